This design comes from an exercise in tuning for small area, a short achievable clock period and few clock cycles per item on the open sky130 flow, not from production work. RTL that was checked went through simulation tests only; none was proved equivalent to the original. Runs are listed by start time; runs that overlapped did not see each other's results, and the first one shown may already differ from the original design. Not every run is shown, and edits may drop behaviour that the tests do not exercise. Function not checked in runs 3, 7, 10, 14, 17, 18, 26 and 34: the RTL went through the layout flow alone.

==> design/flow/config.mk <==
export PLATFORM = sky130hd
export DESIGN_NAME = rx_data_handler
export DESIGN_NICKNAME = rx_data_handler
export VERILOG_FILES = /design/flow/design.v
export SDC_FILE = /design/flow/constraint.sdc
export NUM_CORES = 4
export LEC_CHECK = 0
export CAP_MARGIN = 20
export CORE_MARGIN = 2
export CORE_UTILIZATION = 40
export PLACE_DENSITY = 0.6
export SLEW_MARGIN = 20
==> design/flow/constraint.sdc <==
create_clock -name core_clock -period 8.0 [get_ports {clk_i}]
set_input_delay 1.6000 -clock core_clock [delete_from_list [all_inputs] [get_ports {clk_i}]]
set_output_delay 1.6000 -clock core_clock [all_outputs]
set_load 0.01 [all_outputs]
==> design/flow/design.v <==
`default_nettype none
package rx_phy_pkg;
  localparam int lane_bytes = 4;
  localparam logic [7:0] sym_stp = 8'hFB;
  localparam logic [7:0] sym_sdp = 8'h5C;
  localparam logic [7:0] sym_end = 8'hFD;
  localparam logic [7:0] sym_edb = 8'hFE;
  typedef enum logic [2:0] {
    data     = 3'd0,
    stp      = 3'd1,
    sdp      = 3'd2,
    end_good = 3'd3,
    end_edb  = 3'd4,
    other_k  = 3'd5
  } byte_class_e;
  typedef struct packed {
    logic [lane_bytes-1:0][7:0] byte_data;
    byte_class_e [lane_bytes-1:0] byte_cls;
    logic valid;
  } dec_beat_t;
  typedef struct packed {
    logic nullified;
    logic tlp;
  } pkt_user_t;
  typedef struct packed {
    logic [8*lane_bytes-1:0] tdata;
    logic [lane_bytes-1:0] tkeep;
    logic tlast;
    pkt_user_t tuser;
  } axis_beat_t;
endpackage
`default_nettype wire
`timescale 1ns/1ns
`default_nettype none
module rx_symbol_decode (
  input  logic                  clk_i,
  input  logic                  rst_i,
  input  logic                  data_valid_i,
  input  logic [31:0]           data_i,
  input  logic [3:0]            data_k_i,
  output rx_phy_pkg::dec_beat_t dec_o
);
  rx_phy_pkg::byte_class_e [rx_phy_pkg::lane_bytes-1:0] cls_d;
  function automatic rx_phy_pkg::byte_class_e classify(
    input logic [7:0] value,
    input logic       is_k
  );
    rx_phy_pkg::byte_class_e c;
    c = rx_phy_pkg::data;
    if (is_k) begin
      case (value)
        rx_phy_pkg::sym_stp: c = rx_phy_pkg::stp;
        rx_phy_pkg::sym_sdp: c = rx_phy_pkg::sdp;
        rx_phy_pkg::sym_end: c = rx_phy_pkg::end_good;
        rx_phy_pkg::sym_edb: c = rx_phy_pkg::end_edb;
        default: c = rx_phy_pkg::other_k;
      endcase
    end
    classify = c;
  endfunction
  always_comb begin
    for (int i = 0; i < rx_phy_pkg::lane_bytes; i++) begin
      cls_d[i] = classify(data_i[8*i +: 8], data_k_i[i]);
    end
  end
  always_ff @(posedge clk_i) begin
    if (rst_i) begin
      dec_o.valid <= 1'b0;
    end else begin
      dec_o.valid <= data_valid_i;
    end
    dec_o.byte_data <= data_i;
    dec_o.byte_cls  <= cls_d;
  end
endmodule
`default_nettype wire
`timescale 1ns/1ns
`default_nettype none
module rx_frame_align (
  input  logic                   clk_i,
  input  logic                   rst_i,
  input  logic                   phy_link_up_i,
  input  logic                   phy_fifo_empty_i,
  input  rx_phy_pkg::dec_beat_t  dec_i,
  input  logic [3:0]             free_slots_i,
  output logic                   phy_fifo_rd_en_o,
  output rx_phy_pkg::axis_beat_t beat_o,
  output logic                   beat_wr_o
);
  logic                   in_pkt_q;
  logic                   tlp_q;
  logic [3:0][7:0]        left_q;
  logic [2:0]             left_cnt_q;
  rx_phy_pkg::axis_beat_t pend_q;
  logic                   pend_vld_q;
  logic [1:0]             out_cnt_q;
  logic                   rd_q;
  logic [7:0][7:0]        acc;
  logic [3:0]             acc_cnt;
  logic                   open_pkt;
  logic                   open_tlp;
  logic                   closing;
  logic                   nullify;
  rx_phy_pkg::byte_class_e cls;
  rx_phy_pkg::axis_beat_t beat0;
  rx_phy_pkg::axis_beat_t beat1;
  logic [1:0]             n_beats;
  logic [2:0]             need_slots;
  function automatic rx_phy_pkg::axis_beat_t make_beat(
    input logic [31:0] bytes,
    input logic [2:0]  n,
    input logic        last,
    input logic        is_tlp,
    input logic        nul
  );
    rx_phy_pkg::axis_beat_t b;
    b.tdata           = bytes;
    b.tkeep           = 4'hF >> (3'd4 - n);
    b.tlast           = last;
    b.tuser.tlp       = is_tlp;
    b.tuser.nullified = nul & last;
    make_beat = b;
  endfunction
  always_comb begin
    acc      = '0;
    acc[3:0] = left_q;
    acc_cnt  = {1'b0, left_cnt_q};
    open_pkt = in_pkt_q;
    open_tlp = tlp_q;
    closing  = 1'b0;
    nullify  = 1'b0;
    cls      = rx_phy_pkg::data;
    n_beats  = '0;
    beat0    = '0;
    beat1    = '0;
    for (int i = 0; i < rx_phy_pkg::lane_bytes; i++) begin
      cls = dec_i.byte_cls[i];
      if (cls == rx_phy_pkg::data && open_pkt) begin
        acc[acc_cnt[2:0]] = dec_i.byte_data[i];
        acc_cnt           = acc_cnt + 4'd1;
      end
      closing = open_pkt && cls != rx_phy_pkg::data && cls != rx_phy_pkg::other_k;
      if (closing) begin
        nullify = (cls != rx_phy_pkg::end_good);
        if (acc_cnt > 4'd4) begin
          beat0    = make_beat(acc[3:0], 3'd4, 1'b0, open_tlp, 1'b0);
          beat1    = make_beat(acc[7:4], 3'(acc_cnt - 4'd4), 1'b1, open_tlp, nullify);
          n_beats  = 2'd2;
        end else if (acc_cnt != 4'd0) begin
          if (n_beats < 2'd2) begin
            if (n_beats[0]) beat1 = make_beat(acc[3:0], acc_cnt[2:0], 1'b1, open_tlp, nullify);
            else            beat0 = make_beat(acc[3:0], acc_cnt[2:0], 1'b1, open_tlp, nullify);
          end
          n_beats = n_beats + 2'd1;
        end
        open_pkt = 1'b0;
        acc      = '0;
        acc_cnt  = '0;
      end
      if (cls == rx_phy_pkg::stp || cls == rx_phy_pkg::sdp) begin
        open_pkt = 1'b1;
        open_tlp = (cls == rx_phy_pkg::stp);
        acc      = '0;
        acc_cnt  = '0;
      end
    end
    if (acc_cnt > 4'd4) begin
      if (n_beats < 2'd2) begin
        if (n_beats[0]) beat1 = make_beat(acc[3:0], 3'd4, 1'b0, open_tlp, 1'b0);
        else            beat0 = make_beat(acc[3:0], 3'd4, 1'b0, open_tlp, 1'b0);
      end
      n_beats = n_beats + 2'd1;
      acc     = acc >> 32;
      acc_cnt = acc_cnt - 4'd4;
    end
  end
  assign need_slots = {out_cnt_q, 1'b0} + 3'd2 + {2'b00, pend_vld_q};
  assign phy_fifo_rd_en_o = phy_link_up_i && !phy_fifo_empty_i && !rd_q &&
                            (free_slots_i >= {1'b0, need_slots});
  assign beat_wr_o = pend_vld_q || (dec_i.valid && n_beats != 2'd0);
  assign beat_o    = pend_vld_q ? pend_q : beat0;
  always_ff @(posedge clk_i) begin
    if (rst_i) begin
      in_pkt_q   <= 1'b0;
      tlp_q      <= 1'b0;
      left_cnt_q <= '0;
      pend_vld_q <= 1'b0;
      out_cnt_q  <= '0;
      rd_q       <= 1'b0;
    end else begin
      rd_q       <= phy_fifo_rd_en_o;
      out_cnt_q  <= out_cnt_q + {1'b0, phy_fifo_rd_en_o} - {1'b0, dec_i.valid};
      pend_vld_q <= dec_i.valid && n_beats >= 2'd2;
      if (dec_i.valid) begin
        in_pkt_q   <= open_pkt;
        tlp_q      <= open_tlp;
        left_cnt_q <= acc_cnt[2:0];
      end
    end
    if (dec_i.valid) begin
      left_q <= acc[3:0];
      pend_q <= beat1;
    end
  end
endmodule
`default_nettype wire
`timescale 1ns/1ns
`default_nettype none
module rx_axis_fifo #(
  parameter int fifo_depth = 8
) (
  input  logic                   clk_i,
  input  logic                   rst_i,
  input  logic                   wr_i,
  input  rx_phy_pkg::axis_beat_t beat_i,
  input  logic                   m_axis_tready_i,
  output logic [3:0]             free_slots_o,
  output rx_phy_pkg::axis_beat_t m_axis_beat_o,
  output logic                   m_axis_tvalid_o
);
  localparam int addr_w = $clog2(fifo_depth);
  localparam int cnt_w = addr_w + 1;
  logic [8*rx_phy_pkg::lane_bytes+6:0] mem [fifo_depth];
  logic [addr_w-1:0]      wr_ptr_q;
  logic [addr_w-1:0]      rd_ptr_q;
  logic [cnt_w-1:0]       count_q;
  logic [cnt_w-1:0]       free;
  logic                   push;
  logic                   pop;
  assign pop  = m_axis_tvalid_o && m_axis_tready_i;
  assign push = wr_i && (count_q != cnt_w'(fifo_depth));
  assign free = cnt_w'(fifo_depth) - count_q;
  assign free_slots_o = (int'(free) > 15) ? 4'd15 : 4'(free);
  assign m_axis_tvalid_o = (count_q != '0);
  assign m_axis_beat_o   = mem[rd_ptr_q];
  always_ff @(posedge clk_i) begin
    if (rst_i) begin
      wr_ptr_q <= '0;
      rd_ptr_q <= '0;
      count_q  <= '0;
    end else begin
      if (push) begin
        wr_ptr_q <= wr_ptr_q + addr_w'(1);
      end
      if (pop) begin
        rd_ptr_q <= rd_ptr_q + addr_w'(1);
      end
      count_q <= count_q + cnt_w'(push) - cnt_w'(pop);
    end
  end
  always_ff @(posedge clk_i) begin
    if (push) begin
      mem[wr_ptr_q] <= beat_i;
    end
  end
endmodule
`default_nettype wire
`timescale 1ns/1ns
`default_nettype none
module rx_data_handler #(
  parameter int fifo_depth = 8
) (
  input  logic                  clk_i,
  input  logic                  rst_i,
  input  logic                  phy_link_up_i,
  input  logic                  phy_fifo_empty_i,
  output logic                  phy_fifo_rd_en_o,
  input  logic                  data_valid_i,
  input  logic [31:0]           data_i,
  input  logic [3:0]            data_k_i,
  output logic [31:0]           m_axis_tdata_o,
  output logic [3:0]            m_axis_tkeep_o,
  output logic                  m_axis_tvalid_o,
  output logic                  m_axis_tlast_o,
  output logic [1:0]            m_axis_tuser_o,
  input  logic                  m_axis_tready_i
);
  rx_phy_pkg::dec_beat_t  dec;
  rx_phy_pkg::axis_beat_t beat;
  logic                   beat_wr;
  logic [3:0]             free_slots;
  rx_phy_pkg::axis_beat_t head;
  rx_symbol_decode i_decode (
    .clk_i        (clk_i),
    .rst_i        (rst_i),
    .data_valid_i (data_valid_i),
    .data_i       (data_i),
    .data_k_i     (data_k_i),
    .dec_o        (dec)
  );
  rx_frame_align i_align (
    .clk_i            (clk_i),
    .rst_i            (rst_i),
    .phy_link_up_i    (phy_link_up_i),
    .phy_fifo_empty_i (phy_fifo_empty_i),
    .dec_i            (dec),
    .free_slots_i     (free_slots),
    .phy_fifo_rd_en_o (phy_fifo_rd_en_o),
    .beat_o           (beat),
    .beat_wr_o        (beat_wr)
  );
  rx_axis_fifo #(
    .fifo_depth (fifo_depth)
  ) i_fifo (
    .clk_i           (clk_i),
    .rst_i           (rst_i),
    .wr_i            (beat_wr),
    .beat_i          (beat),
    .m_axis_tready_i (m_axis_tready_i),
    .free_slots_o    (free_slots),
    .m_axis_beat_o   (head),
    .m_axis_tvalid_o (m_axis_tvalid_o)
  );
  assign m_axis_tdata_o = head.tdata;
  assign m_axis_tkeep_o = head.tkeep;
  assign m_axis_tlast_o = head.tlast;
  assign m_axis_tuser_o = head.tuser;
endmodule
`default_nettype wire
==> design/flow/run.sh <==
#!/bin/bash
# synth_recipe.tcl (not shown) runs the flow's synth.tcl, then flattens the netlist and writes it again
# the make line also repeats each setting of config.mk as NAME=value (left out here)
make -C /OpenROAD-flow-scripts/flow DESIGN_CONFIG=/design/flow/config.mk WORK_HOME=/design/flow/orfs CLKGATE_MAP_FILE= SYNTH_SCRIPT=/design/flow/synth_recipe.tcl finish
==> results of run 1 <==
-- worst max-delay path by stage --
| stage | slack, ns | startpoint | to |
|---|---|---|---|
| detailed placement | 0.92 | i_align.left_cnt_q[0]$_SDFFE_PP0P_ | i_fifo.mem[5][20]$_DFFE_PP_ |
| global placement | 1.22 | i_align.left_cnt_q[0]$_SDFFE_PP0P_ | i_fifo.count_q[2]$_SDFF_PP0_ |
| global route | 0.08 | i_align.left_cnt_q[0]$_SDFFE_PP0P_ | i_fifo.mem[7][20]$_DFFE_PP_ |
| CTS | 0.88 | i_align.left_cnt_q[0]$_SDFFE_PP0P_ | i_fifo.mem[7][20]$_DFFE_PP_ |
| floorplan | -1.12 | i_align.left_cnt_q[0]$_SDFFE_PP0P_ | i_fifo.mem[0][0]$_DFFE_PP_ |
| finish | 0.70 | i_align.left_cnt_q[0]$_SDFFE_PP0P_ | i_fifo.mem[7][20]$_DFFE_PP_ |
-- stage by stage --
step | util | cells | hold WS [ns] | TNS [ns] | setup WS [ns]
after floorplan | - | 2134 | 0.4847 | -98.08 | -1.124
after global placement | 0.4313 | 2926 | 0.5059 | 0 | 1.222
after detailed placement | 0.4313 | 2926 | 0.5247 | 0 | 0.9248
after CTS | 0.4577 | 3017 | 0.5434 | 0 | 0.8762
after global routing | 0.4582 | 3018 | 0.5727 | 0 | 0.08029
final | 0.4582 | 3018 | 0.5374 | 0 | 0.6980
-- cells in the final DEF, fill, tap and decap left out, drive strengths merged, types with 35 or more instances in the layout --
cell and count:
edfxtp 383, nand2 175, o21ai 138, nor2 102, clkdlybuf4s50 82, mux4 78, a21oi 69, dfxtp 67
clkbuf 65, ha 62, inv 61, a22oi 60, a32oi 55, nor2b 55, a211oi 55, o22ai 50
mux2 47, nor3 44, buf 43, a31oi 38, a21o 37, nand3 35
-- cell usage after synthesis (18+ instances only) --
master	number
a32oi_1	55
o21ai_1	35
a22o_1	18
a22oi_1	59
o21ai_0	100
clkbuf_1	121
nand3_1	35
a21o_1	37
edfxtp_1	383
nor2b_1	54
nand2_1	175
mux2i_1	20
o22ai_1	49
ha_1	62
nor2_1	100
dfxtp_1	67
mux4_2	78
a31oi_1	37
buf_1	28
mux2_2	44
and3_1	18
inv_1	53
a211oi_1	53
a32o_1	23
and2_1	20
a21oi_1	68
nor3_1	44
-- cell type report --
cell class	instances	area share
sequential	450	0.4546
multi-input combinational	1457	0.4018
tap	837	0.03704
timing repair buffer	125	0.04115
clock buffer	65	0.05004
clock inverter	26	0.007566
inverter	58	0.007788
-- worst min-delay path, stage by stage, from the launching register on --
cell	delay [ns]
dfxtp_1	0.32
xor2_1	0.07
nor2_1	0.11
-- state kept, by name, indices dropped and copies added, names as in the netlist, named ones only --
signal,flops
i_fifo.count_q,4
i_decode.dec_o,45
i_align.in_pkt_q,1
i_align.left_q,32
i_align.pend_q,39
i_fifo.rd_ptr_q,3
i_align.left_cnt_q,3
i_align.tlp_q,1
i_align.out_cnt_q,2
i_align.pend_vld_q,1
i_fifo.mem,312
i_fifo.wr_ptr_q,3
i_align.rd_q,1
-- routing by layer --
| metal | wire length [µm] | part of all wire | track usage | up-vias |
|---|---|---|---|---|
| met2 | 35710 | 0.44 | 0.3778 | 1046 |
| li1 | - | - | - | 8481 |
| met3 | 7513 | 0.093 | 0.05470 | 221 |
| met4 | 3570 | 0.044 | 0.1082 | 2 |
| met1 | 34120 | 0.42 | 0.3418 | 9426 |
| met5 | 13 | 0.00016 | 0 | - |
-- cell families (layout without fill, tap and decap cells) --
group | after synthesis | in the layout | synth area share
adder cells (fa/ha/maj) | 66 | 66 | 0.03307
AND/OR/NAND/NOR | 518 | 518 | 0.1021
multiplexers | 146 | 146 | 0.1006
flip-flops | 450 | 450 | 0.5143
XOR/XNOR | 26 | 26 | 0.01062
AO/OA/AOI/OAI | 701 | 701 | 0.2035
buffers and inverters | 227 | 274 | 0.03592
==> results_dict.tcl, run 1 <==
set metrics [dict create \
    worst_pin_slew_ns 1.277 \
    maxSlewHeadroom 0.1484 \
    min_path_cells 2 \
    required_ns 8.29 \
    synthArstFlopShare 0 \
    ant_nets 0 \
    die_h_um 253.9 \
    clockRootBuffer "clkbuf_16" \
    syn_to_final_growth_pct 13.23 \
    slew_violations 0 \
    seqCellArea_mm2 0.01286 \
    grt_pass1_vias 18310 \
    placed_area_mm2 0.02662 \
    synth_edf_count 383 \
    grt_pass1_wl_mm 119.5 \
    cts_htree_levels 2 \
    syn-num-nets 2239 \
    synth.top_cell.area_share 0.4605 \
    netlist_area_mm2 0.02497 \
    fillCellCount 5620 \
    critPathLaunchType "flop" \
    hp-start "i_fifo.rd_ptr_q[2]$_SDFFE_PP0P_" \
    first_pass_iters 8 \
    cts_sinks 450 \
    outcome "timing/DRC/antenna clean" \
    clock_latency_ns 0.61 \
    ys_seq_area_frac 0.5143 \
    drive_gt1_frac 0.1417 \
    ys_seq_elements 450 \
    fmax_mhz 137.0 \
    initial_core_util 0.4047 \
    synthFlopType "edfxtp_1" \
    grt_max_degree 78 \
    synth_area_leaders "edfxtp_1, mux4_2, dfxtp_1" \
    cp_common_cell "ha_1" \
    vias_per_cell 6.354 \
    diodes 0 \
    fin_skew_ns 0.03209 \
    cts_hold_buf 0 \
    grt_usage 0.2485 \
    synth.distinct_cells 104 \
    r2r_cells 23 \
    worst-path-stages 23 \
    ys_warn_count 3 \
    min_to "i_fifo.rd_ptr_q[2]$_SDFFE_PP0P_" \
    hpwl_mm 55.82 \
    grt_setup_unrepaired "no" \
    std_cell_rows 91 \
    period_share 0.9127 \
    wl_per_cell_um 26.81 \
    clockBufferDepth 3 \
    final_area_mm2 0.02828 \
    drc 0 \
    worstSetupPathType "reg2reg" \
    r2r-end "i_fifo.mem[7][20]$_DFFE_PP_" \
    regToRegStartpoint "i_align.left_cnt_q[0]$_SDFFE_PP0P_" \
    cts_made_buffers 49 \
    gp_congestion 1.016 \
    gr-total-overflow 0 \
    die_area_mm2 0.06445 \
    wl_mm 80.92 \
    cts_tree "built" \
    crit_buf_inv 6 \
    cts_setup_buffers 0 \
    reg2reg_slack_ns 0.70 \
    cap_violations 0 \
    setup_viol 0 \
    num_vias 19180 \
    arrival_ns 7.59 \
    finalCriticalPeriod_ns 7.302 \
    dieWidth_um 253.9 \
    drt_iter0_drc 2355 \
    fin_nets 2246 \
    cts_resized 0 \
    portBuffers 82 \
    critPathTopFamily "compound AO/OA/AOI/OAI gates" \
    synth.avg_cell_area_um2 11.70 \
    core_area_mm2 0.06171 \
    cp_slowest_cell "dfxtp_1" \
    multi_input_area_mm2 0.01136 \
    timing_hold_violations_final 0 \
    slowest_delay_ns 0.69 \
    cp_max_fo 45 \
    ioPinCount 83 \
    clkTransAtPathRegs_ns 0.06 \
    crit_chain "inv_1, ha_1, inv_1, o32a_1, and2_1, ha_1, a22oi_1, ha_1, mux2i_1, nor2_1, inv_1, ha_1, a21oi_1, ha_1, inv_1, o21ai_0, a31oi_2, buf_4, a21oi_1, o21ai_4, buf_4, mux2i_1, o21ai_1" \
    cp-end-kind "flop" \
    antenna_found_initial 1 \
    synth_cells 2134 \
    min-delay-path-class "reg2reg" \
    synth_top_cell_by_area "edfxtp_1" \
]
Testbench counts, summed over its fixed seeds: cycles 64,613, items 32,299.
Power of run 1 is not shown: the default activity estimate is doubtful for this run.
==> inputs of run 2 (changes only) <==
==> design/flow/design.v (replaced) <==
`default_nettype none
package rx_phy_pkg;
  localparam logic [7:0] sym_stp = 8'hFB;
  localparam logic [7:0] sym_sdp = 8'h5C;
  localparam logic [7:0] sym_end = 8'hFD;
  localparam logic [7:0] sym_edb = 8'hFE;
endpackage
`default_nettype wire
`timescale 1ns/1ns
`default_nettype none
module rx_symbol_decode (
  input  logic [31:0] data_i,
  input  logic [3:0]  data_k_i,
  output logic [35:0] word_o
);
  always_comb begin
    for (int i = 0; i < 4; i++) begin
      logic [7:0] v;
      logic       s, t, g, f;
      v = data_i[8*i +: 8];
      t = (v == rx_phy_pkg::sym_stp);
      s = t || (v == rx_phy_pkg::sym_sdp);
      g = (v == rx_phy_pkg::sym_end);
      f = s || g || (v == rx_phy_pkg::sym_edb);
      word_o[9*i +: 9] = data_k_i[i] ? {1'b1, v[7:4], t, g, f, s} : {1'b0, v};
    end
  end
endmodule
`default_nettype wire
`timescale 1ns/1ns
`default_nettype none
module rx_data_handler (
  input  logic                  clk_i,
  input  logic                  rst_i,
  input  logic                  phy_link_up_i,
  input  logic                  phy_fifo_empty_i,
  output logic                  phy_fifo_rd_en_o,
  input  logic                  data_valid_i,
  input  logic [31:0]           data_i,
  input  logic [3:0]            data_k_i,
  output logic [31:0]           m_axis_tdata_o,
  output logic [3:0]            m_axis_tkeep_o,
  output logic                  m_axis_tvalid_o,
  output logic                  m_axis_tlast_o,
  output logic [1:0]            m_axis_tuser_o,
  input  logic                  m_axis_tready_i
);
  logic [35:0] word_in;
  rx_symbol_decode i_decode (
    .data_i   (data_i),
    .data_k_i (data_k_i),
    .word_o   (word_in)
  );
  logic [35:0] w0_q, w1_q;
  logic        w0v_q, w1v_q;
  logic        rd_q;
  logic [3:0]  m_q;
  logic        drop_q;
  logic        open_q;
  logic        tlp_q;
  logic [2:0]  h_q;
  logic [3:0][7:0] acc_q;
  logic [31:0] od_q;
  logic [3:1]  ok_q;
  logic        ol_q;
  logic [1:0]  ou_q;
  logic        ov_q;
  logic            open_n, tlp_n;
  logic [2:0]      h_n;
  logic [3:0][7:0] e_b, n_b;
  logic            seg;
  logic [1:0]      nemit;
  logic            stop;
  logic            cut;
  logic [3:0]      rem_m;
  logic [2:0]      e_cnt;
  logic            e_last, e_nul, e_tlp;
  logic            quirk;
  always_comb begin
    logic       k, act, is_d, is_f, is_s, em_a, em_b;
    logic [7:0] v;
    open_n = open_q;
    tlp_n  = tlp_q;
    h_n    = h_q;
    e_b    = acc_q;
    n_b    = acc_q;
    seg    = 1'b0;
    nemit  = 2'd0;
    stop   = 1'b0;
    cut    = 1'b0;
    rem_m  = 4'b1111;
    e_cnt  = 3'd4;
    e_last = 1'b0;
    e_nul  = 1'b0;
    e_tlp  = tlp_q;
    for (int i = 0; i < 4; i++) begin
      k    = w0_q[9*i+8];
      v    = w0_q[9*i +: 8];
      act  = m_q[i] && !stop;
      is_d = act && !k;
      is_f = act && k && v[1];
      is_s = act && k && v[0];
      em_a = is_d && open_n && (h_n == 3'd4);
      em_b = is_f && open_n && (h_n != 3'd0);
      if ((em_a || em_b) && nemit != 2'd0 && !drop_q) begin
        stop  = 1'b1;
        cut   = 1'b1;
        rem_m = m_q & (4'b1111 << i);
      end else begin
        if (em_a) begin
          nemit  = nemit + 2'd1;
          e_cnt  = 3'd4;
          e_last = 1'b0;
          e_nul  = 1'b0;
          e_tlp  = tlp_n;
          seg    = 1'b1;
          h_n    = 3'd0;
        end
        if (is_d && open_n) begin
          if (seg) n_b[h_n[1:0]] = v;
          else     e_b[h_n[1:0]] = v;
          h_n = h_n + 3'd1;
        end
        if (em_b) begin
          if (nemit == 2'd0) begin
            e_cnt  = h_n;
            e_last = 1'b1;
            e_nul  = !v[2];
            e_tlp  = tlp_n;
            seg    = 1'b1;
          end
          nemit = nemit + 2'd1;
        end
        if (is_f) begin
          open_n = 1'b0;
          h_n    = 3'd0;
        end
        if (is_s) begin
          open_n = 1'b1;
          tlp_n  = v[3];
          h_n    = 3'd0;
        end
      end
    end
  end
  assign quirk = (m_q == 4'b1111) && open_q && (h_q == 3'd4) &&
                 !w0_q[8] && w0_q[17] && w0_q[9] && !w0_q[26] && w0_q[35] && w0_q[28];
  logic emit, fire, cons, pop, free0;
  logic [1:0] tot;
  assign emit  = (nemit != 2'd0);
  assign pop   = ov_q && m_axis_tready_i;
  assign fire  = w0v_q && (!emit || !ov_q || m_axis_tready_i);
  assign cons  = fire && !cut;
  assign free0 = !w0v_q || cons;
  assign tot = {1'b0, w0v_q} + {1'b0, w1v_q} + {1'b0, rd_q};
  assign phy_fifo_rd_en_o = !rst_i && phy_link_up_i && !phy_fifo_empty_i &&
                            (tot[1] == 1'b0 || (tot == 2'd2 && cons));
  always_ff @(posedge clk_i) begin
    if (rst_i) begin
      w0v_q  <= 1'b0;
      w1v_q  <= 1'b0;
      rd_q   <= 1'b0;
      m_q    <= 4'b1111;
      drop_q <= 1'b0;
      open_q <= 1'b0;
      h_q    <= 3'd0;
      ov_q   <= 1'b0;
    end else begin
      rd_q <= phy_fifo_rd_en_o;
      if (free0) begin
        w0v_q <= w1v_q || data_valid_i;
        w1v_q <= w1v_q && data_valid_i;
      end else if (data_valid_i) begin
        w1v_q <= 1'b1;
      end
      if (fire) begin
        open_q <= open_n;
        h_q    <= h_n;
        m_q    <= cut ? rem_m : 4'b1111;
        drop_q <= cut && quirk;
      end
      ov_q <= (fire && emit) || (ov_q && !m_axis_tready_i);
    end
  end
  always_ff @(posedge clk_i) begin
    if (free0) begin
      w0_q <= w1v_q ? w1_q : word_in;
    end
    if (data_valid_i && (w1v_q || !free0)) begin
      w1_q <= word_in;
    end
    if (fire) begin
      tlp_q <= tlp_n;
      acc_q <= emit ? n_b : e_b;
    end
    if (fire && emit) begin
      od_q <= e_b;
      ok_q <= {e_cnt == 3'd4, e_cnt[2] || e_cnt[1:0] == 2'd3, e_cnt[2] || e_cnt[1]};
      ol_q <= e_last;
      ou_q <= {e_nul && e_last, e_tlp};
    end
  end
  assign m_axis_tvalid_o = ov_q;
  assign m_axis_tdata_o  = od_q;
  assign m_axis_tkeep_o  = {ok_q, 1'b1};
  assign m_axis_tlast_o  = ol_q;
  assign m_axis_tuser_o  = ou_q;
endmodule
`default_nettype wire
==> results_dict.tcl, run 2 <==
set metrics [dict create \
    outcome "timing/DRC/antenna clean" \
    slew_violations 0 \
    syn-num-nets 1207 \
    synth_area_leaders "edfxtp_1, a22o_1, nand2_1" \
    gp_congestion 0.9620 \
    clkTransAtPathRegs_ns 0.08 \
    synth.distinct_cells 94 \
    std_cell_rows 60 \
    diodes 0 \
    synth_cells 1132 \
    arrival_ns 6.09 \
    wl_per_cell_um 24.08 \
    initial_core_util 0.4075 \
    min_to "m_q[2]$_SDFFE_PP1P_" \
    fin_nets 1288 \
    grt_max_degree 39 \
    die_h_um 169.9 \
    synth_top_cell_by_area "edfxtp_1" \
    period_share 0.9612 \
    layout_commonest_cell "edfxtp_1" \
    ant_nets 0 \
    ys_seq_area_frac 0.4136 \
    drive_gt1_frac 0.1460 \
    synthXorXnorAreaFrac 0.007158 \
    finalCriticalPeriod_ns 7.689 \
    synthSimpleGateAreaFrac 0.1899 \
    synth_compound_area_frac 0.2592 \
    fmax_mhz 130.0 \
    fin_setup_tns_ns 0 \
    synth_common_cells "edfxtp_1, nand2_1, a22o_1" \
    synth_comb_area_leader "compound AO/OA/AOI/OAI gates" \
    cts_htree_levels 4 \
    clock_latency_ns 0.45 \
    first_pass_iters 5 \
    yosys-mux-area-fraction 0.05170 \
    dieWidth_um 169.9 \
    maxSlewHeadroom 0.3243 \
    synth_edf_count 143 \
    hpwl_mm 27.80 \
    synthArstFlopShare 0 \
    min-delay-path-class "reg2reg" \
    cts_tree "built" \
    cp-end-kind "output port" \
    reg.largest.list "w0_q (36), w1_q (36)" \
    setup_viol 0 \
    ys_seq_elements 156 \
    die_area_mm2 0.02887 \
    ioPinCount 83 \
    cp_max_fo 10 \
    fin_skew_ns 0.01650 \
    vias_per_cell 6.359 \
    num_vias 9965 \
    cts_sinks 156 \
    synth.avg_cell_area_um2 9.728 \
    wl_mm 37.73 \
    drc 0 \
    place_inst 1524 \
    timing_hold_violations_final 0 \
    regToRegStartpoint "w0_q[8]$_DFFE_PP_" \
    cts_made_buffers 17 \
    grt_pass1_wl_mm 56.76 \
    final_cell_mix "edfxtp_1, nand2_1, clkdlybuf4s50_1" \
    synth.top_cell.area_share 0.3900 \
    grt_pass1_vias 9293 \
    portBuffers 81 \
    synth_most_common_cell "edfxtp_1" \
    drt_iter0_drc 1129 \
    r2r-end "acc_q[10]$_DFFE_PN_" \
    required_ns 6.40 \
    synthAdderAreaFrac 0.03818 \
    core_area_mm2 0.02703 \
    gr-total-overflow 0 \
    grt_usage 0.2621 \
    hp-start "m_q[2]$_SDFFE_PP1P_" \
    clockBufferDepth 2 \
    antenna_found_initial 1 \
    worst_pin_slew_ns 1.006 \
    clockRootBuffer "clkbuf_16" \
    finalNonFillerCells 1567 \
    syn_to_final_growth_pct 18.74 \
    reg2reg_slack_ns 1.25 \
    critPathLaunchType "flop" \
    synthFlopType "edfxtp_1" \
    min_path_cells 2 \
    worstSetupPathType "reg2out" \
    r2r_cells 25 \
    ys_warn_count 2 \
    netlist_area_mm2 0.01101 \
    cap_violations 0 \
]
[run 2: cell families (layout without fill, tap and decap cells)]
| group | count (synthesis) | count (layout) |
|---|---|---|
| other | 1 | 1 |
| and+or+nand+nor | 400 | 400 |
| buffers and inverters | 102 | 196 |
| DFF | 156 | 156 |
| adders and majority gates | 33 | 33 |
| muxes | 51 | 51 |
| xor gates and xnor gates | 9 | 9 |
| AOI/OAI and AO/OA | 380 | 380 |
[run 2: worst max path at each step]
stage / from / to / slack, ns / cells after the start
floorplan: h_q[0]$_SDFFE_PP0N_ / phy_fifo_rd_en_o / 0.54 / 25
global placement: w0_q[8]$_DFFE_PP_ / phy_fifo_rd_en_o / 0.23 / 23
detailed placement: w0_q[8]$_DFFE_PP_ / phy_fifo_rd_en_o / 0.1 / 23
CTS: w0_q[8]$_DFFE_PP_ / phy_fifo_rd_en_o / 0.24 / 23
global route: w0_q[8]$_DFFE_PP_ / phy_fifo_rd_en_o / -0.02 / 23
finish: w0_q[8]$_DFFE_PP_ / phy_fifo_rd_en_o / 0.31 / 24
[run 2: layer usage]
layer  vias to the layer above  GRT usage  share of wire
li1                       4590          -              -
met1                      4781     0.3611           0.43
met2                       499     0.4034           0.44
met3                        93    0.04791          0.083
met4                         2     0.1156          0.044
met5                         -          0        0.00042
[run 2: stage by stage]
step | setup WS [ns] | utilization | cell area (µm²) | hold slack, ns
2_1_floorplan | 0.5381 | - | 11020 | 0.4473
3_3_place_gp | 0.2264 | 0.4535 | 12260 | 0.4894
3_5_place_dp | 0.09949 | 0.4535 | 12260 | 0.4975
4_1_cts | 0.2369 | 0.4783 | 12930 | 0.5129
5_1_grt | -0.02243 | 0.4838 | 13080 | 0.5462
6_report | 0.3105 | 0.4838 | 13080 | 0.5177
[run 2: timing repair]
action                                  CTS  global route
resized for setup                        11             9
hold buffers                              0             0
endpoints found under the hold margin     0             0
gates cloned                              0             0
pin swaps                                 1             5
endpoints found under the setup margin    1             1
setup buffers                             1             9
[run 2: cell type report]
class	count	area, µm²
well taps	341	426.7
clock buffers	17	425.4
repair buffers	131	1205
multi-input cells	874	6127
fillers	2567	13950
inverters	33	127.6
flip-flops and latches	156	4554
clock inverters	15	209.0
[run 2: worst max-delay path: stages, from the launching register on]
cell and delay (ns):
edfxtp_1 0.48, and3b_2 0.35, buf_4 0.16, mux2_4 0.34, nand2b_4 0.22, clkinvlp_4 0.18, ha_1 0.23, nor4_1 0.08
o31a_1 0.30, nor3_4 0.23, nor2_4 0.07, xor2_1 0.14, ha_1 0.30, a211oi_1 0.05, o21ba_2 0.22, or2_2 0.31
ha_1 0.31, a21oi_1 0.16, ha_1 0.26, nor4_1 0.25, o21ai_1 0.14, nand4_2 0.13, a41oi_1 0.15, nor4b_1 0.31
dlygate4sd2_1 0.30
Testbench counts for the RTL of run 2, summed over its fixed seeds: cycles 34,654, items 32,299.
Power of run 2 is not shown: the default activity estimate is doubtful for this run.
==> inputs of run 3 (changes only) <==
--- a/design/flow/design.v
+++ b/design/flow/design.v
@@ -59,5 +59,5 @@
   logic        open_q;
   logic        tlp_q;
-  logic [2:0]  h_q;
+  logic [4:0]  hc_q;
   logic [3:0][7:0] acc_q;
   logic [31:0] od_q;
@@ -67,93 +67,145 @@
   logic        ov_q;
   logic            open_n, tlp_n;
-  logic [2:0]      h_n;
-  logic [3:0][7:0] e_b, n_b;
-  logic            seg;
-  logic [1:0]      nemit;
-  logic            stop;
+  logic [4:0]      hc_n;
+  logic [3:0][3:0] tgt;
+  logic [3:0]      w_e, w_n;
+  logic            emit;
   logic            cut;
   logic [3:0]      rem_m;
-  logic [2:0]      e_cnt;
+  logic [3:1]      e_keep;
   logic            e_last, e_nul, e_tlp;
   logic            quirk;
   always_comb begin
-    logic       k, act, is_d, is_f, is_s, em_a, em_b;
+    logic       k, act, is_d, is_f, is_s, em_a, em_b, pay, clash, stop, go;
     logic [7:0] v;
+    logic [3:0] lane;
     open_n = open_q;
     tlp_n  = tlp_q;
-    h_n    = h_q;
-    e_b    = acc_q;
-    n_b    = acc_q;
-    seg    = 1'b0;
-    nemit  = 2'd0;
+    hc_n   = hc_q;
+    tgt    = '0;
+    w_e    = '0;
+    w_n    = '0;
+    emit   = 1'b0;
     stop   = 1'b0;
     cut    = 1'b0;
     rem_m  = 4'b1111;
-    e_cnt  = 3'd4;
+    e_keep = 3'b111;
     e_last = 1'b0;
     e_nul  = 1'b0;
     e_tlp  = tlp_q;
     for (int i = 0; i < 4; i++) begin
-      k    = w0_q[9*i+8];
-      v    = w0_q[9*i +: 8];
-      act  = m_q[i] && !stop;
-      is_d = act && !k;
-      is_f = act && k && v[1];
-      is_s = act && k && v[0];
-      em_a = is_d && open_n && (h_n == 3'd4);
-      em_b = is_f && open_n && (h_n != 3'd0);
-      if ((em_a || em_b) && nemit != 2'd0 && !drop_q) begin
+      k     = w0_q[9*i+8];
+      v     = w0_q[9*i +: 8];
+      act   = m_q[i] && !stop;
+      is_d  = act && !k;
+      is_f  = act && k && v[1];
+      is_s  = act && k && v[0];
+      pay   = is_d && open_n;
+      em_a  = pay && hc_n[4];
+      em_b  = is_f && open_n && !hc_n[0];
+      lane  = em_a ? 4'b0001 : hc_n[3:0];
+      clash = pay && emit && ((w_e & lane) != 4'b0000);
+      if (((em_a || em_b) && emit && !drop_q) || clash) begin
         stop  = 1'b1;
         cut   = 1'b1;
         rem_m = m_q & (4'b1111 << i);
-      end else begin
-        if (em_a) begin
-          nemit  = nemit + 2'd1;
-          e_cnt  = 3'd4;
-          e_last = 1'b0;
-          e_nul  = 1'b0;
-          e_tlp  = tlp_n;
-          seg    = 1'b1;
-          h_n    = 3'd0;
-        end
-        if (is_d && open_n) begin
-          if (seg) n_b[h_n[1:0]] = v;
-          else     e_b[h_n[1:0]] = v;
-          h_n = h_n + 3'd1;
-        end
-        if (em_b) begin
-          if (nemit == 2'd0) begin
-            e_cnt  = h_n;
-            e_last = 1'b1;
-            e_nul  = !v[2];
-            e_tlp  = tlp_n;
-            seg    = 1'b1;
-          end
-          nemit = nemit + 2'd1;
-        end
-        if (is_f) begin
-          open_n = 1'b0;
-          h_n    = 3'd0;
-        end
-        if (is_s) begin
-          open_n = 1'b1;
-          tlp_n  = v[3];
-          h_n    = 3'd0;
-        end
-      end
-    end
-  end
-  assign quirk = (m_q == 4'b1111) && open_q && (h_q == 3'd4) &&
+      end
+      go = act && !stop;
+      if (go && em_a) begin
+        e_keep = 3'b111;
+        e_last = 1'b0;
+        e_nul  = 1'b0;
+        e_tlp  = tlp_n;
+      end
+      if (go && em_b && !emit) begin
+        e_keep = {hc_n[4], hc_n[4] | hc_n[3], hc_n[4] | hc_n[3] | hc_n[2]};
+        e_last = 1'b1;
+        e_nul  = !v[2];
+        e_tlp  = tlp_n;
+      end
+      if (go && pay) begin
+        tgt[i] = lane;
+        if (emit || em_a) w_n = w_n | lane;
+        else              w_e = w_e | lane;
+        hc_n = {lane, 1'b0};
+      end
+      if (go && (em_a || em_b)) emit = 1'b1;
+      if (go && is_f) begin
+        open_n = 1'b0;
+        hc_n   = 5'b00001;
+      end
+      if (go && is_s) begin
+        open_n = 1'b1;
+        tlp_n  = v[3];
+        hc_n   = 5'b00001;
+      end
+    end
+  end
+  assign quirk = (m_q == 4'b1111) && open_q && hc_q[4] &&
                  !w0_q[8] && w0_q[17] && w0_q[9] && !w0_q[26] && w0_q[35] && w0_q[28];
-  logic emit, fire, cons, pop, free0;
+  logic [3:0][7:0] sel, e_b;
+  always_comb begin
+    for (int j = 0; j < 4; j++) begin
+      sel[j] = '0;
+      for (int i = 0; i < 4; i++) begin
+        sel[j] = sel[j] | ({8{tgt[i][j]}} & w0_q[9*i +: 8]);
+      end
+      e_b[j] = w_e[j] ? sel[j] : acc_q[j];
+    end
+  end
+  logic fire, cons, pop, free0;
   logic [1:0] tot;
-  assign emit  = (nemit != 2'd0);
   assign pop   = ov_q && m_axis_tready_i;
   assign fire  = w0v_q && (!emit || !ov_q || m_axis_tready_i);
   assign cons  = fire && !cut;
   assign free0 = !w0v_q || cons;
+  function automatic logic splits(input logic [3:0][1:0] cls, input logic is_open,
+                                  input logic [4:0] h0);
+    logic op, e1, res;
+    logic [3:0] we;
+    logic [4:0] h;
+    op  = is_open;
+    h   = h0;
+    e1  = 1'b0;
+    we  = '0;
+    res = 1'b0;
+    for (int i = 0; i < 4; i++) begin
+      if (cls[i] == 2'd0 && op) begin
+        if (h[4]) begin
+          res = res || e1;
+          e1  = 1'b1;
+          h   = 5'b00010;
+        end else begin
+          res = res || (e1 && ((we & h[3:0]) != 4'd0));
+          if (!e1) we = we | h[3:0];
+          h = {h[3:0], 1'b0};
+        end
+      end else if (cls[i] == 2'd1 || cls[i] == 2'd2) begin
+        if (op && !h[0]) begin
+          res = res || e1;
+          e1  = 1'b1;
+        end
+        op = (cls[i] == 2'd1);
+        h  = 5'b00001;
+      end
+    end
+    splits = res;
+  endfunction
+  logic [3:0][1:0] hcls;
+  logic [5:0]      split_at;
+  logic            may_cut, pred;
+  always_comb begin
+    for (int i = 0; i < 4; i++) begin
+      hcls[i] = !w0_q[9*i+8] ? 2'd0 : w0_q[9*i] ? 2'd1 : w0_q[9*i+1] ? 2'd2 : 2'd3;
+    end
+    split_at[5] = splits(hcls, 1'b0, 5'b00001);
+    for (int h = 0; h < 5; h++) split_at[h] = splits(hcls, 1'b1, 5'(1 << h));
+  end
+  assign may_cut = (m_q == 4'b1111) &&
+                   (open_q ? ((split_at[4:0] & hc_q) != 5'd0) : split_at[5]);
+  assign pred = w0v_q && !may_cut && (!ov_q || m_axis_tready_i);
   assign tot = {1'b0, w0v_q} + {1'b0, w1v_q} + {1'b0, rd_q};
   assign phy_fifo_rd_en_o = !rst_i && phy_link_up_i && !phy_fifo_empty_i &&
-                            (tot[1] == 1'b0 || (tot == 2'd2 && cons));
+                            (tot[1] == 1'b0 || (tot == 2'd2 && pred));
   always_ff @(posedge clk_i) begin
     if (rst_i) begin
@@ -164,5 +216,5 @@
       drop_q <= 1'b0;
       open_q <= 1'b0;
-      h_q    <= 3'd0;
+      hc_q   <= 5'b00001;
       ov_q   <= 1'b0;
     end else begin
@@ -176,5 +228,5 @@
       if (fire) begin
         open_q <= open_n;
-        h_q    <= h_n;
+        hc_q   <= hc_n;
         m_q    <= cut ? rem_m : 4'b1111;
         drop_q <= cut && quirk;
@@ -187,14 +239,16 @@
       w0_q <= w1v_q ? w1_q : word_in;
     end
-    if (data_valid_i && (w1v_q || !free0)) begin
+    if (data_valid_i) begin
       w1_q <= word_in;
     end
     if (fire) begin
       tlp_q <= tlp_n;
-      acc_q <= emit ? n_b : e_b;
+    end
+    for (int j = 0; j < 4; j++) begin
+      if (fire && (w_e[j] || w_n[j])) acc_q[j] <= sel[j];
     end
     if (fire && emit) begin
       od_q <= e_b;
-      ok_q <= {e_cnt == 3'd4, e_cnt[2] || e_cnt[1:0] == 2'd3, e_cnt[2] || e_cnt[1]};
+      ok_q <= e_keep;
       ol_q <= e_last;
       ou_q <= {e_nul && e_last, e_tlp};
--- a/design/flow/config.mk
+++ b/design/flow/config.mk
@@ -10,3 +10,4 @@
 export CORE_UTILIZATION = 40
 export PLACE_DENSITY = 0.6
+export SETUP_SLACK_MARGIN = 4.0
 export SLEW_MARGIN = 20
==> results_dict.tcl, run 3 <==
set metrics [dict create \
    outcome "timing/DRC/antenna clean" \
    cap_violations 0 \
    hpwl_mm 19.15 \
    first_pass_iters 10 \
    fin_skew_ns 0.01329 \
    met2_usage 0.3749 \
    syn_to_final_growth_pct 43.52 \
    ys_warn_count 2 \
    cts_hold_buf 0 \
    synth_most_common_cell "edfxtp_1" \
    synth_cells 839 \
    gr-total-overflow 0 \
    finalCriticalPeriod_ns 5.249 \
    drc 0 \
    core_area_mm2 0.02278 \
    cts_made_buffers 17 \
    vias_per_cell 6.329 \
    grt_max_degree 41 \
    die_area_mm2 0.02460 \
    cts_sinks 158 \
    clockRootBuffer "clkbuf_16" \
    gr-usage-met3 0.04736 \
    r2r-end "acc_q[12]$_DFFE_PP_" \
    period_share 0.6561 \
    drive_gt1_frac 0.3782 \
    regToRegStartpoint "w0_q[8]$_DFFE_PP_" \
    cp-end-kind "flop" \
    synthArstFlopShare 0 \
    initial_core_util 0.4102 \
    min_to "od_q[11]$_DFFE_PP_" \
    synth_area_leaders "edfxtp_1, mux2_2, dfxtp_1" \
    synth.distinct_cells 101 \
    antenna_found_initial 0 \
    wl_mm 32.37 \
    top_usage_layer "met2" \
    required_ns 8.15 \
    drt_iter0_drc 1377 \
    wl_per_cell_um 23.64 \
    timing_hold_violations_final 0 \
    critPathLaunchType "flop" \
    clkTransAtPathRegs_ns 0.07 \
    min-delay-path-class "reg2reg" \
    fillCellCount 1776 \
    synth_edf_count 143 \
    grt_util_met1 0.3370 \
    ant_nets 0 \
    slew_violations 0 \
    min_path_cells 1 \
    fmax_mhz 190.5 \
    num_vias 8664 \
    ys_seq_area_frac 0.4918 \
    maxSlewHeadroom 0.3845 \
    final_cell_mix "edfxtp_1, buf_4, clkdlybuf4s50_1" \
    synth_common_cells "edfxtp_1, nand2_1, mux2_2" \
    r2r_cells 21 \
    fin_setup_tns_ns 0 \
    grt_usage 0.2463 \
    worst_pin_slew_ns 0.9199 \
    netlist_area_mm2 0.009343 \
    grt_setup_unrepaired "yes" \
    setup_viol 0 \
    grt_pass1_wl_mm 46.20 \
    std_cell_rows 55 \
    cp_max_fo 14 \
    synth.top_cell.area_share 0.4596 \
    ys_seq_elements 158 \
    clock_latency_ns 0.43 \
    worstSetupPathType "reg2reg" \
    reg2reg_slack_ns 2.75 \
    dieWidth_um 156.8 \
    synth_top_cell_by_area "edfxtp_1" \
    syn-num-nets 890 \
    hp-start "acc_q[11]$_DFFE_PP_" \
    cts_tree "built" \
    fin_nets 1093 \
    ioPinCount 83 \
    gp_congestion 0.9439 \
    layout_commonest_cell "edfxtp_1" \
    reg.largest.list "w0_q (36), w1_q (36)" \
    synth.avg_cell_area_um2 11.14 \
    arrival_ns 5.40 \
    clockBufferDepth 2 \
    synthFlopType "edfxtp_1" \
    cts_htree_levels 4 \
    grt_pass1_vias 7909 \
    portBuffers 81 \
    die_h_um 156.8 \
]
[run 3: cell types whose count changed in the layout (fill, tap and decap cells not counted), sizes merged, moves of 24 or more]
cell / delta
a22oi: -53
mux2: +28
ha: -24
buf: +91
a222oi: +24
a22o: -69
nand2: -60
[run 3: layout make-up]
class | instances | area (µm²) | area share
multi-input combinational | 609 | 5553 | 0.4141
sequential | 158 | 4596 | 0.3427
timing repair buffer | 221 | 2181 | 0.1626
clock buffer | 17 | 425.4 | 0.03173
tap | 313 | 391.6 | 0.02921
inverter | 35 | 133.9 | 0.009984
clock inverter | 15 | 126.4 | 0.009424
antenna | 1 | 2.502 | 0.0001866
[run 3: worst max path at each step]
stage | endpoint | startpoint | cells past startpoint
global placement | phy_fifo_rd_en_o | w0_q[0]$_DFFE_PP_ | 15
detailed placement | phy_fifo_rd_en_o | w0_q[0]$_DFFE_PP_ | 15
finish | acc_q[12]$_DFFE_PP_ | w0_q[8]$_DFFE_PP_ | 21
floorplan | phy_fifo_rd_en_o | w0_q[0]$_DFFE_PP_ | 15
global route | acc_q[12]$_DFFE_PP_ | w0_q[8]$_DFFE_PP_ | 21
CTS | phy_fifo_rd_en_o | w0_q[9]$_DFFE_PP_ | 14
[run 3: logic make-up (layout without fill, tap and decap cells)]
family	count (synthesis)	after routing	share of synthesized area
adders and majority gates	10	10	0.01393
muxes	80	80	0.09709
buffers and inverters	73	288	0.03750
other	1	2	0.0004014
AOI/OAI and AO/OA	253	253	0.2154
DFF	158	158	0.4918
and+or+nand+nor	264	265	0.1440
[run 3: per-stage QoR]
stage / cells / hold slack [ns] / worst slack, ns / instance area, µm² / util
after CTS: 1328 / 0.5414 / 2.874 / 12600 / 0.5533
final: 1369 / 0.5373 / 2.751 / 13410 / 0.5887
after global routing: 1368 / 0.5610 / 2.569 / 13410 / 0.5886
after floorplan: 839 / 0.4668 / 3.589 / 9420 / -
after global placement: 1201 / 0.5253 / 2.445 / 10450 / 0.4587
after detailed placement: 1201 / 0.5297 / 2.412 / 10450 / 0.4587
[run 3: routing by layer]
layer | part of all wire | wire length [µm]
met1 | 0.40 | 12980
met2 | 0.45 | 14480
met3 | 0.096 | 3110
met4 | 0.056 | 1799
met5 | 0 | 0
[run 3: worst max-delay path, stage by stage, from the launching register on]
cell and delay (ns):
edfxtp_1 0.50, buf_4 0.19, buf_6 0.10, buf_6 0.10, buf_6 0.10, buf_6 0.10, buf_6 0.11, buf_6 0.12
o211ai_1 0.07, buf_4 0.26, nand2_1 0.24, o32ai_1 0.80, and4_1 0.29, o31a_1 0.19, buf_4 0.15, o31ai_4 0.10
o32ai_4 0.24, o2bb2ai_4 0.13, or4_4 0.59, nor4b_1 0.20, nor2_2 0.21, buf_4 0.16
[run 3: repair_timing]
item / 4_1_cts / 5_1_grt
pin swaps: 43 / 37
endpoints found under the setup margin: 190 / 192
cloned: 4 / 1
setup buffers: 91 / 38
resized for setup: 169 / 97
Power of run 3 is not shown: the default activity estimate is doubtful for this run.
==> inputs of run 4 (changes only) <==
==> design/flow/design.v (replaced) <==
`default_nettype none
package rx_phy_pkg;
  localparam logic [7:0] sym_stp = 8'hFB;
  localparam logic [7:0] sym_sdp = 8'h5C;
  localparam logic [7:0] sym_end = 8'hFD;
  localparam logic [7:0] sym_edb = 8'hFE;
endpackage
`default_nettype wire
`timescale 1ns/1ns
`default_nettype none
module rx_symbol_decode (
  input  logic [31:0] data_i,
  input  logic [3:0]  data_k_i,
  output logic [35:0] word_o
);
  always_comb begin
    for (int i = 0; i < 4; i++) begin
      logic [7:0] v;
      logic       s, t, g, f;
      v = data_i[8*i +: 8];
      t = (v == rx_phy_pkg::sym_stp);
      s = t || (v == rx_phy_pkg::sym_sdp);
      g = (v == rx_phy_pkg::sym_end);
      f = s || g || (v == rx_phy_pkg::sym_edb);
      word_o[9*i +: 9] = data_k_i[i] ? {1'b1, v[7:4], t, g, f, s} : {1'b0, v};
    end
  end
endmodule
`default_nettype wire
`timescale 1ns/1ns
`default_nettype none
module rx_data_handler (
  input  logic                  clk_i,
  input  logic                  rst_i,
  input  logic                  phy_link_up_i,
  input  logic                  phy_fifo_empty_i,
  output logic                  phy_fifo_rd_en_o,
  input  logic                  data_valid_i,
  input  logic [31:0]           data_i,
  input  logic [3:0]            data_k_i,
  output logic [31:0]           m_axis_tdata_o,
  output logic [3:0]            m_axis_tkeep_o,
  output logic                  m_axis_tvalid_o,
  output logic                  m_axis_tlast_o,
  output logic [1:0]            m_axis_tuser_o,
  input  logic                  m_axis_tready_i
);
  logic [35:0] word_in;
  rx_symbol_decode i_decode (
    .data_i   (data_i),
    .data_k_i (data_k_i),
    .word_o   (word_in)
  );
  logic [35:0] w0_q, w1_q, w2_q;
  logic [1:0]  wc_q;
  logic        w0v_q;
  logic        rd_ok_q;
  logic        rd_q;
  logic [3:0]  m_q;
  logic        drop_q;
  logic        open_q;
  logic        tlp_q;
  logic [4:0]  hc_q;
  logic [3:0][7:0] acc_q;
  logic [31:0] od_q;
  logic [3:1]  ok_q;
  logic        ol_q;
  logic [1:0]  ou_q;
  logic        ov_q;
  logic            open_n, tlp_n;
  logic [4:0]      hc_n;
  logic [3:0][3:0] tgt;
  logic [3:0]      w_e, w_n;
  logic            emit;
  logic            cut;
  logic [3:0]      rem_m;
  logic [3:1]      e_keep;
  logic            e_last, e_nul, e_tlp;
  logic            quirk;
  logic [3:0]      d, f, s, g, t;
  logic [4:0]      ob, tb;
  logic [4:0][4:0] hb;
  logic [3:0]      ea, eb, em, pay, segn, prior, clash, cutb, go, first;
  logic [4:0]      stopb;
  logic [3:0][3:0] ln;
  logic [3:0]      we_all;
  always_comb begin
    for (int i = 0; i < 4; i++) begin
      d[i] = m_q[i] && !w0_q[9*i+8];
      f[i] = m_q[i] &&  w0_q[9*i+8] && w0_q[9*i+1];
      s[i] = m_q[i] &&  w0_q[9*i+8] && w0_q[9*i];
      g[i] = w0_q[9*i+2];
      t[i] = w0_q[9*i+3];
    end
    ob[0] = open_q;
    hb[0] = hc_q;
    tb[0] = tlp_q;
    for (int i = 0; i < 4; i++) begin
      pay[i]   = d[i] && ob[i];
      ea[i]    = pay[i] && hb[i][4];
      eb[i]    = f[i] && ob[i] && !hb[i][0];
      ln[i]    = ea[i] ? 4'b0001 : hb[i][3:0];
      ob[i+1]  = f[i] ? s[i] : ob[i];
      tb[i+1]  = s[i] ? t[i] : tb[i];
      hb[i+1]  = f[i] ? 5'b00001 : pay[i] ? {ln[i], 1'b0} : hb[i];
    end
    em = ea | eb;
    prior[0] = 1'b0;
    for (int i = 1; i < 4; i++) prior[i] = prior[i-1] || em[i-1];
    segn  = prior | ea;
    first = em & ~prior;
    we_all = '0;
    for (int i = 0; i < 4; i++) begin
      if (pay[i] && !segn[i]) we_all = we_all | ln[i];
    end
    for (int i = 0; i < 4; i++) begin
      clash[i] = pay[i] && segn[i] && ((ln[i] & we_all) != 4'b0000);
      cutb[i]  = (em[i] && prior[i] && !drop_q) || clash[i];
    end
    stopb[0] = 1'b0;
    for (int i = 0; i < 4; i++) stopb[i+1] = stopb[i] || cutb[i];
    go    = ~stopb[4:1];
    cut   = stopb[4];
    rem_m = m_q & stopb[4:1];
    open_n = ob[4];
    hc_n   = hb[4];
    tlp_n  = tb[4];
    for (int i = 3; i >= 0; i--) begin
      if (cutb[i] && !stopb[i]) begin
        open_n = ob[i];
        hc_n   = hb[i];
        tlp_n  = tb[i];
      end
    end
    emit   = (em & go) != 4'b0000;
    e_keep = 3'b111;
    e_last = 1'b0;
    e_nul  = 1'b0;
    e_tlp  = tlp_q;
    for (int i = 0; i < 4; i++) begin
      if (first[i]) begin
        e_tlp = tb[i];
        if (eb[i]) begin
          e_keep = {hb[i][4], hb[i][4] | hb[i][3], hb[i][4] | hb[i][3] | hb[i][2]};
          e_last = 1'b1;
          e_nul  = !g[i];
        end
      end
    end
    tgt = '0;
    w_e = '0;
    w_n = '0;
    for (int i = 0; i < 4; i++) begin
      if (pay[i] && go[i]) begin
        tgt[i] = ln[i];
        if (segn[i]) w_n = w_n | ln[i];
        else         w_e = w_e | ln[i];
      end
    end
  end
  assign quirk = (m_q == 4'b1111) && open_q && hc_q[4] &&
                 !w0_q[8] && w0_q[17] && w0_q[9] && !w0_q[26] && w0_q[35] && w0_q[28];
  logic [3:0][7:0] sel, e_b;
  always_comb begin
    for (int j = 0; j < 4; j++) begin
      sel[j] = '0;
      for (int i = 0; i < 4; i++) begin
        sel[j] = sel[j] | ({8{tgt[i][j]}} & w0_q[9*i +: 8]);
      end
      e_b[j] = w_e[j] ? sel[j] : acc_q[j];
    end
  end
  logic fire, cons;
  logic [1:0] wc_rem;
  logic [2:0] wc_n;
  assign fire   = w0v_q && (!ov_q || m_axis_tready_i);
  assign cons   = fire && !cut;
  assign wc_rem = wc_q - {1'b0, cons};
  assign wc_n   = {1'b0, wc_rem} + {2'b00, data_valid_i};
  assign phy_fifo_rd_en_o = !rst_i && phy_link_up_i && !phy_fifo_empty_i && rd_ok_q;
  always_ff @(posedge clk_i) begin
    if (rst_i) begin
      wc_q    <= 2'd0;
      w0v_q   <= 1'b0;
      rd_q    <= 1'b0;
      rd_ok_q <= 1'b0;
      m_q     <= 4'b1111;
      drop_q  <= 1'b0;
      open_q  <= 1'b0;
      hc_q    <= 5'b00001;
      ov_q    <= 1'b0;
    end else begin
      rd_q    <= phy_fifo_rd_en_o;
      wc_q    <= wc_n[1:0];
      w0v_q   <= (wc_n != 3'd0);
      rd_ok_q <= (wc_n + {2'b00, phy_fifo_rd_en_o}) <= 3'd2;
      if (fire) begin
        open_q <= open_n;
        hc_q   <= hc_n;
        m_q    <= cut ? rem_m : 4'b1111;
        drop_q <= cut && quirk;
      end
      ov_q <= (fire && emit) || (ov_q && !m_axis_tready_i);
    end
  end
  always_ff @(posedge clk_i) begin
    if (cons || !w0v_q) begin
      w0_q <= (wc_rem == 2'd0) ? word_in : w1_q;
    end
    if (cons || wc_q == 2'd1) begin
      w1_q <= (wc_rem == 2'd1) ? word_in : w2_q;
    end
    if (data_valid_i) begin
      w2_q <= word_in;
    end
    if (fire) begin
      tlp_q <= tlp_n;
    end
    for (int j = 0; j < 4; j++) begin
      if (fire && (w_e[j] || w_n[j])) acc_q[j] <= sel[j];
    end
    if (fire && emit) begin
      od_q <= e_b;
      ok_q <= e_keep;
      ol_q <= e_last;
      ou_q <= {e_nul && e_last, e_tlp};
    end
  end
  assign m_axis_tvalid_o = ov_q;
  assign m_axis_tdata_o  = od_q;
  assign m_axis_tkeep_o  = {ok_q, 1'b1};
  assign m_axis_tlast_o  = ol_q;
  assign m_axis_tuser_o  = ou_q;
endmodule
`default_nettype wire
--- a/design/flow/config.mk
+++ b/design/flow/config.mk
@@ -10,4 +10,4 @@
 export CORE_UTILIZATION = 40
 export PLACE_DENSITY = 0.6
-export SETUP_SLACK_MARGIN = 4.0
+export SETUP_SLACK_MARGIN = 4.3
 export SLEW_MARGIN = 20
==> results_dict.tcl, run 4 <==
set metrics [dict create \
    outcome "timing/DRC/antenna clean" \
    grt_usage 0.2432 \
    synth.distinct_cells 83 \
    ant_nets 0 \
    grt_pass1_wl_mm 48.37 \
    cp_max_fo 7 \
    hpwl_mm 20.34 \
    ioPinCount 83 \
    period_share 0.5063 \
    clockBufferDepth 2 \
    synth.top_cell.area_share 0.5362 \
    finalCriticalPeriod_ns 4.050 \
    synth.avg_cell_area_um2 11.00 \
    clock_latency_ns 0.45 \
    initial_core_util 0.4098 \
    clockRootBuffer "clkbuf_16" \
    vias_per_cell 6.121 \
    required_ns 8.19 \
    syn_to_final_growth_pct 42.86 \
    cp_slowest_cell "edfxtp_1" \
    critPathLaunchType "flop" \
    antenna_found_initial 0 \
    placed_area_mm2 0.01128 \
    cp-end-kind "flop" \
    dieWidth_um 162.3 \
    worst_pin_slew_ns 0.9430 \
    synthFlopType "edfxtp_1" \
    drc 0 \
    critPathTopFamily "compound AO/OA/AOI/OAI gates" \
    synth_common_cells "edfxtp_1, nand2_1, o21ai_0" \
    die_area_mm2 0.02634 \
    num_vias 8729 \
    min-delay-path-class "reg2reg" \
    synthArstFlopShare 0 \
    fillCellCount 1937 \
    ys_warn_count 2 \
    wl_per_cell_um 23.51 \
    first_pass_iters 12 \
    setup_viol 0 \
    std_cell_rows 57 \
    netlist_area_mm2 0.01002 \
    synth_area_leaders "edfxtp_1, nand2_1, mux2_2" \
    cp_common_cell "buf_4" \
    drt_iter0_drc 1323 \
    final_area_mm2 0.01432 \
    wl_mm 33.53 \
    crit_buf_inv 7 \
    fin_nets 1135 \
    gp_congestion 0.9396 \
    core_area_mm2 0.02446 \
    cts_hold_buf 0 \
    grt_max_degree 39 \
    whs_ns 0.5268 \
    cts_sinks 195 \
    fmax_mhz 246.9 \
    grt_setup_unrepaired "yes" \
    reg.largest.list "w0_q (36), w1_q (36), w2_q (36)" \
    slew_violations 0 \
    slowest_delay_ns 0.41 \
    grt_pass1_vias 7965 \
    fin_setup_tns_ns 0 \
    layout_commonest_cell "edfxtp_1" \
    fin_skew_ns 0.01607 \
    portBuffers 81 \
    final_cell_mix "edfxtp_1, nand2_1, clkdlybuf4s50_1" \
    cts_htree_levels 4 \
    synth_most_common_cell "edfxtp_1" \
    synth_cells 911 \
    gr-total-overflow 0 \
    maxSlewHeadroom 0.3713 \
    place_worst_setup_slack_ns 2.664 \
    cap_violations 0 \
    diodes 0 \
    arrival_ns 4.24 \
    cts_tree "built" \
    drive_gt1_frac 0.3639 \
    die_h_um 162.3 \
    cts_made_buffers 17 \
    multi_input_area_mm2 0.005218 \
    seqCellArea_mm2 0.005708 \
    timing_hold_violations_final 0 \
    ys_seq_area_frac 0.5681 \
    synth_top_cell_by_area "edfxtp_1" \
    crit_chain "buf_4, buf_2, buf_4, a21oi_4, a2111o_1, a21oi_2, o21a_2, or2_2, a21oi_4, buf_12, nand2_8, nor2_4, ha_4, buf_4, buf_4, nand2_8, buf_12, mux2_4" \
    worstSetupPathType "reg2reg" \
    syn-num-nets 957 \
    ys_seq_elements 195 \
    setup_ws_ns 3.950 \
    synth_edf_count 179 \
    clkTransAtPathRegs_ns 0.08 \
]
-- run 4: worst paths after layout --
check	slack, ns	start	endpoint	cells past startpoint
worst min register to register	0.53	w2_q[7]$_DFFE_PP_	w1_q[7]$_DFFE_PP_	2
worst max register to register	3.95	w0_q[8]$_DFFE_PP_	w0_q[25]$_DFFE_PP_	18
worst max-delay path	3.95	w0_q[8]$_DFFE_PP_	w0_q[25]$_DFFE_PP_	18
worst min-delay path	0.53	w2_q[7]$_DFFE_PP_	w1_q[7]$_DFFE_PP_	2
-- run 4: what timing repair did --
item | CTS | global route
resized for setup | 131 | 228
pin swaps | 18 | 91
setup buffers | 44 | 44
setup endpoints to repair | 288 | 256
gates cloned | 13 | 8
-- run 4: worst reg2reg max path, stage by stage (launching register included) --
cell and delay, ns:
edfxtp_1 0.41, buf_4 0.15, buf_2 0.14, buf_4 0.14
a21oi_4 0.23, a2111o_1 0.31, a21oi_2 0.12, o21a_2 0.25
or2_2 0.34, a21oi_4 0.20, buf_12 0.14, nand2_8 0.06
nor2_4 0.14, ha_4 0.23, buf_4 0.14, buf_4 0.15
nand2_8 0.15, buf_12 0.18, mux2_4 0.31
-- run 4: cells by family after synthesis --
family          synth area share
compound gates            0.1762
buf+inv                  0.02995
simple gates              0.1583
flops                     0.5681
other cells            0.0003741
fa+ha+maj               0.005742
mux                      0.05866
xor+xnor                0.002622
-- run 4: final cells by class --
type                    count  share of cell area
flip-flops and latches    195              0.3986
multi-input cells         643              0.3643
repair buffers            203              0.1601
clock buffers              17             0.02970
well taps                 324             0.02831
clock inverters            15             0.01083
inverters                  29            0.008213
-- run 4: per-layer routing --
layer | vias to the layer above | track usage | wire [µm]
li1 | 3888 | - | -
met1 | 4315 | 0.3345 | 13790
met5 | - | 0 | 0
met2 | 460 | 0.3917 | 16120
met4 | 0 | 0.07200 | 1124
met3 | 66 | 0.04852 | 2492
-- run 4: through the flow --
step | cells | util
after floorplan | 911 | -
after CTS | 1373 | 0.5292
after global placement | 1284 | 0.4611
final | 1426 | 0.5854
after detailed placement | 1284 | 0.4613
after global routing | 1426 | 0.5854
Testbench counts for the RTL of run 4, summed over its fixed seeds: cycles 34,759, items 32,299.
Power of run 4 is not shown: the default activity estimate is doubtful for this run.
==> inputs of run 5 (changes only) <==
--- a/design/flow/config.mk
+++ b/design/flow/config.mk
@@ -6,4 +6,5 @@
 export NUM_CORES = 4
 export LEC_CHECK = 0
+export ABC_AREA = 1
 export CAP_MARGIN = 20
 export CORE_MARGIN = 2
==> results_dict.tcl, run 5 <==
set metrics [dict create \
    gp_congestion 0.9650 \
    cts_hold_buf 0 \
    final_util 0.5672 \
    grt_pass1_wl_mm 46.67 \
    wl_mm 30.49 \
    setup_ws_ns 4.118 \
    ioPinCount 83 \
    synth_cells 1136 \
    ys_seq_elements 195 \
    period_share 0.4853 \
    layout_commonest_cell "nand2_1" \
    setup_viol 0 \
    clockRootBuffer "clkbuf_16" \
    cap_violations 0 \
    fin_setup_tns_ns 0 \
    die_h_um 162.9 \
    antenna_found_initial 0 \
    grt_usage 0.2290 \
    portBuffers 81 \
    cp_max_fo 8 \
    cts_sinks 195 \
    std_cell_rows 58 \
    synth_comb_area_leader "simple AND/OR/NAND/NOR gates" \
    reg2reg_slack_ns 4.12 \
    outcome "timing/DRC/antenna clean" \
    ys_warn_count 2 \
    num_vias 9068 \
    grt_setup_unrepaired "yes" \
    dieWidth_um 162.9 \
    hpwl_mm 19.96 \
    ant_nets 0 \
    clock_latency_ns 0.44 \
    cp_slowest_cell "edfxtp_1" \
    grt_max_degree 39 \
    synth_most_common_cell "nand2_1" \
    place_worst_setup_slack_ns 2.810 \
    whs_ns 0.4994 \
    ys_seq_area_frac 0.5639 \
    min-delay-path-class "reg2reg" \
    grt_pass1_vias 8435 \
    drive_gt1_frac 0.2538 \
    clkTransAtPathRegs_ns 0.07 \
    maxSlewHeadroom 0.4349 \
    syn-num-nets 1182 \
    final_cell_mix "nand2_1, edfxtp_1, inv_1" \
    netlist_area_mm2 0.01010 \
    synth.distinct_cells 46 \
    synthAdderAreaFrac 0.005699 \
    cts_made_buffers 17 \
    critPathLaunchType "flop" \
    first_pass_iters 5 \
    worst_pin_slew_ns 0.8476 \
    diodes 0 \
    yosys-mux-area-fraction 0 \
    synth.avg_cell_area_um2 8.891 \
    synthFlopType "edfxtp_1" \
    critPathTopFamily "simple AND/OR/NAND/NOR gates" \
    fillCellCount 2164 \
    initial_core_util 0.4046 \
    synth_top_cell_by_area "edfxtp_1" \
    vias_per_cell 5.331 \
    cts_tree "built" \
    wl_per_cell_um 17.92 \
    reg.largest.list "w0_q (36), w1_q (36), w2_q (36)" \
    clockBufferDepth 2 \
    fmax_mhz 257.6 \
    timing_hold_violations_final 0 \
    gr-total-overflow 0 \
    synth_edf_count 179 \
    synthArstFlopShare 0 \
    fin_nets 1404 \
    slew_violations 0 \
    synthXorXnorAreaFrac 0.0008672 \
    synth_compound_area_frac 0.1095 \
    syn_to_final_growth_pct 40.20 \
    crit_buf_inv 9 \
    synth_common_cells "nand2_1, edfxtp_1, inv_1" \
    fin_skew_ns 0.01652 \
    synth_area_leaders "edfxtp_1, nand2_1, inv_1" \
    synth.top_cell.area_share 0.5322 \
    required_ns 8.19 \
    drc 0 \
    worstSetupPathType "reg2reg" \
    slowest_delay_ns 0.39 \
    cp-end-kind "flop" \
    cts_htree_levels 4 \
    die_area_mm2 0.02654 \
    drt_iter0_drc 930 \
    core_area_mm2 0.02496 \
    finalCriticalPeriod_ns 3.882 \
    cp_common_cell "nand2_4" \
    synthSimpleGateAreaFrac 0.2563 \
    arrival_ns 4.07 \
]
run 5: changes by cell type in the layout (fill, tap and decap cells not counted), sizes merged, moves of 9 or more:
cell	change
a222oi	-24
o41ai	-9
nand2	+222
mux2	-46
a31oi	-12
nand3	+46
and3	-11
buf	+24
o22ai	+10
nand2b	-9
inv	+105
nand4	+16
nor2	+17
o21ai	+26
run 5: worst paths after layout:
kind	to	start	cells after the start
worst max-delay path	w0_q[30]$_DFFE_PP_	w0_q[8]$_DFFE_PP_	26
worst min-delay path	flop	flop	2
worst max register to register	w0_q[30]$_DFFE_PP_	w0_q[8]$_DFFE_PP_	26
worst min register to register	flop	flop	2
run 5: timing repair:
item | 4_1_cts | 5_1_grt
setup endpoints to repair | 295 | 210
endpoints found under the hold margin | 0 | 0
cloned | 8 | 6
pin swaps | 56 | 40
resized for setup | 133 | 98
setup buffers | 79 | 43
run 5: cell families after synthesis:
kind of cell	after synthesis
adders and majority gates	4
xor gates and xnor gates	1
DFF	195
buffers and inverters	167
AOI/OAI and AO/OA	189
other	1
and+or+nand+nor	579
run 5: worst reg2reg max path: stages, from the launching register on:
cell      delay, ns
edfxtp_1       0.39
buf_6          0.16
inv_4          0.05
nand3_4        0.12
nand2_4        0.10
nand3_4        0.11
o21ai_4        0.28
nand2_8        0.15
nand2_4        0.09
nand2_2        0.06
nor2_4         0.20
nand2_4        0.12
buf_4          0.15
inv_1          0.04
nor2_1         0.05
nor3_1         0.20
inv_1          0.11
nand2_4        0.13
nor2_4         0.06
ha_4           0.16
or2_4          0.26
buf_6          0.12
nand3_4        0.10
buf_12         0.13
buf_12         0.11
buf_8          0.12
o21ai_0        0.08
run 5: per-stage QoR:
stage / instances / cell area [µm²]
6_report: 1701 / 14160
5_1_grt: 1701 / 14160
2_1_floorplan: 1136 / 10320
3_3_place_gp: 1532 / 11510
3_5_place_dp: 1533 / 11530
4_1_cts: 1652 / 13340
run 5: cell type report:
cell class | instances | area (µm²) | area share
sequential | 195 | 5702 | 0.4027
multi-input combinational | 776 | 4554 | 0.3216
timing repair buffer | 222 | 2311 | 0.1632
inverter | 144 | 579.3 | 0.04091
clock buffer | 17 | 425.4 | 0.03004
tap | 330 | 412.9 | 0.02916
clock inverter | 15 | 160.2 | 0.01131
timing repair inverter | 2 | 15.01 | 0.001060
run 5: per-layer routing:
layer  vias to the layer above  routed length (µm)  track usage
met5                         -                   0            0
met4                         0                1363      0.09533
met3                        99                1926      0.03005
met2                       440               14660       0.3829
met1                      4194               12540       0.3011
li1                       4335                   -            -
Power of run 5 is not shown: the default activity estimate is doubtful for this run.
==> inputs of run 6 (changes only) <==
--- a/design/flow/config.mk
+++ b/design/flow/config.mk
@@ -11,4 +11,4 @@
 export CORE_UTILIZATION = 40
 export PLACE_DENSITY = 0.6
-export SETUP_SLACK_MARGIN = 4.3
+export SETUP_SLACK_MARGIN = 0
 export SLEW_MARGIN = 20
==> results_dict.tcl, run 6 <==
set metrics [dict create \
    final_cell_mix "nand2_1, edfxtp_1, inv_1" \
    syn_to_final_growth_pct 18.06 \
    slew_violations 0 \
    synth_cells 1136 \
    maxSlewHeadroom 0.3268 \
    fmax_mhz 188.1 \
    cts_setup_buffers 0 \
    synth.distinct_cells 46 \
    ioPinCount 83 \
    outcome "timing/DRC/antenna clean" \
    antenna_found_initial 0 \
    clkTransAtPathRegs_ns 0.08 \
    r2r-end "rd_ok_q$_SDFF_PP0_" \
    clockBufferDepth 2 \
    clock_latency_ns 0.44 \
    cts_made_buffers 17 \
    synth_area_leaders "edfxtp_1, nand2_1, inv_1" \
    synth_top_cell_by_area "edfxtp_1" \
    cts_sinks 195 \
    dieWidth_um 162.9 \
    wl_mm 26.94 \
    cap_violations 0 \
    vias_per_cell 5.137 \
    setup_ws_ns 2.684 \
    whs_ns 0.5069 \
    synth_common_cells "nand2_1, edfxtp_1, inv_1" \
    ys_seq_area_frac 0.5639 \
    first_pass_iters 5 \
    drive_gt1_frac 0.07929 \
    diodes 0 \
    drt_iter0_drc 680 \
    clockRootBuffer "clkbuf_16" \
    fillCellCount 2409 \
    fin_skew_ns 0.01668 \
    critPathLaunchType "flop" \
    fin_setup_tns_ns 0 \
    grt_setup_unrepaired "no" \
    die_h_um 162.9 \
    std_cell_rows 58 \
    required_ns 8.33 \
    synth_edf_count 179 \
    grt_usage 0.2088 \
    period_share 0.6644 \
    worstSetupPathType "reg2reg" \
    ys_warn_count 2 \
    fin_nets 1270 \
    place_worst_setup_slack_ns 2.129 \
    cts_htree_levels 4 \
    setup_viol 0 \
    synth.avg_cell_area_um2 8.891 \
    grt_max_degree 62 \
    initial_core_util 0.4046 \
    min_path_cells 2 \
    die_area_mm2 0.02654 \
    grt_pass1_vias 7541 \
    cts_tree "built" \
    wl_per_cell_um 17.20 \
    grt_pass1_wl_mm 42.54 \
    synthArstFlopShare 0 \
    synth.top_cell.area_share 0.5322 \
    netlist_area_mm2 0.01010 \
    synth_most_common_cell "nand2_1" \
    num_vias 8045 \
    ys_seq_elements 195 \
    gr-total-overflow 0 \
    cts_resized 0 \
    arrival_ns 5.65 \
    cp_max_fo 12 \
    min-delay-path-class "reg2reg" \
    portBuffers 81 \
    core_area_mm2 0.02496 \
    finalCriticalPeriod_ns 5.316 \
    cts_hold_buf 0 \
    drc 0 \
    layout_commonest_cell "nand2_1" \
    gp_congestion 0.9100 \
    worst_pin_slew_ns 1.002 \
    cp-end-kind "flop" \
    reg.largest.list "w0_q (36), w1_q (36), w2_q (36)" \
    ant_nets 0 \
    hpwl_mm 20.45 \
    r2r_cells 22 \
    regToRegStartpoint "w0_q[8]$_DFFE_PP_" \
    syn-num-nets 1182 \
    reg2reg_slack_ns 2.68 \
    final_util 0.4776 \
    synthFlopType "edfxtp_1" \
    timing_hold_violations_final 0 \
]
[run 6: cell count changes in the layout (fill, tap and decap cells not counted), sizes merged]
cell / change
buf: -129
clkinvlp: -5
clkbuf: -4
clkdlybuf4s50: +4
clkinv: -2
inv: +2
nand3: -2
bufinv: +1
[run 6: stage by stage]
| stage | cell area, µm² | instances |
|---|---|---|
| 2_1_floorplan | 10100 | 1136 |
| 3_3_place_gp | 11310 | 1534 |
| 3_5_place_dp | 11310 | 1534 |
| 4_1_cts | 11900 | 1565 |
| 5_1_grt | 11920 | 1566 |
| 6_report | 11920 | 1566 |
[run 6: worst max path at each step]
stage	from	endpoint	slack [ns]	cells after the start
after floorplan	w0_q[8]$_DFFE_PP_	w1_q[0]$_DFFE_PP_	3.61	20
after global placement	w0_q[8]$_DFFE_PP_	w0_q[0]$_DFFE_PP_	2.26	21
after global routing	w0_q[8]$_DFFE_PP_	w1_q[35]$_DFFE_PP_	2.13	25
after CTS	w0_q[8]$_DFFE_PP_	w0_q[27]$_DFFE_PP_	2.12	21
after detailed placement	w0_q[8]$_DFFE_PP_	w0_q[27]$_DFFE_PP_	2.13	21
final	w0_q[8]$_DFFE_PP_	rd_ok_q$_SDFF_PP0_	2.68	22
[run 6: cell families (layout without fill, tap and decap cells)]
kind of cell    after synthesis  count (layout)  synth area share
compound gates              189             189            0.1095
xor+xnor                      1               1         0.0008674
fa+ha+maj                     4               4          0.005699
buf+inv                     167             267           0.06330
flops                       195             195            0.5639
other cells                   1               1         0.0003713
simple gates                579             579            0.2563
[run 6: layer usage]
metal	track usage	up-vias	wire length [µm]
met1	0.2902	3677	12480
li1	-	4048	-
met2	0.3344	269	12510
met3	0.03463	51	1321
met4	0.06798	0	633
met5	0	-	0
[run 6: cell type report]
| class | count | area, µm² | share of cell area |
|---|---|---|---|
| flip-flops and latches | 195 | 5695 | 0.4777 |
| multi-input cells | 774 | 3781 | 0.3171 |
| repair buffers | 92 | 900.9 | 0.07555 |
| inverters | 144 | 540.5 | 0.04533 |
| clock buffers | 18 | 429.2 | 0.03599 |
| well taps | 330 | 412.9 | 0.03463 |
| clock inverters | 13 | 163.9 | 0.01375 |
[run 6: critical path, cell delays in order, from the launching register on]
cell and delay, ns:
edfxtp_1 0.48, inv_1 0.10, nand3_2 0.15, nand2_1 0.14, nand3_2 0.14, nand3_1 0.44, a21oi_1 0.26, a21oi_1 0.83
nand2_2 0.28, nand2_1 0.13, nand2_1 0.09, o21bai_4 0.19, nand2_2 0.12, inv_2 0.15, nand2_1 0.09, nor2_1 0.18
ha_1 0.31, xnor2_1 0.19, ha_1 0.24, fa_1 0.54, a21oi_1 0.06, nand2_1 0.05, inv_1 0.04
Power of run 6 is not shown: the default activity estimate is doubtful for this run.
==> inputs of run 7 (changes only) <==
--- a/design/flow/design.v
+++ b/design/flow/design.v
@@ -52,8 +52,8 @@
     .word_o   (word_in)
   );
-  logic [35:0] w0_q, w1_q, w2_q;
+  logic [35:0] w0_q, w1_q;
   logic [1:0]  wc_q;
   logic        w0v_q;
-  logic        rd_ok_q;
+  logic [5:0]  sp_q, sp1_q;
   logic        rd_q;
   logic [3:0]  m_q;
@@ -171,12 +171,55 @@
     end
   end
-  logic fire, cons;
-  logic [1:0] wc_rem;
-  logic [2:0] wc_n;
+  function automatic logic splits(input logic [3:0][1:0] cls, input logic is_open,
+                                  input logic [4:0] h0);
+    logic op, e1, res;
+    logic [3:0] we;
+    logic [4:0] h;
+    op  = is_open;
+    h   = h0;
+    e1  = 1'b0;
+    we  = '0;
+    res = 1'b0;
+    for (int i = 0; i < 4; i++) begin
+      if (cls[i] == 2'd0 && op) begin
+        if (h[4]) begin
+          res = res || e1;
+          e1  = 1'b1;
+          h   = 5'b00010;
+        end else begin
+          res = res || (e1 && ((we & h[3:0]) != 4'd0));
+          if (!e1) we = we | h[3:0];
+          h = {h[3:0], 1'b0};
+        end
+      end else if (cls[i] == 2'd1 || cls[i] == 2'd2) begin
+        if (op && !h[0]) begin
+          res = res || e1;
+          e1  = 1'b1;
+        end
+        op = (cls[i] == 2'd1);
+        h  = 5'b00001;
+      end
+    end
+    splits = res;
+  endfunction
+  logic fire, cons, pred, sp_now;
+  logic [1:0] wc_rem, tot;
+  logic [3:0][1:0] cls_in;
+  logic [5:0] sp_in;
   assign fire   = w0v_q && (!ov_q || m_axis_tready_i);
   assign cons   = fire && !cut;
   assign wc_rem = wc_q - {1'b0, cons};
-  assign wc_n   = {1'b0, wc_rem} + {2'b00, data_valid_i};
-  assign phy_fifo_rd_en_o = !rst_i && phy_link_up_i && !phy_fifo_empty_i && rd_ok_q;
+  always_comb begin
+    for (int i = 0; i < 4; i++) begin
+      cls_in[i] = !data_k_i[i] ? 2'd0 : word_in[9*i] ? 2'd1 : word_in[9*i+1] ? 2'd2 : 2'd3;
+    end
+    sp_in[5] = splits(cls_in, 1'b0, 5'b00001);
+    for (int h = 0; h < 5; h++) sp_in[h] = splits(cls_in, 1'b1, 5'(1 << h));
+  end
+  assign sp_now = open_q ? ((sp_q[4:0] & hc_q) != 5'd0) : sp_q[5];
+  assign pred   = w0v_q && (m_q != 4'b1111 || !sp_now) && (!ov_q || m_axis_tready_i);
+  assign tot = wc_q + {1'b0, rd_q};
+  assign phy_fifo_rd_en_o = !rst_i && phy_link_up_i && !phy_fifo_empty_i &&
+                            (!tot[1] || (!tot[0] && pred));
   always_ff @(posedge clk_i) begin
     if (rst_i) begin
@@ -184,5 +227,4 @@
       w0v_q   <= 1'b0;
       rd_q    <= 1'b0;
-      rd_ok_q <= 1'b0;
       m_q     <= 4'b1111;
       drop_q  <= 1'b0;
@@ -192,7 +234,6 @@
     end else begin
       rd_q    <= phy_fifo_rd_en_o;
-      wc_q    <= wc_n[1:0];
-      w0v_q   <= (wc_n != 3'd0);
-      rd_ok_q <= (wc_n + {2'b00, phy_fifo_rd_en_o}) <= 3'd2;
+      wc_q    <= wc_rem + {1'b0, data_valid_i};
+      w0v_q   <= (wc_rem != 2'd0) || data_valid_i;
       if (fire) begin
         open_q <= open_n;
@@ -207,10 +248,9 @@
     if (cons || !w0v_q) begin
       w0_q <= (wc_rem == 2'd0) ? word_in : w1_q;
-    end
-    if (cons || wc_q == 2'd1) begin
-      w1_q <= (wc_rem == 2'd1) ? word_in : w2_q;
+      sp_q <= (wc_rem == 2'd0) ? sp_in : sp1_q;
     end
     if (data_valid_i) begin
-      w2_q <= word_in;
+      w1_q  <= word_in;
+      sp1_q <= sp_in;
     end
     if (fire) begin
--- a/design/flow/config.mk
+++ b/design/flow/config.mk
@@ -11,4 +11,4 @@
 export CORE_UTILIZATION = 40
 export PLACE_DENSITY = 0.6
-export SETUP_SLACK_MARGIN = 0
+export SETUP_SLACK_MARGIN = 4.3
 export SLEW_MARGIN = 20
==> results_dict.tcl, run 7 <==
set metrics [dict create \
    crit_buf_inv 7 \
    synth_common_cells "nand2_1, edfxtp_1, inv_1" \
    synth_edf_count 155 \
    std_cell_rows 57 \
    ys_warn_count 2 \
    gr-total-overflow 0 \
    slew_violations 0 \
    cts_sinks 171 \
    synth_most_common_cell "nand2_1" \
    drc 0 \
    seqCellArea_mm2 0.004981 \
    ys_seq_area_frac 0.5108 \
    grt_pass1_wl_mm 50.11 \
    synth_area_leaders "edfxtp_1, nand2_1, inv_1" \
    vias_per_cell 5.496 \
    cts_tree "built" \
    synth.top_cell.area_share 0.4779 \
    finalCriticalPeriod_ns 4.298 \
    grt_max_degree 45 \
    clockRootBuffer "clkbuf_16" \
    diodes 0 \
    arrival_ns 4.61 \
    num_vias 9761 \
    wl_mm 34.01 \
    min_path_cells 2 \
    fillCellCount 1925 \
    netlist_area_mm2 0.009739 \
    first_pass_iters 6 \
    grt_setup_unrepaired "yes" \
    initial_core_util 0.4040 \
    maxSlewHeadroom 0.4652 \
    synthArstFlopShare 0 \
    cp-end-kind "flop" \
    r2r-end "w0_q[0]$_DFFE_PP_" \
    dieWidth_um 160.0 \
    timing_hold_violations_final 0 \
    regToRegStartpoint "w0_q[8]$_DFFE_PP_" \
    clockBufferDepth 2 \
    ys_seq_elements 171 \
    slowest_delay_ns 0.29 \
    r2r_cells 29 \
    ant_nets 0 \
    hp-start "hc_q[3]$_SDFFE_PP0P_" \
    layout_commonest_cell "nand2_1" \
    cp_common_cell "nand2_1" \
    drive_gt1_frac 0.3884 \
    period_share 0.5373 \
    fmax_mhz 232.7 \
    reg2reg_slack_ns 3.73 \
    gp_congestion 0.9388 \
    grt_pass1_vias 9200 \
    synth_top_cell_by_area "edfxtp_1" \
    cap_violations 0 \
    min_to "hc_q[3]$_SDFFE_PP0P_" \
    syn-num-nets 1215 \
    critPathTopFamily "simple AND/OR/NAND/NOR gates" \
    grt_usage 0.2480 \
    min-delay-path-class "reg2reg" \
    synth_cells 1161 \
    ioPinCount 83 \
    syn_to_final_growth_pct 55.47 \
    portBuffers 81 \
    setup_viol 0 \
    die_area_mm2 0.02561 \
    drt_iter0_drc 835 \
    critPathLaunchType "input pin" \
    outcome "timing/DRC/antenna clean" \
    fin_nets 1493 \
    synth.distinct_cells 58 \
    die_h_um 160.0 \
    multi_input_area_mm2 0.005734 \
    worst_pin_slew_ns 0.7993 \
    final_cell_mix "nand2_1, edfxtp_1, buf_4" \
    clkTransAtPathRegs_ns 0.07 \
    clock_latency_ns 0.44 \
    synthFlopType "edfxtp_1" \
    required_ns 8.31 \
    cp_max_fo 4 \
    antenna_found_initial 0 \
    worstSetupPathType "in2reg" \
    cts_made_buffers 17 \
    hpwl_mm 20.34 \
    startpoint "data_i[6]" \
    core_area_mm2 0.02411 \
    cts_htree_levels 4 \
    synth.avg_cell_area_um2 8.389 \
    wl_per_cell_um 19.15 \
    reg.largest.list "w0_q (36), w1_q (36)" \
    fin_skew_ns 0.01334 \
    cp_slowest_cell "nor3_1" \
    fin_setup_tns_ns 0 \
]
[run 7: cell count changes after synthesis, sizes merged, moves of 8 or more]
cell | previous run | this run
a22oi | 8 | 16
nor3 | 20 | 36
ha | 3 | 12
o21ai | 88 | 64
nand4 | 29 | 16
nor2 | 65 | 85
inv | 138 | 153
a21oi | 47 | 61
edfxtp | 179 | 155
[run 7: layout make-up]
class / instances / area share
Multi-Input combinational cell: 818 / 0.3787
Sequential cell: 171 / 0.3290
Timing Repair Buffer: 273 / 0.1817
Inverter: 157 / 0.04198
Clock buffer: 18 / 0.02834
Tap cell: 324 / 0.02677
Clock inverter: 14 / 0.01306
Timing Repair inverter: 1 / 0.0004958
[run 7: routing by layer]
| metal | global-route usage | vias up | part of all wire |
|---|---|---|---|
| met5 | 0 | - | 0 |
| met1 | 0.3187 | 4649 | 0.40 |
| met2 | 0.4201 | 464 | 0.49 |
| met3 | 0.03039 | 106 | 0.061 |
| met4 | 0.1134 | 0 | 0.048 |
| li1 | - | 4542 | - |
[run 7: tightest hold or removal path, stage by stage, from the launching register on]
cell and delay, ns:
dfxtp_1 0.32, nand2_1 0.06, a21oi_1 0.06
[run 7: metrics by stage]
stage               std cells  setup slack (ns)  instance area (µm²)  hold WS (ns)    util
global route             1776             3.534                15140        0.5399  0.6282
floorplan                1161             3.614                10000        0.4588       -
CTS                      1733             3.943                13930        0.4962  0.5778
detailed placement       1552             2.350                11110        0.4861  0.4608
global placement         1552             2.306                11110        0.4720  0.4608
finish                   1776             3.702                15140        0.4973  0.6282
[run 7: repair_timing]
action | CTS | global route
gates resized for setup | 305 | 198
hold buffers | 0 | 0
setup buffers | 142 | 35
gates cloned | 7 | 8
pin swaps | 100 | 58
setup endpoints to repair | 241 | 191
[run 7: worst max path at each step]
| stage | to | cells after the start |
|---|---|---|
| after global placement | w0_q[0]$_DFFE_PP_ | 26 |
| after detailed placement | w0_q[0]$_DFFE_PP_ | 26 |
| after global routing | sp1_q[2]$_DFFE_PP_ | 27 |
| final | sp_q[2]$_DFFE_PP_ | 25 |
| after floorplan | sp_q[2]$_DFFE_PP_ | 27 |
| after CTS | w0_q[0]$_DFFE_PP_ | 30 |
[run 7: cells by family (layout without fill, tap and decap cells)]
| logic type | Yosys count | in the layout | synth area share |
|---|---|---|---|
| other | 1 | 1 | 0.0003850 |
| adder cells (fa/ha/maj) | 12 | 12 | 0.01542 |
| AO/OA/AOI/OAI | 199 | 199 | 0.1267 |
| XOR/XNOR | 2 | 2 | 0.001799 |
| flip-flops | 171 | 171 | 0.5108 |
| buffers and inverters | 174 | 463 | 0.06834 |
| multiplexers | 1 | 1 | 0.001028 |
| AND/OR/NAND/NOR | 601 | 603 | 0.2756 |
Power of run 7 is not shown: the default activity estimate is doubtful for this run.
==> inputs of run 8 (changes only) <==
==> design/flow/design.v: back to that of run 4 <==
--- a/design/flow/config.mk
+++ b/design/flow/config.mk
@@ -11,4 +11,4 @@
 export CORE_UTILIZATION = 40
 export PLACE_DENSITY = 0.6
-export SETUP_SLACK_MARGIN = 4.3
+export SETUP_SLACK_MARGIN = 5.0
 export SLEW_MARGIN = 20
==> results_dict.tcl, run 8 <==
set metrics [dict create \
    fin_skew_ns 0.01399 \
    vias_per_cell 5.435 \
    clockBufferDepth 2 \
    cts_made_buffers 17 \
    ys_warn_count 2 \
    fillCellCount 1996 \
    grt_max_degree 39 \
    grt_pass1_wl_mm 50.91 \
    cts_htree_levels 4 \
    num_vias 9414 \
    antenna_found_initial 0 \
    wl_mm 33.03 \
    drc 0 \
    drt_iter0_drc 942 \
    period_share 0.4970 \
    worstSetupPathType "reg2reg" \
    timing_hold_violations_final 0 \
    ant_nets 0 \
    synth.distinct_cells 46 \
    clkTransAtPathRegs_ns 0.08 \
    synthArstFlopShare 0 \
    grt_usage 0.2516 \
    min_path_cells 2 \
    portBuffers 81 \
    maxSlewHeadroom 0.4149 \
    min-delay-path-class "reg2reg" \
    hpwl_mm 19.47 \
    ioPinCount 83 \
    synth.avg_cell_area_um2 8.891 \
    critPathLaunchType "flop" \
    std_cell_rows 58 \
    synth_cells 1136 \
    finalCriticalPeriod_ns 3.976 \
    wl_per_cell_um 19.07 \
    synth_top_cell_by_area "edfxtp_1" \
    fin_setup_tns_ns 0 \
    first_pass_iters 5 \
    layout_commonest_cell "nand2_1" \
    synthFlopType "edfxtp_1" \
    fmax_mhz 251.5 \
    ys_seq_area_frac 0.5639 \
    arrival_ns 4.17 \
    ys_seq_elements 195 \
    gp_congestion 0.9077 \
    syn_to_final_growth_pct 52.99 \
    synth_common_cells "nand2_1, edfxtp_1, inv_1" \
    initial_core_util 0.4046 \
    grt_pass1_vias 9423 \
    final_util 0.6189 \
    drive_gt1_frac 0.3566 \
    cts_sinks 195 \
    die_h_um 162.9 \
    synth_edf_count 179 \
    required_ns 8.19 \
    cts_hold_buf 0 \
    cp-end-kind "flop" \
    cts_tree "built" \
    die_area_mm2 0.02654 \
    gr-total-overflow 0 \
    core_area_mm2 0.02496 \
    netlist_area_mm2 0.01010 \
    outcome "timing/DRC/antenna clean" \
    clockRootBuffer "clkbuf_16" \
    syn-num-nets 1182 \
    r2r_cells 27 \
    slew_violations 0 \
    synth.top_cell.area_share 0.5322 \
    setup_viol 0 \
    final_cell_mix "nand2_1, edfxtp_1, inv_1" \
    whs_ns 0.4591 \
    diodes 0 \
    fin_nets 1435 \
    reg.largest.list "w0_q (36), w1_q (36), w2_q (36)" \
    worst_pin_slew_ns 0.8776 \
    synth_area_leaders "edfxtp_1, nand2_1, inv_1" \
    dieWidth_um 162.9 \
    cp_max_fo 8 \
    synth_most_common_cell "nand2_1" \
    grt_setup_unrepaired "yes" \
    clock_latency_ns 0.45 \
    cap_violations 0 \
]
==> run 8: changes by cell type in the layout (fill, tap and decap cells not counted), sizes merged, moves of 15 or more <==
cell,previous run,this run
buf,201,169
edfxtp,155,179
nor3,36,21
o21ai,64,88
clkdlybuf4s50,52,73
nor2,87,65
==> run 8: worst paths after layout <==
check	end	startpoint	slack, ns
setup reg to reg	w0_q[17]$_DFFE_PP_	w0_q[8]$_DFFE_PP_	4.02
setup / recovery	w0_q[17]$_DFFE_PP_	w0_q[8]$_DFFE_PP_	4.02
hold reg to reg	flop	flop	0.46
hold / removal	flop	flop	0.46
==> run 8: timing repair <==
item	CTS	global route
setup buffers	123	22
resized for setup	368	76
pin swaps	100	49
cloned	26	1
endpoints found under the setup margin	304	301
==> run 8: worst max-delay path, stage by stage (launching register included) <==
cell      delay (ns)
edfxtp_1        0.51
nand3_4         0.15
buf_12          0.12
buf_6           0.09
nand3_4         0.09
nor2_4          0.20
nor2_4          0.08
nand3_4         0.14
nand2_4         0.09
nor2_4          0.22
buf_6           0.14
nand3_4         0.11
o21bai_4        0.18
nand2_2         0.06
nand2_2         0.08
o21bai_4        0.09
nand2_4         0.09
inv_6           0.04
nand2_4         0.06
nor2_4          0.04
ha_4            0.31
buf_6           0.11
nand3_4         0.10
buf_4           0.16
buf_12          0.13
buf_16          0.15
nand2_1         0.08
o21ai_2         0.08
==> run 8: cell type report <==
class	instances	area [µm²]	share of cell area
timing repair buffer	247	2810	0.1819
multi-input combinational	775	5164	0.3342
tap	330	412.9	0.02672
sequential	195	5698	0.3688
timing repair inverter	9	156.4	0.01012
clock inverter	15	181.4	0.01174
clock buffer	17	425.4	0.02753
inverter	144	603.1	0.03903
==> run 8: cell families (layout without fill, tap and decap cells) <==
logic type / count (synthesis) / count (layout) / share of synthesized area
flops: 195 / 195 / 0.5639
fa+ha+maj: 4 / 4 / 0.005699
buf+inv: 167 / 432 / 0.06330
other cells: 1 / 1 / 0.0003713
compound gates: 189 / 189 / 0.1095
xor+xnor: 1 / 1 / 0.0008674
simple gates: 579 / 580 / 0.2563
==> run 8: per-layer routing <==
| layer | share of wire | vias up | global-route usage |
|---|---|---|---|
| li1 | - | 4396 | - |
| met1 | 0.40 | 4490 | 0.3055 |
| met2 | 0.50 | 419 | 0.4361 |
| met3 | 0.060 | 109 | 0.03769 |
| met4 | 0.047 | 0 | 0.1263 |
| met5 | 0 | - | 0 |
==> run 8: metrics by stage <==
stage | instance area, µm² | std cells | setup slack [ns]
2_1_floorplan | 10470 | 1136 | 4.282
6_report | 15450 | 1732 | 4.024
5_1_grt | 15450 | 1732 | 3.861
4_1_cts | 14990 | 1709 | 4.160
3_5_place_dp | 11550 | 1528 | 2.304
3_3_place_gp | 11520 | 1526 | 2.510
Testbench counts for the RTL of run 8, summed over its fixed seeds: cycles 34,759, items 32,299.
Power of run 8 is not shown: the default activity estimate is doubtful for this run.
==> inputs of run 9 (changes only) <==
--- a/design/flow/design.v
+++ b/design/flow/design.v
@@ -52,5 +52,7 @@
     .word_o   (word_in)
   );
-  logic [35:0] w0_q, w1_q, w2_q;
+  logic [2:0][35:0] b_q;
+  logic [2:0]  wp_q, rp_q;
+  logic [35:0] w0_q;
   logic [1:0]  wc_q;
   logic        w0v_q;
@@ -133,5 +135,5 @@
       end
     end
-    emit   = (em & go) != 4'b0000;
+    emit   = em != 4'b0000;
     e_keep = 3'b111;
     e_last = 1'b0;
@@ -152,9 +154,7 @@
     w_n = '0;
     for (int i = 0; i < 4; i++) begin
-      if (pay[i] && go[i]) begin
-        tgt[i] = ln[i];
-        if (segn[i]) w_n = w_n | ln[i];
-        else         w_e = w_e | ln[i];
-      end
+      if (pay[i] && (!segn[i] || go[i])) tgt[i] = ln[i];
+      if (pay[i] && !segn[i])            w_e = w_e | ln[i];
+      if (pay[i] && segn[i] && go[i])    w_n = w_n | ln[i];
     end
   end
@@ -172,10 +172,15 @@
   end
   logic fire, cons;
-  logic [1:0] wc_rem;
+  always_comb begin
+    w0_q = '0;
+    for (int k = 0; k < 3; k++) w0_q = w0_q | ({36{rp_q[k]}} & b_q[k]);
+  end
   logic [2:0] wc_n;
   assign fire   = w0v_q && (!ov_q || m_axis_tready_i);
   assign cons   = fire && !cut;
-  assign wc_rem = wc_q - {1'b0, cons};
-  assign wc_n   = {1'b0, wc_rem} + {2'b00, data_valid_i};
+  logic [2:0] wc_in, wc_in_rd;
+  assign wc_in    = {1'b0, wc_q} + {2'b00, data_valid_i};
+  assign wc_in_rd = wc_in + {2'b00, phy_fifo_rd_en_o};
+  assign wc_n     = cons ? wc_in - 3'd1 : wc_in;
   assign phy_fifo_rd_en_o = !rst_i && phy_link_up_i && !phy_fifo_empty_i && rd_ok_q;
   always_ff @(posedge clk_i) begin
@@ -183,4 +188,6 @@
       wc_q    <= 2'd0;
       w0v_q   <= 1'b0;
+      wp_q    <= 3'b001;
+      rp_q    <= 3'b001;
       rd_q    <= 1'b0;
       rd_ok_q <= 1'b0;
@@ -193,6 +200,8 @@
       rd_q    <= phy_fifo_rd_en_o;
       wc_q    <= wc_n[1:0];
-      w0v_q   <= (wc_n != 3'd0);
-      rd_ok_q <= (wc_n + {2'b00, phy_fifo_rd_en_o}) <= 3'd2;
+      w0v_q   <= cons ? (wc_in > 3'd1) : (wc_in != 3'd0);
+      if (data_valid_i) wp_q <= {wp_q[1:0], wp_q[2]};
+      if (cons)         rp_q <= {rp_q[1:0], rp_q[2]};
+      rd_ok_q <= cons ? (wc_in_rd <= 3'd3) : (wc_in_rd <= 3'd2);
       if (fire) begin
         open_q <= open_n;
@@ -205,12 +214,6 @@
   end
   always_ff @(posedge clk_i) begin
-    if (cons || !w0v_q) begin
-      w0_q <= (wc_rem == 2'd0) ? word_in : w1_q;
-    end
-    if (cons || wc_q == 2'd1) begin
-      w1_q <= (wc_rem == 2'd1) ? word_in : w2_q;
-    end
-    if (data_valid_i) begin
-      w2_q <= word_in;
+    for (int k = 0; k < 3; k++) begin
+      if (data_valid_i && wp_q[k]) b_q[k] <= word_in;
     end
     if (fire) begin
--- a/design/flow/config.mk
+++ b/design/flow/config.mk
@@ -11,4 +11,4 @@
 export CORE_UTILIZATION = 40
 export PLACE_DENSITY = 0.6
-export SETUP_SLACK_MARGIN = 5.0
+export SETUP_SLACK_MARGIN = 4.5
 export SLEW_MARGIN = 20
==> results_dict.tcl, run 9 <==
set metrics [dict create \
    outcome "timing/DRC/antenna clean" \
    grt_pass1_wl_mm 48.87 \
    cap_violations 0 \
    ys_seq_elements 201 \
    top_layer "met4" \
    drt_iter0_drc 828 \
    netlist_area_mm2 0.01033 \
    first_pass_iters 5 \
    finalNonFillerCells 1709 \
    vias_per_cell 5.515 \
    synth_cells 1157 \
    drc 0 \
    maxSlewHeadroom 0.4027 \
    wl_met1_mm 13.33 \
    cts_tree "built" \
    syn-num-nets 1206 \
    ioPinCount 83 \
    dieWidth_um 164.7 \
    std_cell_rows 58 \
    gr-total-overflow 0 \
    num_vias 9425 \
    cp_slowest_cell "dfxtp_4" \
    largest_reg_flops 108 \
    period_share 0.4591 \
    grt_setup_unrepaired "yes" \
    timing_hold_violations_final 0 \
    clkTransAtPathRegs_ns 0.06 \
    synth_most_common_cell "nand2_1" \
    cts_made_buffers 23 \
    die_h_um 164.7 \
    place_inst 1547 \
    portBuffers 81 \
    fmax_mhz 272.3 \
    ant_nets 0 \
    cts_sinks 201 \
    reg.largest.list "b_q (108), acc_q (32), od_q (32)" \
    wl_met2_mm 15.13 \
    cp_max_fo 8 \
    hpwl_mm 22.27 \
    setup_viol 0 \
    synth.distinct_cells 52 \
    cts_htree_levels 1 \
    initial_core_util 0.4090 \
    final_cell_mix "nand2_1, edfxtp_1, inv_1" \
    die_area_mm2 0.02713 \
    critPathLaunchType "flop" \
    core_area_mm2 0.02525 \
    synth.avg_cell_area_um2 8.928 \
    min-delay-path-class "reg2reg" \
    ys_seq_area_frac 0.5630 \
    fillCellCount 2258 \
    synth_edf_count 179 \
    synth_common_cells "nand2_1, edfxtp_1, nor2_1" \
    multi_input_area_mm2 0.004852 \
    antenna_found_initial 0 \
    diodes 0 \
    fin_setup_tns_ns 0 \
    seqCellArea_mm2 0.005832 \
    grt_max_degree 39 \
    required_ns 8.18 \
    arrival_ns 3.86 \
    syn_to_final_growth_pct 37.95 \
    slew_violations 0 \
    layout_commonest_cell "nand2_1" \
    wl_met3_mm 2.620 \
    grt_pass1_vias 8650 \
    max_flop_register "b_q" \
    wl_per_cell_um 19.22 \
    crit_chain "nand2_4, nand3_4, buf_4, nand4_4, nand3_4, nor2_4, buf_6, nor2_4, nand2_4, a21oi_4, nand2_4, nand4_1, nand2_2, nand2_1, nand2_2, nor2_4, o21bai_4, nor2_4, nand2_4, nor2_4, buf_6, nand2_4, a21oi_4" \
    synthFlopType "edfxtp_1" \
    fin_nets 1412 \
    wl_mm 32.84 \
    grt_usage 0.2377 \
    ys_warn_count 2 \
    clockBufferDepth 3 \
    clock_latency_ns 0.52 \
    gp_congestion 0.9812 \
    finalCriticalPeriod_ns 3.673 \
    slowest_delay_ns 0.41 \
    cp-end-kind "flop" \
    worstSetupPathType "reg2reg" \
    clockRootBuffer "clkbuf_16" \
    synth_top_cell_by_area "edfxtp_1" \
    fin_skew_ns 0.01341 \
    crit_buf_inv 3 \
    critPathTopFamily "simple AND/OR/NAND/NOR gates" \
    drive_gt1_frac 0.2683 \
    synthArstFlopShare 0 \
    synth.top_cell.area_share 0.5203 \
    worst_pin_slew_ns 0.8959 \
    synth_area_leaders "edfxtp_1, nand2_1, nand3_1" \
]
run 9: tightest hold or removal path, stage by stage (launching register included):
cell	delay (ns)
dfxtp_1	0.32
nand2_1	0.05
nand3_1	0.05
run 9: repair_timing:
item	CTS	global route
hold buffers	0	0
setup endpoints to repair	157	137
pin swaps	56	41
cloned	7	3
setup buffers	81	30
hold endpoints to repair	0	0
resized for setup	145	127
run 9: final cells by class:
cell class | count | area share
clock inverter | 18 | 0.01633
inverter | 113 | 0.03082
sequential | 201 | 0.4093
multi-input combinational | 823 | 0.3405
timing repair buffer | 201 | 0.1337
clock buffer | 23 | 0.04039
tap | 330 | 0.02898
run 9: final timing paths:
kind / endpoint / cells past startpoint / start / slack (ns)
worst max-delay path: acc_q[31]$_DFFE_PP_ / 23 / rp_q[0]$_SDFFE_PP1N_ / 4.33
worst min-delay path: wp_q[0]$_SDFFE_PP1P_ / 2 / wp_q[0]$_SDFFE_PP1P_ / 0.46
worst max register to register: acc_q[31]$_DFFE_PP_ / 23 / rp_q[0]$_SDFFE_PP1N_ / 4.33
worst min register to register: wp_q[0]$_SDFFE_PP1P_ / 2 / wp_q[0]$_SDFFE_PP1P_ / 0.46
run 9: metrics by stage:
| stage | worst slack, ns | hold WS (ns) | cell area, µm² | utilization |
|---|---|---|---|---|
| finish | 4.328 | 0.4558 | 14250 | 0.5643 |
| global route | 4.192 | 0.4793 | 14250 | 0.5643 |
| CTS | 4.340 | 0.4624 | 13490 | 0.5342 |
| detailed placement | 2.198 | 0.4482 | 11470 | 0.4543 |
| global placement | 2.432 | 0.4429 | 11470 | 0.4543 |
| floorplan | 4.450 | 0.4292 | 10370 | - |
run 9: cells by family (layout without fill, tap and decap cells):
group           Yosys count  count (layout)  share of synthesized area
flops                   201             201                     0.5630
fa+ha+maj                 7               7                   0.009205
simple gates            672             681                     0.2935
buf+inv                 142             355                    0.05705
compound gates          133             133                    0.07595
other cells               1               1                  0.0003630
mux                       1               1                  0.0009690
run 9: routing by layer:
| layer | track usage | vias up |
|---|---|---|
| li1 | - | 4384 |
| met1 | 0.3128 | 4441 |
| met2 | 0.3891 | 468 |
| met3 | 0.04018 | 132 |
| met4 | 0.1012 | 0 |
| met5 | 0 | - |
Testbench counts for the RTL of run 9, summed over its fixed seeds: cycles 34,759, items 32,299.
Power of run 9 is not shown: the default activity estimate is doubtful for this run.
==> inputs of run 10 (changes only) <==
--- a/design/flow/design.v
+++ b/design/flow/design.v
@@ -52,10 +52,11 @@
     .word_o   (word_in)
   );
-  logic [2:0][35:0] b_q;
-  logic [2:0]  wp_q, rp_q;
+  logic [1:0][35:0] b_q;
+  logic [1:0][5:0]  sp_q;
+  logic [5:0]  sp_h;
+  logic        wp_q, rp_q;
   logic [35:0] w0_q;
   logic [1:0]  wc_q;
   logic        w0v_q;
-  logic        rd_ok_q;
   logic        rd_q;
   logic [3:0]  m_q;
@@ -172,24 +173,294 @@
   end
   logic fire, cons;
+  function automatic logic [5:0] split_table(input logic [7:0] c);
+    logic [5:0] r;
+    case (c)
+      8'd0: r = 6'b000000;
+      8'd64: r = 6'b111000;
+      8'd128: r = 6'b111000;
+      8'd192: r = 6'b000000;
+      8'd16: r = 6'b110010;
+      8'd80: r = 6'b110000;
+      8'd144: r = 6'b110000;
+      8'd208: r = 6'b110000;
+      8'd32: r = 6'b110000;
+      8'd96: r = 6'b110000;
+      8'd160: r = 6'b110000;
+      8'd224: r = 6'b110000;
+      8'd48: r = 6'b000000;
+      8'd112: r = 6'b110000;
+      8'd176: r = 6'b110000;
+      8'd240: r = 6'b000000;
+      8'd4: r = 6'b100110;
+      8'd68: r = 6'b111110;
+      8'd132: r = 6'b111110;
+      8'd196: r = 6'b100010;
+      8'd20: r = 6'b100010;
+      8'd84: r = 6'b100000;
+      8'd148: r = 6'b100000;
+      8'd212: r = 6'b100000;
+      8'd36: r = 6'b100000;
+      8'd100: r = 6'b100000;
+      8'd164: r = 6'b100000;
+      8'd228: r = 6'b100000;
+      8'd52: r = 6'b100010;
+      8'd116: r = 6'b100000;
+      8'd180: r = 6'b100000;
+      8'd244: r = 6'b100000;
+      8'd8: r = 6'b100000;
+      8'd72: r = 6'b100000;
+      8'd136: r = 6'b100000;
+      8'd200: r = 6'b100000;
+      8'd24: r = 6'b100010;
+      8'd88: r = 6'b100000;
+      8'd152: r = 6'b100000;
+      8'd216: r = 6'b100000;
+      8'd40: r = 6'b100000;
+      8'd104: r = 6'b100000;
+      8'd168: r = 6'b100000;
+      8'd232: r = 6'b100000;
+      8'd56: r = 6'b100000;
+      8'd120: r = 6'b100000;
+      8'd184: r = 6'b100000;
+      8'd248: r = 6'b100000;
+      8'd12: r = 6'b000000;
+      8'd76: r = 6'b110000;
+      8'd140: r = 6'b110000;
+      8'd204: r = 6'b000000;
+      8'd28: r = 6'b100010;
+      8'd92: r = 6'b100000;
+      8'd156: r = 6'b100000;
+      8'd220: r = 6'b100000;
+      8'd44: r = 6'b100000;
+      8'd108: r = 6'b100000;
+      8'd172: r = 6'b100000;
+      8'd236: r = 6'b100000;
+      8'd60: r = 6'b000000;
+      8'd124: r = 6'b100000;
+      8'd188: r = 6'b100000;
+      8'd252: r = 6'b000000;
+      8'd1: r = 6'b000000;
+      8'd65: r = 6'b111100;
+      8'd129: r = 6'b111100;
+      8'd193: r = 6'b000000;
+      8'd17: r = 6'b111111;
+      8'd81: r = 6'b111100;
+      8'd145: r = 6'b111100;
+      8'd209: r = 6'b111100;
+      8'd33: r = 6'b111100;
+      8'd97: r = 6'b111100;
+      8'd161: r = 6'b111100;
+      8'd225: r = 6'b111100;
+      8'd49: r = 6'b000000;
+      8'd113: r = 6'b111100;
+      8'd177: r = 6'b111100;
+      8'd241: r = 6'b000000;
+      8'd5: r = 6'b000000;
+      8'd69: r = 6'b111100;
+      8'd133: r = 6'b111100;
+      8'd197: r = 6'b000000;
+      8'd21: r = 6'b000000;
+      8'd85: r = 6'b000000;
+      8'd149: r = 6'b000000;
+      8'd213: r = 6'b000000;
+      8'd37: r = 6'b000000;
+      8'd101: r = 6'b000000;
+      8'd165: r = 6'b000000;
+      8'd229: r = 6'b000000;
+      8'd53: r = 6'b000000;
+      8'd117: r = 6'b000000;
+      8'd181: r = 6'b000000;
+      8'd245: r = 6'b000000;
+      8'd9: r = 6'b000000;
+      8'd73: r = 6'b000000;
+      8'd137: r = 6'b000000;
+      8'd201: r = 6'b000000;
+      8'd25: r = 6'b000000;
+      8'd89: r = 6'b000000;
+      8'd153: r = 6'b000000;
+      8'd217: r = 6'b000000;
+      8'd41: r = 6'b000000;
+      8'd105: r = 6'b000000;
+      8'd169: r = 6'b000000;
+      8'd233: r = 6'b000000;
+      8'd57: r = 6'b000000;
+      8'd121: r = 6'b000000;
+      8'd185: r = 6'b000000;
+      8'd249: r = 6'b000000;
+      8'd13: r = 6'b000000;
+      8'd77: r = 6'b111100;
+      8'd141: r = 6'b111100;
+      8'd205: r = 6'b000000;
+      8'd29: r = 6'b000000;
+      8'd93: r = 6'b000000;
+      8'd157: r = 6'b000000;
+      8'd221: r = 6'b000000;
+      8'd45: r = 6'b000000;
+      8'd109: r = 6'b000000;
+      8'd173: r = 6'b000000;
+      8'd237: r = 6'b000000;
+      8'd61: r = 6'b000000;
+      8'd125: r = 6'b000000;
+      8'd189: r = 6'b000000;
+      8'd253: r = 6'b000000;
+      8'd2: r = 6'b000000;
+      8'd66: r = 6'b000000;
+      8'd130: r = 6'b000000;
+      8'd194: r = 6'b000000;
+      8'd18: r = 6'b000000;
+      8'd82: r = 6'b000000;
+      8'd146: r = 6'b000000;
+      8'd210: r = 6'b000000;
+      8'd34: r = 6'b000000;
+      8'd98: r = 6'b000000;
+      8'd162: r = 6'b000000;
+      8'd226: r = 6'b000000;
+      8'd50: r = 6'b000000;
+      8'd114: r = 6'b000000;
+      8'd178: r = 6'b000000;
+      8'd242: r = 6'b000000;
+      8'd6: r = 6'b000000;
+      8'd70: r = 6'b111100;
+      8'd134: r = 6'b111100;
+      8'd198: r = 6'b000000;
+      8'd22: r = 6'b000000;
+      8'd86: r = 6'b000000;
+      8'd150: r = 6'b000000;
+      8'd214: r = 6'b000000;
+      8'd38: r = 6'b000000;
+      8'd102: r = 6'b000000;
+      8'd166: r = 6'b000000;
+      8'd230: r = 6'b000000;
+      8'd54: r = 6'b000000;
+      8'd118: r = 6'b000000;
+      8'd182: r = 6'b000000;
+      8'd246: r = 6'b000000;
+      8'd10: r = 6'b000000;
+      8'd74: r = 6'b000000;
+      8'd138: r = 6'b000000;
+      8'd202: r = 6'b000000;
+      8'd26: r = 6'b000000;
+      8'd90: r = 6'b000000;
+      8'd154: r = 6'b000000;
+      8'd218: r = 6'b000000;
+      8'd42: r = 6'b000000;
+      8'd106: r = 6'b000000;
+      8'd170: r = 6'b000000;
+      8'd234: r = 6'b000000;
+      8'd58: r = 6'b000000;
+      8'd122: r = 6'b000000;
+      8'd186: r = 6'b000000;
+      8'd250: r = 6'b000000;
+      8'd14: r = 6'b000000;
+      8'd78: r = 6'b000000;
+      8'd142: r = 6'b000000;
+      8'd206: r = 6'b000000;
+      8'd30: r = 6'b000000;
+      8'd94: r = 6'b000000;
+      8'd158: r = 6'b000000;
+      8'd222: r = 6'b000000;
+      8'd46: r = 6'b000000;
+      8'd110: r = 6'b000000;
+      8'd174: r = 6'b000000;
+      8'd238: r = 6'b000000;
+      8'd62: r = 6'b000000;
+      8'd126: r = 6'b000000;
+      8'd190: r = 6'b000000;
+      8'd254: r = 6'b000000;
+      8'd3: r = 6'b000000;
+      8'd67: r = 6'b110000;
+      8'd131: r = 6'b110000;
+      8'd195: r = 6'b000000;
+      8'd19: r = 6'b100010;
+      8'd83: r = 6'b100000;
+      8'd147: r = 6'b100000;
+      8'd211: r = 6'b100000;
+      8'd35: r = 6'b100000;
+      8'd99: r = 6'b100000;
+      8'd163: r = 6'b100000;
+      8'd227: r = 6'b100000;
+      8'd51: r = 6'b000000;
+      8'd115: r = 6'b100000;
+      8'd179: r = 6'b100000;
+      8'd243: r = 6'b000000;
+      8'd7: r = 6'b000000;
+      8'd71: r = 6'b111100;
+      8'd135: r = 6'b111100;
+      8'd199: r = 6'b000000;
+      8'd23: r = 6'b000000;
+      8'd87: r = 6'b000000;
+      8'd151: r = 6'b000000;
+      8'd215: r = 6'b000000;
+      8'd39: r = 6'b000000;
+      8'd103: r = 6'b000000;
+      8'd167: r = 6'b000000;
+      8'd231: r = 6'b000000;
+      8'd55: r = 6'b000000;
+      8'd119: r = 6'b000000;
+      8'd183: r = 6'b000000;
+      8'd247: r = 6'b000000;
+      8'd11: r = 6'b000000;
+      8'd75: r = 6'b000000;
+      8'd139: r = 6'b000000;
+      8'd203: r = 6'b000000;
+      8'd27: r = 6'b000000;
+      8'd91: r = 6'b000000;
+      8'd155: r = 6'b000000;
+      8'd219: r = 6'b000000;
+      8'd43: r = 6'b000000;
+      8'd107: r = 6'b000000;
+      8'd171: r = 6'b000000;
+      8'd235: r = 6'b000000;
+      8'd59: r = 6'b000000;
+      8'd123: r = 6'b000000;
+      8'd187: r = 6'b000000;
+      8'd251: r = 6'b000000;
+      8'd15: r = 6'b000000;
+      8'd79: r = 6'b100000;
+      8'd143: r = 6'b100000;
+      8'd207: r = 6'b000000;
+      8'd31: r = 6'b000000;
+      8'd95: r = 6'b000000;
+      8'd159: r = 6'b000000;
+      8'd223: r = 6'b000000;
+      8'd47: r = 6'b000000;
+      8'd111: r = 6'b000000;
+      8'd175: r = 6'b000000;
+      8'd239: r = 6'b000000;
+      8'd63: r = 6'b000000;
+      8'd127: r = 6'b000000;
+      8'd191: r = 6'b000000;
+      8'd255: r = 6'b000000;
+      default: r = 6'b000000;
+    endcase
+    split_table = r;
+  endfunction
+  logic [3:0][1:0] cls_in;
+  logic [5:0]      sp_in, tbl_in;
+  logic            sp_now, pred;
+  logic [1:0]      tot;
   always_comb begin
-    w0_q = '0;
-    for (int k = 0; k < 3; k++) w0_q = w0_q | ({36{rp_q[k]}} & b_q[k]);
+    for (int i = 0; i < 4; i++) begin
+      cls_in[i] = !data_k_i[i] ? 2'd0 : word_in[9*i] ? 2'd1 : word_in[9*i+1] ? 2'd2 : 2'd3;
+    end
+    tbl_in = split_table(cls_in);
+    sp_in  = {tbl_in[0], tbl_in[5:1]};
   end
-  logic [2:0] wc_n;
+  assign w0_q = rp_q ? b_q[1] : b_q[0];
+  assign sp_h = rp_q ? sp_q[1] : sp_q[0];
   assign fire   = w0v_q && (!ov_q || m_axis_tready_i);
   assign cons   = fire && !cut;
-  logic [2:0] wc_in, wc_in_rd;
-  assign wc_in    = {1'b0, wc_q} + {2'b00, data_valid_i};
-  assign wc_in_rd = wc_in + {2'b00, phy_fifo_rd_en_o};
-  assign wc_n     = cons ? wc_in - 3'd1 : wc_in;
-  assign phy_fifo_rd_en_o = !rst_i && phy_link_up_i && !phy_fifo_empty_i && rd_ok_q;
+  assign sp_now = open_q ? ((sp_h[4:0] & hc_q) != 5'd0) : sp_h[5];
+  assign pred   = w0v_q && (m_q != 4'b1111 || !sp_now) && (!ov_q || m_axis_tready_i);
+  assign tot = wc_q + {1'b0, rd_q};
+  assign phy_fifo_rd_en_o = !rst_i && phy_link_up_i && !phy_fifo_empty_i &&
+                            (!tot[1] || (!tot[0] && pred));
   always_ff @(posedge clk_i) begin
     if (rst_i) begin
       wc_q    <= 2'd0;
       w0v_q   <= 1'b0;
-      wp_q    <= 3'b001;
-      rp_q    <= 3'b001;
+      wp_q    <= 1'b0;
+      rp_q    <= 1'b0;
       rd_q    <= 1'b0;
-      rd_ok_q <= 1'b0;
       m_q     <= 4'b1111;
       drop_q  <= 1'b0;
@@ -199,9 +470,8 @@
     end else begin
       rd_q    <= phy_fifo_rd_en_o;
-      wc_q    <= wc_n[1:0];
-      w0v_q   <= cons ? (wc_in > 3'd1) : (wc_in != 3'd0);
-      if (data_valid_i) wp_q <= {wp_q[1:0], wp_q[2]};
-      if (cons)         rp_q <= {rp_q[1:0], rp_q[2]};
-      rd_ok_q <= cons ? (wc_in_rd <= 3'd3) : (wc_in_rd <= 3'd2);
+      wc_q    <= wc_q + {1'b0, data_valid_i} - {1'b0, cons};
+      w0v_q   <= cons ? (wc_q[1] || (wc_q[0] && data_valid_i)) : (wc_q != 2'd0 || data_valid_i);
+      if (data_valid_i) wp_q <= !wp_q;
+      if (cons)         rp_q <= !rp_q;
       if (fire) begin
         open_q <= open_n;
@@ -214,6 +484,9 @@
   end
   always_ff @(posedge clk_i) begin
-    for (int k = 0; k < 3; k++) begin
-      if (data_valid_i && wp_q[k]) b_q[k] <= word_in;
+    for (int k = 0; k < 2; k++) begin
+      if (data_valid_i && wp_q == k[0]) begin
+        b_q[k]  <= word_in;
+        sp_q[k] <= sp_in;
+      end
     end
     if (fire) begin
==> results_dict.tcl, run 10 <==
set metrics [dict create \
    synth.top_cell.area_share 0.4936 \
    synth_common_cells "nand2_1, edfxtp_1, inv_1" \
    cts_htree_levels 4 \
    required_ns 6.40 \
    ant_nets 0 \
    min-delay-path-class "reg2reg" \
    synth_cells 1105 \
    drt_iter0_drc 742 \
    synthArstFlopShare 0 \
    fin_setup_tns_ns 0 \
    grt_util_met1 0.3147 \
    netlist_area_mm2 0.009430 \
    setup_viol 0 \
    critPathLaunchType "input pin" \
    crit_chain "buf_6, inv_4, nand2_4, nand2_4, nor2_4, o21ai_2, a211oi_2, buf_2" \
    r2r_cells 25 \
    grt_setup_unrepaired "yes" \
    clock_latency_ns 0.44 \
    synth.distinct_cells 55 \
    synthFlopType "edfxtp_1" \
    r2r-end "acc_q[23]$_DFFE_PP_" \
    max_flop_register "b_q" \
    maxSlewHeadroom 0.3858 \
    min_path_cells 2 \
    grt_pass1_wl_mm 45.26 \
    drc 0 \
    vias_per_cell 5.348 \
    outcome "timing/DRC/antenna clean" \
    core_area_mm2 0.02333 \
    ys_warn_count 2 \
    gr-total-overflow 0 \
    worst_pin_slew_ns 0.9116 \
    initial_core_util 0.4042 \
    cap_violations 0 \
    ys_seq_elements 173 \
    cts_sinks 173 \
    largest_reg_flops 72 \
    timing_hold_violations_final 0 \
    portBuffers 81 \
    finalCriticalPeriod_ns 3.909 \
    fin_skew_ns 0.01428 \
    die_h_um 157.5 \
    top_usage_layer "met2" \
    diodes 0 \
    reg.largest.list "b_q (72), acc_q (32), od_q (32)" \
    cp_slowest_cell "a211oi_2" \
    synth_top_cell_by_area "edfxtp_1" \
    die_area_mm2 0.02482 \
    cp_max_fo 2 \
    grt_usage 0.2410 \
    wl_per_cell_um 18.66 \
    first_pass_iters 5 \
    syn-num-nets 1150 \
    gp_congestion 0.9807 \
    syn_to_final_growth_pct 44.81 \
    slowest_delay_ns 0.17 \
    ys_seq_area_frac 0.5318 \
    cp-end-kind "output port" \
    cts_hold_buf 0 \
    clockRootBuffer "clkbuf_16" \
    regToRegStartpoint "rp_q$_SDFFE_PP0P_" \
    fmax_mhz 255.8 \
    fin_nets 1352 \
    std_cell_rows 56 \
    drive_gt1_frac 0.3265 \
    synth_most_common_cell "nand2_1" \
    grt_max_degree 43 \
    synth_area_leaders "edfxtp_1, nand2_1, inv_1" \
    cp_common_cell "nand2_4" \
    arrival_ns 2.31 \
    synth_edf_count 155 \
    hpwl_mm 20.11 \
    cts_tree "built" \
    num_vias 8765 \
    gr-usage-met3 0.03882 \
    period_share 0.4887 \
    met2_usage 0.3986 \
    fillCellCount 1938 \
    wl_mm 30.58 \
    synth.avg_cell_area_um2 8.534 \
    layout_commonest_cell "nand2_1" \
    clkTransAtPathRegs_ns 0.06 \
    ioPinCount 83 \
    final_cell_mix "nand2_1, edfxtp_1, inv_1" \
    reg2reg_slack_ns 4.16 \
    slew_violations 0 \
    antenna_found_initial 0 \
    worstSetupPathType "in2out" \
    grt_pass1_vias 8280 \
    cts_made_buffers 17 \
    clockBufferDepth 2 \
    dieWidth_um 157.5 \
]
## run 10: cell types whose count changed after synthesis, sizes merged, moves of 9 or more
| cell | before | now |
|---|---|---|
| nand3 | 104 | 52 |
| nand4 | 47 | 16 |
| edfxtp | 179 | 155 |
| nor3 | 12 | 26 |
| buf | 22 | 9 |
| o21ai | 49 | 62 |
| or2 | 0 | 11 |
| o22ai | 5 | 14 |
## run 10: critical path: cells and delay by family
kind | cells | cell delay [ns]
AND/OR/NAND/NOR | 3 | 0.20
buffers and inverters | 3 | 0.26
AO/OA/AOI/OAI | 2 | 0.25
## run 10: metal layers
layer  vias to the layer above  wire, µm
met3                        85      1879
met2                       384     14750
met4                         0      1059
li1                       4162         -
met5                         -         0
met1                      4134     12890
## run 10: metrics by stage
stage / hold WS [ns] / instances / worst slack [ns] / cell area (µm²) / utilization
final: 0.4868 / 1639 / 4.091 / 13660 / 0.5853
after detailed placement: 0.4806 / 1491 / 2.574 / 10620 / 0.4550
after CTS: 0.4883 / 1597 / 4.011 / 12580 / 0.5394
after global routing: 0.5085 / 1639 / 4.011 / 13660 / 0.5853
after floorplan: 0.4446 / 1105 / 4.170 / 9455 / -
after global placement: 0.4801 / 1491 / 2.592 / 10620 / 0.4550
## run 10: worst max-delay path by stage
stage | from | end | cells after the start
3_5_place_dp | m_axis_tready_i | phy_fifo_rd_en_o | 8
4_1_cts | m_axis_tready_i | phy_fifo_rd_en_o | 8
6_report | m_axis_tready_i | phy_fifo_rd_en_o | 8
2_1_floorplan | m_axis_tready_i | phy_fifo_rd_en_o | 6
3_3_place_gp | m_axis_tready_i | phy_fifo_rd_en_o | 8
5_1_grt | rp_q$_SDFFE_PP0P_ | od_q[9]$_DFFE_PP_ | 27
## run 10: layout make-up
type | instances | area (µm²) | area share
multi-input combinational | 791 | 5162 | 0.3780
tap | 319 | 399.1 | 0.02923
sequential | 173 | 5021 | 0.3677
timing repair inverter | 2 | 20.02 | 0.001466
timing repair buffer | 200 | 1961 | 0.1436
clock buffer | 18 | 429.2 | 0.03143
inverter | 122 | 493.0 | 0.03610
clock inverter | 14 | 170.2 | 0.01246
## run 10: what timing repair did
item	in CTS	in global routing
gates resized for setup	205	187
setup buffers	69	42
pin swaps	91	92
setup endpoints to repair	153	138
gates cloned	5	0
## run 10: kinds of logic (layout without fill, tap and decap cells)
group                      after synthesis  in the layout  share of synthesized area
and+or+nand+nor                        613            613                     0.2912
DFF                                    173            173                     0.5318
AOI/OAI and AO/OA                      165            165                     0.1048
buffers and inverters                  141            356                    0.05838
muxes                                    7              7                   0.007563
adders and majority gates                3              3                   0.003981
xor gates and xnor gates                 2              2                   0.001858
other                                    1              1                  0.0003977
Power of run 10 is not shown: the default activity estimate is doubtful for this run.
==> inputs of run 11 (changes only) <==
==> design/flow/design.v: back to that of run 9 <==
--- a/design/flow/config.mk
+++ b/design/flow/config.mk
@@ -11,4 +11,4 @@
 export CORE_UTILIZATION = 40
 export PLACE_DENSITY = 0.6
-export SETUP_SLACK_MARGIN = 4.5
+export SETUP_SLACK_MARGIN = 3.8
 export SLEW_MARGIN = 20
==> results_dict.tcl, run 11 <==
set metrics [dict create \
    cp-end-kind "output port" \
    synth.avg_cell_area_um2 8.928 \
    clockRootBuffer "clkbuf_16" \
    hpwl_mm 21.86 \
    crit_buf_inv 2 \
    grt_usage 0.2210 \
    cts_sinks 201 \
    fmax_mhz 241.7 \
    maxSlewHeadroom 0.2985 \
    required_ns 6.40 \
    fin_skew_ns 0.01083 \
    netlist_area_mm2 0.01033 \
    worst-path-stages 4 \
    crit_path_end "phy_fifo_rd_en_o" \
    grt_pass1_vias 7983 \
    ant_nets 0 \
    reg.largest.list "b_q (108), acc_q (32), od_q (32)" \
    seqCellArea_mm2 0.005828 \
    startpoint "phy_link_up_i" \
    first_pass_iters 5 \
    synth_cells 1157 \
    cts_made_buffers 23 \
    slew_violations 0 \
    r2r-end "acc_q[20]$_DFFE_PP_" \
    core_area_mm2 0.02525 \
    reg2reg_slack_ns 4.06 \
    critPathLaunchType "input pin" \
    die_h_um 164.7 \
    ys_seq_elements 201 \
    final_cell_mix "nand2_1, edfxtp_1, nor2_1" \
    r2r_cells 24 \
    synth_top_cell_by_area "edfxtp_1" \
    clockBufferDepth 3 \
    num_vias 8621 \
    clkTransAtPathRegs_ns 0.06 \
    ys_warn_count 2 \
    syn_to_final_growth_pct 22.25 \
    synthFlopType "edfxtp_1" \
    cp_max_fo 2 \
    die_area_mm2 0.02713 \
    largest_reg_flops 108 \
    synth_edf_count 179 \
    outcome "timing/DRC/antenna clean" \
    drc 0 \
    min-delay-path-class "reg2reg" \
    drt_iter0_drc 914 \
    timing_hold_violations_final 0 \
    grt_max_degree 39 \
    grt_setup_unrepaired "no" \
    cts_tree "built" \
    cap_violations 0 \
    wl_mm 29.97 \
    antenna_found_initial 0 \
    max_flop_register "b_q" \
    worst_pin_slew_ns 1.050 \
    initial_core_util 0.4090 \
    syn-num-nets 1206 \
    gr-total-overflow 0 \
    diodes 0 \
    cp_slowest_cell "clkdlybuf4s50_1" \
    cts_hold_buf 0 \
    slowest_delay_ns 0.45 \
    vias_per_cell 5.358 \
    setup_viol 0 \
    synthArstFlopShare 0 \
    worstSetupPathType "in2out" \
    regToRegStartpoint "rp_q[1]$_SDFFE_PP0N_" \
    fin_nets 1313 \
    grt_pass1_wl_mm 45.49 \
    fin_setup_tns_ns 0 \
    period_share 0.5172 \
    arrival_ns 2.54 \
    layout_commonest_cell "nand2_1" \
    min_path_cells 2 \
    gp_congestion 0.9716 \
    portBuffers 81 \
    std_cell_rows 58 \
    crit_chain "clkdlybuf4s50_1, nand2_1, nor3_2, dlygate4sd2_1" \
    synth.distinct_cells 52 \
    ioPinCount 83 \
    synth_most_common_cell "nand2_1" \
    multi_input_area_mm2 0.004165 \
    fillCellCount 2366 \
    critPathTopFamily "buffers and inverters" \
    clock_latency_ns 0.54 \
    synth_common_cells "nand2_1, edfxtp_1, nor2_1" \
    synth_area_leaders "edfxtp_1, nand2_1, nand3_1" \
    wl_per_cell_um 18.63 \
    finalCriticalPeriod_ns 4.138 \
    cts_htree_levels 1 \
    dieWidth_um 164.7 \
    synth.top_cell.area_share 0.5203 \
    ys_seq_area_frac 0.5630 \
    drive_gt1_frac 0.1165 \
]
run 11: cells by family after synthesis:
group	share of synthesized area
AOI/OAI and AO/OA	0.07595
buffers and inverters	0.05705
DFF	0.5630
other	0.0003630
muxes	0.0009690
and+or+nand+nor	0.2935
adders and majority gates	0.009205
run 11: worst min-delay path by stage:
stage                                    start                    to  slack (ns)
after floorplan           wp_q[0]$_SDFFE_PP1P_  wp_q[0]$_SDFFE_PP1P_        0.43
after global placement    wp_q[0]$_SDFFE_PP1P_  wp_q[0]$_SDFFE_PP1P_        0.44
after detailed placement  wp_q[0]$_SDFFE_PP1P_  wp_q[0]$_SDFFE_PP1P_        0.45
after CTS                 wp_q[0]$_SDFFE_PP1P_  wp_q[0]$_SDFFE_PP1P_        0.46
after global routing      wp_q[0]$_SDFFE_PP1P_  wp_q[0]$_SDFFE_PP1P_        0.49
final                     wp_q[0]$_SDFFE_PP1P_  wp_q[0]$_SDFFE_PP1P_        0.46
run 11: tightest hold or removal path: stages, from the launching register on:
cell,delay [ns]
dfxtp_1,0.32
nand2_1,0.05
nand3_1,0.05
run 11: cell type report:
| class | instances | share of cell area |
|---|---|---|
| Sequential cell | 201 | 0.4615 |
| Timing Repair Buffer | 108 | 0.08550 |
| Inverter | 113 | 0.03398 |
| Tap cell | 330 | 0.03270 |
| Clock inverter | 15 | 0.01030 |
| Clock buffer | 25 | 0.04617 |
| Multi-Input combinational cell | 817 | 0.3298 |
run 11: repair_timing:
action | in CTS | in global routing
gates resized for setup | 40 | 27
pin swaps | 7 | 12
cloned | 3 | 1
endpoints found under the setup margin | 100 | 81
setup buffers | 7 | 12
run 11: layer usage:
| layer | part of all wire | GRT usage | routed length [µm] |
|---|---|---|---|
| met5 | 0 | 0 | 0 |
| met4 | 0.040 | 0.08656 | 1200 |
| met3 | 0.071 | 0.03792 | 2123 |
| met2 | 0.46 | 0.3507 | 13740 |
| met1 | 0.43 | 0.3031 | 12910 |
run 11: stage by stage:
| stage | hold WS (ns) | utilization | area, µm² | setup slack, ns | cells |
|---|---|---|---|---|---|
| 2_1_floorplan | 0.4292 | - | 10330 | 4.190 | 1157 |
| 3_3_place_gp | 0.4418 | 0.4531 | 11440 | 2.339 | 1546 |
| 3_5_place_dp | 0.4463 | 0.4531 | 11440 | 2.164 | 1546 |
| 4_1_cts | 0.4598 | 0.4907 | 12390 | 3.801 | 1596 |
| 5_1_grt | 0.4934 | 0.5001 | 12630 | 3.804 | 1609 |
| 6_report | 0.4555 | 0.5001 | 12630 | 3.862 | 1609 |
Testbench counts for the RTL of run 11, summed over its fixed seeds: cycles 34,759, items 32,299.
Power of run 11 is not shown: the default activity estimate is doubtful for this run.
==> inputs of run 12 (changes only) <==
--- a/design/flow/config.mk
+++ b/design/flow/config.mk
@@ -11,4 +11,4 @@
 export CORE_UTILIZATION = 40
 export PLACE_DENSITY = 0.6
-export SETUP_SLACK_MARGIN = 3.8
+export SETUP_SLACK_MARGIN = 4.0
 export SLEW_MARGIN = 20
==> results_dict.tcl, run 12 <==
set metrics [dict create \
    reg.largest.list "b_q (108), acc_q (32), od_q (32)" \
    num_vias 8671 \
    drt_iter0_drc 942 \
    drive_gt1_frac 0.1354 \
    setup_viol 0 \
    ioPinCount 83 \
    timing_hold_violations_final 0 \
    arrival_ns 2.31 \
    cts_tree "built" \
    ys_warn_count 2 \
    worst-path-stages 3 \
    fmax_mhz 255.5 \
    clockRootBuffer "clkbuf_16" \
    maxSlewHeadroom 0.3823 \
    synth.distinct_cells 52 \
    min-delay-path-class "reg2reg" \
    core_area_mm2 0.02525 \
    grt_setup_unrepaired "yes" \
    synthArstFlopShare 0 \
    synthFlopType "edfxtp_1" \
    crit_buf_inv 2 \
    cp_max_fo 11 \
    clockBufferDepth 3 \
    synth_most_common_cell "nand2_1" \
    cap_violations 0 \
    slew_violations 0 \
    grt_pass1_wl_mm 45.93 \
    grt_max_degree 39 \
    synth_edf_count 179 \
    crit_path_end "phy_fifo_rd_en_o" \
    synth.top_cell.area_share 0.5203 \
    antenna_found_initial 0 \
    crit_chain "clkdlybuf4s15_2, nor3_2, buf_2" \
    std_cell_rows 58 \
    ys_seq_area_frac 0.5630 \
    first_pass_iters 5 \
    grt_pass1_vias 8017 \
    drc 0 \
    period_share 0.4891 \
    diodes 0 \
    cts_made_buffers 23 \
    worstSetupPathType "in2out" \
    ys_seq_elements 201 \
    die_h_um 164.7 \
    finalCriticalPeriod_ns 3.913 \
    wl_per_cell_um 18.65 \
    fin_skew_ns 0.009989 \
    layout_commonest_cell "nand2_1" \
    synth_top_cell_by_area "edfxtp_1" \
    cts_sinks 201 \
    grt_usage 0.2232 \
    ant_nets 0 \
    cts_htree_levels 1 \
    vias_per_cell 5.346 \
    slowest_delay_ns 0.31 \
    critPathLaunchType "input pin" \
    worst_pin_slew_ns 0.9265 \
    gp_congestion 0.9716 \
    required_ns 6.40 \
    r2r-end "acc_q[0]$_DFFE_PP_" \
    cp_slowest_cell "clkdlybuf4s15_2" \
    clkTransAtPathRegs_ns 0.06 \
    clock_latency_ns 0.53 \
    synth_area_leaders "edfxtp_1, nand2_1, nand3_1" \
    dieWidth_um 164.7 \
    fin_setup_tns_ns 0 \
    final_cell_mix "nand2_1, edfxtp_1, inv_1" \
    hp-start "wp_q[0]$_SDFFE_PP1P_" \
    max_flop_register "b_q" \
    synth_common_cells "nand2_1, edfxtp_1, nor2_1" \
    startpoint "rst_i" \
    portBuffers 81 \
    largest_reg_flops 108 \
    initial_core_util 0.4090 \
    wl_mm 30.25 \
    hpwl_mm 21.86 \
    syn_to_final_growth_pct 24.47 \
    cp-end-kind "output port" \
    die_area_mm2 0.02713 \
    cts_hold_buf 0 \
    synth.avg_cell_area_um2 8.928 \
    fin_nets 1326 \
    outcome "timing/DRC/antenna clean" \
    regToRegStartpoint "rp_q[1]$_SDFFE_PP0N_" \
    r2r_cells 24 \
    reg2reg_slack_ns 4.22 \
    gr-total-overflow 0 \
    synth_cells 1157 \
    critPathTopFamily "buffers and inverters" \
    netlist_area_mm2 0.01033 \
    syn-num-nets 1206 \
]
==> run 12: worst min path at each step <==
stage                           endpoint  slack (ns)  cells past startpoint
CTS                 wp_q[0]$_SDFFE_PP1P_        0.46                      2
finish              wp_q[0]$_SDFFE_PP1P_        0.46                      2
global route        wp_q[0]$_SDFFE_PP1P_        0.49                      2
global placement    wp_q[0]$_SDFFE_PP1P_        0.44                      2
floorplan           wp_q[0]$_SDFFE_PP1P_        0.43                      2
detailed placement  wp_q[0]$_SDFFE_PP1P_        0.45                      2
==> run 12: stage by stage <==
step / instances / instance area [µm²] / setup WS [ns] / utilization / hold WS [ns]
CTS: 1603 / 12510 / 3.995 / 0.4953 / 0.4598
finish: 1622 / 12860 / 4.087 / 0.5091 / 0.4551
floorplan: 1157 / 10330 / 4.190 / - / 0.4292
detailed placement: 1546 / 11440 / 2.164 / 0.4531 / 0.4463
global placement: 1546 / 11440 / 2.339 / 0.4531 / 0.4418
global route: 1622 / 12860 / 3.960 / 0.5091 / 0.4934
==> run 12: worst reg2reg max path, stage by stage, from the launching register on <==
cell and delay [ns]:
dfxtp_4 0.39, nand2_2 0.10, nand3_4 0.15, nand3_4 0.17, nand2_4 0.13, nand3_4 0.12
buf_4 0.18, nand2_1 0.05, nand2_1 0.08, nor2_4 0.23, nand2_1 0.15, a21oi_4 0.21
nand4_1 0.16, nand2_2 0.13, buf_4 0.17, nand2_1 0.06, nand4_1 0.06, nand2_1 0.09
nand2_4 0.15, clkinv_8 0.12, nand2_4 0.15, nor2_4 0.07, buf_4 0.13, nor2_2 0.13
a21oi_4 0.11
==> run 12: kinds of logic (layout without fill, tap and decap cells) <==
group           Yosys count  after routing  synth area share
simple gates            672            675            0.2935
flops                   201            201            0.5630
buf+inv                 142            274           0.05705
compound gates          133            133           0.07595
fa+ha+maj                 7              7          0.009205
other cells               1              1         0.0003630
mux                       1              1         0.0009690
==> run 12: cell type report <==
type                            instances  area, µm²
Timing Repair Buffer                  121       1215
Tap cell                              330      412.9
Inverter                              113      436.7
Sequential cell                       201       5828
Clock buffer                           25      583.1
Fill cell                            2343      12400
Clock inverter                         15      130.1
Multi-Input combinational cell        817       4252
==> run 12: metal layers <==
layer | up-vias | GRT usage | wire length (µm) | share of wire
met3 | 80 | 0.03968 | 2220 | 0.073
met4 | 0 | 0.08933 | 1053 | 0.035
li1 | 4213 | - | - | -
met5 | - | 0 | 0 | 0
met2 | 351 | 0.3541 | 14010 | 0.46
met1 | 4027 | 0.3044 | 12970 | 0.43
==> run 12: what timing repair did <==
item	CTS	global route
cloned	4	1
setup buffers	13	18
gates resized for setup	54	40
pin swaps	12	17
endpoints found under the setup margin	138	134
Power of run 12 is not shown: the default activity estimate is doubtful for this run.
==> inputs of run 13 (changes only) <==
--- a/design/flow/config.mk
+++ b/design/flow/config.mk
@@ -11,4 +11,4 @@
 export CORE_UTILIZATION = 40
 export PLACE_DENSITY = 0.6
-export SETUP_SLACK_MARGIN = 4.0
+export SETUP_SLACK_MARGIN = 4.2
 export SLEW_MARGIN = 20
==> results_dict.tcl, run 13 <==
set metrics [dict create \
    outcome "timing/DRC/antenna clean" \
    final_cell_mix "nand2_1, edfxtp_1, nor2_1" \
    clockRootBuffer "clkbuf_16" \
    num_vias 8790 \
    syn-num-nets 1206 \
    synth.avg_cell_area_um2 8.928 \
    vias_per_cell 5.324 \
    wl_met2_mm 13.95 \
    worstSetupPathType "in2out" \
    die_h_um 164.7 \
    placed_area_mm2 0.01145 \
    period_share 0.4722 \
    fin_skew_ns 0.01586 \
    grt_usage 0.2225 \
    diodes 0 \
    worst_pin_slew_ns 0.9755 \
    drt_iter0_drc 937 \
    antenna_found_initial 0 \
    cp_max_fo 11 \
    ys_seq_area_frac 0.5630 \
    regToRegStartpoint "b_q[8]$_DFFE_PP_" \
    grt_pass1_vias 8227 \
    gp_congestion 0.9723 \
    first_pass_iters 7 \
    ioPinCount 83 \
    layout_commonest_cell "nand2_1" \
    synthArstFlopShare 0 \
    critPathLaunchType "input pin" \
    std_cell_rows 58 \
    cts_made_buffers 22 \
    fin_setup_tns_ns 0 \
    arrival_ns 2.18 \
    cap_violations 0 \
    clock_latency_ns 0.52 \
    ant_nets 0 \
    grt_pass1_wl_mm 46.06 \
    clockBufferDepth 3 \
    synth_cells 1157 \
    portBuffers 81 \
    fmax_mhz 264.7 \
    synth_top_cell_by_area "edfxtp_1" \
    ys_warn_count 2 \
    min-delay-path-class "reg2reg" \
    place_inst 1546 \
    reg.largest.list "b_q (108), acc_q (32), od_q (32)" \
    grt_max_degree 39 \
    finalNonFillerCells 1651 \
    final_area_mm2 0.01320 \
    wl_met1_mm 12.99 \
    cts_tree "built" \
    gr-total-overflow 0 \
    die_area_mm2 0.02713 \
    wl_per_cell_um 18.34 \
    netlist_area_mm2 0.01033 \
    ys_seq_elements 201 \
    cts_sinks 201 \
    timing_hold_violations_final 0 \
    drc 0 \
    setup_viol 0 \
    top_layer "met4" \
    required_ns 6.40 \
    wl_met3_mm 2.053 \
    clkTransAtPathRegs_ns 0.06 \
    initial_core_util 0.4090 \
    hpwl_mm 21.90 \
    synthFlopType "edfxtp_1" \
    synth.distinct_cells 52 \
    syn_to_final_growth_pct 27.79 \
    synth_common_cells "nand2_1, edfxtp_1, nor2_1" \
    max_flop_register "b_q" \
    wl_mm 30.29 \
    drive_gt1_frac 0.1718 \
    core_area_mm2 0.02525 \
    final_util 0.5227 \
    synth_most_common_cell "nand2_1" \
    finalCriticalPeriod_ns 3.778 \
    synth_area_leaders "edfxtp_1, nand2_1, nand3_1" \
    grt_setup_unrepaired "no" \
    hp-start "wp_q[2]$_SDFFE_PP0P_" \
    largest_reg_flops 108 \
    synth_edf_count 179 \
    reg2reg_slack_ns 4.32 \
    dieWidth_um 164.7 \
    maxSlewHeadroom 0.3496 \
    synth.top_cell.area_share 0.5203 \
    cp-end-kind "output port" \
    startpoint "rst_i" \
    slew_violations 0 \
    fin_nets 1355 \
    cts_htree_levels 1 \
]
==> run 13: final timing paths <==
check | endpoint | cells after the start
hold / removal | wp_q[2]$_SDFFE_PP0P_ | 2
setup / recovery | phy_fifo_rd_en_o | 3
hold reg to reg | wp_q[2]$_SDFFE_PP0P_ | 2
setup reg to reg | acc_q[30]$_DFFE_PP_ | 20
==> run 13: stage by stage <==
stage,setup WS [ns],hold WS [ns]
after floorplan,4.282,0.4292
after global placement,2.196,0.4394
after detailed placement,2.027,0.4529
after CTS,4.204,0.4682
after global routing,4.149,0.4812
final,4.222,0.4602
==> run 13: metal layers <==
layer  GRT usage  up-vias
met2      0.3606      364
met4     0.08972        0
li1            -     4270
met5           0        -
met3     0.03842       84
met1      0.2975     4072
==> run 13: cell type report <==
class / count / area, µm²
Clock buffer: 28 / 573.1
Fill cell: 2319 / 12050
Tap cell: 330 / 412.9
Sequential cell: 201 / 5832
Inverter: 113 / 439.2
Multi-Input combinational cell: 818 / 4384
Timing Repair Buffer: 150 / 1434
Clock inverter: 11 / 125.1
==> run 13: cell families (layout without fill, tap and decap cells) <==
kind of cell | Yosys count | in the layout | share of synthesized area
and+or+nand+nor | 672 | 676 | 0.2935
DFF | 201 | 201 | 0.5630
buffers and inverters | 142 | 302 | 0.05705
AOI/OAI and AO/OA | 133 | 133 | 0.07595
adders and majority gates | 7 | 7 | 0.009205
other | 1 | 1 | 0.0003630
muxes | 1 | 1 | 0.0009690
==> run 13: critical path, cell delays in order <==
cell and delay, ns:
buf_2 0.19, nor3_2 0.22, buf_2 0.16
==> run 13: what timing repair did <==
| action | in CTS | in global routing |
|---|---|---|
| setup buffers | 24 | 37 |
| gates cloned | 3 | 2 |
| resized for setup | 74 | 61 |
| setup endpoints to repair | 154 | 97 |
| pin swaps | 21 | 38 |
| hold buffers | 0 | 0 |
Power of run 13 is not shown: the default activity estimate is doubtful for this run.
==> inputs of run 14 (changes only) <==
--- a/design/flow/design.v
+++ b/design/flow/design.v
@@ -52,10 +52,11 @@
     .word_o   (word_in)
   );
-  logic [2:0][35:0] b_q;
-  logic [2:0]  wp_q, rp_q;
+  logic [1:0][35:0] b_q;
+  logic [1:0][5:0]  sp_q;
+  logic [5:0]  sp_h;
+  logic        wp_q, rp_q;
   logic [35:0] w0_q;
   logic [1:0]  wc_q;
   logic        w0v_q;
-  logic        rd_ok_q;
   logic        rd_q;
   logic [3:0]  m_q;
@@ -172,24 +173,297 @@
   end
   logic fire, cons;
+  function automatic logic [5:0] split_table(input logic [7:0] c);
+    logic [5:0] r;
+    case (c)
+      8'd0: r = 6'b000000;
+      8'd64: r = 6'b111000;
+      8'd128: r = 6'b111000;
+      8'd192: r = 6'b000000;
+      8'd16: r = 6'b110010;
+      8'd80: r = 6'b110000;
+      8'd144: r = 6'b110000;
+      8'd208: r = 6'b110000;
+      8'd32: r = 6'b110000;
+      8'd96: r = 6'b110000;
+      8'd160: r = 6'b110000;
+      8'd224: r = 6'b110000;
+      8'd48: r = 6'b000000;
+      8'd112: r = 6'b110000;
+      8'd176: r = 6'b110000;
+      8'd240: r = 6'b000000;
+      8'd4: r = 6'b100110;
+      8'd68: r = 6'b111110;
+      8'd132: r = 6'b111110;
+      8'd196: r = 6'b100010;
+      8'd20: r = 6'b100010;
+      8'd84: r = 6'b100000;
+      8'd148: r = 6'b100000;
+      8'd212: r = 6'b100000;
+      8'd36: r = 6'b100000;
+      8'd100: r = 6'b100000;
+      8'd164: r = 6'b100000;
+      8'd228: r = 6'b100000;
+      8'd52: r = 6'b100010;
+      8'd116: r = 6'b100000;
+      8'd180: r = 6'b100000;
+      8'd244: r = 6'b100000;
+      8'd8: r = 6'b100000;
+      8'd72: r = 6'b100000;
+      8'd136: r = 6'b100000;
+      8'd200: r = 6'b100000;
+      8'd24: r = 6'b100010;
+      8'd88: r = 6'b100000;
+      8'd152: r = 6'b100000;
+      8'd216: r = 6'b100000;
+      8'd40: r = 6'b100000;
+      8'd104: r = 6'b100000;
+      8'd168: r = 6'b100000;
+      8'd232: r = 6'b100000;
+      8'd56: r = 6'b100000;
+      8'd120: r = 6'b100000;
+      8'd184: r = 6'b100000;
+      8'd248: r = 6'b100000;
+      8'd12: r = 6'b000000;
+      8'd76: r = 6'b110000;
+      8'd140: r = 6'b110000;
+      8'd204: r = 6'b000000;
+      8'd28: r = 6'b100010;
+      8'd92: r = 6'b100000;
+      8'd156: r = 6'b100000;
+      8'd220: r = 6'b100000;
+      8'd44: r = 6'b100000;
+      8'd108: r = 6'b100000;
+      8'd172: r = 6'b100000;
+      8'd236: r = 6'b100000;
+      8'd60: r = 6'b000000;
+      8'd124: r = 6'b100000;
+      8'd188: r = 6'b100000;
+      8'd252: r = 6'b000000;
+      8'd1: r = 6'b000000;
+      8'd65: r = 6'b111100;
+      8'd129: r = 6'b111100;
+      8'd193: r = 6'b000000;
+      8'd17: r = 6'b111111;
+      8'd81: r = 6'b111100;
+      8'd145: r = 6'b111100;
+      8'd209: r = 6'b111100;
+      8'd33: r = 6'b111100;
+      8'd97: r = 6'b111100;
+      8'd161: r = 6'b111100;
+      8'd225: r = 6'b111100;
+      8'd49: r = 6'b000000;
+      8'd113: r = 6'b111100;
+      8'd177: r = 6'b111100;
+      8'd241: r = 6'b000000;
+      8'd5: r = 6'b000000;
+      8'd69: r = 6'b111100;
+      8'd133: r = 6'b111100;
+      8'd197: r = 6'b000000;
+      8'd21: r = 6'b000000;
+      8'd85: r = 6'b000000;
+      8'd149: r = 6'b000000;
+      8'd213: r = 6'b000000;
+      8'd37: r = 6'b000000;
+      8'd101: r = 6'b000000;
+      8'd165: r = 6'b000000;
+      8'd229: r = 6'b000000;
+      8'd53: r = 6'b000000;
+      8'd117: r = 6'b000000;
+      8'd181: r = 6'b000000;
+      8'd245: r = 6'b000000;
+      8'd9: r = 6'b000000;
+      8'd73: r = 6'b000000;
+      8'd137: r = 6'b000000;
+      8'd201: r = 6'b000000;
+      8'd25: r = 6'b000000;
+      8'd89: r = 6'b000000;
+      8'd153: r = 6'b000000;
+      8'd217: r = 6'b000000;
+      8'd41: r = 6'b000000;
+      8'd105: r = 6'b000000;
+      8'd169: r = 6'b000000;
+      8'd233: r = 6'b000000;
+      8'd57: r = 6'b000000;
+      8'd121: r = 6'b000000;
+      8'd185: r = 6'b000000;
+      8'd249: r = 6'b000000;
+      8'd13: r = 6'b000000;
+      8'd77: r = 6'b111100;
+      8'd141: r = 6'b111100;
+      8'd205: r = 6'b000000;
+      8'd29: r = 6'b000000;
+      8'd93: r = 6'b000000;
+      8'd157: r = 6'b000000;
+      8'd221: r = 6'b000000;
+      8'd45: r = 6'b000000;
+      8'd109: r = 6'b000000;
+      8'd173: r = 6'b000000;
+      8'd237: r = 6'b000000;
+      8'd61: r = 6'b000000;
+      8'd125: r = 6'b000000;
+      8'd189: r = 6'b000000;
+      8'd253: r = 6'b000000;
+      8'd2: r = 6'b000000;
+      8'd66: r = 6'b000000;
+      8'd130: r = 6'b000000;
+      8'd194: r = 6'b000000;
+      8'd18: r = 6'b000000;
+      8'd82: r = 6'b000000;
+      8'd146: r = 6'b000000;
+      8'd210: r = 6'b000000;
+      8'd34: r = 6'b000000;
+      8'd98: r = 6'b000000;
+      8'd162: r = 6'b000000;
+      8'd226: r = 6'b000000;
+      8'd50: r = 6'b000000;
+      8'd114: r = 6'b000000;
+      8'd178: r = 6'b000000;
+      8'd242: r = 6'b000000;
+      8'd6: r = 6'b000000;
+      8'd70: r = 6'b111100;
+      8'd134: r = 6'b111100;
+      8'd198: r = 6'b000000;
+      8'd22: r = 6'b000000;
+      8'd86: r = 6'b000000;
+      8'd150: r = 6'b000000;
+      8'd214: r = 6'b000000;
+      8'd38: r = 6'b000000;
+      8'd102: r = 6'b000000;
+      8'd166: r = 6'b000000;
+      8'd230: r = 6'b000000;
+      8'd54: r = 6'b000000;
+      8'd118: r = 6'b000000;
+      8'd182: r = 6'b000000;
+      8'd246: r = 6'b000000;
+      8'd10: r = 6'b000000;
+      8'd74: r = 6'b000000;
+      8'd138: r = 6'b000000;
+      8'd202: r = 6'b000000;
+      8'd26: r = 6'b000000;
+      8'd90: r = 6'b000000;
+      8'd154: r = 6'b000000;
+      8'd218: r = 6'b000000;
+      8'd42: r = 6'b000000;
+      8'd106: r = 6'b000000;
+      8'd170: r = 6'b000000;
+      8'd234: r = 6'b000000;
+      8'd58: r = 6'b000000;
+      8'd122: r = 6'b000000;
+      8'd186: r = 6'b000000;
+      8'd250: r = 6'b000000;
+      8'd14: r = 6'b000000;
+      8'd78: r = 6'b000000;
+      8'd142: r = 6'b000000;
+      8'd206: r = 6'b000000;
+      8'd30: r = 6'b000000;
+      8'd94: r = 6'b000000;
+      8'd158: r = 6'b000000;
+      8'd222: r = 6'b000000;
+      8'd46: r = 6'b000000;
+      8'd110: r = 6'b000000;
+      8'd174: r = 6'b000000;
+      8'd238: r = 6'b000000;
+      8'd62: r = 6'b000000;
+      8'd126: r = 6'b000000;
+      8'd190: r = 6'b000000;
+      8'd254: r = 6'b000000;
+      8'd3: r = 6'b000000;
+      8'd67: r = 6'b110000;
+      8'd131: r = 6'b110000;
+      8'd195: r = 6'b000000;
+      8'd19: r = 6'b100010;
+      8'd83: r = 6'b100000;
+      8'd147: r = 6'b100000;
+      8'd211: r = 6'b100000;
+      8'd35: r = 6'b100000;
+      8'd99: r = 6'b100000;
+      8'd163: r = 6'b100000;
+      8'd227: r = 6'b100000;
+      8'd51: r = 6'b000000;
+      8'd115: r = 6'b100000;
+      8'd179: r = 6'b100000;
+      8'd243: r = 6'b000000;
+      8'd7: r = 6'b000000;
+      8'd71: r = 6'b111100;
+      8'd135: r = 6'b111100;
+      8'd199: r = 6'b000000;
+      8'd23: r = 6'b000000;
+      8'd87: r = 6'b000000;
+      8'd151: r = 6'b000000;
+      8'd215: r = 6'b000000;
+      8'd39: r = 6'b000000;
+      8'd103: r = 6'b000000;
+      8'd167: r = 6'b000000;
+      8'd231: r = 6'b000000;
+      8'd55: r = 6'b000000;
+      8'd119: r = 6'b000000;
+      8'd183: r = 6'b000000;
+      8'd247: r = 6'b000000;
+      8'd11: r = 6'b000000;
+      8'd75: r = 6'b000000;
+      8'd139: r = 6'b000000;
+      8'd203: r = 6'b000000;
+      8'd27: r = 6'b000000;
+      8'd91: r = 6'b000000;
+      8'd155: r = 6'b000000;
+      8'd219: r = 6'b000000;
+      8'd43: r = 6'b000000;
+      8'd107: r = 6'b000000;
+      8'd171: r = 6'b000000;
+      8'd235: r = 6'b000000;
+      8'd59: r = 6'b000000;
+      8'd123: r = 6'b000000;
+      8'd187: r = 6'b000000;
+      8'd251: r = 6'b000000;
+      8'd15: r = 6'b000000;
+      8'd79: r = 6'b100000;
+      8'd143: r = 6'b100000;
+      8'd207: r = 6'b000000;
+      8'd31: r = 6'b000000;
+      8'd95: r = 6'b000000;
+      8'd159: r = 6'b000000;
+      8'd223: r = 6'b000000;
+      8'd47: r = 6'b000000;
+      8'd111: r = 6'b000000;
+      8'd175: r = 6'b000000;
+      8'd239: r = 6'b000000;
+      8'd63: r = 6'b000000;
+      8'd127: r = 6'b000000;
+      8'd191: r = 6'b000000;
+      8'd255: r = 6'b000000;
+      default: r = 6'b000000;
+    endcase
+    split_table = r;
+  endfunction
+  logic [3:0][1:0] cls_in;
+  logic [5:0]      sp_in, tbl_in;
+  logic            sp_now;
+  logic [1:0]      tot;
   always_comb begin
-    w0_q = '0;
-    for (int k = 0; k < 3; k++) w0_q = w0_q | ({36{rp_q[k]}} & b_q[k]);
+    for (int i = 0; i < 4; i++) begin
+      cls_in[i] = !data_k_i[i] ? 2'd0 : word_in[9*i] ? 2'd1 : word_in[9*i+1] ? 2'd2 : 2'd3;
+    end
+    tbl_in = split_table(cls_in);
+    sp_in  = {tbl_in[0], tbl_in[5:1]};
   end
-  logic [2:0] wc_n;
+  assign w0_q = rp_q ? b_q[1] : b_q[0];
+  assign sp_h = rp_q ? sp_q[1] : sp_q[0];
   assign fire   = w0v_q && (!ov_q || m_axis_tready_i);
   assign cons   = fire && !cut;
-  logic [2:0] wc_in, wc_in_rd;
-  assign wc_in    = {1'b0, wc_q} + {2'b00, data_valid_i};
-  assign wc_in_rd = wc_in + {2'b00, phy_fifo_rd_en_o};
-  assign wc_n     = cons ? wc_in - 3'd1 : wc_in;
-  assign phy_fifo_rd_en_o = !rst_i && phy_link_up_i && !phy_fifo_empty_i && rd_ok_q;
+  logic rd_any, rd_take, rd_free;
+  assign sp_now  = open_q ? ((sp_h[4:0] & hc_q) != 5'd0) : sp_h[5];
+  assign tot     = wc_q + {1'b0, rd_q};
+  assign rd_any  = !tot[1];
+  assign rd_take = !tot[0] && w0v_q && (m_q != 4'b1111 || !sp_now);
+  assign rd_free = rd_any || (rd_take && !ov_q);
+  assign phy_fifo_rd_en_o = !rst_i && phy_link_up_i && !phy_fifo_empty_i &&
+                            (rd_free || (rd_take && m_axis_tready_i));
   always_ff @(posedge clk_i) begin
     if (rst_i) begin
       wc_q    <= 2'd0;
       w0v_q   <= 1'b0;
-      wp_q    <= 3'b001;
-      rp_q    <= 3'b001;
+      wp_q    <= 1'b0;
+      rp_q    <= 1'b0;
       rd_q    <= 1'b0;
-      rd_ok_q <= 1'b0;
       m_q     <= 4'b1111;
       drop_q  <= 1'b0;
@@ -199,9 +473,8 @@
     end else begin
       rd_q    <= phy_fifo_rd_en_o;
-      wc_q    <= wc_n[1:0];
-      w0v_q   <= cons ? (wc_in > 3'd1) : (wc_in != 3'd0);
-      if (data_valid_i) wp_q <= {wp_q[1:0], wp_q[2]};
-      if (cons)         rp_q <= {rp_q[1:0], rp_q[2]};
-      rd_ok_q <= cons ? (wc_in_rd <= 3'd3) : (wc_in_rd <= 3'd2);
+      wc_q    <= wc_q + {1'b0, data_valid_i} - {1'b0, cons};
+      w0v_q   <= cons ? (wc_q[1] || (wc_q[0] && data_valid_i)) : (wc_q != 2'd0 || data_valid_i);
+      if (data_valid_i) wp_q <= !wp_q;
+      if (cons)         rp_q <= !rp_q;
       if (fire) begin
         open_q <= open_n;
@@ -214,6 +487,9 @@
   end
   always_ff @(posedge clk_i) begin
-    for (int k = 0; k < 3; k++) begin
-      if (data_valid_i && wp_q[k]) b_q[k] <= word_in;
+    for (int k = 0; k < 2; k++) begin
+      if (data_valid_i && wp_q == k[0]) begin
+        b_q[k]  <= word_in;
+        sp_q[k] <= sp_in;
+      end
     end
     if (fire) begin
==> results_dict.tcl, run 14 <==
set metrics [dict create \
    outcome "timing/DRC/antenna clean" \
    synth_top_cell_by_area "edfxtp_1" \
    synth_cells 1095 \
    cts_made_buffers 17 \
    largest_reg_flops 72 \
    ys_warn_count 2 \
    synth_area_leaders "edfxtp_1, nand2_1, inv_1" \
    grt_usage 0.2308 \
    synth.avg_cell_area_um2 8.605 \
    first_pass_iters 6 \
    fmax_mhz 254.2 \
    required_ns 6.40 \
    place_inst 1480 \
    num_vias 8490 \
    worstSetupPathType "in2out" \
    arrival_ns 2.33 \
    cts_tree "built" \
    gr-total-overflow 0 \
    syn-num-nets 1140 \
    max_flop_register "b_q" \
    syn_to_final_growth_pct 34.92 \
    drive_gt1_frac 0.2459 \
    diodes 0 \
    netlist_area_mm2 0.009423 \
    maxSlewHeadroom 0.4930 \
    die_area_mm2 0.02480 \
    ant_nets 0 \
    min-delay-path-class "reg2reg" \
    clkTransAtPathRegs_ns 0.07 \
    cp-end-kind "output port" \
    core_area_mm2 0.02333 \
    grt_setup_unrepaired "yes" \
    fin_skew_ns 0.01336 \
    clock_latency_ns 0.45 \
    layout_commonest_cell "nand2_1" \
    portBuffers 81 \
    synth_edf_count 155 \
    cts_htree_levels 4 \
    ys_seq_area_frac 0.5322 \
    synth_most_common_cell "nand2_1" \
    antenna_found_initial 0 \
    wl_mm 28.96 \
    wl_per_cell_um 18.14 \
    cap_violations 0 \
    gp_congestion 1.005 \
    worst_pin_slew_ns 0.7525 \
    synth.top_cell.area_share 0.4940 \
    slew_violations 0 \
    critPathLaunchType "input pin" \
    finalCriticalPeriod_ns 3.934 \
    grt_pass1_wl_mm 43.21 \
    die_h_um 157.5 \
    final_cell_mix "nand2_1, edfxtp_1, inv_1" \
    hpwl_mm 20.37 \
    synth.distinct_cells 56 \
    clockBufferDepth 2 \
    period_share 0.4918 \
    cts_sinks 173 \
    initial_core_util 0.4039 \
    cp_max_fo 2 \
    reg2reg_slack_ns 4.12 \
    reg.largest.list "b_q (72), acc_q (32), od_q (32)" \
    fin_setup_tns_ns 0 \
    vias_per_cell 5.320 \
    setup_viol 0 \
    synth_common_cells "nand2_1, edfxtp_1, inv_1" \
    std_cell_rows 56 \
    grt_max_degree 43 \
    grt_pass1_vias 7814 \
    ioPinCount 83 \
    dieWidth_um 157.5 \
    final_util 0.5449 \
    fin_nets 1309 \
    drt_iter0_drc 744 \
    clockRootBuffer "clkbuf_16" \
    timing_hold_violations_final 0 \
    fillCellCount 2073 \
    cts_hold_buf 0 \
    finalNonFillerCells 1596 \
    ys_seq_elements 173 \
    drc 0 \
    synthFlopType "edfxtp_1" \
    synthArstFlopShare 0 \
]
[run 14: cell count changes after synthesis, sizes merged, moves of 11 or more]
cell    previous run  this run
nand4             47        15
nor2             124       112
nor3              12        23
nand3            104        56
buf               22        11
o21ai             49        63
edfxtp           179       155
or2                0        12
[run 14: worst paths after layout]
check                                       endpoint  depth (start not counted)            startpoint
worst max-delay path                phy_fifo_rd_en_o                          8       m_axis_tready_i
worst min-delay path            hc_q[1]$_SDFFE_PP0P_                          2  hc_q[1]$_SDFFE_PP0P_
worst max register to register   acc_q[22]$_DFFE_PP_                         24     b_q[44]$_DFFE_PP_
worst min register to register  hc_q[1]$_SDFFE_PP0P_                          2  hc_q[1]$_SDFFE_PP0P_
[run 14: final cells by class]
type                            count  area [µm²]  area share
Sequential cell                   173        5020      0.3948
Multi-Input combinational cell    784        4547      0.3576
Timing Repair Buffer              169        1650      0.1298
Inverter                          118       465.4     0.03661
Clock buffer                       18       429.2     0.03376
Tap cell                          319       399.1     0.03139
Clock inverter                     14       193.9     0.01525
Timing Repair inverter              1       8.758   0.0006889
[run 14: metrics by stage]
stage | hold WS, ns | instance area [µm²] | worst slack [ns]
6_report | 0.4738 | 12710 | 4.066
5_1_grt | 0.5141 | 12710 | 3.929
4_1_cts | 0.4755 | 11750 | 4.049
3_5_place_dp | 0.4616 | 10590 | 2.803
3_3_place_gp | 0.4587 | 10590 | 2.845
2_1_floorplan | 0.4441 | 9433 | 4.161
[run 14: timing repair]
item / 4_1_cts / 5_1_grt
resized for setup: 79 / 139
gates cloned: 2 / 2
pin swaps: 30 / 80
setup buffers: 30 / 50
endpoints found under the setup margin: 147 / 94
[run 14: kinds of logic after synthesis]
kind of cell / share of synthesized area
AND/OR/NAND/NOR: 0.2904
flip-flops: 0.5322
AO/OA/AOI/OAI: 0.1070
buffers and inverters: 0.05763
multiplexers: 0.006507
adder cells (fa/ha/maj): 0.003984
XOR/XNOR: 0.001859
other: 0.0003980
[run 14: layer usage]
| metal | share of wire | vias to the layer above | global-route usage |
|---|---|---|---|
| met5 | 0 | - | 0 |
| met4 | 0.036 | 0 | 0.08095 |
| met3 | 0.053 | 81 | 0.03111 |
| met2 | 0.48 | 319 | 0.3839 |
| li1 | - | 4071 | - |
| met1 | 0.43 | 4019 | 0.3100 |
[run 14: worst max-delay path: stages]
cell and delay, ns:
buf_6 0.07, inv_4 0.03, nand2_4 0.05, nand2_4 0.05
nor2_4 0.08, o21ai_2 0.08, a211oi_2 0.21, buf_2 0.15
Power of run 14 is not shown: the default activity estimate is doubtful for this run.
==> inputs of run 15 (changes only) <==
==> design/flow/design.v: back to that of run 9 <==
--- a/design/flow/config.mk
+++ b/design/flow/config.mk
@@ -10,4 +10,5 @@
 export CORE_MARGIN = 2
 export CORE_UTILIZATION = 40
+export CTS_BUF_LIST = sky130_fd_sc_hd__clkbuf_8
 export PLACE_DENSITY = 0.6
 export SETUP_SLACK_MARGIN = 4.2
==> results_dict.tcl, run 15 <==
set metrics [dict create \
    fmax_mhz 264.9 \
    gr-total-overflow 0 \
    ant_nets 0 \
    grt_pass1_vias 8430 \
    portBuffers 81 \
    netlist_area_mm2 0.01033 \
    place_worst_setup_slack_ns 2.027 \
    required_ns 6.40 \
    ioPinCount 83 \
    drive_gt1_frac 0.1737 \
    dieWidth_um 164.7 \
    place_inst 1546 \
    synthFlopType "edfxtp_1" \
    reg.largest.list "b_q (108), acc_q (32), od_q (32)" \
    placed_area_mm2 0.01145 \
    syn_to_final_growth_pct 27.45 \
    crit_path_end "phy_fifo_rd_en_o" \
    synth.distinct_cells 52 \
    fin_nets 1368 \
    max_flop_register "b_q" \
    synth_edf_count 179 \
    grt_max_degree 39 \
    synth_top_cell_by_area "edfxtp_1" \
    cap_violations 0 \
    finalNonFillerCells 1677 \
    final_cell_mix "nand2_1, edfxtp_1, inv_1" \
    wl_mm 30.77 \
    hpwl_mm 21.90 \
    cp-end-kind "output port" \
    syn-num-nets 1206 \
    cp_max_fo 11 \
    die_h_um 164.7 \
    r2r-end "acc_q[0]$_DFFE_PP_" \
    timing_hold_violations_final 0 \
    ys_warn_count 2 \
    synth_area_leaders "edfxtp_1, nand2_1, nand3_1" \
    ys_seq_elements 201 \
    setup_ws_ns 4.225 \
    startpoint "rst_i" \
    synthArstFlopShare 0 \
    antenna_found_initial 0 \
    synth.avg_cell_area_um2 8.928 \
    num_vias 8956 \
    min-delay-path-class "reg2reg" \
    slew_violations 0 \
    drc 0 \
    vias_per_cell 5.340 \
    wl_per_cell_um 18.35 \
    fin_skew_ns 0.03262 \
    worst_pin_slew_ns 0.9602 \
    first_pass_iters 8 \
    setup_viol 0 \
    std_cell_rows 58 \
    core_area_mm2 0.02525 \
    clockBufferDepth 3 \
    grt_setup_unrepaired "yes" \
    cts_tree "built" \
    initial_core_util 0.4090 \
    grt_pass1_wl_mm 46.82 \
    cts_sinks 201 \
    outcome "timing/DRC/antenna clean" \
    cts_htree_levels 2 \
    critPathLaunchType "input pin" \
    grt_usage 0.2282 \
    reg2reg_slack_ns 4.29 \
    worstSetupPathType "in2out" \
    largest_reg_flops 108 \
    final_area_mm2 0.01317 \
    clockRootBuffer "clkbuf_8" \
    synth_most_common_cell "nand2_1" \
    period_share 0.4719 \
    layout_commonest_cell "nand2_1" \
    r2r_cells 22 \
    die_area_mm2 0.02713 \
    regToRegStartpoint "b_q[8]$_DFFE_PP_" \
    diodes 0 \
    gp_congestion 0.9723 \
    clock_latency_ns 0.54 \
    arrival_ns 2.18 \
    cts_made_buffers 36 \
    ys_seq_area_frac 0.5630 \
    synth.top_cell.area_share 0.5203 \
    synth_common_cells "nand2_1, edfxtp_1, nor2_1" \
    fin_setup_tns_ns 0 \
    maxSlewHeadroom 0.3599 \
    clkTransAtPathRegs_ns 0.06 \
    finalCriticalPeriod_ns 3.775 \
    drt_iter0_drc 852 \
    synth_cells 1157 \
]
run 15: changes by cell type after synthesis, moves of 11 or more:
cell      delta
nand2_1     +15
nand3_1     +49
or2_2       -12
o21ai_0     -16
nor2_1      +14
edfxtp_1    +24
nor3_1      -11
nand4_1     +30
run 15: what timing repair did:
item,CTS,global route
endpoints found under the setup margin,154,89
resized for setup,77,44
pin swaps,23,37
hold buffers,0,0
setup buffers,25,35
gates cloned,4,1
run 15: how the worst min path moves through the flow:
| stage | startpoint | endpoint | slack [ns] | cells after the start |
|---|---|---|---|---|
| 2_1_floorplan | wp_q[0]$_SDFFE_PP1P_ | wp_q[0]$_SDFFE_PP1P_ | 0.43 | 2 |
| 3_3_place_gp | wp_q[0]$_SDFFE_PP1P_ | wp_q[0]$_SDFFE_PP1P_ | 0.44 | 2 |
| 3_5_place_dp | wp_q[0]$_SDFFE_PP1P_ | wp_q[0]$_SDFFE_PP1P_ | 0.45 | 2 |
| 4_1_cts | wp_q[2]$_SDFFE_PP0P_ | wp_q[2]$_SDFFE_PP0P_ | 0.47 | 2 |
| 5_1_grt | wp_q[1]$_SDFFE_PP0P_ | wp_q[1]$_SDFFE_PP0P_ | 0.48 | 2 |
| 6_report | wp_q[0]$_SDFFE_PP1P_ | wp_q[0]$_SDFFE_PP1P_ | 0.46 | 2 |
run 15: kinds of logic after synthesis:
group | Yosys count | synth area share
AND/OR/NAND/NOR | 672 | 0.2935
AO/OA/AOI/OAI | 133 | 0.07595
flip-flops | 201 | 0.5630
other | 1 | 0.0003630
adder cells (fa/ha/maj) | 7 | 0.009205
multiplexers | 1 | 0.0009690
buffers and inverters | 142 | 0.05705
run 15: critical path, cell delays in order:
cell and delay (ns):
buf_2 0.19, nor3_2 0.22, buf_2 0.16
run 15: layer usage:
layer  routed length [µm]  part of all wire  vias up  global-route usage
met3                 2433             0.079       93             0.04847
li1                     -                 -     4294                   -
met2                14210              0.46      401              0.3686
met4                 1317             0.043        0             0.09565
met1                12810              0.42     4168              0.2989
met5                    0                 0        -                   0
run 15: final cells by class:
| class | count | area, µm² |
|---|---|---|
| clock buffer | 40 | 550.5 |
| timing repair buffer | 148 | 1366 |
| tap | 330 | 412.9 |
| sequential | 201 | 5831 |
| multi-input combinational | 819 | 4352 |
| fill | 2335 | 12090 |
| inverter | 113 | 439.2 |
| clock inverter | 26 | 214.0 |
run 15: stage by stage:
step                      hold WS [ns]  utilization
after CTS                       0.4683       0.5030
after global routing            0.4821       0.5213
final                           0.4593       0.5213
after detailed placement        0.4529       0.4533
after global placement          0.4394       0.4533
after floorplan                 0.4292            -
Testbench counts for the RTL of run 15, summed over its fixed seeds: cycles 34,759, items 32,299.
Power of run 15 is not shown: the default activity estimate is doubtful for this run.
==> inputs of run 16 (changes only) <==
--- a/design/flow/config.mk
+++ b/design/flow/config.mk
@@ -9,7 +9,6 @@
 export CAP_MARGIN = 20
 export CORE_MARGIN = 2
-export CORE_UTILIZATION = 40
-export CTS_BUF_LIST = sky130_fd_sc_hd__clkbuf_8
-export PLACE_DENSITY = 0.6
+export CORE_UTILIZATION = 60
+export PLACE_DENSITY = 0.75
 export SETUP_SLACK_MARGIN = 4.2
 export SLEW_MARGIN = 20
==> results_dict.tcl, run 16 <==
set metrics [dict create \
    synth_top_cell_by_area "edfxtp_1" \
    ys_seq_elements 201 \
    grt_max_degree 41 \
    ys_warn_count 2 \
    fin_setup_tns_ns 0 \
    crit_chain "nand2_4, nand3_4, nor2_4, nand2_1, nor2_1, nor2_1, a21oi_1, nor2_4, o21ai_0, nor2_2, nand4_1, nand2_4, nand2_1, nand2_2, nor2_1, nor2_1, nor2_2, nand2_1, nand3_1, nor2_1, a21oi_4" \
    syn-num-nets 1206 \
    clkTransAtPathRegs_ns 0.06 \
    slowest_delay_ns 0.44 \
    slew_violations 0 \
    max_flop_register "b_q" \
    syn_to_final_growth_pct 27.00 \
    grt_pass1_wl_mm 44.37 \
    dieWidth_um 135.2 \
    cp_slowest_cell "edfxtp_1" \
    cap_violations 0 \
    timing_hold_violations_final 0 \
    worstSetupPathType "reg2reg" \
    cp_max_fo 8 \
    setup_viol 0 \
    portBuffers 81 \
    finalCriticalPeriod_ns 3.760 \
    final_cell_mix "nand2_1, edfxtp_1, nor2_1" \
    outcome "timing/DRC/antenna clean" \
    synth_most_common_cell "nand2_1" \
    synth.top_cell.area_share 0.5203 \
    required_ns 8.17 \
    fillCellCount 1104 \
    num_vias 9244 \
    netlist_area_mm2 0.01033 \
    fin_nets 1347 \
    drc 0 \
    largest_reg_flops 108 \
    cts_hold_buf 0 \
    synth_area_leaders "edfxtp_1, nand2_1, nand3_1" \
    hpwl_mm 20.30 \
    gr-total-overflow 0 \
    worst_pin_slew_ns 0.9848 \
    place_inst 1437 \
    diodes 0 \
    layout_commonest_cell "nand2_1" \
    synth.avg_cell_area_um2 8.928 \
    synthArstFlopShare 0 \
    core_area_mm2 0.01670 \
    place_worst_setup_slack_ns 2.646 \
    grt_usage 0.3162 \
    fmax_mhz 265.9 \
    gp_congestion 1.031 \
    antenna_found_initial 0 \
    first_pass_iters 6 \
    ys_seq_area_frac 0.5630 \
    ioPinCount 83 \
    cts_tree "built" \
    setup_ws_ns 4.240 \
    period_share 0.4700 \
    fin_skew_ns 0.01232 \
    die_h_um 135.2 \
    maxSlewHeadroom 0.3435 \
    synthFlopType "edfxtp_1" \
    synth.distinct_cells 52 \
    initial_core_util 0.6185 \
    startpoint "b_q[8]$_DFFE_PP_" \
    hp-start "wp_q[2]$_SDFFE_PP0P_" \
    reg.largest.list "b_q (108), acc_q (32), od_q (32)" \
    grt_setup_unrepaired "yes" \
    grt_pass1_vias 8308 \
    cp-end-kind "flop" \
    cts_made_buffers 21 \
    arrival_ns 3.93 \
    wl_per_cell_um 19.66 \
    cts_sinks 201 \
    std_cell_rows 47 \
    whs_ns 0.4677 \
    drive_gt1_frac 0.1729 \
    wl_mm 30.14 \
    drt_iter0_drc 1017 \
    synth_edf_count 179 \
    critPathLaunchType "flop" \
    vias_per_cell 6.030 \
    finalNonFillerCells 1533 \
    clockBufferDepth 3 \
    cp_common_cell "nor2_1" \
    clockRootBuffer "clkbuf_16" \
    min-delay-path-class "reg2reg" \
    regToRegStartpoint "b_q[8]$_DFFE_PP_" \
    die_area_mm2 0.01828 \
    cts_htree_levels 1 \
    clock_latency_ns 0.50 \
    ant_nets 0 \
    synth_common_cells "nand2_1, edfxtp_1, nor2_1" \
    synth_cells 1157 \
]
run 16: per-layer routing:
metal | global-route usage | wire length [µm] | vias up
met1 | 0.4164 | 11350 | 4234
met2 | 0.5203 | 14340 | 623
met5 | 0 | 0 | -
li1 | - | - | 4246
met4 | 0.1510 | 1639 | 0
met3 | 0.04676 | 2812 | 141
run 16: path summary, 6_finish.rpt:
| check | to | slack, ns | depth (start not counted) |
|---|---|---|---|
| max | acc_q[3]$_DFFE_PP_ | 4.24 | 21 |
| min | wp_q[2]$_SDFFE_PP0P_ | 0.47 | 2 |
| max reg2reg | acc_q[3]$_DFFE_PP_ | 4.24 | 21 |
| min reg2reg | wp_q[2]$_SDFFE_PP0P_ | 0.47 | 2 |
run 16: critical path, delay by kind of cell (launching register included):
family | cells | cell delay (ns)
DFF | 1 | 0.44
and+or+nand+nor | 18 | 2.21
AOI/OAI and AO/OA | 3 | 0.77
run 16: layout make-up:
cell class | instances | area [µm²] | area share
tap | 220 | 275.3 | 0.02098
sequential | 201 | 5828 | 0.4443
clock buffer | 24 | 546.8 | 0.04168
inverter | 113 | 436.7 | 0.03329
multi-input combinational | 816 | 4405 | 0.3358
clock inverter | 14 | 181.4 | 0.01383
timing repair buffer | 145 | 1445 | 0.1102
run 16: repair_timing:
item                                    CTS  global route
gates cloned                              2             4
endpoints found under the setup margin  153            94
resized for setup                        68            74
pin swaps                                16            35
setup buffers                            21            31
run 16: logic make-up after synthesis:
group                    count (synthesis)  synth area share
other                                    1         0.0003630
AO/OA/AOI/OAI                          133           0.07595
buffers and inverters                  142           0.05705
adder cells (fa/ha/maj)                  7          0.009205
flip-flops                             201            0.5630
AND/OR/NAND/NOR                        672            0.2935
multiplexers                             1         0.0009690
run 16: through the flow:
stage,instance area [µm²],utilization
global route,13120,0.7855
finish,13120,0.7855
detailed placement,11320,0.6777
floorplan,10330,-
CTS,12480,0.7473
global placement,11320,0.6777
Power of run 16 is not shown: the default activity estimate is doubtful for this run.
==> inputs of run 17 (changes only) <==
--- a/design/flow/design.v
+++ b/design/flow/design.v
@@ -5,25 +5,34 @@
   localparam logic [7:0] sym_end = 8'hFD;
   localparam logic [7:0] sym_edb = 8'hFE;
+  function automatic logic [35:0] classify_word(input logic [31:0] data,
+                                                input logic [3:0]  k);
+    logic [35:0] w;
+    logic [7:0]  v;
+    logic        s, t, g, f;
+    for (int i = 0; i < 4; i++) begin
+      v = data[8*i +: 8];
+      t = (v == sym_stp);
+      s = t || (v == sym_sdp);
+      g = (v == sym_end);
+      f = s || g || (v == sym_edb);
+      w[9*i +: 9] = k[i] ? {1'b1, v[7:4], t, g, f, s} : {1'b0, v};
+    end
+    classify_word = w;
+  endfunction
 endpackage
 `default_nettype wire
 `timescale 1ns/1ns
 `default_nettype none
-module rx_symbol_decode (
-  input  logic [31:0] data_i,
-  input  logic [3:0]  data_k_i,
-  output logic [35:0] word_o
+module rx_axis_fifo (
+  input  logic rst_i,
+  input  logic phy_link_up_i,
+  input  logic phy_fifo_empty_i,
+  input  logic m_axis_tready_i,
+  input  logic rd_free_i,
+  input  logic rd_take_i,
+  output logic phy_fifo_rd_en_o
 );
-  always_comb begin
-    for (int i = 0; i < 4; i++) begin
-      logic [7:0] v;
-      logic       s, t, g, f;
-      v = data_i[8*i +: 8];
-      t = (v == rx_phy_pkg::sym_stp);
-      s = t || (v == rx_phy_pkg::sym_sdp);
-      g = (v == rx_phy_pkg::sym_end);
-      f = s || g || (v == rx_phy_pkg::sym_edb);
-      word_o[9*i +: 9] = data_k_i[i] ? {1'b1, v[7:4], t, g, f, s} : {1'b0, v};
-    end
-  end
+  assign phy_fifo_rd_en_o = !rst_i && phy_link_up_i && !phy_fifo_empty_i &&
+                            (rd_free_i || (rd_take_i && m_axis_tready_i));
 endmodule
 `default_nettype wire
@@ -47,15 +56,12 @@
 );
   logic [35:0] word_in;
-  rx_symbol_decode i_decode (
-    .data_i   (data_i),
-    .data_k_i (data_k_i),
-    .word_o   (word_in)
-  );
-  logic [2:0][35:0] b_q;
-  logic [2:0]  wp_q, rp_q;
+  assign word_in = rx_phy_pkg::classify_word(data_i, data_k_i);
+  logic [1:0][35:0] b_q;
+  logic [1:0][5:0]  sp_q;
+  logic [5:0]  sp_h;
+  logic        wp_q, rp_q;
   logic [35:0] w0_q;
   logic [1:0]  wc_q;
   logic        w0v_q;
-  logic        rd_ok_q;
   logic        rd_q;
   logic [3:0]  m_q;
@@ -172,24 +178,304 @@
   end
   logic fire, cons;
+  function automatic logic [5:0] split_table(input logic [7:0] c);
+    logic [5:0] r;
+    case (c)
+      8'd0: r = 6'b000000;
+      8'd64: r = 6'b111000;
+      8'd128: r = 6'b111000;
+      8'd192: r = 6'b000000;
+      8'd16: r = 6'b110010;
+      8'd80: r = 6'b110000;
+      8'd144: r = 6'b110000;
+      8'd208: r = 6'b110000;
+      8'd32: r = 6'b110000;
+      8'd96: r = 6'b110000;
+      8'd160: r = 6'b110000;
+      8'd224: r = 6'b110000;
+      8'd48: r = 6'b000000;
+      8'd112: r = 6'b110000;
+      8'd176: r = 6'b110000;
+      8'd240: r = 6'b000000;
+      8'd4: r = 6'b100110;
+      8'd68: r = 6'b111110;
+      8'd132: r = 6'b111110;
+      8'd196: r = 6'b100010;
+      8'd20: r = 6'b100010;
+      8'd84: r = 6'b100000;
+      8'd148: r = 6'b100000;
+      8'd212: r = 6'b100000;
+      8'd36: r = 6'b100000;
+      8'd100: r = 6'b100000;
+      8'd164: r = 6'b100000;
+      8'd228: r = 6'b100000;
+      8'd52: r = 6'b100010;
+      8'd116: r = 6'b100000;
+      8'd180: r = 6'b100000;
+      8'd244: r = 6'b100000;
+      8'd8: r = 6'b100000;
+      8'd72: r = 6'b100000;
+      8'd136: r = 6'b100000;
+      8'd200: r = 6'b100000;
+      8'd24: r = 6'b100010;
+      8'd88: r = 6'b100000;
+      8'd152: r = 6'b100000;
+      8'd216: r = 6'b100000;
+      8'd40: r = 6'b100000;
+      8'd104: r = 6'b100000;
+      8'd168: r = 6'b100000;
+      8'd232: r = 6'b100000;
+      8'd56: r = 6'b100000;
+      8'd120: r = 6'b100000;
+      8'd184: r = 6'b100000;
+      8'd248: r = 6'b100000;
+      8'd12: r = 6'b000000;
+      8'd76: r = 6'b110000;
+      8'd140: r = 6'b110000;
+      8'd204: r = 6'b000000;
+      8'd28: r = 6'b100010;
+      8'd92: r = 6'b100000;
+      8'd156: r = 6'b100000;
+      8'd220: r = 6'b100000;
+      8'd44: r = 6'b100000;
+      8'd108: r = 6'b100000;
+      8'd172: r = 6'b100000;
+      8'd236: r = 6'b100000;
+      8'd60: r = 6'b000000;
+      8'd124: r = 6'b100000;
+      8'd188: r = 6'b100000;
+      8'd252: r = 6'b000000;
+      8'd1: r = 6'b000000;
+      8'd65: r = 6'b111100;
+      8'd129: r = 6'b111100;
+      8'd193: r = 6'b000000;
+      8'd17: r = 6'b111111;
+      8'd81: r = 6'b111100;
+      8'd145: r = 6'b111100;
+      8'd209: r = 6'b111100;
+      8'd33: r = 6'b111100;
+      8'd97: r = 6'b111100;
+      8'd161: r = 6'b111100;
+      8'd225: r = 6'b111100;
+      8'd49: r = 6'b000000;
+      8'd113: r = 6'b111100;
+      8'd177: r = 6'b111100;
+      8'd241: r = 6'b000000;
+      8'd5: r = 6'b000000;
+      8'd69: r = 6'b111100;
+      8'd133: r = 6'b111100;
+      8'd197: r = 6'b000000;
+      8'd21: r = 6'b000000;
+      8'd85: r = 6'b000000;
+      8'd149: r = 6'b000000;
+      8'd213: r = 6'b000000;
+      8'd37: r = 6'b000000;
+      8'd101: r = 6'b000000;
+      8'd165: r = 6'b000000;
+      8'd229: r = 6'b000000;
+      8'd53: r = 6'b000000;
+      8'd117: r = 6'b000000;
+      8'd181: r = 6'b000000;
+      8'd245: r = 6'b000000;
+      8'd9: r = 6'b000000;
+      8'd73: r = 6'b000000;
+      8'd137: r = 6'b000000;
+      8'd201: r = 6'b000000;
+      8'd25: r = 6'b000000;
+      8'd89: r = 6'b000000;
+      8'd153: r = 6'b000000;
+      8'd217: r = 6'b000000;
+      8'd41: r = 6'b000000;
+      8'd105: r = 6'b000000;
+      8'd169: r = 6'b000000;
+      8'd233: r = 6'b000000;
+      8'd57: r = 6'b000000;
+      8'd121: r = 6'b000000;
+      8'd185: r = 6'b000000;
+      8'd249: r = 6'b000000;
+      8'd13: r = 6'b000000;
+      8'd77: r = 6'b111100;
+      8'd141: r = 6'b111100;
+      8'd205: r = 6'b000000;
+      8'd29: r = 6'b000000;
+      8'd93: r = 6'b000000;
+      8'd157: r = 6'b000000;
+      8'd221: r = 6'b000000;
+      8'd45: r = 6'b000000;
+      8'd109: r = 6'b000000;
+      8'd173: r = 6'b000000;
+      8'd237: r = 6'b000000;
+      8'd61: r = 6'b000000;
+      8'd125: r = 6'b000000;
+      8'd189: r = 6'b000000;
+      8'd253: r = 6'b000000;
+      8'd2: r = 6'b000000;
+      8'd66: r = 6'b000000;
+      8'd130: r = 6'b000000;
+      8'd194: r = 6'b000000;
+      8'd18: r = 6'b000000;
+      8'd82: r = 6'b000000;
+      8'd146: r = 6'b000000;
+      8'd210: r = 6'b000000;
+      8'd34: r = 6'b000000;
+      8'd98: r = 6'b000000;
+      8'd162: r = 6'b000000;
+      8'd226: r = 6'b000000;
+      8'd50: r = 6'b000000;
+      8'd114: r = 6'b000000;
+      8'd178: r = 6'b000000;
+      8'd242: r = 6'b000000;
+      8'd6: r = 6'b000000;
+      8'd70: r = 6'b111100;
+      8'd134: r = 6'b111100;
+      8'd198: r = 6'b000000;
+      8'd22: r = 6'b000000;
+      8'd86: r = 6'b000000;
+      8'd150: r = 6'b000000;
+      8'd214: r = 6'b000000;
+      8'd38: r = 6'b000000;
+      8'd102: r = 6'b000000;
+      8'd166: r = 6'b000000;
+      8'd230: r = 6'b000000;
+      8'd54: r = 6'b000000;
+      8'd118: r = 6'b000000;
+      8'd182: r = 6'b000000;
+      8'd246: r = 6'b000000;
+      8'd10: r = 6'b000000;
+      8'd74: r = 6'b000000;
+      8'd138: r = 6'b000000;
+      8'd202: r = 6'b000000;
+      8'd26: r = 6'b000000;
+      8'd90: r = 6'b000000;
+      8'd154: r = 6'b000000;
+      8'd218: r = 6'b000000;
+      8'd42: r = 6'b000000;
+      8'd106: r = 6'b000000;
+      8'd170: r = 6'b000000;
+      8'd234: r = 6'b000000;
+      8'd58: r = 6'b000000;
+      8'd122: r = 6'b000000;
+      8'd186: r = 6'b000000;
+      8'd250: r = 6'b000000;
+      8'd14: r = 6'b000000;
+      8'd78: r = 6'b000000;
+      8'd142: r = 6'b000000;
+      8'd206: r = 6'b000000;
+      8'd30: r = 6'b000000;
+      8'd94: r = 6'b000000;
+      8'd158: r = 6'b000000;
+      8'd222: r = 6'b000000;
+      8'd46: r = 6'b000000;
+      8'd110: r = 6'b000000;
+      8'd174: r = 6'b000000;
+      8'd238: r = 6'b000000;
+      8'd62: r = 6'b000000;
+      8'd126: r = 6'b000000;
+      8'd190: r = 6'b000000;
+      8'd254: r = 6'b000000;
+      8'd3: r = 6'b000000;
+      8'd67: r = 6'b110000;
+      8'd131: r = 6'b110000;
+      8'd195: r = 6'b000000;
+      8'd19: r = 6'b100010;
+      8'd83: r = 6'b100000;
+      8'd147: r = 6'b100000;
+      8'd211: r = 6'b100000;
+      8'd35: r = 6'b100000;
+      8'd99: r = 6'b100000;
+      8'd163: r = 6'b100000;
+      8'd227: r = 6'b100000;
+      8'd51: r = 6'b000000;
+      8'd115: r = 6'b100000;
+      8'd179: r = 6'b100000;
+      8'd243: r = 6'b000000;
+      8'd7: r = 6'b000000;
+      8'd71: r = 6'b111100;
+      8'd135: r = 6'b111100;
+      8'd199: r = 6'b000000;
+      8'd23: r = 6'b000000;
+      8'd87: r = 6'b000000;
+      8'd151: r = 6'b000000;
+      8'd215: r = 6'b000000;
+      8'd39: r = 6'b000000;
+      8'd103: r = 6'b000000;
+      8'd167: r = 6'b000000;
+      8'd231: r = 6'b000000;
+      8'd55: r = 6'b000000;
+      8'd119: r = 6'b000000;
+      8'd183: r = 6'b000000;
+      8'd247: r = 6'b000000;
+      8'd11: r = 6'b000000;
+      8'd75: r = 6'b000000;
+      8'd139: r = 6'b000000;
+      8'd203: r = 6'b000000;
+      8'd27: r = 6'b000000;
+      8'd91: r = 6'b000000;
+      8'd155: r = 6'b000000;
+      8'd219: r = 6'b000000;
+      8'd43: r = 6'b000000;
+      8'd107: r = 6'b000000;
+      8'd171: r = 6'b000000;
+      8'd235: r = 6'b000000;
+      8'd59: r = 6'b000000;
+      8'd123: r = 6'b000000;
+      8'd187: r = 6'b000000;
+      8'd251: r = 6'b000000;
+      8'd15: r = 6'b000000;
+      8'd79: r = 6'b100000;
+      8'd143: r = 6'b100000;
+      8'd207: r = 6'b000000;
+      8'd31: r = 6'b000000;
+      8'd95: r = 6'b000000;
+      8'd159: r = 6'b000000;
+      8'd223: r = 6'b000000;
+      8'd47: r = 6'b000000;
+      8'd111: r = 6'b000000;
+      8'd175: r = 6'b000000;
+      8'd239: r = 6'b000000;
+      8'd63: r = 6'b000000;
+      8'd127: r = 6'b000000;
+      8'd191: r = 6'b000000;
+      8'd255: r = 6'b000000;
+      default: r = 6'b000000;
+    endcase
+    split_table = r;
+  endfunction
+  logic [3:0][1:0] cls_in;
+  logic [5:0]      sp_in, tbl_in;
+  logic            sp_now;
+  logic [1:0]      tot;
   always_comb begin
-    w0_q = '0;
-    for (int k = 0; k < 3; k++) w0_q = w0_q | ({36{rp_q[k]}} & b_q[k]);
+    for (int i = 0; i < 4; i++) begin
+      cls_in[i] = !data_k_i[i] ? 2'd0 : word_in[9*i] ? 2'd1 : word_in[9*i+1] ? 2'd2 : 2'd3;
+    end
+    tbl_in = split_table(cls_in);
+    sp_in  = {tbl_in[0], tbl_in[5:1]};
   end
-  logic [2:0] wc_n;
+  assign w0_q = rp_q ? b_q[1] : b_q[0];
+  assign sp_h = rp_q ? sp_q[1] : sp_q[0];
   assign fire   = w0v_q && (!ov_q || m_axis_tready_i);
   assign cons   = fire && !cut;
-  logic [2:0] wc_in, wc_in_rd;
-  assign wc_in    = {1'b0, wc_q} + {2'b00, data_valid_i};
-  assign wc_in_rd = wc_in + {2'b00, phy_fifo_rd_en_o};
-  assign wc_n     = cons ? wc_in - 3'd1 : wc_in;
-  assign phy_fifo_rd_en_o = !rst_i && phy_link_up_i && !phy_fifo_empty_i && rd_ok_q;
+  logic rd_any, rd_take, rd_free;
+  assign sp_now  = open_q ? ((sp_h[4:0] & hc_q) != 5'd0) : sp_h[5];
+  assign tot     = wc_q + {1'b0, rd_q};
+  assign rd_any  = !tot[1];
+  assign rd_take = !tot[0] && w0v_q && (m_q != 4'b1111 || !sp_now);
+  assign rd_free = rd_any || (rd_take && !ov_q);
+  rx_axis_fifo i_rd (
+    .rst_i            (rst_i),
+    .phy_link_up_i    (phy_link_up_i),
+    .phy_fifo_empty_i (phy_fifo_empty_i),
+    .m_axis_tready_i  (m_axis_tready_i),
+    .rd_free_i        (rd_free),
+    .rd_take_i        (rd_take),
+    .phy_fifo_rd_en_o (phy_fifo_rd_en_o)
+  );
   always_ff @(posedge clk_i) begin
     if (rst_i) begin
       wc_q    <= 2'd0;
       w0v_q   <= 1'b0;
-      wp_q    <= 3'b001;
-      rp_q    <= 3'b001;
+      wp_q    <= 1'b0;
+      rp_q    <= 1'b0;
       rd_q    <= 1'b0;
-      rd_ok_q <= 1'b0;
       m_q     <= 4'b1111;
       drop_q  <= 1'b0;
@@ -199,9 +485,8 @@
     end else begin
       rd_q    <= phy_fifo_rd_en_o;
-      wc_q    <= wc_n[1:0];
-      w0v_q   <= cons ? (wc_in > 3'd1) : (wc_in != 3'd0);
-      if (data_valid_i) wp_q <= {wp_q[1:0], wp_q[2]};
-      if (cons)         rp_q <= {rp_q[1:0], rp_q[2]};
-      rd_ok_q <= cons ? (wc_in_rd <= 3'd3) : (wc_in_rd <= 3'd2);
+      wc_q    <= wc_q + {1'b0, data_valid_i} - {1'b0, cons};
+      w0v_q   <= cons ? (wc_q[1] || (wc_q[0] && data_valid_i)) : (wc_q != 2'd0 || data_valid_i);
+      if (data_valid_i) wp_q <= !wp_q;
+      if (cons)         rp_q <= !rp_q;
       if (fire) begin
         open_q <= open_n;
@@ -214,6 +499,9 @@
   end
   always_ff @(posedge clk_i) begin
-    for (int k = 0; k < 3; k++) begin
-      if (data_valid_i && wp_q[k]) b_q[k] <= word_in;
+    for (int k = 0; k < 2; k++) begin
+      if (data_valid_i && wp_q == k[0]) begin
+        b_q[k]  <= word_in;
+        sp_q[k] <= sp_in;
+      end
     end
     if (fire) begin
--- a/design/flow/config.mk
+++ b/design/flow/config.mk
@@ -9,6 +9,7 @@
 export CAP_MARGIN = 20
 export CORE_MARGIN = 2
-export CORE_UTILIZATION = 60
-export PLACE_DENSITY = 0.75
+export CORE_UTILIZATION = 40
+export PLACE_DENSITY = 0.6
 export SETUP_SLACK_MARGIN = 4.2
 export SLEW_MARGIN = 20
+export SYNTH_HIERARCHICAL = 1
==> results_dict.tcl, run 17 <==
set metrics [dict create \
    cts_sinks 173 \
    cts_tree "built" \
    die_area_mm2 0.02528 \
    largest_reg_flops 72 \
    synth.distinct_cells 52 \
    cts_htree_levels 4 \
    die_h_um 159.0 \
    drc 0 \
    period_share 0.4845 \
    synthXorXnorAreaFrac 0.002735 \
    worst_pin_slew_ns 0.8244 \
    synth_comb_area_leader "simple AND/OR/NAND/NOR gates" \
    finalNonFillerCells 1661 \
    timing_hold_violations_final 0 \
    fmax_mhz 258.0 \
    arrival_ns 2.28 \
    synth_cells 1152 \
    netlist_area_mm2 0.009608 \
    reg.largest.list "b_q (72), acc_q (32), od_q (32)" \
    diodes 0 \
    cap_violations 0 \
    maxSlewHeadroom 0.4446 \
    cp-end-kind "output port" \
    synth_common_cells "nand2_1, edfxtp_1, inv_1" \
    yosys-mux-area-fraction 0.004167 \
    cp_max_fo 6 \
    portBuffers 81 \
    min-delay-path-class "reg2reg" \
    worstSetupPathType "reg2out" \
    drt_iter0_drc 942 \
    synth_most_common_cell "nand2_1" \
    syn-num-nets 1197 \
    fillCellCount 2142 \
    grt_setup_unrepaired "yes" \
    synth.top_cell.area_share 0.4844 \
    clockRootBuffer "clkbuf_16" \
    fin_setup_tns_ns 0 \
    outcome "timing/DRC/antenna clean" \
    multi_input_area_mm2 0.004778 \
    first_pass_iters 5 \
    fin_skew_ns 0.01408 \
    clock_latency_ns 0.45 \
    finalCriticalPeriod_ns 3.876 \
    synthArstFlopShare 0 \
    max_flop_register "b_q" \
    grt_pass1_wl_mm 46.55 \
    core_area_mm2 0.02354 \
    gr-total-overflow 0 \
    drive_gt1_frac 0.2452 \
    required_ns 6.40 \
    clockBufferDepth 2 \
    ys_warn_count 7 \
    synth_top_cell_by_area "edfxtp_1" \
    wl_mm 31.36 \
    vias_per_cell 5.461 \
    syn_to_final_growth_pct 36.89 \
    hpwl_mm 21.63 \
    ys_seq_elements 173 \
    antenna_found_initial 0 \
    grt_usage 0.2374 \
    std_cell_rows 56 \
    fin_nets 1375 \
    synth_area_leaders "edfxtp_1, nand2_1, inv_1" \
    reg2reg_slack_ns 4.16 \
    ys_seq_area_frac 0.5219 \
    synthAdderAreaFrac 0.003907 \
    setup_viol 0 \
    final_cell_mix "nand2_1, edfxtp_1, inv_1" \
    synthFlopType "edfxtp_1" \
    layout_commonest_cell "nand2_1" \
    num_vias 9071 \
    gp_congestion 0.9654 \
    grt_max_degree 43 \
    ioPinCount 83 \
    seqCellArea_mm2 0.005021 \
    dieWidth_um 159.0 \
    synth_compound_area_frac 0.1026 \
    synth_edf_count 155 \
    clkTransAtPathRegs_ns 0.07 \
    cts_made_buffers 17 \
    synthSimpleGateAreaFrac 0.2937 \
    synth.avg_cell_area_um2 8.340 \
    place_inst 1533 \
    grt_pass1_vias 8106 \
    initial_core_util 0.4081 \
    wl_per_cell_um 18.88 \
    ant_nets 0 \
    slew_violations 0 \
    critPathLaunchType "flop" \
]
-- run 17: cell types whose count changed after synthesis, moves of 9 or more --
cell / before / now
a21oi_1: 41 / 59
nand2_1: 364 / 328
o21ai_0: 36 / 62
nor3_1: 10 / 19
inv_1: 101 / 127
edfxtp_1: 179 / 155
or2_2: 0 / 11
nand3_1: 97 / 72
-- run 17: repair_timing --
action                                  4_1_cts  5_1_grt
endpoints found under the setup margin      141      139
setup buffers                                38       50
pin swaps                                    28       75
gates resized for setup                     107      146
hold buffers                                  0        0
cloned                                        5        4
-- run 17: final cells by class --
| cell class | instances | share of cell area |
|---|---|---|
| clock buffer | 17 | 0.03234 |
| clock inverter | 14 | 0.01513 |
| inverter | 144 | 0.04357 |
| multi-input combinational | 815 | 0.3633 |
| sequential | 173 | 0.3818 |
| tap | 319 | 0.03035 |
| timing repair buffer | 178 | 0.1329 |
| timing repair inverter | 1 | 0.0006659 |
-- run 17: critical path: stages (launching register included) --
cell      delay (ns)
dfxtp_4         0.40
buf_6           0.15
buf_16          0.13
o21ai_4         0.14
o21ai_2         0.08
o311ai_4        0.32
nand2_2         0.10
o31ai_2         0.19
a21oi_1         0.06
nor2_1          0.12
buf_2           0.15
-- run 17: path summary, 6_finish.rpt --
path | endpoint | from | depth (start not counted)
max | phy_fifo_rd_en_o | rp_q$_SDFFE_PP0P_ | 10
min | flop | flop | 2
max reg2reg | wc_q[1]$_SDFF_PP0_ | rp_q$_SDFFE_PP0P_ | 26
min reg2reg | flop | flop | 2
-- run 17: routing by layer --
metal  vias up  routed length, µm  track usage
li1       4285                  -            -
met1      4250              13220       0.3250
met2       428              14520       0.3837
met3       108               2184      0.03360
met4         0               1436      0.09298
met5         -                  0            0
-- run 17: per-module statistics from Yosys (local to each module, per instance) --
module	flip-flops and latches	cell area, µm²	times used	cells inside
rx_axis_fifo	0	16.27	1	4
rx_data_handler	173	9592	1	1148
-- run 17: per-stage QoR --
| step | hold WS (ns) | setup slack, ns | utilization | instance area (µm²) |
|---|---|---|---|---|
| floorplan | 0.4446 | 4.394 | - | 9610 |
| global placement | 0.4972 | 2.813 | 0.4557 | 10730 |
| detailed placement | 0.5026 | 2.677 | 0.4557 | 10730 |
| CTS | 0.5121 | 4.087 | 0.5128 | 12070 |
| global route | 0.5351 | 3.980 | 0.5587 | 13150 |
| finish | 0.5117 | 4.124 | 0.5587 | 13150 |
-- run 17: logic make-up (layout without fill, tap and decap cells) --
logic type               count (synthesis)  count (layout)
AO/OA/AOI/OAI                          173             173
buffers and inverters                  168             354
AND/OR/NAND/NOR                        627             631
XOR/XNOR                                 3               3
multiplexers                             4               4
other                                    1               1
adder cells (fa/ha/maj)                  3               3
flip-flops                             173             173
Power of run 17 is not shown: the default activity estimate is doubtful for this run.
==> inputs of run 18 (changes only) <==
--- a/design/flow/design.v
+++ b/design/flow/design.v
@@ -478,8 +478,5 @@
       rp_q    <= 1'b0;
       rd_q    <= 1'b0;
-      m_q     <= 4'b1111;
-      drop_q  <= 1'b0;
       open_q  <= 1'b0;
-      hc_q    <= 5'b00001;
       ov_q    <= 1'b0;
     end else begin
@@ -491,7 +488,4 @@
       if (fire) begin
         open_q <= open_n;
-        hc_q   <= hc_n;
-        m_q    <= cut ? rem_m : 4'b1111;
-        drop_q <= cut && quirk;
       end
       ov_q <= (fire && emit) || (ov_q && !m_axis_tready_i);
@@ -507,4 +501,12 @@
     if (fire) begin
       tlp_q <= tlp_n;
+      hc_q  <= hc_n;
+    end
+    if (!w0v_q) begin
+      m_q    <= 4'b1111;
+      drop_q <= 1'b0;
+    end else if (fire) begin
+      m_q    <= cut ? rem_m : 4'b1111;
+      drop_q <= cut && quirk;
     end
     for (int j = 0; j < 4; j++) begin
==> results_dict.tcl, run 18 <==
set metrics [dict create \
    outcome "timing/DRC/antenna clean" \
    synth_cells 1102 \
    drt_iter0_drc 752 \
    critPathLaunchType "flop" \
    syn_to_final_growth_pct 34.57 \
    num_vias 8807 \
    cap_violations 0 \
    diodes 0 \
    finalCriticalPeriod_ns 3.869 \
    gr-total-overflow 0 \
    arrival_ns 4.24 \
    wl_mm 30.35 \
    cts_sinks 173 \
    synthFlopType "edfxtp_1" \
    fin_setup_tns_ns 0 \
    synth_common_cells "nand2_1, edfxtp_1, nor2_1" \
    ys_seq_elements 173 \
    clockBufferDepth 2 \
    synth_area_leaders "edfxtp_1, nand2_1, nor2_1" \
    cts_htree_levels 4 \
    drive_gt1_frac 0.2275 \
    layout_commonest_cell "nand2_1" \
    wl_per_cell_um 18.99 \
    largest_reg_flops 72 \
    die_h_um 158.7 \
    r2r_cells 27 \
    synth_edf_count 160 \
    required_ns 8.38 \
    synthArstFlopShare 0 \
    vias_per_cell 5.511 \
    ys_warn_count 7 \
    dieWidth_um 158.7 \
    grt_pass1_wl_mm 45.95 \
    worst_pin_slew_ns 0.7840 \
    cts_tree "built" \
    grt_setup_unrepaired "yes" \
    clkTransAtPathRegs_ns 0.08 \
    portBuffers 81 \
    synth.avg_cell_area_um2 8.689 \
    finalNonFillerCells 1598 \
    grt_max_degree 43 \
    grt_pass1_vias 8248 \
    slowest_delay_ns 0.37 \
    maxSlewHeadroom 0.4738 \
    timing_hold_violations_final 0 \
    cp-end-kind "flop" \
    first_pass_iters 5 \
    fmax_mhz 258.4 \
    min_path_cells 2 \
    final_cell_mix "nand2_1, edfxtp_1, nor2_1" \
    place_inst 1481 \
    synth_top_cell_by_area "edfxtp_1" \
    fin_nets 1311 \
    core_area_mm2 0.02347 \
    hpwl_mm 21.22 \
    ys_seq_area_frac 0.5289 \
    setup_viol 0 \
    ioPinCount 83 \
    synth.top_cell.area_share 0.5018 \
    cts_made_buffers 17 \
    gp_congestion 0.9537 \
    ant_nets 0 \
    clockRootBuffer "clkbuf_16" \
    max_flop_register "b_q" \
    slew_violations 0 \
    antenna_found_initial 0 \
    initial_core_util 0.4079 \
    die_area_mm2 0.02519 \
    cp_max_fo 8 \
    cp_slowest_cell "dfxtp_4" \
    reg.largest.list "b_q (72), acc_q (32), od_q (32)" \
    netlist_area_mm2 0.009575 \
    grt_usage 0.2361 \
    syn-num-nets 1147 \
    synth_most_common_cell "nand2_1" \
    worstSetupPathType "reg2reg" \
    std_cell_rows 56 \
    period_share 0.4837 \
    fin_skew_ns 0.01442 \
    clock_latency_ns 0.44 \
    drc 0 \
    min-delay-path-class "reg2reg" \
    synth.distinct_cells 58 \
]
run 18: cell types whose count changed in the layout (fill, tap and decap cells not counted), sizes merged, moves of 5 or more:
cell and change:
a22oi -6, a21oi -19, nand3 -17, buf -7
dfxtp -5, nand2 -11, a31oi +5, o22a +6
o21ai -18, inv -33, mux2i +9, nand4 +18
edfxtp +5
run 18: cell families (layout without fill, tap and decap cells):
| group | count (synthesis) | in the layout | synth area share |
|---|---|---|---|
| and+or+nand+nor | 621 | 621 | 0.2911 |
| DFF | 173 | 173 | 0.5289 |
| AOI/OAI and AO/OA | 150 | 151 | 0.09866 |
| buffers and inverters | 139 | 315 | 0.06154 |
| muxes | 13 | 13 | 0.01359 |
| adders and majority gates | 3 | 3 | 0.003920 |
| xor gates and xnor gates | 2 | 2 | 0.001830 |
| other | 1 | 1 | 0.0003916 |
run 18: repair_timing:
action	4_1_cts	5_1_grt
gates cloned	7	1
pin swaps	45	53
setup buffers	51	26
resized for setup	113	98
endpoints found under the hold margin	0	0
endpoints found under the setup margin	148	135
hold buffers	0	0
run 18: Yosys stat by module, one instance, submodules excluded:
module | cell area, µm² | cells inside | times used
rx_axis_fifo | 16.27 | 4 | 1
rx_data_handler | 9559 | 1098 | 1
run 18: final cells by class:
type                            instances  area, µm²
Fill cell                            2088      10590
Sequential cell                       173       5069
Multi-Input combinational cell        791       4659
Timing Repair Buffer                  171       1712
Inverter                              111      445.4
Clock buffer                           17      425.4
Tap cell                              319      399.1
Clock inverter                         15      167.7
Timing Repair inverter                  1      8.758
run 18: routing by layer:
metal  share of wire  vias to the layer above  GRT usage
met2            0.46                      404     0.3773
met3           0.063                       94    0.03631
met1            0.42                     4145     0.3077
met5               0                        -          0
met4           0.050                        0     0.1314
li1                -                     4164          -
run 18: path summary, 6_finish.rpt:
kind | from | to | slack [ns]
max | rp_q$_SDFFE_PP0P_ | wc_q[1]$_SDFF_PP0_ | 4.13
min | m_q[3]$_SDFFE_PN1P_ | m_q[3]$_SDFFE_PN1P_ | 0.50
max reg2reg | rp_q$_SDFFE_PP0P_ | wc_q[1]$_SDFF_PP0_ | 4.13
min reg2reg | m_q[3]$_SDFFE_PN1P_ | m_q[3]$_SDFFE_PN1P_ | 0.50
run 18: through the flow:
| stage | cell area [µm²] | worst slack (ns) | hold WS [ns] | util |
|---|---|---|---|---|
| floorplan | 9578 | 4.337 | 0.4355 | - |
| global placement | 10670 | 2.700 | 0.4691 | 0.4547 |
| detailed placement | 10670 | 2.628 | 0.4674 | 0.4547 |
| CTS | 12280 | 4.074 | 0.4880 | 0.5232 |
| global route | 12890 | 3.920 | 0.5344 | 0.5490 |
| finish | 12890 | 4.131 | 0.5006 | 0.5490 |
run 18: worst max-delay path, delay by kind of cell (launching register included):
kind | cells | cell delay, ns
adder cells (fa/ha/maj) | 2 | 0.30
AND/OR/NAND/NOR | 13 | 1.58
AO/OA/AOI/OAI | 4 | 0.64
flip-flops | 1 | 0.37
XOR/XNOR | 1 | 0.18
buffers and inverters | 7 | 0.70
Power of run 18 is not shown: the default activity estimate is doubtful for this run.
==> inputs of run 19 (changes only) <==
==> design/flow/design.v (replaced) <==
`default_nettype none
package rx_phy_pkg;
  localparam logic [7:0] sym_stp = 8'hFB;
  localparam logic [7:0] sym_sdp = 8'h5C;
  localparam logic [7:0] sym_end = 8'hFD;
  localparam logic [7:0] sym_edb = 8'hFE;
endpackage
`default_nettype wire
`timescale 1ns/1ns
`default_nettype none
module rx_symbol_decode (
  input  logic [31:0] data_i,
  input  logic [3:0]  data_k_i,
  output logic [35:0] word_o
);
  always_comb begin
    for (int i = 0; i < 4; i++) begin
      logic [7:0] v;
      logic       s, t, g, f;
      v = data_i[8*i +: 8];
      t = (v == rx_phy_pkg::sym_stp);
      s = t || (v == rx_phy_pkg::sym_sdp);
      g = (v == rx_phy_pkg::sym_end);
      f = s || g || (v == rx_phy_pkg::sym_edb);
      word_o[9*i +: 9] = data_k_i[i] ? {1'b1, v[7:4], t, g, f, s} : {1'b0, v};
    end
  end
endmodule
`default_nettype wire
`timescale 1ns/1ns
`default_nettype none
module rx_data_handler (
  input  logic                  clk_i,
  input  logic                  rst_i,
  input  logic                  phy_link_up_i,
  input  logic                  phy_fifo_empty_i,
  output logic                  phy_fifo_rd_en_o,
  input  logic                  data_valid_i,
  input  logic [31:0]           data_i,
  input  logic [3:0]            data_k_i,
  output logic [31:0]           m_axis_tdata_o,
  output logic [3:0]            m_axis_tkeep_o,
  output logic                  m_axis_tvalid_o,
  output logic                  m_axis_tlast_o,
  output logic [1:0]            m_axis_tuser_o,
  input  logic                  m_axis_tready_i
);
  logic [35:0] word_in;
  rx_symbol_decode i_decode (
    .data_i   (data_i),
    .data_k_i (data_k_i),
    .word_o   (word_in)
  );
  logic [2:0][35:0] b_q;
  logic [2:0]  wp_q, rp_q;
  logic [35:0] w0_q;
  logic [1:0]  wc_q;
  logic        w0v_q;
  logic        rd_ok_q;
  logic        rd_q;
  logic [3:0]  m_q;
  logic        drop_q;
  logic        open_q;
  logic        tlp_q;
  logic [4:0]  hc_q;
  logic [3:0][7:0] acc_q;
  logic [31:0] od_q;
  logic [3:1]  ok_q;
  logic        ol_q;
  logic [1:0]  ou_q;
  logic        ov_q;
  logic            open_n, tlp_n;
  logic [4:0]      hc_n;
  logic [3:0][3:0] tgt;
  logic [3:0]      w_e, w_n;
  logic            emit;
  logic            cut;
  logic [3:0]      rem_m;
  logic [3:1]      e_keep;
  logic            e_last, e_nul, e_tlp;
  logic            quirk;
  logic [3:0]      d, f, s, g, t;
  logic [4:0]      ob, tb;
  logic [4:0][4:0] hb;
  logic [3:0]      ea, eb, em, pay, segn, prior, clash, cutb, go, first;
  logic [4:0]      stopb;
  logic [3:0][3:0] ln;
  logic [3:0]      we_all;
  always_comb begin
    for (int i = 0; i < 4; i++) begin
      d[i] = m_q[i] && !w0_q[9*i+8];
      f[i] = m_q[i] &&  w0_q[9*i+8] && w0_q[9*i+1];
      s[i] = m_q[i] &&  w0_q[9*i+8] && w0_q[9*i];
      g[i] = w0_q[9*i+2];
      t[i] = w0_q[9*i+3];
    end
    ob[0] = open_q;
    hb[0] = hc_q;
    tb[0] = tlp_q;
    for (int i = 0; i < 4; i++) begin
      pay[i]   = d[i] && ob[i];
      ea[i]    = pay[i] && hb[i][4];
      eb[i]    = f[i] && ob[i] && !hb[i][0];
      ln[i]    = ea[i] ? 4'b0001 : hb[i][3:0];
      ob[i+1]  = f[i] ? s[i] : ob[i];
      tb[i+1]  = s[i] ? t[i] : tb[i];
      hb[i+1]  = f[i] ? 5'b00001 : pay[i] ? {ln[i], 1'b0} : hb[i];
    end
    em = ea | eb;
    prior[0] = 1'b0;
    for (int i = 1; i < 4; i++) prior[i] = prior[i-1] || em[i-1];
    segn  = prior | ea;
    first = em & ~prior;
    we_all = '0;
    for (int i = 0; i < 4; i++) begin
      if (pay[i] && !segn[i]) we_all = we_all | ln[i];
    end
    for (int i = 0; i < 4; i++) begin
      clash[i] = pay[i] && segn[i] && ((ln[i] & we_all) != 4'b0000);
      cutb[i]  = (em[i] && prior[i] && !drop_q) || clash[i];
    end
    stopb[0] = 1'b0;
    for (int i = 0; i < 4; i++) stopb[i+1] = stopb[i] || cutb[i];
    go    = ~stopb[4:1];
    cut   = stopb[4];
    rem_m = m_q & stopb[4:1];
    open_n = ob[4];
    hc_n   = hb[4];
    tlp_n  = tb[4];
    for (int i = 3; i >= 0; i--) begin
      if (cutb[i] && !stopb[i]) begin
        open_n = ob[i];
        hc_n   = hb[i];
        tlp_n  = tb[i];
      end
    end
    emit   = em != 4'b0000;
    e_keep = 3'b111;
    e_last = 1'b0;
    e_nul  = 1'b0;
    e_tlp  = tlp_q;
    for (int i = 0; i < 4; i++) begin
      if (first[i]) begin
        e_tlp = tb[i];
        if (eb[i]) begin
          e_keep = {hb[i][4], hb[i][4] | hb[i][3], hb[i][4] | hb[i][3] | hb[i][2]};
          e_last = 1'b1;
          e_nul  = !g[i];
        end
      end
    end
    tgt = '0;
    w_e = '0;
    w_n = '0;
    for (int i = 0; i < 4; i++) begin
      if (pay[i] && (!segn[i] || go[i])) tgt[i] = ln[i];
      if (pay[i] && !segn[i])            w_e = w_e | ln[i];
      if (pay[i] && segn[i] && go[i])    w_n = w_n | ln[i];
    end
  end
  assign quirk = (m_q == 4'b1111) && open_q && hc_q[4] &&
                 !w0_q[8] && w0_q[17] && w0_q[9] && !w0_q[26] && w0_q[35] && w0_q[28];
  logic [3:0][7:0] sel, e_b;
  always_comb begin
    for (int j = 0; j < 4; j++) begin
      sel[j] = '0;
      for (int i = 0; i < 4; i++) begin
        sel[j] = sel[j] | ({8{tgt[i][j]}} & w0_q[9*i +: 8]);
      end
      e_b[j] = w_e[j] ? sel[j] : acc_q[j];
    end
  end
  logic fire, cons;
  always_comb begin
    w0_q = '0;
    for (int k = 0; k < 3; k++) w0_q = w0_q | ({36{rp_q[k]}} & b_q[k]);
  end
  logic [2:0] wc_n;
  assign fire   = w0v_q && (!ov_q || m_axis_tready_i);
  assign cons   = fire && !cut;
  logic [2:0] wc_in, wc_in_rd;
  assign wc_in    = {1'b0, wc_q} + {2'b00, data_valid_i};
  assign wc_in_rd = wc_in + {2'b00, phy_fifo_rd_en_o};
  assign wc_n     = cons ? wc_in - 3'd1 : wc_in;
  assign phy_fifo_rd_en_o = !rst_i && phy_link_up_i && !phy_fifo_empty_i && rd_ok_q;
  always_ff @(posedge clk_i) begin
    if (rst_i) begin
      wc_q    <= 2'd0;
      w0v_q   <= 1'b0;
      wp_q    <= 3'b001;
      rp_q    <= 3'b001;
      rd_q    <= 1'b0;
      rd_ok_q <= 1'b0;
      open_q  <= 1'b0;
      ov_q    <= 1'b0;
    end else begin
      rd_q    <= phy_fifo_rd_en_o;
      wc_q    <= wc_n[1:0];
      w0v_q   <= cons ? (wc_in > 3'd1) : (wc_in != 3'd0);
      if (data_valid_i) wp_q <= {wp_q[1:0], wp_q[2]};
      if (cons)         rp_q <= {rp_q[1:0], rp_q[2]};
      rd_ok_q <= cons ? (wc_in_rd <= 3'd3) : (wc_in_rd <= 3'd2);
      if (fire) begin
        open_q <= open_n;
      end
      ov_q <= (fire && emit) || (ov_q && !m_axis_tready_i);
    end
  end
  always_ff @(posedge clk_i) begin
    for (int k = 0; k < 3; k++) begin
      if (data_valid_i && wp_q[k]) b_q[k] <= word_in;
    end
    if (fire) begin
      tlp_q <= tlp_n;
      hc_q  <= hc_n;
    end
    if (!w0v_q) begin
      m_q    <= 4'b1111;
      drop_q <= 1'b0;
    end else if (fire) begin
      m_q    <= cut ? rem_m : 4'b1111;
      drop_q <= cut && quirk;
    end
    for (int j = 0; j < 4; j++) begin
      if (fire && (w_e[j] || w_n[j])) acc_q[j] <= sel[j];
    end
    if (fire && emit) begin
      od_q <= e_b;
      ok_q <= e_keep;
      ol_q <= e_last;
      ou_q <= {e_nul && e_last, e_tlp};
    end
  end
  assign m_axis_tvalid_o = ov_q;
  assign m_axis_tdata_o  = od_q;
  assign m_axis_tkeep_o  = {ok_q, 1'b1};
  assign m_axis_tlast_o  = ol_q;
  assign m_axis_tuser_o  = ou_q;
endmodule
`default_nettype wire
==> design/flow/flow/run.sh (new file) <==
#!/bin/bash
# The standard layout, with the smallest buffer on each port instead of the
# delay buffer buffer_ports picks by default. Every port still gets a buffer.
set -euo pipefail
export BUFFER_PORTS_ARGS="-buffer_cell sky130_fd_sc_hd__buf_1"
bash standard.sh > standard_flow.log 2>&1
==> design/flow/standard.sh (new file) <==
#!/bin/bash
# synth_recipe.tcl (not shown) runs the flow's synth.tcl, then flattens the netlist and writes it again
# the make line also repeats each setting of config.mk as NAME=value (left out here)
make -C /OpenROAD-flow-scripts/flow DESIGN_CONFIG=/design/flow/config.mk WORK_HOME=/design/flow/orfs CLKGATE_MAP_FILE= SYNTH_SCRIPT=/design/flow/synth_recipe.tcl "${@:-finish}"
--- a/design/flow/config.mk
+++ b/design/flow/config.mk
@@ -10,6 +10,6 @@
 export CORE_MARGIN = 2
 export CORE_UTILIZATION = 40
+export CTS_BUF_LIST = sky130_fd_sc_hd__clkbuf_8
 export PLACE_DENSITY = 0.6
 export SETUP_SLACK_MARGIN = 4.2
 export SLEW_MARGIN = 20
-export SYNTH_HIERARCHICAL = 1
removed: design/flow/run.sh
==> results_dict.tcl, run 19 <==
set metrics [dict create \
    outcome "timing/DRC/antenna clean" \
    wl_mm 31.12 \
    synth_most_common_cell "nand2_1" \
    crit_path_end "phy_fifo_rd_en_o" \
    largest_reg_flops 108 \
    synthFlopType "edfxtp_1" \
    ant_nets 0 \
    crit_buf_inv 2 \
    fin_setup_tns_ns 0 \
    reg.largest.list "b_q (108), acc_q (32), od_q (32)" \
    clkTransAtPathRegs_ns 0.06 \
    required_ns 6.40 \
    first_pass_iters 6 \
    arrival_ns 2.12 \
    clockRootBuffer "clkbuf_8" \
    netlist_area_mm2 0.01031 \
    fin_skew_ns 0.03073 \
    r2r_cells 24 \
    synth_top_cell_by_area "edfxtp_1" \
    synthArstFlopShare 0 \
    cts_hold_buf 0 \
    finalCriticalPeriod_ns 3.721 \
    timing_hold_violations_final 0 \
    gp_congestion 1.023 \
    cts_htree_levels 2 \
    syn_to_final_growth_pct 23.73 \
    period_share 0.4651 \
    regToRegStartpoint "rp_q[1]$_SDFFE_PP0N_" \
    drc 0 \
    synth.avg_cell_area_um2 8.992 \
    worstSetupPathType "in2out" \
    fmax_mhz 268.8 \
    clockBufferDepth 3 \
    critPathLaunchType "input pin" \
    antenna_found_initial 0 \
    setup_viol 0 \
    r2r-end "od_q[1]$_DFFE_PP_" \
    max_flop_register "b_q" \
    grt_pass1_vias 8322 \
    hpwl_mm 21.41 \
    critPathTopFamily "buffers and inverters" \
    slew_violations 0 \
    fillCellCount 2385 \
    syn-num-nets 1196 \
    cp_slowest_cell "nor3_2" \
    ys_seq_elements 201 \
    cp_common_cell "buf_1" \
    synth.top_cell.area_share 0.5357 \
    final_cell_mix "nand2_1, edfxtp_1, inv_1" \
    synth_common_cells "nand2_1, edfxtp_1, inv_1" \
    gr-total-overflow 0 \
    synth.distinct_cells 46 \
    portBuffers 81 \
    ys_seq_area_frac 0.5687 \
    num_vias 9026 \
    grt_setup_unrepaired "no" \
    drt_iter0_drc 1083 \
    drive_gt1_frac 0.1818 \
    fin_nets 1368 \
    min-delay-path-class "reg2reg" \
    ys_warn_count 2 \
    startpoint "rst_i" \
    layout_commonest_cell "nand2_1" \
    dieWidth_um 164.6 \
    wl_per_cell_um 18.61 \
    die_area_mm2 0.02708 \
    diodes 0 \
    crit_chain "buf_1, nor3_2, buf_1" \
    worst_pin_slew_ns 0.8211 \
    slowest_delay_ns 0.18 \
    worst-path-stages 3 \
    grt_pass1_wl_mm 47.69 \
    core_area_mm2 0.02525 \
    die_h_um 164.6 \
    cts_made_buffers 36 \
    cp_max_fo 6 \
    grt_usage 0.2317 \
    std_cell_rows 58 \
    cp-end-kind "output port" \
    synth_area_leaders "edfxtp_1, nand2_1, nand3_1" \
    synth_cells 1147 \
    maxSlewHeadroom 0.4489 \
    reg2reg_slack_ns 4.31 \
    cap_violations 0 \
    vias_per_cell 5.398 \
    grt_max_degree 39 \
    ioPinCount 83 \
    synth_edf_count 184 \
    initial_core_util 0.4084 \
    cts_sinks 201 \
    cts_tree "built" \
    clock_latency_ns 0.55 \
]
[run 19: metal layers]
metal	GRT usage	wire [µm]
met1	0.3135	12980
met2	0.3606	14020
met3	0.04771	2568
met4	0.1028	1551
met5	0	0
[run 19: worst min-delay path: stages, from the launching register on]
cell,delay [ns]
dfxtp_1,0.31
nand2_1,0.06
a21oi_1,0.05
[run 19: repair_timing]
item | CTS | global route
cloned | 4 | 1
endpoints found under the hold margin | 0 | 0
gates resized for setup | 52 | 76
setup buffers | 28 | 40
endpoints found under the setup margin | 159 | 136
pin swaps | 15 | 42
[run 19: worst min path at each step]
stage / start / endpoint / slack, ns / depth (start not counted)
finish: wp_q[2]$_SDFFE_PP0P_ / wp_q[2]$_SDFFE_PP0P_ / 0.47 / 2
global route: wp_q[0]$_SDFFE_PP1P_ / wp_q[0]$_SDFFE_PP1P_ / 0.49 / 2
CTS: wp_q[2]$_SDFFE_PP0P_ / wp_q[2]$_SDFFE_PP0P_ / 0.47 / 2
global placement: wp_q[0]$_SDFFE_PP1P_ / wp_q[0]$_SDFFE_PP1P_ / 0.44 / 2
floorplan: w0v_q$_SDFF_PP0_ / drop_q$_SDFFE_PN0P_ / 0.43 / 2
detailed placement: wp_q[0]$_SDFFE_PP1P_ / wp_q[0]$_SDFFE_PP1P_ / 0.45 / 2
[run 19: kinds of logic (layout without fill, tap and decap cells)]
family / Yosys count / after routing / synth area share
multiplexers: 1 / 1 / 0.0009706
other: 1 / 1 / 0.0003636
flip-flops: 201 / 201 / 0.5687
AO/OA/AOI/OAI: 120 / 120 / 0.06988
adder cells (fa/ha/maj): 7 / 7 / 0.009220
buffers and inverters: 153 / 345 / 0.05981
AND/OR/NAND/NOR: 664 / 667 / 0.2910
[run 19: cell type report]
type | instances | area (µm²) | area share
multi-input combinational | 796 | 4273 | 0.3348
clock buffer | 36 | 495.5 | 0.03883
inverter | 126 | 483.0 | 0.03785
tap | 330 | 412.9 | 0.03236
timing repair buffer | 158 | 1025 | 0.08030
clock inverter | 25 | 195.2 | 0.01530
sequential | 201 | 5877 | 0.4605
[run 19: per-stage QoR]
stage	hold slack, ns	instances	cell area (µm²)	setup WS [ns]	util
2_1_floorplan	0.4274	1147	10310	4.412	-
3_3_place_gp	0.4434	1538	10940	2.392	0.4332
3_5_place_dp	0.4524	1538	10940	2.235	0.4332
4_1_cts	0.4678	1631	12140	4.199	0.4807
5_1_grt	0.4931	1672	12760	4.126	0.5053
6_report	0.4681	1672	12760	4.279	0.5053
Testbench counts for the RTL of run 19, summed over its fixed seeds: cycles 34,759, items 32,299.
Power of run 19 is not shown: the default activity estimate is doubtful for this run.
==> inputs of run 20 (changes only) <==
==> design/flow/run.sh (new file) <==
#!/bin/bash
# synth_recipe.tcl (not shown) runs the flow's synth.tcl, then flattens the netlist and writes it again
# the make line also repeats each setting of config.mk as NAME=value (left out here)
make -C /OpenROAD-flow-scripts/flow DESIGN_CONFIG=/design/flow/config.mk WORK_HOME=/design/flow/orfs CLKGATE_MAP_FILE= SYNTH_SCRIPT=/design/flow/synth_recipe.tcl finish
removed: design/flow/flow/run.sh
removed: design/flow/standard.sh
==> results_dict.tcl, run 20 <==
set metrics [dict create \
    synth_comb_area_leader "simple AND/OR/NAND/NOR gates" \
    hp-start "wp_q[2]$_SDFFE_PP0P_" \
    cp_max_fo 2 \
    clock_latency_ns 0.54 \
    drive_gt1_frac 0.1614 \
    syn_to_final_growth_pct 26.31 \
    cp_slowest_cell "dlygate4sd2_1" \
    ioPinCount 83 \
    initial_core_util 0.4084 \
    yosys-mux-area-fraction 0.0009705 \
    min-delay-path-class "reg2reg" \
    crit_buf_inv 2 \
    fillCellCount 2380 \
    grt_pass1_vias 8216 \
    synth_edf_count 184 \
    cts_tree "built" \
    multi_input_area_mm2 0.004188 \
    reg.largest.list "b_q (108), acc_q (32), od_q (32)" \
    clkTransAtPathRegs_ns 0.05 \
    finalNonFillerCells 1662 \
    grt_setup_unrepaired "no" \
    slowest_delay_ns 0.19 \
    maxSlewHeadroom 0.4125 \
    cp-end-kind "output port" \
    gr-total-overflow 0 \
    max_flop_register "b_q" \
    synthXorXnorAreaFrac 0 \
    layout_commonest_cell "nand2_1" \
    fin_setup_tns_ns 0 \
    min_path_cells 2 \
    r2r-end "hc_q[2]$_DFFE_PP_" \
    synth_cells 1147 \
    ys_seq_elements 201 \
    num_vias 8972 \
    clockRootBuffer "clkbuf_8" \
    gp_congestion 0.9934 \
    wl_mm 31.48 \
    ys_warn_count 2 \
    worstSetupPathType "in2out" \
    seqCellArea_mm2 0.005878 \
    synth_area_leaders "edfxtp_1, nand2_1, nand3_1" \
    drt_iter0_drc 890 \
    wl_per_cell_um 18.94 \
    synthAdderAreaFrac 0.009220 \
    std_cell_rows 58 \
    synthArstFlopShare 0 \
    cts_hold_buf 0 \
    ant_nets 0 \
    synthFlopType "edfxtp_1" \
    synth_compound_area_frac 0.06988 \
    die_h_um 164.6 \
    critPathTopFamily "buffers and inverters" \
    fin_nets 1355 \
    place_inst 1538 \
    r2r_cells 22 \
    cts_sinks 201 \
    outcome "timing/DRC/antenna clean" \
    syn-num-nets 1196 \
    synth_common_cells "nand2_1, edfxtp_1, inv_1" \
    largest_reg_flops 108 \
    fmax_mhz 267.1 \
    fin_skew_ns 0.01580 \
    hpwl_mm 21.85 \
    synth.top_cell.area_share 0.5357 \
    vias_per_cell 5.398 \
    min_to "wp_q[2]$_SDFFE_PP0P_" \
    grt_pass1_wl_mm 46.91 \
    synth.avg_cell_area_um2 8.992 \
    grt_usage 0.2304 \
    setup_viol 0 \
    grt_max_degree 39 \
    die_area_mm2 0.02708 \
    regToRegStartpoint "rp_q[1]$_SDFFE_PP0N_" \
    finalCriticalPeriod_ns 3.744 \
    crit_chain "dlygate4sd2_1, nand2_1, nor3_2, buf_2" \
    worst_pin_slew_ns 0.8754 \
    synth.distinct_cells 46 \
    drc 0 \
    required_ns 6.40 \
    netlist_area_mm2 0.01031 \
    final_cell_mix "nand2_1, edfxtp_1, inv_1" \
    cap_violations 0 \
    reg2reg_slack_ns 4.31 \
    timing_hold_violations_final 0 \
    cts_made_buffers 36 \
    first_pass_iters 7 \
    clockBufferDepth 3 \
    critPathLaunchType "input pin" \
    portBuffers 81 \
    cts_htree_levels 2 \
    synth_most_common_cell "nand2_1" \
    slew_violations 0 \
    core_area_mm2 0.02525 \
    synth_top_cell_by_area "edfxtp_1" \
    antenna_found_initial 0 \
    ys_seq_area_frac 0.5687 \
    diodes 0 \
    arrival_ns 2.14 \
    dieWidth_um 164.6 \
    synthSimpleGateAreaFrac 0.2910 \
    period_share 0.4680 \
]
[run 20: cell counts after synthesis]
No cell type changed its count.
[run 20: tightest hold or removal path: cells and delay by family (launching register included)]
family	cells	cell delay (ns)
compound gates	1	0.05
flops	1	0.30
simple gates	1	0.06
[run 20: timing repair]
item,4_1_cts,5_1_grt
pin swaps,19,27
setup buffers,25,30
resized for setup,75,41
setup endpoints to repair,160,128
gates cloned,5,0
[run 20: layer usage]
| layer | up-vias | GRT usage | wire [µm] |
|---|---|---|---|
| met5 | - | 0 | 0 |
| met4 | 0 | 0.1063 | 1373 |
| met3 | 111 | 0.05073 | 2635 |
| met2 | 432 | 0.3695 | 14520 |
| met1 | 4179 | 0.2989 | 12950 |
| li1 | 4250 | - | - |
[run 20: how the worst max path moves through the flow]
stage	startpoint	endpoint	slack, ns	depth (start not counted)
floorplan	b_q[44]$_DFFE_PP_	acc_q[10]$_DFFE_PP_	4.41	21
global placement	rp_q[1]$_SDFFE_PP0N_	acc_q[12]$_DFFE_PP_	2.28	22
detailed placement	rp_q[1]$_SDFFE_PP0N_	acc_q[0]$_DFFE_PP_	2.03	22
CTS	rp_q[2]$_SDFFE_PP0N_	acc_q[27]$_DFFE_PP_	4.20	23
global route	b_q[44]$_DFFE_PP_	acc_q[12]$_DFFE_PP_	4.14	21
finish	phy_link_up_i	phy_fifo_rd_en_o	4.26	4
[run 20: kinds of logic (layout without fill, tap and decap cells)]
group | Yosys count | in the layout
AOI/OAI and AO/OA | 120 | 120
adders and majority gates | 7 | 7
buffers and inverters | 153 | 335
DFF | 201 | 201
muxes | 1 | 1
other | 1 | 1
and+or+nand+nor | 664 | 667
[run 20: metrics by stage]
| stage | hold WS [ns] | setup slack, ns | cell area (µm²) | utilization |
|---|---|---|---|---|
| after detailed placement | 0.4486 | 2.027 | 11450 | 0.4532 |
| after floorplan | 0.4274 | 4.412 | 10310 | - |
| after global placement | 0.4490 | 2.275 | 11450 | 0.4532 |
| final | 0.4619 | 4.256 | 13030 | 0.5159 |
| after CTS | 0.4618 | 4.202 | 12620 | 0.4997 |
| after global routing | 0.5079 | 4.140 | 13030 | 0.5159 |
[run 20: area by class of cell]
class	instances	area share
flip-flops and latches	201	0.4512
repair buffers	145	0.1083
multi-input cells	796	0.3215
inverters	126	0.03755
clock inverters	28	0.01172
clock buffers	36	0.03803
well taps	330	0.03169
Power of run 20 is not shown: the default activity estimate is doubtful for this run.
==> inputs of run 21 (changes only) <==
--- a/design/flow/config.mk
+++ b/design/flow/config.mk
@@ -12,4 +12,4 @@
 export CTS_BUF_LIST = sky130_fd_sc_hd__clkbuf_8
 export PLACE_DENSITY = 0.6
-export SETUP_SLACK_MARGIN = 4.2
+export SETUP_SLACK_MARGIN = 4.1
 export SLEW_MARGIN = 20
==> results_dict.tcl, run 21 <==
set metrics [dict create \
    grt_pass1_wl_mm 46.58 \
    r2r_cells 23 \
    syn_to_final_growth_pct 25.35 \
    cts_made_buffers 36 \
    netlist_area_mm2 0.01031 \
    initial_core_util 0.4084 \
    fin_setup_tns_ns 0 \
    min_path_cells 2 \
    synth_comb_area_leader "simple AND/OR/NAND/NOR gates" \
    synth_compound_area_frac 0.06988 \
    min_to "wp_q[2]$_SDFFE_PP0P_" \
    core_area_mm2 0.02525 \
    ant_nets 0 \
    min-delay-path-class "reg2reg" \
    synth_cells 1147 \
    grt_pass1_vias 8167 \
    dieWidth_um 164.6 \
    ys_seq_area_frac 0.5687 \
    cts_hold_buf 0 \
    critPathLaunchType "input pin" \
    num_vias 9037 \
    clockBufferDepth 3 \
    hp-start "wp_q[2]$_SDFFE_PP0P_" \
    synthSimpleGateAreaFrac 0.2910 \
    setup_viol 0 \
    yosys-mux-area-fraction 0.0009705 \
    syn-num-nets 1196 \
    final_area_mm2 0.01293 \
    antenna_found_initial 0 \
    timing_hold_violations_final 0 \
    grt_setup_unrepaired "no" \
    portBuffers 81 \
    synth.distinct_cells 46 \
    wl_per_cell_um 18.98 \
    wl_mm 31.38 \
    worstSetupPathType "in2out" \
    drive_gt1_frac 0.1489 \
    grt_usage 0.2293 \
    std_cell_rows 58 \
    finalCriticalPeriod_ns 3.821 \
    max_flop_register "b_q" \
    finalNonFillerCells 1653 \
    drc 0 \
    maxSlewHeadroom 0.4423 \
    drt_iter0_drc 889 \
    cts_tree "built" \
    synthAdderAreaFrac 0.009220 \
    slowest_delay_ns 0.26 \
    layout_commonest_cell "nand2_1" \
    gr-total-overflow 0 \
    place_inst 1538 \
    placed_area_mm2 0.01145 \
    crit_buf_inv 2 \
    cp_max_fo 6 \
    reg.largest.list "b_q (108), acc_q (32), od_q (32)" \
    synth_edf_count 184 \
    synth.avg_cell_area_um2 8.992 \
    period_share 0.4776 \
    synthFlopType "edfxtp_1" \
    ioPinCount 83 \
    hpwl_mm 21.85 \
    final_cell_mix "nand2_1, edfxtp_1, inv_1" \
    synth_most_common_cell "nand2_1" \
    die_h_um 164.6 \
    cts_sinks 201 \
    synthArstFlopShare 0 \
    clockRootBuffer "clkbuf_8" \
    fmax_mhz 261.7 \
    fillCellCount 2391 \
    outcome "timing/DRC/antenna clean" \
    ys_seq_elements 201 \
    first_pass_iters 8 \
    fin_nets 1346 \
    cp_slowest_cell "clkdlybuf4s15_2" \
    synth_area_leaders "edfxtp_1, nand2_1, nand3_1" \
    die_area_mm2 0.02708 \
    fin_skew_ns 0.01668 \
    reg2reg_slack_ns 4.21 \
    synth_common_cells "nand2_1, edfxtp_1, inv_1" \
    regToRegStartpoint "b_q[44]$_DFFE_PP_" \
    largest_reg_flops 108 \
    diodes 0 \
    ys_warn_count 2 \
    cp-end-kind "output port" \
    required_ns 6.40 \
    clock_latency_ns 0.54 \
    synthXorXnorAreaFrac 0 \
    cts_htree_levels 2 \
    synth_top_cell_by_area "edfxtp_1" \
    r2r-end "hc_q[2]$_DFFE_PP_" \
    synth.top_cell.area_share 0.5357 \
    final_util 0.5119 \
    grt_max_degree 39 \
    critPathTopFamily "buffers and inverters" \
    clkTransAtPathRegs_ns 0.05 \
    gp_congestion 0.9934 \
    arrival_ns 2.22 \
    slew_violations 0 \
    cap_violations 0 \
    worst_pin_slew_ns 0.8310 \
    vias_per_cell 5.467 \
    crit_chain "clkdlybuf4s15_2, nor3_4, buf_2" \
]
run 21: how the worst max path moves through the flow:
stage	from	end	slack (ns)	depth (start not counted)
3_5_place_dp	rp_q[1]$_SDFFE_PP0N_	acc_q[0]$_DFFE_PP_	2.03	22
5_1_grt	b_q[44]$_DFFE_PP_	hc_q[2]$_DFFE_PP_	4.06	23
4_1_cts	rp_q[1]$_SDFFE_PP0N_	acc_q[12]$_DFFE_PP_	4.12	23
2_1_floorplan	b_q[44]$_DFFE_PP_	acc_q[10]$_DFFE_PP_	4.41	21
3_3_place_gp	rp_q[1]$_SDFFE_PP0N_	acc_q[12]$_DFFE_PP_	2.28	22
6_report	rst_i	phy_fifo_rd_en_o	4.18	3
run 21: kinds of logic after synthesis:
kind of cell	count (synthesis)
AND/OR/NAND/NOR	664
buffers and inverters	153
other	1
adder cells (fa/ha/maj)	7
multiplexers	1
AO/OA/AOI/OAI	120
flip-flops	201
run 21: final cells by class:
cell class	instances	area [µm²]	share of cell area
timing repair buffer	136	1345	0.1040
sequential	201	5878	0.4547
multi-input combinational	796	4158	0.3216
clock inverter	28	152.6	0.01181
clock buffer	36	495.5	0.03832
tap	330	412.9	0.03194
inverter	126	486.7	0.03765
run 21: routing by layer:
layer	GRT usage	vias up	routed length, µm	part of all wire
li1	-	4241	-	-
met1	0.2989	4196	12860	0.41
met2	0.3625	475	14260	0.45
met3	0.05048	125	2633	0.084
met4	0.1130	0	1636	0.052
met5	0	-	0	0
run 21: tightest hold or removal path, stage by stage, from the launching register on:
cell	delay (ns)
dfxtp_1	0.31
nand2_1	0.06
a21oi_1	0.05
run 21: metrics by stage:
stage	setup slack [ns]	hold WS, ns
6_report	4.179	0.4634
5_1_grt	4.060	0.5079
4_1_cts	4.119	0.4618
3_5_place_dp	2.027	0.4486
3_3_place_gp	2.275	0.4490
2_1_floorplan	4.412	0.4274
run 21: what timing repair did:
item,CTS,global route
setup buffers,17,29
pin swaps,14,26
resized for setup,58,45
gates cloned,4,1
endpoints found under the setup margin,159,135
Power of run 21 is not shown: the default activity estimate is doubtful for this run.
==> inputs of run 22 (changes only) <==
==> design/flow/flow/run.sh (new file) <==
#!/bin/bash
# The standard layout, with the smallest buffer on each port instead of the
# delay buffer buffer_ports picks by default. Every port still gets a buffer.
set -euo pipefail
export BUFFER_PORTS_ARGS="-buffer_cell sky130_fd_sc_hd__buf_1"
bash standard.sh > standard_flow.log 2>&1
==> design/flow/standard.sh (new file) <==
#!/bin/bash
# synth_recipe.tcl (not shown) runs the flow's synth.tcl, then flattens the netlist and writes it again
# the make line also repeats each setting of config.mk as NAME=value (left out here)
make -C /OpenROAD-flow-scripts/flow DESIGN_CONFIG=/design/flow/config.mk WORK_HOME=/design/flow/orfs CLKGATE_MAP_FILE= SYNTH_SCRIPT=/design/flow/synth_recipe.tcl "${@:-finish}"
--- a/design/flow/config.mk
+++ b/design/flow/config.mk
@@ -12,4 +12,4 @@
 export CTS_BUF_LIST = sky130_fd_sc_hd__clkbuf_8
 export PLACE_DENSITY = 0.6
-export SETUP_SLACK_MARGIN = 4.1
+export SETUP_SLACK_MARGIN = 4.3
 export SLEW_MARGIN = 20
removed: design/flow/run.sh
==> results_dict.tcl, run 22 <==
set metrics [dict create \
    die_h_um 164.6 \
    grt_pass1_wl_mm 47.86 \
    synth_cells 1147 \
    final_cell_mix "nand2_1, edfxtp_1, inv_1" \
    timing_hold_violations_final 0 \
    hpwl_mm 21.41 \
    ys_warn_count 2 \
    fillCellCount 2363 \
    synth.top_cell.area_share 0.5357 \
    reg.largest.list "b_q (108), acc_q (32), od_q (32)" \
    grt_max_degree 39 \
    arrival_ns 3.90 \
    grt_setup_unrepaired "yes" \
    placed_area_mm2 0.01094 \
    gr-total-overflow 0 \
    cp_max_fo 9 \
    cts_htree_levels 2 \
    std_cell_rows 58 \
    required_ns 8.20 \
    ys_seq_area_frac 0.5687 \
    min-delay-path-class "reg2reg" \
    fin_skew_ns 0.03455 \
    clkTransAtPathRegs_ns 0.06 \
    finalCriticalPeriod_ns 3.701 \
    synth.distinct_cells 46 \
    synth_common_cells "nand2_1, edfxtp_1, inv_1" \
    synth.avg_cell_area_um2 8.992 \
    cp-end-kind "flop" \
    clock_latency_ns 0.56 \
    syn-num-nets 1196 \
    fin_nets 1393 \
    clockRootBuffer "clkbuf_8" \
    setup_viol 0 \
    synth_most_common_cell "nand2_1" \
    drive_gt1_frac 0.2099 \
    ioPinCount 83 \
    first_pass_iters 6 \
    synthArstFlopShare 0 \
    outcome "timing/DRC/antenna clean" \
    reg2reg_slack_ns 4.30 \
    initial_core_util 0.4084 \
    slew_violations 0 \
    max_flop_register "b_q" \
    synth_edf_count 184 \
    grt_pass1_vias 8433 \
    cap_violations 0 \
    portBuffers 81 \
    drt_iter0_drc 1140 \
    cts_tree "built" \
    ant_nets 0 \
    worst_pin_slew_ns 0.8324 \
    final_area_mm2 0.01308 \
    wl_mm 32.24 \
    critPathLaunchType "flop" \
    fin_setup_tns_ns 0 \
    largest_reg_flops 108 \
    synthFlopType "edfxtp_1" \
    clockBufferDepth 3 \
    fmax_mhz 270.2 \
    layout_commonest_cell "nand2_1" \
    die_area_mm2 0.02708 \
    ys_seq_elements 201 \
    antenna_found_initial 0 \
    worstSetupPathType "reg2reg" \
    wl_per_cell_um 19.00 \
    grt_usage 0.2325 \
    drc 0 \
    seqCellArea_mm2 0.005877 \
    netlist_area_mm2 0.01031 \
    maxSlewHeadroom 0.4414 \
    period_share 0.4626 \
    cts_sinks 201 \
    vias_per_cell 5.464 \
    syn_to_final_growth_pct 26.82 \
    cts_hold_buf 0 \
    num_vias 9273 \
    cts_made_buffers 36 \
    dieWidth_um 164.6 \
    synth_top_cell_by_area "edfxtp_1" \
    synth_area_leaders "edfxtp_1, nand2_1, nand3_1" \
    diodes 0 \
    core_area_mm2 0.02525 \
    gp_congestion 1.023 \
    multi_input_area_mm2 0.004403 \
]
[run 22: cells by family after synthesis]
family	after synthesis	share of synthesized area
flip-flops	201	0.5687
buffers and inverters	153	0.05981
multiplexers	1	0.0009706
adder cells (fa/ha/maj)	7	0.009220
AND/OR/NAND/NOR	664	0.2910
other	1	0.0003636
AO/OA/AOI/OAI	120	0.06988
[run 22: layout make-up]
cell class / instances / share of cell area
tap: 330 / 0.03157
multi-input combinational: 796 / 0.3366
sequential: 201 / 0.4493
inverter: 126 / 0.03750
clock inverter: 25 / 0.01492
timing repair buffer: 183 / 0.09221
clock buffer: 36 / 0.03788
[run 22: final timing paths]
check	start	endpoint	depth (start not counted)
setup / recovery	rp_q[0]$_SDFFE_PP1N_	acc_q[28]$_DFFE_PP_	20
hold / removal	wp_q[2]$_SDFFE_PP0P_	wp_q[2]$_SDFFE_PP0P_	2
setup reg to reg	rp_q[0]$_SDFFE_PP1N_	acc_q[28]$_DFFE_PP_	20
hold reg to reg	wp_q[2]$_SDFFE_PP0P_	wp_q[2]$_SDFFE_PP0P_	2
[run 22: through the flow]
step / setup slack, ns / hold slack [ns] / util / cells
after floorplan: 4.412 / 0.4274 / - / 1147
after global placement: 2.392 / 0.4434 / 0.4332 / 1538
after detailed placement: 2.235 / 0.4524 / 0.4332 / 1538
after CTS: 4.280 / 0.4678 / 0.4869 / 1646
after global routing: 4.143 / 0.4931 / 0.5179 / 1697
final: 4.299 / 0.4676 / 0.5179 / 1697
[run 22: metal layers]
layer | track usage | vias up | wire length (µm)
li1 | - | 4328 | -
met1 | 0.3124 | 4293 | 13130
met2 | 0.3621 | 511 | 14550
met3 | 0.04671 | 141 | 2883
met4 | 0.1099 | 0 | 1676
met5 | 0 | - | 0
[run 22: worst max-delay path, cell delays in order (launching register included)]
cell	delay, ns
dfxtp_4	0.42
nand2_2	0.12
nand3_4	0.14
nand3_4	0.13
nor3_2	0.18
inv_1	0.13
nand2_1	0.25
nor2_1	0.14
nand2_1	0.14
o22ai_1	0.18
a31oi_4	0.20
nand2_2	0.11
nand2_2	0.08
nand2_2	0.08
o21bai_4	0.16
nand2_4	0.10
nor2_8	0.16
nand2_4	0.08
nor2_4	0.18
nand2_2	0.09
a21oi_4	0.28
[run 22: timing repair]
action,4_1_cts,5_1_grt
pin swaps,19,55
resized for setup,63,98
setup endpoints to repair,160,140
gates cloned,4,1
setup buffers,43,50
Power of run 22 is not shown: the default activity estimate is doubtful for this run.
==> inputs of run 23 (changes only) <==
==> design/flow/run.sh (new file) <==
#!/bin/bash
# synth_recipe.tcl (not shown) runs the flow's synth.tcl, then flattens the netlist and writes it again
# the make line also repeats each setting of config.mk as NAME=value (left out here)
make -C /OpenROAD-flow-scripts/flow DESIGN_CONFIG=/design/flow/config.mk WORK_HOME=/design/flow/orfs CLKGATE_MAP_FILE= SYNTH_SCRIPT=/design/flow/synth_recipe.tcl finish
--- a/design/flow/config.mk
+++ b/design/flow/config.mk
@@ -10,5 +10,5 @@
 export CORE_MARGIN = 2
 export CORE_UTILIZATION = 40
-export CTS_BUF_LIST = sky130_fd_sc_hd__clkbuf_8
+export CTS_BUF_LIST = sky130_fd_sc_hd__clkbuf_4
 export PLACE_DENSITY = 0.6
 export SETUP_SLACK_MARGIN = 4.3
removed: design/flow/flow/run.sh
removed: design/flow/standard.sh
==> results_dict.tcl, run 23 <==
set metrics [dict create \
    synthSimpleGateAreaFrac 0.2910 \
    crit_chain "buf_2, nand2_2, nor3_4, buf_2" \
    syn-num-nets 1196 \
    period_share 0.4567 \
    vias_per_cell 5.487 \
    fmax_mhz 273.7 \
    synth_compound_area_frac 0.06988 \
    initial_core_util 0.4084 \
    synthFlopType "edfxtp_1" \
    die_area_mm2 0.02708 \
    ioPinCount 83 \
    synthArstFlopShare 0 \
    num_vias 9383 \
    wl_per_cell_um 18.77 \
    drc 0 \
    hpwl_mm 21.85 \
    synth_comb_area_leader "simple AND/OR/NAND/NOR gates" \
    std_cell_rows 58 \
    cts_tree "built" \
    clock_latency_ns 0.67 \
    fin_skew_ns 0.02583 \
    ant_nets 0 \
    cts_made_buffers 53 \
    slew_violations 0 \
    synth_edf_count 184 \
    grt_setup_unrepaired "yes" \
    maxSlewHeadroom 0.4102 \
    layout_commonest_cell "nand2_1" \
    first_pass_iters 8 \
    cp_slowest_cell "nor3_4" \
    grt_usage 0.2316 \
    clockBufferDepth 3 \
    largest_reg_flops 108 \
    min-delay-path-class "reg2reg" \
    reg.largest.list "b_q (108), acc_q (32), od_q (32)" \
    die_h_um 164.6 \
    synth_top_cell_by_area "edfxtp_1" \
    fin_nets 1392 \
    cts_sinks 201 \
    synthAdderAreaFrac 0.009220 \
    slowest_delay_ns 0.16 \
    gp_congestion 0.9934 \
    setup_viol 0 \
    synth_area_leaders "edfxtp_1, nand2_1, nand3_1" \
    clkTransAtPathRegs_ns 0.06 \
    place_worst_setup_slack_ns 2.027 \
    fillCellCount 2330 \
    arrival_ns 2.05 \
    grt_max_degree 39 \
    core_area_mm2 0.02525 \
    yosys-mux-area-fraction 0.0009705 \
    synth_most_common_cell "nand2_1" \
    cp_common_cell "buf_2" \
    synth.avg_cell_area_um2 8.992 \
    cts_htree_levels 2 \
    synth.top_cell.area_share 0.5357 \
    antenna_found_initial 1 \
    fin_setup_tns_ns 0 \
    ys_seq_elements 201 \
    drive_gt1_frac 0.2270 \
    cap_violations 0 \
    portBuffers 81 \
    drt_iter0_drc 1013 \
    gr-total-overflow 0 \
    worstSetupPathType "in2out" \
    ys_warn_count 2 \
    setup_ws_ns 4.346 \
    synth.distinct_cells 46 \
    dieWidth_um 164.6 \
    syn_to_final_growth_pct 30.49 \
    critPathLaunchType "input pin" \
    final_cell_mix "nand2_1, edfxtp_1, inv_1" \
    clockRootBuffer "clkbuf_4" \
    netlist_area_mm2 0.01031 \
    ys_seq_area_frac 0.5687 \
    worst_pin_slew_ns 0.8788 \
    grt_pass1_vias 8415 \
    timing_hold_violations_final 0 \
    grt_pass1_wl_mm 47.18 \
    cp-end-kind "output port" \
    wl_mm 32.10 \
    outcome "timing/DRC/antenna clean" \
    required_ns 6.40 \
    synthXorXnorAreaFrac 0 \
    cp_max_fo 2 \
    synth_common_cells "nand2_1, edfxtp_1, inv_1" \
    r2r_cells 24 \
    max_flop_register "b_q" \
    synth_cells 1147 \
    finalCriticalPeriod_ns 3.654 \
    whs_ns 0.4633 \
    min_path_cells 2 \
]
==> run 23: per-layer routing <==
metal  GRT usage  share of wire
met5           0              0
met4      0.1182          0.050
met3     0.05098          0.083
met2      0.3693           0.46
met1      0.2976           0.40
==> run 23: worst max-delay path, delay by kind of cell <==
kind / cells / cell delay (ns)
buffers and inverters: 2 / 0.23
and+or+nand+nor: 2 / 0.21
==> run 23: cell families (layout without fill, tap and decap cells) <==
group                    Yosys count  in the layout
AO/OA/AOI/OAI                    120            120
adder cells (fa/ha/maj)            7              7
buffers and inverters            153            382
flip-flops                       201            201
multiplexers                       1              1
other                              1              2
AND/OR/NAND/NOR                  664            667
==> run 23: worst paths after layout <==
path | startpoint | endpoint | slack (ns)
setup / recovery | phy_link_up_i | phy_fifo_rd_en_o | 4.35
hold / removal | wp_q[2]$_SDFFE_PP0P_ | wp_q[2]$_SDFFE_PP0P_ | 0.46
setup reg to reg | rp_q[1]$_SDFFE_PP0N_ | acc_q[12]$_DFFE_PP_ | 4.40
hold reg to reg | wp_q[2]$_SDFFE_PP0P_ | wp_q[2]$_SDFFE_PP0P_ | 0.46
==> run 23: layout make-up <==
type / instances / area, µm² / share of cell area
Multi-Input combinational cell: 796 / 4424 / 0.3287
Sequential cell: 201 / 5878 / 0.4368
Clock buffer: 75 / 563.0 / 0.04184
Inverter: 126 / 493.0 / 0.03663
Tap cell: 330 / 412.9 / 0.03068
Clock inverter: 16 / 91.34 / 0.006787
Timing Repair Buffer: 165 / 1593 / 0.1184
Antenna cell: 1 / 2.502 / 0.0001859
==> run 23: metrics by stage <==
stage	cells	area, µm²	utilization
final	1710	13460	0.5329
after global routing	1710	13460	0.5329
after CTS	1680	12860	0.5091
after detailed placement	1538	11450	0.4532
after global placement	1538	11450	0.4532
after floorplan	1147	10310	-
==> run 23: what timing repair did <==
item	CTS	global route
pin swaps	33	49
gates resized for setup	101	87
setup endpoints to repair	160	135
gates cloned	4	2
setup buffers	47	27
hold buffers	0	0
Power of run 23 is not shown: the default activity estimate is doubtful for this run.
==> inputs of run 24 (changes only) <==
--- a/design/flow/config.mk
+++ b/design/flow/config.mk
@@ -10,5 +10,5 @@
 export CORE_MARGIN = 2
 export CORE_UTILIZATION = 40
-export CTS_BUF_LIST = sky130_fd_sc_hd__clkbuf_4
+export CTS_BUF_LIST = sky130_fd_sc_hd__clkbuf_8
 export PLACE_DENSITY = 0.6
 export SETUP_SLACK_MARGIN = 4.3
==> results_dict.tcl, run 24 <==
set metrics [dict create \
    outcome "timing/DRC/antenna clean" \
    fmax_mhz 273.2 \
    first_pass_iters 5 \
    core_area_mm2 0.02525 \
    clockBufferDepth 3 \
    synth_edf_count 184 \
    gp_congestion 0.9934 \
    gr-total-overflow 0 \
    ant_nets 0 \
    ys_warn_count 2 \
    drc 0 \
    worstSetupPathType "in2out" \
    syn_to_final_growth_pct 28.57 \
    diodes 0 \
    std_cell_rows 58 \
    ys_seq_area_frac 0.5687 \
    fin_skew_ns 0.01415 \
    grt_usage 0.2321 \
    required_ns 6.40 \
    netlist_area_mm2 0.01031 \
    cts_hold_buf 0 \
    synth.avg_cell_area_um2 8.992 \
    syn-num-nets 1196 \
    cp-end-kind "output port" \
    multi_input_area_mm2 0.004307 \
    setup_viol 0 \
    cts_made_buffers 36 \
    drive_gt1_frac 0.1903 \
    min-delay-path-class "reg2reg" \
    die_h_um 164.6 \
    ioPinCount 83 \
    reg.largest.list "b_q (108), acc_q (32), od_q (32)" \
    placed_area_mm2 0.01145 \
    cts_sinks 201 \
    cap_violations 0 \
    cts_htree_levels 2 \
    met2_usage 0.3714 \
    initial_core_util 0.4084 \
    synth_top_cell_by_area "edfxtp_1" \
    grt_max_degree 39 \
    top_usage_layer "met2" \
    synth_common_cells "nand2_1, edfxtp_1, inv_1" \
    wl_per_cell_um 18.97 \
    synth_area_leaders "edfxtp_1, nand2_1, nand3_1" \
    worst_pin_slew_ns 0.8482 \
    period_share 0.4575 \
    die_area_mm2 0.02708 \
    clock_latency_ns 0.53 \
    dieWidth_um 164.6 \
    layout_commonest_cell "nand2_1" \
    finalNonFillerCells 1675 \
    maxSlewHeadroom 0.4307 \
    finalCriticalPeriod_ns 3.660 \
    gr-usage-met3 0.04797 \
    ys_seq_elements 201 \
    setup_ws_ns 4.340 \
    fillCellCount 2355 \
    fin_setup_tns_ns 0 \
    place_inst 1538 \
    grt_pass1_vias 8265 \
    antenna_found_initial 0 \
    synth_cells 1147 \
    num_vias 9159 \
    synth_most_common_cell "nand2_1" \
    cts_tree "built" \
    drt_iter0_drc 996 \
    hpwl_mm 21.85 \
    cp_max_fo 2 \
    grt_setup_unrepaired "no" \
    timing_hold_violations_final 0 \
    arrival_ns 2.06 \
    max_flop_register "b_q" \
    place_worst_setup_slack_ns 2.027 \
    critPathLaunchType "input pin" \
    clockRootBuffer "clkbuf_8" \
    synth.top_cell.area_share 0.5357 \
    grt_pass1_wl_mm 47.20 \
    slew_violations 0 \
    final_area_mm2 0.01326 \
    synthArstFlopShare 0 \
    vias_per_cell 5.468 \
    synthFlopType "edfxtp_1" \
    fin_nets 1368 \
    wl_mm 31.77 \
    portBuffers 81 \
    synth.distinct_cells 46 \
    clkTransAtPathRegs_ns 0.05 \
    seqCellArea_mm2 0.005878 \
    grt_util_met1 0.3012 \
    final_cell_mix "nand2_1, edfxtp_1, inv_1" \
    largest_reg_flops 108 \
]
## run 24: cell counts after synthesis
Identical to the previous run, type by type.
## run 24: cell type report
| class | instances | share of cell area |
|---|---|---|
| tap | 330 | 0.03114 |
| clock buffer | 36 | 0.03737 |
| timing repair buffer | 158 | 0.1151 |
| multi-input combinational | 796 | 0.3248 |
| clock inverter | 28 | 0.01151 |
| sequential | 201 | 0.4433 |
| inverter | 126 | 0.03680 |
## run 24: critical path, cell delays in order
cell     delay, ns
buf_2         0.08
nand2_2       0.05
nor3_4        0.17
buf_2         0.15
## run 24: worst paths after layout
kind	end	startpoint	cells past startpoint	slack, ns
max	phy_fifo_rd_en_o	phy_link_up_i	4	4.34
min	wp_q[2]$_SDFFE_PP0P_	wp_q[2]$_SDFFE_PP0P_	2	0.46
max reg2reg	acc_q[0]$_DFFE_PP_	b_q[80]$_DFFE_PP_	24	4.39
min reg2reg	wp_q[2]$_SDFFE_PP0P_	wp_q[2]$_SDFFE_PP0P_	2	0.46
## run 24: repair_timing
item	CTS	global route
pin swaps	22	52
cloned	5	0
setup buffers	34	34
gates resized for setup	92	66
hold endpoints to repair	0	0
setup endpoints to repair	160	127
## run 24: kinds of logic after synthesis
logic type	Yosys count	share of synthesized area
AO/OA/AOI/OAI	120	0.06988
adder cells (fa/ha/maj)	7	0.009220
buffers and inverters	153	0.05981
flip-flops	201	0.5687
multiplexers	1	0.0009706
other	1	0.0003636
AND/OR/NAND/NOR	664	0.2910
## run 24: per-stage QoR
stage | hold slack (ns) | utilization
global route | 0.5068 | 0.5251
finish | 0.4619 | 0.5251
CTS | 0.4618 | 0.5047
floorplan | 0.4274 | -
detailed placement | 0.4486 | 0.4532
global placement | 0.4490 | 0.4532
## run 24: routing by layer
layer / routed length, µm / share of wire
met5: 0 / 0
met4: 1690 / 0.053
met3: 2593 / 0.082
met2: 14490 / 0.46
met1: 13000 / 0.41
Power of run 24 is not shown: the default activity estimate is doubtful for this run.
==> inputs of run 25 (changes only) <==
--- a/design/flow/config.mk
+++ b/design/flow/config.mk
@@ -12,4 +12,4 @@
 export CTS_BUF_LIST = sky130_fd_sc_hd__clkbuf_8
 export PLACE_DENSITY = 0.6
-export SETUP_SLACK_MARGIN = 4.3
+export SETUP_SLACK_MARGIN = 4.4
 export SLEW_MARGIN = 20
==> results_dict.tcl, run 25 <==
set metrics [dict create \
    outcome "timing/DRC/antenna clean" \
    fin_nets 1370 \
    synthFlopType "edfxtp_1" \
    r2r_cells 23 \
    cp_max_fo 2 \
    initial_core_util 0.4084 \
    die_area_mm2 0.02708 \
    synth_area_leaders "edfxtp_1, nand2_1, nand3_1" \
    worst_pin_slew_ns 0.8557 \
    cap_violations 0 \
    synth_cells 1147 \
    grt_max_degree 39 \
    slew_violations 0 \
    drive_gt1_frac 0.2064 \
    cts_made_buffers 36 \
    required_ns 6.40 \
    hpwl_mm 21.85 \
    period_share 0.4548 \
    clkTransAtPathRegs_ns 0.05 \
    die_h_um 164.6 \
    core_area_mm2 0.02525 \
    portBuffers 81 \
    diodes 0 \
    reg.largest.list "b_q (108), acc_q (32), od_q (32)" \
    synth_edf_count 184 \
    placed_area_mm2 0.01145 \
    grt_pass1_wl_mm 47.31 \
    ys_seq_elements 201 \
    syn-num-nets 1196 \
    ioPinCount 83 \
    synth_most_common_cell "nand2_1" \
    synthArstFlopShare 0 \
    finalCriticalPeriod_ns 3.639 \
    worstSetupPathType "in2out" \
    antenna_found_initial 0 \
    fin_skew_ns 0.01417 \
    first_pass_iters 6 \
    clockRootBuffer "clkbuf_8" \
    layout_commonest_cell "nand2_1" \
    arrival_ns 2.04 \
    ant_nets 0 \
    cp-end-kind "output port" \
    synth.top_cell.area_share 0.5357 \
    dieWidth_um 164.6 \
    cts_htree_levels 2 \
    grt_setup_unrepaired "yes" \
    drt_iter0_drc 1050 \
    cts_tree "built" \
    ys_seq_area_frac 0.5687 \
    final_cell_mix "nand2_1, edfxtp_1, inv_1" \
    gr-total-overflow 0 \
    wl_mm 32.18 \
    num_vias 9184 \
    fmax_mhz 274.8 \
    std_cell_rows 58 \
    syn_to_final_growth_pct 30.47 \
    maxSlewHeadroom 0.4257 \
    largest_reg_flops 108 \
    grt_usage 0.2329 \
    wl_per_cell_um 19.19 \
    synth.distinct_cells 46 \
    vias_per_cell 5.476 \
    clockBufferDepth 3 \
    synth.avg_cell_area_um2 8.992 \
    min-delay-path-class "reg2reg" \
    final_area_mm2 0.01346 \
    fin_setup_tns_ns 0 \
    synth_common_cells "nand2_1, edfxtp_1, inv_1" \
    max_flop_register "b_q" \
    ys_warn_count 2 \
    clock_latency_ns 0.53 \
    critPathLaunchType "input pin" \
    min_path_cells 2 \
    setup_viol 0 \
    grt_pass1_vias 8315 \
    gp_congestion 0.9934 \
    netlist_area_mm2 0.01031 \
    synth_top_cell_by_area "edfxtp_1" \
    timing_hold_violations_final 0 \
    drc 0 \
    cts_sinks 201 \
]
run 25: cells by family (layout without fill, tap and decap cells):
group | after synthesis | in the layout | share of synthesized area
AOI/OAI and AO/OA | 120 | 120 | 0.06988
buffers and inverters | 153 | 349 | 0.05981
adders and majority gates | 7 | 7 | 0.009220
and+or+nand+nor | 664 | 668 | 0.2910
DFF | 201 | 201 | 0.5687
other | 1 | 1 | 0.0003636
muxes | 1 | 1 | 0.0009706
run 25: path summary, 6_finish.rpt:
kind / startpoint / end / slack (ns)
setup / recovery: phy_link_up_i / phy_fifo_rd_en_o / 4.36
hold / removal: wp_q[2]$_SDFFE_PP0P_ / wp_q[2]$_SDFFE_PP0P_ / 0.46
setup reg to reg: b_q[80]$_DFFE_PP_ / acc_q[12]$_DFFE_PP_ / 4.38
hold reg to reg: wp_q[2]$_SDFFE_PP0P_ / wp_q[2]$_SDFFE_PP0P_ / 0.46
run 25: final cells by class:
cell class / instances / area [µm²]
fillers: 2332 / 11800
flip-flops and latches: 201 / 5881
multi-input cells: 797 / 4436
repair buffers: 159 / 1584
clock buffers: 36 / 495.5
inverters: 126 / 495.5
well taps: 330 / 412.9
clock inverters: 28 / 152.6
run 25: per-stage QoR:
stage | std cells | worst slack [ns] | utilization | hold slack, ns
finish | 1677 | 4.361 | 0.5328 | 0.4595
global route | 1677 | 4.266 | 0.5328 | 0.5042
CTS | 1654 | 4.358 | 0.5139 | 0.4591
detailed placement | 1538 | 2.027 | 0.4532 | 0.4486
global placement | 1538 | 2.275 | 0.4532 | 0.4490
floorplan | 1147 | 4.412 | - | 0.4274
run 25: routing by layer:
| layer | track usage | wire [µm] |
|---|---|---|
| met1 | 0.3004 | 12970 |
| met2 | 0.3775 | 14880 |
| met3 | 0.04847 | 2712 |
| met4 | 0.1075 | 1613 |
| met5 | 0 | 0 |
run 25: repair_timing:
item                       in CTS  in global routing
setup endpoints to repair     161                131
resized for setup             123                 80
setup buffers                  47                 22
pin swaps                      41                 50
gates cloned                    5                  1
hold buffers                    0                  0
run 25: critical path, stage by stage:
cell and delay, ns:
buf_6 0.08, nand2_4 0.05, nor3_4 0.16, buf_2 0.15
Power of run 25 is not shown: the default activity estimate is doubtful for this run.
==> inputs of run 26 (changes only) <==
--- a/design/flow/design.v
+++ b/design/flow/design.v
@@ -55,4 +55,5 @@
   logic [2:0]  wp_q, rp_q;
   logic [35:0] w0_q;
+  logic [3:0]  hk_q, hf_q, hs_q;
   logic [1:0]  wc_q;
   logic        w0v_q;
@@ -89,7 +90,7 @@
   always_comb begin
     for (int i = 0; i < 4; i++) begin
-      d[i] = m_q[i] && !w0_q[9*i+8];
-      f[i] = m_q[i] &&  w0_q[9*i+8] && w0_q[9*i+1];
-      s[i] = m_q[i] &&  w0_q[9*i+8] && w0_q[9*i];
+      d[i] = m_q[i] && !hk_q[i];
+      f[i] = m_q[i] && hf_q[i];
+      s[i] = m_q[i] && hs_q[i];
       g[i] = w0_q[9*i+2];
       t[i] = w0_q[9*i+3];
@@ -175,4 +176,9 @@
     w0_q = '0;
     for (int k = 0; k < 3; k++) w0_q = w0_q | ({36{rp_q[k]}} & b_q[k]);
+  end
+  logic [35:0] w1_q;
+  always_comb begin
+    w1_q = '0;
+    for (int k = 0; k < 3; k++) w1_q = w1_q | ({36{rp_q[(k+2)%3]}} & b_q[k]);
   end
   logic [2:0] wc_n;
@@ -191,5 +197,5 @@
       rp_q    <= 3'b001;
       rd_q    <= 1'b0;
-      rd_ok_q <= 1'b0;
+      rd_ok_q <= 1'b1;
       open_q  <= 1'b0;
       ov_q    <= 1'b0;
@@ -211,4 +217,17 @@
       if (data_valid_i && wp_q[k]) b_q[k] <= word_in;
     end
+    if (cons || !w0v_q) begin
+      for (int i = 0; i < 4; i++) begin
+        if (wc_q[1]) begin
+          hk_q[i] <= w1_q[9*i+8];
+          hf_q[i] <= w1_q[9*i+8] && w1_q[9*i+1];
+          hs_q[i] <= w1_q[9*i+8] && w1_q[9*i];
+        end else begin
+          hk_q[i] <= word_in[9*i+8];
+          hf_q[i] <= word_in[9*i+8] && word_in[9*i+1];
+          hs_q[i] <= word_in[9*i+8] && word_in[9*i];
+        end
+      end
+    end
     if (fire) begin
       tlp_q <= tlp_n;
==> results_dict.tcl, run 26 <==
set metrics [dict create \
    die_area_mm2 0.02915 \
    synth_most_common_cell "nand2_1" \
    ioPinCount 83 \
    period_share 0.4537 \
    ys_seq_elements 213 \
    synth_common_cells "nand2_1, edfxtp_1, inv_1" \
    critPathTopFamily "buffers and inverters" \
    grt_setup_unrepaired "yes" \
    synth_top_cell_by_area "edfxtp_1" \
    grt_pass1_vias 9059 \
    cp-end-kind "output port" \
    synth.avg_cell_area_um2 9.047 \
    first_pass_iters 5 \
    grt_usage 0.2263 \
    antenna_found_initial 0 \
    cap_violations 0 \
    reg.largest.list "b_q (108), acc_q (32), od_q (32)" \
    clkTransAtPathRegs_ns 0.06 \
    synth_edf_count 196 \
    worst_pin_slew_ns 1.097 \
    r2r-end "od_q[16]$_DFFE_PP_" \
    drt_iter0_drc 942 \
    cts_made_buffers 37 \
    grt_pass1_wl_mm 50.68 \
    finalNonFillerCells 1827 \
    slowest_delay_ns 0.16 \
    final_area_mm2 0.01432 \
    place_worst_setup_slack_ns 2.540 \
    netlist_area_mm2 0.01112 \
    core_area_mm2 0.02755 \
    crit_chain "buf_8, nand2_4, nor3_4, buf_2" \
    timing_hold_violations_final 0 \
    synth_area_leaders "edfxtp_1, nand2_1, nand3_1" \
    min-delay-path-class "reg2reg" \
    std_cell_rows 61 \
    synth.top_cell.area_share 0.5294 \
    syn-num-nets 1278 \
    ys_seq_area_frac 0.5600 \
    largest_reg_flops 108 \
    fin_setup_tns_ns 0 \
    initial_core_util 0.4035 \
    diodes 0 \
    placed_area_mm2 0.01228 \
    place_inst 1661 \
    fin_skew_ns 0.04129 \
    drc 0 \
    gp_congestion 0.9496 \
    cts_sinks 213 \
    slew_violations 0 \
    synthArstFlopShare 0 \
    fin_nets 1471 \
    critPathLaunchType "input pin" \
    finalCriticalPeriod_ns 3.629 \
    dieWidth_um 170.7 \
    cp_max_fo 2 \
    num_vias 9857 \
    min_path_cells 2 \
    grt_max_degree 50 \
    die_h_um 170.7 \
    synthFlopType "edfxtp_1" \
    synth_cells 1229 \
    fillCellCount 2536 \
    syn_to_final_growth_pct 28.82 \
    vias_per_cell 5.395 \
    r2r_cells 19 \
    cts_tree "built" \
    layout_commonest_cell "nand2_1" \
    hpwl_mm 22.68 \
    clock_latency_ns 0.56 \
    crit_buf_inv 2 \
    reg2reg_slack_ns 4.45 \
    max_flop_register "b_q" \
    clockRootBuffer "clkbuf_8" \
    arrival_ns 2.03 \
    portBuffers 81 \
    cp_slowest_cell "nor3_4" \
    clockBufferDepth 3 \
    wl_per_cell_um 18.41 \
    drive_gt1_frac 0.2015 \
    setup_viol 0 \
    hp-start "wp_q[0]$_SDFFE_PP1P_" \
    regToRegStartpoint "hk_q[0]$_DFFE_PP_" \
    cts_htree_levels 2 \
    ant_nets 0 \
    required_ns 6.40 \
    setup_ws_ns 4.371 \
    fmax_mhz 275.5 \
    maxSlewHeadroom 0.2645 \
    gr-total-overflow 0 \
    worstSetupPathType "in2out" \
    final_cell_mix "nand2_1, edfxtp_1, inv_1" \
    min_to "wp_q[0]$_SDFFE_PP1P_" \
    synth.distinct_cells 54 \
    cts_hold_buf 0 \
    wl_mm 33.64 \
    outcome "timing/DRC/antenna clean" \
    ys_warn_count 2 \
]
[run 26: area by class of cell]
cell class                 count  area, µm²  share of cell area
clock inverter                28      146.4             0.01022
inverter                     128      511.7             0.03573
clock buffer                  38      523.0             0.03652
sequential                   213       6235              0.4353
timing repair buffer         181       1627              0.1136
multi-input combinational    861       4807              0.3356
tap                          378      473.0             0.03302
[run 26: how the worst max path moves through the flow]
stage                         from                   to  slack (ns)  cells past startpoint
2_1_floorplan                rst_i     phy_fifo_rd_en_o        4.44                      1
3_3_place_gp   m_q[0]$_SDFFE_PN1P_  acc_q[28]$_DFFE_PP_        2.67                     20
3_5_place_dp   m_q[0]$_SDFFE_PN1P_  acc_q[28]$_DFFE_PP_        2.54                     20
4_1_cts              phy_link_up_i     phy_fifo_rd_en_o        4.34                      4
5_1_grt          hk_q[0]$_DFFE_PP_   od_q[13]$_DFFE_PP_        4.25                     21
6_report             phy_link_up_i     phy_fifo_rd_en_o        4.37                      4
[run 26: per-stage QoR]
stage	hold slack [ns]	utilization
floorplan	0.4292	-
global placement	0.4476	0.4457
detailed placement	0.4520	0.4457
CTS	0.4673	0.4938
global route	0.4945	0.5198
finish	0.4652	0.5198
[run 26: tightest hold or removal path: cells and delay by family, from the launching register on]
kind          cells  cell delay, ns
flops             1            0.32
simple gates      2            0.11
[run 26: layer usage]
layer,wire (µm),up-vias,share of wire,track usage
li1,-,4649,-,-
met1,14400,4636,0.43,0.3098
met2,15290,468,0.45,0.3566
met3,2617,104,0.078,0.04071
met4,1331,0,0.040,0.09067
met5,0,-,0,0
[run 26: cell families after synthesis]
family / count (synthesis) / synth area share
AOI/OAI and AO/OA: 139 / 0.07923
adders and majority gates: 7 / 0.008553
buffers and inverters: 162 / 0.05908
DFF: 213 / 0.5600
muxes: 3 / 0.002926
other: 1 / 0.0003373
and+or+nand+nor: 704 / 0.2899
[run 26: timing repair]
| item | 4_1_cts | 5_1_grt |
|---|---|---|
| endpoints found under the hold margin | 0 | 0 |
| setup buffers | 42 | 51 |
| setup endpoints to repair | 168 | 138 |
| gates resized for setup | 77 | 75 |
| gates cloned | 5 | 2 |
| pin swaps | 21 | 47 |
Power of run 26 is not shown: the default activity estimate is doubtful for this run.
==> inputs of run 27 (changes only) <==
--- a/design/flow/design.v
+++ b/design/flow/design.v
@@ -55,5 +55,4 @@
   logic [2:0]  wp_q, rp_q;
   logic [35:0] w0_q;
-  logic [3:0]  hk_q, hf_q, hs_q;
   logic [1:0]  wc_q;
   logic        w0v_q;
@@ -90,7 +89,7 @@
   always_comb begin
     for (int i = 0; i < 4; i++) begin
-      d[i] = m_q[i] && !hk_q[i];
-      f[i] = m_q[i] && hf_q[i];
-      s[i] = m_q[i] && hs_q[i];
+      d[i] = m_q[i] && !w0_q[9*i+8];
+      f[i] = m_q[i] &&  w0_q[9*i+8] && w0_q[9*i+1];
+      s[i] = m_q[i] &&  w0_q[9*i+8] && w0_q[9*i];
       g[i] = w0_q[9*i+2];
       t[i] = w0_q[9*i+3];
@@ -176,9 +175,4 @@
     w0_q = '0;
     for (int k = 0; k < 3; k++) w0_q = w0_q | ({36{rp_q[k]}} & b_q[k]);
-  end
-  logic [35:0] w1_q;
-  always_comb begin
-    w1_q = '0;
-    for (int k = 0; k < 3; k++) w1_q = w1_q | ({36{rp_q[(k+2)%3]}} & b_q[k]);
   end
   logic [2:0] wc_n;
@@ -197,5 +191,5 @@
       rp_q    <= 3'b001;
       rd_q    <= 1'b0;
-      rd_ok_q <= 1'b1;
+      rd_ok_q <= 1'b0;
       open_q  <= 1'b0;
       ov_q    <= 1'b0;
@@ -217,17 +211,4 @@
       if (data_valid_i && wp_q[k]) b_q[k] <= word_in;
     end
-    if (cons || !w0v_q) begin
-      for (int i = 0; i < 4; i++) begin
-        if (wc_q[1]) begin
-          hk_q[i] <= w1_q[9*i+8];
-          hf_q[i] <= w1_q[9*i+8] && w1_q[9*i+1];
-          hs_q[i] <= w1_q[9*i+8] && w1_q[9*i];
-        end else begin
-          hk_q[i] <= word_in[9*i+8];
-          hf_q[i] <= word_in[9*i+8] && word_in[9*i+1];
-          hs_q[i] <= word_in[9*i+8] && word_in[9*i];
-        end
-      end
-    end
     if (fire) begin
       tlp_q <= tlp_n;
--- a/design/flow/config.mk
+++ b/design/flow/config.mk
@@ -11,5 +11,6 @@
 export CORE_UTILIZATION = 40
 export CTS_BUF_LIST = sky130_fd_sc_hd__clkbuf_8
+export GPL_ROUTABILITY_DRIVEN = 0
 export PLACE_DENSITY = 0.6
-export SETUP_SLACK_MARGIN = 4.4
+export SETUP_SLACK_MARGIN = 4.3
 export SLEW_MARGIN = 20
==> results_dict.tcl, run 27 <==
set metrics [dict create \
    cts_sinks 201 \
    synth.distinct_cells 46 \
    maxSlewHeadroom 0.3702 \
    synth_most_common_cell "nand2_1" \
    worst_pin_slew_ns 0.9384 \
    ys_seq_area_frac 0.5687 \
    ant_nets 0 \
    synthFlopType "edfxtp_1" \
    critPathLaunchType "flop" \
    core_area_mm2 0.02525 \
    cts_made_buffers 35 \
    min-delay-path-class "reg2reg" \
    grt_max_degree 39 \
    reg.largest.list "b_q (108), acc_q (32), od_q (32)" \
    ioPinCount 83 \
    cp_max_fo 11 \
    fin_nets 1381 \
    clock_latency_ns 0.53 \
    fin_setup_tns_ns 0 \
    final_cell_mix "nand2_1, edfxtp_1, inv_1" \
    finalCriticalPeriod_ns 3.853 \
    synth_top_cell_by_area "edfxtp_1" \
    dieWidth_um 164.6 \
    drc 0 \
    timing_hold_violations_final 0 \
    hpwl_mm 20.57 \
    grt_pass1_vias 8459 \
    wl_per_cell_um 19.08 \
    largest_reg_flops 108 \
    netlist_area_mm2 0.01031 \
    cp-end-kind "flop" \
    hp-start "w0v_q$_SDFF_PP0_" \
    diodes 0 \
    setup_viol 0 \
    synth.avg_cell_area_um2 8.992 \
    cts_htree_levels 2 \
    ys_warn_count 2 \
    fmax_mhz 259.6 \
    clockBufferDepth 3 \
    grt_pass1_wl_mm 46.93 \
    period_share 0.4816 \
    grt_usage 0.2284 \
    outcome "timing/DRC/antenna clean" \
    synthArstFlopShare 0 \
    synth_common_cells "nand2_1, edfxtp_1, inv_1" \
    synth_cells 1147 \
    num_vias 9290 \
    cts_tree "built" \
    cts_hold_buf 0 \
    die_area_mm2 0.02708 \
    antenna_found_initial 0 \
    fillCellCount 2264 \
    drive_gt1_frac 0.1984 \
    std_cell_rows 58 \
    initial_core_util 0.4084 \
    worstSetupPathType "reg2reg" \
    max_flop_register "b_q" \
    vias_per_cell 5.510 \
    cap_violations 0 \
    syn_to_final_growth_pct 29.86 \
    clockRootBuffer "clkbuf_8" \
    synth.top_cell.area_share 0.5357 \
    slew_violations 0 \
    layout_commonest_cell "nand2_1" \
    arrival_ns 4.13 \
    syn-num-nets 1196 \
    startpoint "rp_q[1]$_SDFFE_PP0N_" \
    portBuffers 81 \
    die_h_um 164.6 \
    synth_edf_count 184 \
    first_pass_iters 9 \
    gr-total-overflow 0 \
    regToRegStartpoint "rp_q[1]$_SDFFE_PP0N_" \
    clkTransAtPathRegs_ns 0.06 \
    required_ns 8.28 \
    ys_seq_elements 201 \
    synth_area_leaders "edfxtp_1, nand2_1, nand3_1" \
    fin_skew_ns 0.02034 \
    multi_input_area_mm2 0.004298 \
    drt_iter0_drc 1303 \
    seqCellArea_mm2 0.005878 \
    wl_mm 32.17 \
    grt_setup_unrepaired "yes" \
]
run 27: cell types whose count changed after synthesis, sizes merged, moves of 7 or more:
| cell | delta |
|---|---|
| a221oi | -10 |
| nor3 | +8 |
| o21ai | -9 |
| o22ai | +10 |
| nand4 | -16 |
| a22o | -9 |
| nand2 | -20 |
| a21oi | -7 |
| nor2 | -10 |
| edfxtp | -12 |
run 27: path summary, 6_finish.rpt:
kind | endpoint | slack [ns] | cells past startpoint
max reg2reg | tlp_q$_DFFE_PP_ | 4.15 | 22
max | tlp_q$_DFFE_PP_ | 4.15 | 22
min reg2reg | drop_q$_SDFFE_PN0P_ | 0.46 | 2
min | drop_q$_SDFFE_PN0P_ | 0.46 | 2
run 27: kinds of logic (layout without fill, tap and decap cells):
kind of cell,Yosys count,in the layout,synth area share
flip-flops,201,201,0.5687
adder cells (fa/ha/maj),7,7,0.009220
buffers and inverters,153,360,0.05981
other,1,1,0.0003636
AO/OA/AOI/OAI,120,120,0.06988
AND/OR/NAND/NOR,664,666,0.2910
multiplexers,1,1,0.0009706
run 27: routing by layer:
layer | wire, µm | track usage | vias up
met5 | 0 | 0 | -
met4 | 1768 | 0.1008 | 0
met3 | 3247 | 0.05324 | 161
met2 | 14470 | 0.3615 | 546
met1 | 12680 | 0.3004 | 4278
li1 | - | - | 4305
run 27: critical path: stages (launching register included):
cell	delay, ns
dfxtp_4	0.35
buf_12	0.15
nand2_1	0.08
nand3_2	0.14
nor2_2	0.21
inv_1	0.09
nor2_4	0.20
buf_4	0.15
nand3_4	0.09
o21ai_0	0.62
a31oi_1	0.16
nand2_2	0.15
nand2_1	0.07
nand2_2	0.10
nor2_1	0.06
nor2_2	0.22
nor2_4	0.14
nand3_4	0.16
inv_2	0.08
nand2_1	0.10
nand3_1	0.09
nand2_1	0.08
nand2_1	0.08
run 27: cell type report:
type / count / area share
Timing Repair Buffer: 173 / 0.1260
Clock inverter: 26 / 0.01121
Inverter: 126 / 0.03615
Sequential cell: 201 / 0.4389
Multi-Input combinational cell: 795 / 0.3209
Tap cell: 330 / 0.03083
Clock buffer: 35 / 0.03597
run 27: repair_timing:
item                                   in CTS  in global routing
endpoints found under the hold margin       0                  0
setup endpoints to repair                 161                143
gates cloned                                4                  1
gates resized for setup                    80                 82
pin swaps                                  24                 45
setup buffers                              40                 42
run 27: per-stage QoR:
stage                     cells  setup WS, ns  hold WS (ns)    util  area, µm²
final                      1686         4.147        0.4587  0.5303      13390
after global routing       1686         4.049        0.4875  0.5303      13390
after CTS                  1643         4.303        0.4489  0.5035      12710
after detailed placement   1538         2.127        0.4489  0.4532      11450
after global placement     1538         2.283        0.4430  0.4532      11450
after floorplan            1147         4.412        0.4274       -      10310
Testbench counts for the RTL of run 27, summed over its fixed seeds: cycles 34,759, items 32,299.
Power of run 27 is not shown: the default activity estimate is doubtful for this run.
==> inputs of run 28 (changes only) <==
--- a/design/flow/config.mk
+++ b/design/flow/config.mk
@@ -11,6 +11,5 @@
 export CORE_UTILIZATION = 40
 export CTS_BUF_LIST = sky130_fd_sc_hd__clkbuf_8
-export GPL_ROUTABILITY_DRIVEN = 0
-export PLACE_DENSITY = 0.6
+export PLACE_DENSITY = 0.75
 export SETUP_SLACK_MARGIN = 4.3
 export SLEW_MARGIN = 20
==> results_dict.tcl, run 28 <==
set metrics [dict create \
    syn-num-nets 1196 \
    ioPinCount 83 \
    drt_iter0_drc 1168 \
    diodes 0 \
    synth_comb_area_leader "simple AND/OR/NAND/NOR gates" \
    cp_slowest_cell "nor3_4" \
    antenna_found_initial 0 \
    portBuffers 81 \
    cts_hold_buf 0 \
    cp_max_fo 2 \
    grt_setup_unrepaired "yes" \
    first_pass_iters 6 \
    r2r_cells 25 \
    yosys-mux-area-fraction 0.0009705 \
    slowest_delay_ns 0.17 \
    layout_commonest_cell "nand2_1" \
    gr-total-overflow 0 \
    critPathLaunchType "input pin" \
    timing_hold_violations_final 0 \
    ys_seq_area_frac 0.5687 \
    fillCellCount 2254 \
    outcome "timing/DRC/antenna clean" \
    grt_pass1_vias 8431 \
    std_cell_rows 58 \
    finalNonFillerCells 1669 \
    gp_congestion 1.037 \
    hpwl_mm 21.10 \
    synth_most_common_cell "nand2_1" \
    reg2reg_slack_ns 4.35 \
    ys_seq_elements 201 \
    fin_nets 1363 \
    synth.top_cell.area_share 0.5357 \
    startpoint "phy_link_up_i" \
    synth_edf_count 184 \
    wl_per_cell_um 18.42 \
    cts_made_buffers 36 \
    grt_max_degree 39 \
    cp-end-kind "output port" \
    synth_top_cell_by_area "edfxtp_1" \
    drc 0 \
    fin_skew_ns 0.01526 \
    synth_cells 1147 \
    hp-start "wp_q[2]$_SDFFE_PP0P_" \
    crit_chain "buf_2, nand2_2, nor3_4, buf_2" \
    ys_warn_count 2 \
    synth_compound_area_frac 0.06988 \
    grt_usage 0.2251 \
    finalCriticalPeriod_ns 3.663 \
    cap_violations 0 \
    clock_latency_ns 0.54 \
    clockBufferDepth 3 \
    required_ns 6.40 \
    largest_reg_flops 108 \
    synthSimpleGateAreaFrac 0.2910 \
    initial_core_util 0.4084 \
    synthXorXnorAreaFrac 0 \
    die_area_mm2 0.02708 \
    synth_common_cells "nand2_1, edfxtp_1, inv_1" \
    final_cell_mix "nand2_1, edfxtp_1, inv_1" \
    ant_nets 0 \
    cts_tree "built" \
    slew_violations 0 \
    arrival_ns 2.06 \
    place_inst 1538 \
    drive_gt1_frac 0.1897 \
    maxSlewHeadroom 0.3267 \
    regToRegStartpoint "b_q[8]$_DFFE_PP_" \
    period_share 0.4578 \
    reg.largest.list "b_q (108), acc_q (32), od_q (32)" \
    dieWidth_um 164.6 \
    min-delay-path-class "reg2reg" \
    synthArstFlopShare 0 \
    min_to "wp_q[2]$_SDFFE_PP0P_" \
    wl_mm 30.75 \
    clockRootBuffer "clkbuf_8" \
    synth_area_leaders "edfxtp_1, nand2_1, nand3_1" \
    setup_viol 0 \
    grt_pass1_wl_mm 46.31 \
    core_area_mm2 0.02525 \
    num_vias 9163 \
    netlist_area_mm2 0.01031 \
    synth.distinct_cells 46 \
    cp_common_cell "buf_2" \
    worstSetupPathType "in2out" \
    max_flop_register "b_q" \
    cts_htree_levels 2 \
    syn_to_final_growth_pct 28.41 \
    final_util 0.5244 \
    synthFlopType "edfxtp_1" \
    fmax_mhz 273.0 \
    clkTransAtPathRegs_ns 0.06 \
    fin_setup_tns_ns 0 \
    cts_sinks 201 \
    die_h_um 164.6 \
    min_path_cells 2 \
    r2r-end "od_q[8]$_DFFE_PP_" \
    synthAdderAreaFrac 0.009220 \
    synth.avg_cell_area_um2 8.992 \
    vias_per_cell 5.490 \
    worst_pin_slew_ns 0.9845 \
]
run 28: cell types whose count changed in the layout (fill, tap and decap cells not counted), sizes merged:
cell,change
clkinvlp,+1
bufinv,+3
bufbuf,-1
clkbuf,+1
clkinv,+2
buf,-17
inv,-6
run 28: worst max-delay path, delay by kind of cell:
family / cells / cell delay (ns)
simple gates: 2 / 0.23
buf+inv: 2 / 0.23
run 28: through the flow:
step                worst slack, ns  hold WS (ns)  cell area (µm²)
floorplan                     4.412        0.4274            10310
CTS                           4.305        0.4673            12810
global placement              2.485        0.4371            11450
finish                        4.337        0.4691            13240
detailed placement            2.240        0.4467            11450
global route                  4.120        0.4915            13240
run 28: what timing repair did:
item,in CTS,in global routing
endpoints found under the hold margin,0,0
resized for setup,87,60
setup endpoints to repair,160,143
gates cloned,3,0
setup buffers,36,29
pin swaps,26,39
run 28: cell type report:
class / instances / area [µm²] / share of cell area
flip-flops and latches: 201 / 5878 / 0.4438
clock buffers: 37 / 509.2 / 0.03845
clock inverters: 26 / 230.2 / 0.01738
multi-input cells: 795 / 4264 / 0.3220
repair buffers: 154 / 1460 / 0.1102
well taps: 330 / 412.9 / 0.03118
inverters: 126 / 489.2 / 0.03694
run 28: logic make-up (layout without fill, tap and decap cells):
| group | after synthesis | after routing |
|---|---|---|
| and+or+nand+nor | 664 | 666 |
| DFF | 201 | 201 |
| buffers and inverters | 153 | 343 |
| AOI/OAI and AO/OA | 120 | 120 |
| adders and majority gates | 7 | 7 |
| other | 1 | 1 |
| muxes | 1 | 1 |
run 28: how the worst max path moves through the flow:
stage,end,slack (ns),cells past startpoint
6_report,phy_fifo_rd_en_o,4.34,4
5_1_grt,acc_q[11]$_DFFE_PP_,4.12,23
4_1_cts,phy_fifo_rd_en_o,4.30,3
3_5_place_dp,acc_q[5]$_DFFE_PP_,2.24,22
3_3_place_gp,acc_q[0]$_DFFE_PP_,2.49,22
2_1_floorplan,acc_q[10]$_DFFE_PP_,4.41,21
run 28: layer usage:
metal	wire length, µm	GRT usage	vias to the layer above	part of all wire
li1	-	-	4270	-
met1	12400	0.2973	4232	0.40
met2	13870	0.3513	522	0.45
met3	2834	0.04822	139	0.092
met4	1639	0.1130	0	0.053
met5	0	0	-	0
Power of run 28 is not shown: the default activity estimate is doubtful for this run.
==> inputs of run 29 (changes only) <==
--- a/design/flow/config.mk
+++ b/design/flow/config.mk
@@ -7,9 +7,9 @@
 export LEC_CHECK = 0
 export ABC_AREA = 1
-export CAP_MARGIN = 20
+export CAP_MARGIN = 0
 export CORE_MARGIN = 2
 export CORE_UTILIZATION = 40
 export CTS_BUF_LIST = sky130_fd_sc_hd__clkbuf_8
-export PLACE_DENSITY = 0.75
+export PLACE_DENSITY = 0.6
 export SETUP_SLACK_MARGIN = 4.3
-export SLEW_MARGIN = 20
+export SLEW_MARGIN = 0
==> results_dict.tcl, run 29 <==
set metrics [dict create \
    grt_setup_unrepaired "no" \
    fmax_mhz 273.2 \
    synth.top_cell.area_share 0.5357 \
    die_area_mm2 0.02708 \
    wl_met3_mm 2.593 \
    drc 0 \
    syn_to_final_growth_pct 28.57 \
    synth.avg_cell_area_um2 8.992 \
    ys_seq_area_frac 0.5687 \
    reg.largest.list "b_q (108), acc_q (32), od_q (32)" \
    period_share 0.4575 \
    syn-num-nets 1196 \
    ioPinCount 83 \
    reg2reg_slack_ns 4.39 \
    wl_per_cell_um 18.97 \
    critPathLaunchType "input pin" \
    startpoint "phy_link_up_i" \
    largest_reg_flops 108 \
    synthArstFlopShare 0 \
    top_layer "met4" \
    fin_nets 1368 \
    wl_met1_mm 13.00 \
    min-delay-path-class "reg2reg" \
    timing_hold_violations_final 0 \
    diodes 0 \
    setup_viol 0 \
    gp_congestion 0.9934 \
    ys_seq_elements 201 \
    required_ns 6.40 \
    worst_pin_slew_ns 0.8482 \
    core_area_mm2 0.02525 \
    slew_violations 0 \
    hpwl_mm 21.85 \
    grt_pass1_wl_mm 47.20 \
    grt_max_degree 39 \
    synth.distinct_cells 46 \
    cp-end-kind "output port" \
    fin_setup_tns_ns 0 \
    drt_iter0_drc 996 \
    dieWidth_um 164.6 \
    synth_cells 1147 \
    arrival_ns 2.06 \
    cts_htree_levels 2 \
    initial_core_util 0.4084 \
    synth_edf_count 184 \
    drive_gt1_frac 0.1903 \
    cts_tree "built" \
    num_vias 9159 \
    layout_commonest_cell "nand2_1" \
    gr-total-overflow 0 \
    maxSlewHeadroom 0.4307 \
    netlist_area_mm2 0.01031 \
    crit_path_end "phy_fifo_rd_en_o" \
    vias_per_cell 5.468 \
    fin_skew_ns 0.01415 \
    clockRootBuffer "clkbuf_8" \
    cts_hold_buf 0 \
    synth_top_cell_by_area "edfxtp_1" \
    portBuffers 81 \
    grt_usage 0.2321 \
    wl_met2_mm 14.49 \
    worstSetupPathType "in2out" \
    regToRegStartpoint "b_q[80]$_DFFE_PP_" \
    clkTransAtPathRegs_ns 0.05 \
    cts_sinks 201 \
    synth_area_leaders "edfxtp_1, nand2_1, nand3_1" \
    r2r-end "acc_q[0]$_DFFE_PP_" \
    synthFlopType "edfxtp_1" \
    ant_nets 0 \
    clockBufferDepth 3 \
    outcome "timing/DRC/antenna clean" \
    cts_made_buffers 36 \
    ys_warn_count 2 \
    die_h_um 164.6 \
    max_flop_register "b_q" \
    antenna_found_initial 0 \
    synth_common_cells "nand2_1, edfxtp_1, inv_1" \
    cp_max_fo 2 \
    finalCriticalPeriod_ns 3.660 \
    std_cell_rows 58 \
    cap_violations 0 \
    wl_mm 31.77 \
    first_pass_iters 5 \
    final_cell_mix "nand2_1, edfxtp_1, inv_1" \
    grt_pass1_vias 8265 \
    r2r_cells 24 \
    clock_latency_ns 0.53 \
    synth_most_common_cell "nand2_1" \
]
-- run 29: area by class of cell --
type                            instances  area (µm²)
Fill cell                            2355       11990
Sequential cell                       201        5878
Multi-Input combinational cell        796        4307
Timing Repair Buffer                  158        1526
Clock buffer                           36       495.5
Inverter                              126       488.0
Tap cell                              330       412.9
Clock inverter                         28       152.6
-- run 29: cell families after synthesis --
group	share of synthesized area
flops	0.5687
simple gates	0.2910
compound gates	0.06988
other cells	0.0003636
buf+inv	0.05981
fa+ha+maj	0.009220
mux	0.0009706
-- run 29: worst min-delay path by stage --
stage	slack [ns]	cells past startpoint	from	to
floorplan	0.43	2	w0v_q$_SDFF_PP0_	drop_q$_SDFFE_PN0P_
global placement	0.45	2	wp_q[0]$_SDFFE_PP1P_	wp_q[0]$_SDFFE_PP1P_
detailed placement	0.45	2	wp_q[0]$_SDFFE_PP1P_	wp_q[0]$_SDFFE_PP1P_
CTS	0.46	2	wp_q[2]$_SDFFE_PP0P_	wp_q[2]$_SDFFE_PP0P_
global route	0.51	2	wp_q[2]$_SDFFE_PP0P_	wp_q[2]$_SDFFE_PP0P_
finish	0.46	2	wp_q[2]$_SDFFE_PP0P_	wp_q[2]$_SDFFE_PP0P_
-- run 29: layer usage --
| metal | up-vias | track usage |
|---|---|---|
| li1 | 4288 | - |
| met1 | 4278 | 0.3012 |
| met2 | 468 | 0.3714 |
| met3 | 125 | 0.04797 |
| met4 | 0 | 0.1130 |
| met5 | - | 0 |
-- run 29: stage by stage --
| step | cell area [µm²] | hold WS [ns] | util | worst slack, ns | cells |
|---|---|---|---|---|---|
| 2_1_floorplan | 10310 | 0.4274 | - | 4.412 | 1147 |
| 3_3_place_gp | 11450 | 0.4490 | 0.4532 | 2.275 | 1538 |
| 3_5_place_dp | 11450 | 0.4486 | 0.4532 | 2.027 | 1538 |
| 4_1_cts | 12750 | 0.4618 | 0.5047 | 4.301 | 1641 |
| 5_1_grt | 13260 | 0.5068 | 0.5251 | 4.220 | 1675 |
| 6_report | 13260 | 0.4619 | 0.5251 | 4.340 | 1675 |
-- run 29: repair_timing --
action / 4_1_cts / 5_1_grt
pin swaps: 22 / 52
setup buffers: 34 / 34
setup endpoints to repair: 160 / 127
gates resized for setup: 92 / 66
gates cloned: 5 / 0
-- run 29: critical path, cell delays in order --
cell and delay (ns):
buf_2 0.08, nand2_2 0.05, nor3_4 0.17, buf_2 0.15
Power of run 29 is not shown: the default activity estimate is doubtful for this run.
==> inputs of run 30 (changes only) <==
--- a/design/flow/config.mk
+++ b/design/flow/config.mk
@@ -7,9 +7,9 @@
 export LEC_CHECK = 0
 export ABC_AREA = 1
-export CAP_MARGIN = 0
+export CAP_MARGIN = 20
 export CORE_MARGIN = 2
 export CORE_UTILIZATION = 40
 export CTS_BUF_LIST = sky130_fd_sc_hd__clkbuf_8
 export PLACE_DENSITY = 0.6
-export SETUP_SLACK_MARGIN = 4.3
-export SLEW_MARGIN = 0
+export SETUP_SLACK_MARGIN = 4.35
+export SLEW_MARGIN = 20
==> results_dict.tcl, run 30 <==
set metrics [dict create \
    grt_setup_unrepaired "yes" \
    cts_tree "built" \
    grt_usage 0.2329 \
    reg.largest.list "b_q (108), acc_q (32), od_q (32)" \
    synth_most_common_cell "nand2_1" \
    clockBufferDepth 3 \
    synth_common_cells "nand2_1, edfxtp_1, inv_1" \
    timing_hold_violations_final 0 \
    grt_pass1_vias 8330 \
    syn_to_final_growth_pct 28.57 \
    initial_core_util 0.4084 \
    syn-num-nets 1196 \
    min-delay-path-class "reg2reg" \
    synth_edf_count 184 \
    maxSlewHeadroom 0.3990 \
    layout_commonest_cell "nand2_1" \
    core_area_mm2 0.02525 \
    portBuffers 81 \
    drt_iter0_drc 1052 \
    setup_ws_ns 4.362 \
    netlist_area_mm2 0.01031 \
    worstSetupPathType "in2out" \
    final_cell_mix "nand2_1, edfxtp_1, inv_1" \
    finalCriticalPeriod_ns 3.638 \
    place_worst_setup_slack_ns 2.027 \
    synth.top_cell.area_share 0.5357 \
    synth_area_leaders "edfxtp_1, nand2_1, nand3_1" \
    grt_pass1_wl_mm 47.40 \
    critPathLaunchType "input pin" \
    ant_nets 0 \
    fin_nets 1366 \
    required_ns 6.40 \
    fmax_mhz 274.9 \
    die_h_um 164.6 \
    cts_sinks 201 \
    setup_viol 0 \
    synth.distinct_cells 46 \
    fin_skew_ns 0.01568 \
    wl_per_cell_um 19.11 \
    std_cell_rows 58 \
    cts_htree_levels 2 \
    synth.avg_cell_area_um2 8.992 \
    fin_setup_tns_ns 0 \
    diodes 0 \
    worst_pin_slew_ns 0.8982 \
    ys_seq_elements 201 \
    num_vias 9136 \
    clockRootBuffer "clkbuf_8" \
    grt_max_degree 39 \
    outcome "timing/DRC/antenna clean" \
    ys_warn_count 2 \
    ys_seq_area_frac 0.5687 \
    cp-end-kind "output port" \
    drive_gt1_frac 0.1899 \
    gr-total-overflow 0 \
    clock_latency_ns 0.54 \
    hpwl_mm 21.85 \
    gp_congestion 0.9934 \
    synth_top_cell_by_area "edfxtp_1" \
    place_inst 1538 \
    first_pass_iters 6 \
    drc 0 \
    wl_mm 31.96 \
    cap_violations 0 \
    die_area_mm2 0.02708 \
    max_flop_register "b_q" \
    cp_max_fo 4 \
    clkTransAtPathRegs_ns 0.05 \
    dieWidth_um 164.6 \
    cts_made_buffers 36 \
    cts_hold_buf 0 \
    synth_cells 1147 \
    arrival_ns 2.04 \
    largest_reg_flops 108 \
    slew_violations 0 \
    antenna_found_initial 0 \
    ioPinCount 83 \
    period_share 0.4547 \
    synthFlopType "edfxtp_1" \
    vias_per_cell 5.461 \
    synthArstFlopShare 0 \
    finalNonFillerCells 1673 \
]
-- run 30: metal layers --
layer,routed length [µm],vias to the layer above,GRT usage,share of wire
li1,-,4282,-,-
met1,13020,4243,0.3002,0.41
met2,14820,495,0.3758,0.46
met3,2637,116,0.04872,0.083
met4,1483,0,0.1111,0.046
met5,0,-,0,0
-- run 30: path summary, 6_finish.rpt --
kind | start | to | slack [ns] | cells past startpoint
min | wp_q[2]$_SDFFE_PP0P_ | wp_q[2]$_SDFFE_PP0P_ | 0.46 | 2
min reg2reg | wp_q[2]$_SDFFE_PP0P_ | wp_q[2]$_SDFFE_PP0P_ | 0.46 | 2
max reg2reg | b_q[44]$_DFFE_PP_ | acc_q[7]$_DFFE_PP_ | 4.39 | 22
max | rst_i | phy_fifo_rd_en_o | 4.36 | 3
-- run 30: cells by family after synthesis --
logic type      count (synthesis)  share of synthesized area
buf+inv                       153                    0.05981
mux                             1                  0.0009706
fa+ha+maj                       7                   0.009220
simple gates                  664                     0.2910
other cells                     1                  0.0003636
compound gates                120                    0.06988
flops                         201                     0.5687
-- run 30: worst max-delay path, stage by stage --
cell	delay (ns)
buf_12	0.11
nor3_4	0.18
buf_2	0.15
-- run 30: per-stage QoR --
stage          area [µm²]    util  hold slack, ns
2_1_floorplan       10310       -          0.4274
3_3_place_gp        11450  0.4532          0.4490
3_5_place_dp        11450  0.4532          0.4486
4_1_cts             12860  0.5094          0.4572
5_1_grt             13260  0.5251          0.5010
6_report            13260  0.5251          0.4593
-- run 30: timing repair --
action / 4_1_cts / 5_1_grt
cloned: 5 / 1
pin swaps: 24 / 46
setup buffers: 44 / 21
setup endpoints to repair: 161 / 127
gates resized for setup: 102 / 63
-- run 30: final cells by class --
type	instances	area [µm²]
clock inverter	28	152.6
sequential	201	5878
timing repair buffer	155	1503
inverter	126	488.0
multi-input combinational	797	4330
tap	330	412.9
clock buffer	36	495.5
fill	2367	11990
Power of run 30 is not shown: the default activity estimate is doubtful for this run.
==> inputs of run 31 (changes only) <==
--- a/design/flow/config.mk
+++ b/design/flow/config.mk
@@ -12,4 +12,4 @@
 export CTS_BUF_LIST = sky130_fd_sc_hd__clkbuf_8
 export PLACE_DENSITY = 0.6
-export SETUP_SLACK_MARGIN = 4.35
+export SETUP_SLACK_MARGIN = 4.25
 export SLEW_MARGIN = 20
==> results_dict.tcl, run 31 <==
set metrics [dict create \
    cap_violations 0 \
    grt_max_degree 39 \
    fillCellCount 2361 \
    num_vias 9149 \
    cts_tree "built" \
    critPathLaunchType "input pin" \
    arrival_ns 2.10 \
    wl_mm 31.59 \
    grt_setup_unrepaired "no" \
    setup_viol 0 \
    hpwl_mm 21.85 \
    maxSlewHeadroom 0.4366 \
    drt_iter0_drc 896 \
    regToRegStartpoint "b_q[44]$_DFFE_PP_" \
    synthArstFlopShare 0 \
    cts_made_buffers 36 \
    clockBufferDepth 3 \
    synth.distinct_cells 46 \
    required_ns 6.40 \
    initial_core_util 0.4084 \
    die_h_um 164.6 \
    layout_commonest_cell "nand2_1" \
    ant_nets 0 \
    cp_max_fo 6 \
    final_cell_mix "nand2_1, edfxtp_1, inv_1" \
    clkTransAtPathRegs_ns 0.05 \
    synth_common_cells "nand2_1, edfxtp_1, inv_1" \
    synth_edf_count 184 \
    max_flop_register "b_q" \
    netlist_area_mm2 0.01031 \
    fmax_mhz 270.1 \
    synth_top_cell_by_area "edfxtp_1" \
    ys_warn_count 2 \
    cp-end-kind "output port" \
    clockRootBuffer "clkbuf_8" \
    reg2reg_slack_ns 4.33 \
    drc 0 \
    synth_cells 1147 \
    outcome "timing/DRC/antenna clean" \
    syn_to_final_growth_pct 27.27 \
    final_area_mm2 0.01313 \
    grt_usage 0.2308 \
    drive_gt1_frac 0.1765 \
    ioPinCount 83 \
    slew_violations 0 \
    clock_latency_ns 0.54 \
    gp_congestion 0.9934 \
    period_share 0.4629 \
    synth.avg_cell_area_um2 8.992 \
    syn-num-nets 1196 \
    timing_hold_violations_final 0 \
    portBuffers 81 \
    ys_seq_area_frac 0.5687 \
    r2r_cells 23 \
    grt_pass1_wl_mm 46.96 \
    diodes 0 \
    antenna_found_initial 0 \
    worstSetupPathType "in2out" \
    placed_area_mm2 0.01145 \
    fin_nets 1360 \
    cts_sinks 201 \
    first_pass_iters 10 \
    r2r-end "od_q[7]$_DFFE_PP_" \
    hp-start "wp_q[2]$_SDFFE_PP0P_" \
    min-delay-path-class "reg2reg" \
    startpoint "rst_i" \
    std_cell_rows 58 \
    fin_skew_ns 0.01470 \
    finalCriticalPeriod_ns 3.703 \
    die_area_mm2 0.02708 \
    dieWidth_um 164.6 \
    core_area_mm2 0.02525 \
    crit_path_end "phy_fifo_rd_en_o" \
    grt_pass1_vias 8189 \
    fin_setup_tns_ns 0 \
    gr-total-overflow 0 \
    wl_per_cell_um 18.95 \
    largest_reg_flops 108 \
    synth.top_cell.area_share 0.5357 \
    reg.largest.list "b_q (108), acc_q (32), od_q (32)" \
    synth_most_common_cell "nand2_1" \
    ys_seq_elements 201 \
    synthFlopType "edfxtp_1" \
    cts_htree_levels 2 \
    worst_pin_slew_ns 0.8394 \
    vias_per_cell 5.488 \
    synth_area_leaders "edfxtp_1, nand2_1, nand3_1" \
]
==> run 31: stage by stage <==
stage               instances  worst slack (ns)  hold WS (ns)    util
global route             1667             4.192        0.5079  0.5198
CTS                      1632             4.254        0.4618  0.5003
detailed placement       1538             2.027        0.4486  0.4532
floorplan                1147             4.412        0.4274       -
finish                   1667             4.297        0.4619  0.5198
global placement         1538             2.275        0.4490  0.4532
==> run 31: area by class of cell <==
cell class              count  area, µm²  area share
inverters                 126      489.2     0.03727
well taps                 330      412.9     0.03146
repair buffers            149       1413      0.1076
multi-input cells         797       4285      0.3265
clock inverters            28      152.6     0.01163
clock buffers              36      495.5     0.03775
flip-flops and latches    201       5878      0.4478
==> run 31: metal layers <==
layer	global-route usage	share of wire
met5	0	0
met4	0.1087	0.050
met3	0.04771	0.086
met2	0.3680	0.45
met1	0.3023	0.41
==> run 31: how the worst min path moves through the flow <==
stage,slack (ns),cells past startpoint,to
2_1_floorplan,0.43,2,drop_q$_SDFFE_PN0P_
3_3_place_gp,0.45,2,wp_q[0]$_SDFFE_PP1P_
3_5_place_dp,0.45,2,wp_q[0]$_SDFFE_PP1P_
4_1_cts,0.46,2,wp_q[2]$_SDFFE_PP0P_
5_1_grt,0.51,2,wp_q[2]$_SDFFE_PP0P_
6_report,0.46,2,wp_q[2]$_SDFFE_PP0P_
==> run 31: kinds of logic (layout without fill, tap and decap cells) <==
family / count (synthesis) / in the layout / share of synthesized area
compound gates: 120 / 120 / 0.06988
fa+ha+maj: 7 / 7 / 0.009220
buf+inv: 153 / 339 / 0.05981
flops: 201 / 201 / 0.5687
mux: 1 / 1 / 0.0009706
other cells: 1 / 1 / 0.0003636
simple gates: 664 / 668 / 0.2910
==> run 31: timing repair <==
| item | CTS | global route |
|---|---|---|
| setup buffers | 25 | 34 |
| gates cloned | 5 | 1 |
| pin swaps | 18 | 39 |
| hold buffers | 0 | 0 |
| setup endpoints to repair | 160 | 126 |
| resized for setup | 81 | 59 |
==> run 31: critical path: stages <==
cell and delay, ns:
buf_2 0.15, nor3_4 0.19, buf_2 0.15
Power of run 31 is not shown: the default activity estimate is doubtful for this run.
==> inputs of run 32 (changes only) <==
--- a/design/flow/config.mk
+++ b/design/flow/config.mk
@@ -11,5 +11,6 @@
 export CORE_UTILIZATION = 40
 export CTS_BUF_LIST = sky130_fd_sc_hd__clkbuf_8
+export GPL_TIMING_DRIVEN = 0
 export PLACE_DENSITY = 0.6
-export SETUP_SLACK_MARGIN = 4.25
+export SETUP_SLACK_MARGIN = 4.3
 export SLEW_MARGIN = 20
==> results_dict.tcl, run 32 <==
set metrics [dict create \
    clockBufferDepth 3 \
    final_cell_mix "nand2_1, edfxtp_1, inv_1" \
    synth_edf_count 184 \
    initial_core_util 0.4084 \
    cap_violations 0 \
    synthArstFlopShare 0 \
    r2r_cells 24 \
    dieWidth_um 164.6 \
    synth.distinct_cells 46 \
    finalCriticalPeriod_ns 3.638 \
    core_area_mm2 0.02525 \
    die_area_mm2 0.02708 \
    max_flop_register "b_q" \
    final_util 0.5165 \
    critPathLaunchType "input pin" \
    antenna_found_initial 0 \
    reg2reg_slack_ns 4.39 \
    synth_most_common_cell "nand2_1" \
    layout_commonest_cell "nand2_1" \
    grt_pass1_vias 8315 \
    min_to "drop_q$_SDFFE_PN0P_" \
    synth.avg_cell_area_um2 8.992 \
    clkTransAtPathRegs_ns 0.06 \
    maxSlewHeadroom 0.4513 \
    slowest_delay_ns 0.17 \
    drive_gt1_frac 0.1767 \
    ant_nets 0 \
    crit_chain "buf_6, nor3_4, buf_2" \
    cts_sinks 201 \
    fin_nets 1357 \
    fillCellCount 2368 \
    ys_seq_elements 201 \
    syn-num-nets 1196 \
    clockRootBuffer "clkbuf_8" \
    cp_max_fo 6 \
    seqCellArea_mm2 0.005871 \
    place_worst_setup_slack_ns 3.336 \
    critPathTopFamily "buffers and inverters" \
    fmax_mhz 274.9 \
    drt_iter0_drc 749 \
    synthFlopType "edfxtp_1" \
    outcome "timing/DRC/antenna clean" \
    std_cell_rows 58 \
    netlist_area_mm2 0.01031 \
    worstSetupPathType "in2out" \
    period_share 0.4547 \
    drc 0 \
    num_vias 8809 \
    synth_cells 1147 \
    largest_reg_flops 108 \
    syn_to_final_growth_pct 26.48 \
    crit_buf_inv 2 \
    r2r-end "od_q[1]$_DFFE_PP_" \
    fin_setup_tns_ns 0 \
    hp-start "w0v_q$_SDFF_PP0_" \
    diodes 0 \
    worst-path-stages 3 \
    portBuffers 81 \
    first_pass_iters 5 \
    arrival_ns 2.04 \
    setup_ws_ns 4.362 \
    grt_max_degree 39 \
    ioPinCount 83 \
    cts_hold_buf 0 \
    multi_input_area_mm2 0.004249 \
    min_path_cells 2 \
    timing_hold_violations_final 0 \
    grt_setup_unrepaired "yes" \
    setup_viol 0 \
    wl_mm 29.25 \
    cp-end-kind "output port" \
    cp_slowest_cell "nor3_4" \
    gr-total-overflow 0 \
    vias_per_cell 5.307 \
    gp_congestion 0.9523 \
    ys_warn_count 2 \
    cts_htree_levels 2 \
    cts_made_buffers 35 \
    ys_seq_area_frac 0.5687 \
    reg.largest.list "b_q (108), acc_q (32), od_q (32)" \
    regToRegStartpoint "m_q[0]$_SDFFE_PN1P_" \
    grt_usage 0.2185 \
    required_ns 6.40 \
    synth_common_cells "nand2_1, edfxtp_1, inv_1" \
    min-delay-path-class "reg2reg" \
    worst_pin_slew_ns 0.8175 \
    die_h_um 164.6 \
    fin_skew_ns 0.01299 \
    clock_latency_ns 0.53 \
    slew_violations 0 \
    synth.top_cell.area_share 0.5357 \
    synth_area_leaders "edfxtp_1, nand2_1, nand3_1" \
    hpwl_mm 21.33 \
    grt_pass1_wl_mm 45.42 \
    wl_per_cell_um 17.62 \
    synth_top_cell_by_area "edfxtp_1" \
    cts_tree "built" \
]
==> run 32: cells by family after synthesis <==
kind of cell / after synthesis / synth area share
AO/OA/AOI/OAI: 120 / 0.06988
other: 1 / 0.0003636
buffers and inverters: 153 / 0.05981
flip-flops: 201 / 0.5687
AND/OR/NAND/NOR: 664 / 0.2910
multiplexers: 1 / 0.0009706
adder cells (fa/ha/maj): 7 / 0.009220
==> run 32: timing repair <==
item | 4_1_cts | 5_1_grt
gates resized for setup | 88 | 72
pin swaps | 28 | 41
setup endpoints to repair | 138 | 137
setup buffers | 26 | 14
==> run 32: layout make-up <==
cell class,count,share of cell area
flip-flops and latches,201,0.4500
plain buffers,27,0.01621
inverters,126,0.03779
clock buffers,35,0.03693
multi-input cells,793,0.3257
clock inverters,24,0.01017
repair buffers,124,0.09150
well taps,330,0.03165
==> run 32: worst max-delay path by stage <==
stage                                   start                  end
after floorplan             b_q[44]$_DFFE_PP_  acc_q[10]$_DFFE_PP_
after global placement        m_axis_tready_i    od_q[0]$_DFFE_PP_
after detailed placement                rst_i     phy_fifo_rd_en_o
after CTS                       phy_link_up_i     phy_fifo_rd_en_o
after global routing      m_q[0]$_SDFFE_PN1P_    od_q[1]$_DFFE_PP_
final                                   rst_i     phy_fifo_rd_en_o
==> run 32: layer usage <==
| metal | routed length (µm) | track usage |
|---|---|---|
| met1 | 12880 | 0.2984 |
| met2 | 13540 | 0.3518 |
| met3 | 1979 | 0.03666 |
| met4 | 847 | 0.07945 |
| met5 | 0 | 0 |
==> run 32: worst reg2reg max path: cells and delay by family, from the launching register on <==
| family | cells | cell delay (ns) |
|---|---|---|
| flops | 1 | 0.39 |
| buf+inv | 4 | 0.53 |
| simple gates | 18 | 2.19 |
| compound gates | 2 | 0.27 |
==> run 32: stage by stage <==
| stage | cells | instance area [µm²] | hold slack, ns |
|---|---|---|---|
| 4_1_cts | 1646 | 12730 | 0.4621 |
| 3_5_place_dp | 1561 | 11600 | 0.4453 |
| 2_1_floorplan | 1147 | 10310 | 0.4274 |
| 3_3_place_gp | 1558 | 11540 | 0.4432 |
| 5_1_grt | 1660 | 13050 | 0.4822 |
| 6_report | 1660 | 13050 | 0.4544 |
Power of run 32 is not shown: the default activity estimate is doubtful for this run.
==> inputs of run 33 (changes only) <==
--- a/design/flow/config.mk
+++ b/design/flow/config.mk
@@ -9,8 +9,7 @@
 export CAP_MARGIN = 20
 export CORE_MARGIN = 2
-export CORE_UTILIZATION = 40
+export CORE_UTILIZATION = 30
 export CTS_BUF_LIST = sky130_fd_sc_hd__clkbuf_8
-export GPL_TIMING_DRIVEN = 0
-export PLACE_DENSITY = 0.6
+export PLACE_DENSITY = 0.5
 export SETUP_SLACK_MARGIN = 4.3
 export SLEW_MARGIN = 20
==> results_dict.tcl, run 33 <==
set metrics [dict create \
    outcome "timing/DRC/antenna clean" \
    top_layer "met4" \
    whs_ns 0.4595 \
    wl_met1_mm 13.98 \
    std_cell_rows 67 \
    dieWidth_um 189.4 \
    wl_mm 32.21 \
    arrival_ns 2.05 \
    synth_cells 1147 \
    fmax_mhz 274.2 \
    die_area_mm2 0.03588 \
    gp_congestion 0.9711 \
    synth_edf_count 184 \
    ys_seq_elements 201 \
    cp_slowest_cell "nor3_4" \
    clock_latency_ns 0.54 \
    maxSlewHeadroom 0.4173 \
    finalCriticalPeriod_ns 3.646 \
    slowest_delay_ns 0.18 \
    synth.distinct_cells 46 \
    gr-total-overflow 0 \
    final_area_mm2 0.01343 \
    netlist_area_mm2 0.01031 \
    synth_common_cells "nand2_1, edfxtp_1, inv_1" \
    synth_top_cell_by_area "edfxtp_1" \
    grt_max_degree 39 \
    die_h_um 189.4 \
    synth.top_cell.area_share 0.5357 \
    cts_made_buffers 36 \
    fin_setup_tns_ns 0 \
    num_vias 8928 \
    crit_chain "buf_6, nor3_4, buf_2" \
    antenna_found_initial 0 \
    period_share 0.4558 \
    ant_nets 0 \
    setup_viol 0 \
    synthArstFlopShare 0 \
    grt_pass1_wl_mm 49.00 \
    diodes 0 \
    cp_max_fo 6 \
    core_area_mm2 0.03370 \
    fin_nets 1369 \
    ys_seq_area_frac 0.5687 \
    drc 0 \
    cp-end-kind "output port" \
    synth_most_common_cell "nand2_1" \
    wl_per_cell_um 17.98 \
    synth.avg_cell_area_um2 8.992 \
    clockBufferDepth 3 \
    clockRootBuffer "clkbuf_8" \
    grt_usage 0.1794 \
    critPathLaunchType "input pin" \
    synth_area_leaders "edfxtp_1, nand2_1, nand3_1" \
    clkTransAtPathRegs_ns 0.05 \
    final_cell_mix "nand2_1, edfxtp_1, inv_1" \
    required_ns 6.40 \
    synthFlopType "edfxtp_1" \
    wl_met2_mm 14.48 \
    syn-num-nets 1196 \
    timing_hold_violations_final 0 \
    slew_violations 0 \
    vias_per_cell 4.982 \
    cts_sinks 201 \
    layout_commonest_cell "nand2_1" \
    first_pass_iters 5 \
    hpwl_mm 22.67 \
    min-delay-path-class "reg2reg" \
    cts_tree "built" \
    cts_htree_levels 2 \
    largest_reg_flops 108 \
    fin_skew_ns 0.02184 \
    grt_pass1_vias 8316 \
    wl_met3_mm 2.201 \
    portBuffers 81 \
    drt_iter0_drc 727 \
    cts_hold_buf 0 \
    initial_core_util 0.3060 \
    reg.largest.list "b_q (108), acc_q (32), od_q (32)" \
    fillCellCount 3442 \
    cap_violations 0 \
    max_flop_register "b_q" \
    syn_to_final_growth_pct 30.17 \
    ys_warn_count 2 \
    worst_pin_slew_ns 0.8682 \
    worstSetupPathType "in2out" \
    placed_area_mm2 0.01160 \
    grt_setup_unrepaired "yes" \
    drive_gt1_frac 0.1987 \
    final_util 0.3984 \
    ioPinCount 83 \
]
run 33: cell counts after synthesis:
Identical to the previous run, type by type.
run 33: cells by family after synthesis:
logic type	Yosys count	share of synthesized area
simple gates	664	0.2910
flops	201	0.5687
buf+inv	153	0.05981
compound gates	120	0.06988
fa+ha+maj	7	0.009220
mux	1	0.0009706
other cells	1	0.0003636
run 33: metrics by stage:
step | instances | worst slack [ns]
finish | 1792 | 4.354
global route | 1792 | 4.202
CTS | 1768 | 4.301
detailed placement | 1656 | 2.034
global placement | 1656 | 2.170
floorplan | 1147 | 4.412
run 33: path summary, 6_finish.rpt:
check                       start                   end  slack, ns  depth (start not counted)
min reg2reg  wp_q[2]$_SDFFE_PP0P_  wp_q[2]$_SDFFE_PP0P_       0.46                          2
max reg2reg  rp_q[1]$_SDFFE_PP0N_    acc_q[6]$_DFFE_PP_       4.43                         22
max                         rst_i      phy_fifo_rd_en_o       4.35                          3
min          wp_q[2]$_SDFFE_PP0P_  wp_q[2]$_SDFFE_PP0P_       0.46                          2
run 33: area by class of cell:
type,count,area (µm²),share of cell area
Clock inverter,25,167.7,0.01249
Multi-Input combinational cell,795,4318,0.3216
Timing Repair Buffer,160,1501,0.1118
Sequential cell,201,5878,0.4378
Tap cell,448,560.5,0.04175
Clock buffer,37,509.2,0.03793
Inverter,126,490.5,0.03653
run 33: critical path, delay by kind of cell:
kind	cells	cell delay (ns)
buffers and inverters	2	0.26
AND/OR/NAND/NOR	1	0.18
run 33: what timing repair did:
action	4_1_cts	5_1_grt
gates cloned	3	0
gates resized for setup	87	73
setup endpoints to repair	161	134
endpoints found under the hold margin	0	0
pin swaps	25	45
setup buffers	47	24
run 33: metal layers:
metal,GRT usage,up-vias
met3,0.03336,90
met5,0,-
li1,-,4280
met4,0.08438,0
met1,0.2355,4183
met2,0.2867,375
Power of run 33 is not shown: the default activity estimate is doubtful for this run.
==> inputs of run 34 (changes only) <==
--- a/design/flow/design.v
+++ b/design/flow/design.v
@@ -5,25 +5,34 @@
   localparam logic [7:0] sym_end = 8'hFD;
   localparam logic [7:0] sym_edb = 8'hFE;
+  function automatic logic [35:0] classify_word(input logic [31:0] data,
+                                                input logic [3:0]  k);
+    logic [35:0] w;
+    logic [7:0]  v;
+    logic        s, t, g, f;
+    for (int i = 0; i < 4; i++) begin
+      v = data[8*i +: 8];
+      t = (v == sym_stp);
+      s = t || (v == sym_sdp);
+      g = (v == sym_end);
+      f = s || g || (v == sym_edb);
+      w[9*i +: 9] = k[i] ? {1'b1, v[7:4], t, g, f, s} : {1'b0, v};
+    end
+    classify_word = w;
+  endfunction
 endpackage
 `default_nettype wire
 `timescale 1ns/1ns
 `default_nettype none
-module rx_symbol_decode (
-  input  logic [31:0] data_i,
-  input  logic [3:0]  data_k_i,
-  output logic [35:0] word_o
+module rx_axis_fifo (
+  input  logic rst_i,
+  input  logic phy_link_up_i,
+  input  logic phy_fifo_empty_i,
+  input  logic m_axis_tready_i,
+  input  logic rd_free_i,
+  input  logic rd_take_i,
+  output logic phy_fifo_rd_en_o
 );
-  always_comb begin
-    for (int i = 0; i < 4; i++) begin
-      logic [7:0] v;
-      logic       s, t, g, f;
-      v = data_i[8*i +: 8];
-      t = (v == rx_phy_pkg::sym_stp);
-      s = t || (v == rx_phy_pkg::sym_sdp);
-      g = (v == rx_phy_pkg::sym_end);
-      f = s || g || (v == rx_phy_pkg::sym_edb);
-      word_o[9*i +: 9] = data_k_i[i] ? {1'b1, v[7:4], t, g, f, s} : {1'b0, v};
-    end
-  end
+  assign phy_fifo_rd_en_o = !rst_i && phy_link_up_i && !phy_fifo_empty_i &&
+                            (rd_free_i || (rd_take_i && m_axis_tready_i));
 endmodule
 `default_nettype wire
@@ -47,15 +56,12 @@
 );
   logic [35:0] word_in;
-  rx_symbol_decode i_decode (
-    .data_i   (data_i),
-    .data_k_i (data_k_i),
-    .word_o   (word_in)
-  );
-  logic [2:0][35:0] b_q;
-  logic [2:0]  wp_q, rp_q;
+  assign word_in = rx_phy_pkg::classify_word(data_i, data_k_i);
+  logic [1:0][35:0] b_q;
+  logic [1:0][5:0]  sp_q;
+  logic [5:0]  sp_h;
+  logic        wp_q, rp_q;
   logic [35:0] w0_q;
   logic [1:0]  wc_q;
   logic        w0v_q;
-  logic        rd_ok_q;
   logic        rd_q;
   logic [3:0]  m_q;
@@ -172,33 +178,328 @@
   end
   logic fire, cons;
+  function automatic logic [5:0] split_table(input logic [7:0] c);
+    logic [5:0] r;
+    case (c)
+      8'd0: r = 6'b000000;
+      8'd64: r = 6'b111000;
+      8'd128: r = 6'b111000;
+      8'd192: r = 6'b000000;
+      8'd16: r = 6'b110010;
+      8'd80: r = 6'b110000;
+      8'd144: r = 6'b110000;
+      8'd208: r = 6'b110000;
+      8'd32: r = 6'b110000;
+      8'd96: r = 6'b110000;
+      8'd160: r = 6'b110000;
+      8'd224: r = 6'b110000;
+      8'd48: r = 6'b000000;
+      8'd112: r = 6'b110000;
+      8'd176: r = 6'b110000;
+      8'd240: r = 6'b000000;
+      8'd4: r = 6'b100110;
+      8'd68: r = 6'b111110;
+      8'd132: r = 6'b111110;
+      8'd196: r = 6'b100010;
+      8'd20: r = 6'b100010;
+      8'd84: r = 6'b100000;
+      8'd148: r = 6'b100000;
+      8'd212: r = 6'b100000;
+      8'd36: r = 6'b100000;
+      8'd100: r = 6'b100000;
+      8'd164: r = 6'b100000;
+      8'd228: r = 6'b100000;
+      8'd52: r = 6'b100010;
+      8'd116: r = 6'b100000;
+      8'd180: r = 6'b100000;
+      8'd244: r = 6'b100000;
+      8'd8: r = 6'b100000;
+      8'd72: r = 6'b100000;
+      8'd136: r = 6'b100000;
+      8'd200: r = 6'b100000;
+      8'd24: r = 6'b100010;
+      8'd88: r = 6'b100000;
+      8'd152: r = 6'b100000;
+      8'd216: r = 6'b100000;
+      8'd40: r = 6'b100000;
+      8'd104: r = 6'b100000;
+      8'd168: r = 6'b100000;
+      8'd232: r = 6'b100000;
+      8'd56: r = 6'b100000;
+      8'd120: r = 6'b100000;
+      8'd184: r = 6'b100000;
+      8'd248: r = 6'b100000;
+      8'd12: r = 6'b000000;
+      8'd76: r = 6'b110000;
+      8'd140: r = 6'b110000;
+      8'd204: r = 6'b000000;
+      8'd28: r = 6'b100010;
+      8'd92: r = 6'b100000;
+      8'd156: r = 6'b100000;
+      8'd220: r = 6'b100000;
+      8'd44: r = 6'b100000;
+      8'd108: r = 6'b100000;
+      8'd172: r = 6'b100000;
+      8'd236: r = 6'b100000;
+      8'd60: r = 6'b000000;
+      8'd124: r = 6'b100000;
+      8'd188: r = 6'b100000;
+      8'd252: r = 6'b000000;
+      8'd1: r = 6'b000000;
+      8'd65: r = 6'b111100;
+      8'd129: r = 6'b111100;
+      8'd193: r = 6'b000000;
+      8'd17: r = 6'b111111;
+      8'd81: r = 6'b111100;
+      8'd145: r = 6'b111100;
+      8'd209: r = 6'b111100;
+      8'd33: r = 6'b111100;
+      8'd97: r = 6'b111100;
+      8'd161: r = 6'b111100;
+      8'd225: r = 6'b111100;
+      8'd49: r = 6'b000000;
+      8'd113: r = 6'b111100;
+      8'd177: r = 6'b111100;
+      8'd241: r = 6'b000000;
+      8'd5: r = 6'b000000;
+      8'd69: r = 6'b111100;
+      8'd133: r = 6'b111100;
+      8'd197: r = 6'b000000;
+      8'd21: r = 6'b000000;
+      8'd85: r = 6'b000000;
+      8'd149: r = 6'b000000;
+      8'd213: r = 6'b000000;
+      8'd37: r = 6'b000000;
+      8'd101: r = 6'b000000;
+      8'd165: r = 6'b000000;
+      8'd229: r = 6'b000000;
+      8'd53: r = 6'b000000;
+      8'd117: r = 6'b000000;
+      8'd181: r = 6'b000000;
+      8'd245: r = 6'b000000;
+      8'd9: r = 6'b000000;
+      8'd73: r = 6'b000000;
+      8'd137: r = 6'b000000;
+      8'd201: r = 6'b000000;
+      8'd25: r = 6'b000000;
+      8'd89: r = 6'b000000;
+      8'd153: r = 6'b000000;
+      8'd217: r = 6'b000000;
+      8'd41: r = 6'b000000;
+      8'd105: r = 6'b000000;
+      8'd169: r = 6'b000000;
+      8'd233: r = 6'b000000;
+      8'd57: r = 6'b000000;
+      8'd121: r = 6'b000000;
+      8'd185: r = 6'b000000;
+      8'd249: r = 6'b000000;
+      8'd13: r = 6'b000000;
+      8'd77: r = 6'b111100;
+      8'd141: r = 6'b111100;
+      8'd205: r = 6'b000000;
+      8'd29: r = 6'b000000;
+      8'd93: r = 6'b000000;
+      8'd157: r = 6'b000000;
+      8'd221: r = 6'b000000;
+      8'd45: r = 6'b000000;
+      8'd109: r = 6'b000000;
+      8'd173: r = 6'b000000;
+      8'd237: r = 6'b000000;
+      8'd61: r = 6'b000000;
+      8'd125: r = 6'b000000;
+      8'd189: r = 6'b000000;
+      8'd253: r = 6'b000000;
+      8'd2: r = 6'b000000;
+      8'd66: r = 6'b000000;
+      8'd130: r = 6'b000000;
+      8'd194: r = 6'b000000;
+      8'd18: r = 6'b000000;
+      8'd82: r = 6'b000000;
+      8'd146: r = 6'b000000;
+      8'd210: r = 6'b000000;
+      8'd34: r = 6'b000000;
+      8'd98: r = 6'b000000;
+      8'd162: r = 6'b000000;
+      8'd226: r = 6'b000000;
+      8'd50: r = 6'b000000;
+      8'd114: r = 6'b000000;
+      8'd178: r = 6'b000000;
+      8'd242: r = 6'b000000;
+      8'd6: r = 6'b000000;
+      8'd70: r = 6'b111100;
+      8'd134: r = 6'b111100;
+      8'd198: r = 6'b000000;
+      8'd22: r = 6'b000000;
+      8'd86: r = 6'b000000;
+      8'd150: r = 6'b000000;
+      8'd214: r = 6'b000000;
+      8'd38: r = 6'b000000;
+      8'd102: r = 6'b000000;
+      8'd166: r = 6'b000000;
+      8'd230: r = 6'b000000;
+      8'd54: r = 6'b000000;
+      8'd118: r = 6'b000000;
+      8'd182: r = 6'b000000;
+      8'd246: r = 6'b000000;
+      8'd10: r = 6'b000000;
+      8'd74: r = 6'b000000;
+      8'd138: r = 6'b000000;
+      8'd202: r = 6'b000000;
+      8'd26: r = 6'b000000;
+      8'd90: r = 6'b000000;
+      8'd154: r = 6'b000000;
+      8'd218: r = 6'b000000;
+      8'd42: r = 6'b000000;
+      8'd106: r = 6'b000000;
+      8'd170: r = 6'b000000;
+      8'd234: r = 6'b000000;
+      8'd58: r = 6'b000000;
+      8'd122: r = 6'b000000;
+      8'd186: r = 6'b000000;
+      8'd250: r = 6'b000000;
+      8'd14: r = 6'b000000;
+      8'd78: r = 6'b000000;
+      8'd142: r = 6'b000000;
+      8'd206: r = 6'b000000;
+      8'd30: r = 6'b000000;
+      8'd94: r = 6'b000000;
+      8'd158: r = 6'b000000;
+      8'd222: r = 6'b000000;
+      8'd46: r = 6'b000000;
+      8'd110: r = 6'b000000;
+      8'd174: r = 6'b000000;
+      8'd238: r = 6'b000000;
+      8'd62: r = 6'b000000;
+      8'd126: r = 6'b000000;
+      8'd190: r = 6'b000000;
+      8'd254: r = 6'b000000;
+      8'd3: r = 6'b000000;
+      8'd67: r = 6'b110000;
+      8'd131: r = 6'b110000;
+      8'd195: r = 6'b000000;
+      8'd19: r = 6'b100010;
+      8'd83: r = 6'b100000;
+      8'd147: r = 6'b100000;
+      8'd211: r = 6'b100000;
+      8'd35: r = 6'b100000;
+      8'd99: r = 6'b100000;
+      8'd163: r = 6'b100000;
+      8'd227: r = 6'b100000;
+      8'd51: r = 6'b000000;
+      8'd115: r = 6'b100000;
+      8'd179: r = 6'b100000;
+      8'd243: r = 6'b000000;
+      8'd7: r = 6'b000000;
+      8'd71: r = 6'b111100;
+      8'd135: r = 6'b111100;
+      8'd199: r = 6'b000000;
+      8'd23: r = 6'b000000;
+      8'd87: r = 6'b000000;
+      8'd151: r = 6'b000000;
+      8'd215: r = 6'b000000;
+      8'd39: r = 6'b000000;
+      8'd103: r = 6'b000000;
+      8'd167: r = 6'b000000;
+      8'd231: r = 6'b000000;
+      8'd55: r = 6'b000000;
+      8'd119: r = 6'b000000;
+      8'd183: r = 6'b000000;
+      8'd247: r = 6'b000000;
+      8'd11: r = 6'b000000;
+      8'd75: r = 6'b000000;
+      8'd139: r = 6'b000000;
+      8'd203: r = 6'b000000;
+      8'd27: r = 6'b000000;
+      8'd91: r = 6'b000000;
+      8'd155: r = 6'b000000;
+      8'd219: r = 6'b000000;
+      8'd43: r = 6'b000000;
+      8'd107: r = 6'b000000;
+      8'd171: r = 6'b000000;
+      8'd235: r = 6'b000000;
+      8'd59: r = 6'b000000;
+      8'd123: r = 6'b000000;
+      8'd187: r = 6'b000000;
+      8'd251: r = 6'b000000;
+      8'd15: r = 6'b000000;
+      8'd79: r = 6'b100000;
+      8'd143: r = 6'b100000;
+      8'd207: r = 6'b000000;
+      8'd31: r = 6'b000000;
+      8'd95: r = 6'b000000;
+      8'd159: r = 6'b000000;
+      8'd223: r = 6'b000000;
+      8'd47: r = 6'b000000;
+      8'd111: r = 6'b000000;
+      8'd175: r = 6'b000000;
+      8'd239: r = 6'b000000;
+      8'd63: r = 6'b000000;
+      8'd127: r = 6'b000000;
+      8'd191: r = 6'b000000;
+      8'd255: r = 6'b000000;
+      default: r = 6'b000000;
+    endcase
+    split_table = r;
+  endfunction
+  logic [3:0][1:0] cls_in;
+  logic [5:0]      sp_in, tbl_in;
+  logic            sp_now;
+  logic            tk_q, tk_d;
+  function automatic logic splits_at(input logic [5:0] sp, input logic is_open,
+                                     input logic [4:0] hc);
+    splits_at = is_open ? ((sp[4:0] & hc) != 5'd0) : sp[5];
+  endfunction
+  logic [1:0]      tot;
   always_comb begin
-    w0_q = '0;
-    for (int k = 0; k < 3; k++) w0_q = w0_q | ({36{rp_q[k]}} & b_q[k]);
+    for (int i = 0; i < 4; i++) begin
+      cls_in[i] = !data_k_i[i] ? 2'd0 : word_in[9*i] ? 2'd1 : word_in[9*i+1] ? 2'd2 : 2'd3;
+    end
+    tbl_in = split_table(cls_in);
+    sp_in  = {tbl_in[0], tbl_in[5:1]};
   end
-  logic [2:0] wc_n;
+  assign w0_q = rp_q ? b_q[1] : b_q[0];
+  assign sp_h = rp_q ? sp_q[1] : sp_q[0];
   assign fire   = w0v_q && (!ov_q || m_axis_tready_i);
   assign cons   = fire && !cut;
-  logic [2:0] wc_in, wc_in_rd;
-  assign wc_in    = {1'b0, wc_q} + {2'b00, data_valid_i};
-  assign wc_in_rd = wc_in + {2'b00, phy_fifo_rd_en_o};
-  assign wc_n     = cons ? wc_in - 3'd1 : wc_in;
-  assign phy_fifo_rd_en_o = !rst_i && phy_link_up_i && !phy_fifo_empty_i && rd_ok_q;
+  logic rd_any, rd_take, rd_free;
+  assign sp_now  = open_q ? ((sp_h[4:0] & hc_q) != 5'd0) : sp_h[5];
+  assign tot     = wc_q + {1'b0, rd_q};
+  assign rd_any  = !tot[1];
+  assign rd_take = !tot[0] && w0v_q && tk_q;
+  assign rd_free = rd_any || (rd_take && !ov_q);
+  always_comb begin
+    if (fire && cut) begin
+      tk_d = 1'b1;
+    end else if (cons) begin
+      tk_d = !splits_at(wc_q[1] ? (rp_q ? sp_q[0] : sp_q[1]) : sp_in, open_n, hc_n);
+    end else if (w0v_q) begin
+      tk_d = tk_q;
+    end else begin
+      tk_d = !splits_at(sp_in, open_q, hc_q);
+    end
+  end
+  rx_axis_fifo i_rd (
+    .rst_i            (rst_i),
+    .phy_link_up_i    (phy_link_up_i),
+    .phy_fifo_empty_i (phy_fifo_empty_i),
+    .m_axis_tready_i  (m_axis_tready_i),
+    .rd_free_i        (rd_free),
+    .rd_take_i        (rd_take),
+    .phy_fifo_rd_en_o (phy_fifo_rd_en_o)
+  );
   always_ff @(posedge clk_i) begin
     if (rst_i) begin
       wc_q    <= 2'd0;
       w0v_q   <= 1'b0;
-      wp_q    <= 3'b001;
-      rp_q    <= 3'b001;
+      wp_q    <= 1'b0;
+      rp_q    <= 1'b0;
       rd_q    <= 1'b0;
-      rd_ok_q <= 1'b0;
       open_q  <= 1'b0;
       ov_q    <= 1'b0;
     end else begin
       rd_q    <= phy_fifo_rd_en_o;
-      wc_q    <= wc_n[1:0];
-      w0v_q   <= cons ? (wc_in > 3'd1) : (wc_in != 3'd0);
-      if (data_valid_i) wp_q <= {wp_q[1:0], wp_q[2]};
-      if (cons)         rp_q <= {rp_q[1:0], rp_q[2]};
-      rd_ok_q <= cons ? (wc_in_rd <= 3'd3) : (wc_in_rd <= 3'd2);
+      wc_q    <= wc_q + {1'b0, data_valid_i} - {1'b0, cons};
+      w0v_q   <= cons ? (wc_q[1] || (wc_q[0] && data_valid_i)) : (wc_q != 2'd0 || data_valid_i);
+      if (data_valid_i) wp_q <= !wp_q;
+      if (cons)         rp_q <= !rp_q;
       if (fire) begin
         open_q <= open_n;
@@ -208,6 +509,9 @@
   end
   always_ff @(posedge clk_i) begin
-    for (int k = 0; k < 3; k++) begin
-      if (data_valid_i && wp_q[k]) b_q[k] <= word_in;
+    for (int k = 0; k < 2; k++) begin
+      if (data_valid_i && wp_q == k[0]) begin
+        b_q[k]  <= word_in;
+        sp_q[k] <= sp_in;
+      end
     end
     if (fire) begin
@@ -215,4 +519,5 @@
       hc_q  <= hc_n;
     end
+    tk_q <= tk_d;
     if (!w0v_q) begin
       m_q    <= 4'b1111;
--- a/design/flow/config.mk
+++ b/design/flow/config.mk
@@ -9,7 +9,8 @@
 export CAP_MARGIN = 20
 export CORE_MARGIN = 2
-export CORE_UTILIZATION = 30
+export CORE_UTILIZATION = 40
 export CTS_BUF_LIST = sky130_fd_sc_hd__clkbuf_8
-export PLACE_DENSITY = 0.5
+export PLACE_DENSITY = 0.6
 export SETUP_SLACK_MARGIN = 4.3
 export SLEW_MARGIN = 20
+export SYNTH_HIERARCHICAL = 1
==> results_dict.tcl, run 34 <==
set metrics [dict create \
    outcome "timing/DRC/antenna clean" \
    setup_viol 0 \
    clkTransAtPathRegs_ns 0.10 \
    max_flop_register "b_q" \
    min_path_cells 2 \
    ys_seq_area_frac 0.5273 \
    core_area_mm2 0.02354 \
    fin_nets 1389 \
    arrival_ns 4.36 \
    ys_seq_elements 174 \
    cts_htree_levels 4 \
    drc 0 \
    dieWidth_um 159.3 \
    ioPinCount 83 \
    antenna_found_initial 0 \
    diodes 0 \
    timing_hold_violations_final 0 \
    grt_usage 0.2325 \
    fmax_mhz 249.5 \
    clock_latency_ns 0.48 \
    synth_area_leaders "edfxtp_1, nand2_1, inv_1" \
    slowest_delay_ns 0.38 \
    gp_congestion 0.9746 \
    portBuffers 81 \
    cts_made_buffers 17 \
    worstSetupPathType "reg2reg" \
    period_share 0.5009 \
    slew_violations 0 \
    met2_usage 0.3755 \
    synthArstFlopShare 0 \
    wl_per_cell_um 18.20 \
    synth_edf_count 160 \
    synth.avg_cell_area_um2 8.519 \
    synth.top_cell.area_share 0.4982 \
    ant_nets 0 \
    finalCriticalPeriod_ns 4.007 \
    initial_core_util 0.4096 \
    syn_to_final_growth_pct 37.45 \
    vias_per_cell 5.358 \
    reg.largest.list "b_q (72), acc_q (32), od_q (32)" \
    critPathLaunchType "flop" \
    grt_pass1_wl_mm 45.95 \
    die_area_mm2 0.02537 \
    ys_warn_count 7 \
    drt_iter0_drc 878 \
    syn-num-nets 1177 \
    whs_ns 0.4951 \
    cp_max_fo 8 \
    grt_util_met1 0.3156 \
    drive_gt1_frac 0.2935 \
    num_vias 8975 \
    synth_common_cells "nand2_1, edfxtp_1, inv_1" \
    cts_tree "built" \
    fin_skew_ns 0.01926 \
    layout_commonest_cell "nand2_1" \
    cp_slowest_cell "dfxtp_4" \
    synth.distinct_cells 54 \
    netlist_area_mm2 0.009643 \
    cts_sinks 174 \
    place_inst 1514 \
    fin_setup_tns_ns 0 \
    final_util 0.5630 \
    finalNonFillerCells 1675 \
    grt_setup_unrepaired "yes" \
    std_cell_rows 56 \
    cp-end-kind "flop" \
    maxSlewHeadroom 0.4602 \
    required_ns 8.35 \
    regToRegStartpoint "rp_q$_SDFFE_PP0P_" \
    largest_reg_flops 72 \
    clockBufferDepth 2 \
    worst_pin_slew_ns 0.8012 \
    die_h_um 159.3 \
    cap_violations 0 \
    r2r-end "od_q[0]$_DFFE_PP_" \
    hpwl_mm 20.73 \
    wl_mm 30.49 \
    synth_cells 1132 \
    cts_hold_buf 0 \
    grt_max_degree 43 \
    reg2reg_slack_ns 3.99 \
    top_usage_layer "met2" \
    grt_pass1_vias 8371 \
    first_pass_iters 5 \
    synth_most_common_cell "nand2_1" \
    synthFlopType "edfxtp_1" \
    r2r_cells 30 \
    gr-usage-met3 0.03673 \
    final_cell_mix "nand2_1, edfxtp_1, inv_1" \
    min-delay-path-class "reg2reg" \
    clockRootBuffer "clkbuf_8" \
    synth_top_cell_by_area "edfxtp_1" \
    gr-total-overflow 0 \
]
run 34: metrics by stage:
step                setup slack, ns  area, µm²
finish                        3.993      13250
global route                  3.855      13250
CTS                           4.173      12590
detailed placement            2.207      10750
global placement              2.298      10750
floorplan                     4.381       9646
run 34: Yosys stat by module, one instance, submodules excluded:
module,copies in the design,cells inside,flip-flops and latches,cell area [µm²]
rx_data_handler,1,1128,174,9627
rx_axis_fifo,1,4,0,16.27
run 34: area by class of cell:
type / count / area (µm²)
clock buffer: 17 / 234.0
tap: 319 / 399.1
inverter: 144 / 580.6
fill: 2113 / 10290
multi-input combinational: 793 / 4801
sequential: 174 / 5089
timing repair buffer: 213 / 2018
timing repair inverter: 1 / 8.758
clock inverter: 14 / 123.9
run 34: how the worst max path moves through the flow:
stage / start / endpoint / slack [ns] / depth (start not counted)
after floorplan: rp_q$_SDFFE_PP0P_ / acc_q[10]$_DFFE_PP_ / 4.38 / 28
after global placement: rp_q$_SDFFE_PP0P_ / acc_q[18]$_DFFE_PP_ / 2.30 / 27
after detailed placement: rp_q$_SDFFE_PP0P_ / acc_q[21]$_DFFE_PP_ / 2.21 / 27
after CTS: rp_q$_SDFFE_PP0P_ / acc_q[23]$_DFFE_PP_ / 4.17 / 25
after global routing: rp_q$_SDFFE_PP0P_ / od_q[1]$_DFFE_PP_ / 3.86 / 29
final: rp_q$_SDFFE_PP0P_ / od_q[0]$_DFFE_PP_ / 3.99 / 30
run 34: worst max-delay path, delay by kind of cell (launching register included):
family	cells	cell delay, ns
flops	1	0.38
simple gates	21	2.33
compound gates	2	0.32
buf+inv	7	0.85
run 34: cell families (layout without fill, tap and decap cells):
logic type	count (synthesis)	in the layout	synth area share
buffers and inverters	166	389	0.07058
flip-flops	174	174	0.5273
other	1	1	0.0003889
AO/OA/AOI/OAI	173	173	0.1102
multiplexers	8	8	0.008304
AND/OR/NAND/NOR	605	606	0.2775
XOR/XNOR	2	2	0.001817
adder cells (fa/ha/maj)	3	3	0.003893
run 34: layer usage:
layer / wire (µm) / vias to the layer above
met4: 924 / 0
met3: 2199 / 73
met5: 0 / -
met2: 14200 / 422
li1: - / 4243
met1: 13160 / 4237
run 34: repair_timing:
action	4_1_cts	5_1_grt
endpoints found under the setup margin	158	102
setup buffers	89	36
cloned	5	0
gates resized for setup	215	102
pin swaps	78	58
Power of run 34 is not shown: the default activity estimate is doubtful for this run.
==> inputs of run 35 (changes only) <==
==> design/flow/design.v: back to that of run 19 <==
--- a/design/flow/config.mk
+++ b/design/flow/config.mk
@@ -9,8 +9,8 @@
 export CAP_MARGIN = 20
 export CORE_MARGIN = 2
-export CORE_UTILIZATION = 40
+export CORE_UTILIZATION = 30
 export CTS_BUF_LIST = sky130_fd_sc_hd__clkbuf_8
-export PLACE_DENSITY = 0.6
+export GPL_TIMING_DRIVEN = 0
+export PLACE_DENSITY = 0.5
 export SETUP_SLACK_MARGIN = 4.3
 export SLEW_MARGIN = 20
-export SYNTH_HIERARCHICAL = 1
==> results_dict.tcl, run 35 <==
set metrics [dict create \
    fmax_mhz 271.7 \
    timing_hold_violations_final 0 \
    synth_cells 1147 \
    cts_htree_levels 2 \
    synth_most_common_cell "nand2_1" \
    wl_per_cell_um 17.55 \
    hpwl_mm 22.65 \
    gp_congestion 0.9521 \
    fin_setup_tns_ns 0 \
    seqCellArea_mm2 0.005871 \
    arrival_ns 3.87 \
    vias_per_cell 4.947 \
    fillCellCount 3327 \
    setup_viol 0 \
    synth.avg_cell_area_um2 8.992 \
    syn_to_final_growth_pct 34.43 \
    fin_nets 1404 \
    cts_tree "built" \
    synth_area_leaders "edfxtp_1, nand2_1, nand3_1" \
    worst_pin_slew_ns 0.8777 \
    syn-num-nets 1196 \
    multi_input_area_mm2 0.004482 \
    synthFlopType "edfxtp_1" \
    outcome "timing/DRC/antenna clean" \
    layout_commonest_cell "nand2_1" \
    drc 0 \
    r2r_cells 23 \
    grt_max_degree 37 \
    cts_sinks 201 \
    clockBufferDepth 3 \
    synth.top_cell.area_share 0.5357 \
    portBuffers 81 \
    slew_violations 0 \
    ys_warn_count 2 \
    netlist_area_mm2 0.01031 \
    core_area_mm2 0.03370 \
    cap_violations 0 \
    cp_max_fo 8 \
    final_cell_mix "nand2_1, edfxtp_1, inv_1" \
    die_area_mm2 0.03588 \
    worstSetupPathType "reg2reg" \
    cts_made_buffers 37 \
    reg.largest.list "b_q (108), acc_q (32), od_q (32)" \
    clkTransAtPathRegs_ns 0.06 \
    fin_skew_ns 0.02292 \
    cp-end-kind "flop" \
    grt_pass1_vias 8608 \
    antenna_found_initial 0 \
    grt_setup_unrepaired "yes" \
    period_share 0.4600 \
    dieWidth_um 189.4 \
    synth_top_cell_by_area "edfxtp_1" \
    clock_latency_ns 0.54 \
    reg2reg_slack_ns 4.32 \
    ant_nets 0 \
    required_ns 8.19 \
    crit_path_end "acc_q[0]$_DFFE_PP_" \
    ioPinCount 83 \
    synthArstFlopShare 0 \
    first_pass_iters 5 \
    r2r-end "acc_q[0]$_DFFE_PP_" \
    cts_hold_buf 0 \
    grt_pass1_wl_mm 49.09 \
    regToRegStartpoint "rp_q[0]$_SDFFE_PP1N_" \
    die_h_um 189.4 \
    drt_iter0_drc 874 \
    startpoint "rp_q[0]$_SDFFE_PP1N_" \
    synth_common_cells "nand2_1, edfxtp_1, inv_1" \
    ys_seq_area_frac 0.5687 \
    clockRootBuffer "clkbuf_8" \
    maxSlewHeadroom 0.4110 \
    largest_reg_flops 108 \
    finalCriticalPeriod_ns 3.680 \
    max_flop_register "b_q" \
    critPathLaunchType "flop" \
    synth.distinct_cells 46 \
    synth_edf_count 184 \
    num_vias 9034 \
    diodes 0 \
    min-delay-path-class "reg2reg" \
    grt_usage 0.1763 \
    initial_core_util 0.3060 \
    ys_seq_elements 201 \
    wl_mm 32.05 \
    drive_gt1_frac 0.2402 \
    std_cell_rows 67 \
    gr-total-overflow 0 \
]
## run 35: per-layer routing
| layer | GRT usage | vias to the layer above | routed length [µm] |
|---|---|---|---|
| met2 | 0.2777 | 356 | 14320 |
| met4 | 0.06380 | 0 | 1065 |
| met3 | 0.02873 | 79 | 2249 |
| met5 | 0 | - | 0 |
| met1 | 0.2448 | 4250 | 14410 |
| li1 | - | 4349 | - |
## run 35: worst min-delay path by stage
| stage | start | slack, ns | cells past startpoint | end |
|---|---|---|---|---|
| CTS | wp_q[1]$_SDFFE_PP0P_ | 0.47 | 2 | wp_q[1]$_SDFFE_PP0P_ |
| floorplan | w0v_q$_SDFF_PP0_ | 0.43 | 2 | drop_q$_SDFFE_PN0P_ |
| global placement | w0v_q$_SDFF_PP0_ | 0.45 | 2 | drop_q$_SDFFE_PN0P_ |
| global route | wp_q[1]$_SDFFE_PP0P_ | 0.48 | 2 | wp_q[1]$_SDFFE_PP0P_ |
| detailed placement | w0v_q$_SDFF_PP0_ | 0.45 | 2 | drop_q$_SDFFE_PN0P_ |
| finish | wp_q[2]$_SDFFE_PP0P_ | 0.46 | 2 | wp_q[2]$_SDFFE_PP0P_ |
## run 35: timing repair
| action | CTS | global route |
|---|---|---|
| setup buffers | 59 | 25 |
| pin swaps | 52 | 59 |
| setup endpoints to repair | 136 | 129 |
| gates resized for setup | 142 | 82 |
## run 35: logic make-up (layout without fill, tap and decap cells)
family                     count (synthesis)  in the layout  synth area share
and+or+nand+nor                          664            664            0.2910
other                                      1              1         0.0003636
buffers and inverters                    153            384           0.05981
adders and majority gates                  7              7          0.009220
DFF                                      201            201            0.5687
muxes                                      1              1         0.0009706
AOI/OAI and AO/OA                        120            120           0.06988
## run 35: area by class of cell
class	count	area share
multi-input combinational	793	0.3233
tap	448	0.04043
sequential	201	0.4234
clock inverter	24	0.009566
buffer	27	0.01606
timing repair buffer	169	0.1143
inverter	126	0.03529
clock buffer	38	0.03772
## run 35: critical path, stage by stage, from the launching register on
cell and delay (ns):
dfxtp_2 0.33, buf_6 0.13, nand2_2 0.06, nand2_2 0.06, nor2_4 0.13, nand4_1 0.23, nand3_4 0.20, nor2_4 0.08
nor2_4 0.16, nand3_4 0.18, nand2_4 0.13, nor3_4 0.05, nor3_2 0.21, nand2_2 0.13, nand2_2 0.10, nand2_4 0.06
o21bai_4 0.14, nand2_4 0.09, nor2_8 0.21, buf_6 0.15, nand2_4 0.05, nand3_4 0.10, nor2_4 0.05, a21oi_4 0.27
## run 35: metrics by stage
stage / std cells / hold slack (ns) / cell area, µm² / util / worst slack, ns
finish: 1826 / 0.4619 / 13860 / 0.4114 / 4.320
global route: 1826 / 0.4806 / 13860 / 0.4114 / 4.120
CTS: 1801 / 0.4675 / 13380 / 0.3970 / 4.291
detailed placement: 1680 / 0.4454 / 11770 / 0.3491 / 3.210
global placement: 1676 / 0.4470 / 11690 / 0.3467 / 3.147
floorplan: 1147 / 0.4274 / 10310 / - / 4.412
Testbench counts for the RTL of run 35, summed over its fixed seeds: cycles 34,759, items 32,299.
Power of run 35 is not shown: the default activity estimate is doubtful for this run.
==> inputs of run 36 (changes only) <==
--- a/design/flow/config.mk
+++ b/design/flow/config.mk
@@ -9,8 +9,8 @@
 export CAP_MARGIN = 20
 export CORE_MARGIN = 2
-export CORE_UTILIZATION = 30
+export CORE_UTILIZATION = 40
 export CTS_BUF_LIST = sky130_fd_sc_hd__clkbuf_8
 export GPL_TIMING_DRIVEN = 0
-export PLACE_DENSITY = 0.5
-export SETUP_SLACK_MARGIN = 4.3
+export PLACE_DENSITY = 0.6
+export SETUP_SLACK_MARGIN = 4.4
 export SLEW_MARGIN = 20
==> results_dict.tcl, run 36 <==
set metrics [dict create \
    cts_sinks 201 \
    cp_max_fo 2 \
    cp-end-kind "output port" \
    fin_skew_ns 0.01782 \
    layout_commonest_cell "nand2_1" \
    wl_per_cell_um 17.57 \
    setup_viol 0 \
    gr-total-overflow 0 \
    vias_per_cell 5.343 \
    ys_seq_area_frac 0.5687 \
    largest_reg_flops 108 \
    ys_seq_elements 201 \
    gp_congestion 0.9523 \
    final_util 0.5329 \
    ant_nets 0 \
    maxSlewHeadroom 0.4594 \
    first_pass_iters 6 \
    cts_htree_levels 2 \
    std_cell_rows 58 \
    synth_most_common_cell "nand2_1" \
    dieWidth_um 164.6 \
    required_ns 6.40 \
    grt_pass1_vias 8469 \
    wl_mm 29.61 \
    finalNonFillerCells 1685 \
    syn-num-nets 1196 \
    top_usage_layer "met2" \
    fmax_mhz 275.4 \
    place_inst 1561 \
    ioPinCount 83 \
    synth_cells 1147 \
    grt_max_degree 39 \
    synthArstFlopShare 0 \
    netlist_area_mm2 0.01031 \
    period_share 0.4538 \
    synth_common_cells "nand2_1, edfxtp_1, inv_1" \
    reg.largest.list "b_q (108), acc_q (32), od_q (32)" \
    synth.avg_cell_area_um2 8.992 \
    max_flop_register "b_q" \
    cap_violations 0 \
    synth.distinct_cells 46 \
    gr-usage-met3 0.03993 \
    synth_edf_count 184 \
    cts_tree "built" \
    antenna_found_initial 0 \
    drive_gt1_frac 0.2162 \
    clock_latency_ns 0.53 \
    timing_hold_violations_final 0 \
    outcome "timing/DRC/antenna clean" \
    finalCriticalPeriod_ns 3.631 \
    min-delay-path-class "reg2reg" \
    die_area_mm2 0.02708 \
    die_h_um 164.6 \
    fin_nets 1382 \
    met2_usage 0.3543 \
    cts_made_buffers 35 \
    slew_violations 0 \
    grt_pass1_wl_mm 45.72 \
    drt_iter0_drc 648 \
    final_cell_mix "nand2_1, edfxtp_1, inv_1" \
    core_area_mm2 0.02525 \
    clkTransAtPathRegs_ns 0.06 \
    synth_area_leaders "edfxtp_1, nand2_1, nand3_1" \
    fin_setup_tns_ns 0 \
    syn_to_final_growth_pct 30.50 \
    whs_ns 0.4593 \
    worstSetupPathType "in2out" \
    grt_setup_unrepaired "yes" \
    diodes 0 \
    arrival_ns 2.03 \
    grt_usage 0.2200 \
    portBuffers 81 \
    synth_top_cell_by_area "edfxtp_1" \
    cts_hold_buf 0 \
    grt_util_met1 0.2956 \
    ys_warn_count 2 \
    synth.top_cell.area_share 0.5357 \
    worst_pin_slew_ns 0.8054 \
    drc 0 \
    critPathLaunchType "input pin" \
    synthFlopType "edfxtp_1" \
    hpwl_mm 21.33 \
    num_vias 9003 \
    initial_core_util 0.4084 \
    clockBufferDepth 3 \
    clockRootBuffer "clkbuf_8" \
]
==> run 36: timing repair <==
item                                    in CTS  in global routing
endpoints found under the setup margin     138                138
gates cloned                                 0                  0
setup buffers                               37                 28
pin swaps                                   41                 61
resized for setup                          126                 83
==> run 36: worst max-delay path: stages <==
cell and delay (ns):
buf_6 0.08, nand2_4 0.05, nor3_4 0.16, buf_2 0.15
==> run 36: worst paths after layout <==
path	startpoint	to	depth (start not counted)	slack (ns)
worst min-delay path	w0v_q$_SDFF_PP0_	drop_q$_SDFFE_PN0P_	2	0.46
worst max register to register	rp_q[1]$_SDFFE_PP0N_	od_q[19]$_DFFE_PP_	26	4.42
worst min register to register	w0v_q$_SDFF_PP0_	drop_q$_SDFFE_PN0P_	2	0.46
worst max-delay path	phy_link_up_i	phy_fifo_rd_en_o	4	4.37
==> run 36: cell type report <==
class	instances	area, µm²
buffer	27	222.7
clock buffer	35	481.7
clock inverter	24	132.6
fill	2340	11800
inverter	126	493.0
multi-input combinational	793	4420
sequential	201	5871
tap	330	412.9
timing repair buffer	149	1425
==> run 36: through the flow <==
step | instance area (µm²) | worst slack [ns]
after CTS | 12930 | 4.364
after floorplan | 10310 | 4.412
after global routing | 13460 | 4.250
after global placement | 11540 | 3.234
final | 13460 | 4.369
after detailed placement | 11600 | 3.336
==> run 36: per-layer routing <==
layer / routed length [µm] / part of all wire
met4: 996 / 0.034
met2: 13770 / 0.47
met3: 2050 / 0.069
met1: 12790 / 0.43
met5: 0 / 0
==> run 36: cells by family (layout without fill, tap and decap cells) <==
logic type	after synthesis	after routing	share of synthesized area
flops	201	201	0.5687
buf+inv	153	361	0.05981
fa+ha+maj	7	7	0.009220
mux	1	1	0.0009706
other cells	1	1	0.0003636
simple gates	664	664	0.2910
compound gates	120	120	0.06988
Power of run 36 is not shown: the default activity estimate is doubtful for this run.
==> inputs of run 37 (changes only) <==
--- a/design/flow/design.v
+++ b/design/flow/design.v
@@ -172,9 +172,9 @@
   end
   logic fire, cons;
+  logic [2:0] wc_n;
   always_comb begin
     w0_q = '0;
     for (int k = 0; k < 3; k++) w0_q = w0_q | ({36{rp_q[k]}} & b_q[k]);
   end
-  logic [2:0] wc_n;
   assign fire   = w0v_q && (!ov_q || m_axis_tready_i);
   assign cons   = fire && !cut;
--- a/design/flow/config.mk
+++ b/design/flow/config.mk
@@ -13,4 +13,4 @@
 export GPL_TIMING_DRIVEN = 0
 export PLACE_DENSITY = 0.6
-export SETUP_SLACK_MARGIN = 4.4
+export SETUP_SLACK_MARGIN = 4.3
 export SLEW_MARGIN = 20
==> results_dict.tcl, run 37 <==
set metrics [dict create \
    synth.avg_cell_area_um2 8.992 \
    clock_latency_ns 0.53 \
    synth_edf_count 184 \
    synth_common_cells "nand2_1, edfxtp_1, inv_1" \
    worst-path-stages 3 \
    drc 0 \
    clkTransAtPathRegs_ns 0.06 \
    crit_path_end "phy_fifo_rd_en_o" \
    regToRegStartpoint "m_q[0]$_SDFFE_PN1P_" \
    fmax_mhz 274.9 \
    clockRootBuffer "clkbuf_8" \
    syn_to_final_growth_pct 26.48 \
    synth.distinct_cells 46 \
    cp_slowest_cell "nor3_4" \
    grt_pass1_vias 8315 \
    fin_skew_ns 0.01299 \
    synth_cells 1147 \
    drive_gt1_frac 0.1767 \
    reg.largest.list "b_q (108), acc_q (32), od_q (32)" \
    ys_seq_elements 201 \
    max_flop_register "b_q" \
    portBuffers 81 \
    timing_hold_violations_final 0 \
    wl_mm 29.25 \
    cts_tree "built" \
    syn-num-nets 1196 \
    hpwl_mm 21.33 \
    synth_area_leaders "edfxtp_1, nand2_1, nand3_1" \
    largest_reg_flops 108 \
    vias_per_cell 5.307 \
    slowest_delay_ns 0.17 \
    synth.top_cell.area_share 0.5357 \
    synthFlopType "edfxtp_1" \
    cts_hold_buf 0 \
    grt_max_degree 39 \
    min-delay-path-class "reg2reg" \
    synth_most_common_cell "nand2_1" \
    setup_ws_ns 4.362 \
    crit_buf_inv 2 \
    ioPinCount 83 \
    required_ns 6.40 \
    fin_nets 1357 \
    netlist_area_mm2 0.01031 \
    grt_usage 0.2185 \
    grt_pass1_wl_mm 45.42 \
    diodes 0 \
    period_share 0.4547 \
    die_area_mm2 0.02708 \
    cp_max_fo 6 \
    initial_core_util 0.4084 \
    worstSetupPathType "in2out" \
    layout_commonest_cell "nand2_1" \
    gp_congestion 0.9523 \
    clockBufferDepth 3 \
    finalCriticalPeriod_ns 3.638 \
    cp-end-kind "output port" \
    slew_violations 0 \
    wl_per_cell_um 17.62 \
    dieWidth_um 164.6 \
    antenna_found_initial 0 \
    startpoint "rst_i" \
    reg2reg_slack_ns 4.39 \
    outcome "timing/DRC/antenna clean" \
    final_cell_mix "nand2_1, edfxtp_1, inv_1" \
    ant_nets 0 \
    ys_warn_count 2 \
    die_h_um 164.6 \
    arrival_ns 2.04 \
    critPathTopFamily "buffers and inverters" \
    first_pass_iters 5 \
    cts_sinks 201 \
    ys_seq_area_frac 0.5687 \
    drt_iter0_drc 749 \
    r2r-end "od_q[1]$_DFFE_PP_" \
    setup_viol 0 \
    synth_top_cell_by_area "edfxtp_1" \
    cap_violations 0 \
    fin_setup_tns_ns 0 \
    maxSlewHeadroom 0.4513 \
    num_vias 8809 \
    place_worst_setup_slack_ns 3.336 \
    worst_pin_slew_ns 0.8175 \
    cts_made_buffers 35 \
    synthArstFlopShare 0 \
    critPathLaunchType "input pin" \
    core_area_mm2 0.02525 \
    r2r_cells 24 \
    cts_htree_levels 2 \
    std_cell_rows 58 \
    gr-total-overflow 0 \
    crit_chain "buf_6, nor3_4, buf_2" \
    grt_setup_unrepaired "yes" \
]
[run 37: worst min path at each step]
| stage | from | to | cells after the start |
|---|---|---|---|
| final | w0v_q$_SDFF_PP0_ | drop_q$_SDFFE_PN0P_ | 2 |
| after global placement | w0v_q$_SDFF_PP0_ | drop_q$_SDFFE_PN0P_ | 2 |
| after detailed placement | w0v_q$_SDFF_PP0_ | drop_q$_SDFFE_PN0P_ | 2 |
| after CTS | w0v_q$_SDFF_PP0_ | drop_q$_SDFFE_PN0P_ | 2 |
| after floorplan | w0v_q$_SDFF_PP0_ | drop_q$_SDFFE_PN0P_ | 2 |
| after global routing | wp_q[2]$_SDFFE_PP0P_ | wp_q[2]$_SDFFE_PP0P_ | 2 |
[run 37: cell families after synthesis]
kind of cell             Yosys count  share of synthesized area
adder cells (fa/ha/maj)            7                   0.009220
other                              1                  0.0003636
flip-flops                       201                     0.5687
buffers and inverters            153                    0.05981
AND/OR/NAND/NOR                  664                     0.2910
multiplexers                       1                  0.0009706
AO/OA/AOI/OAI                    120                    0.06988
[run 37: worst reg2reg max path: cells and delay by family (launching register included)]
kind                   cells  cell delay [ns]
AOI/OAI and AO/OA          2             0.27
buffers and inverters      4             0.53
DFF                        1             0.39
and+or+nand+nor           18             2.19
[run 37: timing repair]
item,4_1_cts,5_1_grt
pin swaps,28,41
setup buffers,26,14
resized for setup,88,72
setup endpoints to repair,138,137
[run 37: stage by stage]
stage / std cells / util / hold slack (ns) / instance area, µm²
CTS: 1646 / 0.5042 / 0.4621 / 12730
global route: 1660 / 0.5165 / 0.4822 / 13050
global placement: 1558 / 0.4568 / 0.4432 / 11540
detailed placement: 1561 / 0.4595 / 0.4453 / 11600
finish: 1660 / 0.5165 / 0.4544 / 13050
floorplan: 1147 / - / 0.4274 / 10310
[run 37: routing by layer]
metal,global-route usage,share of wire
met5,0,0
met4,0.07945,0.029
met3,0.03666,0.068
met2,0.3518,0.46
met1,0.2984,0.44
[run 37: cell type report]
class | instances | area (µm²)
multi-input combinational | 793 | 4249
inverter | 126 | 493.0
sequential | 201 | 5871
tap | 330 | 412.9
timing repair buffer | 124 | 1194
buffer | 27 | 211.5
clock buffer | 35 | 481.7
clock inverter | 24 | 132.6
fill | 2368 | 12210
Testbench counts for the RTL of run 37, summed over its fixed seeds: cycles 34,759, items 32,299.
Power of run 37 is not shown: the default activity estimate is doubtful for this run.
==> inputs of run 38 (changes only) <==
--- a/design/flow/design.v
+++ b/design/flow/design.v
@@ -172,9 +172,9 @@
   end
   logic fire, cons;
-  logic [2:0] wc_n;
   always_comb begin
     w0_q = '0;
     for (int k = 0; k < 3; k++) w0_q = w0_q | ({36{rp_q[k]}} & b_q[k]);
   end
+  logic [2:0] wc_n;
   assign fire   = w0v_q && (!ov_q || m_axis_tready_i);
   assign cons   = fire && !cut;
--- a/design/flow/config.mk
+++ b/design/flow/config.mk
@@ -9,8 +9,8 @@
 export CAP_MARGIN = 20
 export CORE_MARGIN = 2
-export CORE_UTILIZATION = 40
+export CORE_UTILIZATION = 50
 export CTS_BUF_LIST = sky130_fd_sc_hd__clkbuf_8
 export GPL_TIMING_DRIVEN = 0
-export PLACE_DENSITY = 0.6
+export PLACE_DENSITY = 0.7
 export SETUP_SLACK_MARGIN = 4.3
 export SLEW_MARGIN = 20
==> results_dict.tcl, run 38 <==
set metrics [dict create \
    regToRegStartpoint "rp_q[0]$_SDFFE_PP1N_" \
    synth.avg_cell_area_um2 8.992 \
    worstSetupPathType "reg2reg" \
    min_path_cells 2 \
    clkTransAtPathRegs_ns 0.07 \
    first_pass_iters 6 \
    synthArstFlopShare 0 \
    std_cell_rows 52 \
    setup_ws_ns 4.313 \
    antenna_found_initial 0 \
    syn_to_final_growth_pct 28.59 \
    finalCriticalPeriod_ns 3.687 \
    ys_warn_count 2 \
    synthFlopType "edfxtp_1" \
    crit_chain "buf_6, nand2_2, nand3_4, nand4_1, buf_4, nand3_4, buf_4, a21oi_4, nand3_1, nand2_2, nor2_4, nand4_1, nand2_2, nand2_2, nand2_4, o21bai_4, nand2_4, nor2_8, nand2_4, nor2_4, nand2_1, a21oi_4, buf_4" \
    ys_seq_area_frac 0.5687 \
    ioPinCount 83 \
    place_inst 1501 \
    cts_htree_levels 2 \
    max_flop_register "b_q" \
    drive_gt1_frac 0.2032 \
    min_to "wp_q[2]$_SDFFE_PP0P_" \
    die_area_mm2 0.02179 \
    place_worst_setup_slack_ns 3.368 \
    clock_latency_ns 0.52 \
    cts_sinks 201 \
    slowest_delay_ns 0.35 \
    cp_slowest_cell "dfxtp_2" \
    cp-end-kind "flop" \
    fin_nets 1386 \
    fin_setup_tns_ns 0 \
    r2r-end "acc_q[28]$_DFFE_PP_" \
    largest_reg_flops 108 \
    finalNonFillerCells 1628 \
    reg2reg_slack_ns 4.31 \
    syn-num-nets 1196 \
    gp_congestion 0.9821 \
    hp-start "wp_q[2]$_SDFFE_PP0P_" \
    placed_area_mm2 0.01152 \
    slew_violations 0 \
    ys_seq_elements 201 \
    required_ns 8.23 \
    grt_pass1_vias 8385 \
    timing_hold_violations_final 0 \
    dieWidth_um 147.6 \
    die_h_um 147.6 \
    wl_per_cell_um 17.95 \
    hpwl_mm 20.58 \
    synth.top_cell.area_share 0.5357 \
    synth_area_leaders "edfxtp_1, nand2_1, nand3_1" \
    period_share 0.4609 \
    layout_commonest_cell "nand2_1" \
    cp_common_cell "nand2_2" \
    r2r_cells 23 \
    drt_iter0_drc 900 \
    final_cell_mix "nand2_1, edfxtp_1, inv_1" \
    synth_edf_count 184 \
    clockRootBuffer "clkbuf_8" \
    diodes 0 \
    outcome "timing/DRC/antenna clean" \
    cap_violations 0 \
    synth_top_cell_by_area "edfxtp_1" \
    cts_made_buffers 34 \
    core_area_mm2 0.02023 \
    num_vias 9052 \
    synth.distinct_cells 46 \
    synth_common_cells "nand2_1, edfxtp_1, inv_1" \
    ant_nets 0 \
    worst_pin_slew_ns 0.7879 \
    clockBufferDepth 3 \
    critPathLaunchType "flop" \
    fin_skew_ns 0.02301 \
    final_area_mm2 0.01326 \
    min-delay-path-class "reg2reg" \
    grt_max_degree 39 \
    maxSlewHeadroom 0.4712 \
    setup_viol 0 \
    synth_cells 1147 \
    grt_pass1_wl_mm 44.22 \
    initial_core_util 0.5097 \
    cts_tree "built" \
    cp_max_fo 6 \
    portBuffers 81 \
    synth_most_common_cell "nand2_1" \
    netlist_area_mm2 0.01031 \
    wl_mm 29.22 \
    fmax_mhz 271.2 \
    reg.largest.list "b_q (108), acc_q (32), od_q (32)" \
    drc 0 \
    vias_per_cell 5.560 \
    arrival_ns 3.91 \
    gr-total-overflow 0 \
    grt_setup_unrepaired "yes" \
    grt_usage 0.2631 \
]
==> run 38: cell counts after synthesis <==
No cell type changed its count.
==> run 38: worst max-delay path by stage <==
| stage | from | endpoint | slack (ns) | depth (start not counted) |
|---|---|---|---|---|
| after CTS | phy_link_up_i | phy_fifo_rd_en_o | 4.25 | 4 |
| after floorplan | b_q[44]$_DFFE_PP_ | acc_q[10]$_DFFE_PP_ | 4.41 | 21 |
| after global routing | rp_q[0]$_SDFFE_PP1N_ | acc_q[12]$_DFFE_PP_ | 4.16 | 23 |
| after global placement | m_axis_tready_i | od_q[0]$_DFFE_PP_ | 3.29 | 7 |
| final | rp_q[0]$_SDFFE_PP1N_ | acc_q[28]$_DFFE_PP_ | 4.31 | 23 |
| after detailed placement | rst_i | phy_fifo_rd_en_o | 3.37 | 3 |
==> run 38: worst max-delay path, delay by kind of cell (launching register included) <==
family | cells | cell delay [ns]
AO/OA/AOI/OAI | 3 | 0.57
flip-flops | 1 | 0.35
AND/OR/NAND/NOR | 16 | 1.84
buffers and inverters | 4 | 0.64
==> run 38: metrics by stage <==
| stage | hold WS (ns) | utilization |
|---|---|---|
| after floorplan | 0.4274 | - |
| after global placement | 0.4428 | 0.5665 |
| after detailed placement | 0.4452 | 0.5694 |
| after CTS | 0.4653 | 0.6252 |
| after global routing | 0.4877 | 0.6555 |
| final | 0.4636 | 0.6555 |
==> run 38: kinds of logic after synthesis <==
logic type	share of synthesized area
AO/OA/AOI/OAI	0.06988
adder cells (fa/ha/maj)	0.009220
AND/OR/NAND/NOR	0.2910
buffers and inverters	0.05981
multiplexers	0.0009706
other	0.0003636
flip-flops	0.5687
==> run 38: repair_timing <==
item,in CTS,in global routing
endpoints found under the setup margin,137,137
setup buffers,29,38
pin swaps,26,44
hold buffers,0,0
endpoints found under the hold margin,0,0
gates resized for setup,77,92
gates cloned,1,2
==> run 38: layer usage <==
layer / global-route usage / part of all wire / up-vias
li1: - / - / 4308
met1: 0.3490 / 0.41 / 4179
met2: 0.4265 / 0.47 / 453
met3: 0.05031 / 0.082 / 112
met4: 0.1111 / 0.042 / 0
met5: 0 / 0 / -
==> run 38: area by class of cell <==
cell class                      instances  area (µm²)
Timing Repair Buffer                  154        1396
Tap cell                              270       337.8
Inverter                              126       498.0
Clock buffer                           34       467.9
Sequential cell                       201        5871
Buffer                                 27       217.7
Multi-Input combinational cell        793        4295
Clock inverter                         23       178.9
Fill cell                            1705        6972
Testbench counts for the RTL of run 38, summed over its fixed seeds: cycles 34,759, items 32,299.
Power of run 38 is not shown: the default activity estimate is doubtful for this run.
==> inputs of run 39 (changes only) <==
--- a/design/flow/design.v
+++ b/design/flow/design.v
@@ -172,9 +172,9 @@
   end
   logic fire, cons;
+  logic [2:0] wc_n;
   always_comb begin
     w0_q = '0;
     for (int k = 0; k < 3; k++) w0_q = w0_q | ({36{rp_q[k]}} & b_q[k]);
   end
-  logic [2:0] wc_n;
   assign fire   = w0v_q && (!ov_q || m_axis_tready_i);
   assign cons   = fire && !cut;
--- a/design/flow/config.mk
+++ b/design/flow/config.mk
@@ -9,8 +9,8 @@
 export CAP_MARGIN = 20
 export CORE_MARGIN = 2
-export CORE_UTILIZATION = 50
+export CORE_UTILIZATION = 40
 export CTS_BUF_LIST = sky130_fd_sc_hd__clkbuf_8
 export GPL_TIMING_DRIVEN = 0
-export PLACE_DENSITY = 0.7
+export PLACE_DENSITY = 0.5
 export SETUP_SLACK_MARGIN = 4.3
 export SLEW_MARGIN = 20
==> results_dict.tcl, run 39 <==
set metrics [dict create \
    critPathTopFamily "simple AND/OR/NAND/NOR gates" \
    wl_mm 31.30 \
    layout_commonest_cell "nand2_1" \
    grt_max_degree 37 \
    crit_buf_inv 5 \
    drive_gt1_frac 0.2159 \
    clockRootBuffer "clkbuf_8" \
    portBuffers 81 \
    timing_hold_violations_final 0 \
    synthFlopType "edfxtp_1" \
    initial_core_util 0.4084 \
    std_cell_rows 58 \
    setup_viol 0 \
    fin_nets 1383 \
    ys_seq_elements 201 \
    crit_chain "buf_2, nand2_1, nand3_4, nand3_4, clkinvlp_4, nand2_1, nand2_2, nor2_4, nand3_4, nand2_4, inv_6, a31oi_2, nand2_2, nand2_1, nand2_2, nor2_1, nor2_1, nor2_4, nand3_1, nand3_2, inv_2, a21oi_4, buf_12" \
    gr-total-overflow 0 \
    grt_pass1_vias 8371 \
    diodes 0 \
    ant_nets 0 \
    fillCellCount 2381 \
    period_share 0.4616 \
    syn_to_final_growth_pct 30.67 \
    ioPinCount 83 \
    fmax_mhz 270.8 \
    cts_sinks 201 \
    min-delay-path-class "reg2reg" \
    reg2reg_slack_ns 4.31 \
    final_cell_mix "nand2_1, edfxtp_1, inv_1" \
    syn-num-nets 1196 \
    cap_violations 0 \
    synth_most_common_cell "nand2_1" \
    cts_hold_buf 0 \
    r2r_cells 23 \
    clkTransAtPathRegs_ns 0.06 \
    cp_slowest_cell "dfxtp_4" \
    synth_top_cell_by_area "edfxtp_1" \
    slowest_delay_ns 0.36 \
    min_to "wp_q[1]$_SDFFE_PP0P_" \
    fin_setup_tns_ns 0 \
    slew_violations 0 \
    synth_common_cells "nand2_1, edfxtp_1, inv_1" \
    ys_warn_count 2 \
    hp-start "wp_q[1]$_SDFFE_PP0P_" \
    first_pass_iters 6 \
    finalCriticalPeriod_ns 3.693 \
    cp_max_fo 8 \
    critPathLaunchType "flop" \
    wl_per_cell_um 18.55 \
    netlist_area_mm2 0.01031 \
    grt_setup_unrepaired "yes" \
    synthArstFlopShare 0 \
    synth.avg_cell_area_um2 8.992 \
    synth.distinct_cells 46 \
    clockBufferDepth 3 \
    num_vias 8976 \
    r2r-end "acc_q[9]$_DFFE_PP_" \
    max_flop_register "b_q" \
    hpwl_mm 22.47 \
    largest_reg_flops 108 \
    maxSlewHeadroom 0.4524 \
    dieWidth_um 164.6 \
    regToRegStartpoint "rp_q[2]$_SDFFE_PP0N_" \
    die_h_um 164.6 \
    arrival_ns 3.94 \
    reg.largest.list "b_q (108), acc_q (32), od_q (32)" \
    worst_pin_slew_ns 0.8159 \
    fin_skew_ns 0.03412 \
    drc 0 \
    synth_area_leaders "edfxtp_1, nand2_1, nand3_1" \
    worstSetupPathType "reg2reg" \
    synth_cells 1147 \
    drt_iter0_drc 753 \
    cts_tree "built" \
    synth_edf_count 184 \
    outcome "timing/DRC/antenna clean" \
    clock_latency_ns 0.54 \
    cts_htree_levels 2 \
    multi_input_area_mm2 0.004420 \
    core_area_mm2 0.02525 \
    antenna_found_initial 0 \
    seqCellArea_mm2 0.005876 \
    min_path_cells 2 \
    gp_congestion 0.9244 \
    cts_made_buffers 36 \
    die_area_mm2 0.02708 \
    grt_pass1_wl_mm 47.52 \
    required_ns 8.24 \
    cp-end-kind "flop" \
    synth.top_cell.area_share 0.5357 \
    vias_per_cell 5.321 \
    ys_seq_area_frac 0.5687 \
    grt_usage 0.2335 \
]
## run 39: worst max-delay path by stage
stage	startpoint	endpoint	slack, ns	depth (start not counted)
after detailed placement	rp_q[0]$_SDFFE_PP1N_	acc_q[11]$_DFFE_PP_	3.15	23
after CTS	rp_q[2]$_SDFFE_PP0N_	acc_q[0]$_DFFE_PP_	4.27	24
after floorplan	b_q[44]$_DFFE_PP_	acc_q[10]$_DFFE_PP_	4.41	21
after global routing	rp_q[2]$_SDFFE_PP0N_	acc_q[11]$_DFFE_PP_	4.09	24
after global placement	m_axis_tready_i	od_q[0]$_DFFE_PP_	3.14	7
final	rp_q[2]$_SDFFE_PP0N_	acc_q[9]$_DFFE_PP_	4.31	23
## run 39: logic make-up (layout without fill, tap and decap cells)
| logic type | after synthesis | after routing | synth area share |
|---|---|---|---|
| AND/OR/NAND/NOR | 664 | 664 | 0.2910 |
| other | 1 | 1 | 0.0003636 |
| flip-flops | 201 | 201 | 0.5687 |
| buffers and inverters | 153 | 363 | 0.05981 |
| multiplexers | 1 | 1 | 0.0009706 |
| adder cells (fa/ha/maj) | 7 | 7 | 0.009220 |
| AO/OA/AOI/OAI | 120 | 120 | 0.06988 |
## run 39: final cells by class
cell class                      count  area share
Sequential cell                   201      0.4360
Multi-Input combinational cell    793      0.3280
Timing Repair Buffer              149      0.1029
Clock buffer                       38     0.03881
Inverter                          126     0.03695
Tap cell                          330     0.03064
Buffer                             27     0.01588
Clock inverter                     23     0.01086
## run 39: per-stage QoR
stage	utilization	setup WS [ns]	hold slack, ns	instances	area (µm²)
after floorplan	-	4.412	0.4274	1147	10310
after global placement	0.4568	3.141	0.4435	1558	11540
after detailed placement	0.4603	3.152	0.4478	1562	11620
after CTS	0.5156	4.272	0.4640	1667	13020
after global routing	0.5336	4.087	0.5091	1687	13480
final	0.5336	4.307	0.4627	1687	13480
## run 39: metal layers
metal | up-vias | part of all wire | global-route usage
met1 | 4264 | 0.44 | 0.3064
li1 | 4315 | - | -
met4 | 0 | 0.031 | 0.08617
met3 | 69 | 0.059 | 0.04319
met2 | 328 | 0.47 | 0.3868
met5 | - | 0 | 0
## run 39: repair_timing
item | CTS | global route
pin swaps | 39 | 44
setup endpoints to repair | 137 | 135
setup buffers | 41 | 20
gates resized for setup | 115 | 89
cloned | 3 | 0
## run 39: worst register-to-register path, cell delays in order (launching register included)
cell	delay, ns
dfxtp_4	0.36
buf_2	0.16
nand2_1	0.10
nand3_4	0.13
nand3_4	0.14
clkinvlp_4	0.11
nand2_1	0.08
nand2_2	0.08
nor2_4	0.19
nand3_4	0.19
nand2_4	0.15
inv_6	0.05
a31oi_2	0.19
nand2_2	0.12
nand2_1	0.10
nand2_2	0.07
nor2_1	0.12
nor2_1	0.09
nor2_4	0.25
nand3_1	0.22
nand3_2	0.13
inv_2	0.05
a21oi_4	0.16
buf_12	0.15
Testbench counts for the RTL of run 39, summed over its fixed seeds: cycles 34,759, items 32,299.
Power of run 39 is not shown: the default activity estimate is doubtful for this run.
==> inputs of run 40 (changes only) <==
--- a/design/flow/config.mk
+++ b/design/flow/config.mk
@@ -12,5 +12,6 @@
 export CTS_BUF_LIST = sky130_fd_sc_hd__clkbuf_8
 export GPL_TIMING_DRIVEN = 0
-export PLACE_DENSITY = 0.5
+export PLACE_DENSITY = 0.6
 export SETUP_SLACK_MARGIN = 4.3
 export SLEW_MARGIN = 20
+export TNS_END_PERCENT = 30
==> results_dict.tcl, run 40 <==
set metrics [dict create \
    outcome "timing/DRC/antenna clean" \
    grt_pass1_wl_mm 45.42 \
    cap_violations 0 \
    die_h_um 164.6 \
    synth_comb_area_leader "simple AND/OR/NAND/NOR gates" \
    grt_usage 0.2185 \
    ant_nets 0 \
    synthArstFlopShare 0 \
    ys_seq_elements 201 \
    slowest_delay_ns 0.17 \
    grt_pass1_vias 8315 \
    fin_setup_tns_ns 0 \
    clkTransAtPathRegs_ns 0.06 \
    grt_util_met1 0.2984 \
    synth_cells 1147 \
    gp_congestion 0.9523 \
    critPathLaunchType "input pin" \
    portBuffers 81 \
    met2_usage 0.3518 \
    fmax_mhz 270.0 \
    hp-start "w0v_q$_SDFF_PP0_" \
    min-delay-path-class "reg2reg" \
    clockRootBuffer "clkbuf_8" \
    synth.top_cell.area_share 0.5357 \
    syn_to_final_growth_pct 26.36 \
    fin_nets 1357 \
    dieWidth_um 164.6 \
    worstSetupPathType "in2out" \
    place_inst 1561 \
    synth_edf_count 184 \
    gr-usage-met3 0.03666 \
    clockBufferDepth 3 \
    cts_htree_levels 2 \
    synth_most_common_cell "nand2_1" \
    die_area_mm2 0.02708 \
    synth_top_cell_by_area "edfxtp_1" \
    reg.largest.list "b_q (108), acc_q (32), od_q (32)" \
    final_cell_mix "nand2_1, edfxtp_1, inv_1" \
    cts_tree "built" \
    drc 0 \
    regToRegStartpoint "m_q[0]$_SDFFE_PN1P_" \
    worst_pin_slew_ns 0.8161 \
    grt_setup_unrepaired "yes" \
    drive_gt1_frac 0.1744 \
    cp-end-kind "output port" \
    required_ns 6.40 \
    period_share 0.4629 \
    reg2reg_slack_ns 4.38 \
    syn-num-nets 1196 \
    ys_seq_area_frac 0.5687 \
    synthSimpleGateAreaFrac 0.2910 \
    ioPinCount 83 \
    cp_slowest_cell "clkdlybuf4s15_1" \
    synth_compound_area_frac 0.06988 \
    max_flop_register "b_q" \
    yosys-mux-area-fraction 0.0009705 \
    synth_common_cells "nand2_1, edfxtp_1, inv_1" \
    fillCellCount 2365 \
    finalNonFillerCells 1660 \
    placed_area_mm2 0.01160 \
    diodes 0 \
    final_area_mm2 0.01303 \
    netlist_area_mm2 0.01031 \
    synthFlopType "edfxtp_1" \
    largest_reg_flops 108 \
    crit_chain "clkdlybuf4s15_1, nand2_1, nor3_2, buf_2" \
    timing_hold_violations_final 0 \
    grt_max_degree 39 \
    vias_per_cell 5.320 \
    std_cell_rows 58 \
    gr-total-overflow 0 \
    antenna_found_initial 0 \
    arrival_ns 2.10 \
    ys_warn_count 2 \
    drt_iter0_drc 710 \
    wl_mm 29.26 \
    crit_buf_inv 2 \
    hpwl_mm 21.33 \
    startpoint "phy_link_up_i" \
    first_pass_iters 5 \
    clock_latency_ns 0.53 \
    cts_sinks 201 \
    top_usage_layer "met2" \
    wl_per_cell_um 17.62 \
    initial_core_util 0.4084 \
    synthXorXnorAreaFrac 0 \
    cts_made_buffers 35 \
    synth.avg_cell_area_um2 8.992 \
    layout_commonest_cell "nand2_1" \
    num_vias 8832 \
    slew_violations 0 \
    core_area_mm2 0.02525 \
    critPathTopFamily "buffers and inverters" \
    synth_area_leaders "edfxtp_1, nand2_1, nand3_1" \
    cp_max_fo 2 \
    setup_viol 0 \
    finalCriticalPeriod_ns 3.703 \
    synth.distinct_cells 46 \
    fin_skew_ns 0.01629 \
    maxSlewHeadroom 0.4523 \
    synthAdderAreaFrac 0.009220 \
    final_util 0.5161 \
]
run 40: per-stage QoR:
stage          setup slack (ns)  hold WS, ns
3_3_place_gp              3.234       0.4432
6_report                  4.297       0.4527
3_5_place_dp              3.336       0.4453
2_1_floorplan             4.412       0.4274
4_1_cts                   4.249       0.4621
5_1_grt                   4.176       0.4869
run 40: cells by family (layout without fill, tap and decap cells):
kind of cell,after synthesis,in the layout
DFF,201,201
AOI/OAI and AO/OA,120,120
buffers and inverters,153,336
muxes,1,1
adders and majority gates,7,7
and+or+nand+nor,664,664
other,1,1
run 40: cell type report:
class	instances	area (µm²)	area share
flip-flops and latches	201	5871	0.4505
repair buffers	124	1197	0.09188
multi-input cells	793	4233	0.3248
plain buffers	27	211.5	0.01623
inverters	126	493.0	0.03783
well taps	330	412.9	0.03168
clock buffers	35	481.7	0.03696
clock inverters	24	132.6	0.01018
run 40: worst register-to-register path: cells and delay by family (launching register included):
family / cells / cell delay, ns
compound gates: 2 / 0.28
buf+inv: 4 / 0.53
flops: 1 / 0.39
simple gates: 18 / 2.19
run 40: path summary, 6_finish.rpt:
kind,endpoint,cells past startpoint
worst min register to register,drop_q$_SDFFE_PN0P_,2
worst max-delay path,phy_fifo_rd_en_o,4
worst min-delay path,drop_q$_SDFFE_PN0P_,2
worst max register to register,od_q[1]$_DFFE_PP_,24
run 40: per-layer routing:
metal / routed length (µm) / up-vias
li1: - / 4252
met3: 2030 / 74
met5: 0 / -
met1: 12820 / 4130
met2: 13570 / 376
met4: 834 / 0
run 40: what timing repair did:
action | 4_1_cts | 5_1_grt
setup buffers | 26 | 14
hold endpoints to repair | 0 | 0
hold buffers | 0 | 0
endpoints found under the setup margin | 138 | 137
pin swaps | 28 | 40
resized for setup | 88 | 62
Power of run 40 is not shown: the default activity estimate is doubtful for this run.
==> inputs of run 41 (changes only) <==
--- a/design/flow/config.mk
+++ b/design/flow/config.mk
@@ -13,5 +13,5 @@
 export GPL_TIMING_DRIVEN = 0
 export PLACE_DENSITY = 0.6
-export SETUP_SLACK_MARGIN = 4.3
+export SETUP_SLACK_MARGIN = 4.5
 export SLEW_MARGIN = 20
 export TNS_END_PERCENT = 30
==> results_dict.tcl, run 41 <==
set metrics [dict create \
    outcome "timing/DRC/antenna clean" \
    synth.top_cell.area_share 0.5357 \
    arrival_ns 2.10 \
    drc 0 \
    portBuffers 81 \
    grt_pass1_vias 8667 \
    synthArstFlopShare 0 \
    crit_buf_inv 2 \
    hpwl_mm 21.54 \
    synth_cells 1147 \
    clock_latency_ns 0.53 \
    setup_ws_ns 4.302 \
    clockBufferDepth 3 \
    slowest_delay_ns 0.22 \
    synth.distinct_cells 46 \
    netlist_area_mm2 0.01031 \
    clkTransAtPathRegs_ns 0.06 \
    gp_congestion 0.9637 \
    cap_violations 0 \
    grt_max_degree 39 \
    ys_warn_count 2 \
    cts_tree "built" \
    worst_pin_slew_ns 0.7980 \
    drive_gt1_frac 0.2384 \
    antenna_found_initial 0 \
    syn-num-nets 1196 \
    grt_usage 0.2264 \
    gr-total-overflow 0 \
    fin_setup_tns_ns 0 \
    fin_nets 1403 \
    ant_nets 0 \
    cts_made_buffers 36 \
    cp_slowest_cell "nor3_2" \
    reg.largest.list "b_q (108), acc_q (32), od_q (32)" \
    period_share 0.4623 \
    timing_hold_violations_final 0 \
    std_cell_rows 58 \
    largest_reg_flops 108 \
    critPathTopFamily "simple AND/OR/NAND/NOR gates" \
    worstSetupPathType "in2out" \
    synth.avg_cell_area_um2 8.992 \
    required_ns 6.40 \
    setup_viol 0 \
    clockRootBuffer "clkbuf_8" \
    cp_max_fo 2 \
    dieWidth_um 164.6 \
    ioPinCount 83 \
    cts_htree_levels 2 \
    grt_setup_unrepaired "yes" \
    die_h_um 164.6 \
    place_worst_setup_slack_ns 3.261 \
    wl_mm 30.61 \
    synth_top_cell_by_area "edfxtp_1" \
    slew_violations 0 \
    cp-end-kind "output port" \
    fin_skew_ns 0.02151 \
    cts_sinks 201 \
    synth_most_common_cell "nand2_1" \
    finalCriticalPeriod_ns 3.698 \
    synth_area_leaders "edfxtp_1, nand2_1, nand3_1" \
    first_pass_iters 6 \
    whs_ns 0.4582 \
    ys_seq_area_frac 0.5687 \
    die_area_mm2 0.02708 \
    vias_per_cell 5.379 \
    crit_chain "buf_6, nand2_2, nor3_2, buf_2" \
    final_util 0.5439 \
    maxSlewHeadroom 0.4644 \
    fmax_mhz 270.4 \
    layout_commonest_cell "nand2_1" \
    wl_per_cell_um 17.94 \
    synth_edf_count 184 \
    synthFlopType "edfxtp_1" \
    num_vias 9177 \
    diodes 0 \
    fillCellCount 2304 \
    final_cell_mix "nand2_1, edfxtp_1, inv_1" \
    drt_iter0_drc 869 \
    synth_common_cells "nand2_1, edfxtp_1, inv_1" \
    core_area_mm2 0.02525 \
    initial_core_util 0.4084 \
    syn_to_final_growth_pct 33.19 \
    max_flop_register "b_q" \
    grt_pass1_wl_mm 47.35 \
    min-delay-path-class "reg2reg" \
    ys_seq_elements 201 \
    critPathLaunchType "input pin" \
]
==> run 41: logic make-up (layout without fill, tap and decap cells) <==
group,Yosys count,after routing,synth area share
buf+inv,153,382,0.05981
simple gates,664,664,0.2910
mux,1,1,0.0009706
other cells,1,1,0.0003636
compound gates,120,120,0.06988
fa+ha+maj,7,7,0.009220
flops,201,201,0.5687
==> run 41: metal layers <==
metal | wire length (µm) | GRT usage
met5 | 0 | 0
met4 | 1133 | 0.07391
met3 | 2500 | 0.04068
met2 | 14330 | 0.3750
met1 | 12640 | 0.3020
==> run 41: metrics by stage <==
step,std cells,area (µm²)
final,1706,13740
after global placement,1558,11540
after CTS,1684,13280
after global routing,1706,13740
after detailed placement,1561,11610
after floorplan,1147,10320
==> run 41: repair_timing <==
| item | 4_1_cts | 5_1_grt |
|---|---|---|
| setup buffers | 63 | 21 |
| hold buffers | 0 | 0 |
| gates resized for setup | 145 | 76 |
| pin swaps | 58 | 63 |
| endpoints found under the setup margin | 143 | 137 |
| gates cloned | 0 | 1 |
==> run 41: worst register-to-register path, stage by stage, from the launching register on <==
cell,delay (ns)
dfxtp_2,0.34
buf_6,0.14
nand2_2,0.08
nand3_4,0.12
nand3_4,0.12
nand2_4,0.12
nand3_4,0.11
buf_4,0.19
a21oi_4,0.26
inv_4,0.09
a21oi_4,0.17
inv_2,0.08
nand4_1,0.11
nand2_2,0.10
nand2_2,0.08
nand2_2,0.07
o21bai_4,0.19
nand2_4,0.10
nor2_8,0.22
nand2_8,0.08
nor2_4,0.20
nand2_2,0.10
a21oi_4,0.18
buf_12,0.14
==> run 41: path summary, 6_finish.rpt <==
kind                         from                   to  slack, ns  depth (start not counted)
max                 phy_link_up_i     phy_fifo_rd_en_o       4.30                          4
min              w0v_q$_SDFF_PP0_  drop_q$_SDFFE_PN0P_       0.46                          2
max reg2reg  rp_q[0]$_SDFFE_PP1N_   acc_q[9]$_DFFE_PP_       4.33                         23
min reg2reg      w0v_q$_SDFF_PP0_  drop_q$_SDFFE_PN0P_       0.46                          2
==> run 41: final cells by class <==
cell class	instances	area (µm²)	share of cell area
clock buffer	37	509.2	0.03707
buffer	27	229.0	0.01667
clock inverter	23	143.9	0.01047
tap	330	412.9	0.03006
multi-input combinational	793	4443	0.3234
sequential	201	5871	0.4274
inverter	126	495.5	0.03607
timing repair buffer	169	1633	0.1189
Power of run 41 is not shown: the default activity estimate is doubtful for this run.
==> inputs of run 42 (changes only) <==
==> design/flow/flow/run.sh (new file) <==
#!/bin/bash
# The standard layout, with the smallest buffer on each port instead of the
# delay buffer buffer_ports picks by default. Every port still gets a buffer.
set -euo pipefail
export BUFFER_PORTS_ARGS="-buffer_cell sky130_fd_sc_hd__buf_1"
bash standard.sh > standard_flow.log 2>&1
==> design/flow/standard.sh (new file) <==
#!/bin/bash
# synth_recipe.tcl (not shown) runs the flow's synth.tcl, then flattens the netlist and writes it again
# the make line also repeats each setting of config.mk as NAME=value (left out here)
make -C /OpenROAD-flow-scripts/flow DESIGN_CONFIG=/design/flow/config.mk WORK_HOME=/design/flow/orfs CLKGATE_MAP_FILE= SYNTH_SCRIPT=/design/flow/synth_recipe.tcl "${@:-finish}"
--- a/design/flow/config.mk
+++ b/design/flow/config.mk
@@ -13,5 +13,4 @@
 export GPL_TIMING_DRIVEN = 0
 export PLACE_DENSITY = 0.6
-export SETUP_SLACK_MARGIN = 4.5
+export SETUP_SLACK_MARGIN = 4.3
 export SLEW_MARGIN = 20
-export TNS_END_PERCENT = 30
removed: design/flow/run.sh
==> results_dict.tcl, run 42 <==
set metrics [dict create \
    synth.top_cell.area_share 0.5357 \
    startpoint "rp_q[2]$_SDFFE_PP0N_" \
    synth_area_leaders "edfxtp_1, nand2_1, nand3_1" \
    synthArstFlopShare 0 \
    ys_seq_area_frac 0.5687 \
    reg2reg_slack_ns 4.35 \
    fmax_mhz 273.9 \
    synth_common_cells "nand2_1, edfxtp_1, inv_1" \
    synth.distinct_cells 46 \
    cts_htree_levels 2 \
    critPathLaunchType "flop" \
    clkTransAtPathRegs_ns 0.06 \
    vias_per_cell 5.345 \
    hpwl_mm 21.36 \
    die_h_um 164.6 \
    grt_max_degree 39 \
    synth_top_cell_by_area "edfxtp_1" \
    regToRegStartpoint "rp_q[2]$_SDFFE_PP0N_" \
    largest_reg_flops 108 \
    drt_iter0_drc 1007 \
    layout_commonest_cell "nand2_1" \
    multi_input_area_mm2 0.004340 \
    initial_core_util 0.4084 \
    gp_congestion 0.9579 \
    core_area_mm2 0.02525 \
    ioPinCount 83 \
    setup_viol 0 \
    arrival_ns 3.85 \
    timing_hold_violations_final 0 \
    finalCriticalPeriod_ns 3.652 \
    grt_setup_unrepaired "yes" \
    cts_sinks 201 \
    cp_max_fo 8 \
    num_vias 8943 \
    min-delay-path-class "reg2reg" \
    cts_hold_buf 0 \
    synth_edf_count 184 \
    fin_skew_ns 0.01938 \
    synth_most_common_cell "nand2_1" \
    worst_pin_slew_ns 0.8354 \
    drive_gt1_frac 0.1958 \
    grt_usage 0.2227 \
    portBuffers 81 \
    cap_violations 0 \
    first_pass_iters 5 \
    synth.avg_cell_area_um2 8.992 \
    ys_warn_count 2 \
    dieWidth_um 164.6 \
    antenna_found_initial 0 \
    maxSlewHeadroom 0.4393 \
    netlist_area_mm2 0.01031 \
    synth_cells 1147 \
    seqCellArea_mm2 0.005873 \
    r2r-end "acc_q[27]$_DFFE_PP_" \
    outcome "timing/DRC/antenna clean" \
    wl_mm 29.94 \
    clock_latency_ns 0.53 \
    ys_seq_elements 201 \
    std_cell_rows 58 \
    fillCellCount 2338 \
    die_area_mm2 0.02708 \
    whs_ns 0.4389 \
    cp-end-kind "flop" \
    worstSetupPathType "reg2reg" \
    grt_pass1_wl_mm 46.02 \
    syn_to_final_growth_pct 24.02 \
    syn-num-nets 1196 \
    synthFlopType "edfxtp_1" \
    ant_nets 0 \
    cts_tree "built" \
    required_ns 8.20 \
    final_cell_mix "nand2_1, edfxtp_1, inv_1" \
    max_flop_register "b_q" \
    r2r_cells 22 \
    diodes 0 \
    clockRootBuffer "clkbuf_8" \
    grt_pass1_vias 8450 \
    crit_path_end "acc_q[27]$_DFFE_PP_" \
    wl_per_cell_um 17.89 \
    clockBufferDepth 3 \
    period_share 0.4565 \
    slew_violations 0 \
    cts_made_buffers 35 \
    drc 0 \
    reg.largest.list "b_q (108), acc_q (32), od_q (32)" \
    fin_nets 1371 \
    gr-total-overflow 0 \
    fin_setup_tns_ns 0 \
]
==> run 42: cell counts after synthesis <==
No cell type changed its count.
==> run 42: repair_timing <==
item | 4_1_cts | 5_1_grt
gates resized for setup | 91 | 77
setup buffers | 35 | 18
pin swaps | 35 | 39
cloned | 1 | 0
setup endpoints to repair | 138 | 137
==> run 42: logic make-up after synthesis <==
group,count (synthesis),share of synthesized area
flip-flops,201,0.5687
adder cells (fa/ha/maj),7,0.009220
other,1,0.0003636
AND/OR/NAND/NOR,664,0.2910
buffers and inverters,153,0.05981
AO/OA/AOI/OAI,120,0.06988
multiplexers,1,0.0009706
==> run 42: final cells by class <==
| type | count | area share |
|---|---|---|
| multi-input cells | 793 | 0.3393 |
| well taps | 330 | 0.03228 |
| inverters | 126 | 0.03844 |
| clock buffers | 35 | 0.03766 |
| plain buffers | 27 | 0.01731 |
| clock inverters | 23 | 0.01272 |
| flip-flops and latches | 201 | 0.4592 |
| repair buffers | 138 | 0.06309 |
==> run 42: worst min-delay path by stage <==
stage	start	to	cells past startpoint
global placement	w0v_q$_SDFF_PP0_	drop_q$_SDFFE_PN0P_	2
CTS	w0v_q$_SDFF_PP0_	drop_q$_SDFFE_PN0P_	2
global route	w0v_q$_SDFF_PP0_	drop_q$_SDFFE_PN0P_	2
detailed placement	w0v_q$_SDFF_PP0_	drop_q$_SDFFE_PN0P_	2
finish	w0v_q$_SDFF_PP0_	drop_q$_SDFFE_PN0P_	2
floorplan	w0v_q$_SDFF_PP0_	drop_q$_SDFFE_PN0P_	2
==> run 42: metal layers <==
layer | part of all wire | wire length (µm) | track usage | up-vias
li1 | - | - | - | 4277
met1 | 0.42 | 12550 | 0.2936 | 4137
met2 | 0.45 | 13560 | 0.3568 | 420
met3 | 0.087 | 2590 | 0.05399 | 109
met4 | 0.041 | 1237 | 0.08419 | 0
met5 | 0 | 0 | 0 | -
==> run 42: metrics by stage <==
step / utilization / setup slack, ns / cells / cell area, µm²
2_1_floorplan: - / 4.412 / 1147 / 10310
3_3_place_gp: 0.4368 / 3.340 / 1558 / 11030
3_5_place_dp: 0.4392 / 3.376 / 1561 / 11090
4_1_cts: 0.4904 / 4.302 / 1655 / 12380
5_1_grt: 0.5065 / 4.173 / 1673 / 12790
6_report: 0.5065 / 4.348 / 1673 / 12790
==> run 42: worst max-delay path, cell delays in order, from the launching register on <==
cell,delay (ns)
dfxtp_4,0.35
buf_6,0.13
nand2_2,0.07
nand3_4,0.11
nand4_1,0.15
buf_4,0.15
nand3_4,0.11
buf_4,0.16
a21oi_2,0.17
nand2_2,0.13
a21oi_2,0.19
nand2_4,0.11
inv_6,0.09
nand2_1,0.09
inv_2,0.15
nor2_4,0.06
nand2_1,0.11
nand4_4,0.14
a21oi_4,0.23
nand2_8,0.07
nor2_4,0.17
nand2_2,0.09
a21oi_4,0.27
Power of run 42 is not shown: the default activity estimate is doubtful for this run.

-- separate check: timing with driven ports --
Ports are ideal in the flow. The routed layouts listed here were re-timed in OpenROAD.
Step 1, drivers: a clkbuf_16 drives clk_i and a buf_2 each remaining input, both assumed.
Step 2 also shifts input and output timing later by t, the mid clock arrival at the registers, as if the neighbouring blocks saw the same clock.
Three values: ideal ports, drivers, drivers and shift; two values: the first two.
run | t (ns) | setup WS [ns] | pins driven straight from the clock port
run 1 | 0.646 | 0.698 / 0.698 / 0.698 | 1
run 2 | 0.488 | 0.311 / 0.263 / 0.751 | 1
run 3 | 0.475 | 2.751 / 2.751 / 2.751 | 1
run 4 | 0.490 | 3.950 / 3.950 / 3.524 | 1
run 5 | 0.474 | 4.118 / 4.118 / 3.893 | 1
run 6 | 0.480 | 2.684 / 2.684 / 2.684 | 1
run 7 | 0.479 | 3.702 / 3.697 / 3.218 | 1
run 8 | 0.484 | 4.024 / 4.024 / 3.797 | 1
run 9 | 0.562 | 4.327 / 4.327 / 4.111 | 1
run 10 | 0.476 | 4.091 / 4.050 / 4.050 | 1
run 11 | 0.577 | 3.862 / 3.840 / 3.596 | 1
run 12 | 0.578 | 4.087 / 4.067 / 3.971 | 1
run 13 | 0.556 | 4.222 / 4.205 / 4.013 | 1
run 14 | 0.490 | 4.066 / 4.021 / 3.976 | 1
run 15 | 0.568 | 4.225 / 4.207 / 3.985 | 1
run 16 | 0.545 | 4.240 / 4.237 / 3.999 | 1
run 17 | 0.485 | 4.124 / 4.078 / 3.989 | 1
run 18 | 0.484 | 4.131 / 4.103 / 3.855 | 1
run 19 | 0.581 | 4.279 / 4.260 / 4.049 | 1
run 20 | 0.581 | 4.256 / 4.234 / 3.992 | 1
run 21 | 0.576 | 4.179 / 4.159 / 4.004 | 1
run 22 | 0.589 | 4.299 / 4.299 / 4.021 | 1
run 23 | 0.702 | 4.346 / 4.321 / 4.019 | 1
run 24 | 0.575 | 4.340 / 4.315 / 4.001 | 1
run 25 | 0.574 | 4.361 / 4.319 / 3.996 | 1
run 26 | 0.584 | 4.371 / 4.320 / 4.017 | 1
run 27 | 0.567 | 4.147 / 4.147 / 3.910 | 1
run 28 | 0.575 | 4.337 / 4.310 / 4.016 | 1
run 29 | 0.575 | 4.340 / 4.315 / 4.001 | 1
run 30 | 0.575 | 4.362 / 4.317 / 3.998 | 1
run 31 | 0.573 | 4.297 / 4.279 / 4.005 | 1
run 32 | 0.564 | 4.362 / 4.332 / 4.149 | 1
run 33 | 0.575 | 4.354 / 4.321 / 4.099 | 1
run 34 | 0.512 | 3.993 / 3.993 / 3.674 | 1
run 35 | 0.572 | 4.320 / 4.308 / 4.098 | 1
run 36 | 0.565 | 4.369 / 4.328 / 4.148 | 1
run 37 | 0.564 | 4.362 / 4.332 / 4.149 | 1
run 38 | 0.548 | 4.313 / 4.308 / 4.055 | 1
run 39 | 0.566 | 4.307 / 4.307 / 4.113 | 1
run 40 | 0.565 | 4.297 / 4.272 / 4.059 | 1
run 41 | 0.560 | 4.302 / 4.261 / 4.027 | 1
run 42 | 0.565 | 4.348 / 4.330 / 4.209 | 1
After both steps every run listed still meets setup and hold. The setup slack of run 7, which loses most, moves by -0.005 ns with the drivers and by -0.484 ns with both steps.
